From an optimization exercise on the open Yosys and OpenROAD flow, aimed at small area and a short achievable clock period; shortcuts taken in it are not production practice.
At most, simulation tests tie the RTL to the original design; equivalence was not proved.
Order is by start time. A run may have started before the one above it ended, and the first run may already hold edits.
Some runs may be left out. An edit can pass the tests and still lose a function that they never use.
The RTL of runs 12, 13, 24 and 29 was laid out without a check of its function.
The flow treats the clock pin as an ideal source, which a real chip does not have.
No activity file was given, so power comes from the tool's default toggle rates.

==> design.v <==
`timescale 1ns/100ps
package pe_dot_cfg_pkg;
  localparam int FEATURE_WIDTH = 8;
  localparam int FILTER_WIDTH  = 8;
  localparam int DOT_SIZE      = 8;
  localparam int DOT_LATENCY   = 8;
  function automatic integer mag_width(input integer feature_width, input integer filter_width);
    mag_width = feature_width + filter_width - 2;
  endfunction
  function automatic integer tree_latency(input integer dot_size);
    tree_latency = $clog2(dot_size) + 1;
  endfunction
  function automatic integer result_width(input integer feature_width, input integer filter_width, input integer dot_size);
    result_width = mag_width(feature_width, filter_width) + 1 + $clog2(dot_size);
  endfunction
endpackage
`timescale 1ns/100ps
package pe_dot_num_pkg;
  localparam int MAX_MAG_WIDTH = 30;
  localparam int MULT_LATENCY = 2;
  localparam int SM_PRODUCT_W = MAX_MAG_WIDTH + 1;
  localparam int SM_SIGN_BIT  = MAX_MAG_WIDTH;
  localparam logic [SM_PRODUCT_W-1:0] SM_PRODUCT_ZERO = '0;
endpackage
`timescale 1ns/100ps
module pe_mult_lane #(
  parameter int feature_width = pe_dot_cfg_pkg::FEATURE_WIDTH,
  parameter int filter_width  = pe_dot_cfg_pkg::FILTER_WIDTH
) (
  input  logic                        clock,
  input  logic                        i_arst_n,
  input  logic [feature_width-1:0]    i_feature,
  input  logic [filter_width-1:0]     i_filter,
  output logic [pe_dot_num_pkg::SM_PRODUCT_W-1:0] o_product
);
  localparam int FEAT_MAG_W = feature_width - 1;
  localparam int FILT_MAG_W = filter_width - 1;
  localparam int MAG_W      = pe_dot_cfg_pkg::mag_width(feature_width, filter_width);
  logic [FEAT_MAG_W-1:0] feat_mag;
  logic [FILT_MAG_W-1:0] filt_mag;
  logic                  sign_in;
  logic [MAG_W-1:0]      mag_q;
  logic                  sign_q;
  assign feat_mag = i_feature[FEAT_MAG_W-1:0];
  assign filt_mag = i_filter[FILT_MAG_W-1:0];
  assign sign_in  = i_feature[feature_width-1] ^ i_filter[filter_width-1];
  always_ff @(posedge clock or negedge i_arst_n) begin
    if (!i_arst_n) begin
      mag_q  <= '0;
      sign_q <= 1'b0;
    end else begin
      mag_q  <= MAG_W'(feat_mag) * MAG_W'(filt_mag);
      sign_q <= sign_in;
    end
  end
  always_ff @(posedge clock or negedge i_arst_n) begin
    if (!i_arst_n) begin
      o_product <= pe_dot_num_pkg::SM_PRODUCT_ZERO;
    end else begin
      o_product[pe_dot_num_pkg::SM_SIGN_BIT] <= sign_q;
      o_product[pe_dot_num_pkg::MAX_MAG_WIDTH-1:0] <= pe_dot_num_pkg::MAX_MAG_WIDTH'(mag_q);
    end
  end
endmodule
`timescale 1ns/100ps
module pe_adder_tree #(
  parameter int feature_width = pe_dot_cfg_pkg::FEATURE_WIDTH,
  parameter int filter_width  = pe_dot_cfg_pkg::FILTER_WIDTH,
  parameter int dot_size      = pe_dot_cfg_pkg::DOT_SIZE,
  parameter int result_w      = pe_dot_cfg_pkg::result_width(feature_width, filter_width, dot_size)
) (
  input  logic                                   clock,
  input  logic                                   i_arst_n,
  input  logic [dot_size-1:0][pe_dot_num_pkg::SM_PRODUCT_W-1:0] i_products,
  output logic signed [result_w-1:0]             o_sum
);
  localparam int MAG_W    = pe_dot_cfg_pkg::mag_width(feature_width, filter_width);
  localparam int LEVELS   = pe_dot_cfg_pkg::tree_latency(dot_size) - 1;
  for (genvar l = 0; l <= LEVELS; l++) begin : gen_level
    localparam int LW    = MAG_W + 1 + l;
    localparam int NODES = dot_size >> l;
    logic signed [LW-1:0] sum_q [NODES];
    if (l == 0) begin : gen_conv
      always_ff @(posedge clock or negedge i_arst_n) begin
        if (!i_arst_n) begin
          for (int j = 0; j < NODES; j++) begin
            sum_q[j] <= '0;
          end
        end else begin
          for (int j = 0; j < NODES; j++) begin
            if (i_products[j][pe_dot_num_pkg::SM_SIGN_BIT]) begin
              sum_q[j] <= -$signed({1'b0, i_products[j][MAG_W-1:0]});
            end else begin
              sum_q[j] <= $signed({1'b0, i_products[j][MAG_W-1:0]});
            end
          end
        end
      end
    end else begin : gen_add
      always_ff @(posedge clock or negedge i_arst_n) begin
        if (!i_arst_n) begin
          for (int j = 0; j < NODES; j++) begin
            sum_q[j] <= '0;
          end
        end else begin
          for (int j = 0; j < NODES; j++) begin
            sum_q[j] <= LW'(gen_level[l-1].sum_q[2*j]) +
                        LW'(gen_level[l-1].sum_q[2*j+1]);
          end
        end
      end
    end
  end
  assign o_sum = gen_level[LEVELS].sum_q[0];
endmodule
`timescale 1ns/100ps
module pe_delay_line #(
  parameter int width = pe_dot_cfg_pkg::result_width(pe_dot_cfg_pkg::FEATURE_WIDTH,
                                                      pe_dot_cfg_pkg::FILTER_WIDTH,
                                                      pe_dot_cfg_pkg::DOT_SIZE),
  parameter int depth = pe_dot_cfg_pkg::DOT_LATENCY - pe_dot_num_pkg::MULT_LATENCY -
                        pe_dot_cfg_pkg::tree_latency(pe_dot_cfg_pkg::DOT_SIZE)
) (
  input  logic             clock,
  input  logic             i_arst_n,
  input  logic [width-1:0] i_data,
  output logic [width-1:0] o_data
);
  if (depth > 0) begin : gen_shift
    logic [width-1:0] stage_q [depth];
    always_ff @(posedge clock or negedge i_arst_n) begin
      if (!i_arst_n) begin
        for (int i = 0; i < depth; i++) begin
          stage_q[i] <= '0;
        end
      end else begin
        stage_q[0] <= i_data;
        for (int i = 1; i < depth; i++) begin
          stage_q[i] <= stage_q[i-1];
        end
      end
    end
    assign o_data = stage_q[depth-1];
  end else begin : gen_bypass
    assign o_data = i_data;
  end
endmodule
`timescale 1ns/100ps
module pe_dot_unit (
  input  logic                                                      clock,
  input  logic                                                      i_arst_n,
  input  logic [pe_dot_cfg_pkg::DOT_SIZE-1:0][pe_dot_cfg_pkg::FEATURE_WIDTH-1:0] i_feature,
  input  logic [pe_dot_cfg_pkg::DOT_SIZE-1:0][pe_dot_cfg_pkg::FILTER_WIDTH-1:0]  i_filter,
  output logic signed [pe_dot_cfg_pkg::result_width(pe_dot_cfg_pkg::FEATURE_WIDTH,
                                                    pe_dot_cfg_pkg::FILTER_WIDTH,
                                                    pe_dot_cfg_pkg::DOT_SIZE)-1:0] o_result
);
  localparam int RESULT_W  = pe_dot_cfg_pkg::result_width(pe_dot_cfg_pkg::FEATURE_WIDTH, pe_dot_cfg_pkg::FILTER_WIDTH, pe_dot_cfg_pkg::DOT_SIZE);
  localparam int PAD_DEPTH = pe_dot_cfg_pkg::DOT_LATENCY - pe_dot_num_pkg::MULT_LATENCY - pe_dot_cfg_pkg::tree_latency(pe_dot_cfg_pkg::DOT_SIZE);
  logic [pe_dot_cfg_pkg::DOT_SIZE-1:0][pe_dot_num_pkg::SM_PRODUCT_W-1:0] products;
  logic signed [RESULT_W-1:0] tree_sum;
  for (genvar k = 0; k < pe_dot_cfg_pkg::DOT_SIZE; k++) begin : gen_lane
    pe_mult_lane #(
      .feature_width(pe_dot_cfg_pkg::FEATURE_WIDTH),
      .filter_width (pe_dot_cfg_pkg::FILTER_WIDTH)
    ) i_pe_mult_lane (
      .clock    (clock),
      .i_arst_n (i_arst_n),
      .i_feature(i_feature[k]),
      .i_filter (i_filter[k]),
      .o_product(products[k])
    );
  end
  pe_adder_tree #(
    .feature_width(pe_dot_cfg_pkg::FEATURE_WIDTH),
    .filter_width (pe_dot_cfg_pkg::FILTER_WIDTH),
    .dot_size     (pe_dot_cfg_pkg::DOT_SIZE),
    .result_w     (RESULT_W)
  ) i_pe_adder_tree (
    .clock     (clock),
    .i_arst_n  (i_arst_n),
    .i_products(products),
    .o_sum     (tree_sum)
  );
  pe_delay_line #(
    .width(RESULT_W),
    .depth(PAD_DEPTH)
  ) i_pe_delay_line (
    .clock   (clock),
    .i_arst_n(i_arst_n),
    .i_data  (tree_sum),
    .o_data  (o_result)
  );
endmodule
==> run.sh <==
#!/bin/bash
# synth_recipe.tcl (not shown) runs the flow's synth.tcl, then flattens the netlist and writes it again
# the make line also repeats each setting of config.mk as NAME=value (left out here)
make -C /OpenROAD-flow-scripts/flow DESIGN_CONFIG=/design/flow/config.mk WORK_HOME=/design/flow/orfs CLKGATE_MAP_FILE= SYNTH_SCRIPT=/design/flow/synth_recipe.tcl finish
==> config.mk <==
export PLATFORM = sky130hd
export DESIGN_NAME = pe_dot_unit
export DESIGN_NICKNAME = pe_dot_unit
export VERILOG_FILES = /design/flow/design.v
export SDC_FILE = /design/flow/constraint.sdc
export NUM_CORES = 4
export LEC_CHECK = 0
export CAP_MARGIN = 20
export CORE_MARGIN = 2
export CORE_UTILIZATION = 40
export SLEW_MARGIN = 20
==> constraint.sdc <==
create_clock -name core_clock -period 4.7 [get_ports {clock}]
set_input_delay 0.9400 -clock core_clock [delete_from_list [all_inputs] [get_ports {clock}]]
set_output_delay 0.9400 -clock core_clock [all_outputs]
set_load 0.01 [all_outputs]
==> results.toml, run 1 <==
[run_status]
outcome = "no timing/DRC/antenna violations"

[cts]
root_buffer = "clkbuf_16"
hold_buffers = 0
cts_buffers = 54
clk_path_buf_depth = 3
clock_latency_ns = 0.62
numClockSinks = 512
h-tree-depth = 2
tritoncts = "done"
path_clk_slew_ns = 0.06

[hold_path]
hold_depth = 0
hp-class = "register to register"

[yosys]
ys_ff_latch = 512
syn-cell-area_sq_mm = 0.0323
synth_flop_cell = "dfrtp_1"
synth-edff-count = 0
ys_types = 65
ys_seq_area_frac = 0.396
synth-warning-count = 8
synth_area_per_cell_sq_um = 11.0
syn_inst = 2938
synth-async-reset-ratio = 1.00

[global_route]
grt_overflow = 0
grt_usage = 0.151
grt_pass1_vias = 22100
grt_start_max_net_pins = 104
grt_pass1_wl_mm = 105
grt_antenna_before_repair = 0

[worst_setup_path]
arrival_ns = 5.06
r2r_cells = 9
cp_data_required_time_ns = 5.18
worstPathMaxFanout = 6
start_kind = "input pin"
crit_path_end_kind = "register"
critPathKind = "input pin to register"

[layout]
n_fill_cell = 7408
area_growth_pct = 19.9
ff_latch_area_sq_mm = 0.0128
insertedDiodeCount = 0
nNetsFinal = 4054
multi_input_area_sq_mm = 0.0186
final_area_sq_mm = 0.0388
drive_gt1_frac = 0.106
layout_commonest_cell = "dfrtp_1"
mostFrequentLayoutCells = "dfrtp_1, ha_1, and2_1, nand2_1, inv_1"

[routing]
drc = 0
drtPass1Iterations = 7
vias = 21400
drtIter0Drc = 1013
final_antenna_net_count = 0
routedWlPerCell_um = 13.5
wl_mm = 60.1
vias_per_cell = 4.81

[flow_run]
cap_violations = 0

[power]
leakagePower_uw = 0.0187
vdd_drop_max_v = 0.000320
power_density_mw_per_mm2 = 603

[floorplan]
die_x_um = 288
core_area_sq_mm = 0.0803
io_pins = 148
rows = 104
die_h_um = 288
die-area_sq_mm = 0.0831
floorplan.initialDensity = 0.403

[placement]
place_area_sq_mm = 0.0368
gp_congestion = 0.834
dp_hpwl_mm = 47.5
port_buffers = 147

[timing]
setup_viol = 0
max-slew-margin-rel = 0.449
period_share = 0.974
max_clock_freq_mhz = 218
slew_viol_final = 0
tns_ns = 0
worst-slew-pin-transition_ns = 0.827
hold_viol = 0
skew_ns = 0.0186
min_period_ns = 4.58
==> flip-flops by register name, indices dropped and copies added (netlist names) <==
register / cells
gen_lane.i_pe_mult_lane.sign_q: 8
i_pe_delay_line.gen_shift.stage_q: 36
gen_lane.i_pe_mult_lane.o_product: 120
i_pe_adder_tree.gen_level.sum_q: 236
gen_lane.i_pe_mult_lane.mag_q: 112
==> through the flow <==
stage	total power (uW)	hold WS [ns]	std cells	setup slack, ns	util
6_report	23400	0.342	4457	0.121	0.483
5_1_grt	25600	0.349	4457	-0.0202	0.483
4_1_cts	23700	0.344	4457	0.0948	0.483
3_5_place_dp	19000	0.335	4356	-0.559	0.459
3_3_place_gp	18900	0.332	4356	-0.515	0.459
2_1_floorplan	15600	0.331	2938	0.0105	-
==> logic make-up after synthesis <==
logic type,after synthesis,synth area share
muxes,6,0.00186
adders and majority gates,572,0.267
AOI/OAI and AO/OA,472,0.0966
xor gates and xnor gates,267,0.0723
and+or+nand+nor,850,0.136
DFF,512,0.396
buffers and inverters,259,0.0301
==> metal layers <==
metal  vias up  GRT usage  routed length (um)
met4         0     0.0325                 937
met3        58     0.0189                1620
met2       217      0.248               28000
met5         -          0                   0
met1     10400      0.215               29500
li1      10800          -                   -
==> repair_timing <==
item                       in CTS  in global routing
resized for setup               0                  8
setup endpoints to repair       0                  7
setup buffers                   0                  0
==> report_power, final <==
group	total (uW)	leakage (uW)	switching [uW]	internal, uW
Sequential	7330	0.00608	962	6370
Combinational	11600	0.0117	6030	5580
Clock	4450	0.000931	1790	2660
Total	23400	0.0187	8780	14600
==> final timing paths <==
check	to	start	slack [ns]
min in group asynchronous	gen_lane[0].i_pe_mult_lane.mag_q[2]	i_arst_n	0.40
min	gen_lane[6].i_pe_mult_lane.o_product[30]	gen_lane[6].i_pe_mult_lane.sign_q	0.34
min reg2reg	gen_lane[6].i_pe_mult_lane.o_product[30]	gen_lane[6].i_pe_mult_lane.sign_q	0.34
max in group asynchronous	i_pe_adder_tree.gen_level[0].sum_q[7][12]	i_arst_n	3.29
max reg2reg	i_pe_adder_tree.gen_level[2].sum_q[1][10]	i_pe_adder_tree.gen_level[1].sum_q[2][0]	2.09
max	gen_lane[1].i_pe_mult_lane.mag_q[12]	i_filter[9]	0.12
==> area by class of cell <==
type                    instances  area share
repair buffers                375      0.0832
clock inverters                33      0.0111
well taps                    1060      0.0342
flip-flops and latches        512       0.330
inverters                     242      0.0234
clock buffers                  68      0.0383
multi-input cells            2167       0.479
==> cells in the mapped netlist (all sizes together) (4+ instances only) <==
library cell	n	area, sq um
dfrtp	512	12800
ha	373	4670
and2	289	1810
nand2	249	935
inv	242	908
xnor2	217	1900
fa	199	3980
a21oi	113	566
o21ai	108	541
nor2	106	398
a21o	66	495
xor2	50	438
nor3	45	225
nand3	36	180
o31ai	29	218
nand2b	23	151
o21a	18	135
o41ai	18	199
o211ai	17	128
clkbuf	16	60.1
or3	15	93.8
a31o	14	123
nor4	14	87.6
and3	13	81.3
o21bai	13	97.6
or4	13	97.6
a211oi	12	90.1
nor2b	12	75.1
o31a	10	87.6
or2	10	62.6
nand3b	9	67.6
a31oi	8	50.1
nand4	8	50.1
o22ai	7	43.8
mux2i	6	60.1
a2111oi	5	43.8
a211o	4	35.0
a41oi	4	35.0
o311ai	4	35.0
==> worst max-delay path, cell delays in order <==
cell and delay [ns]:
clkdlybuf4s50_1 0.44, buf_4 0.17, and2_1 0.15, fa_1 0.48
ha_1 0.29, inv_1 0.05, fa_1 0.46, fa_1 0.49
inv_1 0.04, ha_1 0.30, a21oi_1 0.21, o21ai_1 0.13
or4_4 0.43, a2111o_1 0.37, o311ai_0 0.10
--- run 2: outline of the changes from run 1 ---
design.v: 194 -> 3260 lines; modules unchanged: 0
  pe_fa: new, 10 lines
  pe_booth_sel: new, 10 lines
  pe_aoi22: new, 9 lines
  pe_ao22: new, 9 lines
  pe_xor2: new, 7 lines
  pe_xnor2: new, 7 lines
  pe_dot_unit: edited, 46 -> 3182 lines, shown in part
  removed: pe_mult_lane, pe_adder_tree, pe_delay_line
  code outside the modules changed too, not shown
==> module pe_fa as of run 2 <==
module pe_fa (
  input  logic a,
  input  logic b,
  input  logic c,
  output logic s,
  output logic co
);
  assign s  = a ^ b ^ c;
  assign co = (a & b) | (c & (a ^ b));
endmodule
==> module pe_booth_sel as of run 2 <==
module pe_booth_sel (
  input  logic one,
  input  logic a,
  input  logic two,
  input  logic am,
  input  logic neg,
  output logic p
);
  assign p = ((one & a) | (two & am)) ^ neg;
endmodule
==> module pe_aoi22 as of run 2 <==
module pe_aoi22 (
  input  logic a1,
  input  logic a2,
  input  logic b1,
  input  logic b2,
  output logic y
);
  assign y = ~((a1 & a2) | (b1 & b2));
endmodule
==> module pe_ao22 as of run 2 <==
module pe_ao22 (
  input  logic a1,
  input  logic a2,
  input  logic b1,
  input  logic b2,
  output logic y
);
  assign y = (a1 & a2) | (b1 & b2);
endmodule
==> module pe_xor2 as of run 2 <==
module pe_xor2 (
  input  logic a,
  input  logic b,
  output logic y
);
  assign y = a ^ b;
endmodule
==> module pe_xnor2 as of run 2 <==
module pe_xnor2 (
  input  logic a,
  input  logic b,
  output logic y
);
  assign y = ~(a ^ b);
endmodule
==> module pe_dot_unit, changes in run 2, first 39 of 3225 lines <==
@@ -1,46 +1,3182 @@
 module pe_dot_unit (
-  input  logic                                                      clock,
-  input  logic                                                      i_arst_n,
-  input  logic [pe_dot_cfg_pkg::DOT_SIZE-1:0][pe_dot_cfg_pkg::FEATURE_WIDTH-1:0] i_feature,
-  input  logic [pe_dot_cfg_pkg::DOT_SIZE-1:0][pe_dot_cfg_pkg::FILTER_WIDTH-1:0]  i_filter,
-  output logic signed [pe_dot_cfg_pkg::result_width(pe_dot_cfg_pkg::FEATURE_WIDTH,
-                                                    pe_dot_cfg_pkg::FILTER_WIDTH,
-                                                    pe_dot_cfg_pkg::DOT_SIZE)-1:0] o_result
+  input  logic                clock,
+  input  logic                i_arst_n,
+  input  logic [7:0][7:0]     i_feature,
+  input  logic [7:0][7:0]     i_filter,
+  output logic signed [17:0]  o_result
 );
-  localparam int RESULT_W  = pe_dot_cfg_pkg::result_width(pe_dot_cfg_pkg::FEATURE_WIDTH, pe_dot_cfg_pkg::FILTER_WIDTH, pe_dot_cfg_pkg::DOT_SIZE);
-  localparam int PAD_DEPTH = pe_dot_cfg_pkg::DOT_LATENCY - pe_dot_num_pkg::MULT_LATENCY - pe_dot_cfg_pkg::tree_latency(pe_dot_cfg_pkg::DOT_SIZE);
-  logic [pe_dot_cfg_pkg::DOT_SIZE-1:0][pe_dot_num_pkg::SM_PRODUCT_W-1:0] products;
-  logic signed [RESULT_W-1:0] tree_sum;
-  for (genvar k = 0; k < pe_dot_cfg_pkg::DOT_SIZE; k++) begin : gen_lane
-    pe_mult_lane #(
-      .feature_width(pe_dot_cfg_pkg::FEATURE_WIDTH),
-      .filter_width (pe_dot_cfg_pkg::FILTER_WIDTH)
-    ) i_pe_mult_lane (
-      .clock    (clock),
-      .i_arst_n (i_arst_n),
-      .i_feature(i_feature[k]),
-      .i_filter (i_filter[k]),
-      .o_product(products[k])
-    );
+  logic sgn_1;
+  logic sgn_2;
+  logic sgn_3;
+  logic sgn_4;
+  logic sgn_5;
+  logic sgn_6;
+  logic sgn_7;
+  logic sgn_8;
+  logic two_9;
--- a/config.mk
+++ b/config.mk
@@ -8,4 +8,8 @@
 export CAP_MARGIN = 20
 export CORE_MARGIN = 2
 export CORE_UTILIZATION = 40
+export CTS_BUF_LIST = sky130_fd_sc_hd__clkbuf_4 sky130_fd_sc_hd__clkbuf_8
+export SETUP_SLACK_MARGIN = 2.5
 export SLEW_MARGIN = 20
+export SYNTH_HIERARCHICAL = 1
+export SYNTH_MINIMUM_KEEP_SIZE = 0
==> results.toml, run 2 <==
[power]
finalPower_uw = 19200
p_switching_uw = 7060
power_density_mw_per_mm2 = 741
leakagePower_uw = 0.0107
intPower_uw = 12100
clkPwrFrac = 0.215
p_comb_frac = 0.411
vdd_drop_max_v = 0.000312
switching_share = 0.368
p_seq_frac = 0.374

[timing]
max-slew-margin-rel = 0.415
max_clock_freq_mhz = 456
holdWs_ns = 0.319
slew_viol_final = 0
min_period_ns = 2.19
worst-slew-pin-transition_ns = 0.875
setup_viol = 0
rsz0062_at_grt = "true"
skew_ns = 0.0292
tns_ns = 0
hold_viol = 0
period_share = 0.467
layout_setup_ws_ns = 2.51

[yosys]
synth-edff-count = 0
synth-warning-count = 7
synth-async-reset-ratio = 0.0435
synth_common_cells = "dfxtp_1, fa_1, xor2_1, a22o_1, xnor2_1"
synth_flop_cell = "dfxtp_1"
yosysTopAreaCellShare = 0.428
ys_types = 26
synth_area_per_cell_sq_um = 14.2
syn_inst = 1526
ys_ff_latch = 483
synth_top_cells_by_area = "dfxtp_1, fa_1, xor2_1, a22o_1, xnor2_1"
yosysTopAreaCell = "dfxtp_1"
syn-cell-area_sq_mm = 0.0216
yosysMostFrequentCell = "dfxtp_1"
ys_seq_area_frac = 0.452

[global_route]
grt_start_max_net_pins = 22
grt_usage = 0.203
grt_antenna_before_repair = 1
grt_pass1_vias = 13200
grt_overflow = 0
grt_pass1_wl_mm = 83.0

[layout]
fin_cells = 2530
mostFrequentLayoutCells = "dfxtp_1, fa_1, xor2_1, a22o_1, clkdlybuf4s50_1"
area_growth_pct = 20.0
reg_top3 = "result_q: 18 flops, fill_q: 3 flops"
insertedDiodeCount = 0
drive_gt1_frac = 0.135
nNetsFinal = 2214
layout_commonest_cell = "dfxtp_1"
n_fill_cell = 4821
top_register = "result_q"
largest_reg_flops = 18

[worst_setup_path]
critPathMaxStageDelay_ns = 0.55
critPathKind = "register to register"
crit_path_end_kind = "register"
path_cells = "a22o_1, xor2_1, fa_2, fa_1"
cp_data_required_time_ns = 5.21
worstPathMaxFanout = 8
start_kind = "register"
cp_slowest_cell = "fa_1"
arrival_ns = 2.70
cp_num_buf_inv = 0
cp_top_family = "adder cells"

[placement]
dp_hpwl_mm = 44.7
port_buffers = 147
place_ws_ns = 2.26
gp_congestion = 0.976
placed_cells = 2367

[floorplan]
die_h_um = 236
core_area_sq_mm = 0.0536
rows = 85
die-area_sq_mm = 0.0559
io_pins = 148
die_x_um = 236
floorplan.initialDensity = 0.403

[cts]
cts_buffers = 81
root_buffer = "clkbuf_8"
numClockSinks = 483
clock_latency_ns = 0.67
h-tree-depth = 3
path_clk_slew_ns = 0.06
tritoncts = "done"
hold_buffers = 0
clk_path_buf_depth = 3

[routing]
drtIter0Drc = 780
wl_met1_mm = 24.4
routedWlPerCell_um = 21.9
wl_met3_mm = 2.70
wl_mm = 55.4
top_layer_used = "met4"
drc = 0
route.met2.wl_mm = 26.9
drtPass1Iterations = 5
vias = 12200
final_antenna_net_count = 0
vias_per_cell = 4.81

[flow_run]
cap_violations = 0

[run_status]
outcome = "no timing/DRC/antenna violations"

[hold_path]
hp-class = "register to register"
-- run 2: layer usage --
layer	vias to the layer above	global-route usage
li1	5546	-
met5	-	0
met3	72	0.0332
met1	6186	0.268
met4	0	0.0687
met2	362	0.340
-- run 2: worst register-to-register path: cells and delay by family (launching register included) --
kind                       cells  cell delay, ns
adders and majority gates      2            1.09
AOI/OAI and AO/OA              1            0.26
DFF                            1            0.49
xor gates and xnor gates       1            0.21
-- run 2: cell type report --
cell class | instances | area [sq um] | area share
multi-input combinational | 994 | 11700 | 0.451
sequential | 483 | 9840 | 0.380
clock buffer | 131 | 1640 | 0.0633
timing repair buffer | 159 | 1470 | 0.0568
tap | 696 | 871 | 0.0336
clock inverter | 20 | 221 | 0.00855
inverter | 47 | 176 | 0.00681
-- run 2: final timing paths --
check                      cells after the start  slack (ns)            start      endpoint
max in group asynchronous                      1        3.36         i_arst_n  result_q[15]
setup reg to reg                               4        2.51  i_feature2_1_q1     fs_591_q2
hold reg to reg                                0        0.32        r_1241_q5     r_1241_q6
hold / removal                                 0        0.32        r_1241_q5     r_1241_q6
setup / recovery                               4        2.51  i_feature2_1_q1     fs_591_q2
min in group asynchronous                      1        0.79         i_arst_n   result_q[6]
-- run 2: timing repair --
item	4_1_cts	5_1_grt
setup endpoints to repair	50	16
gates resized for setup	103	25
pin swaps	0	0
setup buffers	3	9
-- run 2: power groups by stage --
stage	logic, uW	clock network, uW	registers (uW)
global route	8840	4440	7340
CTS	7940	4250	7200
finish	7880	4130	7180
detailed placement	7930	0	7280
floorplan	4630	0	6840
global placement	7730	0	7250
-- run 2: cells by family (layout without fill, tap and decap cells) --
family,after synthesis,in the layout,synth area share
XOR/XNOR,320,320,0.133
adder cells (fa/ha/maj),318,318,0.287
AND/OR/NAND/NOR,137,137,0.0332
AO/OA/AOI/OAI,217,217,0.0844
flip-flops,483,483,0.452
buffers and inverters,49,357,0.00892
multiplexers,2,2,0.00104
-- run 2: modules after synthesis, one instance, submodules excluded --
module | flops+latches | copies in the design | cell area (sq um)
pe_dot_unit | 483 | 1 | 12300
pe_fa | 0 | 297 | 20.0
pe_ao22 | 0 | 192 | 8.76
pe_xor2 | 0 | 192 | 8.76
-- run 2: through the flow --
step	area, sq um	utilization
2_1_floorplan	21600	-
3_3_place_gp	23900	0.446
3_5_place_dp	23900	0.446
4_1_cts	25800	0.482
5_1_grt	25900	0.483
6_report	25900	0.483
==> inputs of run 3 (changes only) <==
--- a/config.mk
+++ b/config.mk
@@ -8,7 +8,6 @@
 export CAP_MARGIN = 20
 export CORE_MARGIN = 2
 export CORE_UTILIZATION = 40
-export CTS_BUF_LIST = sky130_fd_sc_hd__clkbuf_4 sky130_fd_sc_hd__clkbuf_8
 export SETUP_SLACK_MARGIN = 2.5
 export SLEW_MARGIN = 20
 export SYNTH_HIERARCHICAL = 1
==> results.toml, run 3 <==
[yosys]
syn_inst = 1526
yosysTopAreaCell = "dfxtp_1"
syn-cell-area_sq_mm = 0.0216
synth_flop_cell = "dfxtp_1"
synth-edff-count = 0
synth_area_per_cell_sq_um = 14.2
yosysTopAreaCellShare = 0.428
synth_common_cells = "dfxtp_1, fa_1, xor2_1, a22o_1, xnor2_1"
ys_types = 26
synth-warning-count = 7
ys_ff_latch = 483
synth-async-reset-ratio = 0.0435
ys_seq_area_frac = 0.452
yosysMostFrequentCell = "dfxtp_1"
synth_top_cells_by_area = "dfxtp_1, fa_1, xor2_1, a22o_1, xnor2_1"

[routing]
wl_mm = 54.8
drtPass1Iterations = 5
final_antenna_net_count = 0
drtIter0Drc = 780
vias = 12000
top_layer_used = "met4"
wl_met3_mm = 2.28
vias_per_cell = 4.86
route.met2.wl_mm = 26.8
drc = 0
wl_met1_mm = 24.4
routedWlPerCell_um = 22.2

[global_route]
grt_usage = 0.200
grt_pass1_vias = 12900
grt_start_max_net_pins = 22
grt_pass1_wl_mm = 82.2
grt_antenna_before_repair = 2
grt_overflow = 0

[worst_setup_path]
critPathMaxStageDelay_ns = 0.50
arrival_ns = 2.64
cp_slowest_cell = "fa_1"
cp_data_required_time_ns = 5.17
crit_path_end_kind = "register"
critPathKind = "register to register"
worstPathMaxFanout = 8
crit_path_end = "fs_901_q2"
start_kind = "register"
rr_startpoint = "i_feature0_6_q1"
crit_path_start = "i_feature0_6_q1"
rr_endpoint = "fs_901_q2"
r2r_cells = 4
ff2ff_setup_slack_ns = 2.53
path_cells = "a22o_1, xor2_1, fa_1, fa_1"
crit_top_cell = "fa_1"

[floorplan]
die_x_um = 236
floorplan.initialDensity = 0.403
die-area_sq_mm = 0.0559
core_area_sq_mm = 0.0536
die_h_um = 236
io_pins = 148
rows = 85

[layout]
top_register = "result_q"
area_growth_pct = 19.7
n_fill_cell = 4787
final_util = 0.482
largest_reg_flops = 18
fin_cells = 2467
mostFrequentLayoutCells = "dfxtp_1, fa_1, xor2_1, a22o_1, clkdlybuf4s50_1"
multi_input_area_sq_mm = 0.0117
nNetsFinal = 2177
insertedDiodeCount = 0
reg_top3 = "result_q: 18 flops, fill_q: 3 flops"
drive_gt1_frac = 0.0898
ff_latch_area_sq_mm = 0.00984
layout_commonest_cell = "dfxtp_1"

[placement]
dp_hpwl_mm = 44.7
gp_congestion = 0.976
port_buffers = 147
placed_cells = 2367
place_ws_ns = 2.26

[hold_path]
hp-class = "register to register"

[cts]
clock_latency_ns = 0.61
numClockSinks = 483
root_buffer = "clkbuf_16"
hold_buffers = 0
clk_path_buf_depth = 3
h-tree-depth = 2
tritoncts = "done"
cts_buffers = 52
path_clk_slew_ns = 0.07

[timing]
skew_ns = 0.0226
slew_viol_final = 0
max_clock_freq_mhz = 462
rsz0062_at_grt = "false"
min_period_ns = 2.17
max-slew-margin-rel = 0.417
hold_viol = 0
layout_setup_ws_ns = 2.53
period_share = 0.461
worst-slew-pin-transition_ns = 0.872
setup_viol = 0
tns_ns = 0

[run_status]
outcome = "no timing/DRC/antenna violations"

[power]
p_comb_frac = 0.409
vdd_drop_max_v = 0.000354
switching_share = 0.366
p_seq_frac = 0.373
p_switching_uw = 7050
power_density_mw_per_mm2 = 745
finalPower_uw = 19300
clkPwrFrac = 0.217
intPower_uw = 12200
leakagePower_uw = 0.0105

[flow_run]
cap_violations = 0
[run 3: metal layers]
metal,vias up,GRT usage
met4,0,0.0549
met5,-,0
li1,5454,-
met2,296,0.338
met1,6166,0.267
met3,76,0.0337
[run 3: per-module statistics from Yosys (local to each module, per instance)]
module	cell area (sq um)	flip-flops and latches	copies in the design	cells
pe_dot_unit	12300	483	1	845
pe_fa	20.0	0	297	1
pe_ao22	8.76	0	192	1
pe_xor2	8.76	0	192	1
[run 3: timing repair]
item                       in CTS  in global routing
setup endpoints to repair      46                 29
setup buffers                   0                  4
gates resized for setup        48                 40
pin swaps                       0                  0
gates cloned                    0                  0
[run 3: kinds of logic (layout without fill, tap and decap cells)]
family	after synthesis	count (layout)	share of synthesized area
fa+ha+maj	318	318	0.287
xor+xnor	320	320	0.133
mux	2	2	0.00104
buf+inv	49	294	0.00892
flops	483	483	0.452
compound gates	217	217	0.0844
simple gates	137	137	0.0332
[run 3: layout make-up]
cell class                      instances  share of cell area
Multi-Input combinational cell        994               0.452
Sequential cell                       483               0.381
Clock buffer                           72              0.0587
Timing Repair Buffer                  151              0.0578
Tap cell                              696              0.0337
Clock inverter                         24              0.0102
Inverter                               47             0.00682
[run 3: worst min path at each step]
stage / from / endpoint / slack [ns] / cells after the start
floorplan: fc_1168_q3 / fc_1168_q4 / 0.31 / 0
global placement: r_1247_q6 / r_1247_q7 / 0.31 / 0
detailed placement: r_1248_q6 / r_1248_q7 / 0.31 / 0
CTS: r_1240_q5 / r_1240_q6 / 0.33 / 0
global route: r_1239_q6 / r_1239_q7 / 0.33 / 0
finish: r_1241_q5 / r_1241_q6 / 0.32 / 0
[run 3: metrics by stage]
| step | hold WS [ns] | instance area [sq um] |
|---|---|---|
| 2_1_floorplan | 0.310 | 21600 |
| 3_3_place_gp | 0.310 | 23900 |
| 3_5_place_dp | 0.312 | 23900 |
| 4_1_cts | 0.326 | 25800 |
| 5_1_grt | 0.329 | 25900 |
| 6_report | 0.322 | 25900 |
[run 3: worst max-delay path: cells and delay by family, from the launching register on]
kind | cells | cell delay, ns
xor+xnor | 1 | 0.35
compound gates | 1 | 0.24
fa+ha+maj | 2 | 0.95
flops | 1 | 0.48
[run 3: power groups by stage]
| stage | logic [uW] | registers [uW] | clock network [uW] |
|---|---|---|---|
| 2_1_floorplan | 4630 | 6840 | 0 |
| 3_3_place_gp | 7730 | 7250 | 0 |
| 3_5_place_dp | 7930 | 7280 | 0 |
| 4_1_cts | 7920 | 7200 | 4280 |
| 5_1_grt | 8830 | 7350 | 4440 |
| 6_report | 7880 | 7190 | 4190 |
==> inputs of run 4 (changes only) <==
--- a/design.v
+++ b/design.v
@@ -33,6 +33,15 @@
   assign s  = a ^ b ^ c;
   assign co = (a & b) | (c & (a ^ b));
 endmodule
+module pe_ha (
+  input  logic a,
+  input  logic b,
+  output logic s,
+  output logic co
+);
+  assign s  = a ^ b;
+  assign co = a & b;
+endmodule
 module pe_booth_sel (
   input  logic one,
   input  logic a,
@@ -834,8 +843,8 @@
   logic fc_594;
   logic fs_589_q2;
   logic fs_591_q2;
-  logic fs_595;
-  logic fc_596;
+  logic hs_595;
+  logic hc_596;
   logic fs_597;
   logic fc_598;
   logic fs_599;
@@ -969,8 +978,8 @@
   logic fc_700;
   logic fc_654_q3;
   logic fs_699_q3;
-  logic fs_701;
-  logic fc_702;
+  logic hs_701;
+  logic hc_702;
   logic fs_703;
   logic fc_704;
   logic fs_705;
@@ -1110,9 +1119,6 @@
   logic fs_805_q3;
   logic fs_807;
   logic fc_808;
-  logic fc_746_q4;
-  logic fs_807_q4;
-  logic fc_748_q4;
   logic fs_809;
   logic fc_810;
   logic fs_811;
@@ -1196,6 +1202,7 @@
   logic fc_870;
   logic fs_867_q4;
   logic fs_869_q4;
+  logic fc_810_q4;
   logic fs_871;
   logic fc_872;
   logic fs_873;
@@ -1232,6 +1239,9 @@
   logic fc_904;
   logic fs_905;
   logic fc_906;
+  logic fs_891_q2;
+  logic fc_832_q2;
+  logic fs_893_q2;
   logic fs_907;
   logic fc_908;
   logic fc_834_q2;
@@ -1256,7 +1266,6 @@
   logic fc_916;
   logic fs_905_q2;
   logic fc_848_q2;
-  logic fs_907_q2;
   logic fs_917;
   logic fc_918;
   logic fs_919;
@@ -1267,20 +1276,20 @@
   logic fc_924;
   logic fs_925;
   logic fc_926;
+  logic fs_919_q3;
+  logic fs_921_q3;
+  logic fc_864_q3;
   logic fs_927;
   logic fc_928;
-  logic fc_864_q3;
   logic fc_866_q3;
+  logic fs_923_q3;
   logic fs_925_q3;
   logic fs_929;
   logic fc_930;
-  logic fs_927_q3;
   logic fs_931;
   logic fc_932;
-  logic fc_870_q4;
-  logic fs_931_q4;
-  logic fs_933;
-  logic fc_934;
+  logic hs_933;
+  logic hc_934;
   logic fs_935;
   logic fc_936;
   logic fs_937;
@@ -1330,7 +1339,6 @@
   logic fs_969;
   logic fc_970;
   logic fs_961_q2;
-  logic fc_908_q2;
   logic fs_971;
   logic fc_972;
   logic fs_973;
@@ -1341,23 +1349,20 @@
   logic fc_978;
   logic fs_979;
   logic fc_980;
-  logic fs_973_q3;
   logic fs_975_q3;
+  logic fc_924_q3;
   logic fc_926_q3;
   logic fs_981;
   logic fc_982;
-  logic fc_928_q3;
   logic fs_977_q3;
   logic fs_979_q3;
   logic fs_983;
   logic fc_984;
   logic fs_985;
   logic fc_986;
-  logic fc_932_q4;
-  logic fc_932_q5;
+  logic fs_983_q4;
+  logic hc_934_q4;
   logic fs_985_q4;
-  logic fs_985_q5;
-  logic fc_934_q5;
   logic fs_987;
   logic fc_988;
   logic fs_989;
@@ -1425,12 +1430,10 @@
   logic fc_1034;
   logic fs_1035;
   logic fc_1036;
-  logic fs_1033_q4;
-  logic fs_1033_q5;
+  logic fc_986_q4;
   logic fs_1035_q4;
-  logic fs_1035_q5;
-  logic fs_1037;
-  logic fc_1038;
+  logic hs_1037;
+  logic hc_1038;
   logic fs_1039;
   logic fc_1040;
   logic fs_1041;
@@ -1535,10 +1538,8 @@
   logic fs_1107_q3;
   logic fs_1111;
   logic fc_1112;
-  logic fc_1076_q4;
-  logic fs_1111_q4;
-  logic fs_1113;
-  logic fc_1114;
+  logic hs_1113;
+  logic hc_1114;
   logic fs_1115;
   logic fc_1116;
   logic fs_1117;
@@ -1621,49 +1622,45 @@
   logic fc_1168;
   logic fs_1167_q3;
   logic fc_1164_q3;
-  logic fs_1169;
-  logic fc_1170;
+  logic hs_1169;
+  logic hc_1170;
   logic fs_579_q2;
   logic fs_581_q2;
   logic g_1171;
   logic p_1172;
-  logic fs_1077_q5;
   logic g_1173;
   logic p_1174;
-  logic fs_1137_q4;
   logic g_1175;
   logic p_1176;
-  logic fs_1165_q4;
+  logic hs_933_q4;
   logic g_1177;
   logic p_1178;
-  logic fc_1168_q3;
-  logic fc_1168_q4;
-  logic fc_1170_q4;
   logic g_1179;
   logic p_1180;
-  logic G_1181;
-  logic P_1182;
-  logic fs_625_q3;
-  logic P_1183;
-  logic P_1184;
-  logic P_1185;
-  logic fs_933_q5;
-  logic P_1186;
-  logic P_1187;
-  logic P_1188;
-  logic P_1189;
-  logic fs_1169_q4;
-  logic P_1190;
-  logic G_1191;
-  logic P_1192;
-  logic G_1181_q3;
+  logic g_1181;
+  logic p_1182;
+  logic hs_1113_q4;
+  logic g_1183;
+  logic p_1184;
+  logic hc_1114_q4;
+  logic fs_1137_q4;
+  logic g_1185;
+  logic p_1186;
+  logic fs_1165_q4;
+  logic g_1187;
+  logic p_1188;
+  logic g_1189;
+  logic p_1190;
+  logic fc_1168_q3;
+  logic g_1191;
+  logic p_1192;
   logic G_1193;
-  logic P_1182_q3;
   logic P_1194;
-  logic P_1184_q4;
+  logic fs_625_q3;
   logic P_1195;
-  logic P_1196;
+  logic G_1196;
   logic P_1197;
+  logic fs_809_q4;
   logic P_1198;
   logic G_1199;
   logic P_1200;
@@ -1671,143 +1668,159 @@
   logic P_1202;
   logic G_1203;
   logic P_1204;
-  logic G_1193_q4;
-  logic G_1205;
-  logic P_1194_q4;
-  logic P_1206;
-  logic G_1207;
-  logic P_1208;
-  logic G_1209;
-  logic P_1210;
-  logic fs_1113_q5;
-  logic G_1211;
-  logic fs_1113_q6;
-  logic P_1198_q6;
-  logic P_1212;
-  logic g_1175_q5;
-  logic P_1188_q5;
-  logic G_1213;
-  logic P_1188_q6;
-  logic P_1214;
-  logic G_1199_q5;
-  logic P_1200_q5;
-  logic G_1215;
-  logic P_1200_q6;
-  logic P_1216;
-  logic G_1201_q5;
-  logic P_1202_q5;
-  logic G_1217;
-  logic P_1202_q6;
-  logic P_1218;
-  logic G_1219;
-  logic P_1220;
-  logic G_1209_q5;
-  logic G_1221;
-  logic P_1210_q5;
-  logic P_1222;
-  logic G_1223;
-  logic P_1224;
-  logic g_1173_q6;
-  logic G_1209_q6;
-  logic G_1225;
-  logic P_1210_q6;
-  logic P_1226;
-  logic G_1211_q6;
-  logic G_1227;
-  logic P_1228;
-  logic G_1213_q6;
-  logic G_1229;
-  logic P_1230;
-  logic G_1215_q6;
-  logic G_1231;
-  logic P_1232;
-  logic G_1217_q6;
-  logic G_1233;
-  logic P_1234;
-  logic fs_1169_q5;
-  logic fs_1169_q6;
-  logic G_1235;
-  logic P_1236;
-  logic g_1179_q5;
-  logic g_1179_q6;
-  logic P_1190_q5;
-  logic P_1190_q6;
-  logic G_1237;
-  logic P_1238;
-  logic r_1239;
-  logic r_1240;
-  logic G_1191_q3;
-  logic r_1241;
-  logic r_1242;
-  logic fs_747_q4;
-  logic G_1203_q4;
-  logic r_1243;
-  logic r_1244;
-  logic r_1245;
-  logic r_1246;
-  logic G_1219_q5;
-  logic r_1247;
-  logic r_1248;
-  logic r_1249;
-  logic r_1250;
-  logic p_1176_q5;
-  logic p_1176_q6;
-  logic r_1251;
+  logic P_1205;
+  logic G_1206;
+  logic P_1207;
+  logic G_1193_q3;
+  logic G_1208;
+  logic P_1194_q3;
+  logic P_1209;
+  logic G_1210;
+  logic P_1211;
+  logic G_1196_q4;
+  logic G_1212;
+  logic P_1197_q4;
+  logic P_1213;
+  logic G_1214;
+  logic P_1215;
+  logic G_1216;
+  logic P_1217;
+  logic G_1218;
+  logic P_1219;
+  logic G_1220;
+  logic P_1221;
+  logic G_1222;
+  logic P_1223;
+  logic G_1224;
+  logic P_1225;
+  logic G_1226;
+  logic P_1227;
+  logic G_1210_q4;
+  logic G_1228;
+  logic P_1211_q4;
+  logic P_1229;
+  logic G_1230;
+  logic P_1231;
+  logic G_1232;
+  logic P_1233;
+  logic G_1234;
+  logic P_1235;
+  logic G_1236;
+  logic P_1237;
+  logic G_1238;
+  logic P_1239;
+  logic G_1240;
+  logic P_1241;
+  logic G_1242;
+  logic P_1243;
+  logic G_1244;
+  logic P_1245;
+  logic G_1246;
+  logic P_1247;
+  logic G_1248;
+  logic P_1249;
+  logic G_1250;
+  logic P_1251;
+  logic G_1252;
+  logic P_1253;
+  logic G_1254;
+  logic P_1255;
+  logic g_1189_q4;
+  logic g_1189_q5;
+  logic p_1190_q4;
+  logic p_1190_q5;
+  logic G_1254_q5;
+  logic G_1256;
+  logic P_1257;
+  logic G_1206_q4;
+  logic G_1206_q5;
+  logic P_1207_q4;
+  logic P_1207_q5;
+  logic G_1258;
+  logic P_1259;
+  logic r_1260;
+  logic r_1261;
+  logic r_1262;
+  logic r_1263;
+  logic r_1264;
+  logic G_1226_q4;
+  logic r_1265;
+  logic r_1266;
+  logic r_1267;
+  logic r_1268;
+  logic r_1269;
+  logic r_1270;
+  logic r_1271;
+  logic p_1186_q5;
+  logic G_1248_q5;
+  logic r_1272;
   logic fs_1157_q5;
-  logic fs_1157_q6;
-  logic r_1252;
-  logic p_1178_q5;
-  logic p_1178_q6;
-  logic r_1253;
-  logic r_1254;
-  logic p_1180_q5;
-  logic p_1180_q6;
-  logic r_1255;
+  logic G_1250_q5;
+  logic r_1273;
+  logic p_1188_q5;
+  logic G_1252_q5;
+  logic r_1274;
+  logic r_1275;
+  logic p_1192_q4;
+  logic p_1192_q5;
+  logic r_1276;
   logic p_1172_q3;
   logic p_1172_q4;
   logic p_1172_q5;
   logic p_1172_q6;
   logic p_1172_q7;
-  logic r_1239_q3;
-  logic r_1239_q4;
-  logic r_1239_q5;
-  logic r_1239_q6;
-  logic r_1239_q7;
-  logic r_1240_q4;
-  logic r_1240_q5;
-  logic r_1240_q6;
-  logic r_1240_q7;
-  logic r_1241_q4;
-  logic r_1241_q5;
-  logic r_1241_q6;
-  logic r_1241_q7;
-  logic r_1242_q4;
-  logic r_1242_q5;
-  logic r_1242_q6;
-  logic r_1242_q7;
-  logic r_1243_q5;
-  logic r_1243_q6;
-  logic r_1243_q7;
-  logic r_1244_q5;
-  logic r_1244_q6;
-  logic r_1244_q7;
-  logic r_1245_q5;
-  logic r_1245_q6;
-  logic r_1245_q7;
-  logic r_1246_q6;
-  logic r_1246_q7;
-  logic r_1247_q6;
-  logic r_1247_q7;
-  logic r_1248_q6;
-  logic r_1248_q7;
-  logic r_1249_q6;
-  logic r_1249_q7;
-  logic r_1250_q7;
-  logic r_1251_q7;
-  logic r_1252_q7;
-  logic r_1253_q7;
-  logic r_1254_q7;
-  logic r_1255_q7;
+  logic r_1260_q3;
+  logic r_1260_q4;
+  logic r_1260_q5;
+  logic r_1260_q6;
+  logic r_1260_q7;
+  logic r_1261_q4;
+  logic r_1261_q5;
+  logic r_1261_q6;
+  logic r_1261_q7;
+  logic r_1262_q4;
+  logic r_1262_q5;
+  logic r_1262_q6;
+  logic r_1262_q7;
+  logic r_1263_q4;
+  logic r_1263_q5;
+  logic r_1263_q6;
+  logic r_1263_q7;
+  logic r_1264_q4;
+  logic r_1264_q5;
+  logic r_1264_q6;
+  logic r_1264_q7;
+  logic r_1265_q5;
+  logic r_1265_q6;
+  logic r_1265_q7;
+  logic r_1266_q5;
+  logic r_1266_q6;
+  logic r_1266_q7;
+  logic r_1267_q5;
+  logic r_1267_q6;
+  logic r_1267_q7;
+  logic r_1268_q5;
+  logic r_1268_q6;
+  logic r_1268_q7;
+  logic r_1269_q5;
+  logic r_1269_q6;
+  logic r_1269_q7;
+  logic r_1270_q5;
+  logic r_1270_q6;
+  logic r_1270_q7;
+  logic r_1271_q5;
+  logic r_1271_q6;
+  logic r_1271_q7;
+  logic r_1272_q6;
+  logic r_1272_q7;
+  logic r_1273_q6;
+  logic r_1273_q7;
+  logic r_1274_q6;
+  logic r_1274_q7;
+  logic r_1275_q6;
+  logic r_1275_q7;
+  logic r_1276_q6;
+  logic r_1276_q7;
   assign sgn_1 = i_feature[0][7] ^ i_filter[0][7];
   assign sgn_2 = i_feature[1][7] ^ i_filter[1][7];
   assign sgn_3 = i_feature[2][7] ^ i_filter[2][7];
@@ -2389,7 +2402,7 @@
   pe_fa u_fs_589 (.a(fc_572), .b(fc_574), .c(fc_576), .s(fs_589), .co(fc_590));
   pe_fa u_fs_591 (.a(fc_578), .b(fs_583), .c(fs_585), .s(fs_591), .co(fc_592));
   pe_fa u_fs_593 (.a(fc_580_q2), .b(fs_587_q2), .c(fc_582_q2), .s(fs_593), .co(fc_594));
-  pe_fa u_fs_595 (.a(fs_589_q2), .b(fs_591_q2), .c(fs_593), .s(fs_595), .co(fc_596));
+  pe_ha u_hs_595 (.a(fs_589_q2), .b(fs_591_q2), .s(hs_595), .co(hc_596));
   pe_fa u_fs_597 (.a(neg_28_q1), .b(neg_98_q1), .c(neg_168_q1), .s(fs_597), .co(fc_598));
   pe_fa u_fs_599 (.a(neg_238_q1), .b(neg_308_q1), .c(neg_378_q1), .s(fs_599), .co(fc_600));
   pe_fa u_fs_601 (.a(neg_448_q1), .b(neg_518_q1), .c(pp_15), .s(fs_601), .co(fc_602));
@@ -2403,8 +2416,8 @@
   pe_fa u_fs_617 (.a(fs_605), .b(fs_607), .c(fs_609), .s(fs_617), .co(fc_618));
   pe_fa u_fs_619 (.a(fs_611_q2), .b(fc_588_q2), .c(fc_590_q2), .s(fs_619), .co(fc_620));
   pe_fa u_fs_621 (.a(fc_592_q2), .b(fs_613_q2), .c(fs_615_q2), .s(fs_621), .co(fc_622));
-  pe_fa u_fs_623 (.a(fs_617_q2), .b(fc_594), .c(fs_619), .s(fs_623), .co(fc_624));
-  pe_fa u_fs_625 (.a(fs_621), .b(fc_596), .c(fs_623), .s(fs_625), .co(fc_626));
+  pe_fa u_fs_623 (.a(fs_617_q2), .b(hc_596), .c(fc_594), .s(fs_623), .co(fc_624));
+  pe_fa u_fs_625 (.a(fs_619), .b(fs_621), .c(fs_623), .s(fs_625), .co(fc_626));
   pe_fa u_fs_627 (.a(pp_17), .b(pp_31), .c(pp_87), .s(fs_627), .co(fc_628));
   pe_fa u_fs_629 (.a(pp_101), .b(pp_157), .c(pp_171), .s(fs_629), .co(fc_630));
   pe_fa u_fs_631 (.a(pp_227), .b(pp_241), .c(pp_297), .s(fs_631), .co(fc_632));
@@ -2442,7 +2455,7 @@
   pe_fa u_fs_695 (.a(fs_687_q2), .b(fc_648), .c(fc_650), .s(fs_695), .co(fc_696));
   pe_fa u_fs_697 (.a(fs_689), .b(fs_691), .c(fs_693), .s(fs_697), .co(fc_698));
   pe_fa u_fs_699 (.a(fc_652), .b(fs_695), .c(fs_697), .s(fs_699), .co(fc_700));
-  pe_fa u_fs_701 (.a(fc_654_q3), .b(fs_699_q3), .c(fc_656), .s(fs_701), .co(fc_702));
+  pe_ha u_hs_701 (.a(fc_654_q3), .b(fs_699_q3), .s(hs_701), .co(hc_702));
   pe_fa u_fs_703 (.a(pp_21), .b(pp_35), .c(pp_49), .s(fs_703), .co(fc_704));
   pe_fa u_fs_705 (.a(pp_91), .b(pp_105), .c(pp_119), .s(fs_705), .co(fc_706));
   pe_fa u_fs_707 (.a(pp_161), .b(pp_175), .c(pp_189), .s(fs_707), .co(fc_708));
@@ -2465,7 +2478,7 @@
   pe_fa u_fs_741 (.a(fs_731), .b(fs_733), .c(fs_735), .s(fs_741), .co(fc_742));
   pe_fa u_fs_743 (.a(fs_737), .b(fc_696), .c(fc_698), .s(fs_743), .co(fc_744));
   pe_fa u_fs_745 (.a(fs_739_q3), .b(fs_741_q3), .c(fc_700_q3), .s(fs_745), .co(fc_746));
-  pe_fa u_fs_747 (.a(fs_743_q3), .b(fs_745), .c(fc_702), .s(fs_747), .co(fc_748));
+  pe_fa u_fs_747 (.a(fs_743_q3), .b(hc_702), .c(fs_745), .s(fs_747), .co(fc_748));
   pe_fa u_fs_749 (.a(sgn_1_q1), .b(sgn_2_q1), .c(sgn_3_q1), .s(fs_749), .co(fc_750));
   pe_fa u_fs_751 (.a(sgn_4_q1), .b(sgn_5_q1), .c(sgn_6_q1), .s(fs_751), .co(fc_752));
   pe_fa u_fs_753 (.a(sgn_7_q1), .b(sgn_8_q1), .c(pp_23), .s(fs_753), .co(fc_754));
@@ -2496,7 +2509,7 @@
   pe_fa u_fs_803 (.a(fs_795), .b(fc_740), .c(fc_742), .s(fs_803), .co(fc_804));
   pe_fa u_fs_805 (.a(fs_797), .b(fs_799), .c(fs_801), .s(fs_805), .co(fc_806));
   pe_fa u_fs_807 (.a(fc_744_q3), .b(fs_803_q3), .c(fs_805_q3), .s(fs_807), .co(fc_808));
-  pe_fa u_fs_809 (.a(fc_746_q4), .b(fs_807_q4), .c(fc_748_q4), .s(fs_809), .co(fc_810));
+  pe_fa u_fs_809 (.a(fc_746), .b(fs_807), .c(fc_748), .s(fs_809), .co(fc_810));
   pe_fa u_fs_811 (.a(pp_24), .b(pp_39), .c(pp_53), .s(fs_811), .co(fc_812));
   pe_fa u_fs_813 (.a(pp_66), .b(pp_94), .c(pp_109), .s(fs_813), .co(fc_814));
   pe_fa u_fs_815 (.a(pp_123), .b(pp_136), .c(pp_164), .s(fs_815), .co(fc_816));
@@ -2527,7 +2540,7 @@
   pe_fa u_fs_865 (.a(fc_802), .b(fs_857), .c(fs_859), .s(fs_865), .co(fc_866));
   pe_fa u_fs_867 (.a(fs_861_q3), .b(fc_804_q3), .c(fc_806_q3), .s(fs_867), .co(fc_868));
   pe_fa u_fs_869 (.a(fs_863_q3), .b(fs_865_q3), .c(fc_808), .s(fs_869), .co(fc_870));
-  pe_fa u_fs_871 (.a(fs_867_q4), .b(fs_869_q4), .c(fc_810), .s(fs_871), .co(fc_872));
+  pe_fa u_fs_871 (.a(fs_867_q4), .b(fs_869_q4), .c(fc_810_q4), .s(fs_871), .co(fc_872));
   pe_fa u_fs_873 (.a(nneg_25), .b(nneg_95), .c(nneg_165), .s(fs_873), .co(fc_874));
   pe_fa u_fs_875 (.a(nneg_235), .b(nneg_305), .c(nneg_375), .s(fs_875), .co(fc_876));
   pe_fa u_fs_877 (.a(nneg_445), .b(nneg_515), .c(pp_41), .s(fs_877), .co(fc_878));
@@ -2545,20 +2558,20 @@
   pe_fa u_fs_901 (.a(fc_828), .b(fc_830), .c(fs_877), .s(fs_901), .co(fc_902));
   pe_fa u_fs_903 (.a(fs_879), .b(fs_881), .c(fs_883), .s(fs_903), .co(fc_904));
   pe_fa u_fs_905 (.a(fs_885), .b(fs_887), .c(fs_889), .s(fs_905), .co(fc_906));
-  pe_fa u_fs_907 (.a(fs_891), .b(fc_832), .c(fs_893), .s(fs_907), .co(fc_908));
+  pe_fa u_fs_907 (.a(fs_891_q2), .b(fc_832_q2), .c(fs_893_q2), .s(fs_907), .co(fc_908));
   pe_fa u_fs_909 (.a(fc_834_q2), .b(fc_836_q2), .c(fc_838_q2), .s(fs_909), .co(fc_910));
   pe_fa u_fs_911 (.a(fc_840_q2), .b(fc_842_q2), .c(fc_844_q2), .s(fs_911), .co(fc_912));
   pe_fa u_fs_913 (.a(fc_846_q2), .b(fs_895_q2), .c(fs_897_q2), .s(fs_913), .co(fc_914));
   pe_fa u_fs_915 (.a(fs_899_q2), .b(fs_901_q2), .c(fs_903_q2), .s(fs_915), .co(fc_916));
-  pe_fa u_fs_917 (.a(fs_905_q2), .b(fc_848_q2), .c(fs_907_q2), .s(fs_917), .co(fc_918));
-  pe_fa u_fs_919 (.a(fc_850), .b(fc_852), .c(fc_854), .s(fs_919), .co(fc_920));
-  pe_fa u_fs_921 (.a(fc_856), .b(fs_909), .c(fs_911), .s(fs_921), .co(fc_922));
-  pe_fa u_fs_923 (.a(fs_913), .b(fs_915), .c(fs_917), .s(fs_923), .co(fc_924));
-  pe_fa u_fs_925 (.a(fc_858), .b(fc_860), .c(fc_862), .s(fs_925), .co(fc_926));
-  pe_fa u_fs_927 (.a(fs_919), .b(fs_921), .c(fs_923), .s(fs_927), .co(fc_928));
-  pe_fa u_fs_929 (.a(fc_864_q3), .b(fc_866_q3), .c(fs_925_q3), .s(fs_929), .co(fc_930));
-  pe_fa u_fs_931 (.a(fs_927_q3), .b(fc_868), .c(fs_929), .s(fs_931), .co(fc_932));
-  pe_fa u_fs_933 (.a(fc_870_q4), .b(fs_931_q4), .c(fc_872), .s(fs_933), .co(fc_934));
+  pe_fa u_fs_917 (.a(fs_905_q2), .b(fc_848_q2), .c(fc_850), .s(fs_917), .co(fc_918));
+  pe_fa u_fs_919 (.a(fc_852), .b(fc_854), .c(fc_856), .s(fs_919), .co(fc_920));
+  pe_fa u_fs_921 (.a(fs_907), .b(fs_909), .c(fs_911), .s(fs_921), .co(fc_922));
+  pe_fa u_fs_923 (.a(fs_913), .b(fs_915), .c(fc_858), .s(fs_923), .co(fc_924));
+  pe_fa u_fs_925 (.a(fc_860), .b(fc_862), .c(fs_917), .s(fs_925), .co(fc_926));
+  pe_fa u_fs_927 (.a(fs_919_q3), .b(fs_921_q3), .c(fc_864_q3), .s(fs_927), .co(fc_928));
+  pe_fa u_fs_929 (.a(fc_866_q3), .b(fs_923_q3), .c(fs_925_q3), .s(fs_929), .co(fc_930));
+  pe_fa u_fs_931 (.a(fc_868), .b(fs_927), .c(fs_929), .s(fs_931), .co(fc_932));
+  pe_ha u_hs_933 (.a(fc_870), .b(fs_931), .s(hs_933), .co(hc_934));
   pe_fa u_fs_935 (.a(pp_42), .b(pp_57), .c(pp_70), .s(fs_935), .co(fc_936));
   pe_fa u_fs_937 (.a(pp_112), .b(pp_127), .c(pp_140), .s(fs_937), .co(fc_938));
   pe_fa u_fs_939 (.a(pp_182), .b(pp_197), .c(pp_210), .s(fs_939), .co(fc_940));
@@ -2577,15 +2590,15 @@
   pe_fa u_fs_965 (.a(fc_900_q2), .b(fc_902_q2), .c(fc_904_q2), .s(fs_965), .co(fc_966));
   pe_fa u_fs_967 (.a(fc_906_q2), .b(fs_951_q2), .c(fs_953_q2), .s(fs_967), .co(fc_968));
   pe_fa u_fs_969 (.a(fs_955_q2), .b(fs_957_q2), .c(fs_959_q2), .s(fs_969), .co(fc_970));
-  pe_fa u_fs_971 (.a(fs_961_q2), .b(fc_908_q2), .c(fc_910), .s(fs_971), .co(fc_972));
+  pe_fa u_fs_971 (.a(fs_961_q2), .b(fc_908), .c(fc_910), .s(fs_971), .co(fc_972));
   pe_fa u_fs_973 (.a(fc_912), .b(fc_914), .c(fc_916), .s(fs_973), .co(fc_974));
-  pe_fa u_fs_975 (.a(fc_918), .b(fs_963), .c(fs_965), .s(fs_975), .co(fc_976));
-  pe_fa u_fs_977 (.a(fs_967), .b(fs_969), .c(fc_920), .s(fs_977), .co(fc_978));
-  pe_fa u_fs_979 (.a(fc_922), .b(fc_924), .c(fs_971), .s(fs_979), .co(fc_980));
-  pe_fa u_fs_981 (.a(fs_973_q3), .b(fs_975_q3), .c(fc_926_q3), .s(fs_981), .co(fc_982));
-  pe_fa u_fs_983 (.a(fc_928_q3), .b(fs_977_q3), .c(fs_979_q3), .s(fs_983), .co(fc_984));
-  pe_fa u_fs_985 (.a(fc_930), .b(fs_981), .c(fs_983), .s(fs_985), .co(fc_986));
-  pe_fa u_fs_987 (.a(fc_932_q5), .b(fs_985_q5), .c(fc_934_q5), .s(fs_987), .co(fc_988));
+  pe_fa u_fs_975 (.a(fs_963), .b(fs_965), .c(fs_967), .s(fs_975), .co(fc_976));
+  pe_fa u_fs_977 (.a(fs_969), .b(fc_918), .c(fc_920), .s(fs_977), .co(fc_978));
+  pe_fa u_fs_979 (.a(fc_922), .b(fs_971), .c(fs_973), .s(fs_979), .co(fc_980));
+  pe_fa u_fs_981 (.a(fs_975_q3), .b(fc_924_q3), .c(fc_926_q3), .s(fs_981), .co(fc_982));
+  pe_fa u_fs_983 (.a(fs_977_q3), .b(fs_979_q3), .c(fc_928), .s(fs_983), .co(fc_984));
+  pe_fa u_fs_985 (.a(fc_930), .b(fs_981), .c(fc_932), .s(fs_985), .co(fc_986));
+  pe_fa u_fs_987 (.a(fs_983_q4), .b(hc_934_q4), .c(fs_985_q4), .s(fs_987), .co(fc_988));
   pe_fa u_fs_989 (.a(nneg_43), .b(nneg_113), .c(nneg_183), .s(fs_989), .co(fc_990));
   pe_fa u_fs_991 (.a(nneg_253), .b(nneg_323), .c(nneg_393), .s(fs_991), .co(fc_992));
   pe_fa u_fs_993 (.a(nneg_463), .b(nneg_533), .c(pp_59), .s(fs_993), .co(fc_994));
@@ -2609,8 +2622,8 @@
   pe_fa u_fs_1029 (.a(fc_974), .b(fc_976), .c(fs_1023), .s(fs_1029), .co(fc_1030));
   pe_fa u_fs_1031 (.a(fs_1025_q3), .b(fc_978_q3), .c(fc_980_q3), .s(fs_1031), .co(fc_1032));
   pe_fa u_fs_1033 (.a(fs_1027_q3), .b(fs_1029_q3), .c(fc_982), .s(fs_1033), .co(fc_1034));
-  pe_fa u_fs_1035 (.a(fc_984), .b(fs_1031), .c(fc_986), .s(fs_1035), .co(fc_1036));
-  pe_fa u_fs_1037 (.a(fs_1033_q5), .b(fs_1035_q5), .c(fc_988), .s(fs_1037), .co(fc_1038));
+  pe_fa u_fs_1035 (.a(fs_1031), .b(fc_984), .c(fs_1033), .s(fs_1035), .co(fc_1036));
+  pe_ha u_hs_1037 (.a(fc_986_q4), .b(fs_1035_q4), .s(hs_1037), .co(hc_1038));
   assign fs_1039 = ~(pp_60 ^ pp_74);
   assign fc_1040 = pp_60 | pp_74;
   pe_fa u_fs_1041 (.a(pp_130), .b(pp_144), .c(pp_200), .s(fs_1041), .co(fc_1042));
@@ -2650,7 +2663,7 @@
   pe_fa u_fs_1107 (.a(fc_1066), .b(fc_1068), .c(fs_1103), .s(fs_1107), .co(fc_1108));
   pe_fa u_fs_1109 (.a(fs_1105_q3), .b(fc_1070_q3), .c(fc_1072_q3), .s(fs_1109), .co(fc_1110));
   pe_fa u_fs_1111 (.a(fs_1107_q3), .b(fc_1074), .c(fs_1109), .s(fs_1111), .co(fc_1112));
-  pe_fa u_fs_1113 (.a(fc_1076_q4), .b(fs_1111_q4), .c(fc_1078), .s(fs_1113), .co(fc_1114));
+  pe_ha u_hs_1113 (.a(fc_1076), .b(fs_1111), .s(hs_1113), .co(hc_1114));
   pe_fa u_fs_1115 (.a(fc_1080), .b(pp_77), .c(pp_147), .s(fs_1115), .co(fc_1116));
   pe_fa u_fs_1117 (.a(pp_217), .b(pp_287), .c(pp_357), .s(fs_1117), .co(fc_1118));
   pe_fa u_fs_1119 (.a(pp_427), .b(pp_497), .c(pp_567), .s(fs_1119), .co(fc_1120));
@@ -2680,92 +2693,113 @@
   pe_fa u_fs_1165 (.a(fc_1154_q3), .b(fs_1163_q3), .c(fc_1156), .s(fs_1165), .co(fc_1166));
   assign fs_1167 = ~(fc_1160_q2 ^ fc_1162);
   assign fc_1168 = fc_1160_q2 | fc_1162;
-  pe_fa u_fs_1169 (.a(fs_1167_q3), .b(fc_1164_q3), .c(fc_1166), .s(fs_1169), .co(fc_1170));
+  pe_ha u_hs_1169 (.a(fs_1167_q3), .b(fc_1164_q3), .s(hs_1169), .co(hc_1170));
   assign g_1171 = fs_579_q2 & fs_581_q2;
   assign p_1172 = fs_579_q2 ^ fs_581_q2;
-  assign g_1173 = fc_1038 & fs_1077_q5;
-  assign p_1174 = fc_1038 ^ fs_1077_q5;
-  assign g_1175 = fc_1114 & fs_1137_q4;
-  assign p_1176 = fc_1114 ^ fs_1137_q4;
-  assign g_1177 = fc_1158 & fs_1165_q4;
-  assign p_1178 = fc_1158 ^ fs_1165_q4;
-  assign g_1179 = fc_1168_q4 & fc_1170_q4;
-  assign p_1180 = fc_1168_q4 ^ fc_1170_q4;
-  assign G_1181 = fs_595 & g_1171;
-  assign P_1182 = fs_595 & p_1172;
-  assign P_1183 = fs_655 & fs_625_q3;
-  assign P_1184 = fs_747 & fs_701;
-  assign P_1185 = fs_871 & fs_809;
-  assign P_1186 = fs_987 & fs_933_q5;
-  assign P_1187 = p_1174 & fs_1037;
-  assign P_1188 = p_1176 & fs_1113;
-  assign P_1189 = p_1178 & fs_1157;
-  assign P_1190 = p_1180 & fs_1169_q4;
-  assign G_1191 = fs_625 & G_1181;
-  assign P_1192 = fs_625 & P_1182;
-  assign G_1193 = P_1183 & G_1181_q3;
-  assign P_1194 = P_1183 & P_1182_q3;
-  assign P_1195 = fs_809 & P_1184_q4;
-  assign P_1196 = P_1185 & P_1184_q4;
-  assign P_1197 = fs_1037 & P_1186;
-  assign P_1198 = P_1187 & P_1186;
-  assign G_1199 = fs_1157 & g_1175;
-  assign P_1200 = fs_1157 & P_1188;
-  assign G_1201 = g_1177 | (P_1189 & g_1175);
-  assign P_1202 = P_1189 & P_1188;
-  assign G_1203 = fs_701 & G_1193;
-  assign P_1204 = fs_701 & P_1194;
-  assign G_1205 = P_1184_q4 & G_1193_q4;
-  assign P_1206 = P_1184_q4 & P_1194_q4;
-  assign G_1207 = P_1195 & G_1193_q4;
-  assign P_1208 = P_1195 & P_1194_q4;
-  assign G_1209 = P_1196 & G_1193_q4;
-  assign P_1210 = P_1196 & P_1194_q4;
-  assign G_1211 = fs_1113_q5 & g_1173;
-  assign P_1212 = fs_1113_q6 & P_1198_q6;
-  assign G_1213 = g_1175_q5 | (P_1188_q5 & g_1173);
-  assign P_1214 = P_1188_q6 & P_1198_q6;
-  assign G_1215 = G_1199_q5 | (P_1200_q5 & g_1173);
-  assign P_1216 = P_1200_q6 & P_1198_q6;
-  assign G_1217 = G_1201_q5 | (P_1202_q5 & g_1173);
-  assign P_1218 = P_1202_q6 & P_1198_q6;
-  assign G_1219 = fs_933 & G_1209;
-  assign P_1220 = fs_933 & P_1210;
-  assign G_1221 = P_1186 & G_1209_q5;
-  assign P_1222 = P_1186 & P_1210_q5;
-  assign G_1223 = P_1197 & G_1209_q5;
-  assign P_1224 = P_1197 & P_1210_q5;
-  assign G_1225 = g_1173_q6 | (P_1198_q6 & G_1209_q6);
-  assign P_1226 = P_1198_q6 & P_1210_q6;
-  assign G_1227 = G_1211_q6 | (P_1212 & G_1209_q6);
-  assign P_1228 = P_1212 & P_1210_q6;
-  assign G_1229 = G_1213_q6 | (P_1214 & G_1209_q6);
-  assign P_1230 = P_1214 & P_1210_q6;
-  assign G_1231 = G_1215_q6 | (P_1216 & G_1209_q6);
-  assign P_1232 = P_1216 & P_1210_q6;
-  assign G_1233 = G_1217_q6 | (P_1218 & G_1209_q6);
-  assign P_1234 = P_1218 & P_1210_q6;
-  assign G_1235 = fs_1169_q6 & G_1233;
-  assign P_1236 = fs_1169_q6 & P_1234;
-  assign G_1237 = g_1179_q6 | (P_1190_q6 & G_1233);
-  assign P_1238 = P_1190_q6 & P_1234;
-  assign r_1239 = fs_595 ^ g_1171;
-  assign r_1240 = fs_625_q3 ^ G_1181_q3;
-  assign r_1241 = fs_655 ^ G_1191_q3;
-  assign r_1242 = fs_701 ^ G_1193;
-  assign r_1243 = fs_747_q4 ^ G_1203_q4;
-  assign r_1244 = fs_809 ^ G_1205;
-  assign r_1245 = fs_871 ^ G_1207;
-  assign r_1246 = fs_933_q5 ^ G_1209_q5;
-  assign r_1247 = fs_987 ^ G_1219_q5;
-  assign r_1248 = fs_1037 ^ G_1221;
-  assign r_1249 = p_1174 ^ G_1223;
-  assign r_1250 = fs_1113_q6 ^ G_1225;
-  assign r_1251 = p_1176_q6 ^ G_1227;
-  assign r_1252 = fs_1157_q6 ^ G_1229;
-  assign r_1253 = p_1178_q6 ^ G_1231;
-  assign r_1254 = fs_1169_q6 ^ G_1233;
-  assign r_1255 = p_1180_q6 ^ G_1235;
+  assign g_1173 = fs_593 & hs_595;
+  assign p_1174 = fs_593 ^ hs_595;
+  assign g_1175 = fc_656 & hs_701;
+  assign p_1176 = fc_656 ^ hs_701;
+  assign g_1177 = fc_872 & hs_933_q4;
+  assign p_1178 = fc_872 ^ hs_933_q4;
+  assign g_1179 = fc_988 & hs_1037;
+  assign p_1180 = fc_988 ^ hs_1037;
+  assign g_1181 = hc_1038 & fs_1077;
+  assign p_1182 = hc_1038 ^ fs_1077;
+  assign g_1183 = fc_1078 & hs_1113_q4;
+  assign p_1184 = fc_1078 ^ hs_1113_q4;
+  assign g_1185 = hc_1114_q4 & fs_1137_q4;
+  assign p_1186 = hc_1114_q4 ^ fs_1137_q4;
+  assign g_1187 = fc_1158 & fs_1165_q4;
+  assign p_1188 = fc_1158 ^ fs_1165_q4;
+  assign g_1189 = fc_1166 & hs_1169;
+  assign p_1190 = fc_1166 ^ hs_1169;
+  assign g_1191 = fc_1168_q3 & hc_1170;
+  assign p_1192 = fc_1168_q3 ^ hc_1170;
+  assign G_1193 = g_1173 | (p_1174 & g_1171);
+  assign P_1194 = p_1174 & p_1172;
+  assign P_1195 = fs_655 & fs_625_q3;
+  assign G_1196 = fs_747 & g_1175;
+  assign P_1197 = fs_747 & p_1176;
+  assign P_1198 = fs_871 & fs_809_q4;
+  assign G_1199 = fs_987 & g_1177;
+  assign P_1200 = fs_987 & p_1178;
+  assign G_1201 = g_1181 | (p_1182 & g_1179);
+  assign P_1202 = p_1182 & p_1180;
+  assign G_1203 = g_1185 | (p_1186 & g_1183);
+  assign P_1204 = p_1186 & p_1184;
+  assign P_1205 = p_1188 & fs_1157;
+  assign G_1206 = g_1191 | (p_1192 & g_1189);
+  assign P_1207 = p_1192 & p_1190;
+  assign G_1208 = fs_625_q3 & G_1193_q3;
+  assign P_1209 = fs_625_q3 & P_1194_q3;
+  assign G_1210 = P_1195 & G_1193_q3;
+  assign P_1211 = P_1195 & P_1194_q3;
+  assign G_1212 = fs_809_q4 & G_1196_q4;
+  assign P_1213 = fs_809_q4 & P_1197_q4;
+  assign G_1214 = P_1198 & G_1196_q4;
+  assign P_1215 = P_1198 & P_1197_q4;
+  assign G_1216 = g_1179 | (p_1180 & G_1199);
+  assign P_1217 = p_1180 & P_1200;
+  assign G_1218 = G_1201 | (P_1202 & G_1199);
+  assign P_1219 = P_1202 & P_1200;
+  assign G_1220 = fs_1157 & G_1203;
+  assign P_1221 = fs_1157 & P_1204;
+  assign G_1222 = g_1187 | (P_1205 & G_1203);
+  assign P_1223 = P_1205 & P_1204;
+  assign G_1224 = g_1175 | (p_1176 & G_1210);
+  assign P_1225 = p_1176 & P_1211;
+  assign G_1226 = G_1196 | (P_1197 & G_1210);
+  assign P_1227 = P_1197 & P_1211;
+  assign G_1228 = G_1212 | (P_1213 & G_1210_q4);
+  assign P_1229 = P_1213 & P_1211_q4;
+  assign G_1230 = G_1214 | (P_1215 & G_1210_q4);
+  assign P_1231 = P_1215 & P_1211_q4;
+  assign G_1232 = g_1183 | (p_1184 & G_1218);
+  assign P_1233 = p_1184 & P_1219;
+  assign G_1234 = G_1203 | (P_1204 & G_1218);
+  assign P_1235 = P_1204 & P_1219;
+  assign G_1236 = G_1220 | (P_1221 & G_1218);
+  assign P_1237 = P_1221 & P_1219;
+  assign G_1238 = G_1222 | (P_1223 & G_1218);
+  assign P_1239 = P_1223 & P_1219;
+  assign G_1240 = g_1177 | (p_1178 & G_1230);
+  assign P_1241 = p_1178 & P_1231;
+  assign G_1242 = G_1199 | (P_1200 & G_1230);
+  assign P_1243 = P_1200 & P_1231;
+  assign G_1244 = G_1216 | (P_1217 & G_1230);
+  assign P_1245 = P_1217 & P_1231;
+  assign G_1246 = G_1218 | (P_1219 & G_1230);
+  assign P_1247 = P_1219 & P_1231;
+  assign G_1248 = G_1232 | (P_1233 & G_1230);
+  assign P_1249 = P_1233 & P_1231;
+  assign G_1250 = G_1234 | (P_1235 & G_1230);
+  assign P_1251 = P_1235 & P_1231;
+  assign G_1252 = G_1236 | (P_1237 & G_1230);
+  assign P_1253 = P_1237 & P_1231;
+  assign G_1254 = G_1238 | (P_1239 & G_1230);
+  assign P_1255 = P_1239 & P_1231;
+  assign G_1256 = g_1189_q5 | (p_1190_q5 & G_1254_q5);
+  assign P_1257 = p_1190_q4 & P_1255;
+  assign G_1258 = G_1206_q5 | (P_1207_q5 & G_1254_q5);
+  assign P_1259 = P_1207_q4 & P_1255;
+  assign r_1260 = p_1174 ^ g_1171;
+  assign r_1261 = fs_625_q3 ^ G_1193_q3;
+  assign r_1262 = fs_655 ^ G_1208;
+  assign r_1263 = p_1176 ^ G_1210;
+  assign r_1264 = fs_747 ^ G_1224;
+  assign r_1265 = fs_809_q4 ^ G_1226_q4;
+  assign r_1266 = fs_871 ^ G_1228;
+  assign r_1267 = p_1178 ^ G_1230;
+  assign r_1268 = fs_987 ^ G_1240;
+  assign r_1269 = p_1180 ^ G_1242;
+  assign r_1270 = p_1182 ^ G_1244;
+  assign r_1271 = p_1184 ^ G_1246;
+  assign r_1272 = p_1186_q5 ^ G_1248_q5;
+  assign r_1273 = fs_1157_q5 ^ G_1250_q5;
+  assign r_1274 = p_1188_q5 ^ G_1252_q5;
+  assign r_1275 = p_1190_q5 ^ G_1254_q5;
+  assign r_1276 = p_1192_q5 ^ G_1256;
   always_ff @(posedge clock) begin
     i_filter0_0_q1 <= i_filter[0][0];
     i_feature0_0_q1 <= i_feature[0][0];
@@ -2986,9 +3020,6 @@
     fc_744_q3 <= fc_744;
     fs_803_q3 <= fs_803;
     fs_805_q3 <= fs_805;
-    fc_746_q4 <= fc_746;
-    fs_807_q4 <= fs_807;
-    fc_748_q4 <= fc_748;
     fc_778_q2 <= fc_778;
     fc_780_q2 <= fc_780;
     fc_782_q2 <= fc_782;
@@ -3010,6 +3041,10 @@
     fs_865_q3 <= fs_865;
     fs_867_q4 <= fs_867;
     fs_869_q4 <= fs_869;
+    fc_810_q4 <= fc_810;
+    fs_891_q2 <= fs_891;
+    fc_832_q2 <= fc_832;
+    fs_893_q2 <= fs_893;
     fc_834_q2 <= fc_834;
     fc_836_q2 <= fc_836;
     fc_838_q2 <= fc_838;
@@ -3024,13 +3059,12 @@
     fs_903_q2 <= fs_903;
     fs_905_q2 <= fs_905;
     fc_848_q2 <= fc_848;
-    fs_907_q2 <= fs_907;
+    fs_919_q3 <= fs_919;
+    fs_921_q3 <= fs_921;
     fc_864_q3 <= fc_864;
     fc_866_q3 <= fc_866;
+    fs_923_q3 <= fs_923;
     fs_925_q3 <= fs_925;
-    fs_927_q3 <= fs_927;
-    fc_870_q4 <= fc_870;
-    fs_931_q4 <= fs_931;
     fc_894_q2 <= fc_894;
     fc_896_q2 <= fc_896;
     fc_898_q2 <= fc_898;
@@ -3044,18 +3078,14 @@
     fs_957_q2 <= fs_957;
     fs_959_q2 <= fs_959;
     fs_961_q2 <= fs_961;
-    fc_908_q2 <= fc_908;
-    fs_973_q3 <= fs_973;
     fs_975_q3 <= fs_975;
+    fc_924_q3 <= fc_924;
     fc_926_q3 <= fc_926;
-    fc_928_q3 <= fc_928;
     fs_977_q3 <= fs_977;
     fs_979_q3 <= fs_979;
-    fc_932_q4 <= fc_932;
-    fc_932_q5 <= fc_932_q4;
+    fs_983_q4 <= fs_983;
+    hc_934_q4 <= hc_934;
     fs_985_q4 <= fs_985;
-    fs_985_q5 <= fs_985_q4;
-    fc_934_q5 <= fc_934;
     fs_1003_q2 <= fs_1003;
     fc_952_q2 <= fc_952;
     fc_954_q2 <= fc_954;
@@ -3073,10 +3103,8 @@
     fc_980_q3 <= fc_980;
     fs_1027_q3 <= fs_1027;
     fs_1029_q3 <= fs_1029;
-    fs_1033_q4 <= fs_1033;
-    fs_1033_q5 <= fs_1033_q4;
+    fc_986_q4 <= fc_986;
     fs_1035_q4 <= fs_1035;
-    fs_1035_q5 <= fs_1035_q4;
     fs_1049_q2 <= fs_1049;
     fc_1006_q2 <= fc_1006;
     fc_1008_q2 <= fc_1008;
@@ -3107,8 +3135,6 @@
     fc_1070_q3 <= fc_1070;
     fc_1072_q3 <= fc_1072;
     fs_1107_q3 <= fs_1107;
-    fc_1076_q4 <= fc_1076;
-    fs_1111_q4 <= fs_1111;
     fs_1117_q2 <= fs_1117;
     fs_1119_q2 <= fs_1119;
     fc_1092_q2 <= fc_1092;
@@ -3139,104 +3165,95 @@
     fc_1164_q3 <= fc_1164;
     fs_579_q2 <= fs_579;
     fs_581_q2 <= fs_581;
-    fs_1077_q5 <= fs_1077;
+    hs_933_q4 <= hs_933;
+    hs_1113_q4 <= hs_1113;
+    hc_1114_q4 <= hc_1114;
     fs_1137_q4 <= fs_1137;
     fs_1165_q4 <= fs_1165;
     fc_1168_q3 <= fc_1168;
-    fc_1168_q4 <= fc_1168_q3;
-    fc_1170_q4 <= fc_1170;
     fs_625_q3 <= fs_625;
-    fs_933_q5 <= fs_933;
-    fs_1169_q4 <= fs_1169;
-    G_1181_q3 <= G_1181;
-    P_1182_q3 <= P_1182;
-    P_1184_q4 <= P_1184;
-    G_1193_q4 <= G_1193;
-    P_1194_q4 <= P_1194;
-    fs_1113_q5 <= fs_1113;
-    fs_1113_q6 <= fs_1113_q5;
-    P_1198_q6 <= P_1198;
-    g_1175_q5 <= g_1175;
-    P_1188_q5 <= P_1188;
-    P_1188_q6 <= P_1188_q5;
-    G_1199_q5 <= G_1199;
-    P_1200_q5 <= P_1200;
-    P_1200_q6 <= P_1200_q5;
-    G_1201_q5 <= G_1201;
-    P_1202_q5 <= P_1202;
-    P_1202_q6 <= P_1202_q5;
-    G_1209_q5 <= G_1209;
-    P_1210_q5 <= P_1210;
-    g_1173_q6 <= g_1173;
-    G_1209_q6 <= G_1209_q5;
-    P_1210_q6 <= P_1210_q5;
-    G_1211_q6 <= G_1211;
-    G_1213_q6 <= G_1213;
-    G_1215_q6 <= G_1215;
-    G_1217_q6 <= G_1217;
-    fs_1169_q5 <= fs_1169_q4;
-    fs_1169_q6 <= fs_1169_q5;
-    g_1179_q5 <= g_1179;
-    g_1179_q6 <= g_1179_q5;
-    P_1190_q5 <= P_1190;
-    P_1190_q6 <= P_1190_q5;
-    G_1191_q3 <= G_1191;
-    fs_747_q4 <= fs_747;
-    G_1203_q4 <= G_1203;
-    G_1219_q5 <= G_1219;
-    p_1176_q5 <= p_1176;
-    p_1176_q6 <= p_1176_q5;
+    fs_809_q4 <= fs_809;
+    G_1193_q3 <= G_1193;
+    P_1194_q3 <= P_1194;
+    G_1196_q4 <= G_1196;
+    P_1197_q4 <= P_1197;
+    G_1210_q4 <= G_1210;
+    P_1211_q4 <= P_1211;
+    g_1189_q4 <= g_1189;
+    g_1189_q5 <= g_1189_q4;
+    p_1190_q4 <= p_1190;
+    p_1190_q5 <= p_1190_q4;
+    G_1254_q5 <= G_1254;
+    G_1206_q4 <= G_1206;
+    G_1206_q5 <= G_1206_q4;
+    P_1207_q4 <= P_1207;
+    P_1207_q5 <= P_1207_q4;
+    G_1226_q4 <= G_1226;
+    p_1186_q5 <= p_1186;
+    G_1248_q5 <= G_1248;
     fs_1157_q5 <= fs_1157;
-    fs_1157_q6 <= fs_1157_q5;
-    p_1178_q5 <= p_1178;
-    p_1178_q6 <= p_1178_q5;
-    p_1180_q5 <= p_1180;
-    p_1180_q6 <= p_1180_q5;
+    G_1250_q5 <= G_1250;
+    p_1188_q5 <= p_1188;
+    G_1252_q5 <= G_1252;
+    p_1192_q4 <= p_1192;
+    p_1192_q5 <= p_1192_q4;
     p_1172_q3 <= p_1172;
     p_1172_q4 <= p_1172_q3;
     p_1172_q5 <= p_1172_q4;
     p_1172_q6 <= p_1172_q5;
     p_1172_q7 <= p_1172_q6;
-    r_1239_q3 <= r_1239;
-    r_1239_q4 <= r_1239_q3;
-    r_1239_q5 <= r_1239_q4;
-    r_1239_q6 <= r_1239_q5;
-    r_1239_q7 <= r_1239_q6;
-    r_1240_q4 <= r_1240;
-    r_1240_q5 <= r_1240_q4;
-    r_1240_q6 <= r_1240_q5;
-    r_1240_q7 <= r_1240_q6;
-    r_1241_q4 <= r_1241;
-    r_1241_q5 <= r_1241_q4;
-    r_1241_q6 <= r_1241_q5;
-    r_1241_q7 <= r_1241_q6;
-    r_1242_q4 <= r_1242;
-    r_1242_q5 <= r_1242_q4;
-    r_1242_q6 <= r_1242_q5;
-    r_1242_q7 <= r_1242_q6;
-    r_1243_q5 <= r_1243;
-    r_1243_q6 <= r_1243_q5;
-    r_1243_q7 <= r_1243_q6;
-    r_1244_q5 <= r_1244;
-    r_1244_q6 <= r_1244_q5;
-    r_1244_q7 <= r_1244_q6;
-    r_1245_q5 <= r_1245;
-    r_1245_q6 <= r_1245_q5;
-    r_1245_q7 <= r_1245_q6;
-    r_1246_q6 <= r_1246;
-    r_1246_q7 <= r_1246_q6;
-    r_1247_q6 <= r_1247;
-    r_1247_q7 <= r_1247_q6;
-    r_1248_q6 <= r_1248;
-    r_1248_q7 <= r_1248_q6;
-    r_1249_q6 <= r_1249;
-    r_1249_q7 <= r_1249_q6;
-    r_1250_q7 <= r_1250;
-    r_1251_q7 <= r_1251;
-    r_1252_q7 <= r_1252;
-    r_1253_q7 <= r_1253;
-    r_1254_q7 <= r_1254;
-    r_1255_q7 <= r_1255;
+    r_1260_q3 <= r_1260;
+    r_1260_q4 <= r_1260_q3;
+    r_1260_q5 <= r_1260_q4;
+    r_1260_q6 <= r_1260_q5;
+    r_1260_q7 <= r_1260_q6;
+    r_1261_q4 <= r_1261;
+    r_1261_q5 <= r_1261_q4;
+    r_1261_q6 <= r_1261_q5;
+    r_1261_q7 <= r_1261_q6;
+    r_1262_q4 <= r_1262;
+    r_1262_q5 <= r_1262_q4;
+    r_1262_q6 <= r_1262_q5;
+    r_1262_q7 <= r_1262_q6;
+    r_1263_q4 <= r_1263;
+    r_1263_q5 <= r_1263_q4;
+    r_1263_q6 <= r_1263_q5;
+    r_1263_q7 <= r_1263_q6;
+    r_1264_q4 <= r_1264;
+    r_1264_q5 <= r_1264_q4;
+    r_1264_q6 <= r_1264_q5;
+    r_1264_q7 <= r_1264_q6;
+    r_1265_q5 <= r_1265;
+    r_1265_q6 <= r_1265_q5;
+    r_1265_q7 <= r_1265_q6;
+    r_1266_q5 <= r_1266;
+    r_1266_q6 <= r_1266_q5;
+    r_1266_q7 <= r_1266_q6;
+    r_1267_q5 <= r_1267;
+    r_1267_q6 <= r_1267_q5;
+    r_1267_q7 <= r_1267_q6;
+    r_1268_q5 <= r_1268;
+    r_1268_q6 <= r_1268_q5;
+    r_1268_q7 <= r_1268_q6;
+    r_1269_q5 <= r_1269;
+    r_1269_q6 <= r_1269_q5;
+    r_1269_q7 <= r_1269_q6;
+    r_1270_q5 <= r_1270;
+    r_1270_q6 <= r_1270_q5;
+    r_1270_q7 <= r_1270_q6;
+    r_1271_q5 <= r_1271;
+    r_1271_q6 <= r_1271_q5;
+    r_1271_q7 <= r_1271_q6;
+    r_1272_q6 <= r_1272;
+    r_1272_q7 <= r_1272_q6;
+    r_1273_q6 <= r_1273;
+    r_1273_q7 <= r_1273_q6;
+    r_1274_q6 <= r_1274;
+    r_1274_q7 <= r_1274_q6;
+    r_1275_q6 <= r_1275;
+    r_1275_q7 <= r_1275_q6;
+    r_1276_q6 <= r_1276;
+    r_1276_q7 <= r_1276_q6;
   end
   logic [2:0] fill_q;
   logic [17:0] result_q;
@@ -3248,7 +3265,7 @@
       fill_q <= fill_q + 3'd1;
     end
   end
-  assign result_d = {r_1255_q7, r_1254_q7, r_1253_q7, r_1252_q7, r_1251_q7, r_1250_q7, r_1249_q7, r_1248_q7, r_1247_q7, r_1246_q7, r_1245_q7, r_1244_q7, r_1243_q7, r_1242_q7, r_1241_q7, r_1240_q7, r_1239_q7, p_1172_q7};
+  assign result_d = {r_1276_q7, r_1275_q7, r_1274_q7, r_1273_q7, r_1272_q7, r_1271_q7, r_1270_q7, r_1269_q7, r_1268_q7, r_1267_q7, r_1266_q7, r_1265_q7, r_1264_q7, r_1263_q7, r_1262_q7, r_1261_q7, r_1260_q7, p_1172_q7};
   always_ff @(posedge clock or negedge i_arst_n) begin
     if (!i_arst_n) begin
       result_q <= '0;
--- a/config.mk
+++ b/config.mk
@@ -8,7 +8,7 @@
 export CAP_MARGIN = 20
 export CORE_MARGIN = 2
 export CORE_UTILIZATION = 40
-export SETUP_SLACK_MARGIN = 2.5
+export SETUP_SLACK_MARGIN = 2.6
 export SLEW_MARGIN = 20
 export SYNTH_HIERARCHICAL = 1
 export SYNTH_MINIMUM_KEEP_SIZE = 0
==> results.toml, run 4 <==
[timing]
setup_viol = 0
worst-slew-pin-transition_ns = 0.904
rsz0062_at_grt = "true"
period_share = 0.445
min_period_ns = 2.09
skew_ns = 0.0214
slew_viol_final = 0
max_clock_freq_mhz = 478
layout_setup_ws_ns = 2.61
max-slew-margin-rel = 0.395
hold_viol = 0
tns_ns = 0

[worst_setup_path]
critPathMaxStageDelay_ns = 0.53
cp_slowest_cell = "dfxtp_1"
cp_top_family = "adder cells"
crit_path_end_kind = "register"
start_kind = "register"
cp_num_buf_inv = 0
path_cells = "a22o_1, xor2_1, fa_1, fa_1"
r2r_cells = 4
critPathKind = "register to register"
arrival_ns = 2.55
ff2ff_setup_slack_ns = 2.61
cp.depth = 4
rr_startpoint = "i_feature6_6_q1"
rr_endpoint = "fs_1013_q2"
worstPathMaxFanout = 8
crit_top_cell = "fa_1"
cp_data_required_time_ns = 5.16

[yosys]
synth_flop_cell = "dfxtp_1"
synth_common_cells = "dfxtp_1, fa_1, xor2_1, a22o_1, xnor2_1"
synth-edff-count = 0
yosysTopAreaCellShare = 0.420
syn-cell-area_sq_mm = 0.0213
ys_types = 27
ys_seq_area_frac = 0.445
yosysMostFrequentCell = "dfxtp_1"
synth_top_cells_by_area = "dfxtp_1, fa_1, xor2_1, a22o_1, xnor2_1"
synth-warning-count = 7
yosysTopAreaCell = "dfxtp_1"
syn_inst = 1523
synth_area_per_cell_sq_um = 14.0
synth-async-reset-ratio = 0.0449
ys_ff_latch = 468

[layout]
area_growth_pct = 19.6
drive_gt1_frac = 0.123
ff_latch_area_sq_mm = 0.00961
nNetsFinal = 2174
top_register = "result_q"
n_fill_cell = 4625
reg_top3 = "result_q: 18 flops, fill_q: 3 flops"
mostFrequentLayoutCells = "dfxtp_1, fa_1, xor2_1, a22o_1, clkdlybuf4s50_1"
layout_commonest_cell = "dfxtp_1"
largest_reg_flops = 18
insertedDiodeCount = 0
multi_input_area_sq_mm = 0.0117

[cts]
path_clk_slew_ns = 0.06
hold_buffers = 0
numClockSinks = 468
cts_buffers = 49
h-tree-depth = 2
root_buffer = "clkbuf_16"
tritoncts = "done"
clk_path_buf_depth = 3
clock_latency_ns = 0.60

[global_route]
grt_usage = 0.199
grt_pass1_wl_mm = 81.0
grt_antenna_before_repair = 0
grt_pass1_vias = 13000
grt_start_max_net_pins = 22
grt_overflow = 0

[power]
finalPower_uw = 19200
p_switching_uw = 7080
power_density_mw_per_mm2 = 753
intPower_uw = 12100
p_comb_frac = 0.422
switching_share = 0.369
vdd_drop_max_v = 0.000382
p_seq_frac = 0.367
leakagePower_uw = 0.0104
clkPwrFrac = 0.211

[placement]
gp_congestion = 0.932
port_buffers = 147
dp_hpwl_mm = 44.2
place_ws_ns = 2.29

[routing]
drc = 0
vias_per_cell = 4.87
wl_mm = 54.5
routedWlPerCell_um = 22.3
final_antenna_net_count = 0
drtIter0Drc = 843
vias = 11900
drtPass1Iterations = 6

[hold_path]
hp-start = "r_1260_q4"
hold_depth = 0
hp-class = "register to register"
hold_end = "r_1260_q5"

[floorplan]
core_area_sq_mm = 0.0526
die_h_um = 235
die-area_sq_mm = 0.0551
die_x_um = 235
rows = 84
floorplan.initialDensity = 0.405
io_pins = 148

[run_status]
outcome = "no timing/DRC/antenna violations"

[flow_run]
cap_violations = 0
## run 4: changes by cell type after synthesis, moves of 4 or more
| cell | before | now |
|---|---|---|
| xnor2_2 | 8 | 0 |
| ha_1 | 21 | 31 |
| and2_1 | 25 | 21 |
| xnor2_1 | 96 | 103 |
| fa_1 | 297 | 293 |
| dfxtp_1 | 462 | 447 |
| inv_1 | 47 | 58 |
## run 4: worst max path at each step
stage                     from     endpoint  slack, ns
6_report       i_feature6_6_q1   fs_1013_q2       2.61
3_3_place_gp          sgn_2_q1    fs_847_q2       2.31
5_1_grt        i_feature7_2_q1    fs_645_q2       2.54
3_5_place_dp          sgn_2_q1    fs_847_q2       2.29
2_1_floorplan        fs_867_q4    G_1254_q5       2.61
4_1_cts            result_q[3]  o_result[3]       2.54
## run 4: Yosys stat by module, one instance, submodules excluded
| module | cell area (sq um) | cells |
|---|---|---|
| pe_fa | 20.0 | 1 |
| pe_xor2 | 8.76 | 1 |
| pe_ha | 12.5 | 1 |
| pe_ao22 | 8.76 | 1 |
| pe_dot_unit | 12000 | 842 |
## run 4: final cells by class
class,instances,share of cell area
flip-flops and latches,468,0.377
inverters,58,0.00855
clock buffers,69,0.0562
multi-input cells,995,0.458
repair buffers,148,0.0545
clock inverters,23,0.0117
well taps,688,0.0338
## run 4: stage by stage
stage                     area [sq um]  hold slack [ns]  cells   util
after CTS                        25400            0.322   2449  0.483
after detailed placement         23600            0.312   2356  0.449
after global placement           23600            0.310   2356  0.449
after global routing             25500            0.327   2449  0.485
after floorplan                  21300            0.310   1523      -
final                            25500            0.322   2449  0.485
## run 4: kinds of logic (layout without fill, tap and decap cells)
kind of cell | after synthesis | after routing | synth area share
AND/OR/NAND/NOR | 131 | 131 | 0.0318
buffers and inverters | 60 | 298 | 0.0106
XOR/XNOR | 319 | 319 | 0.131
AO/OA/AOI/OAI | 219 | 219 | 0.0867
multiplexers | 2 | 2 | 0.00106
flip-flops | 468 | 468 | 0.445
adder cells (fa/ha/maj) | 324 | 324 | 0.294
## run 4: repair_timing
action,in CTS,in global routing
gates resized for setup,122,66
pin swaps,4,2
setup endpoints to repair,100,42
setup buffers,1,0
## run 4: metal layers
| layer | global-route usage | up-vias | share of wire | wire length (um) |
|---|---|---|---|---|
| met3 | 0.0335 | 70 | 0.049 | 2660 |
| li1 | - | 5437 | - | - |
| met2 | 0.333 | 349 | 0.49 | 26600 |
| met1 | 0.260 | 6072 | 0.43 | 23400 |
| met5 | 0 | - | 0 | 0 |
| met4 | 0.0771 | 0 | 0.034 | 1870 |
## run 4: power by group through the flow
stage / registers [uW] / clock network (uW) / logic (uW)
after floorplan: 6650 / 0 / 4800
after global routing: 7190 / 4320 / 9170
final: 7030 / 4050 / 8090
after CTS: 7030 / 4160 / 8140
after global placement: 7060 / 0 / 7940
after detailed placement: 7090 / 0 / 8090
## run 4: worst reg2reg max path, cell delays in order, from the launching register on
cell     delay (ns)
dfxtp_1        0.53
a22o_1         0.28
xor2_1         0.22
fa_1           0.48
fa_1           0.46
==> inputs of run 5 (changes only) <==
==> flow/run.sh (new file) <==
#!/bin/bash
# Layout flow: the standard flow, with the port buffers that the
# standard flow inserts made the smallest plain buffer (buf_1) instead of
# clkdlybuf4s50_1; timing repair may still resize them.
set -e
cd "$(dirname "$0")/.."
{
  echo "== standard.sh"; cat standard.sh
  echo "== config.mk (as given)"; cat config.mk
} > flow_inputs.log 2>&1
echo 'export BUFFER_PORTS_ARGS = -buffer_cell sky130_fd_sc_hd__buf_1' >> config.mk
bash standard.sh > standard.log 2>&1
==> standard.sh (new file) <==
#!/bin/bash
# synth_recipe.tcl (not shown) runs the flow's synth.tcl, then flattens the netlist and writes it again
# the make line also repeats each setting of config.mk as NAME=value (left out here)
make -C /OpenROAD-flow-scripts/flow DESIGN_CONFIG=/design/flow/config.mk WORK_HOME=/design/flow/orfs CLKGATE_MAP_FILE= SYNTH_SCRIPT=/design/flow/synth_recipe.tcl "${@:-finish}"
--- a/config.mk
+++ b/config.mk
@@ -12,3 +12,4 @@
 export SLEW_MARGIN = 20
 export SYNTH_HIERARCHICAL = 1
 export SYNTH_MINIMUM_KEEP_SIZE = 0
+export BUFFER_PORTS_ARGS = -buffer_cell sky130_fd_sc_hd__buf_1
removed: run.sh
==> results.toml, run 5 <==
[run_status]
outcome = "no timing/DRC/antenna violations"

[worst_setup_path]
critPathKind = "register to register"
cp_data_required_time_ns = 5.16
start_kind = "register"
rr_startpoint = "one_114_q1"
crit_path_start = "one_114_q1"
rr_endpoint = "fs_957_q2"
worstPathMaxFanout = 7
arrival_ns = 2.53
r2r_cells = 4
crit_path_end_kind = "register"
crit_path_end = "fs_957_q2"
ff2ff_setup_slack_ns = 2.63

[global_route]
grt_usage = 0.199
grt_pass1_vias = 13100
grt_overflow = 0
grt_antenna_before_repair = 0
grt_start_max_net_pins = 22
grt_pass1_wl_mm = 81.0

[timing]
period_share = 0.441
skew_ns = 0.0220
rsz0062_at_grt = "true"
worst-slew-pin-transition_ns = 0.777
setup_viol = 0
hold_viol = 0
slew_viol_final = 0
min_period_ns = 2.07
tns_ns = 0
max-slew-margin-rel = 0.478
max_clock_freq_mhz = 483

[power]
clkPwrFrac = 0.209
leakagePower_uw = 0.0100
power_density_mw_per_mm2 = 780
vdd_drop_max_v = 0.000319
p_switching_uw = 7200
p_comb_frac = 0.428
intPower_uw = 12100
p_seq_frac = 0.363
switching_share = 0.373

[cts]
clk_path_buf_depth = 3
path_clk_slew_ns = 0.06
clock_latency_ns = 0.60
tritoncts = "done"
cts_buffers = 51
numClockSinks = 468
h-tree-depth = 2
root_buffer = "clkbuf_16"

[floorplan]
io_pins = 148
die_x_um = 235
core_area_sq_mm = 0.0526
die-area_sq_mm = 0.0551
die_h_um = 235
floorplan.initialDensity = 0.405
rows = 84

[yosys]
synth-warning-count = 7
synth_common_cells = "dfxtp_1, fa_1, xor2_1, a22o_1, xnor2_1"
synth_top_cells_by_area = "dfxtp_1, fa_1, xor2_1, a22o_1, xnor2_1"
ys_types = 27
yosysMostFrequentCell = "dfxtp_1"
ys_ff_latch = 468
syn-cell-area_sq_mm = 0.0213
synth_area_per_cell_sq_um = 14.0
ys_seq_area_frac = 0.445
synth_flop_cell = "dfxtp_1"
syn_inst = 1523
yosysTopAreaCell = "dfxtp_1"
yosysTopAreaCellShare = 0.420
synth-async-reset-ratio = 0.0449
synth-edff-count = 0

[layout]
insertedDiodeCount = 0
area_growth_pct = 16.1
largest_reg_flops = 18
n_fill_cell = 4716
layout_commonest_cell = "dfxtp_1"
nNetsFinal = 2181
fin_cells = 2453
reg_top3 = "result_q: 18 flops, fill_q: 3 flops"
top_register = "result_q"
drive_gt1_frac = 0.121
mostFrequentLayoutCells = "dfxtp_1, fa_1, xor2_1, a22o_1, buf_1"

[flow_run]
cap_violations = 0

[routing]
vias_per_cell = 4.89
drtPass1Iterations = 7
vias = 12000
drc = 0
wl_mm = 54.3
drtIter0Drc = 935
final_antenna_net_count = 0
routedWlPerCell_um = 22.1

[placement]
port_buffers = 147
gp_congestion = 0.948
placed_cells = 2357
dp_hpwl_mm = 44.0

[hold_path]
hp-class = "input pin to async pin"
[run 5: changes by cell type in the layout (fill, tap and decap cells not counted), sizes merged]
cell	previous run	this run
inv	61	59
buf	18	152
clkbuf	70	76
clkinv	12	9
clkdlybuf4s50	129	0
bufinv	5	3
[run 5: per-module statistics from Yosys (local to each module, per instance)]
| module | copies in the design | cells | cell area, sq um |
|---|---|---|---|
| pe_ao22 | 192 | 1 | 8.76 |
| pe_xor2 | 192 | 1 | 8.76 |
| pe_fa | 291 | 1 | 20.0 |
| pe_dot_unit | 1 | 842 | 12000 |
| pe_ha | 6 | 1 | 12.5 |
[run 5: kinds of logic (layout without fill, tap and decap cells)]
kind of cell | Yosys count | after routing | share of synthesized area
DFF | 468 | 468 | 0.445
adders and majority gates | 324 | 324 | 0.294
xor gates and xnor gates | 319 | 319 | 0.131
AOI/OAI and AO/OA | 219 | 219 | 0.0867
and+or+nand+nor | 131 | 131 | 0.0318
buffers and inverters | 60 | 302 | 0.0106
muxes | 2 | 2 | 0.00106
[run 5: layout make-up]
cell class / instances / area, sq um / share of cell area
clock inverters: 16 / 181 / 0.00734
repair buffers: 153 / 598 / 0.0242
well taps: 688 / 861 / 0.0348
multi-input cells: 995 / 11700 / 0.473
flip-flops and latches: 468 / 9620 / 0.389
clock buffers: 75 / 1540 / 0.0623
inverters: 58 / 218 / 0.00881
[run 5: what timing repair did]
action                                 in CTS  in global routing
pin swaps                                   0                  5
setup endpoints to repair                  73                 50
gates resized for setup                    62                 67
setup buffers                               0                  5
endpoints found under the hold margin       0                  0
hold buffers                                0                  0
[run 5: how the worst min path moves through the flow]
stage | start | end | slack (ns) | cells past startpoint
2_1_floorplan | g_1189_q4 | g_1189_q5 | 0.31 | 0
3_3_place_gp | r_1263_q5 | r_1263_q6 | 0.31 | 0
3_5_place_dp | p_1192_q4 | p_1192_q5 | 0.31 | 0
4_1_cts | g_1189_q4 | g_1189_q5 | 0.32 | 0
5_1_grt | g_1189_q4 | g_1189_q5 | 0.33 | 0
6_report | i_arst_n | result_q[4] | 0.32 | 1
[run 5: stage by stage]
| step | worst slack (ns) | hold slack [ns] | util | instance area [sq um] | total power [uW] |
|---|---|---|---|---|---|
| detailed placement | 2.26 | 0.312 | 0.432 | 22700 | 15200 |
| finish | 2.63 | 0.315 | 0.470 | 24700 | 19300 |
| floorplan | 2.61 | 0.310 | - | 21300 | 11500 |
| CTS | 2.56 | 0.323 | 0.468 | 24600 | 19300 |
| global route | 2.57 | 0.331 | 0.470 | 24700 | 20800 |
| global placement | 2.30 | 0.310 | 0.432 | 22700 | 15000 |
[run 5: power groups by stage]
stage | registers (uW) | clock network, uW | logic (uW)
after floorplan | 6650 | 0 | 4800
after global placement | 7030 | 0 | 8020
after detailed placement | 7060 | 0 | 8110
after CTS | 7000 | 4140 | 8200
after global routing | 7150 | 4270 | 9340
final | 6990 | 4030 | 8260
[run 5: critical path, stage by stage, from the launching register on]
cell and delay [ns]:
dfxtp_1 0.38, a22o_1 0.27, xor2_1 0.16, fa_1 0.67
fa_1 0.46
[run 5: metal layers]
layer / routed length (um) / vias to the layer above / GRT usage
met2: 26100 / 380 / 0.330
met1: 23000 / 6077 / 0.254
li1: - / 5446 / -
met4: 2240 / 0 / 0.0863
met3: 2880 / 96 / 0.0355
met5: 0 / - / 0
==> inputs of run 6 (changes only) <==
==> run.sh (new file) <==
#!/bin/bash
# synth_recipe.tcl (not shown) runs the flow's synth.tcl, then flattens the netlist and writes it again
# the make line also repeats each setting of config.mk as NAME=value (left out here)
make -C /OpenROAD-flow-scripts/flow DESIGN_CONFIG=/design/flow/config.mk WORK_HOME=/design/flow/orfs CLKGATE_MAP_FILE= SYNTH_SCRIPT=/design/flow/synth_recipe.tcl finish
--- a/config.mk
+++ b/config.mk
@@ -8,8 +8,9 @@
 export CAP_MARGIN = 20
 export CORE_MARGIN = 2
 export CORE_UTILIZATION = 40
+export CTS_CLUSTER_DIAMETER = 100
+export CTS_CLUSTER_SIZE = 30
 export SETUP_SLACK_MARGIN = 2.6
 export SLEW_MARGIN = 20
 export SYNTH_HIERARCHICAL = 1
 export SYNTH_MINIMUM_KEEP_SIZE = 0
-export BUFFER_PORTS_ARGS = -buffer_cell sky130_fd_sc_hd__buf_1
removed: flow/run.sh
removed: standard.sh
==> results.toml, run 6 <==
[layout]
layout_commonest_cell = "dfxtp_1"
area_growth_pct = 15.0
reg_top3 = "result_q: 18 flops, fill_q: 3 flops"
nNetsFinal = 2147
largest_reg_flops = 18
drive_gt1_frac = 0.102
top_register = "result_q"
n_fill_cell = 4705
mostFrequentLayoutCells = "dfxtp_1, fa_1, xor2_1, a22o_1, clkdlybuf4s50_1"
insertedDiodeCount = 0

[cts]
hold_buffers = 0
numClockSinks = 468
clock_latency_ns = 0.58
root_buffer = "clkbuf_16"
h-tree-depth = 1
cts_buffers = 22
path_clk_slew_ns = 0.11
clk_path_buf_depth = 3
tritoncts = "done"

[global_route]
grt_antenna_before_repair = 0
grt_overflow = 0
grt_pass1_vias = 12600
grt_start_max_net_pins = 32
grt_pass1_wl_mm = 79.7
grt_usage = 0.194

[floorplan]
die_h_um = 235
die_x_um = 235
rows = 84
die-area_sq_mm = 0.0551
floorplan.initialDensity = 0.405
core_area_sq_mm = 0.0526
io_pins = 148

[yosys]
synth_comb_area_leader = "adder cells"
yosysTopAreaCellShare = 0.420
synth_common_cells = "dfxtp_1, fa_1, xor2_1, a22o_1, xnor2_1"
synth-async-reset-ratio = 0.0449
synth_compound_area_frac = 0.0867
synth_mux_area_frac = 0.00106
ys_ff_latch = 468
syn-cell-area_sq_mm = 0.0213
synth-edff-count = 0
synth_flop_cell = "dfxtp_1"
synth_area_per_cell_sq_um = 14.0
yosys.area_share.adder = 0.294
yosysTopAreaCell = "dfxtp_1"
ys_seq_area_frac = 0.445
synth_xor_xnor_area_share = 0.131
synth-simple-area-share = 0.0318
synth-warning-count = 7
syn_inst = 1523
ys_types = 27
yosysMostFrequentCell = "dfxtp_1"
synth_top_cells_by_area = "dfxtp_1, fa_1, xor2_1, a22o_1, xnor2_1"

[worst_setup_path]
rr_endpoint = "fs_847_q2"
r2r_cells = 3
arrival_ns = 2.52
path_cells = "fa_1, fa_1, fa_1"
critPathMaxStageDelay_ns = 0.56
crit_path_start = "sgn_6_q1"
cp_num_buf_inv = 0
cp_slowest_cell = "dfxtp_2"
cp.depth = 3
crit_path_end_kind = "register"
ff2ff_setup_slack_ns = 2.63
start_kind = "register"
critPathKind = "register to register"
cp_top_family = "adder cells"
cp_data_required_time_ns = 5.15
crit_top_cell = "fa_1"
worstPathMaxFanout = 10
rr_startpoint = "sgn_6_q1"

[routing]
routedWlPerCell_um = 22.4
final_antenna_net_count = 0
drtIter0Drc = 828
drtPass1Iterations = 4
vias = 11700
drc = 0
wl_mm = 53.5
vias_per_cell = 4.91

[power]
power_density_mw_per_mm2 = 712
intPower_uw = 10700
p_seq_frac = 0.401
finalPower_uw = 17500
leakagePower_uw = 0.00991
switching_share = 0.388
p_switching_uw = 6770
clkPwrFrac = 0.136
vdd_drop_max_v = 0.000360
p_comb_frac = 0.462

[timing]
skew_ns = 0.0316
max_clock_freq_mhz = 483
max-slew-margin-rel = 0.394
worst-slew-pin-transition_ns = 0.906
setup_viol = 0
rsz0062_at_grt = "true"
tns_ns = 0
slew_viol_final = 0
holdWs_ns = 0.323
hold_viol = 0
min_period_ns = 2.07
period_share = 0.441

[flow_run]
cap_violations = 0

[hold_path]
hold_end = "r_1270_q6"
hold_depth = 0
hp-class = "register to register"
hp-start = "r_1270_q5"

[placement]
port_buffers = 147
dp_hpwl_mm = 44.2
gp_congestion = 0.932

[run_status]
outcome = "no timing/DRC/antenna violations"
## run 6: cell counts after synthesis
Identical to the previous run, type by type.
## run 6: per-stage QoR
stage                     instances  cell area [sq um]  utilization  setup WS, ns
after global routing           2392              24500        0.466          2.57
final                          2392              24500        0.466          2.63
after CTS                      2392              24400        0.464          2.54
after global placement         2356              23600        0.449          2.31
after detailed placement       2356              23600        0.449          2.29
after floorplan                1523              21300            -          2.61
## run 6: timing repair
action | 4_1_cts | 5_1_grt
pin swaps | 4 | 0
endpoints found under the setup margin | 101 | 39
resized for setup | 126 | 70
setup buffers | 1 | 0
## run 6: modules after synthesis (local to each module, per instance)
| module | times used | flip-flops and latches | cells inside | area, sq um |
|---|---|---|---|---|
| pe_dot_unit | 1 | 468 | 842 | 12000 |
| pe_fa | 291 | 0 | 1 | 20.0 |
| pe_ao22 | 192 | 0 | 1 | 8.76 |
| pe_xor2 | 192 | 0 | 1 | 8.76 |
| pe_ha | 6 | 0 | 1 | 12.5 |
## run 6: layout make-up
cell class,instances,area [sq um],area share
multi-input combinational,995,11700,0.476
timing repair buffer,148,1390,0.0567
clock inverter,9,143,0.00582
tap,688,861,0.0351
inverter,58,218,0.00889
sequential,468,9620,0.393
clock buffer,26,608,0.0248
## run 6: worst max path at each step
stage | end | slack [ns]
2_1_floorplan | G_1254_q5 | 2.61
3_3_place_gp | fs_847_q2 | 2.31
3_5_place_dp | fs_847_q2 | 2.29
4_1_cts | fs_847_q2 | 2.54
5_1_grt | fs_847_q2 | 2.57
6_report | fs_847_q2 | 2.63
## run 6: power by group through the flow
| stage | Combinational, uW | Sequential, uW | Clock, uW |
|---|---|---|---|
| after CTS | 8120 | 7010 | 2460 |
| final | 8070 | 7010 | 2380 |
| after global routing | 9150 | 7170 | 2600 |
| after detailed placement | 8090 | 7090 | 0 |
| after floorplan | 4800 | 6650 | 0 |
| after global placement | 7940 | 7060 | 0 |
## run 6: layer usage
| layer | part of all wire | track usage | vias to the layer above |
|---|---|---|---|
| met5 | 0 | 0 | - |
| met4 | 0.039 | 0.0675 | 0 |
| met3 | 0.050 | 0.0335 | 77 |
| met2 | 0.48 | 0.323 | 328 |
| met1 | 0.43 | 0.257 | 5993 |
| li1 | - | - | 5346 |
## run 6: logic make-up after synthesis
logic type | Yosys count
AO/OA/AOI/OAI | 219
XOR/XNOR | 319
adder cells (fa/ha/maj) | 324
buffers and inverters | 60
flip-flops | 468
multiplexers | 2
AND/OR/NAND/NOR | 131
==> inputs of run 7 (changes only) <==
==> flow/run.sh (new file) <==
#!/bin/bash
# Layout flow: the standard flow, with the port buffers that the
# standard flow inserts made the smallest plain buffer (buf_1) instead of
# clkdlybuf4s50_1; timing repair may still resize them.
set -e
cd "$(dirname "$0")/.."
{
  echo "== standard.sh"; cat standard.sh
  echo "== config.mk (as given)"; cat config.mk
} > flow_inputs.log 2>&1
echo 'export BUFFER_PORTS_ARGS = -buffer_cell sky130_fd_sc_hd__buf_1' >> config.mk
bash standard.sh > standard.log 2>&1
==> standard.sh (new file) <==
#!/bin/bash
# synth_recipe.tcl (not shown) runs the flow's synth.tcl, then flattens the netlist and writes it again
# the make line also repeats each setting of config.mk as NAME=value (left out here)
make -C /OpenROAD-flow-scripts/flow DESIGN_CONFIG=/design/flow/config.mk WORK_HOME=/design/flow/orfs CLKGATE_MAP_FILE= SYNTH_SCRIPT=/design/flow/synth_recipe.tcl "${@:-finish}"
--- a/config.mk
+++ b/config.mk
@@ -9,8 +9,9 @@
 export CORE_MARGIN = 2
 export CORE_UTILIZATION = 40
 export CTS_CLUSTER_DIAMETER = 100
-export CTS_CLUSTER_SIZE = 30
+export CTS_CLUSTER_SIZE = 26
 export SETUP_SLACK_MARGIN = 2.6
 export SLEW_MARGIN = 20
 export SYNTH_HIERARCHICAL = 1
 export SYNTH_MINIMUM_KEEP_SIZE = 0
+export BUFFER_PORTS_ARGS = -buffer_cell sky130_fd_sc_hd__buf_1
removed: run.sh
==> results.toml, run 7 <==
[yosys]
synth-async-reset-ratio = 0.0449
ys_ff_latch = 468
synth-edff-count = 0
yosysMostFrequentCell = "dfxtp_1"
synth_common_cells = "dfxtp_1, fa_1, xor2_1, a22o_1, xnor2_1"
ys_seq_area_frac = 0.445
yosysTopAreaCell = "dfxtp_1"
ys_types = 27
syn-cell-area_sq_mm = 0.0213
synth_top_cells_by_area = "dfxtp_1, fa_1, xor2_1, a22o_1, xnor2_1"
synth_area_per_cell_sq_um = 14.0
yosysTopAreaCellShare = 0.420
synth_flop_cell = "dfxtp_1"
syn_inst = 1523
synth-warning-count = 7

[floorplan]
die_h_um = 235
io_pins = 148
die-area_sq_mm = 0.0551
core_area_sq_mm = 0.0526
die_x_um = 235
floorplan.initialDensity = 0.405
rows = 84

[worst_setup_path]
start_kind = "register"
arrival_ns = 2.55
cp_top_family = "adder cells"
cp_num_buf_inv = 0
cp_slowest_cell = "fa_1"
critPathKind = "register to register"
path_cells = "a22o_1, xor2_1, fa_1, fa_1"
worstPathMaxFanout = 8
rr_startpoint = "i_feature0_3_q1"
cp_data_required_time_ns = 5.17
critPathMaxStageDelay_ns = 0.51
crit_path_start = "i_feature0_3_q1"
crit_top_cell = "fa_1"
crit_path_end_kind = "register"

[routing]
drtIter0Drc = 953
routedWlPerCell_um = 22.3
drtPass1Iterations = 6
vias_per_cell = 4.92
drc = 0
final_antenna_net_count = 0
wl_mm = 53.4
vias = 11800

[timing]
worst-slew-pin-transition_ns = 0.790
max-slew-margin-rel = 0.469
slew_viol_final = 0
tns_ns = 0
period_share = 0.442
min_period_ns = 2.08
hold_viol = 0
rsz0062_at_grt = "true"
skew_ns = 0.0295
setup_viol = 0
max_clock_freq_mhz = 481

[layout]
final_util = 0.450
nNetsFinal = 2150
reg_top3 = "result_q: 18 flops, fill_q: 3 flops"
layout_commonest_cell = "dfxtp_1"
top_register = "result_q"
multi_input_area_sq_mm = 0.0117
n_fill_cell = 4774
drive_gt1_frac = 0.0921
mostFrequentLayoutCells = "dfxtp_1, fa_1, xor2_1, a22o_1, buf_1"
ff_latch_area_sq_mm = 0.00962
largest_reg_flops = 18
area_growth_pct = 11.2
insertedDiodeCount = 0

[cts]
cts_buffers = 23
h-tree-depth = 1
hold_buffers = 0
clock_latency_ns = 0.58
numClockSinks = 468
path_clk_slew_ns = 0.11
clk_path_buf_depth = 3
tritoncts = "done"
root_buffer = "clkbuf_16"

[placement]
port_buffers = 147
dp_hpwl_mm = 44.0
gp_congestion = 0.948

[hold_path]
hp-class = "input pin to async pin"

[flow_run]
cap_violations = 0

[global_route]
grt_antenna_before_repair = 0
grt_overflow = 0
grt_usage = 0.195
grt_pass1_wl_mm = 80.4
grt_start_max_net_pins = 28
grt_pass1_vias = 12800

[power]
leakagePower_uw = 0.00950
power_density_mw_per_mm2 = 742
vdd_drop_max_v = 0.000332

[run_status]
outcome = "no timing/DRC/antenna violations"
==> run 7: final cells by class <==
type,count,share of cell area
well taps,688,0.0364
multi-input cells,995,0.495
inverters,58,0.00920
flip-flops and latches,468,0.407
clock inverters,6,0.00381
repair buffers,150,0.0243
clock buffers,28,0.0251
==> run 7: per-layer routing <==
metal | GRT usage | wire [um]
met1 | 0.261 | 23300
met2 | 0.336 | 26200
met3 | 0.0233 | 2320
met4 | 0.0499 | 1590
met5 | 0 | 0
==> run 7: cells by family after synthesis <==
| group | after synthesis | share of synthesized area |
|---|---|---|
| muxes | 2 | 0.00106 |
| AOI/OAI and AO/OA | 219 | 0.0867 |
| and+or+nand+nor | 131 | 0.0318 |
| adders and majority gates | 324 | 0.294 |
| xor gates and xnor gates | 319 | 0.131 |
| buffers and inverters | 60 | 0.0106 |
| DFF | 468 | 0.445 |
==> run 7: what timing repair did <==
item                                    CTS  global route
endpoints found under the setup margin   78            37
setup buffers                             0             2
pin swaps                                 1             5
cloned                                    0             0
gates resized for setup                  69            62
hold endpoints to repair                  0             0
==> run 7: through the flow <==
stage | hold WS, ns | instance area (sq um) | setup slack (ns) | std cells | power (uW)
6_report | 0.324 | 23700 | 2.62 | 2393 | 17600
5_1_grt | 0.341 | 23700 | 2.54 | 2393 | 19000
4_1_cts | 0.333 | 23500 | 2.55 | 2391 | 17600
3_5_place_dp | 0.312 | 22700 | 2.26 | 2357 | 15200
3_3_place_gp | 0.310 | 22700 | 2.30 | 2357 | 15000
2_1_floorplan | 0.310 | 21300 | 2.61 | 1523 | 11500
==> run 7: power breakdown <==
part / internal, uW / switching, uW / leakage (uW) / total (uW)
clock: 983 / 1300 / 0.000329 / 2280
combinational: 3860 / 4440 / 0.00516 / 8300
sequential: 5800 / 1180 / 0.00401 / 6980
==> run 7: worst paths after layout <==
kind	endpoint	slack (ns)	cells past startpoint
min	result_q[0]	0.32	1
max reg2reg	fs_643_q2	2.62	4
max in group asynchronous	result_q[16]	4.04	1
max	fs_643_q2	2.62	4
min reg2reg	r_1262_q7	0.33	0
min in group core_clock	r_1262_q7	0.33	0
==> run 7: per-module statistics from Yosys, one instance, submodules excluded <==
module,copies in the design,flops+latches,cell area (sq um)
pe_ao22,192,0,8.76
pe_dot_unit,1,468,12000
pe_fa,291,0,20.0
pe_ha,6,0,12.5
pe_xor2,192,0,8.76
==> inputs of run 8 (changes only) <==
--- a/config.mk
+++ b/config.mk
@@ -10,7 +10,7 @@
 export CORE_UTILIZATION = 40
 export CTS_CLUSTER_DIAMETER = 100
 export CTS_CLUSTER_SIZE = 26
-export SETUP_SLACK_MARGIN = 2.6
+export SETUP_SLACK_MARGIN = 2.7
 export SLEW_MARGIN = 20
 export SYNTH_HIERARCHICAL = 1
 export SYNTH_MINIMUM_KEEP_SIZE = 0
==> results.toml, run 8 <==
[layout]
mostFrequentLayoutCells = "dfxtp_1, fa_1, xor2_1, a22o_1, buf_1"
top_register = "result_q"
largest_reg_flops = 18
area_growth_pct = 15.7
drive_gt1_frac = 0.185
fin_cells = 2450
reg_top3 = "result_q: 18 flops, fill_q: 3 flops"
multi_input_area_sq_mm = 0.0120
insertedDiodeCount = 0
ff_latch_area_sq_mm = 0.00978
n_fill_cell = 4725
nNetsFinal = 2203
layout_commonest_cell = "dfxtp_1"

[timing]
setup_viol = 0
skew_ns = 0.0294
hold_viol = 0
slew_viol_final = 0
max_clock_freq_mhz = 491
rsz0062_at_grt = "true"
max-slew-margin-rel = 0.472
holdWs_ns = 0.302
worst-slew-pin-transition_ns = 0.787
min_period_ns = 2.04
tns_ns = 0
period_share = 0.434

[global_route]
grt_usage = 0.194
grt_overflow = 0
grt_pass1_vias = 12600
grt_pass1_wl_mm = 79.5
grt_start_max_net_pins = 28
grt_antenna_before_repair = 0

[cts]
path_clk_slew_ns = 0.11
numClockSinks = 468
clk_path_buf_depth = 3
clock_latency_ns = 0.59
root_buffer = "clkbuf_16"
tritoncts = "done"
cts_buffers = 24
h-tree-depth = 1
hold_buffers = 0

[worst_setup_path]
arrival_ns = 2.48
worstPathMaxFanout = 1
rr_startpoint = "fs_677_q2"
crit_path_end_kind = "register"
cp_data_required_time_ns = 5.14
r2r_cells = 3
ff2ff_setup_slack_ns = 2.66
critPathKind = "register to register"
start_kind = "register"
rr_endpoint = "fs_699_q3"
crit_path_start = "fs_677_q2"

[routing]
drtPass1Iterations = 5
vias_per_cell = 4.86
drc = 0
vias = 11900
routedWlPerCell_um = 21.8
final_antenna_net_count = 0
drtIter0Drc = 918
wl_mm = 53.5

[yosys]
synth_top_cells_by_area = "dfxtp_1, fa_1, xor2_1, a22o_1, xnor2_1"
synth-warning-count = 7
synth_area_per_cell_sq_um = 14.0
syn_inst = 1523
yosysTopAreaCell = "dfxtp_1"
synth-edff-count = 0
synth_common_cells = "dfxtp_1, fa_1, xor2_1, a22o_1, xnor2_1"
yosysMostFrequentCell = "dfxtp_1"
ys_types = 27
syn-cell-area_sq_mm = 0.0213
ys_seq_area_frac = 0.445
yosysTopAreaCellShare = 0.420
ys_ff_latch = 468
synth-async-reset-ratio = 0.0449
synth_flop_cell = "dfxtp_1"

[placement]
port_buffers = 147
dp_hpwl_mm = 43.4
gp_congestion = 0.934
placed_cells = 2356

[floorplan]
die-area_sq_mm = 0.0551
die_x_um = 235
die_h_um = 235
io_pins = 148
core_area_sq_mm = 0.0526
rows = 84
floorplan.initialDensity = 0.405

[power]
leakagePower_uw = 0.00993
vdd_drop_max_v = 0.000435
power_density_mw_per_mm2 = 728

[run_status]
outcome = "no timing/DRC/antenna violations"

[flow_run]
cap_violations = 0

[hold_path]
hp-class = "input pin to async pin"
## run 8: kinds of logic (layout without fill, tap and decap cells)
kind of cell             count (synthesis)  after routing  share of synthesized area
adder cells (fa/ha/maj)                324            324                      0.294
XOR/XNOR                               319            319                      0.131
multiplexers                             2              2                    0.00106
buffers and inverters                   60            299                     0.0106
AND/OR/NAND/NOR                        131            131                     0.0318
AO/OA/AOI/OAI                          219            219                     0.0867
flip-flops                             468            468                      0.445
## run 8: cell type report
cell class,count,share of cell area
flip-flops and latches,468,0.397
inverters,58,0.00883
clock inverters,11,0.00655
well taps,688,0.0349
multi-input cells,995,0.485
repair buffers,202,0.0425
clock buffers,28,0.0254
## run 8: what timing repair did
action,in CTS,in global routing
setup buffers,9,46
gates resized for setup,151,117
gates cloned,0,0
pin swaps,18,29
setup endpoints to repair,148,82
## run 8: stage by stage
stage	worst slack, ns	utilization	cell area, sq um	total power (uW)
floorplan	2.70	-	21300	11500
global placement	2.30	0.433	22700	15000
detailed placement	2.36	0.433	22700	15200
CTS	2.65	0.455	23900	17800
global route	2.63	0.469	24600	19300
finish	2.66	0.469	24600	18000
## run 8: critical path, stage by stage, from the launching register on
cell and delay [ns]:
dfxtp_2 0.35, fa_1 0.48, fa_1 0.58, fa_1 0.47
## run 8: metal layers
layer | GRT usage | wire length [um] | up-vias
li1 | - | - | 5448
met1 | 0.258 | 23000 | 6052
met2 | 0.321 | 25700 | 331
met3 | 0.0323 | 2610 | 84
met4 | 0.0679 | 2110 | 0
met5 | 0 | 0 | -
## run 8: power by group
part           internal, uW  total [uW]  switching (uW)  leakage (uW)
Combinational          4030        8510            4480       0.00552
Clock                  1100        2460            1350      0.000383
Sequential             5810        6990            1170       0.00403
## run 8: how the worst max path moves through the flow
stage / to / depth (start not counted)
global route: G_1254_q5 / 6
finish: fs_699_q3 / 3
CTS: fs_1057_q2 / 4
global placement: fs_1057_q2 / 3
detailed placement: fs_1057_q2 / 3
floorplan: G_1254_q5 / 6
## run 8: modules after synthesis, one instance, submodules excluded
module       copies in the design  area, sq um  cells
pe_ao22                       192         8.76      1
pe_fa                         291         20.0      1
pe_dot_unit                     1        12000    842
pe_ha                           6         12.5      1
pe_xor2                       192         8.76      1
==> run 9: too many edits to list; what changed since run 8 <==
design.v: 3277 -> 3145 lines; modules unchanged: 7
  pe_dot_unit: edited, 3190 -> 3058 lines, shown in part
==> module pe_dot_unit, changes in run 9, first 96 of 1995 lines <==
@@ -749,13 +749,8 @@
   logic fc_590;
   logic fs_591;
   logic fc_592;
-  logic fc_580_q2;
-  logic fs_587_q2;
-  logic fc_582_q2;
   logic fs_593;
   logic fc_594;
-  logic fs_589_q2;
-  logic fs_591_q2;
   logic hs_595;
   logic hc_596;
   logic fs_597;
@@ -780,21 +775,19 @@
   logic fc_616;
   logic fs_617;
   logic fc_618;
-  logic fs_611_q2;
-  logic fc_588_q2;
-  logic fc_590_q2;
   logic fs_619;
   logic fc_620;
-  logic fc_592_q2;
-  logic fs_613_q2;
-  logic fs_615_q2;
   logic fs_621;
   logic fc_622;
   logic fs_617_q2;
+  logic hc_596_q2;
+  logic fc_594_q2;
   logic fs_623;
   logic fc_624;
-  logic fs_625;
-  logic fc_626;
+  logic fs_619_q2;
+  logic fs_621_q2;
+  logic hs_625;
+  logic hc_626;
   logic fs_627;
   logic fc_628;
   logic fs_629;
@@ -815,24 +808,19 @@
   logic fc_644;
   logic fs_645;
   logic fc_646;
-  logic fc_614_q2;
-  logic fc_616_q2;
-  logic fc_618_q2;
   logic fs_647;
   logic fc_648;
-  logic fs_639_q2;
-  logic fs_641_q2;
-  logic fs_643_q2;
   logic fs_649;
   logic fc_650;
   logic fs_645_q2;
+  logic fc_620_q2;
+  logic fc_622_q2;
   logic fs_651;
   logic fc_652;
+  logic fs_647_q2;
+  logic fs_649_q2;
   logic fs_653;
   logic fc_654;
-  logic fs_651_q3;
-  logic fc_626_q3;
-  logic fs_653_q3;
   logic fs_655;
   logic fc_656;
   logic fs_657;
@@ -867,32 +855,26 @@
   logic fc_686;
   logic fs_687;
   logic fc_688;
-  logic fs_677_q2;
-  logic fc_640_q2;
-  logic fc_642_q2;
   logic fs_689;
   logic fc_690;
-  logic fc_644_q2;
-  logic fs_679_q2;
-  logic fs_681_q2;
   logic fs_691;
   logic fc_692;
-  logic fs_683_q2;
-  logic fs_685_q2;
-  logic fc_646_q2;
   logic fs_693;
   logic fc_694;
   logic fs_687_q2;
+  logic fc_648_q2;
+  logic fc_650_q2;
   logic fs_695;
   logic fc_696;
+  logic fs_689_q2;
new, not shown: flow/skew.tcl
==> flow/run.sh (replaced) <==
#!/bin/bash
set -e
cd "$(dirname "$0")/.."
W=$(pwd)
{
  echo "export BUFFER_PORTS_ARGS = -buffer_cell sky130_fd_sc_hd__buf_1"
  echo "export POST_CTS_TCL = $W/flow/skew.tcl"
  echo "export SKEW_SPEC = 2 0.43 3 0.91 4 0.94"
  echo "export SKEW_GROUP = 24"
  echo "export SKIP_CTS_REPAIR_TIMING = 1"
  echo "export REMOVE_ABC_BUFFERS = 1"
} >> config.mk
bash standard.sh > standard.log 2>&1
--- a/config.mk
+++ b/config.mk
@@ -10,8 +10,13 @@
 export CORE_UTILIZATION = 40
 export CTS_CLUSTER_DIAMETER = 100
 export CTS_CLUSTER_SIZE = 26
-export SETUP_SLACK_MARGIN = 2.7
+export SETUP_SLACK_MARGIN = 2.6
 export SLEW_MARGIN = 20
 export SYNTH_HIERARCHICAL = 1
 export SYNTH_MINIMUM_KEEP_SIZE = 0
 export BUFFER_PORTS_ARGS = -buffer_cell sky130_fd_sc_hd__buf_1
+export POST_CTS_TCL = /design/flow/flow/skew.tcl
+export SKEW_SPEC = 2 0.43 3 0.91 4 0.94
+export SKEW_GROUP = 24
+export SKIP_CTS_REPAIR_TIMING = 1
+export REMOVE_ABC_BUFFERS = 1
==> results.toml, run 9 <==
[run_status]
outcome = "stopped before the end"
stop_stage = "clock tree synthesis"
tool.error = "Error: cts.tcl, 90 can't read \"skew_group\": no such variable"

[placement]
port_buffers = 147
placed_cells = 2265
gp_congestion = 0.961
dp_hpwl_mm = 43.1

[yosys]
synth_area_per_cell_sq_um = 13.7
synth-warning-count = 7
yosysMostFrequentCell = "dfxtp_1"
ys_seq_area_frac = 0.405
syn-cell-area_sq_mm = 0.0200
synth-async-reset-ratio = 0.0526
synth_common_cells = "dfxtp_1, fa_1, xor2_1, a22o_1, xnor2_1"
synth_top_cells_by_area = "dfxtp_1, fa_1, xor2_1, a22o_1, xnor2_1"
synth_flop_cell = "dfxtp_1"
yosysTopAreaCell = "dfxtp_1"
ys_types = 30
syn_inst = 1456
yosysTopAreaCellShare = 0.379
ys_ff_latch = 399
synth-edff-count = 0

[floorplan]
die_h_um = 227
rows = 81
floorplan.initialDensity = 0.406
io_pins = 148
die_x_um = 227

[cts]
numClockSinks = 399
==> run 9: cell types whose count changed after synthesis, sizes merged, moves of 2 or more <==
| cell | delta |
|---|---|
| dfxtp | -69 |
| inv | -7 |
| a21o | +4 |
| ha | +4 |
| a21oi | +2 |
| nand4 | +2 |
| nor2b | +2 |
==> run 9: stage by stage <==
step | setup slack, ns | cell area (sq um) | util | hold slack, ns | total power (uW)
3_5_place_dp | 1.87 | 21300 | 0.434 | 0.312 | 15200
3_3_place_gp | 1.92 | 21300 | 0.434 | 0.310 | 14900
2_1_floorplan | 2.30 | 20000 | - | 0.310 | 11400
==> run 9: power groups by stage <==
stage	Clock, uW	Combinational (uW)	Sequential [uW]
3_5_place_dp	0	9310	5850
3_3_place_gp	0	9110	5830
2_1_floorplan	0	5820	5630
==> run 9: kinds of logic after synthesis <==
kind of cell	after synthesis	share of synthesized area
compound gates	222	0.0939
flops	399	0.405
mux	2	0.00113
xor+xnor	318	0.140
buf+inv	53	0.00996
simple gates	135	0.0354
fa+ha+maj	327	0.315
==> run 9: how the worst max path moves through the flow <==
stage / start / endpoint / slack (ns) / depth (start not counted)
after floorplan: neg_116_q1 / fs_1101_q2 / 2.30 / 5
after global placement: neg_220_q1 / fs_693_q2 / 1.92 / 4
after detailed placement: neg_220_q1 / fs_693_q2 / 1.87 / 4
==> run 9: per-module statistics from Yosys, one instance, submodules excluded <==
module | cells inside | flops+latches | area [sq um]
pe_dot_unit | 775 | 399 | 10700
pe_fa | 1 | 0 | 20.0
pe_ha | 1 | 0 | 12.5
pe_ao22 | 1 | 0 | 8.76
pe_xor2 | 1 | 0 | 8.76
==> inputs of run 10 (changes only) <==
--- a/flow/skew.tcl
+++ b/flow/skew.tcl
@@ -1,5 +1,8 @@
 
 proc skew_log { msg } { puts "SKEW: $msg" }
+
+# this file may be sourced inside a proc (the ORFS hook); keep its state global
+global skew_block skew_db skew_group skew_rootnet skew_chain skew_chainnets
 
 set skew_block [ord::get_db_block]
 set skew_db [ord::get_db]
==> results.toml, run 10 <==
[run_status]
outcome = "no timing/DRC/antenna violations"

[cts]
path_clk_slew_ns = 0.10
numClockSinks = 399
tritoncts = "done"
clock_latency_ns = 1.44

[layout]
area_growth_pct = 13.0
top_register = "result_q"
nNetsFinal = 2101
mostFrequentLayoutCells = "fa_1, dfxtp_1, xor2_1, a22o_1, buf_1"
drive_gt1_frac = 0.122
reg_top3 = "result_q: 18 flops, fill_q: 3 flops"
layout_commonest_cell = "fa_1"
largest_reg_flops = 18
fin_cells = 2319
final_area_sq_mm = 0.0226

[floorplan]
die_h_um = 227
floorplan.initialDensity = 0.406
io_pins = 148
core_area_sq_mm = 0.0492
die-area_sq_mm = 0.0517
die_x_um = 227
rows = 81

[global_route]
grt_overflow = 0
grt_pass1_wl_mm = 77.3
grt_pass1_vias = 12200
grt_usage = 0.207
grt_antenna_before_repair = 1
grt_start_max_net_pins = 27

[placement]
port_buffers = 147
dp_hpwl_mm = 43.1
placed_cells = 2265
place_area_sq_mm = 0.0213
gp_congestion = 0.961

[yosys]
syn_inst = 1456
yosysMostFrequentCell = "dfxtp_1"
synth_area_per_cell_sq_um = 13.7
synth_top_cells_by_area = "dfxtp_1, fa_1, xor2_1, a22o_1, xnor2_1"
synth_common_cells = "dfxtp_1, fa_1, xor2_1, a22o_1, xnor2_1"
ys_types = 30
ys_ff_latch = 399
synth_flop_cell = "dfxtp_1"
ys_seq_area_frac = 0.405
syn-cell-area_sq_mm = 0.0200
yosysTopAreaCell = "dfxtp_1"
synth-warning-count = 7
synth-edff-count = 0
yosysTopAreaCellShare = 0.379
synth-async-reset-ratio = 0.0526

[routing]
drc = 0
wl_met1_mm = 22.7
wl_met3_mm = 2.60
wl_mm = 52.5
final_antenna_net_count = 0
drtPass1Iterations = 5
drtIter0Drc = 793
routedWlPerCell_um = 22.6
route.met2.wl_mm = 25.1
top_layer_used = "met4"
vias_per_cell = 4.98
vias = 11500

[worst_setup_path]
arrival_ns = 2.53
start_kind = "register"
r2r_cells = 4
critPathKind = "register to register"
worstPathMaxFanout = 4
cp_data_required_time_ns = 5.15
crit_path_end_kind = "register"

[power]
vdd_drop_max_v = 0.000378
finalPower_uw = 17700
leakagePower_uw = 0.00902
power_density_mw_per_mm2 = 784

[timing]
min_period_ns = 2.08
rsz0062_at_grt = "true"
hold_viol = 0
max_clock_freq_mhz = 480
skew_ns = 0.916
slew_viol_final = 0
worst-slew-pin-transition_ns = 0.811
max-slew-margin-rel = 0.455
period_share = 0.443
setup_viol = 0
tns_ns = 0
holdWs_ns = 0.170

[flow_run]
cap_violations = 0

[hold_path]
hold_depth = 3
hp-class = "register to register"
[run 10: cell counts after synthesis]
Identical to the previous run, type by type.
[run 10: path summary, 6_finish.rpt]
kind	endpoint	start	slack, ns
min in group asynchronous	result_q[3]	i_arst_n	0.33
min reg2reg	r_1264_q3	g_1171_q2	0.17
min	r_1264_q3	g_1171_q2	0.17
max	G_1260_q5	P_1223_q4	2.62
max reg2reg	G_1260_q5	P_1223_q4	2.62
max in group asynchronous	result_q[8]	i_arst_n	4.00
[run 10: area by class of cell, clock buffers not listed]
cell class              count  area [sq um]
repair buffers            150           578
flip-flops and latches    399          8280
multi-input cells        1004         11800
clock inverters             6          77.6
inverters                  51           191
fillers                  4483         26600
plain buffers              20           290
well taps                 664           831
diodes                      2          5.00
[run 10: metal layers]
layer,vias to the layer above,GRT usage
li1,5185,-
met1,5921,0.277
met2,356,0.344
met3,79,0.0248
met4,0,0.0797
met5,-,0
[run 10: cell families (layout without fill, tap and decap cells)]
logic type               count (synthesis)  in the layout  synth area share
flip-flops                             399            399             0.405
adder cells (fa/ha/maj)                327            327             0.315
XOR/XNOR                               318            318             0.140
AO/OA/AOI/OAI                          222            222            0.0939
AND/OR/NAND/NOR                        135            135            0.0354
buffers and inverters                   53            250           0.00996
multiplexers                             2              2           0.00113
other                                    0              2                 0
[run 10: modules after synthesis (local to each module, per instance)]
module	flops+latches	copies in the design	area (sq um)	cells inside
pe_dot_unit	399	1	10700	775
pe_ha	0	8	12.5	1
pe_xor2	0	192	8.76	1
pe_fa	0	289	20.0	1
pe_ao22	0	192	8.76	1
[run 10: power breakdown]
part	switching (uW)	internal, uW
logic	5080	4370
clock network	1220	1220
registers	841	4950
total	7140	10500
[run 10: stage by stage]
step	util	setup slack (ns)
floorplan	-	2.30
global placement	0.434	1.92
detailed placement	0.434	1.87
global route	0.459	2.52
finish	0.459	2.62
[run 10: critical path, cell delays in order, from the launching register on]
cell     delay, ns
dfxtp_1       0.31
a21o_1        0.22
a21o_1        0.18
ha_2          0.18
or2_4         0.21
==> inputs of run 11 (changes only) <==
--- a/design.v
+++ b/design.v
@@ -866,13 +866,8 @@
   logic fc_620;
   logic fs_621;
   logic fc_622;
-  logic fs_617_q2;
-  logic hc_596_q2;
-  logic fc_594_q2;
   logic fs_623;
   logic fc_624;
-  logic fs_619_q2;
-  logic fs_621_q2;
   logic hs_625;
   logic hc_626;
   logic fs_627;
@@ -899,15 +894,15 @@
   logic fc_648;
   logic fs_649;
   logic fc_650;
-  logic fs_645_q2;
-  logic fc_620_q2;
-  logic fc_622_q2;
   logic fs_651;
   logic fc_652;
   logic fs_647_q2;
   logic fs_649_q2;
+  logic hc_626_q2;
   logic fs_653;
   logic fc_654;
+  logic fc_624_q2;
+  logic fs_651_q2;
   logic fs_655;
   logic fc_656;
   logic fs_657;
@@ -948,20 +943,17 @@
   logic fc_692;
   logic fs_693;
   logic fc_694;
-  logic fs_687_q2;
-  logic fc_648_q2;
-  logic fc_650_q2;
   logic fs_695;
   logic fc_696;
-  logic fs_689_q2;
-  logic fs_691_q2;
-  logic fs_693_q2;
   logic fs_697;
   logic fc_698;
+  logic fc_652_q2;
+  logic fs_695_q2;
+  logic fs_697_q2;
   logic fs_699;
   logic fc_700;
-  logic fs_701;
-  logic fc_702;
+  logic hs_701;
+  logic hc_702;
   logic fs_703;
   logic fc_704;
   logic fs_705;
@@ -998,24 +990,19 @@
   logic fc_736;
   logic fs_737;
   logic fc_738;
-  logic fc_690_q2;
-  logic fc_692_q2;
-  logic fs_731_q2;
   logic fs_739;
   logic fc_740;
-  logic fs_733_q2;
-  logic fs_735_q2;
-  logic fc_694_q2;
   logic fs_741;
   logic fc_742;
   logic fs_737_q2;
+  logic fc_696_q2;
+  logic fs_739_q2;
   logic fs_743;
   logic fc_744;
+  logic fc_698_q2;
+  logic fs_741_q2;
   logic fs_745;
   logic fc_746;
-  logic fs_743_q3;
-  logic fs_745_q3;
-  logic fc_702_q3;
   logic fs_747;
   logic fc_748;
   logic fs_749;
@@ -1066,24 +1053,20 @@
   logic fc_794;
   logic fs_795;
   logic fc_796;
-  logic fs_785_q2;
-  logic fs_787_q2;
-  logic fc_732_q2;
   logic fs_797;
   logic fc_798;
-  logic fc_734_q2;
-  logic fc_736_q2;
-  logic fs_789_q2;
   logic fs_799;
   logic fc_800;
-  logic fs_791_q2;
-  logic fs_793_q2;
-  logic fs_795_q2;
   logic fs_801;
   logic fc_802;
   logic fc_738_q2;
+  logic fc_740_q2;
+  logic fs_797_q2;
   logic fs_803;
   logic fc_804;
+  logic fs_799_q2;
+  logic fs_801_q2;
+  logic fc_742_q2;
   logic fs_805;
   logic fc_806;
   logic fs_807;
@@ -1136,33 +1119,27 @@
   logic fc_854;
   logic fs_855;
   logic fc_856;
-  logic fs_845_q2;
-  logic fs_847_q2;
-  logic fc_790_q2;
   logic fs_857;
   logic fc_858;
-  logic fc_792_q2;
-  logic fc_794_q2;
-  logic fc_796_q2;
   logic fs_859;
   logic fc_860;
-  logic fs_849_q2;
-  logic fs_851_q2;
-  logic fs_853_q2;
   logic fs_861;
   logic fc_862;
   logic fs_855_q2;
+  logic fc_798_q2;
+  logic fc_800_q2;
   logic fs_863;
   logic fc_864;
+  logic fc_802_q2;
+  logic fs_857_q2;
+  logic fs_859_q2;
   logic fs_865;
   logic fc_866;
+  logic fs_861_q2;
   logic fs_867;
   logic fc_868;
   logic fs_869;
   logic fc_870;
-  logic fs_867_q3;
-  logic hc_810_q3;
-  logic fs_869_q3;
   logic fs_871;
   logic fc_872;
   logic fs_873;
@@ -1209,35 +1186,30 @@
   logic fc_914;
   logic fs_915;
   logic fc_916;
-  logic fs_905_q2;
-  logic fc_848_q2;
-  logic fs_907_q2;
   logic fs_917;
   logic fc_918;
-  logic fc_850_q2;
-  logic fc_852_q2;
-  logic fc_854_q2;
   logic fs_919;
   logic fc_920;
-  logic fc_856_q2;
-  logic fs_909_q2;
-  logic fs_911_q2;
   logic fs_921;
   logic fc_922;
   logic fs_913_q2;
   logic fs_915_q2;
+  logic fs_917_q2;
   logic fs_923;
   logic fc_924;
+  logic fc_858_q2;
+  logic fc_860_q2;
+  logic fc_862_q2;
   logic fs_925;
   logic fc_926;
+  logic fs_919_q2;
+  logic fs_921_q2;
   logic fs_927;
   logic fc_928;
   logic fs_929;
   logic fc_930;
   logic fs_931;
   logic fc_932;
-  logic fc_870_q3;
-  logic fs_931_q3;
   logic hs_933;
   logic hc_934;
   logic fs_935;
@@ -1276,36 +1248,32 @@
   logic fc_968;
   logic fs_969;
   logic fc_970;
-  logic fs_961_q2;
-  logic fc_908_q2;
-  logic fc_910_q2;
   logic fs_971;
   logic fc_972;
-  logic fc_912_q2;
-  logic fc_914_q2;
-  logic fc_916_q2;
   logic fs_973;
   logic fc_974;
-  logic fs_963_q2;
-  logic fs_965_q2;
-  logic fs_967_q2;
   logic fs_975;
   logic fc_976;
   logic fs_969_q2;
+  logic fc_918_q2;
+  logic fc_920_q2;
   logic fs_977;
   logic fc_978;
+  logic fc_922_q2;
+  logic fs_971_q2;
+  logic fs_973_q2;
   logic fs_979;
   logic fc_980;
+  logic fs_975_q2;
   logic fs_981;
   logic fc_982;
   logic fs_983;
   logic fc_984;
-  logic fc_930_q3;
-  logic fs_981_q3;
-  logic fc_932_q3;
   logic fs_985;
   logic fc_986;
   logic fs_983_q3;
+  logic hc_934_q3;
+  logic fs_985_q3;
   logic fs_987;
   logic fc_988;
   logic fs_989;
@@ -1342,31 +1310,29 @@
   logic fc_1020;
   logic fs_1021;
   logic fc_1022;
-  logic fc_964_q2;
-  logic fc_966_q2;
-  logic fc_968_q2;
   logic fs_1023;
   logic fc_1024;
-  logic fc_970_q2;
-  logic fs_1015_q2;
-  logic fs_1017_q2;
   logic fs_1025;
   logic fc_1026;
   logic fs_1019_q2;
   logic fs_1021_q2;
+  logic fc_972_q2;
   logic fs_1027;
   logic fc_1028;
+  logic fc_974_q2;
+  logic fc_976_q2;
+  logic fs_1023_q2;
   logic fs_1029;
   logic fc_1030;
+  logic fs_1025_q2;
   logic fs_1031;
   logic fc_1032;
   logic fs_1033;
   logic fc_1034;
-  logic fs_1031_q3;
-  logic fc_984_q3;
-  logic fs_1033_q3;
   logic fs_1035;
   logic fc_1036;
+  logic fc_986_q3;
+  logic fs_1035_q3;
   logic hs_1037;
   logic hc_1038;
   logic fs_1039;
@@ -1395,20 +1361,18 @@
   logic fc_1062;
   logic fs_1063;
   logic fc_1064;
-  logic fs_1057_q2;
-  logic fc_1016_q2;
-  logic fc_1018_q2;
   logic fs_1065;
   logic fc_1066;
-  logic fc_1020_q2;
-  logic fc_1022_q2;
-  logic fs_1059_q2;
   logic fs_1067;
   logic fc_1068;
   logic fs_1061_q2;
   logic fs_1063_q2;
+  logic fc_1024_q2;
   logic fs_1069;
   logic fc_1070;
+  logic fc_1026_q2;
+  logic fs_1065_q2;
+  logic fs_1067_q2;
   logic fs_1071;
   logic fc_1072;
   logic fs_1073;
@@ -1417,6 +1381,7 @@
   logic fc_1076;
   logic fc_1034_q3;
   logic fs_1075_q3;
+  logic fc_1036_q3;
   logic fs_1077;
   logic fc_1078;
   logic fs_1079;
@@ -1443,24 +1408,20 @@
   logic fc_1100;
   logic fs_1101;
   logic fc_1102;
-  logic fs_1097_q2;
-  logic fc_1060_q2;
-  logic fc_1062_q2;
   logic fs_1103;
   logic fc_1104;
-  logic fc_1064_q2;
-  logic fs_1099_q2;
-  logic fs_1101_q2;
   logic fs_1105;
   logic fc_1106;
+  logic fc_1066_q2;
+  logic fc_1068_q2;
+  logic fs_1103_q2;
   logic fs_1107;
   logic fc_1108;
+  logic fs_1105_q2;
   logic fs_1109;
   logic fc_1110;
   logic fs_1111;
   logic fc_1112;
-  logic fc_1076_q3;
-  logic fs_1111_q3;
   logic hs_1113;
   logic hc_1114;
   logic fs_1115;
@@ -1477,23 +1438,18 @@
   logic fc_1126;
   logic fs_1127;
   logic fc_1128;
-  logic fs_1123_q2;
-  logic fc_1098_q2;
-  logic fs_1125_q2;
   logic fs_1129;
   logic fc_1130;
-  logic fc_1100_q2;
-  logic fc_1102_q2;
-  logic fs_1127_q2;
   logic fs_1131;
   logic fc_1132;
+  logic fs_1129_q2;
+  logic fc_1104_q2;
+  logic fc_1106_q2;
   logic fs_1133;
   logic fc_1134;
+  logic fs_1131_q2;
   logic fs_1135;
   logic fc_1136;
-  logic fc_1110_q3;
-  logic fs_1135_q3;
-  logic fc_1112_q3;
   logic fs_1137;
   logic fc_1138;
   logic fs_1139;
@@ -1508,14 +1464,14 @@
   logic fc_1148;
   logic fs_1149;
   logic fc_1150;
-  logic fs_1147_q2;
-  logic fc_1126_q2;
-  logic fc_1128_q2;
   logic fs_1151;
   logic fc_1152;
   logic fs_1149_q2;
+  logic fc_1130_q2;
+  logic fc_1132_q2;
   logic fs_1153;
   logic fc_1154;
+  logic fs_1151_q2;
   logic fs_1155;
   logic fc_1156;
   logic hs_1157;
@@ -1526,235 +1482,241 @@
   logic fc_1162;
   logic fc_1150_q2;
   logic fs_1161_q2;
+  logic fc_1152_q2;
   logic fs_1163;
   logic fc_1164;
   logic fs_1165;
   logic fc_1166;
-  logic fc_1160_q2;
-  logic fc_1162_q2;
   logic fs_1167;
   logic fc_1168;
+  logic fs_1167_q2;
   logic hs_1169;
   logic hc_1170;
   logic g_1171;
   logic p_1172;
-  logic fs_593_q2;
-  logic hs_595_q2;
   logic g_1173;
   logic p_1174;
+  logic fs_623_q2;
+  logic hs_625_q2;
   logic g_1175;
   logic p_1176;
-  logic hs_809_q3;
   logic g_1177;
   logic p_1178;
   logic g_1179;
   logic p_1180;
+  logic fc_872_q3;
+  logic hs_933_q3;
   logic g_1181;
   logic p_1182;
   logic g_1183;
   logic p_1184;
   logic g_1185;
   logic p_1186;
+  logic hs_1113_q3;
   logic g_1187;
   logic p_1188;
-  logic hs_1157_q3;
+  logic hc_1114_q3;
+  logic fs_1137_q3;
   logic g_1189;
   logic p_1190;
-  logic hc_1158_q3;
-  logic fs_1165_q3;
+  logic fc_1138_q3;
+  logic hs_1157_q3;
   logic g_1191;
   logic p_1192;
-  logic fc_1166_q3;
-  logic hs_1169_q3;
   logic g_1193;
   logic p_1194;
   logic g_1195;
   logic p_1196;
-  logic g_1171_q2;
-  logic G_1197;
-  logic p_1172_q2;
-  logic P_1198;
+  logic fc_1168_q2;
+  logic g_1197;
+  logic p_1198;
   logic G_1199;
   logic P_1200;
-  logic fs_701_q3;
-  logic P_1201;
-  logic G_1202;
-  logic P_1203;
-  logic G_1204;
-  logic P_1205;
-  logic G_1206;
-  logic P_1207;
-  logic G_1208;
-  logic P_1209;
-  logic G_1210;
-  logic P_1211;
+  logic G_1201;
+  logic P_1202;
+  logic G_1203;
+  logic P_1204;
+  logic fs_871_q3;
+  logic g_1179_q3;
+  logic G_1205;
+  logic p_1180_q3;
+  logic P_1206;
+  logic G_1207;
+  logic P_1208;
+  logic G_1209;
+  logic P_1210;
+  logic G_1211;
+  logic P_1212;
+  logic g_1193_q3;
+  logic p_1194_q3;
+  logic G_1213;
+  logic P_1214;
+  logic G_1215;
+  logic P_1216;
+  logic G_1199_q2;
+  logic G_1217;
+  logic P_1200_q2;
+  logic P_1218;
+  logic G_1219;
+  logic P_1220;
+  logic G_1221;
+  logic P_1222;
+  logic G_1203_q3;
+  logic G_1223;
+  logic P_1204_q3;
+  logic P_1224;
+  logic G_1225;
+  logic P_1226;
+  logic G_1227;
+  logic P_1228;
+  logic G_1229;
+  logic P_1230;
+  logic G_1231;
+  logic P_1232;
+  logic G_1233;
+  logic P_1234;
+  logic G_1235;
+  logic P_1236;
+  logic G_1221_q3;
+  logic P_1222_q3;
+  logic G_1219_q3;
+  logic G_1237;
+  logic P_1238;
+  logic G_1239;
+  logic P_1220_q3;
+  logic P_1240;
+  logic G_1241;
+  logic P_1242;
+  logic G_1243;
+  logic P_1244;
+  logic G_1245;
+  logic P_1246;
+  logic G_1247;
+  logic P_1248;
+  logic G_1249;
+  logic P_1250;
+  logic G_1251;
+  logic P_1252;
+  logic G_1253;
+  logic P_1254;
+  logic G_1255;
+  logic P_1256;
+  logic G_1257;
+  logic P_1258;
+  logic G_1259;
+  logic P_1260;
+  logic G_1261;
+  logic P_1262;
+  logic G_1263;
+  logic P_1264;
   logic g_1195_q3;
   logic p_1196_q3;
-  logic G_1212;
-  logic P_1213;
-  logic G_1214;
-  logic P_1215;
-  logic G_1216;
-  logic P_1217;
-  logic P_1218;
-  logic P_1219;
-  logic G_1220;
-  logic P_1221;
-  logic G_1222;
-  logic P_1223;
-  logic G_1224;
-  logic P_1225;
-  logic G_1226;
-  logic P_1227;
-  logic G_1228;
-  logic P_1229;
-  logic G_1216_q3;
-  logic G_1230;
-  logic P_1217_q3;
-  logic P_1231;
-  logic G_1232;
-  logic P_1233;
-  logic G_1234;
-  logic P_1235;
-  logic g_1185_q4;
-  logic p_1186_q4;
-  logic G_1222_q4;
-  logic G_1236;
-  logic P_1223_q4;
-  logic P_1237;
-  logic G_1208_q4;
-  logic P_1209_q4;
-  logic G_1238;
-  logic P_1239;
-  logic G_1224_q4;
-  logic P_1225_q4;
-  logic G_1240;
-  logic P_1241;
-  logic G_1226_q4;
-  logic P_1227_q4;
-  logic G_1242;
-  logic P_1243;
-  logic G_1244;
-  logic P_1245;
-  logic G_1246;
-  logic P_1247;
-  logic G_1248;
-  logic P_1249;
-  logic G_1234_q4;
-  logic G_1250;
-  logic P_1235_q4;
-  logic P_1251;
-  logic G_1252;
-  logic P_1253;
-  logic G_1254;
-  logic P_1255;
-  logic G_1256;
-  logic P_1257;
-  logic G_1258;
-  logic P_1259;
-  logic g_1193_q4;
-  logic p_1194_q4;
-  logic G_1260;
-  logic P_1261;
-  logic G_1212_q4;
-  logic P_1213_q4;
-  logic G_1262;
-  logic P_1263;
-  logic r_1264;
-  logic r_1265;
-  logic r_1266;
-  logic r_1267;
-  logic G_1228_q3;
-  logic r_1268;
+  logic G_1265;
+  logic P_1266;
+  logic G_1215_q3;
+  logic P_1216_q3;
+  logic G_1267;
+  logic P_1268;
   logic r_1269;
   logic r_1270;
   logic r_1271;
   logic r_1272;
   logic r_1273;
-  logic p_1184_q4;
-  logic G_1248_q4;
   logic r_1274;
   logic r_1275;
-  logic p_1188_q4;
   logic r_1276;
-  logic p_1190_q4;
   logic r_1277;
-  logic p_1192_q4;
   logic r_1278;
   logic r_1279;
-  logic p_1196_q4;
-  logic p_1196_q5;
-  logic G_1260_q5;
   logic r_1280;
+  logic r_1281;
+  logic r_1282;
+  logic r_1283;
+  logic r_1284;
+  logic p_1198_q3;
+  logic p_1198_q4;
+  logic G_1265_q4;
+  logic r_1285;
+  logic p_1172_q2;
   logic p_1172_q3;
   logic p_1172_q4;
   logic p_1172_q5;
   logic p_1172_q6;
   logic p_1172_q7;
-  logic r_1264_q3;
-  logic r_1264_q4;
-  logic r_1264_q5;
-  logic r_1264_q6;
-  logic r_1264_q7;
-  logic r_1265_q3;
-  logic r_1265_q4;
-  logic r_1265_q5;
-  logic r_1265_q6;
-  logic r_1265_q7;
-  logic r_1266_q3;
-  logic r_1266_q4;
-  logic r_1266_q5;
-  logic r_1266_q6;
-  logic r_1266_q7;
-  logic r_1267_q3;
-  logic r_1267_q4;
-  logic r_1267_q5;
-  logic r_1267_q6;
-  logic r_1267_q7;
-  logic r_1268_q4;
-  logic r_1268_q5;
-  logic r_1268_q6;
-  logic r_1268_q7;
+  logic r_1269_q2;
+  logic r_1269_q3;
   logic r_1269_q4;
   logic r_1269_q5;
   logic r_1269_q6;
   logic r_1269_q7;
+  logic r_1270_q3;
   logic r_1270_q4;
   logic r_1270_q5;
   logic r_1270_q6;
   logic r_1270_q7;
+  logic r_1271_q3;
   logic r_1271_q4;
   logic r_1271_q5;
   logic r_1271_q6;
   logic r_1271_q7;
+  logic r_1272_q3;
   logic r_1272_q4;
   logic r_1272_q5;
   logic r_1272_q6;
   logic r_1272_q7;
+  logic r_1273_q3;
   logic r_1273_q4;
   logic r_1273_q5;
   logic r_1273_q6;
   logic r_1273_q7;
+  logic r_1274_q3;
+  logic r_1274_q4;
   logic r_1274_q5;
   logic r_1274_q6;
   logic r_1274_q7;
+  logic r_1275_q4;
   logic r_1275_q5;
   logic r_1275_q6;
   logic r_1275_q7;
+  logic r_1276_q4;
   logic r_1276_q5;
   logic r_1276_q6;
   logic r_1276_q7;
+  logic r_1277_q4;
   logic r_1277_q5;
   logic r_1277_q6;
   logic r_1277_q7;
+  logic r_1278_q4;
   logic r_1278_q5;
   logic r_1278_q6;
   logic r_1278_q7;
+  logic r_1279_q4;
   logic r_1279_q5;
   logic r_1279_q6;
   logic r_1279_q7;
+  logic r_1280_q4;
+  logic r_1280_q5;
   logic r_1280_q6;
   logic r_1280_q7;
+  logic r_1281_q4;
+  logic r_1281_q5;
+  logic r_1281_q6;
+  logic r_1281_q7;
+  logic r_1282_q4;
+  logic r_1282_q5;
+  logic r_1282_q6;
+  logic r_1282_q7;
+  logic r_1283_q4;
+  logic r_1283_q5;
+  logic r_1283_q6;
+  logic r_1283_q7;
+  logic r_1284_q4;
+  logic r_1284_q5;
+  logic r_1284_q6;
+  logic r_1284_q7;
+  logic r_1285_q5;
+  logic r_1285_q6;
+  logic r_1285_q7;
   assign sgn_1 = i_feature[0][7] ^ i_filter[0][7];
   assign sgn_2 = i_feature[1][7] ^ i_filter[1][7];
   assign sgn_3 = i_feature[2][7] ^ i_filter[2][7];
@@ -2350,8 +2312,8 @@
   pe_fa u_fs_617 (.a(fs_605), .b(fs_607), .c(fs_609), .s(fs_617), .co(fc_618));
   pe_fa u_fs_619 (.a(fs_611), .b(fc_588), .c(fc_590), .s(fs_619), .co(fc_620));
   pe_fa u_fs_621 (.a(fc_592), .b(fs_613), .c(fs_615), .s(fs_621), .co(fc_622));
-  pe_fa u_fs_623 (.a(fs_617_q2), .b(hc_596_q2), .c(fc_594_q2), .s(fs_623), .co(fc_624));
-  pe_ha u_hs_625 (.a(fs_619_q2), .b(fs_621_q2), .s(hs_625), .co(hc_626));
+  pe_fa u_fs_623 (.a(fs_617), .b(hc_596), .c(fc_594), .s(fs_623), .co(fc_624));
+  pe_ha u_hs_625 (.a(fs_619), .b(fs_621), .s(hs_625), .co(hc_626));
   pe_fa u_fs_627 (.a(pp_17), .b(pp_31), .c(pp_87), .s(fs_627), .co(fc_628));
   pe_fa u_fs_629 (.a(pp_101), .b(pp_157), .c(pp_171), .s(fs_629), .co(fc_630));
   pe_fa u_fs_631 (.a(pp_227), .b(pp_241), .c(pp_297), .s(fs_631), .co(fc_632));
@@ -2364,9 +2326,9 @@
   pe_fa u_fs_645 (.a(fs_633), .b(fs_635), .c(fs_637), .s(fs_645), .co(fc_646));
   pe_fa u_fs_647 (.a(fc_614), .b(fc_616), .c(fc_618), .s(fs_647), .co(fc_648));
   pe_fa u_fs_649 (.a(fs_639), .b(fs_641), .c(fs_643), .s(fs_649), .co(fc_650));
-  pe_fa u_fs_651 (.a(fs_645_q2), .b(fc_620_q2), .c(fc_622_q2), .s(fs_651), .co(fc_652));
-  pe_fa u_fs_653 (.a(fs_647_q2), .b(fs_649_q2), .c(hc_626), .s(fs_653), .co(fc_654));
-  pe_fa u_fs_655 (.a(fc_624), .b(fs_651), .c(fs_653), .s(fs_655), .co(fc_656));
+  pe_fa u_fs_651 (.a(fs_645), .b(fc_620), .c(fc_622), .s(fs_651), .co(fc_652));
+  pe_fa u_fs_653 (.a(fs_647_q2), .b(fs_649_q2), .c(hc_626_q2), .s(fs_653), .co(fc_654));
+  pe_fa u_fs_655 (.a(fc_624_q2), .b(fs_651_q2), .c(fs_653), .s(fs_655), .co(fc_656));
   pe_fa u_fs_657 (.a(neg_46_q1), .b(neg_116_q1), .c(neg_186_q1), .s(fs_657), .co(fc_658));
   pe_fa u_fs_659 (.a(neg_256_q1), .b(neg_326_q1), .c(neg_396_q1), .s(fs_659), .co(fc_660));
   pe_fa u_fs_661 (.a(neg_466_q1), .b(neg_536_q1), .c(pp_19), .s(fs_661), .co(fc_662));
@@ -2386,10 +2348,10 @@
   pe_fa u_fs_689 (.a(fs_677), .b(fc_640), .c(fc_642), .s(fs_689), .co(fc_690));
   pe_fa u_fs_691 (.a(fc_644), .b(fs_679), .c(fs_681), .s(fs_691), .co(fc_692));
   pe_fa u_fs_693 (.a(fs_683), .b(fs_685), .c(fc_646), .s(fs_693), .co(fc_694));
-  pe_fa u_fs_695 (.a(fs_687_q2), .b(fc_648_q2), .c(fc_650_q2), .s(fs_695), .co(fc_696));
-  pe_fa u_fs_697 (.a(fs_689_q2), .b(fs_691_q2), .c(fs_693_q2), .s(fs_697), .co(fc_698));
-  pe_fa u_fs_699 (.a(fc_652), .b(fs_695), .c(fs_697), .s(fs_699), .co(fc_700));
-  pe_fa u_fs_701 (.a(fc_654), .b(fs_699), .c(fc_656), .s(fs_701), .co(fc_702));
+  pe_fa u_fs_695 (.a(fs_687), .b(fc_648), .c(fc_650), .s(fs_695), .co(fc_696));
+  pe_fa u_fs_697 (.a(fs_689), .b(fs_691), .c(fs_693), .s(fs_697), .co(fc_698));
+  pe_fa u_fs_699 (.a(fc_652_q2), .b(fs_695_q2), .c(fs_697_q2), .s(fs_699), .co(fc_700));
+  pe_ha u_hs_701 (.a(fc_654), .b(fs_699), .s(hs_701), .co(hc_702));
   pe_fa u_fs_703 (.a(pp_21), .b(pp_35), .c(pp_49), .s(fs_703), .co(fc_704));
   pe_fa u_fs_705 (.a(pp_91), .b(pp_105), .c(pp_119), .s(fs_705), .co(fc_706));
   pe_fa u_fs_707 (.a(pp_161), .b(pp_175), .c(pp_189), .s(fs_707), .co(fc_708));
@@ -2408,11 +2370,11 @@
   pe_fa u_fs_733 (.a(fc_684), .b(fc_686), .c(fs_719), .s(fs_733), .co(fc_734));
   pe_fa u_fs_735 (.a(fs_721), .b(fs_723), .c(fs_725), .s(fs_735), .co(fc_736));
   pe_fa u_fs_737 (.a(fs_727), .b(fs_729), .c(fc_688), .s(fs_737), .co(fc_738));
-  pe_fa u_fs_739 (.a(fc_690_q2), .b(fc_692_q2), .c(fs_731_q2), .s(fs_739), .co(fc_740));
-  pe_fa u_fs_741 (.a(fs_733_q2), .b(fs_735_q2), .c(fc_694_q2), .s(fs_741), .co(fc_742));
-  pe_fa u_fs_743 (.a(fs_737_q2), .b(fc_696), .c(fc_698), .s(fs_743), .co(fc_744));
-  pe_fa u_fs_745 (.a(fs_739), .b(fs_741), .c(fc_700), .s(fs_745), .co(fc_746));
-  pe_fa u_fs_747 (.a(fs_743_q3), .b(fs_745_q3), .c(fc_702_q3), .s(fs_747), .co(fc_748));
+  pe_fa u_fs_739 (.a(fc_690), .b(fc_692), .c(fs_731), .s(fs_739), .co(fc_740));
+  pe_fa u_fs_741 (.a(fs_733), .b(fs_735), .c(fc_694), .s(fs_741), .co(fc_742));
+  pe_fa u_fs_743 (.a(fs_737_q2), .b(fc_696_q2), .c(fs_739_q2), .s(fs_743), .co(fc_744));
+  pe_fa u_fs_745 (.a(fc_698_q2), .b(fs_741_q2), .c(fc_700), .s(fs_745), .co(fc_746));
+  pe_fa u_fs_747 (.a(fs_743), .b(hc_702), .c(fs_745), .s(fs_747), .co(fc_748));
   pe_fa u_fs_749 (.a(sgn_1_q1), .b(sgn_2_q1), .c(sgn_3_q1), .s(fs_749), .co(fc_750));
   pe_fa u_fs_751 (.a(sgn_4_q1), .b(sgn_5_q1), .c(sgn_6_q1), .s(fs_751), .co(fc_752));
   pe_fa u_fs_753 (.a(sgn_7_q1), .b(sgn_8_q1), .c(pp_23), .s(fs_753), .co(fc_754));
@@ -2437,11 +2399,11 @@
   pe_fa u_fs_791 (.a(fc_722), .b(fc_724), .c(fc_726), .s(fs_791), .co(fc_792));
   pe_fa u_fs_793 (.a(fc_728), .b(fc_730), .c(fs_777), .s(fs_793), .co(fc_794));
   pe_fa u_fs_795 (.a(fs_779), .b(fs_781), .c(fs_783), .s(fs_795), .co(fc_796));
-  pe_fa u_fs_797 (.a(fs_785_q2), .b(fs_787_q2), .c(fc_732_q2), .s(fs_797), .co(fc_798));
-  pe_fa u_fs_799 (.a(fc_734_q2), .b(fc_736_q2), .c(fs_789_q2), .s(fs_799), .co(fc_800));
-  pe_fa u_fs_801 (.a(fs_791_q2), .b(fs_793_q2), .c(fs_795_q2), .s(fs_801), .co(fc_802));
-  pe_fa u_fs_803 (.a(fc_738_q2), .b(fc_740), .c(fc_742), .s(fs_803), .co(fc_804));
-  pe_fa u_fs_805 (.a(fs_797), .b(fs_799), .c(fs_801), .s(fs_805), .co(fc_806));
+  pe_fa u_fs_797 (.a(fs_785), .b(fs_787), .c(fc_732), .s(fs_797), .co(fc_798));
+  pe_fa u_fs_799 (.a(fc_734), .b(fc_736), .c(fs_789), .s(fs_799), .co(fc_800));
+  pe_fa u_fs_801 (.a(fs_791), .b(fs_793), .c(fs_795), .s(fs_801), .co(fc_802));
+  pe_fa u_fs_803 (.a(fc_738_q2), .b(fc_740_q2), .c(fs_797_q2), .s(fs_803), .co(fc_804));
+  pe_fa u_fs_805 (.a(fs_799_q2), .b(fs_801_q2), .c(fc_742_q2), .s(fs_805), .co(fc_806));
   pe_fa u_fs_807 (.a(fc_744), .b(fs_803), .c(fs_805), .s(fs_807), .co(fc_808));
   pe_ha u_hs_809 (.a(fc_746), .b(fs_807), .s(hs_809), .co(hc_810));
   pe_fa u_fs_811 (.a(pp_24), .b(pp_39), .c(pp_53), .s(fs_811), .co(fc_812));
@@ -2467,14 +2429,14 @@
   pe_fa u_fs_851 (.a(fc_784), .b(fc_786), .c(fc_788), .s(fs_851), .co(fc_852));
   pe_fa u_fs_853 (.a(fs_833), .b(fs_835), .c(fs_837), .s(fs_853), .co(fc_854));
   pe_fa u_fs_855 (.a(fs_839), .b(fs_841), .c(fs_843), .s(fs_855), .co(fc_856));
-  pe_fa u_fs_857 (.a(fs_845_q2), .b(fs_847_q2), .c(fc_790_q2), .s(fs_857), .co(fc_858));
-  pe_fa u_fs_859 (.a(fc_792_q2), .b(fc_794_q2), .c(fc_796_q2), .s(fs_859), .co(fc_860));
-  pe_fa u_fs_861 (.a(fs_849_q2), .b(fs_851_q2), .c(fs_853_q2), .s(fs_861), .co(fc_862));
-  pe_fa u_fs_863 (.a(fs_855_q2), .b(fc_798), .c(fc_800), .s(fs_863), .co(fc_864));
-  pe_fa u_fs_865 (.a(fc_802), .b(fs_857), .c(fs_859), .s(fs_865), .co(fc_866));
-  pe_fa u_fs_867 (.a(fs_861), .b(fc_804), .c(fc_806), .s(fs_867), .co(fc_868));
+  pe_fa u_fs_857 (.a(fs_845), .b(fs_847), .c(fc_790), .s(fs_857), .co(fc_858));
+  pe_fa u_fs_859 (.a(fc_792), .b(fc_794), .c(fc_796), .s(fs_859), .co(fc_860));
+  pe_fa u_fs_861 (.a(fs_849), .b(fs_851), .c(fs_853), .s(fs_861), .co(fc_862));
+  pe_fa u_fs_863 (.a(fs_855_q2), .b(fc_798_q2), .c(fc_800_q2), .s(fs_863), .co(fc_864));
+  pe_fa u_fs_865 (.a(fc_802_q2), .b(fs_857_q2), .c(fs_859_q2), .s(fs_865), .co(fc_866));
+  pe_fa u_fs_867 (.a(fs_861_q2), .b(fc_804), .c(fc_806), .s(fs_867), .co(fc_868));
   pe_fa u_fs_869 (.a(fs_863), .b(fs_865), .c(fc_808), .s(fs_869), .co(fc_870));
-  pe_fa u_fs_871 (.a(fs_867_q3), .b(hc_810_q3), .c(fs_869_q3), .s(fs_871), .co(fc_872));
+  pe_fa u_fs_871 (.a(fs_867), .b(hc_810), .c(fs_869), .s(fs_871), .co(fc_872));
   pe_fa u_fs_873 (.a(nneg_25), .b(nneg_95), .c(nneg_165), .s(fs_873), .co(fc_874));
   pe_fa u_fs_875 (.a(nneg_235), .b(nneg_305), .c(nneg_375), .s(fs_875), .co(fc_876));
   pe_fa u_fs_877 (.a(nneg_445), .b(nneg_515), .c(pp_41), .s(fs_877), .co(fc_878));
@@ -2497,15 +2459,15 @@
   pe_fa u_fs_911 (.a(fc_840), .b(fc_842), .c(fc_844), .s(fs_911), .co(fc_912));
   pe_fa u_fs_913 (.a(fc_846), .b(fs_895), .c(fs_897), .s(fs_913), .co(fc_914));
   pe_fa u_fs_915 (.a(fs_899), .b(fs_901), .c(fs_903), .s(fs_915), .co(fc_916));
-  pe_fa u_fs_917 (.a(fs_905_q2), .b(fc_848_q2), .c(fs_907_q2), .s(fs_917), .co(fc_918));
-  pe_fa u_fs_919 (.a(fc_850_q2), .b(fc_852_q2), .c(fc_854_q2), .s(fs_919), .co(fc_920));
-  pe_fa u_fs_921 (.a(fc_856_q2), .b(fs_909_q2), .c(fs_911_q2), .s(fs_921), .co(fc_922));
-  pe_fa u_fs_923 (.a(fs_913_q2), .b(fs_915_q2), .c(fc_858), .s(fs_923), .co(fc_924));
-  pe_fa u_fs_925 (.a(fc_860), .b(fc_862), .c(fs_917), .s(fs_925), .co(fc_926));
-  pe_fa u_fs_927 (.a(fs_919), .b(fs_921), .c(fc_864), .s(fs_927), .co(fc_928));
+  pe_fa u_fs_917 (.a(fs_905), .b(fc_848), .c(fs_907), .s(fs_917), .co(fc_918));
+  pe_fa u_fs_919 (.a(fc_850), .b(fc_852), .c(fc_854), .s(fs_919), .co(fc_920));
+  pe_fa u_fs_921 (.a(fc_856), .b(fs_909), .c(fs_911), .s(fs_921), .co(fc_922));
+  pe_fa u_fs_923 (.a(fs_913_q2), .b(fs_915_q2), .c(fs_917_q2), .s(fs_923), .co(fc_924));
+  pe_fa u_fs_925 (.a(fc_858_q2), .b(fc_860_q2), .c(fc_862_q2), .s(fs_925), .co(fc_926));
+  pe_fa u_fs_927 (.a(fs_919_q2), .b(fs_921_q2), .c(fc_864), .s(fs_927), .co(fc_928));
   pe_fa u_fs_929 (.a(fc_866), .b(fs_923), .c(fs_925), .s(fs_929), .co(fc_930));
   pe_fa u_fs_931 (.a(fc_868), .b(fs_927), .c(fs_929), .s(fs_931), .co(fc_932));
-  pe_ha u_hs_933 (.a(fc_870_q3), .b(fs_931_q3), .s(hs_933), .co(hc_934));
+  pe_ha u_hs_933 (.a(fc_870), .b(fs_931), .s(hs_933), .co(hc_934));
   pe_fa u_fs_935 (.a(pp_42), .b(pp_57), .c(pp_70), .s(fs_935), .co(fc_936));
   pe_fa u_fs_937 (.a(pp_112), .b(pp_127), .c(pp_140), .s(fs_937), .co(fc_938));
   pe_fa u_fs_939 (.a(pp_182), .b(pp_197), .c(pp_210), .s(fs_939), .co(fc_940));
@@ -2524,15 +2486,15 @@
   pe_fa u_fs_965 (.a(fc_900), .b(fc_902), .c(fc_904), .s(fs_965), .co(fc_966));
   pe_fa u_fs_967 (.a(fc_906), .b(fs_951), .c(fs_953), .s(fs_967), .co(fc_968));
   pe_fa u_fs_969 (.a(fs_955), .b(fs_957), .c(fs_959), .s(fs_969), .co(fc_970));
-  pe_fa u_fs_971 (.a(fs_961_q2), .b(fc_908_q2), .c(fc_910_q2), .s(fs_971), .co(fc_972));
-  pe_fa u_fs_973 (.a(fc_912_q2), .b(fc_914_q2), .c(fc_916_q2), .s(fs_973), .co(fc_974));
-  pe_fa u_fs_975 (.a(fs_963_q2), .b(fs_965_q2), .c(fs_967_q2), .s(fs_975), .co(fc_976));
-  pe_fa u_fs_977 (.a(fs_969_q2), .b(fc_918), .c(fc_920), .s(fs_977), .co(fc_978));
-  pe_fa u_fs_979 (.a(fc_922), .b(fs_971), .c(fs_973), .s(fs_979), .co(fc_980));
-  pe_fa u_fs_981 (.a(fs_975), .b(fc_924), .c(fc_926), .s(fs_981), .co(fc_982));
+  pe_fa u_fs_971 (.a(fs_961), .b(fc_908), .c(fc_910), .s(fs_971), .co(fc_972));
+  pe_fa u_fs_973 (.a(fc_912), .b(fc_914), .c(fc_916), .s(fs_973), .co(fc_974));
+  pe_fa u_fs_975 (.a(fs_963), .b(fs_965), .c(fs_967), .s(fs_975), .co(fc_976));
+  pe_fa u_fs_977 (.a(fs_969_q2), .b(fc_918_q2), .c(fc_920_q2), .s(fs_977), .co(fc_978));
+  pe_fa u_fs_979 (.a(fc_922_q2), .b(fs_971_q2), .c(fs_973_q2), .s(fs_979), .co(fc_980));
+  pe_fa u_fs_981 (.a(fs_975_q2), .b(fc_924), .c(fc_926), .s(fs_981), .co(fc_982));
   pe_fa u_fs_983 (.a(fs_977), .b(fs_979), .c(fc_928), .s(fs_983), .co(fc_984));
-  pe_fa u_fs_985 (.a(fc_930_q3), .b(fs_981_q3), .c(fc_932_q3), .s(fs_985), .co(fc_986));
-  pe_fa u_fs_987 (.a(fs_983_q3), .b(hc_934), .c(fs_985), .s(fs_987), .co(fc_988));
+  pe_fa u_fs_985 (.a(fc_930), .b(fs_981), .c(fc_932), .s(fs_985), .co(fc_986));
+  pe_fa u_fs_987 (.a(fs_983_q3), .b(hc_934_q3), .c(fs_985_q3), .s(fs_987), .co(fc_988));
   pe_fa u_fs_989 (.a(nneg_43), .b(nneg_113), .c(nneg_183), .s(fs_989), .co(fc_990));
   pe_fa u_fs_991 (.a(nneg_253), .b(nneg_323), .c(nneg_393), .s(fs_991), .co(fc_992));
   pe_fa u_fs_993 (.a(nneg_463), .b(nneg_533), .c(pp_59), .s(fs_993), .co(fc_994));
@@ -2550,14 +2512,14 @@
   pe_fa u_fs_1017 (.a(fc_956), .b(fc_958), .c(fc_960), .s(fs_1017), .co(fc_1018));
   pe_fa u_fs_1019 (.a(fc_962), .b(fs_1005), .c(fs_1007), .s(fs_1019), .co(fc_1020));
   pe_fa u_fs_1021 (.a(fs_1009), .b(fs_1011), .c(fs_1013), .s(fs_1021), .co(fc_1022));
-  pe_fa u_fs_1023 (.a(fc_964_q2), .b(fc_966_q2), .c(fc_968_q2), .s(fs_1023), .co(fc_1024));
-  pe_fa u_fs_1025 (.a(fc_970_q2), .b(fs_1015_q2), .c(fs_1017_q2), .s(fs_1025), .co(fc_1026));
-  pe_fa u_fs_1027 (.a(fs_1019_q2), .b(fs_1021_q2), .c(fc_972), .s(fs_1027), .co(fc_1028));
-  pe_fa u_fs_1029 (.a(fc_974), .b(fc_976), .c(fs_1023), .s(fs_1029), .co(fc_1030));
-  pe_fa u_fs_1031 (.a(fs_1025), .b(fc_978), .c(fc_980), .s(fs_1031), .co(fc_1032));
+  pe_fa u_fs_1023 (.a(fc_964), .b(fc_966), .c(fc_968), .s(fs_1023), .co(fc_1024));
+  pe_fa u_fs_1025 (.a(fc_970), .b(fs_1015), .c(fs_1017), .s(fs_1025), .co(fc_1026));
+  pe_fa u_fs_1027 (.a(fs_1019_q2), .b(fs_1021_q2), .c(fc_972_q2), .s(fs_1027), .co(fc_1028));
+  pe_fa u_fs_1029 (.a(fc_974_q2), .b(fc_976_q2), .c(fs_1023_q2), .s(fs_1029), .co(fc_1030));
+  pe_fa u_fs_1031 (.a(fs_1025_q2), .b(fc_978), .c(fc_980), .s(fs_1031), .co(fc_1032));
   pe_fa u_fs_1033 (.a(fs_1027), .b(fs_1029), .c(fc_982), .s(fs_1033), .co(fc_1034));
-  pe_fa u_fs_1035 (.a(fs_1031_q3), .b(fc_984_q3), .c(fs_1033_q3), .s(fs_1035), .co(fc_1036));
-  pe_ha u_hs_1037 (.a(fc_986), .b(fs_1035), .s(hs_1037), .co(hc_1038));
+  pe_fa u_fs_1035 (.a(fs_1031), .b(fc_984), .c(fs_1033), .s(fs_1035), .co(fc_1036));
+  pe_ha u_hs_1037 (.a(fc_986_q3), .b(fs_1035_q3), .s(hs_1037), .co(hc_1038));
   assign fs_1039 = ~(pp_60 ^ pp_74);
   assign fc_1040 = pp_60 | pp_74;
   pe_fa u_fs_1041 (.a(pp_130), .b(pp_144), .c(pp_200), .s(fs_1041), .co(fc_1042));
@@ -2572,13 +2534,13 @@
   pe_fa u_fs_1059 (.a(fs_1049), .b(fc_1006), .c(fc_1008), .s(fs_1059), .co(fc_1060));
   pe_fa u_fs_1061 (.a(fc_1010), .b(fc_1012), .c(fc_1014), .s(fs_1061), .co(fc_1062));
   pe_fa u_fs_1063 (.a(fs_1051), .b(fs_1053), .c(fs_1055), .s(fs_1063), .co(fc_1064));
-  pe_fa u_fs_1065 (.a(fs_1057_q2), .b(fc_1016_q2), .c(fc_1018_q2), .s(fs_1065), .co(fc_1066));
-  pe_fa u_fs_1067 (.a(fc_1020_q2), .b(fc_1022_q2), .c(fs_1059_q2), .s(fs_1067), .co(fc_1068));
-  pe_fa u_fs_1069 (.a(fs_1061_q2), .b(fs_1063_q2), .c(fc_1024), .s(fs_1069), .co(fc_1070));
-  pe_fa u_fs_1071 (.a(fc_1026), .b(fs_1065), .c(fs_1067), .s(fs_1071), .co(fc_1072));
+  pe_fa u_fs_1065 (.a(fs_1057), .b(fc_1016), .c(fc_1018), .s(fs_1065), .co(fc_1066));
+  pe_fa u_fs_1067 (.a(fc_1020), .b(fc_1022), .c(fs_1059), .s(fs_1067), .co(fc_1068));
+  pe_fa u_fs_1069 (.a(fs_1061_q2), .b(fs_1063_q2), .c(fc_1024_q2), .s(fs_1069), .co(fc_1070));
+  pe_fa u_fs_1071 (.a(fc_1026_q2), .b(fs_1065_q2), .c(fs_1067_q2), .s(fs_1071), .co(fc_1072));
   pe_fa u_fs_1073 (.a(fc_1028), .b(fc_1030), .c(fs_1069), .s(fs_1073), .co(fc_1074));
   pe_fa u_fs_1075 (.a(fs_1071), .b(fc_1032), .c(fs_1073), .s(fs_1075), .co(fc_1076));
-  pe_fa u_fs_1077 (.a(fc_1034_q3), .b(fs_1075_q3), .c(fc_1036), .s(fs_1077), .co(fc_1078));
+  pe_fa u_fs_1077 (.a(fc_1034_q3), .b(fs_1075_q3), .c(fc_1036_q3), .s(fs_1077), .co(fc_1078));
   assign fs_1079 = ~(nneg_61 ^ nneg_131);
   assign fc_1080 = nneg_61 | nneg_131;
   pe_fa u_fs_1081 (.a(nneg_201), .b(nneg_271), .c(nneg_341), .s(fs_1081), .co(fc_1082));
@@ -2592,12 +2554,12 @@
   pe_fa u_fs_1097 (.a(fs_1089), .b(fc_1050), .c(fs_1091), .s(fs_1097), .co(fc_1098));
   pe_fa u_fs_1099 (.a(fc_1052), .b(fc_1054), .c(fc_1056), .s(fs_1099), .co(fc_1100));
   pe_fa u_fs_1101 (.a(fc_1058), .b(fs_1093), .c(fs_1095), .s(fs_1101), .co(fc_1102));
-  pe_fa u_fs_1103 (.a(fs_1097_q2), .b(fc_1060_q2), .c(fc_1062_q2), .s(fs_1103), .co(fc_1104));
-  pe_fa u_fs_1105 (.a(fc_1064_q2), .b(fs_1099_q2), .c(fs_1101_q2), .s(fs_1105), .co(fc_1106));
-  pe_fa u_fs_1107 (.a(fc_1066), .b(fc_1068), .c(fs_1103), .s(fs_1107), .co(fc_1108));
-  pe_fa u_fs_1109 (.a(fs_1105), .b(fc_1070), .c(fc_1072), .s(fs_1109), .co(fc_1110));
+  pe_fa u_fs_1103 (.a(fs_1097), .b(fc_1060), .c(fc_1062), .s(fs_1103), .co(fc_1104));
+  pe_fa u_fs_1105 (.a(fc_1064), .b(fs_1099), .c(fs_1101), .s(fs_1105), .co(fc_1106));
+  pe_fa u_fs_1107 (.a(fc_1066_q2), .b(fc_1068_q2), .c(fs_1103_q2), .s(fs_1107), .co(fc_1108));
+  pe_fa u_fs_1109 (.a(fs_1105_q2), .b(fc_1070), .c(fc_1072), .s(fs_1109), .co(fc_1110));
   pe_fa u_fs_1111 (.a(fs_1107), .b(fc_1074), .c(fs_1109), .s(fs_1111), .co(fc_1112));
-  pe_ha u_hs_1113 (.a(fc_1076_q3), .b(fs_1111_q3), .s(hs_1113), .co(hc_1114));
+  pe_ha u_hs_1113 (.a(fc_1076), .b(fs_1111), .s(hs_1113), .co(hc_1114));
   pe_fa u_fs_1115 (.a(fc_1080), .b(pp_77), .c(pp_147), .s(fs_1115), .co(fc_1116));
   pe_fa u_fs_1117 (.a(pp_217), .b(pp_287), .c(pp_357), .s(fs_1117), .co(fc_1118));
   pe_fa u_fs_1119 (.a(pp_427), .b(pp_497), .c(pp_567), .s(fs_1119), .co(fc_1120));
@@ -2605,11 +2567,11 @@
   pe_fa u_fs_1123 (.a(fc_1088), .b(fc_1090), .c(fs_1115), .s(fs_1123), .co(fc_1124));
   pe_fa u_fs_1125 (.a(fs_1117), .b(fs_1119), .c(fc_1092), .s(fs_1125), .co(fc_1126));
   pe_fa u_fs_1127 (.a(fc_1094), .b(fc_1096), .c(fs_1121), .s(fs_1127), .co(fc_1128));
-  pe_fa u_fs_1129 (.a(fs_1123_q2), .b(fc_1098_q2), .c(fs_1125_q2), .s(fs_1129), .co(fc_1130));
-  pe_fa u_fs_1131 (.a(fc_1100_q2), .b(fc_1102_q2), .c(fs_1127_q2), .s(fs_1131), .co(fc_1132));
-  pe_fa u_fs_1133 (.a(fc_1104), .b(fc_1106), .c(fs_1129), .s(fs_1133), .co(fc_1134));
-  pe_fa u_fs_1135 (.a(fs_1131), .b(fc_1108), .c(fs_1133), .s(fs_1135), .co(fc_1136));
-  pe_fa u_fs_1137 (.a(fc_1110_q3), .b(fs_1135_q3), .c(fc_1112_q3), .s(fs_1137), .co(fc_1138));
+  pe_fa u_fs_1129 (.a(fs_1123), .b(fc_1098), .c(fs_1125), .s(fs_1129), .co(fc_1130));
+  pe_fa u_fs_1131 (.a(fc_1100), .b(fc_1102), .c(fs_1127), .s(fs_1131), .co(fc_1132));
+  pe_fa u_fs_1133 (.a(fs_1129_q2), .b(fc_1104_q2), .c(fc_1106_q2), .s(fs_1133), .co(fc_1134));
+  pe_fa u_fs_1135 (.a(fs_1131_q2), .b(fc_1108), .c(fs_1133), .s(fs_1135), .co(fc_1136));
+  pe_fa u_fs_1137 (.a(fc_1110), .b(fs_1135), .c(fc_1112), .s(fs_1137), .co(fc_1138));
   assign fs_1139 = ~(nneg_78 ^ nneg_148);
   assign fc_1140 = nneg_78 | nneg_148;
   pe_fa u_fs_1141 (.a(nneg_218), .b(nneg_288), .c(nneg_358), .s(fs_1141), .co(fc_1142));
@@ -2617,127 +2579,132 @@
   pe_fa u_fs_1145 (.a(fs_1139), .b(fs_1141), .c(fs_1143), .s(fs_1145), .co(fc_1146));
   pe_fa u_fs_1147 (.a(fc_1116), .b(fc_1118), .c(fc_1120), .s(fs_1147), .co(fc_1148));
   pe_fa u_fs_1149 (.a(fs_1145), .b(fc_1122), .c(fc_1124), .s(fs_1149), .co(fc_1150));
-  pe_fa u_fs_1151 (.a(fs_1147_q2), .b(fc_1126_q2), .c(fc_1128_q2), .s(fs_1151), .co(fc_1152));
-  pe_fa u_fs_1153 (.a(fs_1149_q2), .b(fc_1130), .c(fc_1132), .s(fs_1153), .co(fc_1154));
-  pe_fa u_fs_1155 (.a(fs_1151), .b(fc_1134), .c(fs_1153), .s(fs_1155), .co(fc_1156));
+  pe_fa u_fs_1151 (.a(fs_1147), .b(fc_1126), .c(fc_1128), .s(fs_1151), .co(fc_1152));
+  pe_fa u_fs_1153 (.a(fs_1149_q2), .b(fc_1130_q2), .c(fc_1132_q2), .s(fs_1153), .co(fc_1154));
+  pe_fa u_fs_1155 (.a(fs_1151_q2), .b(fc_1134), .c(fs_1153), .s(fs_1155), .co(fc_1156));
   pe_ha u_hs_1157 (.a(fc_1136), .b(fs_1155), .s(hs_1157), .co(hc_1158));
   pe_fa u_fs_1159 (.a(fc_1140), .b(fc_1142), .c(fc_1144), .s(fs_1159), .co(fc_1160));
   pe_fa u_fs_1161 (.a(fc_1146), .b(fs_1159), .c(fc_1148), .s(fs_1161), .co(fc_1162));
-  pe_fa u_fs_1163 (.a(fc_1150_q2), .b(fs_1161_q2), .c(fc_1152), .s(fs_1163), .co(fc_1164));
+  pe_fa u_fs_1163 (.a(fc_1150_q2), .b(fs_1161_q2), .c(fc_1152_q2), .s(fs_1163), .co(fc_1164));
   pe_fa u_fs_1165 (.a(fc_1154), .b(fs_1163), .c(fc_1156), .s(fs_1165), .co(fc_1166));
-  assign fs_1167 = ~(fc_1160_q2 ^ fc_1162_q2);
-  assign fc_1168 = fc_1160_q2 | fc_1162_q2;
-  pe_ha u_hs_1169 (.a(fs_1167), .b(fc_1164), .s(hs_1169), .co(hc_1170));
+  assign fs_1167 = ~(fc_1160 ^ fc_1162);
+  assign fc_1168 = fc_1160 | fc_1162;
+  pe_ha u_hs_1169 (.a(fs_1167_q2), .b(fc_1164), .s(hs_1169), .co(hc_1170));
   assign g_1171 = fs_579 & fs_581;
   assign p_1172 = fs_579 ^ fs_581;
-  assign g_1173 = fs_593_q2 & hs_595_q2;
-  assign p_1174 = fs_593_q2 ^ hs_595_q2;
-  assign g_1175 = fs_623 & hs_625;
-  assign p_1176 = fs_623 ^ hs_625;
-  assign g_1177 = fc_748 & hs_809_q3;
-  assign p_1178 = fc_748 ^ hs_809_q3;
-  assign g_1179 = fc_872 & hs_933;
-  assign p_1180 = fc_872 ^ hs_933;
-  assign g_1181 = fc_988 & hs_1037;
-  assign p_1182 = fc_988 ^ hs_1037;
-  assign g_1183 = hc_1038 & fs_1077;
-  assign p_1184 = hc_1038 ^ fs_1077;
-  assign g_1185 = fc_1078 & hs_1113;
-  assign p_1186 = fc_1078 ^ hs_1113;
-  assign g_1187 = hc_1114 & fs_1137;
-  assign p_1188 = hc_1114 ^ fs_1137;
-  assign g_1189 = fc_1138 & hs_1157_q3;
-  assign p_1190 = fc_1138 ^ hs_1157_q3;
-  assign g_1191 = hc_1158_q3 & fs_1165_q3;
-  assign p_1192 = hc_1158_q3 ^ fs_1165_q3;
-  assign g_1193 = fc_1166_q3 & hs_1169_q3;
-  assign p_1194 = fc_1166_q3 ^ hs_1169_q3;
-  assign g_1195 = fc_1168 & hc_1170;
-  assign p_1196 = fc_1168 ^ hc_1170;
-  assign G_1197 = g_1173 | (p_1174 & g_1171_q2);
-  assign P_1198 = p_1174 & p_1172_q2;
-  assign G_1199 = fs_655 & g_1175;
-  assign P_1200 = fs_655 & p_1176;
-  assign P_1201 = fs_747 & fs_701_q3;
-  assign G_1202 = fs_871 & g_1177;
-  assign P_1203 = fs_871 & p_1178;
-  assign G_1204 = fs_987 & g_1179;
-  assign P_1205 = fs_987 & p_1180;
-  assign G_1206 = g_1183 | (p_1184 & g_1181);
-  assign P_1207 = p_1184 & p_1182;
-  assign G_1208 = g_1187 | (p_1188 & g_1185);
-  assign P_1209 = p_1188 & p_1186;
-  assign G_1210 = g_1191 | (p_1192 & g_1189);
-  assign P_1211 = p_1192 & p_1190;
-  assign G_1212 = g_1195_q3 | (p_1196_q3 & g_1193);
-  assign P_1213 = p_1196_q3 & p_1194;
-  assign G_1214 = g_1175 | (p_1176 & G_1197);
-  assign P_1215 = p_1176 & P_1198;
-  assign G_1216 = G_1199 | (P_1200 & G_1197);
-  assign P_1217 = P_1200 & P_1198;
-  assign P_1218 = p_1178 & P_1201;
-  assign P_1219 = P_1203 & P_1201;
-  assign G_1220 = g_1181 | (p_1182 & G_1204);
-  assign P_1221 = p_1182 & P_1205;
-  assign G_1222 = G_1206 | (P_1207 & G_1204);
-  assign P_1223 = P_1207 & P_1205;
-  assign G_1224 = g_1189 | (p_1190 & G_1208);
-  assign P_1225 = p_1190 & P_1209;
-  assign G_1226 = G_1210 | (P_1211 & G_1208);
-  assign P_1227 = P_1211 & P_1209;
-  assign G_1228 = fs_701 & G_1216;
-  assign P_1229 = fs_701 & P_1217;
-  assign G_1230 = P_1201 & G_1216_q3;
-  assign P_1231 = P_1201 & P_1217_q3;
-  assign G_1232 = g_1177 | (P_1218 & G_1216_q3);
-  assign P_1233 = P_1218 & P_1217_q3;
-  assign G_1234 = G_1202 | (P_1219 & G_1216_q3);
-  assign P_1235 = P_1219 & P_1217_q3;
-  assign G_1236 = g_1185_q4 | (p_1186_q4 & G_1222_q4);
-  assign P_1237 = p_1186_q4 & P_1223_q4;
-  assign G_1238 = G_1208_q4 | (P_1209_q4 & G_1222_q4);
-  assign P_1239 = P_1209_q4 & P_1223_q4;
-  assign G_1240 = G_1224_q4 | (P_1225_q4 & G_1222_q4);
-  assign P_1241 = P_1225_q4 & P_1223_q4;
-  assign G_1242 = G_1226_q4 | (P_1227_q4 & G_1222_q4);
-  assign P_1243 = P_1227_q4 & P_1223_q4;
-  assign G_1244 = g_1179 | (p_1180 & G_1234);
-  assign P_1245 = p_1180 & P_1235;
-  assign G_1246 = G_1204 | (P_1205 & G_1234);
-  assign P_1247 = P_1205 & P_1235;
-  assign G_1248 = G_1220 | (P_1221 & G_1234);
-  assign P_1249 = P_1221 & P_1235;
-  assign G_1250 = G_1222_q4 | (P_1223_q4 & G_1234_q4);
-  assign P_1251 = P_1223_q4 & P_1235_q4;
-  assign G_1252 = G_1236 | (P_1237 & G_1234_q4);
-  assign P_1253 = P_1237 & P_1235_q4;
-  assign G_1254 = G_1238 | (P_1239 & G_1234_q4);
-  assign P_1255 = P_1239 & P_1235_q4;
-  assign G_1256 = G_1240 | (P_1241 & G_1234_q4);
-  assign P_1257 = P_1241 & P_1235_q4;
-  assign G_1258 = G_1242 | (P_1243 & G_1234_q4);
-  assign P_1259 = P_1243 & P_1235_q4;
-  assign G_1260 = g_1193_q4 | (p_1194_q4 & G_1258);
-  assign P_1261 = p_1194_q4 & P_1259;
-  assign G_1262 = G_1212_q4 | (P_1213_q4 & G_1258);
-  assign P_1263 = P_1213_q4 & P_1259;
-  assign r_1264 = p_1174 ^ g_1171_q2;
-  assign r_1265 = p_1176 ^ G_1197;
-  assign r_1266 = fs_655 ^ G_1214;
-  assign r_1267 = fs_701 ^ G_1216;
-  assign r_1268 = fs_747 ^ G_1228_q3;
-  assign r_1269 = p_1178 ^ G_1230;
-  assign r_1270 = fs_871 ^ G_1232;
-  assign r_1271 = p_1180 ^ G_1234;
-  assign r_1272 = fs_987 ^ G_1244;
-  assign r_1273 = p_1182 ^ G_1246;
-  assign r_1274 = p_1184_q4 ^ G_1248_q4;
-  assign r_1275 = p_1186_q4 ^ G_1250;
-  assign r_1276 = p_1188_q4 ^ G_1252;
-  assign r_1277 = p_1190_q4 ^ G_1254;
-  assign r_1278 = p_1192_q4 ^ G_1256;
-  assign r_1279 = p_1194_q4 ^ G_1258;
-  assign r_1280 = p_1196_q5 ^ G_1260_q5;
+  assign g_1173 = fs_593 & hs_595;
+  assign p_1174 = fs_593 ^ hs_595;
+  assign g_1175 = fs_623_q2 & hs_625_q2;
+  assign p_1176 = fs_623_q2 ^ hs_625_q2;
+  assign g_1177 = fc_656 & hs_701;
+  assign p_1178 = fc_656 ^ hs_701;
+  assign g_1179 = fc_748 & hs_809;
+  assign p_1180 = fc_748 ^ hs_809;
+  assign g_1181 = fc_872_q3 & hs_933_q3;
+  assign p_1182 = fc_872_q3 ^ hs_933_q3;
+  assign g_1183 = fc_988 & hs_1037;
+  assign p_1184 = fc_988 ^ hs_1037;
+  assign g_1185 = hc_1038 & fs_1077;
+  assign p_1186 = hc_1038 ^ fs_1077;
+  assign g_1187 = fc_1078 & hs_1113_q3;
+  assign p_1188 = fc_1078 ^ hs_1113_q3;
+  assign g_1189 = hc_1114_q3 & fs_1137_q3;
+  assign p_1190 = hc_1114_q3 ^ fs_1137_q3;
+  assign g_1191 = fc_1138_q3 & hs_1157_q3;
+  assign p_1192 = fc_1138_q3 ^ hs_1157_q3;
+  assign g_1193 = hc_1158 & fs_1165;
+  assign p_1194 = hc_1158 ^ fs_1165;
+  assign g_1195 = fc_1166 & hs_1169;
+  assign p_1196 = fc_1166 ^ hs_1169;
+  assign g_1197 = fc_1168_q2 & hc_1170;
+  assign p_1198 = fc_1168_q2 ^ hc_1170;
+  assign G_1199 = g_1173 | (p_1174 & g_1171);
+  assign P_1200 = p_1174 & p_1172;
+  assign G_1201 = fs_655 & g_1175;
+  assign P_1202 = fs_655 & p_1176;
+  assign G_1203 = fs_747 & g_1177;
+  assign P_1204 = fs_747 & p_1178;
+  assign G_1205 = fs_871_q3 & g_1179_q3;
+  assign P_1206 = fs_871_q3 & p_1180_q3;
+  assign G_1207 = fs_987 & g_1181;
+  assign P_1208 = fs_987 & p_1182;
+  assign G_1209 = g_1185 | (p_1186 & g_1183);
+  assign P_1210 = p_1186 & p_1184;
+  assign G_1211 = g_1189 | (p_1190 & g_1187);
+  assign P_1212 = p_1190 & p_1188;
+  assign G_1213 = g_1193_q3 | (p_1194_q3 & g_1191);
+  assign P_1214 = p_1194_q3 & p_1192;
+  assign G_1215 = g_1197 | (p_1198 & g_1195);
+  assign P_1216 = p_1198 & p_1196;
+  assign G_1217 = g_1175 | (p_1176 & G_1199_q2);
+  assign P_1218 = p_1176 & P_1200_q2;
+  assign G_1219 = G_1201 | (P_1202 & G_1199_q2);
+  assign P_1220 = P_1202 & P_1200_q2;
+  assign G_1221 = g_1179 | (p_1180 & G_1203);
+  assign P_1222 = p_1180 & P_1204;
+  assign G_1223 = G_1205 | (P_1206 & G_1203_q3);
+  assign P_1224 = P_1206 & P_1204_q3;
+  assign G_1225 = g_1183 | (p_1184 & G_1207);
+  assign P_1226 = p_1184 & P_1208;
+  assign G_1227 = G_1209 | (P_1210 & G_1207);
+  assign P_1228 = P_1210 & P_1208;
+  assign G_1229 = g_1191 | (p_1192 & G_1211);
+  assign P_1230 = p_1192 & P_1212;
+  assign G_1231 = G_1213 | (P_1214 & G_1211);
+  assign P_1232 = P_1214 & P_1212;
+  assign G_1233 = g_1177 | (p_1178 & G_1219);
+  assign P_1234 = p_1178 & P_1220;
+  assign G_1235 = G_1203 | (P_1204 & G_1219);
+  assign P_1236 = P_1204 & P_1220;
+  assign G_1237 = G_1221_q3 | (P_1222_q3 & G_1219_q3);
+  assign P_1238 = P_1222 & P_1220;
+  assign G_1239 = G_1223 | (P_1224 & G_1219_q3);
+  assign P_1240 = P_1224 & P_1220_q3;
+  assign G_1241 = g_1187 | (p_1188 & G_1227);
+  assign P_1242 = p_1188 & P_1228;
+  assign G_1243 = G_1211 | (P_1212 & G_1227);
+  assign P_1244 = P_1212 & P_1228;
+  assign G_1245 = G_1229 | (P_1230 & G_1227);
+  assign P_1246 = P_1230 & P_1228;
+  assign G_1247 = G_1231 | (P_1232 & G_1227);
+  assign P_1248 = P_1232 & P_1228;
+  assign G_1249 = g_1181 | (p_1182 & G_1239);
+  assign P_1250 = p_1182 & P_1240;
+  assign G_1251 = G_1207 | (P_1208 & G_1239);
+  assign P_1252 = P_1208 & P_1240;
+  assign G_1253 = G_1225 | (P_1226 & G_1239);
+  assign P_1254 = P_1226 & P_1240;
+  assign G_1255 = G_1227 | (P_1228 & G_1239);
+  assign P_1256 = P_1228 & P_1240;
+  assign G_1257 = G_1241 | (P_1242 & G_1239);
+  assign P_1258 = P_1242 & P_1240;
+  assign G_1259 = G_1243 | (P_1244 & G_1239);
+  assign P_1260 = P_1244 & P_1240;
+  assign G_1261 = G_1245 | (P_1246 & G_1239);
+  assign P_1262 = P_1246 & P_1240;
+  assign G_1263 = G_1247 | (P_1248 & G_1239);
+  assign P_1264 = P_1248 & P_1240;
+  assign G_1265 = g_1195_q3 | (p_1196_q3 & G_1263);
+  assign P_1266 = p_1196_q3 & P_1264;
+  assign G_1267 = G_1215_q3 | (P_1216_q3 & G_1263);
+  assign P_1268 = P_1216_q3 & P_1264;
+  assign r_1269 = p_1174 ^ g_1171;
+  assign r_1270 = p_1176 ^ G_1199_q2;
+  assign r_1271 = fs_655 ^ G_1217;
+  assign r_1272 = p_1178 ^ G_1219;
+  assign r_1273 = fs_747 ^ G_1233;
+  assign r_1274 = p_1180 ^ G_1235;
+  assign r_1275 = fs_871_q3 ^ G_1237;
+  assign r_1276 = p_1182 ^ G_1239;
+  assign r_1277 = fs_987 ^ G_1249;
+  assign r_1278 = p_1184 ^ G_1251;
+  assign r_1279 = p_1186 ^ G_1253;
+  assign r_1280 = p_1188 ^ G_1255;
+  assign r_1281 = p_1190 ^ G_1257;
+  assign r_1282 = p_1192 ^ G_1259;
+  assign r_1283 = p_1194_q3 ^ G_1261;
+  assign r_1284 = p_1196_q3 ^ G_1263;
+  assign r_1285 = p_1198_q4 ^ G_1265_q4;
   always_ff @(posedge clock) begin
     i_filter0_0_q1 <= i_filter[0][0];
     i_feature0_0_q1 <= i_feature[0][0];
@@ -2891,237 +2858,194 @@
     one_552_q1 <= one_552;
     sgn_8_q1 <= sgn_8;
     two_553_q1 <= two_553;
-    fs_617_q2 <= fs_617;
-    hc_596_q2 <= hc_596;
-    fc_594_q2 <= fc_594;
-    fs_619_q2 <= fs_619;
-    fs_621_q2 <= fs_621;
-    fs_645_q2 <= fs_645;
-    fc_620_q2 <= fc_620;
-    fc_622_q2 <= fc_622;
     fs_647_q2 <= fs_647;
     fs_649_q2 <= fs_649;
-    fs_687_q2 <= fs_687;
-    fc_648_q2 <= fc_648;
-    fc_650_q2 <= fc_650;
-    fs_689_q2 <= fs_689;
-    fs_691_q2 <= fs_691;
-    fs_693_q2 <= fs_693;
-    fc_690_q2 <= fc_690;
-    fc_692_q2 <= fc_692;
-    fs_731_q2 <= fs_731;
-    fs_733_q2 <= fs_733;
-    fs_735_q2 <= fs_735;
-    fc_694_q2 <= fc_694;
+    hc_626_q2 <= hc_626;
+    fc_624_q2 <= fc_624;
+    fs_651_q2 <= fs_651;
+    fc_652_q2 <= fc_652;
+    fs_695_q2 <= fs_695;
+    fs_697_q2 <= fs_697;
     fs_737_q2 <= fs_737;
-    fs_743_q3 <= fs_743;
-    fs_745_q3 <= fs_745;
-    fc_702_q3 <= fc_702;
-    fs_785_q2 <= fs_785;
-    fs_787_q2 <= fs_787;
-    fc_732_q2 <= fc_732;
-    fc_734_q2 <= fc_734;
-    fc_736_q2 <= fc_736;
-    fs_789_q2 <= fs_789;
-    fs_791_q2 <= fs_791;
-    fs_793_q2 <= fs_793;
-    fs_795_q2 <= fs_795;
+    fc_696_q2 <= fc_696;
+    fs_739_q2 <= fs_739;
+    fc_698_q2 <= fc_698;
+    fs_741_q2 <= fs_741;
     fc_738_q2 <= fc_738;
-    fs_845_q2 <= fs_845;
-    fs_847_q2 <= fs_847;
-    fc_790_q2 <= fc_790;
-    fc_792_q2 <= fc_792;
-    fc_794_q2 <= fc_794;
-    fc_796_q2 <= fc_796;
-    fs_849_q2 <= fs_849;
-    fs_851_q2 <= fs_851;
-    fs_853_q2 <= fs_853;
+    fc_740_q2 <= fc_740;
+    fs_797_q2 <= fs_797;
+    fs_799_q2 <= fs_799;
+    fs_801_q2 <= fs_801;
+    fc_742_q2 <= fc_742;
     fs_855_q2 <= fs_855;
-    fs_867_q3 <= fs_867;
-    hc_810_q3 <= hc_810;
-    fs_869_q3 <= fs_869;
-    fs_905_q2 <= fs_905;
-    fc_848_q2 <= fc_848;
-    fs_907_q2 <= fs_907;
-    fc_850_q2 <= fc_850;
-    fc_852_q2 <= fc_852;
-    fc_854_q2 <= fc_854;
-    fc_856_q2 <= fc_856;
-    fs_909_q2 <= fs_909;
-    fs_911_q2 <= fs_911;
+    fc_798_q2 <= fc_798;
+    fc_800_q2 <= fc_800;
+    fc_802_q2 <= fc_802;
+    fs_857_q2 <= fs_857;
+    fs_859_q2 <= fs_859;
+    fs_861_q2 <= fs_861;
     fs_913_q2 <= fs_913;
     fs_915_q2 <= fs_915;
-    fc_870_q3 <= fc_870;
-    fs_931_q3 <= fs_931;
-    fs_961_q2 <= fs_961;
-    fc_908_q2 <= fc_908;
-    fc_910_q2 <= fc_910;
-    fc_912_q2 <= fc_912;
-    fc_914_q2 <= fc_914;
-    fc_916_q2 <= fc_916;
-    fs_963_q2 <= fs_963;
-    fs_965_q2 <= fs_965;
-    fs_967_q2 <= fs_967;
+    fs_917_q2 <= fs_917;
+    fc_858_q2 <= fc_858;
+    fc_860_q2 <= fc_860;
+    fc_862_q2 <= fc_862;
+    fs_919_q2 <= fs_919;
+    fs_921_q2 <= fs_921;
     fs_969_q2 <= fs_969;
-    fc_930_q3 <= fc_930;
-    fs_981_q3 <= fs_981;
-    fc_932_q3 <= fc_932;
+    fc_918_q2 <= fc_918;
+    fc_920_q2 <= fc_920;
+    fc_922_q2 <= fc_922;
+    fs_971_q2 <= fs_971;
+    fs_973_q2 <= fs_973;
+    fs_975_q2 <= fs_975;
     fs_983_q3 <= fs_983;
-    fc_964_q2 <= fc_964;
-    fc_966_q2 <= fc_966;
-    fc_968_q2 <= fc_968;
-    fc_970_q2 <= fc_970;
-    fs_1015_q2 <= fs_1015;
-    fs_1017_q2 <= fs_1017;
+    hc_934_q3 <= hc_934;
+    fs_985_q3 <= fs_985;
     fs_1019_q2 <= fs_1019;
     fs_1021_q2 <= fs_1021;
-    fs_1031_q3 <= fs_1031;
-    fc_984_q3 <= fc_984;
-    fs_1033_q3 <= fs_1033;
-    fs_1057_q2 <= fs_1057;
-    fc_1016_q2 <= fc_1016;
-    fc_1018_q2 <= fc_1018;
-    fc_1020_q2 <= fc_1020;
-    fc_1022_q2 <= fc_1022;
-    fs_1059_q2 <= fs_1059;
+    fc_972_q2 <= fc_972;
+    fc_974_q2 <= fc_974;
+    fc_976_q2 <= fc_976;
+    fs_1023_q2 <= fs_1023;
+    fs_1025_q2 <= fs_1025;
+    fc_986_q3 <= fc_986;
+    fs_1035_q3 <= fs_1035;
     fs_1061_q2 <= fs_1061;
     fs_1063_q2 <= fs_1063;
+    fc_1024_q2 <= fc_1024;
+    fc_1026_q2 <= fc_1026;
+    fs_1065_q2 <= fs_1065;
+    fs_1067_q2 <= fs_1067;
     fc_1034_q3 <= fc_1034;
     fs_1075_q3 <= fs_1075;
-    fs_1097_q2 <= fs_1097;
-    fc_1060_q2 <= fc_1060;
-    fc_1062_q2 <= fc_1062;
-    fc_1064_q2 <= fc_1064;
-    fs_1099_q2 <= fs_1099;
-    fs_1101_q2 <= fs_1101;
-    fc_1076_q3 <= fc_1076;
-    fs_1111_q3 <= fs_1111;
-    fs_1123_q2 <= fs_1123;
-    fc_1098_q2 <= fc_1098;
-    fs_1125_q2 <= fs_1125;
-    fc_1100_q2 <= fc_1100;
-    fc_1102_q2 <= fc_1102;
-    fs_1127_q2 <= fs_1127;
-    fc_1110_q3 <= fc_1110;
-    fs_1135_q3 <= fs_1135;
-    fc_1112_q3 <= fc_1112;
-    fs_1147_q2 <= fs_1147;
-    fc_1126_q2 <= fc_1126;
-    fc_1128_q2 <= fc_1128;
+    fc_1036_q3 <= fc_1036;
+    fc_1066_q2 <= fc_1066;
+    fc_1068_q2 <= fc_1068;
+    fs_1103_q2 <= fs_1103;
+    fs_1105_q2 <= fs_1105;
+    fs_1129_q2 <= fs_1129;
+    fc_1104_q2 <= fc_1104;
+    fc_1106_q2 <= fc_1106;
+    fs_1131_q2 <= fs_1131;
     fs_1149_q2 <= fs_1149;
+    fc_1130_q2 <= fc_1130;
+    fc_1132_q2 <= fc_1132;
+    fs_1151_q2 <= fs_1151;
     fc_1150_q2 <= fc_1150;
     fs_1161_q2 <= fs_1161;
-    fc_1160_q2 <= fc_1160;
-    fc_1162_q2 <= fc_1162;
-    fs_593_q2 <= fs_593;
-    hs_595_q2 <= hs_595;
-    hs_809_q3 <= hs_809;
+    fc_1152_q2 <= fc_1152;
+    fs_1167_q2 <= fs_1167;
+    fs_623_q2 <= fs_623;
+    hs_625_q2 <= hs_625;
+    fc_872_q3 <= fc_872;
+    hs_933_q3 <= hs_933;
+    hs_1113_q3 <= hs_1113;
+    hc_1114_q3 <= hc_1114;
+    fs_1137_q3 <= fs_1137;
+    fc_1138_q3 <= fc_1138;
     hs_1157_q3 <= hs_1157;
-    hc_1158_q3 <= hc_1158;
-    fs_1165_q3 <= fs_1165;
-    fc_1166_q3 <= fc_1166;
-    hs_1169_q3 <= hs_1169;
-    g_1171_q2 <= g_1171;
-    p_1172_q2 <= p_1172;
-    fs_701_q3 <= fs_701;
+    fc_1168_q2 <= fc_1168;
+    fs_871_q3 <= fs_871;
+    g_1179_q3 <= g_1179;
+    p_1180_q3 <= p_1180;
+    g_1193_q3 <= g_1193;
+    p_1194_q3 <= p_1194;
+    G_1199_q2 <= G_1199;
+    P_1200_q2 <= P_1200;
+    G_1203_q3 <= G_1203;
+    P_1204_q3 <= P_1204;
+    G_1221_q3 <= G_1221;
+    P_1222_q3 <= P_1222;
+    G_1219_q3 <= G_1219;
+    P_1220_q3 <= P_1220;
     g_1195_q3 <= g_1195;
     p_1196_q3 <= p_1196;
-    G_1216_q3 <= G_1216;
-    P_1217_q3 <= P_1217;
-    g_1185_q4 <= g_1185;
-    p_1186_q4 <= p_1186;
-    G_1222_q4 <= G_1222;
-    P_1223_q4 <= P_1223;
-    G_1208_q4 <= G_1208;
-    P_1209_q4 <= P_1209;
-    G_1224_q4 <= G_1224;
-    P_1225_q4 <= P_1225;
-    G_1226_q4 <= G_1226;
-    P_1227_q4 <= P_1227;
-    G_1234_q4 <= G_1234;
-    P_1235_q4 <= P_1235;
-    g_1193_q4 <= g_1193;
-    p_1194_q4 <= p_1194;
-    G_1212_q4 <= G_1212;
-    P_1213_q4 <= P_1213;
-    G_1228_q3 <= G_1228;
-    p_1184_q4 <= p_1184;
-    G_1248_q4 <= G_1248;
-    p_1188_q4 <= p_1188;
-    p_1190_q4 <= p_1190;
-    p_1192_q4 <= p_1192;
-    p_1196_q4 <= p_1196_q3;
-    p_1196_q5 <= p_1196_q4;
-    G_1260_q5 <= G_1260;
+    G_1215_q3 <= G_1215;
+    P_1216_q3 <= P_1216;
+    p_1198_q3 <= p_1198;
+    p_1198_q4 <= p_1198_q3;
+    G_1265_q4 <= G_1265;
+    p_1172_q2 <= p_1172;
     p_1172_q3 <= p_1172_q2;
     p_1172_q4 <= p_1172_q3;
     p_1172_q5 <= p_1172_q4;
     p_1172_q6 <= p_1172_q5;
     p_1172_q7 <= p_1172_q6;
-    r_1264_q3 <= r_1264;
-    r_1264_q4 <= r_1264_q3;
-    r_1264_q5 <= r_1264_q4;
-    r_1264_q6 <= r_1264_q5;
-    r_1264_q7 <= r_1264_q6;
-    r_1265_q3 <= r_1265;
-    r_1265_q4 <= r_1265_q3;
-    r_1265_q5 <= r_1265_q4;
-    r_1265_q6 <= r_1265_q5;
-    r_1265_q7 <= r_1265_q6;
-    r_1266_q3 <= r_1266;
-    r_1266_q4 <= r_1266_q3;
-    r_1266_q5 <= r_1266_q4;
-    r_1266_q6 <= r_1266_q5;
-    r_1266_q7 <= r_1266_q6;
-    r_1267_q3 <= r_1267;
-    r_1267_q4 <= r_1267_q3;
-    r_1267_q5 <= r_1267_q4;
-    r_1267_q6 <= r_1267_q5;
-    r_1267_q7 <= r_1267_q6;
-    r_1268_q4 <= r_1268;
-    r_1268_q5 <= r_1268_q4;
-    r_1268_q6 <= r_1268_q5;
-    r_1268_q7 <= r_1268_q6;
-    r_1269_q4 <= r_1269;
+    r_1269_q2 <= r_1269;
+    r_1269_q3 <= r_1269_q2;
+    r_1269_q4 <= r_1269_q3;
     r_1269_q5 <= r_1269_q4;
     r_1269_q6 <= r_1269_q5;
     r_1269_q7 <= r_1269_q6;
-    r_1270_q4 <= r_1270;
+    r_1270_q3 <= r_1270;
+    r_1270_q4 <= r_1270_q3;
     r_1270_q5 <= r_1270_q4;
     r_1270_q6 <= r_1270_q5;
     r_1270_q7 <= r_1270_q6;
-    r_1271_q4 <= r_1271;
+    r_1271_q3 <= r_1271;
+    r_1271_q4 <= r_1271_q3;
     r_1271_q5 <= r_1271_q4;
     r_1271_q6 <= r_1271_q5;
     r_1271_q7 <= r_1271_q6;
-    r_1272_q4 <= r_1272;
+    r_1272_q3 <= r_1272;
+    r_1272_q4 <= r_1272_q3;
     r_1272_q5 <= r_1272_q4;
     r_1272_q6 <= r_1272_q5;
     r_1272_q7 <= r_1272_q6;
-    r_1273_q4 <= r_1273;
+    r_1273_q3 <= r_1273;
+    r_1273_q4 <= r_1273_q3;
     r_1273_q5 <= r_1273_q4;
     r_1273_q6 <= r_1273_q5;
     r_1273_q7 <= r_1273_q6;
-    r_1274_q5 <= r_1274;
+    r_1274_q3 <= r_1274;
+    r_1274_q4 <= r_1274_q3;
+    r_1274_q5 <= r_1274_q4;
     r_1274_q6 <= r_1274_q5;
     r_1274_q7 <= r_1274_q6;
-    r_1275_q5 <= r_1275;
+    r_1275_q4 <= r_1275;
+    r_1275_q5 <= r_1275_q4;
     r_1275_q6 <= r_1275_q5;
     r_1275_q7 <= r_1275_q6;
-    r_1276_q5 <= r_1276;
+    r_1276_q4 <= r_1276;
+    r_1276_q5 <= r_1276_q4;
     r_1276_q6 <= r_1276_q5;
     r_1276_q7 <= r_1276_q6;
-    r_1277_q5 <= r_1277;
+    r_1277_q4 <= r_1277;
+    r_1277_q5 <= r_1277_q4;
     r_1277_q6 <= r_1277_q5;
     r_1277_q7 <= r_1277_q6;
-    r_1278_q5 <= r_1278;
+    r_1278_q4 <= r_1278;
+    r_1278_q5 <= r_1278_q4;
     r_1278_q6 <= r_1278_q5;
     r_1278_q7 <= r_1278_q6;
-    r_1279_q5 <= r_1279;
+    r_1279_q4 <= r_1279;
+    r_1279_q5 <= r_1279_q4;
     r_1279_q6 <= r_1279_q5;
     r_1279_q7 <= r_1279_q6;
-    r_1280_q6 <= r_1280;
+    r_1280_q4 <= r_1280;
+    r_1280_q5 <= r_1280_q4;
+    r_1280_q6 <= r_1280_q5;
     r_1280_q7 <= r_1280_q6;
+    r_1281_q4 <= r_1281;
+    r_1281_q5 <= r_1281_q4;
+    r_1281_q6 <= r_1281_q5;
+    r_1281_q7 <= r_1281_q6;
+    r_1282_q4 <= r_1282;
+    r_1282_q5 <= r_1282_q4;
+    r_1282_q6 <= r_1282_q5;
+    r_1282_q7 <= r_1282_q6;
+    r_1283_q4 <= r_1283;
+    r_1283_q5 <= r_1283_q4;
+    r_1283_q6 <= r_1283_q5;
+    r_1283_q7 <= r_1283_q6;
+    r_1284_q4 <= r_1284;
+    r_1284_q5 <= r_1284_q4;
+    r_1284_q6 <= r_1284_q5;
+    r_1284_q7 <= r_1284_q6;
+    r_1285_q5 <= r_1285;
+    r_1285_q6 <= r_1285_q5;
+    r_1285_q7 <= r_1285_q6;
   end
   logic [2:0] fill_q;
   logic [17:0] result_q;
@@ -3133,7 +3057,7 @@
       fill_q <= fill_q + 3'd1;
     end
   end
-  assign result_d = {r_1280_q7, r_1279_q7, r_1278_q7, r_1277_q7, r_1276_q7, r_1275_q7, r_1274_q7, r_1273_q7, r_1272_q7, r_1271_q7, r_1270_q7, r_1269_q7, r_1268_q7, r_1267_q7, r_1266_q7, r_1265_q7, r_1264_q7, p_1172_q7};
+  assign result_d = {r_1285_q7, r_1284_q7, r_1283_q7, r_1282_q7, r_1281_q7, r_1280_q7, r_1279_q7, r_1278_q7, r_1277_q7, r_1276_q7, r_1275_q7, r_1274_q7, r_1273_q7, r_1272_q7, r_1271_q7, r_1270_q7, r_1269_q7, p_1172_q7};
   always_ff @(posedge clock or negedge i_arst_n) begin
     if (!i_arst_n) begin
       result_q <= '0;
==> flow/run.sh (replaced) <==
#!/bin/bash
set -e
cd "$(dirname "$0")/.."
W=$(pwd)
{
  echo "export BUFFER_PORTS_ARGS = -buffer_cell sky130_fd_sc_hd__buf_1"
  echo "export POST_CTS_TCL = $W/flow/skew.tcl"
  echo "export SKEW_SPEC = 2 0.93 3 1.41 4 1.64 5 0.70"
  echo "export SKEW_GROUP = 16"
  echo "export SKIP_CTS_REPAIR_TIMING = 1"
  echo "export REMOVE_ABC_BUFFERS = 1"
} >> config.mk
bash standard.sh > standard.log 2>&1
--- a/flow/skew.tcl
+++ b/flow/skew.tcl
@@ -6,7 +6,7 @@
 
 set skew_block [ord::get_db_block]
 set skew_db [ord::get_db]
-set skew_leaf_master [$skew_db findMaster sky130_fd_sc_hd__clkbuf_8]
+set skew_leaf_master [$skew_db findMaster sky130_fd_sc_hd__clkbuf_16]
 set skew_drv_master [$skew_db findMaster sky130_fd_sc_hd__clkbuf_16]
 set skew_dly_masters [list \
   [$skew_db findMaster sky130_fd_sc_hd__clkdlybuf4s50_1] \
@@ -161,7 +161,9 @@
   set s50 [$skew_db findMaster sky130_fd_sc_hd__clkdlybuf4s50_1]
   set cands [list {} [list $s15] [list $s18] [list $s25] [list $s15 $s15] [list $s15 $s25] \
     [list $s50] [list $s25 $s25] [list $s50 $s15] [list $s50 $s25] [list $s50 $s50] \
-    [list $s50 $s50 $s15] [list $s50 $s50 $s25] [list $s50 $s50 $s50]]
+    [list $s50 $s50 $s15] [list $s50 $s50 $s25] [list $s50 $s50 $s50] \
+    [list $s50 $s50 $s50 $s15] [list $s50 $s50 $s50 $s25] [list $s50 $s50 $s50 $s50] \
+    [list $s50 $s50 $s50 $s50 $s25] [list $s50 $s50 $s50 $s50 $s50]]
   set ::skew_chain {}
   set ::skew_chainnets {}
   set best {}
--- a/config.mk
+++ b/config.mk
@@ -10,13 +10,14 @@
 export CORE_UTILIZATION = 40
 export CTS_CLUSTER_DIAMETER = 100
 export CTS_CLUSTER_SIZE = 26
+export HOLD_SLACK_MARGIN = 0.15
 export SETUP_SLACK_MARGIN = 2.6
 export SLEW_MARGIN = 20
 export SYNTH_HIERARCHICAL = 1
 export SYNTH_MINIMUM_KEEP_SIZE = 0
 export BUFFER_PORTS_ARGS = -buffer_cell sky130_fd_sc_hd__buf_1
 export POST_CTS_TCL = /design/flow/flow/skew.tcl
-export SKEW_SPEC = 2 0.43 3 0.91 4 0.94
-export SKEW_GROUP = 24
+export SKEW_SPEC = 2 0.93 3 1.41 4 1.64 5 0.70
+export SKEW_GROUP = 16
 export SKIP_CTS_REPAIR_TIMING = 1
 export REMOVE_ABC_BUFFERS = 1
==> results.toml, run 11 <==
[run_status]
outcome = "complete, but fails checks"
check.faults = "hold timing"

[worst_setup_path]
ff2ff_setup_slack_ns = 2.60
worstPathMaxFanout = 8
crit_path_start = "i_feature0_4_q1"
cp_slowest_cell = "fa_1"
start_kind = "register"
cp_data_required_time_ns = 6.11
r2r_cells = 6
crit_path_end = "fs_697_q2"
critPathKind = "register to register"
path_cells = "a22o_1, xor2_2, fa_1, fa_1, fa_1, fa_1"
arrival_ns = 3.52
critPathMaxStageDelay_ns = 0.58
cp.depth = 6
crit_path_end_kind = "register"
rr_endpoint = "fs_697_q2"
cp_top_family = "adder cells"
crit_top_cell = "fa_1"
cp_num_buf_inv = 0
rr_startpoint = "i_feature0_4_q1"

[timing]
max_clock_freq_mhz = 475
max-slew-margin-rel = 0.590
tns_ns = 0
setup_viol = 0
worst-slew-pin-transition_ns = 0.611
skew_ns = 1.03
layout_setup_ws_ns = 2.60
hold_viol = 1
rsz0062_at_grt = "true"
slew_viol_final = 0
holdWs_ns = -0.0812
period_share = 0.448
min_period_ns = 2.10

[layout]
final_area_sq_mm = 0.0222
mostFrequentLayoutCells = "fa_1, dfxtp_1, xor2_1, a22o_1, buf_1"
insertedDiodeCount = 0
drive_gt1_frac = 0.132
largest_reg_flops = 18
reg_top3 = "result_q: 18 flops, fill_q: 3 flops"
layout_commonest_cell = "fa_1"
nNetsFinal = 2092
area_growth_pct = 15.8
top_register = "result_q"
fin_cells = 2259

[global_route]
grt_antenna_before_repair = 0
grt_start_max_net_pins = 27
grt_usage = 0.208
grt.busiest_layer = "met2"
grt_use_met1 = 0.268
grt_pass1_wl_mm = 76.2
use_met2 = 0.350
grt_overflow = 0
grtUsageMet3 = 0.0275
grt_pass1_vias = 12300

[power]
power_density_mw_per_mm2 = 852
vdd_drop_max_v = 0.000432
leakagePower_uw = 0.00888

[cts]
tritoncts = "done"
clock_latency_ns = 1.54
numClockSinks = 357
path_clk_slew_ns = 0.07

[placement]
port_buffers = 147
place_ws_ns = 1.34
placed_cells = 2185
dp_hpwl_mm = 41.7
place_area_sq_mm = 0.0205
gp_congestion = 0.972

[yosys]
yosysMostFrequentCell = "dfxtp_1"
synth_common_cells = "dfxtp_1, fa_1, xor2_1, a22o_1, xnor2_1"
yosysTopAreaCell = "dfxtp_1"
synth_flop_cell = "dfxtp_1"
ys_seq_area_frac = 0.378
synth-warning-count = 7
syn_inst = 1425
yosysTopAreaCellShare = 0.351
synth-async-reset-ratio = 0.0588
synth_area_per_cell_sq_um = 13.5
synth_top_cells_by_area = "dfxtp_1, fa_1, xor2_1, a22o_1, xnor2_1"
synth-edff-count = 0
ys_types = 33
syn-cell-area_sq_mm = 0.0192
ys_ff_latch = 357

[routing]
routedWlPerCell_um = 22.6
final_antenna_net_count = 0
wl_mm = 51.1
drtIter0Drc = 904
vias_per_cell = 5.08
drtPass1Iterations = 5
vias = 11500
drc = 0

[floorplan]
die-area_sq_mm = 0.0497
rows = 80
floorplan.initialDensity = 0.403
die_x_um = 223
core_area_sq_mm = 0.0475
io_pins = 148
die_h_um = 223

[flow_run]
cap_violations = 0

[hold_path]
hp-class = "register to register"
==> run 11: changes by cell type after synthesis, moves of 2 or more <==
cell | before | now
dfxtp_1 | 378 | 336
inv_1 | 51 | 55
a21oi_1 | 4 | 7
a21o_1 | 6 | 4
nand2_1 | 65 | 67
nand3_1 | 2 | 0
xor2_1 | 216 | 214
==> run 11: modules after synthesis (local to each module, per instance) <==
module	flip-flops and latches	times used	cells	cell area (sq um)
pe_ha	0	9	1	12.5
pe_fa	0	288	1	20.0
pe_xor2	0	192	1	8.76
pe_ao22	0	192	1	8.76
pe_dot_unit	357	1	744	9930
==> run 11: through the flow <==
| stage | power (uW) | hold WS (ns) | utilization |
|---|---|---|---|
| after global routing | 20500 | -0.128 | 0.467 |
| after floorplan | 11700 | 0.310 | - |
| after global placement | 15500 | 0.310 | 0.431 |
| after detailed placement | 15700 | 0.312 | 0.431 |
| final | 18900 | -0.0812 | 0.467 |
==> run 11: how the worst min path moves through the flow <==
stage                   start         to  slack [ns]  depth (start not counted)
floorplan           p_1172_q2  p_1172_q3        0.31                          0
global placement    r_1272_q4  r_1272_q5        0.31                          0
detailed placement  p_1172_q2  p_1172_q3        0.31                          0
global route        p_1172_q2  p_1172_q3       -0.13                          0
finish              p_1172_q2  p_1172_q3       -0.08                          0
==> run 11: worst register-to-register path, delay by kind of cell (launching register included) <==
family / cells / cell delay [ns]
AOI/OAI and AO/OA: 1 / 0.25
xor gates and xnor gates: 1 / 0.27
adders and majority gates: 4 / 2.06
DFF: 1 / 0.39
==> run 11: area by class of cell, clock buffers not listed <==
| class | count | area (sq um) |
|---|---|---|
| well taps | 615 | 769 |
| plain buffers | 31 | 611 |
| multi-input cells | 1011 | 11900 |
| repair buffers | 160 | 681 |
| fillers | 4287 | 25400 |
| clock inverters | 7 | 98.8 |
| flip-flops and latches | 357 | 7440 |
| inverters | 55 | 206 |
==> run 11: power by group <==
group          switching [uW]  internal [uW]
logic                    5730           5030
registers                 740           4460
clock network            1270           1680
==> run 11: layer usage <==
layer,routed length (um),vias to the layer above,share of wire
met5,0,-,0
met4,2580,0,0.050
met3,2400,103,0.047
met2,24900,363,0.49
met1,21200,5891,0.42
li1,-,5128,-
==> run 11: logic make-up after synthesis <==
kind of cell / synth area share
compound gates: 0.0982
xor+xnor: 0.145
fa+ha+maj: 0.328
buf+inv: 0.0112
flops: 0.378
mux: 0.00117
simple gates: 0.0379
==> run 12: too many edits to list; what changed since run 11 <==
design.v: 3069 -> 2993 lines; modules unchanged: 7
  pe_dot_unit: edited, 2982 -> 2906 lines, shown in part
==> module pe_dot_unit, changes in run 12, first 94 of 3099 lines <==
@@ -13,14 +13,14 @@
   logic sgn_6;
   logic sgn_7;
   logic sgn_8;
+  logic i_filter0_1_q1;
+  logic i_filter0_0_q1;
   logic two_9;
+  logic sgn_1_q1;
   logic neg_10;
-  logic i_filter0_0_q1;
   logic i_feature0_0_q1;
-  logic neg_10_q1;
   logic pp_11;
   logic i_feature0_1_q1;
-  logic two_9_q1;
   logic sn_12;
   logic pp_13;
   logic i_feature0_2_q1;
@@ -40,13 +40,12 @@
   logic pp_23;
   logic pp_24;
   logic nneg_25;
+  logic i_filter0_2_q1;
   logic one_26;
+  logic i_filter0_3_q1;
   logic two_27;
   logic neg_28;
-  logic one_26_q1;
-  logic neg_28_q1;
   logic pp_29;
-  logic two_27_q1;
   logic sn_30;
   logic pp_31;
   logic sn_32;
@@ -61,13 +60,12 @@
   logic pp_41;
   logic pp_42;
   logic nneg_43;
+  logic i_filter0_4_q1;
   logic one_44;
+  logic i_filter0_5_q1;
   logic two_45;
   logic neg_46;
-  logic one_44_q1;
-  logic neg_46_q1;
   logic pp_47;
-  logic two_45_q1;
   logic sn_48;
   logic pp_49;
   logic sn_50;
@@ -82,12 +80,10 @@
   logic pp_59;
   logic pp_60;
   logic nneg_61;
+  logic i_filter0_6_q1;
   logic one_62;
   logic two_63;
-  logic one_62_q1;
-  logic sgn_1_q1;
   logic pp_64;
-  logic two_63_q1;
   logic sn_65;
   logic pp_66;
   logic sn_67;
@@ -102,14 +98,14 @@
   logic pp_76;
   logic pp_77;
   logic nneg_78;
+  logic i_filter1_1_q1;
+  logic i_filter1_0_q1;
   logic two_79;
+  logic sgn_2_q1;
   logic neg_80;
-  logic i_filter1_0_q1;
   logic i_feature1_0_q1;
-  logic neg_80_q1;
   logic pp_81;
   logic i_feature1_1_q1;
-  logic two_79_q1;
   logic sn_82;
   logic pp_83;
   logic i_feature1_2_q1;
@@ -129,13 +125,12 @@
   logic pp_93;
   logic pp_94;
   logic nneg_95;
+  logic i_filter1_2_q1;
   logic one_96;
+  logic i_filter1_3_q1;
   logic two_97;
   logic neg_98;
-  logic one_96_q1;
-  logic neg_98_q1;
   logic pp_99;
==> flow/run.sh (replaced) <==
#!/bin/bash
set -e
cd "$(dirname "$0")/.."
W=$(pwd)
{
  echo "export BUFFER_PORTS_ARGS = -buffer_cell sky130_fd_sc_hd__buf_1"
  echo "export POST_CTS_TCL = $W/flow/skew.tcl"
  echo "export SKEW_SPEC = 2 1.33 3 1.81 4 2.04 5 1.10"
  echo "export SKEW_GROUP = 16"
  echo "export SKIP_CTS_REPAIR_TIMING = 1"
  echo "export REMOVE_ABC_BUFFERS = 1"
} >> config.mk
bash standard.sh > standard.log 2>&1
--- a/config.mk
+++ b/config.mk
@@ -17,7 +17,7 @@
 export SYNTH_MINIMUM_KEEP_SIZE = 0
 export BUFFER_PORTS_ARGS = -buffer_cell sky130_fd_sc_hd__buf_1
 export POST_CTS_TCL = /design/flow/flow/skew.tcl
-export SKEW_SPEC = 2 0.93 3 1.41 4 1.64 5 0.70
+export SKEW_SPEC = 2 1.33 3 1.81 4 2.04 5 1.10
 export SKEW_GROUP = 16
 export SKIP_CTS_REPAIR_TIMING = 1
 export REMOVE_ABC_BUFFERS = 1
==> results.toml, run 12 <==
[run_status]
outcome = "complete, but fails checks"
check.faults = "hold timing"

[hold_path]
hold_depth = 6
hp-class = "register to register"
hold_end = "fs_1063_q2"
hp-start = "sgn_1_q1"

[power]
power_density_mw_per_mm2 = 824
vdd_drop_max_v = 0.000398
intPower_uw = 10700
p_switching_uw = 7530
p_seq_frac = 0.250
p_comb_frac = 0.600
leakagePower_uw = 0.00900
clkPwrFrac = 0.151
switching_share = 0.412

[global_route]
grt_antenna_before_repair = 0
grt_pass1_vias = 11900
grt_start_max_net_pins = 27
grt_overflow = 0
grt_pass1_wl_mm = 73.8
grt_usage = 0.213

[layout]
layout_commonest_cell = "fa_1"
reg_top3 = "result_q: 18 flops, fill_q: 3 flops"
area_growth_pct = 19.9
final_area_sq_mm = 0.0222
drive_gt1_frac = 0.102
mostFrequentLayoutCells = "fa_1, dfxtp_1, xor2_1, a22o_1, buf_1"
nNetsFinal = 2128
n_fill_cell = 4114
top_register = "result_q"
largest_reg_flops = 18
insertedDiodeCount = 0

[yosys]
ys_types = 35
syn_inst = 1400
synth_area_per_cell_sq_um = 13.2
yosysMostFrequentCell = "dfxtp_1"
synth-async-reset-ratio = 0.0650
yosysTopAreaCellShare = 0.327
synth_top_cells_by_area = "dfxtp_1, fa_1, xor2_1, a22o_1, xnor2_1"
syn-cell-area_sq_mm = 0.0185
synth_flop_cell = "dfxtp_1"
yosysTopAreaCell = "dfxtp_1"
synth-edff-count = 0
ys_seq_area_frac = 0.355
synth-warning-count = 7
ys_ff_latch = 323
synth_common_cells = "dfxtp_1, fa_1, xor2_1, a22o_1, nand2_1"

[worst_setup_path]
rr_endpoint = "r_1281_q4"
start_kind = "register"
crit_path_end_kind = "register"
critPathKind = "register to register"
r2r_cells = 8
cp_data_required_time_ns = 7.30
crit_top_cell = "fa_1"
path_cells = "fa_1, ha_4, nand4_1, and4bb_2, or2_4, a211oi_4, fa_1, inv_1"
worstPathMaxFanout = 5
ff2ff_setup_slack_ns = 2.38
critPathMaxStageDelay_ns = 0.58
cp_num_buf_inv = 1
arrival_ns = 4.92
cp_slowest_cell = "fa_1"
rr_startpoint = "fs_1075_q3"
cp_top_family = "adder cells"

[timing]
worst-slew-pin-transition_ns = 0.613
setup_viol = 0
min_period_ns = 2.32
tns_ns = 0
max-slew-margin-rel = 0.590
rsz0062_at_grt = "true"
period_share = 0.493
slew_viol_final = 0
hold_viol = 36
max_clock_freq_mhz = 431
layout_setup_ws_ns = 2.38
skew_ns = 1.48
holdWs_ns = -0.188

[placement]
port_buffers = 147
gp_congestion = 0.956
place_area_sq_mm = 0.0200
place_ws_ns = 0.889
dp_hpwl_mm = 41.2

[routing]
final_antenna_net_count = 0
vias = 11600
drc = 0
wl_mm = 50.9
drtIter0Drc = 820
routedWlPerCell_um = 22.3
vias_per_cell = 5.07
drtPass1Iterations = 5

[floorplan]
io_pins = 148
core_area_sq_mm = 0.0455
die_h_um = 219
die-area_sq_mm = 0.0480
floorplan.initialDensity = 0.407
die_x_um = 219
rows = 78

[cts]
path_clk_slew_ns = 0.08
tritoncts = "done"
clock_latency_ns = 1.97
numClockSinks = 323

[flow_run]
cap_violations = 0
## run 12: cells by family (layout without fill, tap and decap cells)
logic type | count (synthesis) | count (layout) | synth area share
AOI/OAI and AO/OA | 237 | 237 | 0.107
xor gates and xnor gates | 316 | 316 | 0.150
adders and majority gates | 327 | 327 | 0.339
buffers and inverters | 64 | 345 | 0.0135
DFF | 323 | 323 | 0.355
muxes | 2 | 2 | 0.00122
and+or+nand+nor | 131 | 131 | 0.0342
## run 12: layout make-up, clock buffers not listed
type                    instances  area [sq um]  area share
flip-flops and latches        323          6620       0.299
clock inverters                 7          93.8     0.00423
well taps                     600           751      0.0339
inverters                      54           203     0.00914
repair buffers                229          1300      0.0586
multi-input cells            1013         12100       0.547
plain buffers                  35           651      0.0293
## run 12: worst max path at each step
| stage | from | endpoint | slack (ns) | depth (start not counted) |
|---|---|---|---|---|
| floorplan | sgn_1_q1 | fs_923_q2 | 0.70 | 7 |
| global placement | sgn_4_q1 | p_1176_q2 | 0.95 | 9 |
| detailed placement | sgn_4_q1 | p_1176_q2 | 0.89 | 9 |
| global route | fs_1075_q3 | r_1281_q4 | 2.33 | 8 |
| finish | fs_1075_q3 | r_1281_q4 | 2.38 | 8 |
## run 12: power groups by stage
stage                     sequential (uW)  combinational (uW)  clock (uW)
after floorplan                      4530                6620           0
after global placement               4600               10200           0
after detailed placement             4620               10500           0
after global routing                 4670               12300        2980
final                                4560               11000        2750
## run 12: worst register-to-register path, delay by kind of cell (launching register included)
family / cells / cell delay, ns
adders and majority gates: 3 / 1.26
AOI/OAI and AO/OA: 1 / 0.27
DFF: 1 / 0.32
and+or+nand+nor: 3 / 0.61
buffers and inverters: 1 / 0.05
## run 12: through the flow
step	power, uW	hold slack [ns]	std cells	utilization
detailed placement	15100	0.312	2169	0.440
finish	18300	-0.188	2281	0.488
global placement	14800	0.310	2169	0.440
global route	19900	-0.116	2281	0.488
floorplan	11200	0.310	1390	-
## run 12: modules after synthesis (local to each module, per instance)
| module | flip-flops and latches | cell area [sq um] |
|---|---|---|
| pe_dot_unit | 323 | 9250 |
| pe_xor2 | 0 | 8.76 |
| pe_ao22 | 0 | 8.76 |
| pe_fa | 0 | 20.0 |
| pe_ha | 0 | 12.5 |
## run 12: per-layer routing
metal / global-route usage / routed length [um] / share of wire
met2: 0.349 / 24500 / 0.48
met1: 0.272 / 21300 / 0.42
met3: 0.0306 / 2230 / 0.044
met4: 0.115 / 2880 / 0.057
met5: 0 / 0 / 0
==> inputs of run 13 (changes only) <==
--- a/design.v
+++ b/design.v
@@ -834,10 +834,15 @@
   logic fc_620;
   logic fs_621;
   logic fc_622;
+  logic fs_617_q2;
+  logic hc_596_q2;
+  logic fc_594_q2;
   logic fs_623;
   logic fc_624;
-  logic hs_625;
-  logic hc_626;
+  logic fs_619_q2;
+  logic fs_621_q2;
+  logic fs_625;
+  logic fc_626;
   logic fs_627;
   logic fc_628;
   logic fs_629;
@@ -862,15 +867,15 @@
   logic fc_648;
   logic fs_649;
   logic fc_650;
+  logic fs_645_q2;
+  logic fc_620_q2;
+  logic fc_622_q2;
   logic fs_651;
   logic fc_652;
   logic fs_647_q2;
   logic fs_649_q2;
-  logic hc_626_q2;
   logic fs_653;
   logic fc_654;
-  logic fc_624_q2;
-  logic fs_651_q2;
   logic fs_655;
   logic fc_656;
   logic fs_657;
@@ -911,17 +916,20 @@
   logic fc_692;
   logic fs_693;
   logic fc_694;
+  logic fs_687_q2;
+  logic fc_648_q2;
+  logic fc_650_q2;
   logic fs_695;
   logic fc_696;
+  logic fs_689_q2;
+  logic fs_691_q2;
+  logic fs_693_q2;
   logic fs_697;
   logic fc_698;
-  logic fc_652_q2;
-  logic fs_695_q2;
   logic fs_699;
   logic fc_700;
-  logic fs_697_q2;
-  logic fs_701;
-  logic fc_702;
+  logic hs_701;
+  logic hc_702;
   logic fs_703;
   logic fc_704;
   logic fs_705;
@@ -958,21 +966,23 @@
   logic fc_736;
   logic fs_737;
   logic fc_738;
+  logic fc_690_q2;
+  logic fc_692_q2;
+  logic fc_694_q2;
   logic fs_739;
   logic fc_740;
+  logic fs_731_q2;
+  logic fs_733_q2;
+  logic fs_735_q2;
   logic fs_741;
   logic fc_742;
   logic fs_737_q2;
-  logic fc_696_q2;
-  logic fc_698_q2;
   logic fs_743;
   logic fc_744;
-  logic fs_739_q2;
-  logic fs_741_q2;
   logic fs_745;
   logic fc_746;
-  logic hs_747;
-  logic hc_748;
+  logic fs_747;
+  logic fc_748;
   logic fs_749;
   logic fc_750;
   logic fs_751;
@@ -1021,26 +1031,30 @@
   logic fc_794;
   logic fs_795;
   logic fc_796;
+  logic fs_785_q2;
+  logic fs_787_q2;
+  logic fc_732_q2;
   logic fs_797;
   logic fc_798;
+  logic fc_734_q2;
+  logic fc_736_q2;
+  logic fc_738_q2;
   logic fs_799;
   logic fc_800;
+  logic fs_789_q2;
+  logic fs_791_q2;
+  logic fs_793_q2;
   logic fs_801;
   logic fc_802;
   logic fs_795_q2;
-  logic fc_740_q2;
   logic fs_803;
   logic fc_804;
-  logic fc_742_q2;
-  logic fs_797_q2;
-  logic fs_799_q2;
   logic fs_805;
   logic fc_806;
-  logic fs_801_q2;
   logic fs_807;
   logic fc_808;
-  logic fs_809;
-  logic fc_810;
+  logic hs_809;
+  logic hc_810;
   logic fs_811;
   logic fc_812;
   logic fs_813;
@@ -1087,29 +1101,35 @@
   logic fc_854;
   logic fs_855;
   logic fc_856;
+  logic fs_845_q2;
+  logic fs_847_q2;
+  logic fc_790_q2;
   logic fs_857;
   logic fc_858;
+  logic fc_792_q2;
+  logic fc_794_q2;
+  logic fc_796_q2;
   logic fs_859;
   logic fc_860;
+  logic fs_849_q2;
+  logic fs_851_q2;
+  logic fs_853_q2;
   logic fs_861;
   logic fc_862;
   logic fs_855_q2;
-  logic fc_798_q2;
   logic fs_863;
   logic fc_864;
-  logic fc_800_q2;
-  logic fc_802_q2;
-  logic fs_857_q2;
   logic fs_865;
   logic fc_866;
-  logic fs_859_q2;
-  logic fs_861_q2;
   logic fs_867;
   logic fc_868;
   logic fs_869;
   logic fc_870;
-  logic hs_871;
-  logic hc_872;
+  logic fs_867_q3;
+  logic hc_810_q3;
+  logic fs_869_q3;
+  logic fs_871;
+  logic fc_872;
   logic fs_873;
   logic fc_874;
   logic fs_875;
@@ -1156,31 +1176,33 @@
   logic fc_916;
   logic fs_917;
   logic fc_918;
+  logic fc_850_q2;
+  logic fc_852_q2;
+  logic fc_854_q2;
   logic fs_919;
   logic fc_920;
+  logic fc_856_q2;
+  logic fs_909_q2;
+  logic fs_911_q2;
   logic fs_921;
   logic fc_922;
+  logic fs_913_q2;
+  logic fs_915_q2;
+  logic fs_917_q2;
   logic fs_923;
   logic fc_924;
-  logic fc_858_q2;
-  logic fc_860_q2;
   logic fs_925;
   logic fc_926;
-  logic fc_862_q2;
-  logic fs_919_q2;
-  logic fs_921_q2;
   logic fs_927;
   logic fc_928;
-  logic fs_923_q2;
   logic fs_929;
   logic fc_930;
   logic fs_931;
   logic fc_932;
-  logic fs_929_q3;
-  logic hc_872_q3;
+  logic fc_870_q3;
   logic fs_931_q3;
-  logic fs_933;
-  logic fc_934;
+  logic hs_933;
+  logic hc_934;
   logic fs_935;
   logic fc_936;
   logic fs_937;
@@ -1217,26 +1239,29 @@
   logic fc_968;
   logic fs_969;
   logic fc_970;
+  logic fs_961_q2;
+  logic fc_908_q2;
+  logic fc_910_q2;
   logic fs_971;
   logic fc_972;
+  logic fc_912_q2;
+  logic fc_914_q2;
+  logic fc_916_q2;
   logic fs_973;
   logic fc_974;
+  logic fs_963_q2;
+  logic fs_965_q2;
+  logic fs_967_q2;
   logic fs_975;
   logic fc_976;
   logic fs_969_q2;
   logic fc_918_q2;
   logic fs_977;
   logic fc_978;
-  logic fc_920_q2;
-  logic fc_922_q2;
-  logic fs_971_q2;
   logic fs_979;
   logic fc_980;
-  logic fs_973_q2;
-  logic fs_975_q2;
   logic fs_981;
   logic fc_982;
-  logic fc_924_q2;
   logic fs_983;
   logic fc_984;
   logic fs_985;
@@ -1279,31 +1304,34 @@
   logic fc_1020;
   logic fs_1021;
   logic fc_1022;
+  logic fc_964_q2;
+  logic fc_966_q2;
+  logic fc_968_q2;
   logic fs_1023;
   logic fc_1024;
+  logic fc_970_q2;
+  logic fs_1015_q2;
+  logic fs_1017_q2;
   logic fs_1025;
   logic fc_1026;
   logic fs_1019_q2;
   logic fs_1021_q2;
   logic fs_1027;
   logic fc_1028;
-  logic fc_972_q2;
-  logic fc_974_q2;
-  logic fc_976_q2;
   logic fs_1029;
   logic fc_1030;
-  logic fs_1023_q2;
-  logic fs_1025_q2;
   logic fs_1031;
   logic fc_1032;
   logic fs_1033;
   logic fc_1034;
+  logic fc_984_q3;
+  logic fs_1031_q3;
+  logic fc_986_q3;
   logic fs_1035;
   logic fc_1036;
-  logic fc_986_q3;
-  logic fs_1035_q3;
-  logic hs_1037;
-  logic hc_1038;
+  logic fs_1033_q3;
+  logic fs_1037;
+  logic fc_1038;
   logic fs_1039;
   logic fc_1040;
   logic fs_1041;
@@ -1330,26 +1358,27 @@
   logic fc_1062;
   logic fs_1063;
   logic fc_1064;
+  logic fs_1057_q2;
+  logic fc_1016_q2;
+  logic fc_1018_q2;
   logic fs_1065;
   logic fc_1066;
+  logic fc_1020_q2;
+  logic fc_1022_q2;
+  logic fs_1059_q2;
   logic fs_1067;
   logic fc_1068;
   logic fs_1061_q2;
   logic fs_1063_q2;
   logic fs_1069;
   logic fc_1070;
-  logic fc_1024_q2;
-  logic fc_1026_q2;
-  logic fs_1065_q2;
   logic fs_1071;
   logic fc_1072;
-  logic fs_1067_q2;
   logic fs_1073;
   logic fc_1074;
   logic fs_1075;
   logic fc_1076;
-  logic fs_1073_q3;
-  logic fc_1036_q3;
+  logic fc_1034_q3;
   logic fs_1075_q3;
   logic fs_1077;
   logic fc_1078;
@@ -1377,16 +1406,18 @@
   logic fc_1100;
   logic fs_1101;
   logic fc_1102;
+  logic fs_1097_q2;
+  logic fc_1060_q2;
+  logic fc_1062_q2;
   logic fs_1103;
   logic fc_1104;
+  logic fc_1064_q2;
+  logic fs_1099_q2;
+  logic fs_1101_q2;
   logic fs_1105;
   logic fc_1106;
-  logic fc_1066_q2;
-  logic fc_1068_q2;
   logic fs_1107;
   logic fc_1108;
-  logic fs_1103_q2;
-  logic fs_1105_q2;
   logic fs_1109;
   logic fc_1110;
   logic fs_1111;
@@ -1409,16 +1440,18 @@
   logic fc_1126;
   logic fs_1127;
   logic fc_1128;
+  logic fs_1123_q2;
+  logic fc_1098_q2;
+  logic fs_1125_q2;
   logic fs_1129;
   logic fc_1130;
+  logic fc_1100_q2;
+  logic fc_1102_q2;
+  logic fs_1127_q2;
   logic fs_1131;
   logic fc_1132;
-  logic fs_1129_q2;
-  logic fc_1104_q2;
-  logic fc_1106_q2;
   logic fs_1133;
   logic fc_1134;
-  logic fs_1131_q2;
   logic fs_1135;
   logic fc_1136;
   logic fc_1110_q3;
@@ -1438,14 +1471,14 @@
   logic fc_1148;
   logic fs_1149;
   logic fc_1150;
+  logic fs_1147_q2;
+  logic fc_1126_q2;
+  logic fc_1128_q2;
   logic fs_1151;
   logic fc_1152;
   logic fs_1149_q2;
-  logic fc_1130_q2;
   logic fs_1153;
   logic fc_1154;
-  logic fc_1132_q2;
-  logic fs_1151_q2;
   logic fs_1155;
   logic fc_1156;
   logic hs_1157;
@@ -1456,26 +1489,28 @@
   logic fc_1162;
   logic fc_1150_q2;
   logic fs_1161_q2;
-  logic fc_1152_q2;
   logic fs_1163;
   logic fc_1164;
   logic fs_1165;
   logic fc_1166;
+  logic fc_1160_q2;
+  logic fc_1162_q2;
   logic fs_1167;
   logic fc_1168;
-  logic fs_1167_q2;
   logic hs_1169;
   logic hc_1170;
   logic g_1171;
   logic p_1172;
+  logic fs_593_q2;
+  logic hs_595_q2;
   logic g_1173;
   logic p_1174;
   logic g_1175;
   logic p_1176;
+  logic fc_748_q3;
+  logic hs_809_q3;
   logic g_1177;
   logic p_1178;
-  logic fc_810_q3;
-  logic hs_871_q3;
   logic g_1179;
   logic p_1180;
   logic g_1181;
@@ -1486,127 +1521,146 @@
   logic p_1186;
   logic g_1187;
   logic p_1188;
+  logic hs_1157_q3;
   logic g_1189;
   logic p_1190;
-  logic hs_1157_q3;
-  logic g_1191;
-  logic p_1192;
   logic hc_1158_q3;
   logic fs_1165_q3;
-  logic g_1193;
-  logic p_1194;
+  logic g_1191;
+  logic p_1192;
   logic fc_1166_q3;
   logic hs_1169_q3;
+  logic g_1193;
+  logic p_1194;
   logic g_1195;
   logic p_1196;
-  logic fc_1168_q2;
-  logic g_1197;
-  logic p_1198;
-  logic G_1199;
-  logic P_1200;
-  logic g_1175_q2;
-  logic G_1201;
-  logic p_1176_q2;
-  logic P_1202;
+  logic g_1171_q2;
+  logic G_1197;
+  logic p_1172_q2;
+  logic P_1198;
+  logic P_1199;
+  logic fs_747_q3;
+  logic g_1175_q3;
+  logic G_1200;
+  logic p_1176_q3;
+  logic P_1201;
+  logic G_1202;
   logic P_1203;
-  logic fs_809_q3;
-  logic P_1204;
+  logic G_1204;
   logic P_1205;
-  logic G_1206;
-  logic P_1207;
-  logic G_1208;
-  logic P_1209;
-  logic G_1210;
-  logic P_1211;
-  logic g_1197_q3;
-  logic p_1198_q3;
-  logic G_1212;
-  logic P_1213;
-  logic G_1199_q2;
-  logic G_1214;
-  logic P_1200_q2;
-  logic P_1215;
-  logic G_1216;
-  logic P_1217;
-  logic g_1177_q3;
-  logic G_1218;
-  logic P_1203_q3;
-  logic P_1219;
-  logic G_1220;
-  logic P_1221;
-  logic G_1222;
-  logic P_1223;
-  logic G_1224;
-  logic P_1225;
-  logic G_1226;
-  logic P_1227;
-  logic G_1228;
-  logic P_1229;
-  logic G_1230;
-  logic P_1231;
-  logic G_1232;
-  logic P_1233;
-  logic G_1216_q3;
-  logic G_1234;
-  logic P_1217_q3;
-  logic P_1235;
-  logic G_1236;
-  logic P_1237;
-  logic G_1238;
-  logic P_1239;
-  logic G_1240;
-  logic P_1241;
-  logic G_1242;
-  logic P_1243;
-  logic G_1244;
-  logic P_1245;
-  logic G_1246;
-  logic P_1247;
-  logic G_1248;
-  logic P_1249;
-  logic G_1250;
-  logic P_1251;
-  logic G_1252;
-  logic P_1253;
-  logic G_1254;
-  logic P_1255;
-  logic G_1256;
-  logic P_1257;
-  logic G_1258;
-  logic P_1259;
-  logic G_1260;
-  logic P_1261;
-  logic G_1262;
-  logic P_1263;
-  logic G_1264;
-  logic P_1265;
+  logic P_1206;
+  logic G_1207;
+  logic P_1208;
+  logic G_1209;
+  logic P_1210;
+  logic g_1195_q3;
+  logic p_1196_q3;
+  logic G_1211;
+  logic P_1212;
+  logic G_1213;
+  logic P_1214;
+  logic G_1215;
+  logic P_1216;
+  logic G_1217;
+  logic P_1218;
+  logic G_1219;
+  logic P_1220;
+  logic G_1221;
+  logic P_1222;
+  logic G_1223;
+  logic P_1224;
+  logic G_1225;
+  logic P_1226;
+  logic G_1227;
+  logic P_1228;
+  logic G_1229;
+  logic P_1230;
+  logic G_1215_q3;
+  logic G_1231;
+  logic P_1216_q3;
+  logic P_1232;
+  logic G_1233;
+  logic P_1234;
+  logic G_1235;
+  logic P_1236;
+  logic g_1185_q4;
+  logic p_1186_q4;
+  logic G_1223_q4;
+  logic G_1237;
+  logic P_1224_q4;
+  logic P_1238;
+  logic G_1207_q4;
+  logic P_1208_q4;
+  logic G_1239;
+  logic P_1240;
+  logic G_1225_q4;
+  logic P_1226_q4;
+  logic G_1241;
+  logic P_1242;
+  logic G_1227_q4;
+  logic P_1228_q4;
+  logic G_1243;
+  logic P_1244;
+  logic G_1245;
+  logic P_1246;
+  logic G_1247;
+  logic P_1248;
+  logic G_1249;
+  logic P_1250;
+  logic G_1235_q4;
+  logic G_1251;
+  logic P_1236_q4;
+  logic P_1252;
+  logic G_1253;
+  logic P_1254;
+  logic G_1255;
+  logic P_1256;
+  logic G_1257;
+  logic P_1258;
+  logic G_1259;
+  logic P_1260;
+  logic g_1193_q4;
+  logic p_1194_q4;
+  logic G_1261;
+  logic P_1262;
+  logic G_1211_q4;
+  logic P_1212_q4;
+  logic G_1263;
+  logic P_1264;
+  logic r_1265;
   logic r_1266;
   logic r_1267;
   logic r_1268;
+  logic G_1229_q3;
   logic r_1269;
   logic r_1270;
-  logic G_1232_q3;
   logic r_1271;
   logic r_1272;
   logic r_1273;
   logic r_1274;
   logic r_1275;
   logic r_1276;
+  logic p_1188_q4;
   logic r_1277;
+  logic p_1190_q4;
   logic r_1278;
+  logic p_1192_q4;
   logic r_1279;
   logic r_1280;
+  logic p_1196_q4;
+  logic p_1196_q5;
+  logic G_1261_q5;
   logic r_1281;
-  logic p_1198_q4;
-  logic G_1262_q4;
-  logic r_1282;
-  logic p_1172_q2;
   logic p_1172_q3;
   logic p_1172_q4;
   logic p_1172_q5;
   logic p_1172_q6;
   logic p_1172_q7;
-  logic r_1266_q2;
+  logic r_1265_q3;
+  logic r_1265_q4;
+  logic r_1265_q5;
+  logic r_1265_q6;
+  logic r_1265_q7;
   logic r_1266_q3;
   logic r_1266_q4;
   logic r_1266_q5;
@@ -1622,12 +1676,10 @@
   logic r_1268_q5;
   logic r_1268_q6;
   logic r_1268_q7;
-  logic r_1269_q3;
   logic r_1269_q4;
   logic r_1269_q5;
   logic r_1269_q6;
   logic r_1269_q7;
-  logic r_1270_q3;
   logic r_1270_q4;
   logic r_1270_q5;
   logic r_1270_q6;
@@ -1652,33 +1704,23 @@
   logic r_1275_q5;
   logic r_1275_q6;
   logic r_1275_q7;
-  logic r_1276_q4;
   logic r_1276_q5;
   logic r_1276_q6;
   logic r_1276_q7;
-  logic r_1277_q4;
   logic r_1277_q5;
   logic r_1277_q6;
   logic r_1277_q7;
-  logic r_1278_q4;
   logic r_1278_q5;
   logic r_1278_q6;
   logic r_1278_q7;
-  logic r_1279_q4;
   logic r_1279_q5;
   logic r_1279_q6;
   logic r_1279_q7;
-  logic r_1280_q4;
   logic r_1280_q5;
   logic r_1280_q6;
   logic r_1280_q7;
-  logic r_1281_q4;
-  logic r_1281_q5;
   logic r_1281_q6;
   logic r_1281_q7;
-  logic r_1282_q5;
-  logic r_1282_q6;
-  logic r_1282_q7;
   assign sgn_1 = i_feature[0][7] ^ i_filter[0][7];
   assign sgn_2 = i_feature[1][7] ^ i_filter[1][7];
   assign sgn_3 = i_feature[2][7] ^ i_filter[2][7];
@@ -2274,8 +2316,8 @@
   pe_fa u_fs_617 (.a(fs_603), .b(fs_605), .c(fs_607), .s(fs_617), .co(fc_618));
   pe_fa u_fs_619 (.a(fs_609), .b(fs_611), .c(fc_590), .s(fs_619), .co(fc_620));
   pe_fa u_fs_621 (.a(fc_592), .b(fs_613), .c(fs_615), .s(fs_621), .co(fc_622));
-  pe_fa u_fs_623 (.a(fs_617), .b(hc_596), .c(fc_594), .s(fs_623), .co(fc_624));
-  pe_ha u_hs_625 (.a(fs_619), .b(fs_621), .s(hs_625), .co(hc_626));
+  pe_fa u_fs_623 (.a(fs_617_q2), .b(hc_596_q2), .c(fc_594_q2), .s(fs_623), .co(fc_624));
+  pe_fa u_fs_625 (.a(fs_619_q2), .b(fs_621_q2), .c(fs_623), .s(fs_625), .co(fc_626));
   pe_fa u_fs_627 (.a(pp_17), .b(pp_31), .c(pp_87), .s(fs_627), .co(fc_628));
   pe_fa u_fs_629 (.a(pp_101), .b(pp_157), .c(pp_171), .s(fs_629), .co(fc_630));
   pe_fa u_fs_631 (.a(pp_227), .b(pp_241), .c(pp_297), .s(fs_631), .co(fc_632));
@@ -2288,9 +2330,9 @@
   pe_fa u_fs_645 (.a(fs_633), .b(fs_635), .c(fs_637), .s(fs_645), .co(fc_646));
   pe_fa u_fs_647 (.a(fc_614), .b(fc_616), .c(fc_618), .s(fs_647), .co(fc_648));
   pe_fa u_fs_649 (.a(fs_639), .b(fs_641), .c(fs_643), .s(fs_649), .co(fc_650));
-  pe_fa u_fs_651 (.a(fs_645), .b(fc_620), .c(fc_622), .s(fs_651), .co(fc_652));
-  pe_fa u_fs_653 (.a(fs_647_q2), .b(fs_649_q2), .c(hc_626_q2), .s(fs_653), .co(fc_654));
-  pe_fa u_fs_655 (.a(fs_653), .b(fc_624_q2), .c(fs_651_q2), .s(fs_655), .co(fc_656));
+  pe_fa u_fs_651 (.a(fs_645_q2), .b(fc_620_q2), .c(fc_622_q2), .s(fs_651), .co(fc_652));
+  pe_fa u_fs_653 (.a(fs_647_q2), .b(fs_649_q2), .c(fc_624), .s(fs_653), .co(fc_654));
+  pe_fa u_fs_655 (.a(fs_651), .b(fc_626), .c(fs_653), .s(fs_655), .co(fc_656));
   pe_fa u_fs_657 (.a(neg_46), .b(neg_116), .c(neg_186), .s(fs_657), .co(fc_658));
   pe_fa u_fs_659 (.a(neg_256), .b(neg_326), .c(neg_396), .s(fs_659), .co(fc_660));
   pe_fa u_fs_661 (.a(neg_466), .b(neg_536), .c(pp_19), .s(fs_661), .co(fc_662));
@@ -2310,10 +2352,10 @@
   pe_fa u_fs_689 (.a(fs_677), .b(fc_640), .c(fc_642), .s(fs_689), .co(fc_690));
   pe_fa u_fs_691 (.a(fc_644), .b(fc_646), .c(fs_679), .s(fs_691), .co(fc_692));
   pe_fa u_fs_693 (.a(fs_681), .b(fs_683), .c(fs_685), .s(fs_693), .co(fc_694));
-  pe_fa u_fs_695 (.a(fs_687), .b(fc_648), .c(fc_650), .s(fs_695), .co(fc_696));
-  pe_fa u_fs_697 (.a(fs_689), .b(fs_691), .c(fs_693), .s(fs_697), .co(fc_698));
-  pe_fa u_fs_699 (.a(fc_654), .b(fc_652_q2), .c(fs_695_q2), .s(fs_699), .co(fc_700));
-  pe_fa u_fs_701 (.a(fs_697_q2), .b(fc_656), .c(fs_699), .s(fs_701), .co(fc_702));
+  pe_fa u_fs_695 (.a(fs_687_q2), .b(fc_648_q2), .c(fc_650_q2), .s(fs_695), .co(fc_696));
+  pe_fa u_fs_697 (.a(fs_689_q2), .b(fs_691_q2), .c(fs_693_q2), .s(fs_697), .co(fc_698));
+  pe_fa u_fs_699 (.a(fc_652), .b(fs_695), .c(fs_697), .s(fs_699), .co(fc_700));
+  pe_ha u_hs_701 (.a(fc_654), .b(fs_699), .s(hs_701), .co(hc_702));
   pe_fa u_fs_703 (.a(pp_21), .b(pp_35), .c(pp_49), .s(fs_703), .co(fc_704));
   pe_fa u_fs_705 (.a(pp_91), .b(pp_105), .c(pp_119), .s(fs_705), .co(fc_706));
   pe_fa u_fs_707 (.a(pp_161), .b(pp_175), .c(pp_189), .s(fs_707), .co(fc_708));
@@ -2332,11 +2374,11 @@
   pe_fa u_fs_733 (.a(fc_684), .b(fc_686), .c(fc_688), .s(fs_733), .co(fc_734));
   pe_fa u_fs_735 (.a(fs_719), .b(fs_721), .c(fs_723), .s(fs_735), .co(fc_736));
   pe_fa u_fs_737 (.a(fs_725), .b(fs_727), .c(fs_729), .s(fs_737), .co(fc_738));
-  pe_fa u_fs_739 (.a(fc_690), .b(fc_692), .c(fc_694), .s(fs_739), .co(fc_740));
-  pe_fa u_fs_741 (.a(fs_731), .b(fs_733), .c(fs_735), .s(fs_741), .co(fc_742));
-  pe_fa u_fs_743 (.a(fs_737_q2), .b(fc_696_q2), .c(fc_698_q2), .s(fs_743), .co(fc_744));
-  pe_fa u_fs_745 (.a(fs_743), .b(fs_739_q2), .c(fs_741_q2), .s(fs_745), .co(fc_746));
-  pe_ha u_hs_747 (.a(fc_700), .b(fs_745), .s(hs_747), .co(hc_748));
+  pe_fa u_fs_739 (.a(fc_690_q2), .b(fc_692_q2), .c(fc_694_q2), .s(fs_739), .co(fc_740));
+  pe_fa u_fs_741 (.a(fs_731_q2), .b(fs_733_q2), .c(fs_735_q2), .s(fs_741), .co(fc_742));
+  pe_fa u_fs_743 (.a(fs_737_q2), .b(fc_696), .c(fc_698), .s(fs_743), .co(fc_744));
+  pe_fa u_fs_745 (.a(fs_739), .b(fs_741), .c(fc_700), .s(fs_745), .co(fc_746));
+  pe_fa u_fs_747 (.a(fs_743), .b(hc_702), .c(fs_745), .s(fs_747), .co(fc_748));
   pe_fa u_fs_749 (.a(sgn_1_q1), .b(sgn_2_q1), .c(sgn_3_q1), .s(fs_749), .co(fc_750));
   pe_fa u_fs_751 (.a(sgn_4_q1), .b(sgn_5_q1), .c(sgn_6_q1), .s(fs_751), .co(fc_752));
   pe_fa u_fs_753 (.a(sgn_7_q1), .b(sgn_8_q1), .c(fs_749), .s(fs_753), .co(fc_754));
@@ -2361,13 +2403,13 @@
   pe_fa u_fs_791 (.a(fc_722), .b(fc_724), .c(fc_726), .s(fs_791), .co(fc_792));
   pe_fa u_fs_793 (.a(fc_728), .b(fc_730), .c(fs_777), .s(fs_793), .co(fc_794));
   pe_fa u_fs_795 (.a(fs_779), .b(fs_781), .c(fs_783), .s(fs_795), .co(fc_796));
-  pe_fa u_fs_797 (.a(fs_785), .b(fs_787), .c(fc_732), .s(fs_797), .co(fc_798));
-  pe_fa u_fs_799 (.a(fc_734), .b(fc_736), .c(fc_738), .s(fs_799), .co(fc_800));
-  pe_fa u_fs_801 (.a(fs_789), .b(fs_791), .c(fs_793), .s(fs_801), .co(fc_802));
-  pe_fa u_fs_803 (.a(fs_795_q2), .b(fc_744), .c(fc_740_q2), .s(fs_803), .co(fc_804));
-  pe_fa u_fs_805 (.a(fc_742_q2), .b(fs_797_q2), .c(fs_799_q2), .s(fs_805), .co(fc_806));
-  pe_fa u_fs_807 (.a(fs_805), .b(fs_801_q2), .c(fc_746), .s(fs_807), .co(fc_808));
-  pe_fa u_fs_809 (.a(fs_803), .b(hc_748), .c(fs_807), .s(fs_809), .co(fc_810));
+  pe_fa u_fs_797 (.a(fs_785_q2), .b(fs_787_q2), .c(fc_732_q2), .s(fs_797), .co(fc_798));
+  pe_fa u_fs_799 (.a(fc_734_q2), .b(fc_736_q2), .c(fc_738_q2), .s(fs_799), .co(fc_800));
+  pe_fa u_fs_801 (.a(fs_789_q2), .b(fs_791_q2), .c(fs_793_q2), .s(fs_801), .co(fc_802));
+  pe_fa u_fs_803 (.a(fs_795_q2), .b(fc_740), .c(fc_742), .s(fs_803), .co(fc_804));
+  pe_fa u_fs_805 (.a(fs_797), .b(fs_799), .c(fs_801), .s(fs_805), .co(fc_806));
+  pe_fa u_fs_807 (.a(fc_744), .b(fs_803), .c(fs_805), .s(fs_807), .co(fc_808));
+  pe_ha u_hs_809 (.a(fc_746), .b(fs_807), .s(hs_809), .co(hc_810));
   pe_fa u_fs_811 (.a(fc_750), .b(fc_752), .c(pp_24), .s(fs_811), .co(fc_812));
   pe_fa u_fs_813 (.a(pp_39), .b(pp_53), .c(pp_66), .s(fs_813), .co(fc_814));
   pe_fa u_fs_815 (.a(pp_94), .b(pp_109), .c(pp_123), .s(fs_815), .co(fc_816));
@@ -2391,14 +2433,14 @@
   pe_fa u_fs_851 (.a(fc_784), .b(fc_786), .c(fc_788), .s(fs_851), .co(fc_852));
   pe_fa u_fs_853 (.a(fs_833), .b(fs_835), .c(fs_837), .s(fs_853), .co(fc_854));
   pe_fa u_fs_855 (.a(fs_839), .b(fs_841), .c(fs_843), .s(fs_855), .co(fc_856));
-  pe_fa u_fs_857 (.a(fs_845), .b(fs_847), .c(fc_790), .s(fs_857), .co(fc_858));
-  pe_fa u_fs_859 (.a(fc_792), .b(fc_794), .c(fc_796), .s(fs_859), .co(fc_860));
-  pe_fa u_fs_861 (.a(fs_849), .b(fs_851), .c(fs_853), .s(fs_861), .co(fc_862));
-  pe_fa u_fs_863 (.a(fs_855_q2), .b(fc_806), .c(fc_798_q2), .s(fs_863), .co(fc_864));
-  pe_fa u_fs_865 (.a(fc_800_q2), .b(fc_802_q2), .c(fs_857_q2), .s(fs_865), .co(fc_866));
-  pe_fa u_fs_867 (.a(fs_865), .b(fs_859_q2), .c(fs_861_q2), .s(fs_867), .co(fc_868));
-  pe_fa u_fs_869 (.a(fc_804), .b(fs_863), .c(fs_867), .s(fs_869), .co(fc_870));
-  pe_ha u_hs_871 (.a(fc_808), .b(fs_869), .s(hs_871), .co(hc_872));
+  pe_fa u_fs_857 (.a(fs_845_q2), .b(fs_847_q2), .c(fc_790_q2), .s(fs_857), .co(fc_858));
+  pe_fa u_fs_859 (.a(fc_792_q2), .b(fc_794_q2), .c(fc_796_q2), .s(fs_859), .co(fc_860));
+  pe_fa u_fs_861 (.a(fs_849_q2), .b(fs_851_q2), .c(fs_853_q2), .s(fs_861), .co(fc_862));
+  pe_fa u_fs_863 (.a(fs_855_q2), .b(fc_798), .c(fc_800), .s(fs_863), .co(fc_864));
+  pe_fa u_fs_865 (.a(fc_802), .b(fs_857), .c(fs_859), .s(fs_865), .co(fc_866));
+  pe_fa u_fs_867 (.a(fs_861), .b(fc_804), .c(fc_806), .s(fs_867), .co(fc_868));
+  pe_fa u_fs_869 (.a(fs_863), .b(fs_865), .c(fc_808), .s(fs_869), .co(fc_870));
+  pe_fa u_fs_871 (.a(fs_867_q3), .b(hc_810_q3), .c(fs_869_q3), .s(fs_871), .co(fc_872));
   pe_fa u_fs_873 (.a(nneg_25), .b(nneg_95), .c(nneg_165), .s(fs_873), .co(fc_874));
   pe_fa u_fs_875 (.a(nneg_235), .b(nneg_305), .c(nneg_375), .s(fs_875), .co(fc_876));
   pe_fa u_fs_877 (.a(nneg_445), .b(nneg_515), .c(pp_41), .s(fs_877), .co(fc_878));
@@ -2422,14 +2464,14 @@
   pe_fa u_fs_913 (.a(fc_846), .b(fc_848), .c(fs_895), .s(fs_913), .co(fc_914));
   pe_fa u_fs_915 (.a(fs_897), .b(fs_899), .c(fs_901), .s(fs_915), .co(fc_916));
   pe_fa u_fs_917 (.a(fs_903), .b(fs_905), .c(fs_907), .s(fs_917), .co(fc_918));
-  pe_fa u_fs_919 (.a(fc_850), .b(fc_852), .c(fc_854), .s(fs_919), .co(fc_920));
-  pe_fa u_fs_921 (.a(fc_856), .b(fs_909), .c(fs_911), .s(fs_921), .co(fc_922));
-  pe_fa u_fs_923 (.a(fs_913), .b(fs_915), .c(fs_917), .s(fs_923), .co(fc_924));
-  pe_fa u_fs_925 (.a(fc_866), .b(fc_858_q2), .c(fc_860_q2), .s(fs_925), .co(fc_926));
-  pe_fa u_fs_927 (.a(fc_862_q2), .b(fs_919_q2), .c(fs_921_q2), .s(fs_927), .co(fc_928));
-  pe_fa u_fs_929 (.a(fs_927), .b(fs_923_q2), .c(fc_864), .s(fs_929), .co(fc_930));
-  pe_fa u_fs_931 (.a(fc_868), .b(fs_925), .c(fc_870), .s(fs_931), .co(fc_932));
-  pe_fa u_fs_933 (.a(fs_929_q3), .b(hc_872_q3), .c(fs_931_q3), .s(fs_933), .co(fc_934));
+  pe_fa u_fs_919 (.a(fc_850_q2), .b(fc_852_q2), .c(fc_854_q2), .s(fs_919), .co(fc_920));
+  pe_fa u_fs_921 (.a(fc_856_q2), .b(fs_909_q2), .c(fs_911_q2), .s(fs_921), .co(fc_922));
+  pe_fa u_fs_923 (.a(fs_913_q2), .b(fs_915_q2), .c(fs_917_q2), .s(fs_923), .co(fc_924));
+  pe_fa u_fs_925 (.a(fc_858), .b(fc_860), .c(fc_862), .s(fs_925), .co(fc_926));
+  pe_fa u_fs_927 (.a(fs_919), .b(fs_921), .c(fs_923), .s(fs_927), .co(fc_928));
+  pe_fa u_fs_929 (.a(fc_864), .b(fc_866), .c(fs_925), .s(fs_929), .co(fc_930));
+  pe_fa u_fs_931 (.a(fs_927), .b(fc_868), .c(fs_929), .s(fs_931), .co(fc_932));
+  pe_ha u_hs_933 (.a(fc_870_q3), .b(fs_931_q3), .s(hs_933), .co(hc_934));
   pe_fa u_fs_935 (.a(pp_42), .b(pp_57), .c(pp_70), .s(fs_935), .co(fc_936));
   pe_fa u_fs_937 (.a(pp_112), .b(pp_127), .c(pp_140), .s(fs_937), .co(fc_938));
   pe_fa u_fs_939 (.a(pp_182), .b(pp_197), .c(pp_210), .s(fs_939), .co(fc_940));
@@ -2448,14 +2490,14 @@
   pe_fa u_fs_965 (.a(fc_900), .b(fc_902), .c(fc_904), .s(fs_965), .co(fc_966));
   pe_fa u_fs_967 (.a(fc_906), .b(fs_951), .c(fs_953), .s(fs_967), .co(fc_968));
   pe_fa u_fs_969 (.a(fs_955), .b(fs_957), .c(fs_959), .s(fs_969), .co(fc_970));
-  pe_fa u_fs_971 (.a(fs_961), .b(fc_908), .c(fc_910), .s(fs_971), .co(fc_972));
-  pe_fa u_fs_973 (.a(fc_912), .b(fc_914), .c(fc_916), .s(fs_973), .co(fc_974));
-  pe_fa u_fs_975 (.a(fs_963), .b(fs_965), .c(fs_967), .s(fs_975), .co(fc_976));
-  pe_fa u_fs_977 (.a(fs_969_q2), .b(fc_918_q2), .c(fc_928), .s(fs_977), .co(fc_978));
-  pe_fa u_fs_979 (.a(fc_920_q2), .b(fc_922_q2), .c(fs_971_q2), .s(fs_979), .co(fc_980));
-  pe_fa u_fs_981 (.a(fs_979), .b(fs_973_q2), .c(fs_975_q2), .s(fs_981), .co(fc_982));
-  pe_fa u_fs_983 (.a(fc_924_q2), .b(fc_926), .c(fs_977), .s(fs_983), .co(fc_984));
-  pe_fa u_fs_985 (.a(fs_981), .b(fc_930), .c(fs_983), .s(fs_985), .co(fc_986));
+  pe_fa u_fs_971 (.a(fs_961_q2), .b(fc_908_q2), .c(fc_910_q2), .s(fs_971), .co(fc_972));
+  pe_fa u_fs_973 (.a(fc_912_q2), .b(fc_914_q2), .c(fc_916_q2), .s(fs_973), .co(fc_974));
+  pe_fa u_fs_975 (.a(fs_963_q2), .b(fs_965_q2), .c(fs_967_q2), .s(fs_975), .co(fc_976));
+  pe_fa u_fs_977 (.a(fs_969_q2), .b(fc_918_q2), .c(fc_920), .s(fs_977), .co(fc_978));
+  pe_fa u_fs_979 (.a(fc_922), .b(fc_924), .c(fs_971), .s(fs_979), .co(fc_980));
+  pe_fa u_fs_981 (.a(fs_973), .b(fs_975), .c(fc_926), .s(fs_981), .co(fc_982));
+  pe_fa u_fs_983 (.a(fc_928), .b(fs_977), .c(fs_979), .s(fs_983), .co(fc_984));
+  pe_fa u_fs_985 (.a(fc_930), .b(fs_981), .c(fs_983), .s(fs_985), .co(fc_986));
   pe_ha u_hs_987 (.a(fc_932_q3), .b(fs_985_q3), .s(hs_987), .co(hc_988));
   pe_fa u_fs_989 (.a(nneg_43), .b(nneg_113), .c(nneg_183), .s(fs_989), .co(fc_990));
   pe_fa u_fs_991 (.a(nneg_253), .b(nneg_323), .c(nneg_393), .s(fs_991), .co(fc_992));
@@ -2474,14 +2516,14 @@
   pe_fa u_fs_1017 (.a(fc_956), .b(fc_958), .c(fc_960), .s(fs_1017), .co(fc_1018));
   pe_fa u_fs_1019 (.a(fc_962), .b(fs_1005), .c(fs_1007), .s(fs_1019), .co(fc_1020));
   pe_fa u_fs_1021 (.a(fs_1009), .b(fs_1011), .c(fs_1013), .s(fs_1021), .co(fc_1022));
-  pe_fa u_fs_1023 (.a(fc_964), .b(fc_966), .c(fc_968), .s(fs_1023), .co(fc_1024));
-  pe_fa u_fs_1025 (.a(fc_970), .b(fs_1015), .c(fs_1017), .s(fs_1025), .co(fc_1026));
-  pe_fa u_fs_1027 (.a(fs_1019_q2), .b(fs_1021_q2), .c(fc_980), .s(fs_1027), .co(fc_1028));
-  pe_fa u_fs_1029 (.a(fc_972_q2), .b(fc_974_q2), .c(fc_976_q2), .s(fs_1029), .co(fc_1030));
-  pe_fa u_fs_1031 (.a(fs_1029), .b(fs_1023_q2), .c(fs_1025_q2), .s(fs_1031), .co(fc_1032));
-  pe_fa u_fs_1033 (.a(fc_978), .b(fc_982), .c(fs_1027), .s(fs_1033), .co(fc_1034));
-  pe_fa u_fs_1035 (.a(fs_1031), .b(fc_984), .c(fs_1033), .s(fs_1035), .co(fc_1036));
-  pe_ha u_hs_1037 (.a(fc_986_q3), .b(fs_1035_q3), .s(hs_1037), .co(hc_1038));
+  pe_fa u_fs_1023 (.a(fc_964_q2), .b(fc_966_q2), .c(fc_968_q2), .s(fs_1023), .co(fc_1024));
+  pe_fa u_fs_1025 (.a(fc_970_q2), .b(fs_1015_q2), .c(fs_1017_q2), .s(fs_1025), .co(fc_1026));
+  pe_fa u_fs_1027 (.a(fs_1019_q2), .b(fs_1021_q2), .c(fc_972), .s(fs_1027), .co(fc_1028));
+  pe_fa u_fs_1029 (.a(fc_974), .b(fc_976), .c(fs_1023), .s(fs_1029), .co(fc_1030));
+  pe_fa u_fs_1031 (.a(fs_1025), .b(fc_978), .c(fc_980), .s(fs_1031), .co(fc_1032));
+  pe_fa u_fs_1033 (.a(fs_1027), .b(fs_1029), .c(fc_982), .s(fs_1033), .co(fc_1034));
+  pe_fa u_fs_1035 (.a(fc_984_q3), .b(fs_1031_q3), .c(fc_986_q3), .s(fs_1035), .co(fc_1036));
+  pe_fa u_fs_1037 (.a(fs_1033_q3), .b(hc_988), .c(fs_1035), .s(fs_1037), .co(fc_1038));
   assign fs_1039 = ~(pp_60 ^ pp_74);
   assign fc_1040 = pp_60 | pp_74;
   pe_fa u_fs_1041 (.a(pp_130), .b(pp_144), .c(pp_200), .s(fs_1041), .co(fc_1042));
@@ -2496,13 +2538,13 @@
   pe_fa u_fs_1059 (.a(fs_1049), .b(fc_1006), .c(fc_1008), .s(fs_1059), .co(fc_1060));
   pe_fa u_fs_1061 (.a(fc_1010), .b(fc_1012), .c(fc_1014), .s(fs_1061), .co(fc_1062));
   pe_fa u_fs_1063 (.a(fs_1051), .b(fs_1053), .c(fs_1055), .s(fs_1063), .co(fc_1064));
-  pe_fa u_fs_1065 (.a(fs_1057), .b(fc_1016), .c(fc_1018), .s(fs_1065), .co(fc_1066));
-  pe_fa u_fs_1067 (.a(fc_1020), .b(fc_1022), .c(fs_1059), .s(fs_1067), .co(fc_1068));
-  pe_fa u_fs_1069 (.a(fs_1061_q2), .b(fs_1063_q2), .c(fc_1030), .s(fs_1069), .co(fc_1070));
-  pe_fa u_fs_1071 (.a(fc_1024_q2), .b(fc_1026_q2), .c(fs_1065_q2), .s(fs_1071), .co(fc_1072));
-  pe_fa u_fs_1073 (.a(fs_1071), .b(fs_1067_q2), .c(fc_1028), .s(fs_1073), .co(fc_1074));
-  pe_fa u_fs_1075 (.a(fc_1032), .b(fs_1069), .c(fc_1034), .s(fs_1075), .co(fc_1076));
-  pe_fa u_fs_1077 (.a(fs_1073_q3), .b(fc_1036_q3), .c(fs_1075_q3), .s(fs_1077), .co(fc_1078));
+  pe_fa u_fs_1065 (.a(fs_1057_q2), .b(fc_1016_q2), .c(fc_1018_q2), .s(fs_1065), .co(fc_1066));
+  pe_fa u_fs_1067 (.a(fc_1020_q2), .b(fc_1022_q2), .c(fs_1059_q2), .s(fs_1067), .co(fc_1068));
+  pe_fa u_fs_1069 (.a(fs_1061_q2), .b(fs_1063_q2), .c(fc_1024), .s(fs_1069), .co(fc_1070));
+  pe_fa u_fs_1071 (.a(fc_1026), .b(fs_1065), .c(fs_1067), .s(fs_1071), .co(fc_1072));
+  pe_fa u_fs_1073 (.a(fc_1028), .b(fc_1030), .c(fs_1069), .s(fs_1073), .co(fc_1074));
+  pe_fa u_fs_1075 (.a(fs_1071), .b(fc_1032), .c(fs_1073), .s(fs_1075), .co(fc_1076));
+  pe_fa u_fs_1077 (.a(fc_1034_q3), .b(fs_1075_q3), .c(fc_1036), .s(fs_1077), .co(fc_1078));
   assign fs_1079 = ~(nneg_61 ^ nneg_131);
   assign fc_1080 = nneg_61 | nneg_131;
   pe_fa u_fs_1081 (.a(nneg_201), .b(nneg_271), .c(nneg_341), .s(fs_1081), .co(fc_1082));
@@ -2516,10 +2558,10 @@
   pe_fa u_fs_1097 (.a(fs_1089), .b(fc_1050), .c(fs_1091), .s(fs_1097), .co(fc_1098));
   pe_fa u_fs_1099 (.a(fc_1052), .b(fc_1054), .c(fc_1056), .s(fs_1099), .co(fc_1100));
   pe_fa u_fs_1101 (.a(fc_1058), .b(fs_1093), .c(fs_1095), .s(fs_1101), .co(fc_1102));
-  pe_fa u_fs_1103 (.a(fs_1097), .b(fc_1060), .c(fc_1062), .s(fs_1103), .co(fc_1104));
-  pe_fa u_fs_1105 (.a(fc_1064), .b(fs_1099), .c(fs_1101), .s(fs_1105), .co(fc_1106));
-  pe_fa u_fs_1107 (.a(fc_1072), .b(fc_1066_q2), .c(fc_1068_q2), .s(fs_1107), .co(fc_1108));
-  pe_fa u_fs_1109 (.a(fs_1103_q2), .b(fs_1105_q2), .c(fc_1070), .s(fs_1109), .co(fc_1110));
+  pe_fa u_fs_1103 (.a(fs_1097_q2), .b(fc_1060_q2), .c(fc_1062_q2), .s(fs_1103), .co(fc_1104));
+  pe_fa u_fs_1105 (.a(fc_1064_q2), .b(fs_1099_q2), .c(fs_1101_q2), .s(fs_1105), .co(fc_1106));
+  pe_fa u_fs_1107 (.a(fc_1066), .b(fc_1068), .c(fs_1103), .s(fs_1107), .co(fc_1108));
+  pe_fa u_fs_1109 (.a(fs_1105), .b(fc_1070), .c(fc_1072), .s(fs_1109), .co(fc_1110));
   pe_fa u_fs_1111 (.a(fs_1107), .b(fc_1074), .c(fs_1109), .s(fs_1111), .co(fc_1112));
   pe_ha u_hs_1113 (.a(fc_1076_q3), .b(fs_1111_q3), .s(hs_1113), .co(hc_1114));
   pe_fa u_fs_1115 (.a(fc_1080), .b(pp_77), .c(pp_147), .s(fs_1115), .co(fc_1116));
@@ -2529,10 +2571,10 @@
   pe_fa u_fs_1123 (.a(fc_1088), .b(fc_1090), .c(fs_1115), .s(fs_1123), .co(fc_1124));
   pe_fa u_fs_1125 (.a(fs_1117), .b(fs_1119), .c(fc_1092), .s(fs_1125), .co(fc_1126));
   pe_fa u_fs_1127 (.a(fc_1094), .b(fc_1096), .c(fs_1121), .s(fs_1127), .co(fc_1128));
-  pe_fa u_fs_1129 (.a(fs_1123), .b(fc_1098), .c(fs_1125), .s(fs_1129), .co(fc_1130));
-  pe_fa u_fs_1131 (.a(fc_1100), .b(fc_1102), .c(fs_1127), .s(fs_1131), .co(fc_1132));
-  pe_fa u_fs_1133 (.a(fs_1129_q2), .b(fc_1104_q2), .c(fc_1106_q2), .s(fs_1133), .co(fc_1134));
-  pe_fa u_fs_1135 (.a(fs_1133), .b(fs_1131_q2), .c(fc_1108), .s(fs_1135), .co(fc_1136));
+  pe_fa u_fs_1129 (.a(fs_1123_q2), .b(fc_1098_q2), .c(fs_1125_q2), .s(fs_1129), .co(fc_1130));
+  pe_fa u_fs_1131 (.a(fc_1100_q2), .b(fc_1102_q2), .c(fs_1127_q2), .s(fs_1131), .co(fc_1132));
+  pe_fa u_fs_1133 (.a(fc_1104), .b(fc_1106), .c(fs_1129), .s(fs_1133), .co(fc_1134));
+  pe_fa u_fs_1135 (.a(fs_1131), .b(fc_1108), .c(fs_1133), .s(fs_1135), .co(fc_1136));
   pe_fa u_fs_1137 (.a(fc_1110_q3), .b(fs_1135_q3), .c(fc_1112_q3), .s(fs_1137), .co(fc_1138));
   assign fs_1139 = ~(nneg_78 ^ nneg_148);
   assign fc_1140 = nneg_78 | nneg_148;
@@ -2541,129 +2583,128 @@
   pe_fa u_fs_1145 (.a(fs_1139), .b(fs_1141), .c(fs_1143), .s(fs_1145), .co(fc_1146));
   pe_fa u_fs_1147 (.a(fs_1145), .b(fc_1116), .c(fc_1118), .s(fs_1147), .co(fc_1148));
   pe_fa u_fs_1149 (.a(fc_1120), .b(fc_1122), .c(fc_1124), .s(fs_1149), .co(fc_1150));
-  pe_fa u_fs_1151 (.a(fs_1147), .b(fc_1126), .c(fc_1128), .s(fs_1151), .co(fc_1152));
-  pe_fa u_fs_1153 (.a(fs_1149_q2), .b(fc_1130_q2), .c(fc_1134), .s(fs_1153), .co(fc_1154));
-  pe_fa u_fs_1155 (.a(fc_1132_q2), .b(fs_1151_q2), .c(fs_1153), .s(fs_1155), .co(fc_1156));
+  pe_fa u_fs_1151 (.a(fs_1147_q2), .b(fc_1126_q2), .c(fc_1128_q2), .s(fs_1151), .co(fc_1152));
+  pe_fa u_fs_1153 (.a(fs_1149_q2), .b(fc_1130), .c(fc_1132), .s(fs_1153), .co(fc_1154));
+  pe_fa u_fs_1155 (.a(fs_1151), .b(fc_1134), .c(fs_1153), .s(fs_1155), .co(fc_1156));
   pe_ha u_hs_1157 (.a(fc_1136), .b(fs_1155), .s(hs_1157), .co(hc_1158));
   pe_fa u_fs_1159 (.a(fc_1140), .b(fc_1142), .c(fc_1144), .s(fs_1159), .co(fc_1160));
   pe_fa u_fs_1161 (.a(fc_1146), .b(fs_1159), .c(fc_1148), .s(fs_1161), .co(fc_1162));
-  pe_fa u_fs_1163 (.a(fc_1150_q2), .b(fs_1161_q2), .c(fc_1152_q2), .s(fs_1163), .co(fc_1164));
-  pe_fa u_fs_1165 (.a(fs_1163), .b(fc_1154), .c(fc_1156), .s(fs_1165), .co(fc_1166));
-  assign fs_1167 = ~(fc_1160 ^ fc_1162);
-  assign fc_1168 = fc_1160 | fc_1162;
-  pe_ha u_hs_1169 (.a(fs_1167_q2), .b(fc_1164), .s(hs_1169), .co(hc_1170));
+  pe_fa u_fs_1163 (.a(fc_1150_q2), .b(fs_1161_q2), .c(fc_1152), .s(fs_1163), .co(fc_1164));
+  pe_fa u_fs_1165 (.a(fc_1154), .b(fs_1163), .c(fc_1156), .s(fs_1165), .co(fc_1166));
+  assign fs_1167 = ~(fc_1160_q2 ^ fc_1162_q2);
+  assign fc_1168 = fc_1160_q2 | fc_1162_q2;
+  pe_ha u_hs_1169 (.a(fs_1167), .b(fc_1164), .s(hs_1169), .co(hc_1170));
   assign g_1171 = fs_579 & fs_581;
   assign p_1172 = fs_579 ^ fs_581;
-  assign g_1173 = fs_593 & hs_595;
-  assign p_1174 = fs_593 ^ hs_595;
-  assign g_1175 = fs_623 & hs_625;
-  assign p_1176 = fs_623 ^ hs_625;
-  assign g_1177 = fc_702 & hs_747;
-  assign p_1178 = fc_702 ^ hs_747;
-  assign g_1179 = fc_810_q3 & hs_871_q3;
-  assign p_1180 = fc_810_q3 ^ hs_871_q3;
-  assign g_1181 = fc_934 & hs_987;
-  assign p_1182 = fc_934 ^ hs_987;
-  assign g_1183 = hc_988 & hs_1037;
-  assign p_1184 = hc_988 ^ hs_1037;
-  assign g_1185 = hc_1038 & fs_1077;
-  assign p_1186 = hc_1038 ^ fs_1077;
-  assign g_1187 = fc_1078 & hs_1113;
-  assign p_1188 = fc_1078 ^ hs_1113;
-  assign g_1189 = hc_1114 & fs_1137;
-  assign p_1190 = hc_1114 ^ fs_1137;
-  assign g_1191 = fc_1138 & hs_1157_q3;
-  assign p_1192 = fc_1138 ^ hs_1157_q3;
-  assign g_1193 = hc_1158_q3 & fs_1165_q3;
-  assign p_1194 = hc_1158_q3 ^ fs_1165_q3;
-  assign g_1195 = fc_1166_q3 & hs_1169_q3;
-  assign p_1196 = fc_1166_q3 ^ hs_1169_q3;
-  assign g_1197 = fc_1168_q2 & hc_1170;
-  assign p_1198 = fc_1168_q2 ^ hc_1170;
-  assign G_1199 = g_1173 | (p_1174 & g_1171);
-  assign P_1200 = p_1174 & p_1172;
-  assign G_1201 = fs_655 & g_1175_q2;
-  assign P_1202 = fs_655 & p_1176_q2;
-  assign P_1203 = p_1178 & fs_701;
-  assign P_1204 = p_1180 & fs_809_q3;
-  assign P_1205 = p_1182 & fs_933;
-  assign G_1206 = g_1185 | (p_1186 & g_1183);
-  assign P_1207 = p_1186 & p_1184;
-  assign G_1208 = g_1189 | (p_1190 & g_1187);
-  assign P_1209 = p_1190 & p_1188;
-  assign G_1210 = g_1193 | (p_1194 & g_1191);
-  assign P_1211 = p_1194 & p_1192;
-  assign G_1212 = g_1197_q3 | (p_1198_q3 & g_1195);
-  assign P_1213 = p_1198_q3 & p_1196;
-  assign G_1214 = g_1175_q2 | (p_1176_q2 & G_1199_q2);
-  assign P_1215 = p_1176_q2 & P_1200_q2;
-  assign G_1216 = G_1201 | (P_1202 & G_1199_q2);
-  assign P_1217 = P_1202 & P_1200_q2;
-  assign G_1218 = fs_809_q3 & g_1177_q3;
-  assign P_1219 = fs_809_q3 & P_1203_q3;
-  assign G_1220 = g_1179 | (P_1204 & g_1177_q3);
-  assign P_1221 = P_1204 & P_1203_q3;
-  assign G_1222 = g_1183 | (p_1184 & g_1181);
-  assign P_1223 = p_1184 & P_1205;
-  assign G_1224 = G_1206 | (P_1207 & g_1181);
-  assign P_1225 = P_1207 & P_1205;
-  assign G_1226 = g_1191 | (p_1192 & G_1208);
-  assign P_1227 = p_1192 & P_1209;
-  assign G_1228 = G_1210 | (P_1211 & G_1208);
-  assign P_1229 = P_1211 & P_1209;
-  assign G_1230 = fs_701 & G_1216;
-  assign P_1231 = fs_701 & P_1217;
-  assign G_1232 = g_1177 | (P_1203 & G_1216);
-  assign P_1233 = P_1203 & P_1217;
-  assign G_1234 = G_1218 | (P_1219 & G_1216_q3);
-  assign P_1235 = P_1219 & P_1217_q3;
-  assign G_1236 = G_1220 | (P_1221 & G_1216_q3);
-  assign P_1237 = P_1221 & P_1217_q3;
-  assign G_1238 = g_1187 | (p_1188 & G_1224);
-  assign P_1239 = p_1188 & P_1225;
-  assign G_1240 = G_1208 | (P_1209 & G_1224);
-  assign P_1241 = P_1209 & P_1225;
-  assign G_1242 = G_1226 | (P_1227 & G_1224);
-  assign P_1243 = P_1227 & P_1225;
-  assign G_1244 = G_1228 | (P_1229 & G_1224);
-  assign P_1245 = P_1229 & P_1225;
-  assign G_1246 = fs_933 & G_1236;
-  assign P_1247 = fs_933 & P_1237;
-  assign G_1248 = g_1181 | (P_1205 & G_1236);
-  assign P_1249 = P_1205 & P_1237;
-  assign G_1250 = G_1222 | (P_1223 & G_1236);
-  assign P_1251 = P_1223 & P_1237;
-  assign G_1252 = G_1224 | (P_1225 & G_1236);
-  assign P_1253 = P_1225 & P_1237;
-  assign G_1254 = G_1238 | (P_1239 & G_1236);
-  assign P_1255 = P_1239 & P_1237;
-  assign G_1256 = G_1240 | (P_1241 & G_1236);
-  assign P_1257 = P_1241 & P_1237;
-  assign G_1258 = G_1242 | (P_1243 & G_1236);
-  assign P_1259 = P_1243 & P_1237;
-  assign G_1260 = G_1244 | (P_1245 & G_1236);
-  assign P_1261 = P_1245 & P_1237;
-  assign G_1262 = g_1195 | (p_1196 & G_1260);
-  assign P_1263 = p_1196 & P_1261;
-  assign G_1264 = G_1212 | (P_1213 & G_1260);
-  assign P_1265 = P_1213 & P_1261;
-  assign r_1266 = p_1174 ^ g_1171;
-  assign r_1267 = p_1176_q2 ^ G_1199_q2;
-  assign r_1268 = fs_655 ^ G_1214;
-  assign r_1269 = fs_701 ^ G_1216;
-  assign r_1270 = p_1178 ^ G_1230;
-  assign r_1271 = fs_809_q3 ^ G_1232_q3;
-  assign r_1272 = p_1180 ^ G_1234;
-  assign r_1273 = fs_933 ^ G_1236;
-  assign r_1274 = p_1182 ^ G_1246;
-  assign r_1275 = p_1184 ^ G_1248;
-  assign r_1276 = p_1186 ^ G_1250;
-  assign r_1277 = p_1188 ^ G_1252;
-  assign r_1278 = p_1190 ^ G_1254;
-  assign r_1279 = p_1192 ^ G_1256;
-  assign r_1280 = p_1194 ^ G_1258;
-  assign r_1281 = p_1196 ^ G_1260;
-  assign r_1282 = p_1198_q4 ^ G_1262_q4;
+  assign g_1173 = fs_593_q2 & hs_595_q2;
+  assign p_1174 = fs_593_q2 ^ hs_595_q2;
+  assign g_1175 = fc_656 & hs_701;
+  assign p_1176 = fc_656 ^ hs_701;
+  assign g_1177 = fc_748_q3 & hs_809_q3;
+  assign p_1178 = fc_748_q3 ^ hs_809_q3;
+  assign g_1179 = fc_872 & hs_933;
+  assign p_1180 = fc_872 ^ hs_933;
+  assign g_1181 = hc_934 & hs_987;
+  assign p_1182 = hc_934 ^ hs_987;
+  assign g_1183 = fc_1038 & fs_1077;
+  assign p_1184 = fc_1038 ^ fs_1077;
+  assign g_1185 = fc_1078 & hs_1113;
+  assign p_1186 = fc_1078 ^ hs_1113;
+  assign g_1187 = hc_1114 & fs_1137;
+  assign p_1188 = hc_1114 ^ fs_1137;
+  assign g_1189 = fc_1138 & hs_1157_q3;
+  assign p_1190 = fc_1138 ^ hs_1157_q3;
+  assign g_1191 = hc_1158_q3 & fs_1165_q3;
+  assign p_1192 = hc_1158_q3 ^ fs_1165_q3;
+  assign g_1193 = fc_1166_q3 & hs_1169_q3;
+  assign p_1194 = fc_1166_q3 ^ hs_1169_q3;
+  assign g_1195 = fc_1168 & hc_1170;
+  assign p_1196 = fc_1168 ^ hc_1170;
+  assign G_1197 = g_1173 | (p_1174 & g_1171_q2);
+  assign P_1198 = p_1174 & p_1172_q2;
+  assign P_1199 = fs_655 & fs_625;
+  assign G_1200 = fs_747_q3 & g_1175_q3;
+  assign P_1201 = fs_747_q3 & p_1176_q3;
+  assign G_1202 = fs_871 & g_1177;
+  assign P_1203 = fs_871 & p_1178;
+  assign G_1204 = g_1181 | (p_1182 & g_1179);
+  assign P_1205 = p_1182 & p_1180;
+  assign P_1206 = p_1184 & fs_1037;
+  assign G_1207 = g_1187 | (p_1188 & g_1185);
+  assign P_1208 = p_1188 & p_1186;
+  assign G_1209 = g_1191 | (p_1192 & g_1189);
+  assign P_1210 = p_1192 & p_1190;
+  assign G_1211 = g_1195_q3 | (p_1196_q3 & g_1193);
+  assign P_1212 = p_1196_q3 & p_1194;
+  assign G_1213 = fs_625 & G_1197;
+  assign P_1214 = fs_625 & P_1198;
+  assign G_1215 = P_1199 & G_1197;
+  assign P_1216 = P_1199 & P_1198;
+  assign G_1217 = g_1177 | (p_1178 & G_1200);
+  assign P_1218 = p_1178 & P_1201;
+  assign G_1219 = G_1202 | (P_1203 & G_1200);
+  assign P_1220 = P_1203 & P_1201;
+  assign G_1221 = fs_1037 & G_1204;
+  assign P_1222 = fs_1037 & P_1205;
+  assign G_1223 = g_1183 | (P_1206 & G_1204);
+  assign P_1224 = P_1206 & P_1205;
+  assign G_1225 = g_1189 | (p_1190 & G_1207);
+  assign P_1226 = p_1190 & P_1208;
+  assign G_1227 = G_1209 | (P_1210 & G_1207);
+  assign P_1228 = P_1210 & P_1208;
+  assign G_1229 = g_1175 | (p_1176 & G_1215);
+  assign P_1230 = p_1176 & P_1216;
+  assign G_1231 = G_1200 | (P_1201 & G_1215_q3);
+  assign P_1232 = P_1201 & P_1216_q3;
+  assign G_1233 = G_1217 | (P_1218 & G_1215_q3);
+  assign P_1234 = P_1218 & P_1216_q3;
+  assign G_1235 = G_1219 | (P_1220 & G_1215_q3);
+  assign P_1236 = P_1220 & P_1216_q3;
+  assign G_1237 = g_1185_q4 | (p_1186_q4 & G_1223_q4);
+  assign P_1238 = p_1186_q4 & P_1224_q4;
+  assign G_1239 = G_1207_q4 | (P_1208_q4 & G_1223_q4);
+  assign P_1240 = P_1208_q4 & P_1224_q4;
+  assign G_1241 = G_1225_q4 | (P_1226_q4 & G_1223_q4);
+  assign P_1242 = P_1226_q4 & P_1224_q4;
+  assign G_1243 = G_1227_q4 | (P_1228_q4 & G_1223_q4);
+  assign P_1244 = P_1228_q4 & P_1224_q4;
+  assign G_1245 = g_1179 | (p_1180 & G_1235);
+  assign P_1246 = p_1180 & P_1236;
+  assign G_1247 = G_1204 | (P_1205 & G_1235);
+  assign P_1248 = P_1205 & P_1236;
+  assign G_1249 = G_1221 | (P_1222 & G_1235);
+  assign P_1250 = P_1222 & P_1236;
+  assign G_1251 = G_1223_q4 | (P_1224_q4 & G_1235_q4);
+  assign P_1252 = P_1224_q4 & P_1236_q4;
+  assign G_1253 = G_1237 | (P_1238 & G_1235_q4);
+  assign P_1254 = P_1238 & P_1236_q4;
+  assign G_1255 = G_1239 | (P_1240 & G_1235_q4);
+  assign P_1256 = P_1240 & P_1236_q4;
+  assign G_1257 = G_1241 | (P_1242 & G_1235_q4);
+  assign P_1258 = P_1242 & P_1236_q4;
+  assign G_1259 = G_1243 | (P_1244 & G_1235_q4);
+  assign P_1260 = P_1244 & P_1236_q4;
+  assign G_1261 = g_1193_q4 | (p_1194_q4 & G_1259);
+  assign P_1262 = p_1194_q4 & P_1260;
+  assign G_1263 = G_1211_q4 | (P_1212_q4 & G_1259);
+  assign P_1264 = P_1212_q4 & P_1260;
+  assign r_1265 = p_1174 ^ g_1171_q2;
+  assign r_1266 = fs_625 ^ G_1197;
+  assign r_1267 = fs_655 ^ G_1213;
+  assign r_1268 = p_1176 ^ G_1215;
+  assign r_1269 = fs_747_q3 ^ G_1229_q3;
+  assign r_1270 = p_1178 ^ G_1231;
+  assign r_1271 = fs_871 ^ G_1233;
+  assign r_1272 = p_1180 ^ G_1235;
+  assign r_1273 = p_1182 ^ G_1245;
+  assign r_1274 = fs_1037 ^ G_1247;
+  assign r_1275 = p_1184 ^ G_1249;
+  assign r_1276 = p_1186_q4 ^ G_1251;
+  assign r_1277 = p_1188_q4 ^ G_1253;
+  assign r_1278 = p_1190_q4 ^ G_1255;
+  assign r_1279 = p_1192_q4 ^ G_1257;
+  assign r_1280 = p_1194_q4 ^ G_1259;
+  assign r_1281 = p_1196_q5 ^ G_1261_q5;
   always_ff @(posedge clock) begin
     i_filter0_1_q1 <= i_filter[0][1];
     i_filter0_0_q1 <= i_filter[0][0];
@@ -2785,120 +2826,175 @@
     i_filter7_4_q1 <= i_filter[7][4];
     i_filter7_5_q1 <= i_filter[7][5];
     i_filter7_6_q1 <= i_filter[7][6];
+    fs_617_q2 <= fs_617;
+    hc_596_q2 <= hc_596;
+    fc_594_q2 <= fc_594;
+    fs_619_q2 <= fs_619;
+    fs_621_q2 <= fs_621;
+    fs_645_q2 <= fs_645;
+    fc_620_q2 <= fc_620;
+    fc_622_q2 <= fc_622;
     fs_647_q2 <= fs_647;
     fs_649_q2 <= fs_649;
-    hc_626_q2 <= hc_626;
-    fc_624_q2 <= fc_624;
-    fs_651_q2 <= fs_651;
-    fc_652_q2 <= fc_652;
-    fs_695_q2 <= fs_695;
-    fs_697_q2 <= fs_697;
+    fs_687_q2 <= fs_687;
+    fc_648_q2 <= fc_648;
+    fc_650_q2 <= fc_650;
+    fs_689_q2 <= fs_689;
+    fs_691_q2 <= fs_691;
+    fs_693_q2 <= fs_693;
+    fc_690_q2 <= fc_690;
+    fc_692_q2 <= fc_692;
+    fc_694_q2 <= fc_694;
+    fs_731_q2 <= fs_731;
+    fs_733_q2 <= fs_733;
+    fs_735_q2 <= fs_735;
     fs_737_q2 <= fs_737;
-    fc_696_q2 <= fc_696;
-    fc_698_q2 <= fc_698;
-    fs_739_q2 <= fs_739;
-    fs_741_q2 <= fs_741;
+    fs_785_q2 <= fs_785;
+    fs_787_q2 <= fs_787;
+    fc_732_q2 <= fc_732;
+    fc_734_q2 <= fc_734;
+    fc_736_q2 <= fc_736;
+    fc_738_q2 <= fc_738;
+    fs_789_q2 <= fs_789;
+    fs_791_q2 <= fs_791;
+    fs_793_q2 <= fs_793;
     fs_795_q2 <= fs_795;
-    fc_740_q2 <= fc_740;
-    fc_742_q2 <= fc_742;
-    fs_797_q2 <= fs_797;
-    fs_799_q2 <= fs_799;
-    fs_801_q2 <= fs_801;
+    fs_845_q2 <= fs_845;
+    fs_847_q2 <= fs_847;
+    fc_790_q2 <= fc_790;
+    fc_792_q2 <= fc_792;
+    fc_794_q2 <= fc_794;
+    fc_796_q2 <= fc_796;
+    fs_849_q2 <= fs_849;
+    fs_851_q2 <= fs_851;
+    fs_853_q2 <= fs_853;
     fs_855_q2 <= fs_855;
-    fc_798_q2 <= fc_798;
-    fc_800_q2 <= fc_800;
-    fc_802_q2 <= fc_802;
-    fs_857_q2 <= fs_857;
-    fs_859_q2 <= fs_859;
-    fs_861_q2 <= fs_861;
-    fc_858_q2 <= fc_858;
-    fc_860_q2 <= fc_860;
-    fc_862_q2 <= fc_862;
-    fs_919_q2 <= fs_919;
-    fs_921_q2 <= fs_921;
-    fs_923_q2 <= fs_923;
-    fs_929_q3 <= fs_929;
-    hc_872_q3 <= hc_872;
+    fs_867_q3 <= fs_867;
+    hc_810_q3 <= hc_810;
+    fs_869_q3 <= fs_869;
+    fc_850_q2 <= fc_850;
+    fc_852_q2 <= fc_852;
+    fc_854_q2 <= fc_854;
+    fc_856_q2 <= fc_856;
+    fs_909_q2 <= fs_909;
+    fs_911_q2 <= fs_911;
+    fs_913_q2 <= fs_913;
+    fs_915_q2 <= fs_915;
+    fs_917_q2 <= fs_917;
+    fc_870_q3 <= fc_870;
     fs_931_q3 <= fs_931;
+    fs_961_q2 <= fs_961;
+    fc_908_q2 <= fc_908;
+    fc_910_q2 <= fc_910;
+    fc_912_q2 <= fc_912;
+    fc_914_q2 <= fc_914;
+    fc_916_q2 <= fc_916;
+    fs_963_q2 <= fs_963;
+    fs_965_q2 <= fs_965;
+    fs_967_q2 <= fs_967;
     fs_969_q2 <= fs_969;
     fc_918_q2 <= fc_918;
-    fc_920_q2 <= fc_920;
-    fc_922_q2 <= fc_922;
-    fs_971_q2 <= fs_971;
-    fs_973_q2 <= fs_973;
-    fs_975_q2 <= fs_975;
-    fc_924_q2 <= fc_924;
     fc_932_q3 <= fc_932;
     fs_985_q3 <= fs_985;
+    fc_964_q2 <= fc_964;
+    fc_966_q2 <= fc_966;
+    fc_968_q2 <= fc_968;
+    fc_970_q2 <= fc_970;
+    fs_1015_q2 <= fs_1015;
+    fs_1017_q2 <= fs_1017;
     fs_1019_q2 <= fs_1019;
     fs_1021_q2 <= fs_1021;
-    fc_972_q2 <= fc_972;
-    fc_974_q2 <= fc_974;
-    fc_976_q2 <= fc_976;
-    fs_1023_q2 <= fs_1023;
-    fs_1025_q2 <= fs_1025;
+    fc_984_q3 <= fc_984;
+    fs_1031_q3 <= fs_1031;
     fc_986_q3 <= fc_986;
-    fs_1035_q3 <= fs_1035;
+    fs_1033_q3 <= fs_1033;
+    fs_1057_q2 <= fs_1057;
+    fc_1016_q2 <= fc_1016;
+    fc_1018_q2 <= fc_1018;
+    fc_1020_q2 <= fc_1020;
+    fc_1022_q2 <= fc_1022;
+    fs_1059_q2 <= fs_1059;
     fs_1061_q2 <= fs_1061;
     fs_1063_q2 <= fs_1063;
-    fc_1024_q2 <= fc_1024;
-    fc_1026_q2 <= fc_1026;
-    fs_1065_q2 <= fs_1065;
-    fs_1067_q2 <= fs_1067;
-    fs_1073_q3 <= fs_1073;
-    fc_1036_q3 <= fc_1036;
+    fc_1034_q3 <= fc_1034;
     fs_1075_q3 <= fs_1075;
-    fc_1066_q2 <= fc_1066;
-    fc_1068_q2 <= fc_1068;
-    fs_1103_q2 <= fs_1103;
-    fs_1105_q2 <= fs_1105;
+    fs_1097_q2 <= fs_1097;
+    fc_1060_q2 <= fc_1060;
+    fc_1062_q2 <= fc_1062;
+    fc_1064_q2 <= fc_1064;
+    fs_1099_q2 <= fs_1099;
+    fs_1101_q2 <= fs_1101;
     fc_1076_q3 <= fc_1076;
     fs_1111_q3 <= fs_1111;
-    fs_1129_q2 <= fs_1129;
-    fc_1104_q2 <= fc_1104;
-    fc_1106_q2 <= fc_1106;
-    fs_1131_q2 <= fs_1131;
+    fs_1123_q2 <= fs_1123;
+    fc_1098_q2 <= fc_1098;
+    fs_1125_q2 <= fs_1125;
+    fc_1100_q2 <= fc_1100;
+    fc_1102_q2 <= fc_1102;
+    fs_1127_q2 <= fs_1127;
     fc_1110_q3 <= fc_1110;
     fs_1135_q3 <= fs_1135;
     fc_1112_q3 <= fc_1112;
+    fs_1147_q2 <= fs_1147;
+    fc_1126_q2 <= fc_1126;
+    fc_1128_q2 <= fc_1128;
     fs_1149_q2 <= fs_1149;
-    fc_1130_q2 <= fc_1130;
-    fc_1132_q2 <= fc_1132;
-    fs_1151_q2 <= fs_1151;
     fc_1150_q2 <= fc_1150;
     fs_1161_q2 <= fs_1161;
-    fc_1152_q2 <= fc_1152;
-    fs_1167_q2 <= fs_1167;
-    fc_810_q3 <= fc_810;
-    hs_871_q3 <= hs_871;
+    fc_1160_q2 <= fc_1160;
+    fc_1162_q2 <= fc_1162;
+    fs_593_q2 <= fs_593;
+    hs_595_q2 <= hs_595;
+    fc_748_q3 <= fc_748;
+    hs_809_q3 <= hs_809;
     hs_1157_q3 <= hs_1157;
     hc_1158_q3 <= hc_1158;
     fs_1165_q3 <= fs_1165;
     fc_1166_q3 <= fc_1166;
     hs_1169_q3 <= hs_1169;
-    fc_1168_q2 <= fc_1168;
-    g_1175_q2 <= g_1175;
-    p_1176_q2 <= p_1176;
-    fs_809_q3 <= fs_809;
-    g_1197_q3 <= g_1197;
-    p_1198_q3 <= p_1198;
-    G_1199_q2 <= G_1199;
-    P_1200_q2 <= P_1200;
-    g_1177_q3 <= g_1177;
-    P_1203_q3 <= P_1203;
-    G_1216_q3 <= G_1216;
-    P_1217_q3 <= P_1217;
-    G_1232_q3 <= G_1232;
-    p_1198_q4 <= p_1198_q3;
-    G_1262_q4 <= G_1262;
+    g_1171_q2 <= g_1171;
     p_1172_q2 <= p_1172;
+    fs_747_q3 <= fs_747;
+    g_1175_q3 <= g_1175;
+    p_1176_q3 <= p_1176;
+    g_1195_q3 <= g_1195;
+    p_1196_q3 <= p_1196;
+    G_1215_q3 <= G_1215;
+    P_1216_q3 <= P_1216;
+    g_1185_q4 <= g_1185;
+    p_1186_q4 <= p_1186;
+    G_1223_q4 <= G_1223;
+    P_1224_q4 <= P_1224;
+    G_1207_q4 <= G_1207;
+    P_1208_q4 <= P_1208;
+    G_1225_q4 <= G_1225;
+    P_1226_q4 <= P_1226;
+    G_1227_q4 <= G_1227;
+    P_1228_q4 <= P_1228;
+    G_1235_q4 <= G_1235;
+    P_1236_q4 <= P_1236;
+    g_1193_q4 <= g_1193;
+    p_1194_q4 <= p_1194;
+    G_1211_q4 <= G_1211;
+    P_1212_q4 <= P_1212;
+    G_1229_q3 <= G_1229;
+    p_1188_q4 <= p_1188;
+    p_1190_q4 <= p_1190;
+    p_1192_q4 <= p_1192;
+    p_1196_q4 <= p_1196_q3;
+    p_1196_q5 <= p_1196_q4;
+    G_1261_q5 <= G_1261;
     p_1172_q3 <= p_1172_q2;
     p_1172_q4 <= p_1172_q3;
     p_1172_q5 <= p_1172_q4;
     p_1172_q6 <= p_1172_q5;
     p_1172_q7 <= p_1172_q6;
-    r_1266_q2 <= r_1266;
-    r_1266_q3 <= r_1266_q2;
+    r_1265_q3 <= r_1265;
+    r_1265_q4 <= r_1265_q3;
+    r_1265_q5 <= r_1265_q4;
+    r_1265_q6 <= r_1265_q5;
+    r_1265_q7 <= r_1265_q6;
+    r_1266_q3 <= r_1266;
     r_1266_q4 <= r_1266_q3;
     r_1266_q5 <= r_1266_q4;
     r_1266_q6 <= r_1266_q5;
@@ -2913,13 +3009,11 @@
     r_1268_q5 <= r_1268_q4;
     r_1268_q6 <= r_1268_q5;
     r_1268_q7 <= r_1268_q6;
-    r_1269_q3 <= r_1269;
-    r_1269_q4 <= r_1269_q3;
+    r_1269_q4 <= r_1269;
     r_1269_q5 <= r_1269_q4;
     r_1269_q6 <= r_1269_q5;
     r_1269_q7 <= r_1269_q6;
-    r_1270_q3 <= r_1270;
-    r_1270_q4 <= r_1270_q3;
+    r_1270_q4 <= r_1270;
     r_1270_q5 <= r_1270_q4;
     r_1270_q6 <= r_1270_q5;
     r_1270_q7 <= r_1270_q6;
@@ -2943,33 +3037,23 @@
     r_1275_q5 <= r_1275_q4;
     r_1275_q6 <= r_1275_q5;
     r_1275_q7 <= r_1275_q6;
-    r_1276_q4 <= r_1276;
-    r_1276_q5 <= r_1276_q4;
+    r_1276_q5 <= r_1276;
     r_1276_q6 <= r_1276_q5;
     r_1276_q7 <= r_1276_q6;
-    r_1277_q4 <= r_1277;
-    r_1277_q5 <= r_1277_q4;
+    r_1277_q5 <= r_1277;
     r_1277_q6 <= r_1277_q5;
     r_1277_q7 <= r_1277_q6;
-    r_1278_q4 <= r_1278;
-    r_1278_q5 <= r_1278_q4;
+    r_1278_q5 <= r_1278;
     r_1278_q6 <= r_1278_q5;
     r_1278_q7 <= r_1278_q6;
-    r_1279_q4 <= r_1279;
-    r_1279_q5 <= r_1279_q4;
+    r_1279_q5 <= r_1279;
     r_1279_q6 <= r_1279_q5;
     r_1279_q7 <= r_1279_q6;
-    r_1280_q4 <= r_1280;
-    r_1280_q5 <= r_1280_q4;
+    r_1280_q5 <= r_1280;
     r_1280_q6 <= r_1280_q5;
     r_1280_q7 <= r_1280_q6;
-    r_1281_q4 <= r_1281;
-    r_1281_q5 <= r_1281_q4;
-    r_1281_q6 <= r_1281_q5;
+    r_1281_q6 <= r_1281;
     r_1281_q7 <= r_1281_q6;
-    r_1282_q5 <= r_1282;
-    r_1282_q6 <= r_1282_q5;
-    r_1282_q7 <= r_1282_q6;
   end
   logic [2:0] fill_q;
   logic [17:0] result_q;
@@ -2981,7 +3065,7 @@
       fill_q <= fill_q + 3'd1;
     end
   end
-  assign result_d = {r_1282_q7, r_1281_q7, r_1280_q7, r_1279_q7, r_1278_q7, r_1277_q7, r_1276_q7, r_1275_q7, r_1274_q7, r_1273_q7, r_1272_q7, r_1271_q7, r_1270_q7, r_1269_q7, r_1268_q7, r_1267_q7, r_1266_q7, p_1172_q7};
+  assign result_d = {r_1281_q7, r_1280_q7, r_1279_q7, r_1278_q7, r_1277_q7, r_1276_q7, r_1275_q7, r_1274_q7, r_1273_q7, r_1272_q7, r_1271_q7, r_1270_q7, r_1269_q7, r_1268_q7, r_1267_q7, r_1266_q7, r_1265_q7, p_1172_q7};
   always_ff @(posedge clock or negedge i_arst_n) begin
     if (!i_arst_n) begin
       result_q <= '0;
==> flow/run.sh (replaced) <==
#!/bin/bash
set -e
cd "$(dirname "$0")/.."
W=$(pwd)
{
  echo "export BUFFER_PORTS_ARGS = -buffer_cell sky130_fd_sc_hd__buf_1"
  echo "export POST_CTS_TCL = $W/flow/skew.tcl"
  echo "export SKEW_SPEC = 2 0.75 3 1.22 4 1.25 5 0.32"
  echo "export SKEW_GROUP = 24"
  echo "export SKIP_CTS_REPAIR_TIMING = 1"
  echo "export REMOVE_ABC_BUFFERS = 1"
} >> config.mk
bash standard.sh > standard.log 2>&1
--- a/flow/skew.tcl
+++ b/flow/skew.tcl
@@ -2,7 +2,7 @@
 proc skew_log { msg } { puts "SKEW: $msg" }
 
 # this file may be sourced inside a proc (the ORFS hook); keep its state global
-global skew_block skew_db skew_group skew_rootnet skew_chain skew_chainnets
+global skew_block skew_db skew_group skew_rootnet skew_chain skew_chainnets skew_ranks
 
 set skew_block [ord::get_db_block]
 set skew_db [ord::get_db]
@@ -42,10 +42,13 @@
   return [expr { $sum / $n }]
 }
 
-# split a list of insts into groups of at most skew_group by coordinate bisection
+# split a list of insts into ceil(n / skew_group) groups of about equal size
+# by coordinate bisection
 proc skew_split { insts } {
   global skew_group
-  if { [llength $insts] <= $skew_group } { return [list $insts] }
+  set n [llength $insts]
+  set k [expr { ($n + $skew_group - 1) / $skew_group }]
+  if { $k <= 1 } { return [list $insts] }
   set xs {}
   set ys {}
   foreach i $insts {
@@ -59,10 +62,11 @@
   set keyed {}
   foreach i $insts { lappend keyed [list [lindex [$i getLocation] $idx] $i] }
   set sorted {}
-  foreach k [lsort -integer -index 0 $keyed] { lappend sorted [lindex $k 1] }
-  set half [expr { [llength $sorted] / 2 }]
-  return [concat [skew_split [lrange $sorted 0 [expr { $half - 1 }]]] \
-    [skew_split [lrange $sorted $half end]]]
+  foreach kk [lsort -integer -index 0 $keyed] { lappend sorted [lindex $kk 1] }
+  set k1 [expr { $k / 2 }]
+  set n1 [expr { int(round(double($n) * $k1 / $k)) }]
+  return [concat [skew_split [lrange $sorted 0 [expr { $n1 - 1 }]]] \
+    [skew_split [lrange $sorted $n1 end]]]
 }
 
 proc skew_centroid { insts } {
@@ -159,11 +163,20 @@
   set s18 [$skew_db findMaster sky130_fd_sc_hd__clkdlybuf4s18_1]
   set s25 [$skew_db findMaster sky130_fd_sc_hd__clkdlybuf4s25_1]
   set s50 [$skew_db findMaster sky130_fd_sc_hd__clkdlybuf4s50_1]
-  set cands [list {} [list $s15] [list $s18] [list $s25] [list $s15 $s15] [list $s15 $s25] \
-    [list $s50] [list $s25 $s25] [list $s50 $s15] [list $s50 $s25] [list $s50 $s50] \
-    [list $s50 $s50 $s15] [list $s50 $s50 $s25] [list $s50 $s50 $s50] \
-    [list $s50 $s50 $s50 $s15] [list $s50 $s50 $s50 $s25] [list $s50 $s50 $s50 $s50] \
-    [list $s50 $s50 $s50 $s50 $s25] [list $s50 $s50 $s50 $s50 $s50]]
+  set cands {}
+  set est {}
+  for { set a 0 } { $a <= 6 } { incr a } {
+    for { set b 0 } { $b <= 2 } { incr b } {
+      for { set c 0 } { $c <= 1 } { incr c } {
+        set cells {}
+        for { set i 0 } { $i < $a } { incr i } { lappend cells $s50 }
+        for { set i 0 } { $i < $b } { incr i } { lappend cells $s25 }
+        for { set i 0 } { $i < $c } { incr i } { lappend cells $s15 }
+        lappend est [list [expr { 0.52 * $a + 0.30 * $b + 0.22 * $c }] $cells]
+      }
+    }
+  }
+  foreach e [lsort -real -index 0 $est] { lappend cands [lindex $e 1] }
   set ::skew_chain {}
   set ::skew_chainnets {}
   set best {}
@@ -171,7 +184,7 @@
   foreach cells $cands {
     skew_build_chain $r $drv $cells $flops
     estimate_parasitics -placement
-    set got [expr { [skew_arrival $flops] - $skew_refarr }]
+    set got [expr { [skew_arrival $flops] - [skew_arrival $skew_ref] }]
     skew_log "rank $r: chain of [llength $cells] cells gives skew [format %.3f $got] (want $d)"
     set diff [expr { abs($got - $d) }]
     if { $diff < $bestdiff } {
@@ -197,6 +210,50 @@
   }
 }
 
+proc skew_of { inst } {
+  global skew_ranks
+  set r 0
+  regexp {_q([0-9]+)\$} [$inst getName] -> r
+  if { [dict exists $skew_ranks $r] } { return [dict get $skew_ranks $r] }
+  return 0.0
+}
+set skew_npad 0
+set s25m [$skew_db findMaster sky130_fd_sc_hd__clkdlybuf4s25_1]
+set s50m [$skew_db findMaster sky130_fd_sc_hd__clkdlybuf4s50_1]
+foreach inst [$skew_block getInsts] {
+  if { ![string match "*df*" [[$inst getMaster] getName]] } { continue }
+  set dit [$inst findITerm D]
+  if { $dit == "NULL" } { continue }
+  set dnet [$dit getNet]
+  if { $dnet == "NULL" } { continue }
+  set src ""
+  foreach it [$dnet getITerms] {
+    if { [$it isOutputSignal] } { set src [$it getInst] }
+  }
+  if { $src == "" || ![string match "*df*" [[$src getMaster] getName]] } { continue }
+  set gap [expr { [skew_of $inst] - [skew_of $src] }]
+  if { $gap < 0.12 } { continue }
+  set cells [list $s25m]
+  if { $gap > 0.3 } { set cells [list $s50m] }
+  if { $gap > 0.7 } { set cells [list $s50m $s50m] }
+  if { $gap > 1.1 } { set cells [list $s50m $s50m $s50m] }
+  $dit disconnect
+  set prev $dnet
+  set j 0
+  foreach m $cells {
+    set c [odb::dbInst_create $skew_block $m "skew_hold_${skew_npad}_$j"]
+    skew_place $c [$inst getLocation]
+    [$c findITerm A] connect $prev
+    set nn [odb::dbNet_create $skew_block "skew_hold_${skew_npad}_n$j"]
+    [$c findITerm X] connect $nn
+    set prev $nn
+    incr j
+  }
+  $dit connect $prev
+  incr skew_npad
+}
+skew_log "delay cells on $skew_npad register-to-register connections"
+
 detailed_placement
 check_placement -verbose
 estimate_parasitics -placement
--- a/config.mk
+++ b/config.mk
@@ -10,14 +10,14 @@
 export CORE_UTILIZATION = 40
 export CTS_CLUSTER_DIAMETER = 100
 export CTS_CLUSTER_SIZE = 26
-export HOLD_SLACK_MARGIN = 0.15
+export HOLD_SLACK_MARGIN = 0.1
 export SETUP_SLACK_MARGIN = 2.6
 export SLEW_MARGIN = 20
 export SYNTH_HIERARCHICAL = 1
 export SYNTH_MINIMUM_KEEP_SIZE = 0
 export BUFFER_PORTS_ARGS = -buffer_cell sky130_fd_sc_hd__buf_1
 export POST_CTS_TCL = /design/flow/flow/skew.tcl
-export SKEW_SPEC = 2 1.33 3 1.81 4 2.04 5 1.10
-export SKEW_GROUP = 16
+export SKEW_SPEC = 2 0.75 3 1.22 4 1.25 5 0.32
+export SKEW_GROUP = 24
 export SKIP_CTS_REPAIR_TIMING = 1
 export REMOVE_ABC_BUFFERS = 1
==> results.toml, run 13 <==
[run_status]
outcome = "no timing/DRC/antenna violations"

[floorplan]
io_pins = 148
floorplan.initialDensity = 0.405
die_x_um = 224
die_h_um = 224
rows = 80
die-area_sq_mm = 0.0503
core_area_sq_mm = 0.0478

[yosys]
syn_inst = 1430
yosysMostFrequentCell = "dfxtp_1"
synth-edff-count = 0
synth-warning-count = 7
yosysTopAreaCellShare = 0.354
yosysTopAreaCell = "dfxtp_1"
ys_seq_area_frac = 0.381
synth_area_per_cell_sq_um = 13.6
ys_ff_latch = 364
syn-cell-area_sq_mm = 0.0194
synth_common_cells = "dfxtp_1, fa_1, xor2_1, a22o_1, nand2_1"
synth_top_cells_by_area = "dfxtp_1, fa_1, xor2_1, a22o_1, xnor2_1"
synth-async-reset-ratio = 0.0577
ys_types = 31
synth_flop_cell = "dfxtp_1"

[timing]
max_clock_freq_mhz = 438
max-slew-margin-rel = 0.614
worst-slew-pin-transition_ns = 0.578
skew_ns = 0.985
layout_setup_ws_ns = 2.42
rsz0062_at_grt = "true"
tns_ns = 0
hold_viol = 0
setup_viol = 0
period_share = 0.486
min_period_ns = 2.28
slew_viol_final = 0

[worst_setup_path]
arrival_ns = 3.48
rr_startpoint = "sgn_2_q1"
rr_endpoint = "fs_917_q2"
crit_path_end_kind = "register"
start_kind = "register"
worstPathMaxFanout = 6
ff2ff_setup_slack_ns = 2.42
r2r_cells = 8
cp_data_required_time_ns = 5.89
critPathKind = "register to register"

[layout]
layout_commonest_cell = "dfxtp_1"
nNetsFinal = 2239
area_growth_pct = 26.8
top_register = "result_q"
drive_gt1_frac = 0.233
mostFrequentLayoutCells = "dfxtp_1, fa_1, a22o_1, xor2_1, buf_1"
insertedDiodeCount = 0
final_util = 0.514
reg_top3 = "result_q: 18 flops, fill_q: 3 flops"
largest_reg_flops = 18

[hold_path]
hp-class = "register to register"
hold_end = "r_1266_q3"
hold_depth = 2
hp-start = "fs_619_q2"

[global_route]
grt_antenna_before_repair = 3
grt_pass1_vias = 12200
grt_overflow = 0
grt_usage = 0.210
grt_pass1_wl_mm = 77.4
grt_start_max_net_pins = 27

[routing]
top_layer_used = "met4"
drc = 0
vias_per_cell = 5.05
wl_met1_mm = 21.5
wl_mm = 54.2
wl_met3_mm = 2.89
routedWlPerCell_um = 22.5
drtPass1Iterations = 5
drtIter0Drc = 704
route.met2.wl_mm = 27.0
final_antenna_net_count = 0
vias = 12200

[placement]
port_buffers = 147
dp_hpwl_mm = 42.3
gp_congestion = 0.947
place_ws_ns = 1.06

[power]
vdd_drop_max_v = 0.000426
power_density_mw_per_mm2 = 734
leakagePower_uw = 0.00996

[cts]
numClockSinks = 364
path_clk_slew_ns = 0.08
clock_latency_ns = 1.91
tritoncts = "done"

[flow_run]
cap_violations = 0
==> run 13: power by group <==
part	switching (uW)	internal, uW
Combinational	5470	4790
Clock	1190	1380
Sequential	619	4580
==> run 13: per-stage QoR <==
| step | total power (uW) | instance area [sq um] | hold slack [ns] | cells |
|---|---|---|---|---|
| finish | 18000 | 24600 | 0.118 | 2407 |
| global placement | 14500 | 20800 | 0.310 | 2196 |
| detailed placement | 14900 | 20800 | 0.312 | 2196 |
| floorplan | 11100 | 19300 | 0.310 | 1420 |
| global route | 19700 | 24600 | 0.101 | 2407 |
==> run 13: cell families (layout without fill, tap and decap cells) <==
| kind of cell | after synthesis | count (layout) | share of synthesized area |
|---|---|---|---|
| xor gates and xnor gates | 316 | 317 | 0.149 |
| muxes | 2 | 2 | 0.00116 |
| buffers and inverters | 62 | 423 | 0.0135 |
| adders and majority gates | 327 | 327 | 0.324 |
| AOI/OAI and AO/OA | 235 | 235 | 0.101 |
| and+or+nand+nor | 124 | 124 | 0.0306 |
| DFF | 364 | 364 | 0.381 |
==> run 13: worst max path at each step <==
stage / start / to
5_1_grt: i_filter0_1_q1 / fs_917_q2
3_3_place_gp: sgn_4_q1 / fs_913_q2
2_1_floorplan: sgn_1_q1 / fs_917_q2
3_5_place_dp: sgn_4_q1 / fs_917_q2
6_report: sgn_2_q1 / fs_917_q2
==> run 13: modules after synthesis (local to each module, per instance) <==
| module | cells | area, sq um |
|---|---|---|
| pe_dot_unit | 749 | 10100 |
| pe_fa | 1 | 20.0 |
| pe_ha | 1 | 12.5 |
| pe_ao22 | 1 | 8.76 |
| pe_xor2 | 1 | 8.76 |
==> run 13: cell type report, clock buffers not listed <==
class | count | area, sq um
Fill cell | 4114 | 23300
Multi-Input combinational cell | 1005 | 13000
Sequential cell | 364 | 7520
Timing Repair Buffer | 315 | 2090
Tap cell | 615 | 769
Buffer | 27 | 480
Inverter | 52 | 198
Clock inverter | 6 | 68.8
==> run 13: worst max-delay path, stage by stage, from the launching register on <==
cell     delay (ns)
dfxtp_4        0.39
buf_8          0.12
xor2_2         0.15
buf_6          0.15
inv_2          0.04
fa_2           0.58
fa_1           0.45
fa_1           0.59
fa_2           0.45
==> run 13: per-layer routing <==
metal  GRT usage  vias up
met3      0.0348      118
met1       0.265     6241
li1            -     5397
met5           0        -
met2       0.361      408
met4      0.0810        0
==> inputs of run 14 (changes only) <==
==> design.v: back to that of run 9 <==
==> flow/run.sh (replaced) <==
#!/bin/bash
set -e
cd "$(dirname "$0")/.."
W=$(pwd)
{
  echo "export BUFFER_PORTS_ARGS = -buffer_cell sky130_fd_sc_hd__buf_1"
  echo "export POST_CTS_TCL = $W/flow/skew.tcl"
  echo "export SKEW_SPEC = 2 0.43 3 0.91 4 0.94"
  echo "export SKEW_GROUP = 24"
  echo "export SKIP_CTS_REPAIR_TIMING = 1"
  echo "export REMOVE_ABC_BUFFERS = 1"
} >> config.mk
bash standard.sh > standard.log 2>&1
==> flow/skew.tcl: back to that of run 10 <==
--- a/config.mk
+++ b/config.mk
@@ -10,14 +10,13 @@
 export CORE_UTILIZATION = 40
 export CTS_CLUSTER_DIAMETER = 100
 export CTS_CLUSTER_SIZE = 26
-export HOLD_SLACK_MARGIN = 0.1
-export SETUP_SLACK_MARGIN = 2.6
+export SETUP_SLACK_MARGIN = 2.5
 export SLEW_MARGIN = 20
 export SYNTH_HIERARCHICAL = 1
 export SYNTH_MINIMUM_KEEP_SIZE = 0
 export BUFFER_PORTS_ARGS = -buffer_cell sky130_fd_sc_hd__buf_1
 export POST_CTS_TCL = /design/flow/flow/skew.tcl
-export SKEW_SPEC = 2 0.75 3 1.22 4 1.25 5 0.32
+export SKEW_SPEC = 2 0.43 3 0.91 4 0.94
 export SKEW_GROUP = 24
 export SKIP_CTS_REPAIR_TIMING = 1
 export REMOVE_ABC_BUFFERS = 1
==> results.toml, run 14 <==
[power]
vdd_drop_max_v = 0.000378
finalPower_uw = 17600
power_density_mw_per_mm2 = 785
leakagePower_uw = 0.00901

[worst_setup_path]
rr_endpoint = "fs_693_q2"
crit_path_start = "one_96_q1"
crit_top_cell = "fa_1"
r2r_cells = 5
arrival_ns = 3.11
cp_data_required_time_ns = 5.64
cp_slowest_cell = "fa_1"
cp_num_buf_inv = 0
crit_path_end_kind = "register"
worstPathMaxFanout = 7
critPathMaxStageDelay_ns = 0.69
path_cells = "a22o_1, xor2_1, fa_1, fa_1, fa_1"
ff2ff_setup_slack_ns = 2.53
cp_top_family = "adder cells"
start_kind = "register"
critPathKind = "register to register"
rr_startpoint = "one_96_q1"

[floorplan]
die_h_um = 227
core_area_sq_mm = 0.0492
rows = 81
die-area_sq_mm = 0.0517
floorplan.initialDensity = 0.406
io_pins = 148
die_x_um = 227

[hold_path]
hp-class = "register to register"
hold_depth = 3
hp-start = "g_1171_q2"
hold_end = "r_1264_q3"

[yosys]
synth-async-reset-ratio = 0.0526
ys_seq_area_frac = 0.405
synth-edff-count = 0
ys_types = 30
syn-cell-area_sq_mm = 0.0200
yosysMostFrequentCell = "dfxtp_1"
yosysTopAreaCell = "dfxtp_1"
yosysTopAreaCellShare = 0.379
synth_flop_cell = "dfxtp_1"
synth_area_per_cell_sq_um = 13.7
synth_top_cells_by_area = "dfxtp_1, fa_1, xor2_1, a22o_1, xnor2_1"
synth-warning-count = 7
syn_inst = 1456
synth_common_cells = "dfxtp_1, fa_1, xor2_1, a22o_1, xnor2_1"
ys_ff_latch = 399

[timing]
slew_viol_final = 0
period_share = 0.461
skew_ns = 0.914
rsz0062_at_grt = "false"
hold_viol = 0
setup_viol = 0
max_clock_freq_mhz = 462
tns_ns = 0
holdWs_ns = 0.175
min_period_ns = 2.17
max-slew-margin-rel = 0.444
worst-slew-pin-transition_ns = 0.828

[global_route]
grt_overflow = 0
grt_start_max_net_pins = 27
grt_antenna_before_repair = 1
grt_pass1_vias = 12200
grt_pass1_wl_mm = 77.3
grt_usage = 0.207

[layout]
multi_input_area_sq_mm = 0.0117
n_fill_cell = 4480
nNetsFinal = 2100
fin_cells = 2317
top_register = "result_q"
largest_reg_flops = 18
layout_commonest_cell = "dfxtp_1"
mostFrequentLayoutCells = "dfxtp_1, fa_1, xor2_1, a22o_1, buf_1"
reg_top3 = "result_q: 18 flops, fill_q: 3 flops"
area_growth_pct = 11.9
ff_latch_area_sq_mm = 0.00818
drive_gt1_frac = 0.0775

[cts]
path_clk_slew_ns = 0.10
clock_latency_ns = 1.44
numClockSinks = 399
tritoncts = "done"

[routing]
vias_per_cell = 5.00
wl_mm = 52.5
vias = 11600
drtPass1Iterations = 5
routedWlPerCell_um = 22.6
drc = 0
final_antenna_net_count = 0
drtIter0Drc = 841

[placement]
port_buffers = 147
dp_hpwl_mm = 43.1
gp_congestion = 0.961
placed_cells = 2265

[run_status]
outcome = "no timing/DRC/antenna violations"

[flow_run]
cap_violations = 0
## run 14: per-stage QoR
| stage | setup WS, ns | util | instance area [sq um] |
|---|---|---|---|
| floorplan | 2.30 | - | 20000 |
| global placement | 1.92 | 0.434 | 21300 |
| detailed placement | 1.87 | 0.434 | 21300 |
| global route | 2.49 | 0.455 | 22300 |
| finish | 2.53 | 0.455 | 22300 |
## run 14: final cells by class, clock buffers not listed
cell class,count,area share
multi-input combinational,1004,0.524
sequential,399,0.366
tap,664,0.0372
buffer,20,0.0130
antenna,1,0.000112
timing repair buffer,149,0.0255
inverter,51,0.00857
clock inverter,6,0.00347
## run 14: logic make-up after synthesis
| kind of cell | Yosys count | share of synthesized area |
|---|---|---|
| AO/OA/AOI/OAI | 222 | 0.0939 |
| XOR/XNOR | 318 | 0.140 |
| adder cells (fa/ha/maj) | 327 | 0.315 |
| buffers and inverters | 53 | 0.00996 |
| flip-flops | 399 | 0.405 |
| multiplexers | 2 | 0.00113 |
| AND/OR/NAND/NOR | 135 | 0.0354 |
## run 14: worst max path at each step
stage / depth (start not counted) / endpoint / slack, ns
after detailed placement: 4 / fs_693_q2 / 1.87
after global placement: 4 / fs_693_q2 / 1.92
after global routing: 5 / fs_795_q2 / 2.49
final: 5 / fs_693_q2 / 2.53
after floorplan: 5 / fs_1101_q2 / 2.30
## run 14: worst reg2reg max path, stage by stage, from the launching register on
cell and delay [ns]:
dfxtp_1 0.40, a22o_1 0.27, xor2_1 0.16, fa_1 0.69, fa_1 0.52, fa_1 0.50
## run 14: per-layer routing
| layer | global-route usage | vias to the layer above | wire [um] |
|---|---|---|---|
| li1 | - | 5184 | - |
| met1 | 0.277 | 5953 | 23000 |
| met2 | 0.344 | 377 | 25000 |
| met3 | 0.0248 | 80 | 2470 |
| met4 | 0.0797 | 0 | 2030 |
| met5 | 0 | - | 0 |
## run 14: power breakdown
part | leakage [uW] | internal [uW] | switching, uW
Combinational | 0.00517 | 4270 | 5050
Clock | 0.000422 | 1220 | 1220
Sequential | 0.00342 | 4950 | 837
## run 14: modules after synthesis (local to each module, per instance)
module | flip-flops and latches | area, sq um
pe_dot_unit | 399 | 10700
pe_fa | 0 | 20.0
pe_ha | 0 | 12.5
pe_ao22 | 0 | 8.76
pe_xor2 | 0 | 8.76
==> inputs of run 15 (changes only) <==
==> flow/run.sh (replaced) <==
#!/bin/bash
set -e
cd "$(dirname "$0")/.."
W=$(pwd)
{
  echo "export BUFFER_PORTS_ARGS = -buffer_cell sky130_fd_sc_hd__buf_1"
  echo "export POST_CTS_TCL = $W/flow/skew.tcl"
  echo "export SKEW_SPEC = 2 0.41 3 0.88 4 0.91"
  echo "export SKEW_GROUP = 24"
  echo "export SKIP_CTS_REPAIR_TIMING = 1"
  echo "export REMOVE_ABC_BUFFERS = 1"
} >> config.mk
bash standard.sh > standard.log 2>&1
==> flow/skew.tcl: back to that of run 13 <==
--- a/config.mk
+++ b/config.mk
@@ -10,13 +10,14 @@
 export CORE_UTILIZATION = 40
 export CTS_CLUSTER_DIAMETER = 100
 export CTS_CLUSTER_SIZE = 26
-export SETUP_SLACK_MARGIN = 2.5
+export HOLD_SLACK_MARGIN = 0.1
+export SETUP_SLACK_MARGIN = 2.6
 export SLEW_MARGIN = 20
 export SYNTH_HIERARCHICAL = 1
 export SYNTH_MINIMUM_KEEP_SIZE = 0
 export BUFFER_PORTS_ARGS = -buffer_cell sky130_fd_sc_hd__buf_1
 export POST_CTS_TCL = /design/flow/flow/skew.tcl
-export SKEW_SPEC = 2 0.43 3 0.91 4 0.94
+export SKEW_SPEC = 2 0.41 3 0.88 4 0.91
 export SKEW_GROUP = 24
 export SKIP_CTS_REPAIR_TIMING = 1
 export REMOVE_ABC_BUFFERS = 1
==> results.toml, run 15 <==
[global_route]
grt_antenna_before_repair = 1
grtUsageMet3 = 0.0245
grt_overflow = 0
use_met2 = 0.346
grt_start_max_net_pins = 27
grt_usage = 0.207
grt.busiest_layer = "met2"
grt_use_met1 = 0.279
grt_pass1_wl_mm = 77.5
grt_pass1_vias = 12200

[routing]
wl_mm = 52.6
drtIter0Drc = 852
vias_per_cell = 5.01
final_antenna_net_count = 0
vias = 11600
drc = 0
routedWlPerCell_um = 22.7
drtPass1Iterations = 5

[cts]
path_clk_slew_ns = 0.10
tritoncts = "done"
clock_latency_ns = 1.45
numClockSinks = 399

[floorplan]
core_area_sq_mm = 0.0492
die_x_um = 227
floorplan.initialDensity = 0.406
io_pins = 148
die-area_sq_mm = 0.0517
die_h_um = 227
rows = 81

[worst_setup_path]
worstPathMaxFanout = 7
critPathKind = "register to register"
start_kind = "register"
arrival_ns = 3.02
crit_path_end_kind = "register"
cp_data_required_time_ns = 5.57

[yosys]
synth-warning-count = 7
yosysTopAreaCell = "dfxtp_1"
synth_area_per_cell_sq_um = 13.7
syn-cell-area_sq_mm = 0.0200
ys_seq_area_frac = 0.405
syn_inst = 1456
synth-edff-count = 0
yosysTopAreaCellShare = 0.379
ys_ff_latch = 399
synth-async-reset-ratio = 0.0526
yosysMostFrequentCell = "dfxtp_1"
ys_types = 30
synth_flop_cell = "dfxtp_1"
synth_top_cells_by_area = "dfxtp_1, fa_1, xor2_1, a22o_1, xnor2_1"
synth_common_cells = "dfxtp_1, fa_1, xor2_1, a22o_1, xnor2_1"

[timing]
max-slew-margin-rel = 0.454
hold_viol = 0
period_share = 0.456
tns_ns = 0
max_clock_freq_mhz = 466
layout_setup_ws_ns = 2.56
worst-slew-pin-transition_ns = 0.813
setup_viol = 0
skew_ns = 0.929
min_period_ns = 2.14
rsz0062_at_grt = "true"
slew_viol_final = 0

[power]
intPower_uw = 10700
p_seq_frac = 0.324
switching_share = 0.400
clkPwrFrac = 0.145
vdd_drop_max_v = 0.000378
p_comb_frac = 0.531
p_switching_uw = 7180
leakagePower_uw = 0.00910
power_density_mw_per_mm2 = 783

[layout]
final_area_sq_mm = 0.0229
n_fill_cell = 4423
layout_commonest_cell = "fa_1"
largest_reg_flops = 18
mostFrequentLayoutCells = "fa_1, dfxtp_1, a22o_1, xor2_1, buf_1"
final_util = 0.466
top_register = "result_q"
drive_gt1_frac = 0.148
reg_top3 = "result_q: 18 flops, fill_q: 3 flops"
nNetsFinal = 2103
area_growth_pct = 14.7

[placement]
place_ws_ns = 1.87
place_area_sq_mm = 0.0213
port_buffers = 147
gp_congestion = 0.961
dp_hpwl_mm = 43.1

[flow_run]
cap_violations = 0

[hold_path]
hp-class = "register to register"

[run_status]
outcome = "no timing/DRC/antenna violations"
[run 15: per-layer routing]
| layer | share of wire | vias to the layer above | wire [um] |
|---|---|---|---|
| met1 | 0.43 | 5959 | 22600 |
| met2 | 0.48 | 411 | 25300 |
| met5 | 0 | - | 0 |
| li1 | - | 5174 | - |
| met3 | 0.052 | 85 | 2740 |
| met4 | 0.037 | 0 | 1960 |
[run 15: power by group through the flow]
stage | sequential [uW] | clock (uW) | combinational (uW)
final | 5810 | 2600 | 9520
after detailed placement | 5850 | 0 | 9310
after global placement | 5830 | 0 | 9110
after floorplan | 5630 | 0 | 5820
after global routing | 5950 | 2810 | 10700
[run 15: final cells by class, clock buffers not listed]
type                       instances  area (sq um)  area share
antenna                            1          2.50    0.000109
buffer                            21           390      0.0171
clock inverter                     6          77.6     0.00339
inverter                          51           191     0.00836
multi-input combinational       1004         12000       0.523
sequential                       399          8340       0.364
tap                              664           831      0.0363
timing repair buffer             151           588      0.0257
[run 15: worst paths after layout]
check / from / to / slack, ns / cells after the start
worst max-delay path: i_filter2_0_q1 / fs_693_q2 / 2.56 / 5
worst min-delay path: fc_1162_q2 / p_1196_q3 / 0.07 / 3
worst max register to register: i_filter2_0_q1 / fs_693_q2 / 2.56 / 5
worst min register to register: fc_1162_q2 / p_1196_q3 / 0.07 / 3
max in group asynchronous: i_arst_n / result_q[8] / 4.00 / 1
min in group asynchronous: i_arst_n / result_q[3] / 0.33 / 1
[run 15: worst max-delay path, cell delays in order (launching register included)]
cell     delay [ns]
dfxtp_2        0.38
a22o_1         0.25
xor2_1         0.25
fa_2           0.56
fa_1           0.52
fa_1           0.50
[run 15: logic make-up (layout without fill, tap and decap cells)]
logic type      after synthesis  in the layout  synth area share
simple gates                135            135            0.0354
other cells                   0              1                 0
flops                       399            399             0.405
xor+xnor                    318            318             0.140
buf+inv                      53            252           0.00996
compound gates              222            222            0.0939
fa+ha+maj                   327            327             0.315
mux                           2              2           0.00113
[run 15: per-stage QoR]
step                instances  hold WS, ns  total power [uW]
floorplan                1454        0.310             11400
global placement         2265        0.310             14900
detailed placement       2265        0.312             15200
global route             2320        0.108             19500
finish                   2320       0.0749             17900
[run 15: Yosys stat by module (local to each module, per instance)]
module / area (sq um) / times used / flops+latches / cells inside
pe_dot_unit: 10700 / 1 / 399 / 775
pe_fa: 20.0 / 289 / 0 / 1
pe_ha: 12.5 / 8 / 0 / 1
pe_ao22: 8.76 / 192 / 0 / 1
pe_xor2: 8.76 / 192 / 0 / 1
==> inputs of run 16 (changes only) <==
==> flow/run.sh (replaced) <==
#!/bin/bash
set -e
cd "$(dirname "$0")/.."
W=$(pwd)
{
  echo "export BUFFER_PORTS_ARGS = -buffer_cell sky130_fd_sc_hd__buf_1"
  echo "export POST_CTS_TCL = $W/flow/skew.tcl"
  echo "export SKEW_SPEC = 2 0.50 3 1.03 4 1.16 5 0.29"
  echo "export SKEW_GROUP = 24"
  echo "export SKIP_CTS_REPAIR_TIMING = 1"
  echo "export REMOVE_ABC_BUFFERS = 1"
} >> config.mk
bash standard.sh > standard.log 2>&1
--- a/config.mk
+++ b/config.mk
@@ -11,13 +11,13 @@
 export CTS_CLUSTER_DIAMETER = 100
 export CTS_CLUSTER_SIZE = 26
 export HOLD_SLACK_MARGIN = 0.1
-export SETUP_SLACK_MARGIN = 2.6
+export SETUP_SLACK_MARGIN = 2.7
 export SLEW_MARGIN = 20
 export SYNTH_HIERARCHICAL = 1
 export SYNTH_MINIMUM_KEEP_SIZE = 0
 export BUFFER_PORTS_ARGS = -buffer_cell sky130_fd_sc_hd__buf_1
 export POST_CTS_TCL = /design/flow/flow/skew.tcl
-export SKEW_SPEC = 2 0.41 3 0.88 4 0.91
+export SKEW_SPEC = 2 0.50 3 1.03 4 1.16 5 0.29
 export SKEW_GROUP = 24
 export SKIP_CTS_REPAIR_TIMING = 1
 export REMOVE_ABC_BUFFERS = 1
==> results.toml, run 16 <==
[worst_setup_path]
cp_data_required_time_ns = 5.66
arrival_ns = 3.00
r2r_cells = 5
critPathKind = "register to register"
rr_startpoint = "i_feature2_4_q1"
crit_path_end_kind = "register"
start_kind = "register"
ff2ff_setup_slack_ns = 2.66
worstPathMaxFanout = 8
rr_endpoint = "fs_693_q2"

[timing]
hold_viol = 0
skew_ns = 0.781
worst-slew-pin-transition_ns = 0.799
max-slew-margin-rel = 0.463
rsz0062_at_grt = "true"
layout_setup_ws_ns = 2.66
max_clock_freq_mhz = 491
slew_viol_final = 0
tns_ns = 0
period_share = 0.434
min_period_ns = 2.04
setup_viol = 0
holdWs_ns = 0.124

[global_route]
grt_usage = 0.208
grt_overflow = 0
grt_start_max_net_pins = 27
grt_pass1_vias = 12300
grt_antenna_before_repair = 0
grt_pass1_wl_mm = 77.9

[hold_path]
hold_end = "fs_1031_q3"
hold_depth = 2
hp-start = "fs_1015_q2"
hp-class = "register to register"

[power]
leakagePower_uw = 0.00922
power_density_mw_per_mm2 = 784
vdd_drop_max_v = 0.000362
finalPower_uw = 18200

[floorplan]
io_pins = 148
floorplan.initialDensity = 0.406
rows = 81
die-area_sq_mm = 0.0517
die_h_um = 227
core_area_sq_mm = 0.0492
die_x_um = 227

[layout]
area_growth_pct = 16.2
insertedDiodeCount = 0
n_fill_cell = 4402
final_area_sq_mm = 0.0232
largest_reg_flops = 18
reg_top3 = "result_q: 18 flops, fill_q: 3 flops"
layout_commonest_cell = "fa_1"
drive_gt1_frac = 0.168
top_register = "result_q"
mostFrequentLayoutCells = "fa_1, dfxtp_1, a22o_1, xor2_1, buf_1"
nNetsFinal = 2118

[yosys]
ys_seq_area_frac = 0.405
yosysTopAreaCellShare = 0.379
synth-async-reset-ratio = 0.0526
yosysMostFrequentCell = "dfxtp_1"
synth_top_cells_by_area = "dfxtp_1, fa_1, xor2_1, a22o_1, xnor2_1"
synth_common_cells = "dfxtp_1, fa_1, xor2_1, a22o_1, xnor2_1"
synth_area_per_cell_sq_um = 13.7
synth_flop_cell = "dfxtp_1"
synth-edff-count = 0
yosysTopAreaCell = "dfxtp_1"
ys_types = 30
synth-warning-count = 7
syn-cell-area_sq_mm = 0.0200
syn_inst = 1456
ys_ff_latch = 399

[routing]
routedWlPerCell_um = 22.6
drtIter0Drc = 865
drc = 0
vias_per_cell = 4.98
vias = 11600
wl_mm = 52.9
drtPass1Iterations = 5
final_antenna_net_count = 0

[cts]
tritoncts = "done"
clock_latency_ns = 1.69
path_clk_slew_ns = 0.09
numClockSinks = 399

[placement]
port_buffers = 147
place_area_sq_mm = 0.0213
place_ws_ns = 1.87
gp_congestion = 0.961
dp_hpwl_mm = 43.1

[run_status]
outcome = "no timing/DRC/antenna violations"

[flow_run]
cap_violations = 0
[run 16: cell counts after synthesis]
No cell type changed its count.
[run 16: worst max-delay path: stages, from the launching register on]
cell and delay [ns]:
dfxtp_4 0.39, a22o_1 0.26, xor2_2 0.17, fa_2 0.56, fa_2 0.63, fa_1 0.42
[run 16: cells by family (layout without fill, tap and decap cells)]
group | after synthesis | after routing | synth area share
flops | 399 | 399 | 0.405
fa+ha+maj | 327 | 327 | 0.315
simple gates | 135 | 135 | 0.0354
buf+inv | 53 | 267 | 0.00996
mux | 2 | 2 | 0.00113
compound gates | 222 | 222 | 0.0939
xor+xnor | 318 | 318 | 0.140
[run 16: worst max path at each step]
stage                          startpoint    endpoint  slack [ns]  depth (start not counted)
after floorplan                neg_116_q1  fs_1101_q2        2.30                          5
after global placement         neg_220_q1   fs_693_q2        1.92                          4
after detailed placement       neg_220_q1   fs_693_q2        1.87                          4
after global routing      i_feature2_4_q1   fs_693_q2        2.62                          5
final                     i_feature2_4_q1   fs_693_q2        2.66                          5
[run 16: layer usage]
metal,track usage,up-vias,routed length (um)
met5,0,-,0
met4,0.0736,0,1950
met3,0.0253,80,2910
met2,0.349,357,25700
met1,0.279,5992,22300
li1,-,5199,-
[run 16: layout make-up, clock buffers not listed]
| cell class | count | area (sq um) | area share |
|---|---|---|---|
| well taps | 664 | 831 | 0.0358 |
| plain buffers | 32 | 531 | 0.0229 |
| repair buffers | 155 | 661 | 0.0285 |
| inverters | 51 | 191 | 0.00825 |
| clock inverters | 6 | 77.6 | 0.00334 |
| flip-flops and latches | 399 | 8360 | 0.360 |
| multi-input cells | 1004 | 12100 | 0.520 |
[run 16: per-module statistics from Yosys (local to each module, per instance)]
module | area, sq um | copies in the design
pe_ha | 12.5 | 8
pe_ao22 | 8.76 | 192
pe_dot_unit | 10700 | 1
pe_xor2 | 8.76 | 192
pe_fa | 20.0 | 289
[run 16: through the flow]
| step | util | instances |
|---|---|---|
| 2_1_floorplan | - | 1454 |
| 3_3_place_gp | 0.434 | 2265 |
| 3_5_place_dp | 0.434 | 2265 |
| 5_1_grt | 0.472 | 2334 |
| 6_report | 0.472 | 2334 |
[run 16: where the power goes]
part           switching (uW)  internal [uW]  total [uW]
registers                 858           4960        5810
clock network            1270           1470        2730
logic                    5090           4540        9640
total                    7220          11000       18200
==> inputs of run 17 (changes only) <==
==> flow/run.sh (replaced) <==
#!/bin/bash
set -e
cd "$(dirname "$0")/.."
W=$(pwd)
{
  echo "export BUFFER_PORTS_ARGS = -buffer_cell sky130_fd_sc_hd__buf_1"
  echo "export POST_CTS_TCL = $W/flow/skew.tcl"
  echo "export SKEW_SPEC = 2 0.64 3 1.27 4 1.30 5 0.61"
  echo "export SKEW_GROUP = 24"
  echo "export SKIP_CTS_REPAIR_TIMING = 1"
  echo "export REMOVE_ABC_BUFFERS = 1"
} >> config.mk
bash standard.sh > standard.log 2>&1
--- a/config.mk
+++ b/config.mk
@@ -11,13 +11,13 @@
 export CTS_CLUSTER_DIAMETER = 100
 export CTS_CLUSTER_SIZE = 26
 export HOLD_SLACK_MARGIN = 0.1
-export SETUP_SLACK_MARGIN = 2.7
+export SETUP_SLACK_MARGIN = 2.6
 export SLEW_MARGIN = 20
 export SYNTH_HIERARCHICAL = 1
 export SYNTH_MINIMUM_KEEP_SIZE = 0
 export BUFFER_PORTS_ARGS = -buffer_cell sky130_fd_sc_hd__buf_1
 export POST_CTS_TCL = /design/flow/flow/skew.tcl
-export SKEW_SPEC = 2 0.50 3 1.03 4 1.16 5 0.29
+export SKEW_SPEC = 2 0.64 3 1.27 4 1.30 5 0.61
 export SKEW_GROUP = 24
 export SKIP_CTS_REPAIR_TIMING = 1
 export REMOVE_ABC_BUFFERS = 1
==> results.toml, run 17 <==
[worst_setup_path]
worstPathMaxFanout = 10
critPathMaxStageDelay_ns = 0.76
crit_path_end_kind = "register"
path_cells = "xor2_1, fa_1, fa_1, fa_1"
crit_top_cell = "fa_1"
cp_data_required_time_ns = 5.85
start_kind = "register"
arrival_ns = 3.26
cp_slowest_cell = "dfxtp_1"
critPathKind = "register to register"

[timing]
max-slew-margin-rel = 0.442
holdWs_ns = 0.108
setup_viol = 0
period_share = 0.450
tns_ns = 0
hold_viol = 0
skew_ns = 0.770
min_period_ns = 2.11
worst-slew-pin-transition_ns = 0.832
rsz0062_at_grt = "true"
slew_viol_final = 0
max_clock_freq_mhz = 473

[global_route]
grt_antenna_before_repair = 0
grt_overflow = 0
grt_usage = 0.208
grt_start_max_net_pins = 27
grt_pass1_wl_mm = 77.8
grt_pass1_vias = 12300

[power]
leakagePower_uw = 0.00912
finalPower_uw = 18000
p_comb_frac = 0.525
power_density_mw_per_mm2 = 799
vdd_drop_max_v = 0.000362
intPower_uw = 10800
p_seq_frac = 0.321
switching_share = 0.400
clkPwrFrac = 0.153
p_switching_uw = 7190

[layout]
mostFrequentLayoutCells = "dfxtp_1, fa_1, xor2_1, a22o_1, buf_1"
largest_reg_flops = 18
drive_gt1_frac = 0.0336
insertedDiodeCount = 0
area_growth_pct = 12.7
nNetsFinal = 2113
layout_commonest_cell = "dfxtp_1"
top_register = "result_q"
final_area_sq_mm = 0.0225
reg_top3 = "result_q: 18 flops, fill_q: 3 flops"
n_fill_cell = 4472

[yosys]
ys_ff_latch = 399
syn_inst = 1456
synth_common_cells = "dfxtp_1, fa_1, xor2_1, a22o_1, xnor2_1"
synth_area_per_cell_sq_um = 13.7
synth-edff-count = 0
synth_flop_cell = "dfxtp_1"
yosysMostFrequentCell = "dfxtp_1"
synth-async-reset-ratio = 0.0526
ys_seq_area_frac = 0.405
synth-warning-count = 7
yosysTopAreaCell = "dfxtp_1"
yosysTopAreaCellShare = 0.379
ys_types = 30
synth_top_cells_by_area = "dfxtp_1, fa_1, xor2_1, a22o_1, xnor2_1"
syn-cell-area_sq_mm = 0.0200

[placement]
place_area_sq_mm = 0.0213
dp_hpwl_mm = 43.1
gp_congestion = 0.961
port_buffers = 147

[floorplan]
io_pins = 148
die_x_um = 227
floorplan.initialDensity = 0.406
die-area_sq_mm = 0.0517
rows = 81
core_area_sq_mm = 0.0492
die_h_um = 227

[routing]
drtPass1Iterations = 5
wl_mm = 52.6
routedWlPerCell_um = 22.6
drtIter0Drc = 889
vias = 11600
final_antenna_net_count = 0
vias_per_cell = 4.99
drc = 0

[cts]
tritoncts = "done"
path_clk_slew_ns = 0.09
clock_latency_ns = 1.27
numClockSinks = 399

[flow_run]
cap_violations = 0

[run_status]
outcome = "no timing/DRC/antenna violations"

[hold_path]
hp-class = "register to register"
## run 17: cell counts after synthesis
No cell type changed its count.
## run 17: layout make-up, clock buffers not listed
type | instances | area [sq um] | area share
Clock inverter | 6 | 77.6 | 0.00345
Tap cell | 664 | 831 | 0.0369
Timing Repair Buffer | 155 | 631 | 0.0280
Buffer | 27 | 480 | 0.0214
Multi-Input combinational cell | 1004 | 11700 | 0.520
Sequential cell | 399 | 8100 | 0.360
Inverter | 51 | 191 | 0.00851
## run 17: through the flow
step	cells	worst slack [ns]	util
2_1_floorplan	1454	2.30	-
3_3_place_gp	2265	1.92	0.434
3_5_place_dp	2265	1.87	0.434
5_1_grt	2329	2.56	0.458
6_report	2329	2.59	0.458
## run 17: worst paths after layout
check / cells past startpoint / end / startpoint / slack (ns)
worst min register to register: 2 / fs_1031_q3 / fs_1015_q2 / 0.11
worst min-delay path: 2 / fs_1031_q3 / fs_1015_q2 / 0.11
min in group asynchronous: 1 / result_q[3] / i_arst_n / 0.34
worst max-delay path: 4 / fs_693_q2 / neg_220_q1 / 2.59
max in group asynchronous: 1 / result_q[8] / i_arst_n / 3.99
worst max register to register: 4 / fs_693_q2 / neg_220_q1 / 2.59
## run 17: cells by family (layout without fill, tap and decap cells)
logic type | Yosys count | count (layout) | synth area share
AOI/OAI and AO/OA | 222 | 222 | 0.0939
muxes | 2 | 2 | 0.00113
buffers and inverters | 53 | 262 | 0.00996
DFF | 399 | 399 | 0.405
and+or+nand+nor | 135 | 135 | 0.0354
xor gates and xnor gates | 318 | 318 | 0.140
adders and majority gates | 327 | 327 | 0.315
## run 17: per-layer routing
layer  vias to the layer above  wire length [um]  track usage
li1                       5217                 -            -
met1                      5963             22700        0.278
met5                         -                 0            0
met3                        75              2600       0.0256
met4                         0              1800       0.0738
met2                       364             25500        0.349
## run 17: power groups by stage
stage | Sequential, uW | Clock [uW] | Combinational, uW
after floorplan | 5630 | 0 | 5820
after global placement | 5830 | 0 | 9110
after detailed placement | 5850 | 0 | 9310
after global routing | 5910 | 2970 | 10600
final | 5770 | 2760 | 9440
## run 17: worst max-delay path: cells and delay by family (launching register included)
family	cells	cell delay, ns
adder cells (fa/ha/maj)	3	1.66
XOR/XNOR	1	0.27
flip-flops	1	0.76
## run 17: Yosys stat by module (local to each module, per instance)
| module | cells | times used | cell area (sq um) |
|---|---|---|---|
| pe_fa | 1 | 289 | 20.0 |
| pe_ha | 1 | 8 | 12.5 |
| pe_dot_unit | 775 | 1 | 10700 |
| pe_ao22 | 1 | 192 | 8.76 |
| pe_xor2 | 1 | 192 | 8.76 |
==> inputs of run 18 (changes only) <==
==> flow/run.sh (replaced) <==
#!/bin/bash
set -e
cd "$(dirname "$0")/.."
W=$(pwd)
{
  echo "export BUFFER_PORTS_ARGS = -buffer_cell sky130_fd_sc_hd__buf_1"
  echo "export POST_CTS_TCL = $W/flow/skew.tcl"
  echo "export SKEW_SPEC = 2 0.82 3 1.52 4 1.62 5 1.01"
  echo "export SKEW_GROUP = 24"
  echo "export SKIP_CTS_REPAIR_TIMING = 1"
  echo "export REMOVE_ABC_BUFFERS = 1"
} >> config.mk
bash standard.sh > standard.log 2>&1
--- a/config.mk
+++ b/config.mk
@@ -10,14 +10,14 @@
 export CORE_UTILIZATION = 40
 export CTS_CLUSTER_DIAMETER = 100
 export CTS_CLUSTER_SIZE = 26
-export HOLD_SLACK_MARGIN = 0.1
-export SETUP_SLACK_MARGIN = 2.6
+export HOLD_SLACK_MARGIN = 0.2
+export SETUP_SLACK_MARGIN = 2.65
 export SLEW_MARGIN = 20
 export SYNTH_HIERARCHICAL = 1
 export SYNTH_MINIMUM_KEEP_SIZE = 0
 export BUFFER_PORTS_ARGS = -buffer_cell sky130_fd_sc_hd__buf_1
 export POST_CTS_TCL = /design/flow/flow/skew.tcl
-export SKEW_SPEC = 2 0.64 3 1.27 4 1.30 5 0.61
+export SKEW_SPEC = 2 0.82 3 1.52 4 1.62 5 1.01
 export SKEW_GROUP = 24
 export SKIP_CTS_REPAIR_TIMING = 1
 export REMOVE_ABC_BUFFERS = 1
==> results.toml, run 18 <==
[yosys]
synth-edff-count = 0
synth-warning-count = 7
ys_types = 30
synth-async-reset-ratio = 0.0526
yosysTopAreaCell = "dfxtp_1"
synth_common_cells = "dfxtp_1, fa_1, xor2_1, a22o_1, xnor2_1"
syn-cell-area_sq_mm = 0.0200
syn_inst = 1456
yosysTopAreaCellShare = 0.379
synth_flop_cell = "dfxtp_1"
ys_seq_area_frac = 0.405
yosysMostFrequentCell = "dfxtp_1"
synth_area_per_cell_sq_um = 13.7
synth_top_cells_by_area = "dfxtp_1, fa_1, xor2_1, a22o_1, xnor2_1"
ys_ff_latch = 399

[timing]
hold_viol = 0
setup_viol = 0
slew_viol_final = 0
min_period_ns = 2.00
skew_ns = 1.10
rsz0062_at_grt = "false"
worst-slew-pin-transition_ns = 0.814
period_share = 0.426
max-slew-margin-rel = 0.453
max_clock_freq_mhz = 500
tns_ns = 0

[hold_path]
hp-class = "register to register"

[layout]
insertedDiodeCount = 0
drive_gt1_frac = 0.0310
mostFrequentLayoutCells = "dfxtp_1, fa_1, xor2_1, a22o_1, buf_1"
reg_top3 = "result_q: 18 flops, fill_q: 3 flops"
nNetsFinal = 2155
layout_commonest_cell = "dfxtp_1"
top_register = "result_q"
n_fill_cell = 4438
final_util = 0.466
largest_reg_flops = 18
area_growth_pct = 14.8

[routing]
vias = 11800
routedWlPerCell_um = 22.3
vias_per_cell = 4.97
drc = 0
wl_mm = 52.9
final_antenna_net_count = 0
drtPass1Iterations = 5
drtIter0Drc = 786

[worst_setup_path]
cp_data_required_time_ns = 6.73
ff2ff_setup_slack_ns = 2.70
arrival_ns = 4.03
start_kind = "register"
worstPathMaxFanout = 1
critPathKind = "register to register"
crit_path_end_kind = "register"

[power]
p_comb_frac = 0.542
vdd_drop_max_v = 0.000365
leakagePower_uw = 0.00929
p_seq_frac = 0.308
switching_share = 0.389
intPower_uw = 11400
power_density_mw_per_mm2 = 815
p_switching_uw = 7280
clkPwrFrac = 0.150

[global_route]
grt_antenna_before_repair = 0
grt_usage = 0.208
grt_overflow = 0
grt_start_max_net_pins = 27
grt_pass1_vias = 12300
grt_pass1_wl_mm = 77.9

[floorplan]
io_pins = 148
die_x_um = 227
core_area_sq_mm = 0.0492
rows = 81
die_h_um = 227
floorplan.initialDensity = 0.406
die-area_sq_mm = 0.0517

[cts]
clock_latency_ns = 1.61
numClockSinks = 399
path_clk_slew_ns = 0.09
tritoncts = "done"

[flow_run]
cap_violations = 0

[run_status]
outcome = "no timing/DRC/antenna violations"

[placement]
dp_hpwl_mm = 43.1
port_buffers = 147
gp_congestion = 0.961
-- run 18: cell types whose count changed in the layout (fill, tap and decap cells not counted), sizes merged --
cell and change:
dlygate4sd3 +38, clkdlybuf4s15 +1, clkdlybuf4s50 +3
-- run 18: path summary, 6_finish.rpt --
kind                            start           to  depth (start not counted)
setup / recovery           fs_1147_q2    p_1196_q3                          6
hold / removal             one_464_q1    fs_687_q2                          4
setup reg to reg           fs_1147_q2    p_1196_q3                          6
hold reg to reg            one_464_q1    fs_687_q2                          4
max in group asynchronous    i_arst_n  result_q[8]                          1
min in group asynchronous    i_arst_n  result_q[3]                          1
-- run 18: per-module statistics from Yosys, one instance, submodules excluded --
module / flops+latches / cell area, sq um / times used
pe_dot_unit: 399 / 10700 / 1
pe_ha: 0 / 12.5 / 8
pe_xor2: 0 / 8.76 / 192
pe_fa: 0 / 20.0 / 289
pe_ao22: 0 / 8.76 / 192
-- run 18: cells by family (layout without fill, tap and decap cells) --
kind of cell	count (synthesis)	in the layout	synth area share
mux	2	2	0.00113
flops	399	399	0.405
compound gates	222	222	0.0939
xor+xnor	318	318	0.140
simple gates	135	135	0.0354
fa+ha+maj	327	327	0.315
buf+inv	53	304	0.00996
-- run 18: cell type report, clock buffers not listed --
class,count,area [sq um],area share
buffer,31,520,0.0227
timing repair buffer,193,1010,0.0441
inverter,51,191,0.00835
multi-input combinational,1004,11700,0.511
clock inverter,6,77.6,0.00339
tap,664,831,0.0363
sequential,399,8090,0.353
-- run 18: worst max-delay path, stage by stage (launching register included) --
cell	delay, ns
dfxtp_1	0.30
dlygate4sd3_1	0.57
fa_1	0.45
fa_1	0.38
ha_1	0.20
xnor2_1	0.12
dlygate4sd3_1	0.54
-- run 18: power by group through the flow --
stage	clock network (uW)	logic [uW]	registers, uW
final	2800	10100	5750
after global routing	3020	11400	5890
after detailed placement	0	9310	5850
after global placement	0	9110	5830
after floorplan	0	5820	5630
-- run 18: per-stage QoR --
| stage | setup slack [ns] | cell area, sq um | hold WS [ns] | power, uW | instances |
|---|---|---|---|---|---|
| detailed placement | 1.87 | 21300 | 0.312 | 15200 | 2265 |
| global placement | 1.92 | 21300 | 0.310 | 14900 | 2265 |
| global route | 2.66 | 22900 | 0.173 | 20300 | 2371 |
| floorplan | 2.30 | 20000 | 0.310 | 11400 | 1454 |
| finish | 2.70 | 22900 | 0.0893 | 18700 | 2371 |
-- run 18: per-layer routing --
layer  part of all wire  track usage  vias up
met2               0.48        0.348      369
met5                  0            0        -
met1               0.43        0.279     6048
met4              0.035       0.0744        0
met3              0.049       0.0259       75
li1                   -            -     5301
==> inputs of run 19 (changes only) <==
--- a/config.mk
+++ b/config.mk
@@ -11,7 +11,7 @@
 export CTS_CLUSTER_DIAMETER = 100
 export CTS_CLUSTER_SIZE = 26
 export HOLD_SLACK_MARGIN = 0.2
-export SETUP_SLACK_MARGIN = 2.65
+export SETUP_SLACK_MARGIN = 2.7
 export SLEW_MARGIN = 20
 export SYNTH_HIERARCHICAL = 1
 export SYNTH_MINIMUM_KEEP_SIZE = 0
==> results.toml, run 19 <==
[layout]
largest_reg_flops = 18
area_growth_pct = 14.9
drive_gt1_frac = 0.0405
top_register = "result_q"
reg_top3 = "result_q: 18 flops, fill_q: 3 flops"
nNetsFinal = 2153
n_fill_cell = 4433
mostFrequentLayoutCells = "dfxtp_1, fa_1, xor2_1, a22o_1, buf_1"
layout_commonest_cell = "dfxtp_1"
final_util = 0.467
ff_latch_area_sq_mm = 0.00809
fin_cells = 2369
insertedDiodeCount = 0
multi_input_area_sq_mm = 0.0117

[power]
p_switching_uw = 7290
p_seq_frac = 0.307
p_comb_frac = 0.544
switching_share = 0.388
leakagePower_uw = 0.00933
vdd_drop_max_v = 0.000365
intPower_uw = 11500
clkPwrFrac = 0.149
power_density_mw_per_mm2 = 819

[floorplan]
floorplan.initialDensity = 0.406
die_h_um = 227
core_area_sq_mm = 0.0492
die_x_um = 227
die-area_sq_mm = 0.0517
io_pins = 148
rows = 81

[hold_path]
hp-start = "i_feature7_0_q1"
hold_end = "fs_593_q2"
hold_depth = 4
hp-class = "register to register"

[yosys]
synth-async-reset-ratio = 0.0526
ys_types = 30
syn-cell-area_sq_mm = 0.0200
ys_seq_area_frac = 0.405
syn_inst = 1456
synth-edff-count = 0
ys_ff_latch = 399
yosysTopAreaCellShare = 0.379
synth-warning-count = 7
synth_common_cells = "dfxtp_1, fa_1, xor2_1, a22o_1, xnor2_1"
yosysTopAreaCell = "dfxtp_1"
synth_flop_cell = "dfxtp_1"
synth_top_cells_by_area = "dfxtp_1, fa_1, xor2_1, a22o_1, xnor2_1"
yosysMostFrequentCell = "dfxtp_1"
synth_area_per_cell_sq_um = 13.7

[routing]
drtPass1Iterations = 5
wl_mm = 52.9
drc = 0
vias_per_cell = 4.96
final_antenna_net_count = 0
vias = 11800
drtIter0Drc = 811
routedWlPerCell_um = 22.3

[timing]
skew_ns = 1.10
rsz0062_at_grt = "true"
tns_ns = 0
hold_viol = 0
max_clock_freq_mhz = 507
min_period_ns = 1.97
worst-slew-pin-transition_ns = 0.812
slew_viol_final = 0
max-slew-margin-rel = 0.455
setup_viol = 0
period_share = 0.420

[run_status]
outcome = "no timing/DRC/antenna violations"

[worst_setup_path]
arrival_ns = 1.03
cp_top_family = "flip-flops"
ff2ff_setup_slack_ns = 2.74
cp_data_required_time_ns = 3.76
critPathKind = "register to output port"
critPathMaxStageDelay_ns = 0.37
start_kind = "register"
rr_endpoint = "fs_1135_q3"
cp_slowest_cell = "dfrtp_1"
path_cells = "clkbuf_2"
cp_num_buf_inv = 1
r2r_cells = 4
rr_startpoint = "fc_1100_q2"
worstPathMaxFanout = 1
crit_path_end_kind = "output port"

[cts]
numClockSinks = 399
tritoncts = "done"
path_clk_slew_ns = 0.09
clock_latency_ns = 1.61

[placement]
gp_congestion = 0.961
dp_hpwl_mm = 43.1
port_buffers = 147
placed_cells = 2265

[global_route]
grt_overflow = 0
grt_start_max_net_pins = 27
grt_antenna_before_repair = 0
grt_pass1_vias = 12300
grt_pass1_wl_mm = 77.9
grt_usage = 0.208

[flow_run]
cap_violations = 0
-- run 19: metrics by stage --
stage | setup WS, ns | hold WS (ns) | instance area [sq um] | total power [uW]
after floorplan | 2.30 | 0.310 | 20000 | 11400
after global placement | 1.92 | 0.310 | 21300 | 14900
after detailed placement | 1.87 | 0.312 | 21300 | 15200
after global routing | 2.66 | 0.198 | 22900 | 20400
final | 2.73 | 0.146 | 22900 | 18800
-- run 19: power by group through the flow --
stage,sequential [uW],clock [uW],combinational (uW)
after floorplan,5630,0,5820
after global placement,5830,0,9110
after detailed placement,5850,0,9310
after global routing,5900,3020,11500
final,5760,2800,10200
-- run 19: worst min-delay path: stages (launching register included) --
cell     delay (ns)
dfxtp_1        0.42
nand2_1        0.12
xnor2_1        0.15
fa_1           0.21
fa_1           0.17
-- run 19: final cells by class, clock buffers not listed --
cell class                 count  area share
multi-input combinational   1004       0.511
clock inverter                 6     0.00338
buffer                        31      0.0227
timing repair buffer         191      0.0445
tap                          664      0.0362
inverter                      51     0.00835
sequential                   399       0.353
-- run 19: cell families (layout without fill, tap and decap cells) --
logic type | Yosys count | after routing | synth area share
mux | 2 | 2 | 0.00113
fa+ha+maj | 327 | 327 | 0.315
buf+inv | 53 | 302 | 0.00996
simple gates | 135 | 135 | 0.0354
flops | 399 | 399 | 0.405
xor+xnor | 318 | 318 | 0.140
compound gates | 222 | 222 | 0.0939
-- run 19: worst max-delay path by stage --
stage | cells after the start | endpoint | from
6_report | 1 | o_result[3] | result_q[3]
5_1_grt | 1 | o_result[4] | result_q[4]
3_5_place_dp | 4 | fs_693_q2 | neg_220_q1
3_3_place_gp | 4 | fs_693_q2 | neg_220_q1
2_1_floorplan | 5 | fs_1101_q2 | neg_116_q1
-- run 19: metal layers --
metal,vias up,wire length (um),global-route usage
met3,74,2580,0.0259
met4,0,1800,0.0744
met5,-,0,0
met2,368,25700,0.348
li1,5300,-,-
met1,6020,22800,0.279
-- run 19: per-module statistics from Yosys (local to each module, per instance) --
module       cells inside  area (sq um)  copies in the design  flops+latches
pe_ha                   1          12.5                     8              0
pe_ao22                 1          8.76                   192              0
pe_xor2                 1          8.76                   192              0
pe_dot_unit           775         10700                     1            399
pe_fa                   1          20.0                   289              0
==> inputs of run 20 (changes only) <==
--- a/config.mk
+++ b/config.mk
@@ -11,7 +11,7 @@
 export CTS_CLUSTER_DIAMETER = 100
 export CTS_CLUSTER_SIZE = 26
 export HOLD_SLACK_MARGIN = 0.2
-export SETUP_SLACK_MARGIN = 2.7
+export SETUP_SLACK_MARGIN = 2.75
 export SLEW_MARGIN = 20
 export SYNTH_HIERARCHICAL = 1
 export SYNTH_MINIMUM_KEEP_SIZE = 0
==> results.toml, run 20 <==
[layout]
layout_commonest_cell = "dfxtp_1"
fin_cells = 2369
mostFrequentLayoutCells = "dfxtp_1, fa_1, xor2_1, a22o_1, buf_1"
largest_reg_flops = 18
insertedDiodeCount = 0
final_area_sq_mm = 0.0230
top_register = "result_q"
drive_gt1_frac = 0.0446
area_growth_pct = 15.0
reg_top3 = "result_q: 18 flops, fill_q: 3 flops"
nNetsFinal = 2153

[placement]
dp_hpwl_mm = 43.1
placed_cells = 2265
port_buffers = 147
gp_congestion = 0.961
place_area_sq_mm = 0.0213

[routing]
final_antenna_net_count = 0
vias = 11700
wl_met3_mm = 2.63
drc = 0
drtIter0Drc = 852
wl_met1_mm = 22.8
wl_mm = 52.9
route.met2.wl_mm = 25.6
routedWlPerCell_um = 22.3
drtPass1Iterations = 5
top_layer_used = "met4"
vias_per_cell = 4.96

[worst_setup_path]
start_kind = "register"
cp_slowest_cell = "dlygate4sd3_1"
path_cells = "fa_1, dlygate4sd3_1, fa_1, dlygate4sd3_1"
worstPathMaxFanout = 1
cp_data_required_time_ns = 6.73
r2r_cells = 4
critPathKind = "register to register"
critPathMaxStageDelay_ns = 0.62
crit_path_end_kind = "register"
arrival_ns = 4.01

[yosys]
yosysTopAreaCell = "dfxtp_1"
yosysMostFrequentCell = "dfxtp_1"
synth-warning-count = 7
ys_types = 30
synth-async-reset-ratio = 0.0526
ys_ff_latch = 399
synth_common_cells = "dfxtp_1, fa_1, xor2_1, a22o_1, xnor2_1"
synth-edff-count = 0
yosysTopAreaCellShare = 0.379
syn_inst = 1456
ys_seq_area_frac = 0.405
synth_flop_cell = "dfxtp_1"
syn-cell-area_sq_mm = 0.0200
synth_top_cells_by_area = "dfxtp_1, fa_1, xor2_1, a22o_1, xnor2_1"
synth_area_per_cell_sq_um = 13.7

[run_status]
outcome = "no timing/DRC/antenna violations"

[power]
power_density_mw_per_mm2 = 822
p_comb_frac = 0.546
intPower_uw = 11600
p_seq_frac = 0.305
clkPwrFrac = 0.148
p_switching_uw = 7320
vdd_drop_max_v = 0.000366
switching_share = 0.388
leakagePower_uw = 0.00934

[timing]
rsz0062_at_grt = "true"
max-slew-margin-rel = 0.449
worst-slew-pin-transition_ns = 0.820
slew_viol_final = 0
skew_ns = 1.10
hold_viol = 0
tns_ns = 0
min_period_ns = 1.98
max_clock_freq_mhz = 505
period_share = 0.421
setup_viol = 0

[floorplan]
core_area_sq_mm = 0.0492
die-area_sq_mm = 0.0517
io_pins = 148
die_h_um = 227
floorplan.initialDensity = 0.406
rows = 81
die_x_um = 227

[cts]
clock_latency_ns = 1.61
path_clk_slew_ns = 0.10
numClockSinks = 399
tritoncts = "done"

[global_route]
grt_pass1_vias = 12300
grt_antenna_before_repair = 0
grt_overflow = 0
grt_usage = 0.208
grt_pass1_wl_mm = 77.9
grt_start_max_net_pins = 27

[hold_path]
hold_depth = 3
hp-class = "register to register"

[flow_run]
cap_violations = 0
run 20: layer usage:
metal,vias to the layer above,global-route usage
met2,377,0.348
met5,-,0
met3,77,0.0259
met1,6000,0.279
li1,5295,-
met4,0,0.0744
run 20: power groups by stage:
stage	clock network (uW)	registers (uW)	logic, uW
2_1_floorplan	0	5630	5820
3_3_place_gp	0	5830	9110
3_5_place_dp	0	5850	9310
5_1_grt	3020	5900	11600
6_report	2800	5760	10300
run 20: final timing paths:
| path | to | start | slack [ns] |
|---|---|---|---|
| setup / recovery | fs_1135_q3 | fc_1100_q2 | 2.72 |
| setup reg to reg | fs_1135_q3 | fc_1100_q2 | 2.72 |
| hold / removal | fc_1160_q2 | sgn_1_q1 | 0.15 |
| max in group asynchronous | result_q[8] | i_arst_n | 4.00 |
| hold reg to reg | fc_1160_q2 | sgn_1_q1 | 0.15 |
| min in group asynchronous | result_q[0] | i_arst_n | 0.34 |
run 20: kinds of logic (layout without fill, tap and decap cells):
group,count (synthesis),after routing,share of synthesized area
flops,399,399,0.405
simple gates,135,135,0.0354
fa+ha+maj,327,327,0.315
compound gates,222,222,0.0939
buf+inv,53,302,0.00996
xor+xnor,318,318,0.140
mux,2,2,0.00113
run 20: per-module statistics from Yosys, one instance, submodules excluded:
| module | flops+latches | times used | cell area [sq um] | cells inside |
|---|---|---|---|---|
| pe_ao22 | 0 | 192 | 8.76 | 1 |
| pe_dot_unit | 399 | 1 | 10700 | 775 |
| pe_fa | 0 | 289 | 20.0 | 1 |
| pe_ha | 0 | 8 | 12.5 | 1 |
| pe_xor2 | 0 | 192 | 8.76 | 1 |
run 20: layout make-up, clock buffers not listed:
class | count | area [sq um]
clock inverters | 6 | 77.6
inverters | 51 | 191
flip-flops and latches | 399 | 8100
multi-input cells | 1004 | 11700
well taps | 664 | 831
plain buffers | 31 | 520
repair buffers | 191 | 1020
fillers | 4426 | 26200
run 20: metrics by stage:
stage                     hold WS [ns]  power, uW  utilization  setup WS, ns
final                            0.150      18900        0.467          2.72
after global routing             0.205      20500        0.467          2.66
after detailed placement         0.312      15200        0.434          1.87
after global placement           0.310      14900        0.434          1.92
after floorplan                  0.310      11400            -          2.30
run 20: critical path, delay by kind of cell, from the launching register on:
kind                     cells  cell delay, ns
flip-flops                   1            0.33
adder cells (fa/ha/maj)      2            0.98
buffers and inverters        2            1.19
==> inputs of run 21 (changes only) <==
==> design.v: back to that of run 11 <==
==> flow/run.sh (replaced) <==
#!/bin/bash
set -e
cd "$(dirname "$0")/.."
W=$(pwd)
{
  echo "export BUFFER_PORTS_ARGS = -buffer_cell sky130_fd_sc_hd__buf_1"
  echo "export POST_CTS_TCL = $W/flow/skew.tcl"
  echo "export SKEW_SPEC = 2 1.25 3 1.77 4 2.23 5 1.00"
  echo "export SKEW_GROUP = 24"
  echo "export SKIP_CTS_REPAIR_TIMING = 1"
  echo "export REMOVE_ABC_BUFFERS = 1"
} >> config.mk
bash standard.sh > standard.log 2>&1
--- a/config.mk
+++ b/config.mk
@@ -11,13 +11,13 @@
 export CTS_CLUSTER_DIAMETER = 100
 export CTS_CLUSTER_SIZE = 26
 export HOLD_SLACK_MARGIN = 0.2
-export SETUP_SLACK_MARGIN = 2.75
+export SETUP_SLACK_MARGIN = 2.7
 export SLEW_MARGIN = 20
 export SYNTH_HIERARCHICAL = 1
 export SYNTH_MINIMUM_KEEP_SIZE = 0
 export BUFFER_PORTS_ARGS = -buffer_cell sky130_fd_sc_hd__buf_1
 export POST_CTS_TCL = /design/flow/flow/skew.tcl
-export SKEW_SPEC = 2 0.82 3 1.52 4 1.62 5 1.01
+export SKEW_SPEC = 2 1.25 3 1.77 4 2.23 5 1.00
 export SKEW_GROUP = 24
 export SKIP_CTS_REPAIR_TIMING = 1
 export REMOVE_ABC_BUFFERS = 1
==> results.toml, run 21 <==
[worst_setup_path]
cp.depth = 1
critPathMaxStageDelay_ns = 0.37
cp_data_required_time_ns = 3.76
worstPathMaxFanout = 1
cp_slowest_cell = "dfrtp_1"
r2r_cells = 5
path_cells = "clkbuf_2"
critPathKind = "register to output port"
crit_path_end_kind = "output port"
cp_num_buf_inv = 1
start_kind = "register"
arrival_ns = 1.04
cp_top_family = "flip-flops"

[yosys]
yosysTopAreaCellShare = 0.351
syn-cell-area_sq_mm = 0.0192
synth_area_per_cell_sq_um = 13.5
synth_top_cells_by_area = "dfxtp_1, fa_1, xor2_1, a22o_1, xnor2_1"
ys_types = 33
synth_common_cells = "dfxtp_1, fa_1, xor2_1, a22o_1, xnor2_1"
ys_seq_area_frac = 0.378
yosysMostFrequentCell = "dfxtp_1"
yosysTopAreaCell = "dfxtp_1"
ys_ff_latch = 357
synth_flop_cell = "dfxtp_1"
syn_inst = 1425
synth-async-reset-ratio = 0.0588
synth-edff-count = 0
synth-warning-count = 7

[flow_run]
cap_violations = 0

[power]
vdd_drop_max_v = 0.000418
p_comb_frac = 0.590
p_switching_uw = 7730
p_seq_frac = 0.270
power_density_mw_per_mm2 = 858
intPower_uw = 11300
clkPwrFrac = 0.140
switching_share = 0.405
leakagePower_uw = 0.00902

[layout]
mostFrequentLayoutCells = "dfxtp_1, fa_1, xor2_1, a22o_1, buf_1"
final_util = 0.468
drive_gt1_frac = 0.0378
n_fill_cell = 4275
final_area_sq_mm = 0.0222
area_growth_pct = 16.0
nNetsFinal = 2140
reg_top3 = "result_q: 18 flops, fill_q: 3 flops"
insertedDiodeCount = 0
largest_reg_flops = 18
layout_commonest_cell = "dfxtp_1"
top_register = "result_q"

[run_status]
check.faults = "hold timing"
outcome = "complete, but fails checks"

[timing]
max-slew-margin-rel = 0.486
hold_viol = 24
min_period_ns = 1.98
period_share = 0.421
slew_viol_final = 0
setup_viol = 0
skew_ns = 1.46
worst-slew-pin-transition_ns = 0.769
rsz0062_at_grt = "true"
holdWs_ns = -0.201
max_clock_freq_mhz = 505
tns_ns = 0

[routing]
drtIter0Drc = 909
vias_per_cell = 5.05
drc = 0
wl_mm = 51.2
final_antenna_net_count = 0
routedWlPerCell_um = 22.2
drtPass1Iterations = 5
vias = 11700

[global_route]
grt_antenna_before_repair = 0
grt_pass1_wl_mm = 76.1
grt_pass1_vias = 12300
grt_start_max_net_pins = 27
grt_usage = 0.208
grt_overflow = 0

[cts]
tritoncts = "done"
numClockSinks = 357
clock_latency_ns = 1.98
path_clk_slew_ns = 0.10

[floorplan]
io_pins = 148
die-area_sq_mm = 0.0497
die_x_um = 223
floorplan.initialDensity = 0.403
die_h_um = 223
core_area_sq_mm = 0.0475
rows = 80

[placement]
port_buffers = 147
dp_hpwl_mm = 41.7
place_area_sq_mm = 0.0205
gp_congestion = 0.972

[hold_path]
hp-class = "register to register"
hold_depth = 5
run 21: cell count changes after synthesis, moves of 2 or more:
cell | before | now
dfxtp_1 | 378 | 336
xor2_1 | 216 | 214
nand3_1 | 2 | 0
a21oi_1 | 4 | 7
inv_1 | 51 | 55
nand2_1 | 65 | 67
a21o_1 | 6 | 4
run 21: power by group through the flow:
| stage | sequential [uW] | clock, uW | combinational [uW] |
|---|---|---|---|
| 6_report | 5160 | 2660 | 11200 |
| 5_1_grt | 5270 | 2860 | 12600 |
| 3_5_place_dp | 5240 | 0 | 10400 |
| 3_3_place_gp | 5220 | 0 | 10200 |
| 2_1_floorplan | 5030 | 0 | 6630 |
run 21: cell type report, clock buffers not listed:
type / count / area [sq um] / area share
multi-input cells: 1011 / 11700 / 0.528
flip-flops and latches: 357 / 7250 / 0.326
repair buffers: 201 / 1110 / 0.0497
well taps: 615 / 769 / 0.0346
plain buffers: 38 / 561 / 0.0252
inverters: 55 / 206 / 0.00929
clock inverters: 7 / 98.8 / 0.00445
run 21: cell families after synthesis:
group           synth area share
flops                      0.378
fa+ha+maj                  0.328
xor+xnor                   0.145
compound gates            0.0982
simple gates              0.0379
buf+inv                   0.0112
mux                      0.00117
run 21: Yosys stat by module, one instance, submodules excluded:
module / flip-flops and latches / cell area (sq um) / copies in the design / cells inside
pe_ao22: 0 / 8.76 / 192 / 1
pe_fa: 0 / 20.0 / 288 / 1
pe_xor2: 0 / 8.76 / 192 / 1
pe_dot_unit: 357 / 9930 / 1 / 744
pe_ha: 0 / 12.5 / 9 / 1
run 21: worst paths after layout:
path	startpoint	endpoint	slack, ns
min in group asynchronous	i_arst_n	fill_q[1]	0.34
max in group asynchronous	i_arst_n	result_q[3]	4.01
hold reg to reg	i_filter6_0_q1	p_1172_q2	-0.20
setup reg to reg	sgn_6_q1	fs_1129_q2	2.73
hold / removal	i_filter6_0_q1	p_1172_q2	-0.20
setup / recovery	result_q[10]	o_result[10]	2.72
run 21: through the flow:
stage          std cells  worst slack (ns)  power [uW]
6_report            2307              2.72       19100
5_1_grt             2307              2.67       20800
3_5_place_dp        2185              1.34       15700
3_3_place_gp        2185              1.30       15500
2_1_floorplan       1423              1.85       11700
run 21: layer usage:
layer,up-vias,GRT usage,share of wire
li1,5239,-,-
met1,5985,0.268,0.41
met2,334,0.350,0.49
met3,97,0.0269,0.047
met4,0,0.0955,0.047
met5,-,0,0
==> inputs of run 22 (changes only) <==
==> flow/run.sh (replaced) <==
#!/bin/bash
set -e
cd "$(dirname "$0")/.."
W=$(pwd)
{
  echo "export BUFFER_PORTS_ARGS = -buffer_cell sky130_fd_sc_hd__buf_1"
  echo "export POST_CTS_TCL = $W/flow/skew.tcl"
  echo "export SKEW_SPEC = 2 1.20 3 1.75 4 2.20 5 1.00"
  echo "export SKEW_GROUP = 24"
  echo "export SKIP_CTS_REPAIR_TIMING = 1"
  echo "export REMOVE_ABC_BUFFERS = 1"
} >> config.mk
bash standard.sh > standard.log 2>&1
--- a/flow/skew.tcl
+++ b/flow/skew.tcl
@@ -2,7 +2,7 @@
 proc skew_log { msg } { puts "SKEW: $msg" }
 
 # this file may be sourced inside a proc (the ORFS hook); keep its state global
-global skew_block skew_db skew_group skew_rootnet skew_chain skew_chainnets skew_ranks
+global skew_block skew_db skew_group skew_rootnet skew_chain skew_chainnets skew_ranks skew_ref
 
 set skew_block [ord::get_db_block]
 set skew_db [ord::get_db]
@@ -89,10 +89,12 @@
 proc skew_build_chain { r drv cells flops } {
   global skew_block skew_rootnet
   [$drv findITerm A] disconnect
-  foreach c $::skew_chain { odb::dbInst_destroy $c }
-  foreach n $::skew_chainnets { odb::dbNet_destroy $n }
-  set ::skew_chain {}
-  set ::skew_chainnets {}
+  for { set j 0 } { $j < 32 } { incr j } {
+    set c [$skew_block findInst "skew_r${r}_dly_$j"]
+    if { $c != "NULL" } { odb::dbInst_destroy $c }
+    set n [$skew_block findNet "skew_r${r}_chain_$j"]
+    if { $n != "NULL" } { odb::dbNet_destroy $n }
+  }
   set prev $skew_rootnet
   set j 0
   foreach m $cells {
@@ -103,11 +105,47 @@
     $nn setSigType CLOCK
     [$c findITerm X] connect $nn
     set prev $nn
-    lappend ::skew_chain $c
-    lappend ::skew_chainnets $nn
     incr j
   }
   [$drv findITerm A] connect $prev
+}
+
+proc skew_tune { r d flops drv } {
+  global skew_db skew_ref
+  set s15 [$skew_db findMaster sky130_fd_sc_hd__clkdlybuf4s15_1]
+  set s25 [$skew_db findMaster sky130_fd_sc_hd__clkdlybuf4s25_1]
+  set s50 [$skew_db findMaster sky130_fd_sc_hd__clkdlybuf4s50_1]
+  set est {}
+  for { set a 0 } { $a <= 6 } { incr a } {
+    for { set b 0 } { $b <= 2 } { incr b } {
+      for { set c 0 } { $c <= 1 } { incr c } {
+        set cells {}
+        for { set i 0 } { $i < $a } { incr i } { lappend cells $s50 }
+        for { set i 0 } { $i < $b } { incr i } { lappend cells $s25 }
+        for { set i 0 } { $i < $c } { incr i } { lappend cells $s15 }
+        lappend est [list [expr { 0.52 * $a + 0.30 * $b + 0.22 * $c }] $cells]
+      }
+    }
+  }
+  set best {}
+  set bestdiff 1e9
+  set bestgot 0
+  foreach e [lsort -real -index 0 $est] {
+    set cells [lindex $e 1]
+    skew_build_chain $r $drv $cells $flops
+    estimate_parasitics -placement
+    set got [expr { [skew_arrival $flops] - [skew_arrival $skew_ref] }]
+    # aim 0.05 ns low: legalizing the new cells afterwards adds about that
+    set diff [expr { abs($got - ($d - 0.05)) }]
+    if { $diff < $bestdiff } {
+      set bestdiff $diff
+      set best $cells
+      set bestgot $got
+    }
+    if { $got > $d + 0.15 } { break }
+  }
+  skew_build_chain $r $drv $best $flops
+  skew_log "rank $r: chain of [llength $best] cells, skew [format %.3f $bestgot] (want $d)"
 }
 
 set skew_ranks {}
@@ -129,6 +167,7 @@
 skew_log "reference arrival [format %.3f $skew_refarr] over [llength $skew_ref] registers"
 
 set skew_oldnets {}
+set skew_drvs [dict create]
 set skew_uid 0
 dict for {r d} $skew_ranks {
   if { ![dict exists $skew_byrank $r] } { continue }
@@ -157,43 +196,9 @@
   [$drv findITerm X] connect $drvnet
   skew_log "rank $r: [llength $flops] registers, $k leaf buffers"
 
-  # delay chain from the root net to the trunk driver: try chains of growing
-  # delay and keep the one whose skew comes closest to the requested delay
-  set s15 [$skew_db findMaster sky130_fd_sc_hd__clkdlybuf4s15_1]
-  set s18 [$skew_db findMaster sky130_fd_sc_hd__clkdlybuf4s18_1]
-  set s25 [$skew_db findMaster sky130_fd_sc_hd__clkdlybuf4s25_1]
-  set s50 [$skew_db findMaster sky130_fd_sc_hd__clkdlybuf4s50_1]
-  set cands {}
-  set est {}
-  for { set a 0 } { $a <= 6 } { incr a } {
-    for { set b 0 } { $b <= 2 } { incr b } {
-      for { set c 0 } { $c <= 1 } { incr c } {
-        set cells {}
-        for { set i 0 } { $i < $a } { incr i } { lappend cells $s50 }
-        for { set i 0 } { $i < $b } { incr i } { lappend cells $s25 }
-        for { set i 0 } { $i < $c } { incr i } { lappend cells $s15 }
-        lappend est [list [expr { 0.52 * $a + 0.30 * $b + 0.22 * $c }] $cells]
-      }
-    }
-  }
-  foreach e [lsort -real -index 0 $est] { lappend cands [lindex $e 1] }
-  set ::skew_chain {}
-  set ::skew_chainnets {}
-  set best {}
-  set bestdiff 1e9
-  foreach cells $cands {
-    skew_build_chain $r $drv $cells $flops
-    estimate_parasitics -placement
-    set got [expr { [skew_arrival $flops] - [skew_arrival $skew_ref] }]
-    skew_log "rank $r: chain of [llength $cells] cells gives skew [format %.3f $got] (want $d)"
-    set diff [expr { abs($got - $d) }]
-    if { $diff < $bestdiff } {
-      set bestdiff $diff
-      set best $cells
-    }
-    if { $got > $d + 0.15 } { break }
-  }
-  skew_build_chain $r $drv $best $flops
+  # delay chain from the root net to the trunk driver
+  dict set skew_drvs $r $drv
+  skew_tune $r $d $flops $drv
 }
 
 # clock buffers left without sinks
@@ -255,6 +260,12 @@
 skew_log "delay cells on $skew_npad register-to-register connections"
 
 detailed_placement
+dict for {r d} $skew_ranks {
+  if { [dict exists $skew_byrank $r] } {
+    skew_tune $r $d [dict get $skew_byrank $r] [dict get $skew_drvs $r]
+  }
+}
+detailed_placement
 check_placement -verbose
 estimate_parasitics -placement
 dict for {r d} $skew_ranks {
--- a/config.mk
+++ b/config.mk
@@ -17,7 +17,7 @@
 export SYNTH_MINIMUM_KEEP_SIZE = 0
 export BUFFER_PORTS_ARGS = -buffer_cell sky130_fd_sc_hd__buf_1
 export POST_CTS_TCL = /design/flow/flow/skew.tcl
-export SKEW_SPEC = 2 1.25 3 1.77 4 2.23 5 1.00
+export SKEW_SPEC = 2 1.20 3 1.75 4 2.20 5 1.00
 export SKEW_GROUP = 24
 export SKIP_CTS_REPAIR_TIMING = 1
 export REMOVE_ABC_BUFFERS = 1
==> results.toml, run 22 <==
[layout]
drive_gt1_frac = 0.0680
mostFrequentLayoutCells = "fa_1, dfxtp_1, xor2_1, a22o_1, buf_1"
n_fill_cell = 4273
insertedDiodeCount = 0
area_growth_pct = 16.4
top_register = "result_q"
reg_top3 = "result_q: 18 flops, fill_q: 3 flops"
final_util = 0.469
nNetsFinal = 2140
layout_commonest_cell = "fa_1"
largest_reg_flops = 18
fin_cells = 2307

[worst_setup_path]
cp_data_required_time_ns = 6.03
cp_num_buf_inv = 0
cp_top_family = "flip-flops"
start_kind = "register"
worstPathMaxFanout = 1
critPathKind = "register to register"
cp_slowest_cell = "dfxtp_1"
critPathMaxStageDelay_ns = 0.31
path_cells = "xor2_1"
arrival_ns = 3.32
crit_path_end_kind = "register"

[floorplan]
die_x_um = 223
die_h_um = 223
rows = 80
floorplan.initialDensity = 0.403
die-area_sq_mm = 0.0497
io_pins = 148
core_area_sq_mm = 0.0475

[timing]
max_clock_freq_mhz = 503
skew_ns = 1.43
setup_viol = 0
hold_viol = 5
period_share = 0.423
slew_viol_final = 0
holdWs_ns = -0.0478
max-slew-margin-rel = 0.538
rsz0062_at_grt = "true"
worst-slew-pin-transition_ns = 0.692
tns_ns = 0
min_period_ns = 1.99

[hold_path]
hp-class = "register to register"

[global_route]
grt_pass1_wl_mm = 76.1
grt_start_max_net_pins = 27
grt_pass1_vias = 12300
grt_overflow = 0
grt_antenna_before_repair = 0
grt_usage = 0.208

[routing]
wl_mm = 51.2
drc = 0
vias = 11600
drtIter0Drc = 820
routedWlPerCell_um = 22.2
vias_per_cell = 5.04
final_antenna_net_count = 0
drtPass1Iterations = 5

[yosys]
ys_ff_latch = 357
yosysMostFrequentCell = "dfxtp_1"
ys_seq_area_frac = 0.378
ys_types = 33
synth-async-reset-ratio = 0.0588
yosysTopAreaCell = "dfxtp_1"
synth-warning-count = 7
synth_top_cells_by_area = "dfxtp_1, fa_1, xor2_1, a22o_1, xnor2_1"
syn_inst = 1425
synth_common_cells = "dfxtp_1, fa_1, xor2_1, a22o_1, xnor2_1"
syn-cell-area_sq_mm = 0.0192
synth_area_per_cell_sq_um = 13.5
synth-edff-count = 0
synth_flop_cell = "dfxtp_1"
yosysTopAreaCellShare = 0.351

[power]
clkPwrFrac = 0.139
switching_share = 0.405
vdd_drop_max_v = 0.000425
leakagePower_uw = 0.00902
p_seq_frac = 0.270
p_comb_frac = 0.591
power_density_mw_per_mm2 = 856
intPower_uw = 11400
finalPower_uw = 19100
p_switching_uw = 7740

[placement]
gp_congestion = 0.972
dp_hpwl_mm = 41.7
placed_cells = 2185
port_buffers = 147

[cts]
numClockSinks = 357
tritoncts = "done"
clock_latency_ns = 2.86
path_clk_slew_ns = 0.09

[flow_run]
cap_violations = 0

[run_status]
outcome = "complete, but fails checks"
check.faults = "hold timing"
## run 22: cell counts after synthesis
Identical to the previous run, type by type.
## run 22: final timing paths
kind,from,endpoint,slack [ns],depth (start not counted)
min,neg_378_q1,fs_1063_q2,-0.05,4
max in group asynchronous,i_arst_n,result_q[3],4.00,1
min reg2reg,neg_378_q1,fs_1063_q2,-0.05,4
max,G_1265_q4,r_1285_q5,2.71,1
min in group asynchronous,i_arst_n,fill_q[1],0.34,1
max reg2reg,G_1265_q4,r_1285_q5,2.71,1
## run 22: area by class of cell, clock buffers not listed
cell class | instances | area [sq um] | area share
Buffer | 39 | 571 | 0.0256
Clock inverter | 7 | 98.8 | 0.00443
Inverter | 55 | 206 | 0.00925
Multi-Input combinational cell | 1011 | 11800 | 0.527
Sequential cell | 357 | 7310 | 0.328
Tap cell | 615 | 769 | 0.0345
Timing Repair Buffer | 200 | 1100 | 0.0491
## run 22: per-stage QoR
step / worst slack (ns) / instance area [sq um]
final: 2.71 / 22300
after detailed placement: 1.34 / 20500
after global placement: 1.30 / 20500
after global routing: 2.64 / 22300
after floorplan: 1.85 / 19200
## run 22: cells by family (layout without fill, tap and decap cells)
logic type / count (synthesis) / after routing / synth area share
flip-flops: 357 / 357 / 0.378
adder cells (fa/ha/maj): 328 / 328 / 0.328
XOR/XNOR: 317 / 317 / 0.145
AO/OA/AOI/OAI: 225 / 225 / 0.0982
AND/OR/NAND/NOR: 139 / 139 / 0.0379
buffers and inverters: 57 / 324 / 0.0112
multiplexers: 2 / 2 / 0.00117
## run 22: per-module statistics from Yosys (local to each module, per instance)
module,area [sq um],cells inside,times used
pe_fa,20.0,1,288
pe_dot_unit,9930,744,1
pe_xor2,8.76,1,192
pe_ao22,8.76,1,192
pe_ha,12.5,1,9
## run 22: power groups by stage
stage,logic (uW),clock network [uW],registers (uW)
floorplan,6630,0,5030
global placement,10200,0,5220
detailed placement,10400,0,5240
global route,12700,2870,5270
finish,11300,2660,5150
## run 22: per-layer routing
layer | routed length (um) | vias to the layer above | track usage
li1 | - | 5237 | -
met1 | 21400 | 5972 | 0.268
met2 | 25200 | 335 | 0.350
met3 | 2230 | 93 | 0.0273
met4 | 2410 | 0 | 0.0957
met5 | 0 | - | 0
==> inputs of run 23 (changes only) <==
==> flow/run.sh (replaced) <==
#!/bin/bash
set -e
cd "$(dirname "$0")/.."
W=$(pwd)
{
  echo "export BUFFER_PORTS_ARGS = -buffer_cell sky130_fd_sc_hd__buf_1"
  echo "export POST_CTS_TCL = $W/flow/skew.tcl"
  echo "export SKEW_SPEC = 2 1.10 3 1.65 4 2.10 5 1.00"
  echo "export SKEW_GROUP = 24"
  echo "export SKIP_CTS_REPAIR_TIMING = 1"
  echo "export REMOVE_ABC_BUFFERS = 1"
} >> config.mk
bash standard.sh > standard.log 2>&1
--- a/config.mk
+++ b/config.mk
@@ -17,7 +17,7 @@
 export SYNTH_MINIMUM_KEEP_SIZE = 0
 export BUFFER_PORTS_ARGS = -buffer_cell sky130_fd_sc_hd__buf_1
 export POST_CTS_TCL = /design/flow/flow/skew.tcl
-export SKEW_SPEC = 2 1.20 3 1.75 4 2.20 5 1.00
+export SKEW_SPEC = 2 1.10 3 1.65 4 2.10 5 1.00
 export SKEW_GROUP = 24
 export SKIP_CTS_REPAIR_TIMING = 1
 export REMOVE_ABC_BUFFERS = 1
==> results.toml, run 23 <==
[worst_setup_path]
start_kind = "register"
critPathKind = "register to register"
cp_data_required_time_ns = 6.26
crit_path_end_kind = "register"
arrival_ns = 3.56
ff2ff_setup_slack_ns = 2.70
worstPathMaxFanout = 7

[cts]
numClockSinks = 357
path_clk_slew_ns = 0.09
clock_latency_ns = 2.66
tritoncts = "done"

[yosys]
ys_types = 33
synth_common_cells = "dfxtp_1, fa_1, xor2_1, a22o_1, xnor2_1"
synth_comb_area_leader = "adder cells"
synth-warning-count = 7
synth_compound_area_frac = 0.0982
synth_flop_cell = "dfxtp_1"
yosys.area_share.adder = 0.328
synth_area_per_cell_sq_um = 13.5
yosysTopAreaCell = "dfxtp_1"
synth-async-reset-ratio = 0.0588
ys_seq_area_frac = 0.378
synth_top_cells_by_area = "dfxtp_1, fa_1, xor2_1, a22o_1, xnor2_1"
yosysTopAreaCellShare = 0.351
ys_ff_latch = 357
synth-edff-count = 0
syn-cell-area_sq_mm = 0.0192
synth_xor_xnor_area_share = 0.145
syn_inst = 1425
synth_mux_area_frac = 0.00117
synth-simple-area-share = 0.0379
yosysMostFrequentCell = "dfxtp_1"

[power]
p_seq_frac = 0.276
p_comb_frac = 0.584
leakagePower_uw = 0.00894
clkPwrFrac = 0.140
power_density_mw_per_mm2 = 846
intPower_uw = 11100
vdd_drop_max_v = 0.000417
switching_share = 0.409
p_switching_uw = 7670

[layout]
ff_latch_area_sq_mm = 0.00738
nNetsFinal = 2117
drive_gt1_frac = 0.100
final_area_sq_mm = 0.0222
reg_top3 = "result_q: 18 flops, fill_q: 3 flops"
final_util = 0.467
insertedDiodeCount = 0
top_register = "result_q"
mostFrequentLayoutCells = "fa_1, dfxtp_1, xor2_1, a22o_1, buf_1"
largest_reg_flops = 18
layout_commonest_cell = "fa_1"
n_fill_cell = 4289
area_growth_pct = 15.7
multi_input_area_sq_mm = 0.0118

[timing]
skew_ns = 1.23
max_clock_freq_mhz = 501
slew_viol_final = 0
layout_setup_ws_ns = 2.70
min_period_ns = 2.00
max-slew-margin-rel = 0.603
worst-slew-pin-transition_ns = 0.594
period_share = 0.425
hold_viol = 0
rsz0062_at_grt = "true"
tns_ns = 0
setup_viol = 0

[floorplan]
core_area_sq_mm = 0.0475
die_x_um = 223
rows = 80
die_h_um = 223
die-area_sq_mm = 0.0497
floorplan.initialDensity = 0.403
io_pins = 148

[routing]
drtPass1Iterations = 5
drtIter0Drc = 785
final_antenna_net_count = 0
routedWlPerCell_um = 22.4
drc = 0
vias_per_cell = 5.05
wl_mm = 51.1
vias = 11500

[global_route]
grt_start_max_net_pins = 27
grt_pass1_wl_mm = 76.0
grt_pass1_vias = 12300
grt_antenna_before_repair = 0
grt_usage = 0.208
grt_overflow = 0

[placement]
dp_hpwl_mm = 41.7
place_ws_ns = 1.34
gp_congestion = 0.972
place_area_sq_mm = 0.0205
port_buffers = 147

[flow_run]
cap_violations = 0

[run_status]
outcome = "no timing/DRC/antenna violations"

[hold_path]
hp-class = "register to register"
run 23: cell counts after synthesis:
No cell type changed its count.
run 23: power by group through the flow:
| stage | Clock (uW) | Sequential (uW) | Combinational (uW) |
|---|---|---|---|
| floorplan | 0 | 5030 | 6630 |
| global placement | 0 | 5220 | 10200 |
| detailed placement | 0 | 5240 | 10400 |
| global route | 2830 | 5290 | 12300 |
| finish | 2630 | 5180 | 11000 |
run 23: worst paths after layout:
path,startpoint,to,cells after the start
worst max-delay path,one_236_q1,fs_975_q2,6
worst min-delay path,neg_28_q1,fs_1019_q2,4
worst max register to register,one_236_q1,fs_975_q2,6
worst min register to register,neg_28_q1,fs_1019_q2,4
max in group asynchronous,i_arst_n,result_q[3],1
min in group asynchronous,i_arst_n,fill_q[1],1
run 23: cell type report, clock buffers not listed:
class,instances,share of cell area
multi-input combinational,1011,0.532
sequential,357,0.332
tap,615,0.0347
buffer,37,0.0248
clock inverter,7,0.00445
inverter,55,0.00930
timing repair buffer,179,0.0399
run 23: cells by family after synthesis:
kind of cell / count (synthesis)
compound gates: 225
xor+xnor: 317
fa+ha+maj: 328
buf+inv: 57
flops: 357
mux: 2
simple gates: 139
run 23: Yosys stat by module (local to each module, per instance):
module,area [sq um],cells inside,flip-flops and latches,times used
pe_ao22,8.76,1,0,192
pe_ha,12.5,1,0,9
pe_fa,20.0,1,0,288
pe_dot_unit,9930,744,357,1
pe_xor2,8.76,1,0,192
run 23: critical path, stage by stage (launching register included):
cell and delay (ns):
dfxtp_2 0.38, a22o_1 0.25, xor2_1 0.29, fa_1 0.55, fa_1 0.50, fa_1 0.60
fa_1 0.43
run 23: routing by layer:
metal | up-vias | track usage | routed length, um
met2 | 311 | 0.350 | 25000
met3 | 93 | 0.0270 | 2060
met4 | 0 | 0.0944 | 2530
li1 | 5187 | - | -
met1 | 5941 | 0.268 | 21500
met5 | - | 0 | 0
run 23: through the flow:
step | hold slack, ns | cells | total power, uW
2_1_floorplan | 0.310 | 1423 | 11700
3_3_place_gp | 0.310 | 2185 | 15500
3_5_place_dp | 0.312 | 2185 | 15700
5_1_grt | 0.0630 | 2284 | 20400
6_report | 0.0390 | 2284 | 18800
==> inputs of run 24 (changes only) <==
==> design.v: back to that of run 12 <==
==> flow/run.sh (replaced) <==
#!/bin/bash
set -e
cd "$(dirname "$0")/.."
W=$(pwd)
{
  echo "export BUFFER_PORTS_ARGS = -buffer_cell sky130_fd_sc_hd__buf_1"
  echo "export POST_CTS_TCL = $W/flow/skew.tcl"
  echo "export SKEW_SPEC = 2 1.73 3 2.25 4 2.86 5 1.42"
  echo "export SKEW_GROUP = 24"
  echo "export SKEW_LEAF = sky130_fd_sc_hd__clkbuf_16"
  echo "export SKIP_CTS_REPAIR_TIMING = 1"
  echo "export REMOVE_ABC_BUFFERS = 1"
} >> config.mk
bash standard.sh > standard.log 2>&1
--- a/flow/skew.tcl
+++ b/flow/skew.tcl
@@ -6,7 +6,7 @@
 
 set skew_block [ord::get_db_block]
 set skew_db [ord::get_db]
-set skew_leaf_master [$skew_db findMaster sky130_fd_sc_hd__clkbuf_16]
+set skew_leaf_master [$skew_db findMaster $::env(SKEW_LEAF)]
 set skew_drv_master [$skew_db findMaster sky130_fd_sc_hd__clkbuf_16]
 set skew_dly_masters [list \
   [$skew_db findMaster sky130_fd_sc_hd__clkdlybuf4s50_1] \
--- a/config.mk
+++ b/config.mk
@@ -17,7 +17,8 @@
 export SYNTH_MINIMUM_KEEP_SIZE = 0
 export BUFFER_PORTS_ARGS = -buffer_cell sky130_fd_sc_hd__buf_1
 export POST_CTS_TCL = /design/flow/flow/skew.tcl
-export SKEW_SPEC = 2 1.10 3 1.65 4 2.10 5 1.00
+export SKEW_SPEC = 2 1.73 3 2.25 4 2.86 5 1.42
 export SKEW_GROUP = 24
+export SKEW_LEAF = sky130_fd_sc_hd__clkbuf_16
 export SKIP_CTS_REPAIR_TIMING = 1
 export REMOVE_ABC_BUFFERS = 1
==> results.toml, run 24 <==
[run_status]
check.faults = "hold timing"
outcome = "complete, but fails checks"

[global_route]
grt_overflow = 0
grt_usage = 0.213
grt_pass1_vias = 12000
grt_start_max_net_pins = 27
grt_pass1_wl_mm = 73.7
grt_antenna_before_repair = 0

[yosys]
synth-warning-count = 7
yosysMostFrequentCell = "dfxtp_1"
ys_ff_latch = 323
ys_types = 35
synth-edff-count = 0
synth_area_per_cell_sq_um = 13.2
synth_top_cells_by_area = "dfxtp_1, fa_1, xor2_1, a22o_1, xnor2_1"
syn-cell-area_sq_mm = 0.0185
ys_seq_area_frac = 0.355
yosysTopAreaCellShare = 0.327
yosysTopAreaCell = "dfxtp_1"
synth-async-reset-ratio = 0.0650
synth_flop_cell = "dfxtp_1"
syn_inst = 1400
synth_common_cells = "dfxtp_1, fa_1, xor2_1, a22o_1, nand2_1"

[hold_path]
hp-start = "sgn_1_q1"
hp-class = "register to register"

[layout]
nNetsFinal = 2179
mostFrequentLayoutCells = "dfxtp_1, fa_1, xor2_1, a22o_1, buf_1"
reg_top3 = "result_q: 18 flops, fill_q: 3 flops"
area_growth_pct = 20.4
layout_commonest_cell = "dfxtp_1"
final_util = 0.490
drive_gt1_frac = 0.0710
top_register = "result_q"
largest_reg_flops = 18

[power]
switching_share = 0.409
p_comb_frac = 0.621
power_density_mw_per_mm2 = 828
clkPwrFrac = 0.135
p_seq_frac = 0.244
vdd_drop_max_v = 0.000406
intPower_uw = 10900
leakagePower_uw = 0.00914
p_switching_uw = 7540

[cts]
clock_latency_ns = 2.25
numClockSinks = 323
tritoncts = "done"
path_clk_slew_ns = 0.08

[worst_setup_path]
critPathKind = "register to register"
cp_slowest_cell = "fa_1"
path_cells = "fa_1, ha_2, nand4_1, and4bb_1, or2_4, a211oi_2, fa_1, inv_1"
worstPathMaxFanout = 5
rr_startpoint = "fs_1073_q3"
arrival_ns = 5.43
start_kind = "register"
critPathMaxStageDelay_ns = 0.54
cp_data_required_time_ns = 8.06
crit_top_cell = "fa_1"
crit_path_start = "fs_1073_q3"
crit_path_end_kind = "register"

[floorplan]
io_pins = 148
die-area_sq_mm = 0.0480
floorplan.initialDensity = 0.407
rows = 78
core_area_sq_mm = 0.0455
die_h_um = 219
die_x_um = 219

[timing]
max_clock_freq_mhz = 482
worst-slew-pin-transition_ns = 0.596
skew_ns = 1.75
slew_viol_final = 0
hold_viol = 73
period_share = 0.441
min_period_ns = 2.07
max-slew-margin-rel = 0.601
rsz0062_at_grt = "true"
setup_viol = 0
tns_ns = 0
holdWs_ns = -0.417

[routing]
routedWlPerCell_um = 21.8
drtIter0Drc = 795
drc = 0
wl_mm = 50.8
vias = 11700
final_antenna_net_count = 0
vias_per_cell = 5.03
drtPass1Iterations = 5

[flow_run]
cap_violations = 0

[placement]
dp_hpwl_mm = 41.2
gp_congestion = 0.956
port_buffers = 147
-- run 24: cell count changes in the layout (fill, tap and decap cells not counted), moves of 6 or more --
cell	change
xnor2_1	-33
nand3b_1	-16
dfxtp_1	+56
buf_4	+31
dfxtp_2	-88
o21ai_0	-7
xor2_1	+28
xor2_2	+6
nand2_1	+9
dlygate4sd3_1	+62
o22ai_2	+15
-- run 24: worst paths after layout --
kind	endpoint	slack (ns)	cells after the start
worst max-delay path	r_1281_q4	2.63	8
worst min-delay path	fs_1019_q2	-0.42	4
worst max register to register	r_1281_q4	2.63	8
worst min register to register	fs_1019_q2	-0.42	4
max in group asynchronous	result_q[14]	3.96	1
min in group asynchronous	result_q[2]	0.35	1
-- run 24: stage by stage --
stage               power [uW]  cell area (sq um)  std cells  setup slack [ns]
floorplan                11200              18400       1390             0.695
global placement         14800              20000       2169             0.947
detailed placement       15100              20000       2169             0.889
global route             20100              22300       2332              2.55
finish                   18400              22300       2333              2.63
-- run 24: cell families after synthesis --
group,after synthesis,share of synthesized area
XOR/XNOR,316,0.150
buffers and inverters,64,0.0135
flip-flops,323,0.355
adder cells (fa/ha/maj),327,0.339
AND/OR/NAND/NOR,131,0.0342
AO/OA/AOI/OAI,237,0.107
multiplexers,2,0.00122
-- run 24: critical path: cells and delay by family, from the launching register on --
kind | cells | cell delay (ns)
DFF | 1 | 0.32
buffers and inverters | 1 | 0.05
AOI/OAI and AO/OA | 1 | 0.21
and+or+nand+nor | 3 | 0.70
adders and majority gates | 3 | 1.27
-- run 24: area by class of cell, clock buffers not listed --
type	count	area, sq um
antenna	1	2.50
sequential	323	6580
multi-input combinational	1013	11900
clock inverter	7	93.8
fill	4131	23200
tap	600	751
inverter	54	203
buffer	42	601
timing repair buffer	273	1750
-- run 24: modules after synthesis, one instance, submodules excluded --
| module | times used | area [sq um] |
|---|---|---|
| pe_ao22 | 192 | 8.76 |
| pe_dot_unit | 1 | 9250 |
| pe_fa | 288 | 20.0 |
| pe_ha | 9 | 12.5 |
| pe_xor2 | 192 | 8.76 |
-- run 24: power groups by stage --
stage	Sequential, uW	Clock (uW)	Combinational, uW
3_3_place_gp	4600	0	10200
3_5_place_dp	4620	0	10500
6_report	4500	2480	11500
5_1_grt	4610	2700	12800
2_1_floorplan	4530	0	6620
-- run 24: metal layers --
layer / global-route usage / part of all wire / vias up / wire length (um)
li1: - / - / 5308 / -
met1: 0.271 / 0.42 / 6015 / 21300
met2: 0.351 / 0.48 / 316 / 24500
met3: 0.0292 / 0.044 / 100 / 2250
met4: 0.113 / 0.053 / 0 / 2690
met5: 0 / 0 / - / 0
==> inputs of run 25 (changes only) <==
==> design.v: back to that of run 11 <==
==> flow/run.sh (replaced) <==
#!/bin/bash
set -e
cd "$(dirname "$0")/.."
W=$(pwd)
{
  echo "export BUFFER_PORTS_ARGS = -buffer_cell sky130_fd_sc_hd__buf_1"
  echo "export POST_CTS_TCL = $W/flow/skew.tcl"
  echo "export SKEW_SPEC = 2 1.10 3 1.65 4 2.10 5 1.00"
  echo "export SKEW_GROUP = 14"
  echo "export SKEW_LEAF = sky130_fd_sc_hd__clkbuf_8"
  echo "export SKIP_CTS_REPAIR_TIMING = 1"
  echo "export REMOVE_ABC_BUFFERS = 1"
} >> config.mk
bash standard.sh > standard.log 2>&1
--- a/config.mk
+++ b/config.mk
@@ -17,8 +17,8 @@
 export SYNTH_MINIMUM_KEEP_SIZE = 0
 export BUFFER_PORTS_ARGS = -buffer_cell sky130_fd_sc_hd__buf_1
 export POST_CTS_TCL = /design/flow/flow/skew.tcl
-export SKEW_SPEC = 2 1.73 3 2.25 4 2.86 5 1.42
-export SKEW_GROUP = 24
-export SKEW_LEAF = sky130_fd_sc_hd__clkbuf_16
+export SKEW_SPEC = 2 1.10 3 1.65 4 2.10 5 1.00
+export SKEW_GROUP = 14
+export SKEW_LEAF = sky130_fd_sc_hd__clkbuf_8
 export SKIP_CTS_REPAIR_TIMING = 1
 export REMOVE_ABC_BUFFERS = 1
==> results.toml, run 25 <==
[worst_setup_path]
critPathKind = "register to register"
start_kind = "register"
cp_data_required_time_ns = 6.25
rr_startpoint = "two_27_q1"
cp_slowest_cell = "fa_1"
arrival_ns = 3.58
crit_path_end_kind = "register"
crit_top_cell = "fa_1"
crit_path_start = "two_27_q1"
worstPathMaxFanout = 7
path_cells = "a22o_1, xor2_1, fa_1, fa_1, fa_1, fa_1"
critPathMaxStageDelay_ns = 0.61

[layout]
reg_top3 = "result_q: 18 flops, fill_q: 3 flops"
fin_cells = 2290
insertedDiodeCount = 0
top_register = "result_q"
final_util = 0.466
ff_latch_area_sq_mm = 0.00737
area_growth_pct = 15.6
multi_input_area_sq_mm = 0.0118
layout_commonest_cell = "fa_1"
mostFrequentLayoutCells = "fa_1, dfxtp_1, xor2_1, a22o_1, buf_1"
nNetsFinal = 2123
n_fill_cell = 4286
drive_gt1_frac = 0.101
largest_reg_flops = 18

[routing]
drc = 0
final_antenna_net_count = 0
routedWlPerCell_um = 22.4
drtIter0Drc = 866
drtPass1Iterations = 5
vias = 11600
vias_per_cell = 5.06
wl_mm = 51.3

[hold_path]
hp-class = "register to register"
hp-start = "neg_28_q1"

[timing]
max-slew-margin-rel = 0.591
period_share = 0.430
tns_ns = 0
min_period_ns = 2.02
worst-slew-pin-transition_ns = 0.609
max_clock_freq_mhz = 494
setup_viol = 0
slew_viol_final = 0
skew_ns = 1.25
rsz0062_at_grt = "true"
hold_viol = 0

[placement]
gp_congestion = 0.972
placed_cells = 2185
dp_hpwl_mm = 41.7
port_buffers = 147

[global_route]
use_met2 = 0.349
grt_pass1_wl_mm = 76.1
grtUsageMet3 = 0.0279
grt_antenna_before_repair = 0
grt_start_max_net_pins = 27
grt_overflow = 0
grt_usage = 0.208
grt.busiest_layer = "met2"
grt_use_met1 = 0.268
grt_pass1_vias = 12300

[flow_run]
cap_violations = 0

[cts]
tritoncts = "done"
clock_latency_ns = 2.68
numClockSinks = 357
path_clk_slew_ns = 0.09

[yosys]
syn-cell-area_sq_mm = 0.0192
ys_types = 33
synth_common_cells = "dfxtp_1, fa_1, xor2_1, a22o_1, xnor2_1"
synth_top_cells_by_area = "dfxtp_1, fa_1, xor2_1, a22o_1, xnor2_1"
synth-async-reset-ratio = 0.0588
synth_flop_cell = "dfxtp_1"
synth-edff-count = 0
synth_area_per_cell_sq_um = 13.5
yosysMostFrequentCell = "dfxtp_1"
synth-warning-count = 7
yosysTopAreaCellShare = 0.351
ys_seq_area_frac = 0.378
yosysTopAreaCell = "dfxtp_1"
syn_inst = 1425
ys_ff_latch = 357

[floorplan]
die_x_um = 223
rows = 80
core_area_sq_mm = 0.0475
die_h_um = 223
die-area_sq_mm = 0.0497
io_pins = 148
floorplan.initialDensity = 0.403

[power]
finalPower_uw = 18800
power_density_mw_per_mm2 = 846
leakagePower_uw = 0.00894
vdd_drop_max_v = 0.000422

[run_status]
outcome = "no timing/DRC/antenna violations"
run 25: cell type report, clock buffers not listed:
| cell class | instances | share of cell area |
|---|---|---|
| multi-input cells | 1011 | 0.532 |
| flip-flops and latches | 357 | 0.333 |
| repair buffers | 180 | 0.0404 |
| well taps | 615 | 0.0347 |
| plain buffers | 42 | 0.0239 |
| inverters | 55 | 0.00932 |
| clock inverters | 7 | 0.00446 |
run 25: cell families (layout without fill, tap and decap cells):
group,after synthesis,in the layout,share of synthesized area
DFF,357,357,0.378
adders and majority gates,328,328,0.328
xor gates and xnor gates,317,317,0.145
AOI/OAI and AO/OA,225,225,0.0982
and+or+nand+nor,139,139,0.0379
buffers and inverters,57,307,0.0112
muxes,2,2,0.00117
run 25: final timing paths:
kind	depth (start not counted)	end	slack, ns
worst max-delay path	6	fs_975_q2	2.68
worst min-delay path	4	fs_1019_q2	0.04
worst max register to register	6	fs_975_q2	2.68
worst min register to register	4	fs_1019_q2	0.04
max in group asynchronous	1	result_q[3]	4.00
min in group asynchronous	1	fill_q[1]	0.34
run 25: modules after synthesis (local to each module, per instance):
| module | cells inside | flops+latches | cell area (sq um) | times used |
|---|---|---|---|---|
| pe_ao22 | 1 | 0 | 8.76 | 192 |
| pe_dot_unit | 744 | 357 | 9930 | 1 |
| pe_fa | 1 | 0 | 20.0 | 288 |
| pe_ha | 1 | 0 | 12.5 | 9 |
| pe_xor2 | 1 | 0 | 8.76 | 192 |
run 25: critical path, delay by kind of cell (launching register included):
family                   cells  cell delay, ns
XOR/XNOR                     1            0.40
flip-flops                   1            0.47
adder cells (fa/ha/maj)      4            1.95
AO/OA/AOI/OAI                1            0.22
run 25: routing by layer:
layer,share of wire,up-vias
met5,0,-
met4,0.049,0
met3,0.049,93
met2,0.49,362
met1,0.41,5930
li1,-,5199
run 25: power by group:
group          total (uW)  internal [uW]  switching, uW  leakage [uW]
registers            5180           4450            731       0.00307
logic               11000           5230           5760       0.00538
clock network        2580           1380           1210      0.000487
run 25: through the flow:
step / cell area, sq um / hold slack (ns) / setup WS, ns
final: 22200 / 0.0439 / 2.68
after global routing: 22200 / 0.0512 / 2.67
after detailed placement: 20500 / 0.312 / 1.34
after global placement: 20500 / 0.310 / 1.30
after floorplan: 19200 / 0.310 / 1.85
==> inputs of run 26 (changes only) <==
==> flow/run.sh (replaced) <==
#!/bin/bash
set -e
cd "$(dirname "$0")/.."
W=$(pwd)
{
  echo "export BUFFER_PORTS_ARGS = -buffer_cell sky130_fd_sc_hd__buf_1"
  echo "export POST_CTS_TCL = $W/flow/skew.tcl"
  echo "export SKEW_SPEC = 2 1.10 3 1.65 4 2.10 5 1.00"
  echo "export SKEW_GROUP = 24"
  echo "export SKIP_CTS_REPAIR_TIMING = 1"
  echo "export REMOVE_ABC_BUFFERS = 1"
} >> config.mk
bash standard.sh > standard.log 2>&1
--- a/flow/skew.tcl
+++ b/flow/skew.tcl
@@ -6,7 +6,7 @@
 
 set skew_block [ord::get_db_block]
 set skew_db [ord::get_db]
-set skew_leaf_master [$skew_db findMaster $::env(SKEW_LEAF)]
+set skew_leaf_master [$skew_db findMaster sky130_fd_sc_hd__clkbuf_16]
 set skew_drv_master [$skew_db findMaster sky130_fd_sc_hd__clkbuf_16]
 set skew_dly_masters [list \
   [$skew_db findMaster sky130_fd_sc_hd__clkdlybuf4s50_1] \
--- a/config.mk
+++ b/config.mk
@@ -9,7 +9,7 @@
 export CORE_MARGIN = 2
 export CORE_UTILIZATION = 40
 export CTS_CLUSTER_DIAMETER = 100
-export CTS_CLUSTER_SIZE = 26
+export CTS_CLUSTER_SIZE = 32
 export HOLD_SLACK_MARGIN = 0.2
 export SETUP_SLACK_MARGIN = 2.7
 export SLEW_MARGIN = 20
@@ -18,7 +18,6 @@
 export BUFFER_PORTS_ARGS = -buffer_cell sky130_fd_sc_hd__buf_1
 export POST_CTS_TCL = /design/flow/flow/skew.tcl
 export SKEW_SPEC = 2 1.10 3 1.65 4 2.10 5 1.00
-export SKEW_GROUP = 14
-export SKEW_LEAF = sky130_fd_sc_hd__clkbuf_8
+export SKEW_GROUP = 24
 export SKIP_CTS_REPAIR_TIMING = 1
 export REMOVE_ABC_BUFFERS = 1
==> results.toml, run 26 <==
[hold_path]
hp-start = "i_feature7_0_q1"
hp-class = "register to register"
hold_end = "hc_626_q2"
hold_depth = 5

[worst_setup_path]
critPathMaxStageDelay_ns = 0.58
worstPathMaxFanout = 7
r2r_cells = 6
critPathKind = "register to register"
start_kind = "register"
cp_slowest_cell = "fa_1"
crit_top_cell = "fa_1"
arrival_ns = 3.56
cp_data_required_time_ns = 6.25
rr_startpoint = "two_9_q1"
crit_path_end_kind = "register"
path_cells = "a22o_1, xor2_2, fa_1, fa_1, fa_1, fa_1"
cp_top_family = "adder cells"
rr_endpoint = "fs_697_q2"
ff2ff_setup_slack_ns = 2.70
cp_num_buf_inv = 0

[global_route]
grt_start_max_net_pins = 32
grt_overflow = 0
grt_pass1_wl_mm = 75.9
grt_antenna_before_repair = 0
grt_usage = 0.207
grt_pass1_vias = 12200

[placement]
place_ws_ns = 1.34
gp_congestion = 0.972
dp_hpwl_mm = 41.7
port_buffers = 147

[floorplan]
die-area_sq_mm = 0.0497
die_x_um = 223
core_area_sq_mm = 0.0475
rows = 80
floorplan.initialDensity = 0.403
io_pins = 148
die_h_um = 223

[yosys]
syn_inst = 1425
ys_seq_area_frac = 0.378
yosysTopAreaCell = "dfxtp_1"
ys_types = 33
yosysMostFrequentCell = "dfxtp_1"
ys_ff_latch = 357
synth_top_cells_by_area = "dfxtp_1, fa_1, xor2_1, a22o_1, xnor2_1"
synth-edff-count = 0
yosysTopAreaCellShare = 0.351
synth-warning-count = 7
synth_common_cells = "dfxtp_1, fa_1, xor2_1, a22o_1, xnor2_1"
syn-cell-area_sq_mm = 0.0192
synth_flop_cell = "dfxtp_1"
synth-async-reset-ratio = 0.0588
synth_area_per_cell_sq_um = 13.5

[layout]
layout_commonest_cell = "fa_1"
reg_top3 = "result_q: 18 flops, fill_q: 3 flops"
area_growth_pct = 15.6
drive_gt1_frac = 0.0983
top_register = "result_q"
largest_reg_flops = 18
insertedDiodeCount = 0
nNetsFinal = 2116
mostFrequentLayoutCells = "fa_1, dfxtp_1, xor2_1, a22o_1, buf_1"

[routing]
wl_mm = 51.0
drc = 0
drtIter0Drc = 854
routedWlPerCell_um = 22.3
drtPass1Iterations = 5
vias = 11500
vias_per_cell = 5.02
final_antenna_net_count = 0

[cts]
path_clk_slew_ns = 0.09
tritoncts = "done"
clock_latency_ns = 2.70
numClockSinks = 357

[timing]
setup_viol = 0
max-slew-margin-rel = 0.591
min_period_ns = 2.00
rsz0062_at_grt = "true"
tns_ns = 0
layout_setup_ws_ns = 2.70
slew_viol_final = 0
worst-slew-pin-transition_ns = 0.609
hold_viol = 0
period_share = 0.426
max_clock_freq_mhz = 499
skew_ns = 1.25

[power]
finalPower_uw = 18700
vdd_drop_max_v = 0.000405
leakagePower_uw = 0.00892
power_density_mw_per_mm2 = 842

[run_status]
outcome = "no timing/DRC/antenna violations"

[flow_run]
cap_violations = 0
run 26: layout make-up, clock buffers not listed:
type                    instances  area [sq um]
inverters                      55           206
well taps                     615           769
plain buffers                  37           551
multi-input cells            1011         11800
clock inverters                 7           101
fillers                      4283         25400
flip-flops and latches        357          7380
repair buffers                180           891
run 26: how the worst max path moves through the flow:
stage | from | endpoint | slack [ns] | cells after the start
2_1_floorplan | neg_116_q1 | fs_1105_q2 | 1.85 | 6
3_3_place_gp | i_feature0_4_q1 | fs_697_q2 | 1.30 | 6
3_5_place_dp | sgn_6_q1 | fs_1131_q2 | 1.34 | 5
5_1_grt | two_79_q1 | fs_697_q2 | 2.65 | 6
6_report | two_9_q1 | fs_697_q2 | 2.70 | 6
run 26: routing by layer:
layer | part of all wire | GRT usage | up-vias
li1 | - | - | 5185
met1 | 0.41 | 0.265 | 5869
met2 | 0.49 | 0.347 | 317
met3 | 0.048 | 0.0327 | 94
met4 | 0.052 | 0.0946 | 0
met5 | 0 | 0 | -
run 26: cells by family after synthesis:
| logic type | synth area share |
|---|---|
| simple gates | 0.0379 |
| compound gates | 0.0982 |
| xor+xnor | 0.145 |
| mux | 0.00117 |
| buf+inv | 0.0112 |
| fa+ha+maj | 0.328 |
| flops | 0.378 |
run 26: metrics by stage:
step,instance area [sq um],instances,utilization,hold slack (ns)
2_1_floorplan,19200,1423,-,0.310
3_3_place_gp,20500,2185,0.431,0.310
3_5_place_dp,20500,2185,0.431,0.312
5_1_grt,22200,2283,0.466,0.101
6_report,22200,2283,0.466,0.0558
run 26: power by group:
part           switching, uW  internal (uW)
logic                   5730           5210
clock network           1180           1370
registers                727           4450
total                   7640          11000
run 26: worst register-to-register path: cells and delay by family, from the launching register on:
kind            cells  cell delay [ns]
compound gates      1             0.21
xor+xnor            1             0.29
flops               1             0.46
fa+ha+maj           4             2.04
run 26: per-module statistics from Yosys, one instance, submodules excluded:
| module | flops+latches | cells | area, sq um |
|---|---|---|---|
| pe_ao22 | 0 | 1 | 8.76 |
| pe_dot_unit | 357 | 744 | 9930 |
| pe_fa | 0 | 1 | 20.0 |
| pe_ha | 0 | 1 | 12.5 |
| pe_xor2 | 0 | 1 | 8.76 |
==> inputs of run 27 (changes only) <==
--- a/config.mk
+++ b/config.mk
@@ -7,9 +7,9 @@
 export LEC_CHECK = 0
 export CAP_MARGIN = 20
 export CORE_MARGIN = 2
-export CORE_UTILIZATION = 40
+export CORE_UTILIZATION = 55
 export CTS_CLUSTER_DIAMETER = 100
-export CTS_CLUSTER_SIZE = 32
+export CTS_CLUSTER_SIZE = 26
 export HOLD_SLACK_MARGIN = 0.2
 export SETUP_SLACK_MARGIN = 2.7
 export SLEW_MARGIN = 20
==> results.toml, run 27 <==
[placement]
port_buffers = 147
dp_hpwl_mm = 41.1
place_ws_ns = 1.33
gp_congestion = 0.993

[layout]
layout_commonest_cell = "fa_1"
nNetsFinal = 2115
insertedDiodeCount = 0
reg_top3 = "result_q: 18 flops, fill_q: 3 flops"
drive_gt1_frac = 0.0768
area_growth_pct = 14.0
mostFrequentLayoutCells = "fa_1, dfxtp_1, xor2_1, a22o_1, buf_1"
top_register = "result_q"
largest_reg_flops = 18

[timing]
max-slew-margin-rel = 0.530
tns_ns = 0
period_share = 0.432
rsz0062_at_grt = "true"
min_period_ns = 2.03
max_clock_freq_mhz = 493
skew_ns = 1.20
slew_viol_final = 0
hold_viol = 0
setup_viol = 0
worst-slew-pin-transition_ns = 0.704
layout_setup_ws_ns = 2.67

[worst_setup_path]
critPathKind = "register to register"
rr_endpoint = "fs_1035_q3"
crit_path_end_kind = "register"
crit_path_end = "fs_1035_q3"
ff2ff_setup_slack_ns = 2.67
start_kind = "register"
r2r_cells = 4
rr_startpoint = "fc_920_q2"
arrival_ns = 4.10
crit_path_start = "fc_920_q2"
cp_data_required_time_ns = 6.77
worstPathMaxFanout = 1

[yosys]
ys_types = 33
synth-warning-count = 7
synth_area_per_cell_sq_um = 13.5
yosysTopAreaCell = "dfxtp_1"
ys_seq_area_frac = 0.378
synth_flop_cell = "dfxtp_1"
synth_common_cells = "dfxtp_1, fa_1, xor2_1, a22o_1, xnor2_1"
yosysMostFrequentCell = "dfxtp_1"
syn_inst = 1425
synth-edff-count = 0
synth_top_cells_by_area = "dfxtp_1, fa_1, xor2_1, a22o_1, xnor2_1"
synth-async-reset-ratio = 0.0588
ys_ff_latch = 357
yosysTopAreaCellShare = 0.351
syn-cell-area_sq_mm = 0.0192

[routing]
routedWlPerCell_um = 24.2
wl_met3_mm = 4.19
route.met2.wl_mm = 23.8
wl_mm = 51.3
vias = 11700
wl_met1_mm = 20.9
drtIter0Drc = 937
final_antenna_net_count = 0
drc = 0
top_layer_used = "met4"
vias_per_cell = 5.53
drtPass1Iterations = 6

[hold_path]
hp-class = "register to register"

[floorplan]
io_pins = 148
core_area_sq_mm = 0.0345
floorplan.initialDensity = 0.556
die_h_um = 191
die-area_sq_mm = 0.0364
rows = 68
die_x_um = 191

[cts]
tritoncts = "done"
path_clk_slew_ns = 0.09
numClockSinks = 357
clock_latency_ns = 1.69

[global_route]
grt_antenna_before_repair = 0
grt_pass1_wl_mm = 75.4
grt_overflow = 0
grt_pass1_vias = 12300
grt_start_max_net_pins = 27
grt_usage = 0.289

[run_status]
outcome = "no timing/DRC/antenna violations"

[power]
vdd_drop_max_v = 0.000522
leakagePower_uw = 0.00890
power_density_mw_per_mm2 = 875

[flow_run]
cap_violations = 0
run 27: cell counts after synthesis:
No cell type changed its count.
run 27: through the flow:
stage	power (uW)	area (sq um)	instances	util	hold slack, ns
after floorplan	11700	19200	1423	-	0.310
after global placement	15600	20300	2026	0.589	0.310
after detailed placement	15900	20300	2026	0.589	0.312
after global routing	20600	21900	2121	0.634	0.0917
final	19100	21900	2121	0.634	0.0118
run 27: critical path: stages (launching register included):
cell           delay [ns]
dfxtp_1              0.45
fa_1                 0.45
dlygate4sd3_1        0.60
fa_1                 0.46
fa_1                 0.45
run 27: power by group:
part,total [uW],internal (uW),switching (uW),leakage [uW]
Sequential,5200,4440,751,0.00307
Clock,2610,1420,1190,0.000470
Combinational,11300,5330,5990,0.00536
Total,19100,11200,7920,0.00890
run 27: metal layers:
metal / track usage / vias up
li1: - / 5184
met1: 0.379 / 5952
met2: 0.462 / 478
met3: 0.0731 / 107
met4: 0.117 / 0
met5: 0 / -
run 27: Yosys stat by module, one instance, submodules excluded:
module	copies in the design	cell area, sq um
pe_xor2	192	8.76
pe_ao22	192	8.76
pe_ha	9	12.5
pe_fa	288	20.0
pe_dot_unit	1	9930
run 27: how the worst min path moves through the flow:
stage                from    endpoint  cells after the start  slack (ns)
6_report         sgn_3_q1  fs_1149_q2                      4        0.01
5_1_grt        neg_168_q1  fs_1019_q2                      4        0.09
3_3_place_gp    p_1172_q5   p_1172_q6                      0        0.31
3_5_place_dp    r_1280_q4   r_1280_q5                      0        0.31
2_1_floorplan   p_1172_q2   p_1172_q3                      0        0.31
run 27: final cells by class, clock buffers not listed:
class	instances	area (sq um)
timing repair buffer	177	860
inverter	55	206
tap	455	569
fill	2779	12600
buffer	38	561
multi-input combinational	1011	11800
sequential	357	7330
clock inverter	5	70.1
run 27: cells by family after synthesis:
logic type,synth area share
XOR/XNOR,0.145
multiplexers,0.00117
AND/OR/NAND/NOR,0.0379
AO/OA/AOI/OAI,0.0982
adder cells (fa/ha/maj),0.328
flip-flops,0.378
buffers and inverters,0.0112
==> inputs of run 28 (changes only) <==
--- a/config.mk
+++ b/config.mk
@@ -7,7 +7,7 @@
 export LEC_CHECK = 0
 export CAP_MARGIN = 20
 export CORE_MARGIN = 2
-export CORE_UTILIZATION = 55
+export CORE_UTILIZATION = 65
 export CTS_CLUSTER_DIAMETER = 100
 export CTS_CLUSTER_SIZE = 26
 export HOLD_SLACK_MARGIN = 0.2
==> results.toml, run 28 <==
[yosys]
synth_common_cells = "dfxtp_1, fa_1, xor2_1, a22o_1, xnor2_1"
synth_mux_area_frac = 0.00117
yosysTopAreaCellShare = 0.351
synth_area_per_cell_sq_um = 13.5
yosys.area_share.adder = 0.328
synth_comb_area_leader = "adder cells"
synth_top_cells_by_area = "dfxtp_1, fa_1, xor2_1, a22o_1, xnor2_1"
ys_ff_latch = 357
ys_seq_area_frac = 0.378
synth-async-reset-ratio = 0.0588
synth-simple-area-share = 0.0379
synth_xor_xnor_area_share = 0.145
syn_inst = 1425
yosysMostFrequentCell = "dfxtp_1"
yosysTopAreaCell = "dfxtp_1"
ys_types = 33
synth_compound_area_frac = 0.0982
syn-cell-area_sq_mm = 0.0192
synth_flop_cell = "dfxtp_1"
synth-warning-count = 7
synth-edff-count = 0

[power]
finalPower_uw = 19400
vdd_drop_max_v = 0.000474
leakagePower_uw = 0.00889
power_density_mw_per_mm2 = 893

[routing]
routedWlPerCell_um = 25.0
drc = 0
vias = 12000
vias_per_cell = 5.84
final_antenna_net_count = 0
drtIter0Drc = 1111
drtPass1Iterations = 7
wl_mm = 51.3

[placement]
place_area_sq_mm = 0.0202
gp_congestion = 1.04
port_buffers = 147
dp_hpwl_mm = 39.2
placed_cells = 1955

[global_route]
grt_use_met1 = 0.452
use_met2 = 0.544
grt_start_max_net_pins = 27
grt_overflow = 0
grt_antenna_before_repair = 0
grtUsageMet3 = 0.0545
grt_pass1_wl_mm = 75.7
grt_pass1_vias = 12600
grt_usage = 0.336
grt.busiest_layer = "met2"

[floorplan]
floorplan.initialDensity = 0.664
rows = 62
core_area_sq_mm = 0.0289
die_h_um = 176
die_x_um = 176
die-area_sq_mm = 0.0309
io_pins = 148

[cts]
tritoncts = "done"
numClockSinks = 357
clock_latency_ns = 1.72
path_clk_slew_ns = 0.09

[timing]
holdWs_ns = -0.0327
max-slew-margin-rel = 0.493
skew_ns = 1.21
setup_viol = 0
min_period_ns = 2.01
hold_viol = 2
slew_viol_final = 0
worst-slew-pin-transition_ns = 0.759
rsz0062_at_grt = "true"
tns_ns = 0
max_clock_freq_mhz = 497
period_share = 0.428

[run_status]
outcome = "complete, but fails checks"
check.faults = "hold timing"

[layout]
ff_latch_area_sq_mm = 0.00731
n_fill_cell = 1885
fin_cells = 2053
area_growth_pct = 13.4
final_area_sq_mm = 0.0217
mostFrequentLayoutCells = "fa_1, dfxtp_1, xor2_1, a22o_1, buf_1"
drive_gt1_frac = 0.0641
nNetsFinal = 2119
largest_reg_flops = 18
multi_input_area_sq_mm = 0.0118
insertedDiodeCount = 0
reg_top3 = "result_q: 18 flops, fill_q: 3 flops"
layout_commonest_cell = "fa_1"
top_register = "result_q"

[worst_setup_path]
worstPathMaxFanout = 5
start_kind = "register"
critPathKind = "register to register"
cp_data_required_time_ns = 7.32
arrival_ns = 4.63
crit_path_end_kind = "register"

[hold_path]
hp-class = "register to register"

[flow_run]
cap_violations = 0
-- run 28: worst max-delay path: stages, from the launching register on --
cell,delay [ns]
dfxtp_2,0.33
fa_1,0.59
ha_4,0.25
a21oi_2,0.16
nand2_2,0.10
a32oi_4,0.22
o21ai_2,0.10
a21o_1,0.18
ha_2,0.18
or2_4,0.21
-- run 28: per-module statistics from Yosys, one instance, submodules excluded --
module | flip-flops and latches | cells inside | copies in the design
pe_xor2 | 0 | 1 | 192
pe_fa | 0 | 1 | 288
pe_ao22 | 0 | 1 | 192
pe_ha | 0 | 1 | 9
pe_dot_unit | 357 | 744 | 1
-- run 28: cells by family after synthesis --
kind of cell             after synthesis
adder cells (fa/ha/maj)              328
multiplexers                           2
flip-flops                           357
AO/OA/AOI/OAI                        225
AND/OR/NAND/NOR                      139
XOR/XNOR                             317
buffers and inverters                 57
-- run 28: area by class of cell, clock buffers not listed --
class | instances | area share
inverters | 55 | 0.00950
clock inverters | 4 | 0.00265
plain buffers | 38 | 0.0258
repair buffers | 181 | 0.0412
flip-flops and latches | 357 | 0.336
well taps | 384 | 0.0221
multi-input cells | 1011 | 0.542
-- run 28: worst paths after layout --
path                       slack, ns        from          end  cells past startpoint
min                            -0.03  neg_518_q1   fs_1021_q2                      4
max                             2.69  fs_1075_q3    G_1265_q4                      9
max in group asynchronous       4.08    i_arst_n  result_q[7]                      2
min reg2reg                    -0.03  neg_518_q1   fs_1021_q2                      4
max reg2reg                     2.69  fs_1075_q3    G_1265_q4                      9
min in group asynchronous       0.37    i_arst_n  result_q[1]                      2
-- run 28: layer usage --
metal  vias to the layer above  share of wire
li1                       5191              -
met1                      6071           0.39
met3                       126          0.079
met4                         0          0.051
met5                         -              0
met2                       609           0.48
-- run 28: stage by stage --
step	worst slack (ns)	util	hold WS (ns)
floorplan	1.85	-	0.310
detailed placement	1.37	0.700	0.312
finish	2.69	0.753	-0.0327
global route	2.63	0.753	0.0379
global placement	1.33	0.700	0.310
-- run 28: power breakdown --
group / internal (uW) / leakage (uW) / total, uW / switching [uW]
combinational: 5450 / 0.00537 / 11600 / 6190
sequential: 4440 / 0.00307 / 5210 / 766
clock: 1350 / 0.000455 / 2570 / 1220
==> run 29: too many edits to list; what changed since run 28 <==
design.v: 3069 -> 3051 lines; modules unchanged: 7
  pe_dot_unit: edited, 2982 -> 2964 lines, shown in part
==> module pe_dot_unit, changes in run 29, first 90 of 1851 lines <==
@@ -13,14 +13,14 @@
   logic sgn_6;
   logic sgn_7;
   logic sgn_8;
+  logic i_filter0_1_q1;
+  logic i_filter0_0_q1;
   logic two_9;
+  logic sgn_1_q1;
   logic neg_10;
-  logic i_filter0_0_q1;
   logic i_feature0_0_q1;
-  logic neg_10_q1;
   logic pp_11;
   logic i_feature0_1_q1;
-  logic two_9_q1;
   logic sn_12;
   logic pp_13;
   logic i_feature0_2_q1;
@@ -85,7 +85,6 @@
   logic one_62;
   logic two_63;
   logic one_62_q1;
-  logic sgn_1_q1;
   logic pp_64;
   logic two_63_q1;
   logic sn_65;
@@ -102,14 +101,14 @@
   logic pp_76;
   logic pp_77;
   logic nneg_78;
+  logic i_filter1_1_q1;
+  logic i_filter1_0_q1;
   logic two_79;
+  logic sgn_2_q1;
   logic neg_80;
-  logic i_filter1_0_q1;
   logic i_feature1_0_q1;
-  logic neg_80_q1;
   logic pp_81;
   logic i_feature1_1_q1;
-  logic two_79_q1;
   logic sn_82;
   logic pp_83;
   logic i_feature1_2_q1;
@@ -174,7 +173,6 @@
   logic one_132;
   logic two_133;
   logic one_132_q1;
-  logic sgn_2_q1;
   logic pp_134;
   logic two_133_q1;
   logic sn_135;
@@ -191,14 +189,14 @@
   logic pp_146;
   logic pp_147;
   logic nneg_148;
+  logic i_filter2_1_q1;
+  logic i_filter2_0_q1;
   logic two_149;
+  logic sgn_3_q1;
   logic neg_150;
-  logic i_filter2_0_q1;
   logic i_feature2_0_q1;
-  logic neg_150_q1;
   logic pp_151;
   logic i_feature2_1_q1;
-  logic two_149_q1;
   logic sn_152;
   logic pp_153;
   logic i_feature2_2_q1;
@@ -263,7 +261,6 @@
   logic one_202;
   logic two_203;
   logic one_202_q1;
-  logic sgn_3_q1;
   logic pp_204;
   logic two_203_q1;
   logic sn_205;
@@ -280,14 +277,14 @@
   logic pp_216;
   logic pp_217;
   logic nneg_218;
+  logic i_filter3_1_q1;
+  logic i_filter3_0_q1;
   logic two_219;
+  logic sgn_4_q1;
   logic neg_220;
-  logic i_filter3_0_q1;
   logic i_feature3_0_q1;
-  logic neg_220_q1;
--- a/config.mk
+++ b/config.mk
@@ -7,7 +7,7 @@
 export LEC_CHECK = 0
 export CAP_MARGIN = 20
 export CORE_MARGIN = 2
-export CORE_UTILIZATION = 65
+export CORE_UTILIZATION = 40
 export CTS_CLUSTER_DIAMETER = 100
 export CTS_CLUSTER_SIZE = 26
 export HOLD_SLACK_MARGIN = 0.2
==> results.toml, run 29 <==
[yosys]
synth_common_cells = "dfxtp_1, fa_1, xor2_1, a22o_1, xnor2_1"
ys_seq_area_frac = 0.376
synth_area_per_cell_sq_um = 13.3
yosysMostFrequentCell = "dfxtp_1"
ys_ff_latch = 353
ys_types = 32
yosysTopAreaCellShare = 0.349
synth-warning-count = 7
yosysTopAreaCell = "dfxtp_1"
synth_flop_cell = "dfxtp_1"
syn-cell-area_sq_mm = 0.0191
syn_inst = 1429
synth_top_cells_by_area = "dfxtp_1, fa_1, xor2_1, a22o_1, xnor2_1"
synth-async-reset-ratio = 0.0595
synth-edff-count = 0

[global_route]
grt_overflow = 0
grt_start_max_net_pins = 27
grt_pass1_wl_mm = 81.3
grt_usage = 0.226
grt_antenna_before_repair = 0
grt_pass1_vias = 12600

[worst_setup_path]
cp_num_buf_inv = 0
crit_path_end_kind = "register"
cp_top_family = "compound AO/OA/AOI/OAI gates"
critPathKind = "register to register"
start_kind = "register"
arrival_ns = 4.91
cp_slowest_cell = "fa_1"
worstPathMaxFanout = 3
path_cells = "fa_1, ha_4, and4_1, a221o_2, a221o_1, a21o_1, ha_2, or2_4"
critPathMaxStageDelay_ns = 0.59
cp_data_required_time_ns = 7.30

[routing]
drtIter0Drc = 931
final_antenna_net_count = 0
vias_per_cell = 5.13
vias = 11800
drtPass1Iterations = 5
drc = 0
routedWlPerCell_um = 23.9
wl_mm = 55.0

[layout]
reg_top3 = "result_q: 18 flops, fill_q: 3 flops"
largest_reg_flops = 18
drive_gt1_frac = 0.108
ff_latch_area_sq_mm = 0.00729
nNetsFinal = 2146
layout_commonest_cell = "fa_1"
multi_input_area_sq_mm = 0.0117
top_register = "result_q"
area_growth_pct = 17.2
final_area_sq_mm = 0.0223
final_util = 0.478
n_fill_cell = 4176
mostFrequentLayoutCells = "fa_1, dfxtp_1, xor2_1, a22o_1, buf_1"
insertedDiodeCount = 0

[timing]
rsz0062_at_grt = "true"
setup_viol = 0
period_share = 0.492
hold_viol = 0
min_period_ns = 2.31
tns_ns = 0
max_clock_freq_mhz = 432
slew_viol_final = 0
worst-slew-pin-transition_ns = 0.817
layout_setup_ws_ns = 2.39
holdWs_ns = 0.0168
skew_ns = 1.21
max-slew-margin-rel = 0.455

[floorplan]
rows = 79
die-area_sq_mm = 0.0494
floorplan.initialDensity = 0.407
core_area_sq_mm = 0.0468
io_pins = 148
die_h_um = 222
die_x_um = 222

[placement]
place_ws_ns = 1.37
port_buffers = 147
place_area_sq_mm = 0.0204
gp_congestion = 0.961
dp_hpwl_mm = 44.4

[flow_run]
cap_violations = 0

[power]
power_density_mw_per_mm2 = 831
leakagePower_uw = 0.00915
vdd_drop_max_v = 0.000328

[hold_path]
hp-class = "register to register"

[cts]
numClockSinks = 353
tritoncts = "done"
path_clk_slew_ns = 0.11
clock_latency_ns = 2.69

[run_status]
outcome = "no timing/DRC/antenna violations"
run 29: changes by cell type after synthesis, sizes merged, moves of 5 or more:
cell and change:
xnor2 -11, nand2b -7, o21ai +5, nand3b -8, clkbuf +6, nor2 +8
ha +5, a21oi -6, xor2 +11, nand2 +8
run 29: path summary, 6_finish.rpt:
check                      cells after the start           start  slack, ns      endpoint
setup / recovery                               8      fc_1036_q3       2.39     G_1261_q4
max in group asynchronous                      2        i_arst_n       4.07   result_q[7]
min in group asynchronous                      2        i_arst_n       0.34  result_q[15]
hold reg to reg                                5  i_filter5_0_q1       0.02     p_1172_q2
hold / removal                                 5  i_filter5_0_q1       0.02     p_1172_q2
setup reg to reg                               8      fc_1036_q3       2.39     G_1261_q4
run 29: cell type report, clock buffers not listed:
| cell class | instances | area share |
|---|---|---|
| multi-input combinational | 1013 | 0.525 |
| sequential | 353 | 0.326 |
| timing repair buffer | 209 | 0.0507 |
| tap | 607 | 0.0340 |
| buffer | 35 | 0.0238 |
| inverter | 55 | 0.00924 |
| clock inverter | 9 | 0.00622 |
run 29: worst min-delay path: stages, from the launching register on:
cell	delay (ns)
dfxtp_1	0.40
nand2_1	0.11
xnor2_1	0.15
fa_1	0.18
fa_1	0.17
ha_1	0.12
run 29: metrics by stage:
| stage | power [uW] | cells |
|---|---|---|
| global placement | 14900 | 2190 |
| finish | 18600 | 2306 |
| global route | 20200 | 2306 |
| detailed placement | 15300 | 2190 |
| floorplan | 11300 | 1421 |
run 29: per-module statistics from Yosys, one instance, submodules excluded:
module / copies in the design / area, sq um / cells inside / flops+latches
pe_fa: 288 / 20.0 / 1 / 0
pe_xor2: 192 / 8.76 / 1 / 0
pe_dot_unit: 1 / 9810 / 748 / 353
pe_ha: 9 / 12.5 / 1 / 0
pe_ao22: 192 / 8.76 / 1 / 0
run 29: logic make-up (layout without fill, tap and decap cells):
group           Yosys count  count (layout)  synth area share
fa+ha+maj               329             329             0.330
xor+xnor                317             317             0.146
flops                   353             353             0.376
compound gates          229             229             0.100
buf+inv                  63             333            0.0124
simple gates            135             135            0.0342
mux                       3               3           0.00171
run 29: power breakdown:
part	switching (uW)	leakage (uW)	internal (uW)
clock network	1330	0.000528	1560
logic	5600	0.00559	5020
registers	647	0.00304	4410
run 29: routing by layer:
layer  routed length (um)  up-vias  share of wire  GRT usage
li1                     -     5258              -          -
met1                23100     6089           0.42      0.298
met2                26900      415           0.49      0.380
met3                 3330       78          0.061     0.0344
met4                 1730        0          0.031     0.0759
met5                    0        -              0          0

## static timing again, ports no longer ideal
The flow's constraints put no driver on any port. The routed layouts listed below were extracted and timed again, unchanged, in two steps.
Step 1 (the two cells are an assumption about what drives the block):
set clk [get_ports {clock}]
set_driving_cell -lib_cell sky130_fd_sc_hd__clkbuf_16 $clk
set_driving_cell -lib_cell sky130_fd_sc_hd__buf_2 [delete_from_list [all_inputs] $clk]
Step 2, shift: input delay + t, output delay - t, t = (earliest + latest rising clock arrival at the registers) / 2. This alone moves slack from input paths to output paths.
Slacks: ideal ports / drivers / drivers and shift; pairs: ideal ports / drivers.
run	t, ns	setup WS [ns]	hold slack, ns	latest minus earliest clock arrival (ns)	worst register clock-pin slew, ns
run 1	0.667	0.121 / 0.159 / -0.508	0.342 / 0.342 / 0.342	0.021 / 0.021	0.06 / 0.06
run 2	0.705	2.507 / 2.507 / 2.507	0.319 / 0.319 / 0.319	0.035 / 0.034	0.07 / 0.07
run 3	0.655	2.534 / 2.486 / 2.534	0.322 / 0.322 / 0.322	0.023 / 0.023	0.07 / 0.07
run 4	0.648	2.608 / 2.608 / 2.421	0.322 / 0.322 / 0.322	0.024 / 0.024	0.07 / 0.07
run 5	0.645	2.629 / 2.629 / 2.629	0.315 / 0.276 / 0.322	0.024 / 0.023	0.06 / 0.06
run 6	0.623	2.628 / 2.628 / 2.433	0.323 / 0.323 / 0.323	0.033 / 0.033	0.11 / 0.11
run 7	0.631	2.620 / 2.620 / 2.620	0.324 / 0.284 / 0.330	0.031 / 0.031	0.11 / 0.11
run 8	0.639	2.661 / 2.631 / 2.661	0.302 / 0.268 / 0.315	0.031 / 0.031	0.11 / 0.11
run 10	1.038	2.616 / 2.616 / 2.319	0.170 / 0.170 / 0.170	0.954 / 0.953	0.10 / 0.10
run 11	1.396	2.596 / 2.596 / 2.041	-0.081 / -0.081 / -0.081	1.658 / 1.657	0.10 / 0.10
run 12	1.628	2.381 / 2.381 / 2.344	-0.188 / -0.188 / -0.188	2.162 / 2.162	0.09 / 0.09
run 13	1.260	2.415 / 2.415 / 2.415	0.118 / 0.118 / 0.118	1.417 / 1.417	0.10 / 0.10
run 14	1.039	2.534 / 2.534 / 2.304	0.175 / 0.175 / 0.175	0.952 / 0.952	0.10 / 0.10
run 15	1.063	2.555 / 2.555 / 2.301	0.075 / 0.075 / 0.075	0.994 / 0.994	0.10 / 0.10
run 16	1.157	2.662 / 2.662 / 2.214	0.124 / 0.124 / 0.124	1.186 / 1.186	0.10 / 0.10
run 17	1.266	2.585 / 2.585 / 2.083	0.108 / 0.108 / 0.108	1.404 / 1.404	0.10 / 0.10
run 18	1.395	2.700 / 2.669 / 1.968	0.089 / 0.089 / 0.089	1.661 / 1.661	0.10 / 0.10
run 19	1.401	2.728 / 2.670 / 1.961	0.146 / 0.146 / 0.146	1.676 / 1.677	0.10 / 0.10
run 20	1.401	2.721 / 2.671 / 1.955	0.150 / 0.150 / 0.150	1.677 / 1.677	0.10 / 0.10
run 21	1.776	2.721 / 2.665 / 1.704	-0.201 / -0.201 / -0.201	2.409 / 2.409	0.10 / 0.10
run 22	1.744	2.713 / 2.667 / 1.683	-0.048 / -0.048 / -0.048	2.349 / 2.349	0.10 / 0.10
run 23	1.642	2.703 / 2.667 / 1.835	0.039 / 0.039 / 0.039	2.149 / 2.149	0.10 / 0.10
run 24	2.003	2.627 / 2.627 / 1.969	-0.417 / -0.417 / -0.417	2.915 / 2.915	0.10 / 0.10
run 25	1.652	2.678 / 2.667 / 1.794	0.044 / 0.044 / 0.044	2.171 / 2.172	0.10 / 0.10
run 26	1.659	2.697 / 2.663 / 1.784	0.056 / 0.056 / 0.056	2.193 / 2.193	0.11 / 0.11
run 27	1.620	2.670 / 2.656 / 1.826	0.012 / 0.012 / 0.012	2.137 / 2.138	0.10 / 0.10
run 28	1.666	2.689 / 2.675 / 1.790	-0.033 / -0.033 / -0.033	2.212 / 2.212	0.09 / 0.09
run 29	1.661	2.387 / 2.387 / 1.985	0.017 / 0.017 / 0.017	2.173 / 2.174	0.11 / 0.11
In 20 of these runs the clock reaches the registers at very different times; t lies between them, and the last value is a rough guide only. With both steps, setup timing fails in run 1, where it was met with ideal ports. For run 22, which loses most, drivers alone change the setup slack by -0.046 ns; drivers and shift together by -1.030 ns. The worst setup slack also covers recovery checks on asynchronous resets.
